Context: an optimization exercise on an open-source flow, tuned for small area, a short achievable clock period and few clock cycles. The choices shown serve that exercise and are no tape-out recipe.
RTL that was checked went through simulation tests only; none was proved equivalent to the original.
Runs are listed by start time; runs that overlapped did not see each other's results, and the first one shown may already differ from the original design.
Not every run is shown, and edits may drop behaviour that the tests do not exercise.
Only the layout flow was run in runs 6, 7, 9, 12, 18, 20 and 35; the RTL was not checked for function there.

--- flow/run.sh ---
#!/bin/bash
# synth_recipe.tcl (not shown) runs the flow's synth.tcl, then flattens the netlist and writes it again
# the make line also repeats each setting of config.mk as NAME=value (left out here)
make -C /OpenROAD-flow-scripts/flow DESIGN_CONFIG=/design/flow/config.mk WORK_HOME=/design/flow/orfs CLKGATE_MAP_FILE= SYNTH_SCRIPT=/design/flow/synth_recipe.tcl finish
--- flow/config.mk ---
export PLATFORM = sky130hd
export DESIGN_NAME = bicubic_column
export DESIGN_NICKNAME = bicubic_column
export VERILOG_FILES = /design/flow/design.v
export SDC_FILE = /design/flow/constraint.sdc
export NUM_CORES = 4
export LEC_CHECK = 0
export CAP_MARGIN = 20
export CORE_MARGIN = 2
export CORE_UTILIZATION = 40
export SLEW_MARGIN = 20
--- flow/constraint.sdc ---
create_clock -name core_clock -period 11.0 [get_ports {CLK}]
set_input_delay 2.2000 -clock core_clock [delete_from_list [all_inputs] [get_ports {CLK}]]
set_output_delay 2.2000 -clock core_clock [all_outputs]
set_load 0.01 [all_outputs]
--- flow/design.v ---
`default_nettype none
package scaler_pkg;
    localparam int IMG_W      = 100;
    localparam int ROW_W      = 7;    
    localparam int ADDR_W     = 14;
    localparam int TABLE_ROW  = 101;  
    localparam int RESULT_COL = 1;
    localparam int CREDITS    = 2;    
    localparam int DIV_CYCLES = 8;    
    localparam int SPAN_W     = 6;    
    typedef enum logic [1:0] {
        REQ_TABLE = 2'd0,
        REQ_WB    = 2'd1,
        REQ_FETCH = 2'd2
    } sram_req_t;
endpackage
`default_nettype wire
`default_nettype none
package cubic_pkg;
    localparam int PIX_W  = 8;
    localparam int FRAC_W = 8;    
    typedef logic [PIX_W-1:0]  pixel_t;
    typedef logic [FRAC_W-1:0] frac_t;
    localparam int COEF_W      = 12;   
    localparam int ACC_W       = 36;   
    localparam int ROUND_SHIFT = 25;   
endpackage
`default_nettype wire
`timescale 1ns/1ps
`default_nettype none
module frac_divider (
    input  wire       CLK,
    input  wire       load_i,
    input  wire [5:0] x_i,
    input  wire [5:0] d_i,
    input  wire       step_i,
    output logic [7:0] quot_o,
    output logic [5:0] rem_o
);
    logic [6:0] s1, s2;
    logic [5:0] r1;
    logic       b1, b2;
    assign s1 = {rem_o, 1'b0};
    assign b1 = s1 >= {1'b0, d_i};
    assign r1 = b1 ? 6'(s1 - {1'b0, d_i}) : s1[5:0];
    assign s2 = {r1, 1'b0};
    assign b2 = s2 >= {1'b0, d_i};
    always_ff @(posedge CLK) begin
        if (load_i) begin
            rem_o  <= (x_i == d_i) ? 6'd0 : x_i;
            quot_o <= '0;
        end else if (step_i) begin
            rem_o  <= b2 ? 6'(s2 - {1'b0, d_i}) : s2[5:0];
            quot_o <= {quot_o[5:0], b1, b2};
        end
    end
endmodule
`default_nettype wire
`timescale 1ns/1ps
`default_nettype none
module cubic_engine (
    input  wire        CLK,
    input  wire        v_i,       
    input  wire        u1_i,      
    input  wire [7:0]  p0_i,
    input  wire [7:0]  p1_i,
    input  wire [7:0]  p2_i,
    input  wire [7:0]  p3_i,
    input  wire [7:0]  f_i,       
    input  wire [7:0]  d0_i,      
    output logic [7:0] res_o      
);
    logic signed [11:0] a, b;
    logic signed [9:0]  c;
    logic signed [26:0] h_q;    
    logic [7:0]         f_q;
    logic signed [19:0] h1;
    logic signed [34:0] u_add, u_out;    
    logic signed [34:0] u_mul;
    logic signed [9:0]  rnd;
    logic signed [8:0]  fi_s, fq_s;     
    logic signed [34:0] d_add;
    assign a  = 12'(p3_i) - 12'(p0_i) + 12'sd3 * (12'(p1_i) - 12'(p2_i));
    assign b  = 12'(p0_i) * 12'sd2 - 12'(p1_i) * 12'sd5 + 12'(p2_i) * 12'sd4 - 12'(p3_i);
    assign c  = 10'(p2_i) - 10'(p0_i);
    assign fi_s = {1'b0, f_i};
    assign fq_s = {1'b0, f_q};
    assign d_add = {2'd0, d0_i, 1'b1, 24'd0};
    assign h1 = a * fi_s + (20'(b) <<< 8);
    assign u_add = u1_i ? (35'(c) <<< 16) : d_add;
    assign u_mul = h_q * fq_s;
    assign u_out = u_mul + u_add;
    assign rnd   = u_out[34:25];
    always_ff @(posedge CLK) begin
        if (v_i) begin
            h_q <= 27'(h1);
            f_q <= f_i;
        end else if (u1_i) begin
            h_q <= u_out[26:0];
        end
        if (rnd[9])                 res_o <= 8'd0;
        else if (rnd[8])            res_o <= 8'hff;
        else                        res_o <= rnd[7:0];
    end
endmodule
`default_nettype wire
`timescale 1ns/1ps
`default_nettype none
import scaler_pkg::*;
import cubic_pkg::*;
module bicubic_column (
    input  wire                           CLK,
    input  wire                           RST,
    input  wire [scaler_pkg::ROW_W-1:0]   v0_i,
    input  wire [scaler_pkg::ROW_W-1:0]   h0_i,
    input  wire [scaler_pkg::SPAN_W-1:0]  sh_i,
    input  wire [scaler_pkg::SPAN_W-1:0]  th_i,
    output logic [scaler_pkg::ADDR_W-1:0] rom_addr_o,
    input  wire cubic_pkg::pixel_t        rom_data_i,
    output logic                          sram_cen_o,
    output logic                          sram_wen_o,
    output logic [scaler_pkg::ADDR_W-1:0] sram_addr_o,
    output cubic_pkg::pixel_t             sram_wdata_o,
    input  wire cubic_pkg::pixel_t        sram_rdata_i,
    output logic                          done_o
);
    logic [5:0]  dd;               
    logic [5:0]  sm1;              
    logic [7:0]  q_tab, q_row;     
    logic [5:0]  r_tab, r_row;     
    logic [2:0]  cnt_q;            
    logic        div_ok;
    logic [13:0] addr_q;           
    logic        rv_q;             
    logic [7:0]  win [4];          
    logic        ph_q;             
    logic        issue;
    logic [5:0]  ji_q;             
    logic        all_in_q;
    logic [5:0]  r_q;              
    logic [7:0]  f_q;              
    logic [5:0]  g_q;              
    logic [6:0]  rs;
    logic        wrap;
    logic [6:0]  gs;
    logic        gc;
    logic        u1_q, u2_q, wv_q, sh1_q, sh2_q;
    logic [5:0]  jw_q;             
    logic [7:0]  res;
    logic [5:0]  k_q;
    logic [7:0]  t_q;
    logic [5:0]  ta_q;
    logic        tab_done_q;
    logic [6:0]  ts;
    logic        tc;
    logic        tw;
    assign dd  = th_i - 6'd1;
    assign sm1 = sh_i - 6'd1;
    frac_divider u_div_tab (
        .CLK(CLK), .load_i(RST), .x_i(6'd1), .d_i(dd), .step_i(!div_ok),
        .quot_o(q_tab), .rem_o(r_tab)
    );
    frac_divider u_div_row (
        .CLK(CLK), .load_i(RST), .x_i(sm1), .d_i(dd), .step_i(!div_ok),
        .quot_o(q_row), .rem_o(r_row)
    );
    assign div_ok = cnt_q >= 3'd4;
    always_ff @(posedge CLK) begin
        if (RST)                cnt_q <= '0;
        else if (cnt_q != 3'd5) cnt_q <= cnt_q + 3'd1;
    end
    assign issue = ph_q && !all_in_q;
    assign rs    = {1'b0, r_q} + {1'b0, sm1};
    assign wrap  = rs >= {1'b0, dd};
    assign gs    = {1'b0, g_q} + {1'b0, r_row};
    assign gc    = gs >= {1'b0, dd};
    always_ff @(posedge CLK) begin
        if (RST) begin
            ph_q     <= 1'b0;
            ji_q     <= '0;
            all_in_q <= 1'b0;
            r_q      <= '0;
            f_q      <= '0;
            g_q      <= '0;
        end else begin
            ph_q <= (cnt_q == 3'd4) || (cnt_q == 3'd5 && !ph_q);
            if (issue) begin
                ji_q     <= ji_q + 6'd1;
                all_in_q <= (ji_q == dd);
                r_q      <= wrap ? 6'(rs - {1'b0, dd}) : rs[5:0];
                g_q      <= gc ? 6'(gs - {1'b0, dd}) : gs[5:0];
                f_q      <= f_q + q_row + {7'd0, gc};
            end
        end
    end
    logic fetch;
    assign fetch = (cnt_q < 3'd4) || (issue && wrap && ji_q != dd);
    assign rom_addr_o = addr_q;
    always_ff @(posedge CLK) begin
        if (RST) begin
            addr_q <= 14'(v0_i) * 14'd100 + 14'(h0_i) - 14'd100;
            rv_q   <= 1'b0;
        end else begin
            rv_q <= fetch;
            if (fetch) addr_q <= addr_q + 14'd100;
        end
        if (rv_q) begin
            win[0] <= win[1];
            win[1] <= win[2];
            win[2] <= win[3];
            win[3] <= rom_data_i;
        end
    end
    always_ff @(posedge CLK) begin
        if (RST) begin
            u1_q <= 1'b0;
            u2_q <= 1'b0;
            wv_q <= 1'b0;
        end else begin
            u1_q <= issue;
            u2_q <= u1_q;
            wv_q <= u2_q;
        end
        sh1_q <= issue && fetch;
        sh2_q <= sh1_q;
    end
    cubic_engine u_eng (
        .CLK(CLK), .v_i(issue), .u1_i(u1_q),
        .p0_i(win[0]), .p1_i(win[1]), .p2_i(win[2]), .p3_i(win[3]), .f_i(f_q),
        .d0_i(sh2_q ? win[0] : win[1]), .res_o(res)
    );
    assign tw = !tab_done_q && div_ok && !wv_q;
    assign ts = {1'b0, ta_q} + {1'b0, r_tab};
    assign tc = ts >= {1'b0, dd};
    always_ff @(posedge CLK) begin
        if (RST) begin
            k_q        <= '0;
            t_q        <= '0;
            ta_q       <= '0;
            tab_done_q <= 1'b0;
        end else if (tw) begin
            k_q        <= k_q + 6'd1;
            t_q        <= t_q + q_tab + {7'd0, tc};
            ta_q       <= tc ? 6'(ts - {1'b0, dd}) : ts[5:0];
            tab_done_q <= (k_q == dd - 6'd1);
        end
    end
    assign sram_cen_o   = !(wv_q || tw);
    assign sram_wen_o   = sram_cen_o;
    assign sram_addr_o  = wv_q ? {1'b0, jw_q, 7'd1} : {7'd101, 1'b0, k_q};
    assign sram_wdata_o = wv_q ? res : t_q;
    always_ff @(posedge CLK) begin
        if (RST) begin
            jw_q   <= '0;
            done_o <= 1'b0;
        end else if (wv_q) begin
            jw_q <= jw_q + 6'd1;
            if (jw_q == dd) done_o <= 1'b1;
        end
    end
endmodule
`default_nettype wire
==> results of run 1 <==
==> layout by cell type, fill, tap and decap left out, types with 4 or more instances in the layout <==
master	instances
a31o_2	5
and2_1	198
inv_6	4
nor2_1	130
edfxtp_1	93
mux2i_1	30
nand2b_1	23
nor3b_1	6
o21a_1	21
buf_4	16
nand2_1	249
or3_1	10
o21ai_0	55
nand3b_1	6
nor4_1	4
nor3_1	17
o22ai_1	6
clkdlybuf4s50_1	72
o31a_1	4
nand4_1	14
nor2b_1	18
o211ai_1	6
a211oi_1	16
xor2_1	91
and3_1	11
a31oi_1	11
or2_2	4
clkbuf_16	20
inv_1	483
a21o_1	59
o21bai_1	41
a211o_1	9
mux2_2	17
fa_1	306
xnor2_1	120
a21boi_0	4
dfxtp_1	89
ha_1	313
a21oi_1	183
nand3_1	22
==> cell usage after synthesis (9+ instances only) <==
library cell	number
nand2b_1	24
a21oi_1	183
a211o_1	9
and3_1	11
o21a_1	21
a211oi_1	16
nor2b_1	18
nor3_1	17
o21ai_0	55
ha_1	313
mux2i_1	30
xor2_1	91
inv_1	483
dfxtp_1	89
nand4_1	14
fa_1	306
a31oi_1	11
nor2_1	130
or3_1	10
o21bai_1	41
mux2_2	17
clkbuf_1	59
buf_1	10
nand2_1	249
and2_1	198
a21o_1	59
nand3_1	22
edfxtp_1	93
xnor2_1	121
==> flip-flops by register name, summed over array words and instances (netlist names), 6 cells and up <==
signal and cells:
r_q 6, g_q 6, u_eng.res_o 8, u_eng.f_q 8
u_div_tab.rem_o 6, t_q 8, u_div_row.rem_o 6, addr_q 14
u_div_row.quot_o 8, win 32, k_q 6, ta_q 6
ji_q 6, u_eng.h_q 27, jw_q 6, f_q 8
u_div_tab.quot_o 8
==> worst max-delay path by stage <==
stage / depth (start not counted) / start / to
floorplan: 37 / win[1][0]$_DFFE_PP_ / u_eng.h_q[19]$_DFFE_PP_
global placement: 37 / win[2][1]$_DFFE_PP_ / u_eng.h_q[20]$_DFFE_PP_
detailed placement: 35 / win[1][0]$_DFFE_PP_ / u_eng.h_q[20]$_DFFE_PP_
CTS: 35 / win[1][0]$_DFFE_PP_ / u_eng.h_q[20]$_DFFE_PP_
global route: 37 / win[2][1]$_DFFE_PP_ / u_eng.h_q[22]$_DFFE_PP_
finish: 37 / win[2][1]$_DFFE_PP_ / u_eng.h_q[20]$_DFFE_PP_
==> cell type report <==
cell class / instances / share of cell area, %
inverters: 484 / 6.57
well taps: 846 / 3.83
flip-flops and latches: 182 / 16.5
clock inverters: 10 / 0.398
repair buffers: 88 / 3.04
clock buffers: 22 / 1.91
multi-input cells: 2037 / 67.7
==> critical path, delay by kind of cell (launching register included) <==
| family | cells | cell delay, ns |
|---|---|---|
| buf+inv | 7 | 0.67 |
| fa+ha+maj | 9 | 3.98 |
| flops | 1 | 0.49 |
| simple gates | 5 | 1.23 |
| xor+xnor | 2 | 0.50 |
| compound gates | 12 | 1.89 |
| mux | 2 | 0.33 |
==> cells by family (layout without fill, tap and decap cells) <==
kind of cell	count (synthesis)	in the layout	synth area share (%)
xor gates and xnor gates	214	214	7.47
buffers and inverters	556	604	8.26
AOI/OAI and AO/OA	438	438	10.9
adders and majority gates	619	619	39.6
other	1	1	0.0148
and+or+nand+nor	718	718	13.9
DFF	182	182	18.0
muxes	47	47	1.94
==> metrics by stage <==
step	util, %	instances
final	44.0	3669
after CTS	44.0	3669
after global placement	43.0	3637
after floorplan	-	2775
after global routing	44.0	3669
after detailed placement	43.0	3637
==> per-layer routing <==
layer	routed length [µm]	global-route usage, %	vias up	share of wire, %
li1	-	-	9010	-
met1	26000	23.6	9128	45
met2	28800	32.5	263	50
met3	1570	2.23	44	2.7
met4	1110	5.56	0	1.9
met5	0	0	-	0
==> results.py, run 1 <==
metrics = {
    "critical_path": {
        "r2r_end": "u_eng.h_q[20]$_DFFE_PP_",
        "cp_max_fo": 8,
        "r2r_cells": 37,
        "critical_path_class": "reg2reg",
        "endpoint_kind": "register",
        "r2r-start": "win[2][1]$_DFFE_PP_",
        "worstSetupStartpointType": "register",
        "r2r_slack_ns": 1.64,
        "crit_path_max_incr_delay_ns": 0.71,
        "required_ns": 11.19,
        "cp_slowest_cell": "or4_1",
        "cp.arrival_ns": 9.55,
    },
    "clocking": {
        "cts_tree": "built",
        "cts-resized-gates": 0,
        "cts_buffers": 17,
        "clk_pin_slew_ns": 0.08,
        "postCtsSetupRepairBufs": 0,
        "insertion_delay_ns": 0.48,
        "hold_buffers": 0,
        "clockRootBuffer": "clkbuf_16",
        "cts_sinks": 182,
        "cts_max_path_buffers": 2,
        "h-tree-depth": 4,
    },
    "final_layout": {
        "n_antenna_cell": 0,
        "syn2layout_area_growth_pct": 8.94,
        "register_area_um2": 4570,
        "nets": 3473,
        "final_area_um2": 27700,
        "final.fill_count": 6152,
        "drive_above_1_share_pct": 3.05,
        "multi_input_area_um2": 18700,
    },
    "placement": {
        "gp_congestion": 0.895,
        "place_area_um2": 27000,
        "hpwlAfterDp_mm": 46.0,
        "dp_slack_ns": 1.59,
        "portBuffers": 73,
    },
    "drt": {
        "num_vias": 18400,
        "drt_pass1_iterations": 5,
        "drc": 0,
        "ant_nets": 0,
        "routedWlPerCell_um": 15.7,
        "vias_per_cell": 5.03,
        "initialDrtViolationCount": 724,
        "drt_wl_total_mm": 57.5,
    },
    "min_path": {
        "min_path_cells": 0,
        "worst_hold_path_type": "reg2reg",
        "hold_path_end": "sh2_q$_DFF_P_",
        "min-delay-start": "sh1_q$_DFF_P_",
    },
    "global_routing": {
        "grt_max_degree": 71,
        "grt_pass1_vias": 20100,
        "antenna_found_initial": 0,
        "grt_first_pass_wirelength_mm": 99.4,
        "overflow": 0,
        "grt_use_total_pct": 18.4,
    },
    "sta": {
        "fin_crit_ns": 9.36,
        "setup_violations": 0,
        "whs_ns": 0.342,
        "clock.fmax_mhz": 107,
        "rsz0062_at_grt": "false",
        "post-route-period-util_pct": 85.1,
        "worst_slew_pin_slew_ns": 1.07,
        "max_slew_margin_pct": 29.0,
        "maxSlewViolCount": 0,
        "fin_skew_ns": 0.0167,
        "hold_viol_final": 0,
        "setup_tns_ns": 0,
        "worst_slack_ns": 1.64,
    },
    "synth": {
        "syn_area_um2": 25400,
        "syn_inst": 2775,
        "ys_seq_area_share_pct": 18.0,
        "synth-async-reset-ratio_pct": 0,
        "ys.flop_type": "edfxtp_1",
        "yosys.area.top_type_share_pct": 24.1,
        "ys_warn_count": 5,
        "synth_edf_count": 93,
        "synth_area_leaders": "fa_1 (24%), ha_1 (15%), edfxtp_1 (11%)",
        "synth_top_area_cell": "fa_1",
        "synth_cell_types": 62,
        "syn_nets": 3438,
        "synth_seq_cells": 182,
        "syn_area_per_cell_um2": 9.15,
    },
    "status": {
        "status": "timing/DRC/antenna clean",
    },
    "floorplan": {
        "dieArea_um2": 65500,
        "die_h_um": 256,
        "die_w_um": 256,
        "core_region_area_um2": 62900,
        "rows": 92,
        "start_util_pct": 40.4,
        "io_pins": 83,
    },
    "job": {
        "drv_cap": 0,
    },
}
Testbench counts, summed over its fixed seeds: cycles 4,718.
Power of run 1 is not shown: the default activity estimate is doubtful for this run.
==> inputs of run 2 (changes only) <==
==> flow/design.v (replaced) <==
`default_nettype none
package scaler_pkg;
    localparam int IMG_W      = 100;
    localparam int ROW_W      = 7;    
    localparam int ADDR_W     = 14;
    localparam int TABLE_ROW  = 101;  
    localparam int RESULT_COL = 1;
    localparam int CREDITS    = 2;    
    localparam int DIV_CYCLES = 8;    
    localparam int SPAN_W     = 6;    
    typedef enum logic [1:0] {
        REQ_TABLE = 2'd0,
        REQ_WB    = 2'd1,
        REQ_FETCH = 2'd2
    } sram_req_t;
endpackage
`default_nettype wire
`default_nettype none
package cubic_pkg;
    localparam int PIX_W  = 8;
    localparam int FRAC_W = 8;    
    typedef logic [PIX_W-1:0]  pixel_t;
    typedef logic [FRAC_W-1:0] frac_t;
    localparam int COEF_W      = 12;   
    localparam int ACC_W       = 36;   
    localparam int ROUND_SHIFT = 25;   
endpackage
`default_nettype wire
`timescale 1ns/1ps
`default_nettype none
module frac_divider (
    input  wire       CLK,
    input  wire       load_i,
    input  wire [5:0] ld_x_i,
    input  wire [5:0] ld_d_i,
    input  wire [5:0] d_i,
    input  wire       step_i,
    output logic [7:0] quot_o,
    output logic [5:0] rem_o
);
    logic [7:0] t1, t2;    
    logic [5:0] r1;
    assign t1 = {1'b0, rem_o, 1'b0} - {2'b0, d_i};
    assign r1 = t1[7] ? {rem_o[4:0], 1'b0} : t1[5:0];
    assign t2 = {1'b0, r1, 1'b0} - {2'b0, d_i};
    always_ff @(posedge CLK) begin
        if (load_i) begin
            rem_o  <= (ld_x_i == ld_d_i) ? 6'd0 : ld_x_i;
            quot_o <= '0;
        end else if (step_i) begin
            rem_o  <= t2[7] ? {r1[4:0], 1'b0} : t2[5:0];
            quot_o <= {quot_o[5:0], !t1[7], !t2[7]};
        end
    end
endmodule
`default_nettype wire
`timescale 1ns/1ps
`default_nettype none
module cubic_engine (
    input  wire        CLK,
    input  wire        v_i,       
    input  wire        u1_i,      
    input  wire [7:0]  p0_i,
    input  wire [7:0]  p1_i,
    input  wire [7:0]  p2_i,
    input  wire [7:0]  p3_i,
    input  wire [7:0]  f_i,       
    input  wire [7:0]  d0_i,      
    output logic [7:0] res_o      
);
    logic signed [11:0] a, b, a_q, b_q;
    logic signed [9:0]  c, c_q;
    logic signed [26:0] h_q;    
    logic [7:0]         f_q;
    logic signed [19:0] h1;
    logic signed [34:0] u_add, u_out;    
    logic signed [34:0] u_mul;
    logic signed [9:0]  rnd;
    logic signed [8:0]  fi_s, fq_s;     
    logic signed [34:0] d_add;
    assign a  = 12'(p3_i) - 12'(p0_i) + 12'sd3 * (12'(p1_i) - 12'(p2_i));
    assign b  = 12'(p0_i) * 12'sd2 - 12'(p1_i) * 12'sd5 + 12'(p2_i) * 12'sd4 - 12'(p3_i);
    assign c  = 10'(p2_i) - 10'(p0_i);
    assign fi_s = {1'b0, f_i};
    assign fq_s = {1'b0, f_q};
    assign d_add = {2'd0, d0_i, 1'b1, 24'd0};
    assign h1 = a_q * fi_s + (20'(b_q) <<< 8);
    assign u_add = u1_i ? (35'(c_q) <<< 16) : d_add;
    assign u_mul = h_q * fq_s;
    assign u_out = u_mul + u_add;
    assign rnd   = u_out[34:25];
    always_ff @(posedge CLK) begin
        a_q <= a;
        b_q <= b;
        c_q <= c;
        if (v_i) begin
            h_q <= 27'(h1);
            f_q <= f_i;
        end else if (u1_i) begin
            h_q <= u_out[26:0];
        end
        if (rnd[9])                 res_o <= 8'd0;
        else if (rnd[8])            res_o <= 8'hff;
        else                        res_o <= rnd[7:0];
    end
endmodule
`default_nettype wire
`timescale 1ns/1ps
`default_nettype none
import scaler_pkg::*;
import cubic_pkg::*;
module bicubic_column (
    input  wire                           CLK,
    input  wire                           RST,
    input  wire [scaler_pkg::ROW_W-1:0]   v0_i,
    input  wire [scaler_pkg::ROW_W-1:0]   h0_i,
    input  wire [scaler_pkg::SPAN_W-1:0]  sh_i,
    input  wire [scaler_pkg::SPAN_W-1:0]  th_i,
    output logic [scaler_pkg::ADDR_W-1:0] rom_addr_o,
    input  wire cubic_pkg::pixel_t        rom_data_i,
    output logic                          sram_cen_o,
    output logic                          sram_wen_o,
    output logic [scaler_pkg::ADDR_W-1:0] sram_addr_o,
    output cubic_pkg::pixel_t             sram_wdata_o,
    input  wire cubic_pkg::pixel_t        sram_rdata_i,
    output logic                          done_o
);
    logic        w0;               
    logic [5:0]  dd_q;             
    logic [5:0]  sm1_q;            
    logic        w0_q;
    logic [7:0]  q_tab, q_row;     
    logic [5:0]  r_tab, r_row;     
    logic [2:0]  cnt_q;            
    logic        div_ok;
    logic        r0w_q;            
    logic [13:0] addr_q;           
    logic        rv_q;             
    logic [7:0]  win [4];          
    logic        fetch;
    logic        ph_q;             
    logic        issue;
    logic [5:0]  ji_q;             
    logic        all_in_q;
    logic [5:0]  r_q;              
    logic [7:0]  f_q;              
    logic [5:0]  g_q;              
    logic [7:0]  rs, gs;           
    logic        v_q, u1_q, u2_q, wv_q;
    logic        s1_q, s2_q, s3_q;   
    logic [5:0]  jw_q;             
    logic [7:0]  res;
    logic [5:0]  k_q;
    logic [7:0]  t_q;
    logic [5:0]  ta_q;
    logic        tab_done_q;
    logic [7:0]  ts;
    logic        tw;
    assign w0 = (sh_i == th_i);
    always_ff @(posedge CLK) begin
        if (RST) begin
            dd_q  <= th_i - 6'd1;
            sm1_q <= sh_i - 6'd1;
            w0_q  <= w0;
        end
    end
    frac_divider u_div_tab (
        .CLK(CLK), .load_i(RST), .ld_x_i(6'd1), .ld_d_i(th_i - 6'd1), .d_i(dd_q),
        .step_i(!div_ok), .quot_o(q_tab), .rem_o(r_tab)
    );
    frac_divider u_div_row (
        .CLK(CLK), .load_i(RST), .ld_x_i(sh_i - 6'd1), .ld_d_i(th_i - 6'd1), .d_i(dd_q),
        .step_i(!div_ok), .quot_o(q_row), .rem_o(r_row)
    );
    assign div_ok = cnt_q >= 3'd4;
    always_ff @(posedge CLK) begin
        if (RST)                cnt_q <= '0;
        else if (cnt_q != 3'd5) cnt_q <= cnt_q + 3'd1;
    end
    assign issue = ph_q && !all_in_q;
    assign rs    = {2'b0, r_q} + {2'b0, sm1_q} - {2'b0, dd_q};
    assign gs    = {2'b0, g_q} + {2'b0, r_row} - {2'b0, dd_q};
    always_ff @(posedge CLK) begin
        if (RST) begin
            ph_q     <= 1'b0;
            ji_q     <= 6'd1;
            all_in_q <= 1'b0;
            r_q      <= w0 ? 6'd0 : sh_i - 6'd1;
        end else begin
            ph_q <= (cnt_q == 3'd4) || (cnt_q == 3'd5 && !ph_q);
            if (issue) begin
                ji_q     <= ji_q + 6'd1;
                all_in_q <= (ji_q == dd_q);
                r_q      <= rs[7] ? 6'(rs + {2'b0, dd_q}) : rs[5:0];
            end
        end
    end
    always_ff @(posedge CLK) begin
        if (cnt_q == 3'd4) begin
            f_q <= q_row;
            g_q <= r_row;
        end else if (v_q) begin
            f_q <= f_q + q_row + {7'd0, !gs[7]};
            g_q <= gs[7] ? 6'(gs + {2'b0, dd_q}) : gs[5:0];
        end
    end
    assign fetch      = (cnt_q < 3'd4) || (issue && !rs[7] && ji_q != dd_q);
    assign rom_addr_o = addr_q;
    always_ff @(posedge CLK) begin
        if (RST) begin
            addr_q <= 14'(v0_i) * 14'd100 + 14'(h0_i) - (w0 ? 14'd0 : 14'd100);
            rv_q   <= 1'b0;
        end else begin
            rv_q <= fetch;
            if (fetch) addr_q <= addr_q + 14'd100;
        end
        if (rv_q) begin
            win[0] <= win[1];
            win[1] <= win[2];
            win[2] <= win[3];
            win[3] <= rom_data_i;
        end
    end
    always_ff @(posedge CLK) begin
        if (RST) begin
            v_q  <= 1'b0;
            u1_q <= 1'b0;
            u2_q <= 1'b0;
            wv_q <= 1'b0;
        end else begin
            v_q  <= issue;
            u1_q <= v_q;
            u2_q <= u1_q;
            wv_q <= u2_q;
        end
        s1_q <= issue && fetch;
        s2_q <= s1_q;
        s3_q <= s2_q;
    end
    cubic_engine u_eng (
        .CLK(CLK), .v_i(v_q), .u1_i(u1_q),
        .p0_i(win[0]), .p1_i(win[1]), .p2_i(win[2]), .p3_i(win[3]), .f_i(f_q),
        .d0_i(s3_q ? win[0] : win[1]), .res_o(res)
    );
    assign tw = !tab_done_q && div_ok && !wv_q && !r0w_q;
    assign ts = {2'b0, ta_q} + {2'b0, r_tab} - {2'b0, dd_q};
    always_ff @(posedge CLK) begin
        if (RST) begin
            k_q        <= '0;
            t_q        <= '0;
            ta_q       <= '0;
            tab_done_q <= 1'b0;
        end else if (tw) begin
            k_q        <= k_q + 6'd1;
            t_q        <= t_q + q_tab + {7'd0, !ts[7]};
            ta_q       <= ts[7] ? 6'(ts + {2'b0, dd_q}) : ts[5:0];
            tab_done_q <= (k_q + 6'd1 == dd_q);
        end
    end
    assign sram_cen_o   = !(wv_q || r0w_q || tw);
    assign sram_wen_o   = sram_cen_o;
    assign sram_addr_o  = wv_q ? {1'b0, jw_q, 7'd1} : r0w_q ? 14'd1 : {7'd101, 1'b0, k_q};
    assign sram_wdata_o = wv_q ? res : r0w_q ? (w0_q ? win[0] : win[1]) : t_q;
    always_ff @(posedge CLK) begin
        r0w_q <= !RST && (cnt_q == 3'd4);
        if (RST) begin
            jw_q   <= 6'd1;
            done_o <= 1'b0;
        end else if (wv_q) begin
            jw_q <= jw_q + 6'd1;
            if (jw_q == dd_q) done_o <= 1'b1;
        end
    end
endmodule
`default_nettype wire
--- a/flow/config.mk
+++ b/flow/config.mk
@@ -5,7 +5,9 @@
 export SDC_FILE = /design/flow/constraint.sdc
 export NUM_CORES = 4
 export LEC_CHECK = 0
+export ABC_CLOCK_PERIOD_IN_PS = 5000
 export CAP_MARGIN = 20
 export CORE_MARGIN = 2
 export CORE_UTILIZATION = 40
+export SETUP_SLACK_MARGIN = 4.0
 export SLEW_MARGIN = 20
==> run 2 against run 1 <==
Against the previous run: register-to-register slack improved by 2.8 ns; cell area rose by 7.4%; critical path depth shrank 18; clock-buffer cell count increased by 17; first-iteration DRC count is 24% higher; worst setup slack gained 2.8 ns; critical endpoint is now u_eng.res_o[1]$_SDFF_PP0_; final cell count increased by 4.0%; routed wire length rose by 4.7%; utilization grew 0.28 points; flip-flop and latch count increased by 49; still clean on timing, DRC and antenna; die area grew 6.3%.
==> results.py, run 2 <==
metrics = {
    "placement": {
        "portBuffers": 73,
        "hpwlAfterDp_mm": 48.2,
        "gp_congestion": 0.874,
        "dp_slack_ns": 4.17,
        "place_area_um2": 28600,
        "dp_cells": 3754,
    },
    "clocking": {
        "clockRootBuffer": "clkbuf_16",
        "h-tree-depth": 1,
        "cts_tree": "built",
        "hold_buffers": 0,
        "insertion_delay_ns": 0.56,
        "cts_buffers": 29,
        "cts_max_path_buffers": 3,
        "cts_sinks": 231,
        "cts-resized-gates": 0,
        "clk_pin_slew_ns": 0.06,
    },
    "sta": {
        "rsz0062_at_grt": "false",
        "fin_skew_ns": 0.0236,
        "setup_tns_ns": 0,
        "worst_slew_pin_slew_ns": 0.920,
        "worst_slack_ns": 4.45,
        "hold_viol_final": 0,
        "fin_crit_ns": 6.55,
        "clock.fmax_mhz": 153,
        "post-route-period-util_pct": 59.6,
        "max_slew_margin_pct": 38.7,
        "setup_violations": 0,
        "maxSlewViolCount": 0,
    },
    "critical_path": {
        "endpoint_kind": "register",
        "r2r_cells": 19,
        "worstSetupStartpointType": "register",
        "crit_cells": 19,
        "endpoint": "u_eng.res_o[1]$_SDFF_PP0_",
        "r2r_end": "u_eng.res_o[1]$_SDFF_PP0_",
        "cp_slowest_cell": "edfxtp_1",
        "cp_max_fo": 15,
        "crit_chain": "nand2_1 -> fa_1 -> inv_1 -> fa_1 -> fa_1 -> fa_1 -> inv_1 -> fa_1 -> inv_1 -> ha_1 -> nand2_1 -> nor3_1 -> o211ai_1 -> nand3_1 -> a21oi_2 -> o31ai_1 -> a311oi_2 -> xor2_1 -> a21oi_1",
        "critical_path_class": "reg2reg",
        "r2r-start": "u_eng.f_q[2]$_DFFE_PP_",
        "r2r_slack_ns": 4.45,
        "cp.arrival_ns": 6.96,
        "path_buf_inv": 3,
        "crit_start": "u_eng.f_q[2]$_DFFE_PP_",
        "crit_path_max_incr_delay_ns": 0.79,
        "cpLargestDelayFamily": "adder cells",
        "path_common_cell": "fa_1",
        "required_ns": 11.41,
    },
    "synth": {
        "synth_edf_count": 126,
        "synth_cell_types": 65,
        "syn_area_um2": 27000,
        "netlist_top_cells_count": "inv_1 (506), fa_1 (331), ha_1 (301), nand2_1 (264), and2_1 (182)",
        "synth_top_area_cell": "fa_1",
        "yosysMostFrequentCell": "inv_1",
        "ys_seq_area_share_pct": 21.8,
        "ys.flop_type": "edfxtp_1",
        "syn_area_per_cell_um2": 9.41,
        "syn_nets": 3546,
        "ys_warn_count": 5,
        "synth-async-reset-ratio_pct": 0,
        "yosys.area.top_type_share_pct": 24.5,
        "synth_seq_cells": 231,
        "syn_inst": 2870,
        "synth_area_leaders": "fa_1 (25%), edfxtp_1 (14%), ha_1 (14%)",
    },
    "status": {
        "status": "timing/DRC/antenna clean",
    },
    "final_layout": {
        "top_register": "win",
        "finalNonFillerCells": 3816,
        "top_regs": "win (32), u_eng.h_q (27), addr_q (14)",
        "final_common_cell": "inv_1",
        "drive_above_1_share_pct": 3.33,
        "nets": 3594,
        "largest_reg_flops": 32,
        "final_cell_mix": "inv_1 (506), fa_1 (331), ha_1 (301)",
        "syn2layout_area_growth_pct": 9.92,
        "final_area_um2": 29700,
    },
    "job": {
        "drv_cap": 0,
    },
    "drt": {
        "num_vias": 19100,
        "drt_pass1_iterations": 5,
        "routedWlPerCell_um": 15.8,
        "initialDrtViolationCount": 901,
        "drc": 0,
        "drt_wl_total_mm": 60.1,
        "vias_per_cell": 5.00,
        "ant_nets": 0,
    },
    "floorplan": {
        "dieArea_um2": 69600,
        "io_pins": 83,
        "rows": 95,
        "die_w_um": 264,
        "core_region_area_um2": 67000,
        "start_util_pct": 40.3,
        "die_h_um": 264,
    },
    "global_routing": {
        "grt_first_pass_wirelength_mm": 102,
        "grt_use_total_pct": 17.6,
        "grt_pass1_vias": 20500,
        "antenna_found_initial": 5,
        "grt_max_degree": 55,
        "overflow": 0,
    },
    "min_path": {
        "worst_hold_path_type": "reg2reg",
    },
}
-- run 2: cell families after synthesis --
| kind of cell | after synthesis | share of synthesized area (%) |
|---|---|---|
| XOR/XNOR | 214 | 6.99 |
| multiplexers | 57 | 2.17 |
| flip-flops | 231 | 21.8 |
| other | 1 | 0.0139 |
| buffers and inverters | 578 | 8.07 |
| adder cells (fa/ha/maj) | 632 | 38.5 |
| AO/OA/AOI/OAI | 425 | 9.53 |
| AND/OR/NAND/NOR | 732 | 12.9 |
-- run 2: repair_timing --
action / in CTS / in global routing
setup buffers: 0 / 6
endpoints found under the setup margin: 0 / 8
endpoints found under the hold margin: 0 / 0
-- run 2: stage by stage --
| stage | utilization [%] | hold WS [ns] |
|---|---|---|
| floorplan | - | 0.310 |
| global placement | 42.7 | 0.312 |
| detailed placement | 42.7 | 0.312 |
| CTS | 44.2 | 0.324 |
| global route | 44.3 | 0.346 |
| finish | 44.3 | 0.326 |
-- run 2: worst min-delay path by stage --
| stage | start | end | slack, ns | depth (start not counted) |
|---|---|---|---|---|
| finish | s2_q$_DFF_P_ | s3_q$_DFF_P_ | 0.33 | 0 |
| global route | s2_q$_DFF_P_ | s3_q$_DFF_P_ | 0.35 | 0 |
| CTS | s1_q$_DFF_P_ | s2_q$_DFF_P_ | 0.32 | 0 |
| detailed placement | s1_q$_DFF_P_ | s2_q$_DFF_P_ | 0.31 | 0 |
| global placement | s1_q$_DFF_P_ | s2_q$_DFF_P_ | 0.31 | 0 |
| floorplan | s1_q$_DFF_P_ | s2_q$_DFF_P_ | 0.31 | 0 |
-- run 2: per-layer routing --
| layer | GRT usage, % | vias up | share of wire, % |
|---|---|---|---|
| met5 | 0 | - | 0.076 |
| met4 | 4.08 | 6 | 2.5 |
| met3 | 2.02 | 83 | 3.5 |
| met2 | 31.8 | 338 | 50 |
| met1 | 22.6 | 9347 | 44 |
| li1 | - | 9299 | - |
-- run 2: cell type report --
type / count / area [µm²]
inverter: 506 / 1900
tap: 873 / 1090
timing repair buffer: 89 / 871
fill: 6458 / 37400
antenna: 2 / 5.00
sequential: 231 / 5890
clock buffer: 39 / 856
multi-input combinational: 2061 / 18900
clock inverter: 15 / 133
-- run 2: worst reg2reg max path: cells and delay by family, from the launching register on --
family | cells | cell delay (ns)
buffers and inverters | 3 | 0.15
adders and majority gates | 6 | 3.05
AOI/OAI and AO/OA | 5 | 1.16
xor gates and xnor gates | 1 | 0.49
DFF | 1 | 0.79
and+or+nand+nor | 4 | 0.76
Testbench counts for the RTL of run 2, summed over its fixed seeds: cycles 4,654.
Power of run 2 is not shown: default switching activity piles up to over one toggle a cycle in this logic, so the estimate is an artifact.
==> inputs of run 3 (changes only) <==
--- a/flow/config.mk
+++ b/flow/config.mk
@@ -5,9 +5,7 @@
 export SDC_FILE = /design/flow/constraint.sdc
 export NUM_CORES = 4
 export LEC_CHECK = 0
-export ABC_CLOCK_PERIOD_IN_PS = 5000
 export CAP_MARGIN = 20
 export CORE_MARGIN = 2
 export CORE_UTILIZATION = 40
-export SETUP_SLACK_MARGIN = 4.0
 export SLEW_MARGIN = 20
==> run 3 against run 2 <==
Against the previous run: still clean on timing, DRC and antenna; non-clock buffer count is 6 lower; worst hold slack hardly changed; clock-buffer cell count stayed put; final cell count is 0.16% lower; cell area is 0.23% lower; global-route usage stayed put; via count is 0.56% lower; synthesized area stayed put; critical path type unchanged.
==> results.py, run 3 <==
metrics = {
    "sta": {
        "max_slew_margin_pct": 24.7,
        "whs_ns": 0.326,
        "fin_crit_ns": 6.84,
        "post-route-period-util_pct": 62.2,
        "hold_viol_final": 0,
        "fin_skew_ns": 0.0229,
        "worst_slew_pin_slew_ns": 1.13,
        "setup_violations": 0,
        "rsz0062_at_grt": "false",
        "setup_tns_ns": 0,
        "maxSlewViolCount": 0,
        "clock.fmax_mhz": 146,
    },
    "synth": {
        "yosys.area.top_type_share_pct": 24.5,
        "synth-simple-area-share_pct": 12.9,
        "synth_cell_types": 65,
        "synth.area.mux_share_pct": 2.17,
        "synth_top_area_cell": "fa_1",
        "synth-async-reset-ratio_pct": 0,
        "netlist_top_cells_count": "inv_1 (506), fa_1 (331), ha_1 (301), nand2_1 (264), and2_1 (182)",
        "yosysMostFrequentCell": "inv_1",
        "syn_area_um2": 27000,
        "syn_nets": 3546,
        "syn_area_per_cell_um2": 9.41,
        "syn_inst": 2870,
        "ys_seq_area_share_pct": 21.8,
        "ys.flop_type": "edfxtp_1",
        "synth_seq_cells": 231,
        "synth_comb_area_leader": "adder cells",
        "synthAdderAreaFrac_pct": 38.5,
        "synth_area_leaders": "fa_1 (25%), edfxtp_1 (14%), ha_1 (14%)",
        "synth-xor-area-share_pct": 6.99,
        "ys_warn_count": 5,
        "synth_compound_area_share_pct": 9.53,
        "synth_edf_count": 126,
    },
    "placement": {
        "portBuffers": 73,
        "dp_cells": 3754,
        "gp_congestion": 0.874,
        "hpwlAfterDp_mm": 48.2,
    },
    "global_routing": {
        "overflow": 0,
        "grt_use_total_pct": 17.6,
        "antenna_found_initial": 5,
        "grt_pass1_vias": 20500,
        "grt_max_degree": 55,
        "grt_first_pass_wirelength_mm": 102,
    },
    "drt": {
        "num_vias": 19000,
        "initialDrtViolationCount": 865,
        "drt_wl_total_mm": 59.2,
        "drt_pass1_iterations": 7,
        "drc": 0,
        "ant_nets": 0,
        "vias_per_cell": 4.98,
        "routedWlPerCell_um": 15.5,
    },
    "final_layout": {
        "nets": 3588,
        "register_area_um2": 5890,
        "final_common_cell": "inv_1",
        "final_cell_mix": "inv_1 (506), fa_1 (331), ha_1 (301)",
        "top_register": "win",
        "top_regs": "win (32), u_eng.h_q (27), addr_q (14)",
        "finalNonFillerCells": 3810,
        "multi_input_area_um2": 18900,
        "drive_above_1_share_pct": 3.13,
        "syn2layout_area_growth_pct": 9.67,
        "largest_reg_flops": 32,
        "final.fill_count": 6465,
    },
    "floorplan": {
        "die_h_um": 264,
        "io_pins": 83,
        "die_w_um": 264,
        "dieArea_um2": 69600,
        "start_util_pct": 40.3,
        "rows": 95,
        "core_region_area_um2": 67000,
    },
    "critical_path": {
        "worstSetupStartpointType": "register",
        "required_ns": 11.41,
        "endpoint_kind": "register",
        "cp.arrival_ns": 7.25,
        "crit_path_max_incr_delay_ns": 1.09,
        "r2r_slack_ns": 4.16,
        "path_common_cell": "fa_1",
        "cp_slowest_cell": "edfxtp_1",
        "r2r-start": "u_eng.f_q[1]$_DFFE_PP_",
        "r2r_cells": 19,
        "crit_chain": "nand2_1 -> fa_1 -> inv_1 -> fa_1 -> fa_1 -> fa_1 -> inv_1 -> fa_1 -> inv_1 -> ha_1 -> nand2_1 -> nor3_1 -> o211ai_1 -> nand3_1 -> a21oi_2 -> o31ai_1 -> a311oi_2 -> xor2_1 -> a21oi_1",
        "r2r_end": "u_eng.res_o[1]$_SDFF_PP0_",
        "cp_max_fo": 27,
        "critical_path_class": "reg2reg",
    },
    "clocking": {
        "postCtsSetupRepairBufs": 0,
        "hold_buffers": 0,
        "cts_sinks": 231,
        "clk_pin_slew_ns": 0.06,
        "h-tree-depth": 1,
        "cts_max_path_buffers": 3,
        "cts_tree": "built",
        "cts_buffers": 29,
        "clockRootBuffer": "clkbuf_16",
        "cts-resized-gates": 0,
        "insertion_delay_ns": 0.56,
    },
    "status": {
        "status": "timing/DRC/antenna clean",
    },
    "min_path": {
        "min_path_cells": 0,
        "hold_path_end": "s3_q$_DFF_P_",
        "min-delay-start": "s2_q$_DFF_P_",
        "worst_hold_path_type": "reg2reg",
    },
    "job": {
        "drv_cap": 0,
    },
}
==> run 3: layout make-up <==
| type | instances | area share, % |
|---|---|---|
| well taps | 873 | 3.69 |
| inverters | 506 | 6.41 |
| clock buffers | 39 | 2.89 |
| repair buffers | 83 | 2.71 |
| flip-flops and latches | 231 | 19.9 |
| diodes | 2 | 0.0169 |
| multi-input cells | 2061 | 64.0 |
| clock inverters | 15 | 0.448 |
==> run 3: kinds of logic (layout without fill, tap and decap cells) <==
kind of cell | after synthesis | in the layout
AND/OR/NAND/NOR | 732 | 732
adder cells (fa/ha/maj) | 632 | 632
buffers and inverters | 578 | 643
AO/OA/AOI/OAI | 425 | 425
flip-flops | 231 | 231
XOR/XNOR | 214 | 214
multiplexers | 57 | 57
other | 1 | 3
==> run 3: routing by layer <==
metal  part of all wire, %  vias to the layer above  track usage [%]  wire, µm
met4                   2.0                        6             4.08      1160
met1                    45                     9325             22.6     26400
met5                 0.078                        -                0        46
li1                      -                     9282                -         -
met3                   3.2                       66             2.02      1880
met2                    50                      288             31.8     29700
==> run 3: worst max path at each step <==
| stage | startpoint | to | slack [ns] | depth (start not counted) |
|---|---|---|---|---|
| CTS | u_eng.f_q[3]$_DFFE_PP_ | u_eng.res_o[1]$_SDFF_PP0_ | 4.10 | 18 |
| floorplan | u_eng.f_q[2]$_DFFE_PP_ | u_eng.res_o[0]$_SDFF_PP0_ | 5.23 | 22 |
| global placement | u_eng.f_q[2]$_DFFE_PP_ | u_eng.res_o[7]$_SDFF_PP0_ | 4.23 | 19 |
| finish | u_eng.f_q[1]$_DFFE_PP_ | u_eng.res_o[1]$_SDFF_PP0_ | 4.16 | 19 |
| global route | u_eng.f_q[2]$_DFFE_PP_ | u_eng.res_o[1]$_SDFF_PP0_ | 3.80 | 19 |
| detailed placement | u_eng.f_q[1]$_DFFE_PP_ | u_eng.res_o[1]$_SDFF_PP0_ | 4.17 | 19 |
==> run 3: worst max-delay path: cells and delay by family, from the launching register on <==
kind,cells,cell delay (ns)
DFF,1,1.09
xor gates and xnor gates,1,0.49
and+or+nand+nor,4,0.74
buffers and inverters,3,0.15
adders and majority gates,6,3.04
AOI/OAI and AO/OA,5,1.14
==> run 3: stage by stage <==
stage	setup WS [ns]	area [µm²]	util [%]
floorplan	5.23	27000	-
CTS	4.10	29600	44.2
finish	4.16	29600	44.2
global route	3.80	29600	44.2
global placement	4.23	28600	42.7
detailed placement	4.17	28600	42.7
Power of run 3 is left out for the same reason.
==> inputs of run 4 (changes only) <==
--- a/flow/config.mk
+++ b/flow/config.mk
@@ -5,7 +5,9 @@
 export SDC_FILE = /design/flow/constraint.sdc
 export NUM_CORES = 4
 export LEC_CHECK = 0
+export ABC_CLOCK_PERIOD_IN_PS = 4500
 export CAP_MARGIN = 20
 export CORE_MARGIN = 2
 export CORE_UTILIZATION = 40
+export SETUP_SLACK_MARGIN = 4.5
 export SLEW_MARGIN = 20
==> run 4 against run 3 <==
Against the previous run: synthesized cell count stayed put; clock skew down 0.0015 ns; flip-flop and latch count did not move; worst hold slack got worse by 0.00084 ns; via count grew 0.96%; synthesized area unchanged; maximum frequency is 10% higher.
==> results.py, run 4 <==
metrics = {
    "synth": {
        "ys_seq_area_share_pct": 21.8,
        "synth_cell_types": 65,
        "ys_warn_count": 5,
        "syn_inst": 2870,
        "synth_edf_count": 126,
        "synth_seq_cells": 231,
        "synth_top_area_cell": "fa_1",
        "yosysMostFrequentCell": "inv_1",
        "synth_area_leaders": "fa_1 (25%), edfxtp_1 (14%), ha_1 (14%)",
        "synth-async-reset-ratio_pct": 0,
        "ys.flop_type": "edfxtp_1",
        "netlist_top_cells_count": "inv_1 (506), fa_1 (331), ha_1 (301), nand2_1 (264), and2_1 (182)",
        "syn_area_per_cell_um2": 9.41,
        "syn_area_um2": 27000,
        "syn_nets": 3546,
        "yosys.area.top_type_share_pct": 24.5,
    },
    "drt": {
        "ant_nets": 0,
        "vias_per_cell": 4.99,
        "num_vias": 19100,
        "initialDrtViolationCount": 911,
        "drt_pass1_iterations": 5,
        "drc": 0,
        "drt_wl_total_mm": 60.7,
        "routedWlPerCell_um": 15.8,
    },
    "global_routing": {
        "overflow": 0,
        "antenna_found_initial": 5,
        "grt_first_pass_wirelength_mm": 103,
        "grt_use_total_pct": 18.0,
        "grt_max_degree": 55,
        "grt_pass1_vias": 20500,
    },
    "placement": {
        "dp_cells": 3754,
        "gp_congestion": 0.874,
        "hpwlAfterDp_mm": 48.2,
        "portBuffers": 73,
    },
    "critical_path": {
        "crit_cells": 19,
        "crit_path_max_incr_delay_ns": 0.65,
        "endpoint_kind": "register",
        "path_buf_inv": 3,
        "crit_chain": "buf_6 -> and2_1 -> fa_1 -> fa_1 -> inv_1 -> fa_1 -> inv_1 -> fa_1 -> ha_1 -> ha_1 -> a21oi_1 -> o22ai_1 -> o211ai_1 -> nand3_1 -> a21oi_2 -> o31ai_2 -> a311oi_2 -> xor2_2 -> a21oi_1",
        "cp_slowest_cell": "edfxtp_1",
        "required_ns": 11.43,
        "critical_path_class": "reg2reg",
        "r2r_cells": 19,
        "cpLargestDelayFamily": "adder cells",
        "path_common_cell": "fa_1",
        "cp_max_fo": 15,
        "worstSetupStartpointType": "register",
        "cp.arrival_ns": 6.64,
    },
    "final_layout": {
        "top_register": "win",
        "drive_above_1_share_pct": 4.02,
        "finalNonFillerCells": 3834,
        "largest_reg_flops": 32,
        "final_cell_mix": "inv_1 (506), fa_1 (331), ha_1 (301)",
        "syn2layout_area_growth_pct": 10.7,
        "nets": 3612,
        "final_common_cell": "inv_1",
        "top_regs": "win (32), u_eng.h_q (27), addr_q (14)",
    },
    "clocking": {
        "clk_pin_slew_ns": 0.06,
        "cts_sinks": 231,
        "cts_max_path_buffers": 3,
        "h-tree-depth": 1,
        "cts_tree": "built",
        "clockRootBuffer": "clkbuf_16",
        "insertion_delay_ns": 0.56,
        "cts_buffers": 29,
    },
    "sta": {
        "fin_crit_ns": 6.22,
        "maxSlewViolCount": 0,
        "worst_slew_pin_slew_ns": 0.900,
        "post-route-period-util_pct": 56.5,
        "rsz0062_at_grt": "false",
        "setup_tns_ns": 0,
        "fin_skew_ns": 0.0215,
        "hold_viol_final": 0,
        "clock.fmax_mhz": 161,
        "max_slew_margin_pct": 39.6,
        "setup_violations": 0,
    },
    "floorplan": {
        "rows": 95,
        "io_pins": 83,
        "core_region_area_um2": 67000,
        "die_h_um": 264,
        "die_w_um": 264,
        "start_util_pct": 40.3,
        "dieArea_um2": 69600,
    },
    "min_path": {
        "worst_hold_path_type": "reg2reg",
        "min_path_cells": 0,
    },
    "job": {
        "drv_cap": 0,
    },
    "status": {
        "status": "timing/DRC/antenna clean",
    },
}
[run 4: layout make-up]
cell class                      count  area, µm²
Multi-Input combinational cell   2061      19000
Fill cell                        6445      37200
Antenna cell                        2       5.00
Sequential cell                   231       5890
Timing Repair Buffer              107       1050
Inverter                          506       1900
Clock inverter                     15        133
Clock buffer                       39        856
Tap cell                          873       1090
[run 4: path summary, 6_finish.rpt]
| path | from | to | slack [ns] |
|---|---|---|---|
| worst max-delay path | u_eng.f_q[5]$_DFFE_PP_ | u_eng.res_o[1]$_SDFF_PP0_ | 4.78 |
| worst min-delay path | s2_q$_DFF_P_ | s3_q$_DFF_P_ | 0.33 |
| worst max register to register | u_eng.f_q[5]$_DFFE_PP_ | u_eng.res_o[1]$_SDFF_PP0_ | 4.78 |
| worst min register to register | s2_q$_DFF_P_ | s3_q$_DFF_P_ | 0.33 |
[run 4: worst reg2reg max path, delay by kind of cell (launching register included)]
| kind | cells | cell delay [ns] |
|---|---|---|
| simple gates | 2 | 0.34 |
| buf+inv | 3 | 0.39 |
| xor+xnor | 1 | 0.36 |
| flops | 1 | 0.65 |
| compound gates | 7 | 1.72 |
| fa+ha+maj | 6 | 2.66 |
[run 4: logic make-up (layout without fill, tap and decap cells)]
kind of cell	count (synthesis)	count (layout)	synth area share, %
AND/OR/NAND/NOR	732	732	12.9
adder cells (fa/ha/maj)	632	632	38.5
buffers and inverters	578	667	8.07
AO/OA/AOI/OAI	425	425	9.53
flip-flops	231	231	21.8
XOR/XNOR	214	214	6.99
multiplexers	57	57	2.17
other	1	3	0.0139
[run 4: routing by layer]
metal  vias up  part of all wire [%]  GRT usage, %
li1       9324                     -             -
met5         -                 0.076             0
met1      9427                    44          22.9
met2       315                    50          32.4
met3        77                   3.5          2.11
met4         6                   2.2          4.44
[run 4: through the flow]
| step | instance area, µm² | setup WS (ns) | utilization (%) | hold WS [ns] |
|---|---|---|---|---|
| 4_1_cts | 29700 | 4.60 | 44.3 | 0.324 |
| 3_5_place_dp | 28600 | 4.17 | 42.7 | 0.312 |
| 2_1_floorplan | 27000 | 5.23 | - | 0.310 |
| 5_1_grt | 29900 | 4.52 | 44.6 | 0.346 |
| 3_3_place_gp | 28600 | 4.23 | 42.7 | 0.312 |
| 6_report | 29900 | 4.78 | 44.6 | 0.326 |
[run 4: what timing repair did]
action	in CTS	in global routing
setup buffers	9	15
endpoints found under the setup margin	8	16
gates cloned	0	0
resized for setup	1	2
hold buffers	0	0
Power of run 4 is not shown: the default activity estimate is doubtful for this run.
==> inputs of run 5 (changes only) <==
--- a/flow/config.mk
+++ b/flow/config.mk
@@ -5,9 +5,9 @@
 export SDC_FILE = /design/flow/constraint.sdc
 export NUM_CORES = 4
 export LEC_CHECK = 0
-export ABC_CLOCK_PERIOD_IN_PS = 4500
+export ABC_CLOCK_PERIOD_IN_PS = 3500
 export CAP_MARGIN = 20
 export CORE_MARGIN = 2
 export CORE_UTILIZATION = 40
-export SETUP_SLACK_MARGIN = 4.5
+export SETUP_SLACK_MARGIN = 5.0
 export SLEW_MARGIN = 20
==> run 5 against run 4 <==
Against the previous run: flip-flop and latch count unchanged; synthesized cell count stayed put; critical endpoint unchanged; sequential share of layout area decreased by 0.21 points; final cell count rose by 0.73%; register-to-register slack better by 0.36 ns; critical path depth increased by 3; largest cell class unchanged; still clean; maximum frequency increased by 6.1%; routed wire length rose by 1.0%.
==> results.py, run 5 <==
metrics = {
    "drt": {
        "dr_wl_met2_mm": 30.9,
        "routed.top_layer": "met5",
        "drt_pass1_iterations": 7,
        "wl_met1_mm": 26.7,
        "vias_per_cell": 5.01,
        "num_vias": 19400,
        "drt_wl_total_mm": 61.3,
        "drc": 0,
        "initialDrtViolationCount": 1001,
        "wl_met3_mm": 2.35,
        "ant_nets": 0,
        "routedWlPerCell_um": 15.9,
    },
    "clocking": {
        "h-tree-depth": 1,
        "clk_pin_slew_ns": 0.06,
        "insertion_delay_ns": 0.56,
        "cts_sinks": 231,
        "cts_tree": "built",
        "cts_max_path_buffers": 3,
        "cts_buffers": 29,
        "hold_buffers": 0,
        "clockRootBuffer": "clkbuf_16",
    },
    "floorplan": {
        "die_h_um": 264,
        "dieArea_um2": 69600,
        "io_pins": 83,
        "die_w_um": 264,
        "rows": 95,
        "start_util_pct": 40.3,
        "core_region_area_um2": 67000,
    },
    "critical_path": {
        "cp_max_fo": 10,
        "worstSetupStartpointType": "register",
        "critical_path_class": "reg2reg",
        "required_ns": 11.49,
        "cp.arrival_ns": 6.35,
        "endpoint_kind": "register",
        "r2r_end": "u_eng.res_o[1]$_SDFF_PP0_",
        "r2r_cells": 22,
        "r2r-start": "u_eng.f_q[4]$_DFFE_PP_",
        "r2r_slack_ns": 5.14,
    },
    "synth": {
        "synth-async-reset-ratio_pct": 0,
        "syn_area_per_cell_um2": 9.41,
        "yosysMostFrequentCell": "inv_1",
        "ys_warn_count": 5,
        "synth_seq_cells": 231,
        "synth_cell_types": 65,
        "synth-xor-area-share_pct": 6.99,
        "netlist_top_cells_count": "inv_1 (506), fa_1 (331), ha_1 (301), nand2_1 (264), and2_1 (182)",
        "synth_edf_count": 126,
        "synth_area_leaders": "fa_1 (25%), edfxtp_1 (14%), ha_1 (14%)",
        "syn_nets": 3546,
        "synthAdderAreaFrac_pct": 38.5,
        "synth-simple-area-share_pct": 12.9,
        "ys.flop_type": "edfxtp_1",
        "syn_area_um2": 27000,
        "syn_inst": 2870,
        "synth.area.mux_share_pct": 2.17,
        "synth_compound_area_share_pct": 9.53,
        "synth_comb_area_leader": "adder cells",
        "synth_top_area_cell": "fa_1",
        "yosys.area.top_type_share_pct": 24.5,
        "ys_seq_area_share_pct": 21.8,
    },
    "sta": {
        "max_slew_margin_pct": 38.0,
        "fin_crit_ns": 5.86,
        "worst_slew_pin_slew_ns": 0.924,
        "fin_skew_ns": 0.0233,
        "setup_tns_ns": 0,
        "hold_viol_final": 0,
        "whs_ns": 0.326,
        "maxSlewViolCount": 0,
        "rsz0062_at_grt": "true",
        "setup_violations": 0,
        "clock.fmax_mhz": 171,
        "post-route-period-util_pct": 53.3,
    },
    "global_routing": {
        "antenna_found_initial": 6,
        "grt_use_total_pct": 18.2,
        "grt_pass1_vias": 20600,
        "grt_first_pass_wirelength_mm": 104,
        "overflow": 0,
        "grt_max_degree": 55,
    },
    "final_layout": {
        "top_regs": "win (32), u_eng.h_q (27), addr_q (14)",
        "syn2layout_area_growth_pct": 11.8,
        "top_register": "win",
        "nets": 3640,
        "drive_above_1_share_pct": 5.39,
        "largest_reg_flops": 32,
        "finalNonFillerCells": 3862,
        "final.fill_count": 6439,
        "final_cell_mix": "inv_1 (506), fa_1 (330), ha_1 (297)",
        "final_common_cell": "inv_1",
    },
    "placement": {
        "dp_cells": 3754,
        "hpwlAfterDp_mm": 48.2,
        "portBuffers": 73,
        "gp_congestion": 0.874,
    },
    "min_path": {
        "min-delay-start": "s1_q$_DFF_P_",
        "min_path_cells": 0,
        "hold_path_end": "s2_q$_DFF_P_",
        "worst_hold_path_type": "reg2reg",
    },
    "job": {
        "drv_cap": 0,
    },
    "status": {
        "status": "timing/DRC/antenna clean",
    },
}
run 5: changes by cell type in the layout (fill, tap and decap cells not counted), moves of 2 or more:
cell | previous run | this run
a21oi_1 | 167 | 164
a21oi_2 | 1 | 3
buf_12 | 3 | 6
buf_4 | 24 | 49
ha_1 | 301 | 297
ha_2 | 0 | 4
nor3_1 | 23 | 21
nor3_2 | 0 | 2
o21ai_0 | 95 | 93
o21ai_1 | 7 | 9
run 5: critical path: stages (launching register included):
cell      delay [ns]
edfxtp_1        0.41
buf_12          0.17
buf_4           0.15
and2_1          0.15
fa_1            0.52
fa_1            0.45
fa_1            0.54
fa_1            0.56
inv_1           0.06
fa_1            0.53
inv_1           0.05
ha_2            0.37
nand4_1         0.15
nor3_2          0.23
o211ai_1        0.12
buf_4           0.17
nand3_1         0.12
a21oi_4         0.09
o31ai_4         0.28
a311oi_2        0.17
xor2_2          0.20
buf_4           0.17
a21oi_1         0.15
run 5: cell type report:
class | instances | area [µm²] | area share [%]
Timing Repair Buffer | 135 | 1300 | 4.30
Tap cell | 873 | 1090 | 3.62
Sequential cell | 231 | 5890 | 19.5
Antenna cell | 2 | 5.00 | 0.0166
Clock inverter | 15 | 133 | 0.439
Multi-Input combinational cell | 2061 | 19000 | 63.0
Inverter | 506 | 1900 | 6.29
Clock buffer | 39 | 856 | 2.83
run 5: worst max path at each step:
stage / startpoint / endpoint / slack (ns) / depth (start not counted)
final: u_eng.f_q[4]$_DFFE_PP_ / u_eng.res_o[1]$_SDFF_PP0_ / 5.14 / 22
after global routing: f_q[0]$_DFFE_PP_ / u_eng.h_q[21]$_DFFE_PP_ / 4.93 / 19
after CTS: u_eng.h_q[15]$_DFFE_PP_ / u_eng.res_o[1]$_SDFF_PP0_ / 4.98 / 19
after detailed placement: u_eng.f_q[1]$_DFFE_PP_ / u_eng.res_o[1]$_SDFF_PP0_ / 4.17 / 19
after global placement: u_eng.f_q[2]$_DFFE_PP_ / u_eng.res_o[7]$_SDFF_PP0_ / 4.23 / 19
after floorplan: u_eng.f_q[2]$_DFFE_PP_ / u_eng.res_o[0]$_SDFF_PP0_ / 5.23 / 22
run 5: kinds of logic after synthesis:
group,Yosys count
and+or+nand+nor,732
adders and majority gates,632
buffers and inverters,578
AOI/OAI and AO/OA,425
DFF,231
xor gates and xnor gates,214
muxes,57
other,1
run 5: stage by stage:
stage / cell area [µm²] / setup WS (ns) / utilization, %
CTS: 30000 / 4.98 / 44.8
global route: 30200 / 4.93 / 45.0
global placement: 28600 / 4.23 / 42.7
detailed placement: 28600 / 4.17 / 42.7
finish: 30200 / 5.14 / 45.1
floorplan: 27000 / 5.23 / -
run 5: per-layer routing:
layer  GRT usage (%)  vias up
li1                -     9395
met1            23.2     9524
met2            32.7      353
met3            2.10       80
met4            4.33        6
met5               0        -
run 5: repair_timing:
action                                 in CTS  in global routing
endpoints found under the hold margin       0                  0
setup buffers                              38                 14
setup endpoints to repair                  17                 17
resized for setup                           4                 17
pin swaps                                   1                  8
Power of run 5 is left out: the tool's default activity adds up to more than one toggle a clock period on the data nets, which glitch-free logic cannot reach.
==> inputs of run 6 (changes only) <==
--- a/flow/design.v
+++ b/flow/design.v
@@ -58,50 +58,60 @@
 `default_nettype none
 module cubic_engine (
     input  wire        CLK,
-    input  wire        v_i,       
-    input  wire        u1_i,      
+    input  wire        first_i,
     input  wire [7:0]  p0_i,
     input  wire [7:0]  p1_i,
     input  wire [7:0]  p2_i,
     input  wire [7:0]  p3_i,
     input  wire [7:0]  f_i,       
-    input  wire [7:0]  d0_i,      
-    output logic [7:0] res_o      
+    output logic [7:0] res_o
 );
-    logic signed [11:0] a, b, a_q, b_q;
-    logic signed [9:0]  c, c_q;
-    logic signed [26:0] h_q;    
-    logic [7:0]         f_q;
-    logic signed [19:0] h1;
-    logic signed [34:0] u_add, u_out;    
-    logic signed [34:0] u_mul;
+    logic signed [11:0] a_q, b_q;
+    logic signed [9:0]  c_q, c2_q;
+    logic [7:0]         d_q, d2_q, d3_q, d4_q;
+    logic [3:0]         nib, nd1_q, nd2_q, nd3_q, nd4_q;
+    logic signed [4:0]  nv, n1, n2;      
+    logic signed [16:0] pv_q;            
+    logic signed [19:0] h1_q, v_add, v_out;
+    logic signed [23:0] p1_q;            
+    logic signed [26:0] h2_q, u1_add, u1_out;
+    logic signed [31:0] p2_q;            
+    logic signed [34:0] u2_add, u2_out;
     logic signed [9:0]  rnd;
-    logic signed [8:0]  fi_s, fq_s;     
-    logic signed [34:0] d_add;
-    assign a  = 12'(p3_i) - 12'(p0_i) + 12'sd3 * (12'(p1_i) - 12'(p2_i));
-    assign b  = 12'(p0_i) * 12'sd2 - 12'(p1_i) * 12'sd5 + 12'(p2_i) * 12'sd4 - 12'(p3_i);
-    assign c  = 10'(p2_i) - 10'(p0_i);
-    assign fi_s = {1'b0, f_i};
-    assign fq_s = {1'b0, f_q};
-    assign d_add = {2'd0, d0_i, 1'b1, 24'd0};
-    assign h1 = a_q * fi_s + (20'(b_q) <<< 8);
-    assign u_add = u1_i ? (35'(c_q) <<< 16) : d_add;
-    assign u_mul = h_q * fq_s;
-    assign u_out = u_mul + u_add;
-    assign rnd   = u_out[34:25];
-    always_ff @(posedge CLK) begin
-        a_q <= a;
-        b_q <= b;
-        c_q <= c;
-        if (v_i) begin
-            h_q <= 27'(h1);
-            f_q <= f_i;
-        end else if (u1_i) begin
-            h_q <= u_out[26:0];
-        end
-        if (rnd[9])                 res_o <= 8'd0;
-        else if (rnd[8])            res_o <= 8'hff;
-        else                        res_o <= rnd[7:0];
+    assign nib = first_i ? f_i[7:4] : f_i[3:0];
+    assign nv  = {1'b0, nib};
+    assign n1  = {1'b0, nd2_q};
+    assign n2  = {1'b0, nd4_q};
+    assign v_add  = first_i ? (20'(b_q) <<< 4) : (20'(pv_q) <<< 4);
+    assign v_out  = a_q * nv + v_add;
+    assign u1_add = first_i ? (27'(c2_q) <<< 12) : (27'(p1_q) <<< 4);
+    assign u1_out = h1_q * n1 + u1_add;
+    assign u2_add = first_i ? 35'({d4_q, 1'b1, 20'd0}) : (35'(p2_q) <<< 4);
+    assign u2_out = h2_q * n2 + u2_add;
+    assign rnd    = u2_out[34:25];
+    always_ff @(posedge CLK) begin
+        a_q  <= 12'(p3_i) - 12'(p0_i) + 12'sd3 * (12'(p1_i) - 12'(p2_i));
+        b_q  <= 12'(p0_i) * 12'sd2 - 12'(p1_i) * 12'sd5 + 12'(p2_i) * 12'sd4 - 12'(p3_i);
+        c_q  <= 10'(p2_i) - 10'(p0_i);
+        d_q  <= p1_i;
+        c2_q <= c_q;
+        d2_q <= d_q;
+        d3_q <= d2_q;
+        d4_q <= d3_q;
+        nd1_q <= nib;
+        nd2_q <= nd1_q;
+        nd3_q <= nd2_q;
+        nd4_q <= nd3_q;
+        pv_q <= v_out[16:0];
+        p1_q <= u1_out[23:0];
+        p2_q <= u2_out[31:0];
+        if (!first_i) begin
+            h1_q <= v_out;
+            h2_q <= u1_out;
+        end
+        if (rnd[9])      res_o <= 8'd0;
+        else if (rnd[8]) res_o <= 8'hff;
+        else             res_o <= rnd[7:0];
     end
 endmodule
 `default_nettype wire
@@ -146,8 +156,8 @@
     logic [7:0]  f_q;              
     logic [5:0]  g_q;              
     logic [7:0]  rs, gs;           
-    logic        v_q, u1_q, u2_q, wv_q;
-    logic        s1_q, s2_q, s3_q;   
+    logic [6:0]  sv_q;             
+    logic        wv_q;
     logic [5:0]  jw_q;             
     logic [7:0]  res;
     logic [5:0]  k_q;
@@ -175,7 +185,7 @@
     assign div_ok = cnt_q >= 3'd4;
     always_ff @(posedge CLK) begin
         if (RST)                cnt_q <= '0;
-        else if (cnt_q != 3'd5) cnt_q <= cnt_q + 3'd1;
+        else if (cnt_q != 3'd7) cnt_q <= cnt_q + 3'd1;
     end
     assign issue = ph_q && !all_in_q;
     assign rs    = {2'b0, r_q} + {2'b0, sm1_q} - {2'b0, dd_q};
@@ -187,7 +197,7 @@
             all_in_q <= 1'b0;
             r_q      <= w0 ? 6'd0 : sh_i - 6'd1;
         end else begin
-            ph_q <= (cnt_q == 3'd4) || (cnt_q == 3'd5 && !ph_q);
+            ph_q <= (cnt_q == 3'd5) || (cnt_q >= 3'd6 && !ph_q);
             if (issue) begin
                 ji_q     <= ji_q + 6'd1;
                 all_in_q <= (ji_q == dd_q);
@@ -199,20 +209,22 @@
         if (cnt_q == 3'd4) begin
             f_q <= q_row;
             g_q <= r_row;
-        end else if (v_q) begin
+        end else if (sv_q[1]) begin
             f_q <= f_q + q_row + {7'd0, !gs[7]};
             g_q <= gs[7] ? 6'(gs + {2'b0, dd_q}) : gs[5:0];
         end
     end
-    assign fetch      = (cnt_q < 3'd4) || (issue && !rs[7] && ji_q != dd_q);
+    assign fetch      = (cnt_q >= 3'd1 && cnt_q <= 3'd4) || (issue && !rs[7] && ji_q != dd_q);
     assign rom_addr_o = addr_q;
     always_ff @(posedge CLK) begin
         if (RST) begin
-            addr_q <= 14'(v0_i) * 14'd100 + 14'(h0_i) - (w0 ? 14'd0 : 14'd100);
+            addr_q <= {v0_i, h0_i};
             rv_q   <= 1'b0;
         end else begin
             rv_q <= fetch;
-            if (fetch) addr_q <= addr_q + 14'd100;
+            if (cnt_q == 3'd0) addr_q <= 14'(addr_q[13:7]) * 14'd100 + 14'(addr_q[6:0])
+                                         - (w0_q ? 14'd0 : 14'd100);
+            else if (fetch)    addr_q <= addr_q + 14'd100;
         end
         if (rv_q) begin
             win[0] <= win[1];
@@ -222,25 +234,14 @@
         end
     end
     always_ff @(posedge CLK) begin
-        if (RST) begin
-            v_q  <= 1'b0;
-            u1_q <= 1'b0;
-            u2_q <= 1'b0;
-            wv_q <= 1'b0;
-        end else begin
-            v_q  <= issue;
-            u1_q <= v_q;
-            u2_q <= u1_q;
-            wv_q <= u2_q;
-        end
-        s1_q <= issue && fetch;
-        s2_q <= s1_q;
-        s3_q <= s2_q;
-    end
+        if (RST) sv_q <= '0;
+        else     sv_q <= {sv_q[5:0], issue};
+    end
+    assign wv_q = sv_q[6];
     cubic_engine u_eng (
-        .CLK(CLK), .v_i(v_q), .u1_i(u1_q),
+        .CLK(CLK), .first_i(!ph_q),
         .p0_i(win[0]), .p1_i(win[1]), .p2_i(win[2]), .p3_i(win[3]), .f_i(f_q),
-        .d0_i(s3_q ? win[0] : win[1]), .res_o(res)
+        .res_o(res)
     );
     assign tw = !tab_done_q && div_ok && !wv_q && !r0w_q;
     assign ts = {2'b0, ta_q} + {2'b0, r_tab} - {2'b0, dd_q};
@@ -262,7 +263,7 @@
     assign sram_addr_o  = wv_q ? {1'b0, jw_q, 7'd1} : r0w_q ? 14'd1 : {7'd101, 1'b0, k_q};
     assign sram_wdata_o = wv_q ? res : r0w_q ? (w0_q ? win[0] : win[1]) : t_q;
     always_ff @(posedge CLK) begin
-        r0w_q <= !RST && (cnt_q == 3'd4);
+        r0w_q <= !RST && (cnt_q == 3'd5);
         if (RST) begin
             jw_q   <= 6'd1;
             done_o <= 1'b0;
==> run 6 against run 5 <==
Against the previous run: still clean on timing, DRC and antenna; maximum frequency grew 3.8%; flip-flop and latch count grew 139; worst hold slack lost 0.0077 ns; via count grew 6.6%; critical path depth shrank 6; register-to-register slack gained 0.21 ns; final cell count grew 11%; synthesized cell count grew 11%; global-route usage shrank 1.5 points.
==> results.py, run 6 <==
metrics = {
    "critical_path": {
        "cp_max_fo": 27,
        "cp_slowest_cell": "dfxtp_1",
        "endpoint_kind": "register",
        "r2r_end": "u_eng.res_o[6]$_SDFF_PP0_",
        "required_ns": 11.45,
        "crit_path_max_incr_delay_ns": 0.91,
        "r2r_slack_ns": 5.35,
        "r2r_cells": 16,
        "endpoint": "u_eng.res_o[6]$_SDFF_PP0_",
        "crit_chain": "and2_1 -> fa_1 -> inv_1 -> fa_1 -> fa_1 -> inv_1 -> fa_1 -> a211oi_1 -> o211ai_1 -> nand2_1 -> o221ai_1 -> o31a_1 -> a221oi_2 -> o21ai_1 -> xnor2_2 -> a31oi_1",
        "path_common_cell": "fa_1",
        "cp.arrival_ns": 6.09,
        "crit_start": "u_eng.nd4_q[1]$_DFF_P_",
        "worstSetupStartpointType": "register",
        "r2r-start": "u_eng.nd4_q[1]$_DFF_P_",
        "critical_path_class": "reg2reg",
    },
    "final_layout": {
        "final_common_cell": "inv_1",
        "final.fill_count": 7287,
        "top_regs": "win (32), u_eng.p2_q (31), u_eng.h2_q (27)",
        "largest_reg_flops": 32,
        "top_register": "win",
        "nets": 3905,
        "register_area_um2": 8790,
        "syn2layout_area_growth_pct": 11.5,
        "drive_above_1_share_pct": 3.94,
        "final_cell_mix": "inv_1 (588), ha_1 (345), fa_1 (256)",
        "multi_input_area_um2": 19200,
    },
    "floorplan": {
        "rows": 101,
        "die_w_um": 280,
        "start_util_pct": 40.3,
        "dieArea_um2": 78300,
        "die_h_um": 280,
        "io_pins": 83,
        "core_region_area_um2": 75600,
    },
    "clocking": {
        "hold_buffers": 0,
        "h-tree-depth": 2,
        "cts_tree": "built",
        "clockRootBuffer": "clkbuf_16",
        "insertion_delay_ns": 0.60,
        "cts_sinks": 370,
        "cts_max_path_buffers": 3,
        "cts_buffers": 48,
        "clk_pin_slew_ns": 0.06,
    },
    "global_routing": {
        "antenna_found_initial": 1,
        "grt_first_pass_wirelength_mm": 107,
        "grt_use_total_pct": 16.7,
        "overflow": 0,
        "grt_max_degree": 68,
        "grt_pass1_vias": 21300,
    },
    "synth": {
        "synth_top_area_cell": "fa_1",
        "ys.flop_type": "dfxtp_1",
        "syn_inst": 3194,
        "syn_area_um2": 30400,
        "netlist_top_cells_count": "inv_1 (588), ha_1 (345), fa_1 (256), dfxtp_1 (232), and2_1 (207)",
        "synthAdderAreaFrac_pct": 31.0,
        "synth-simple-area-share_pct": 12.7,
        "synth_cell_types": 74,
        "yosys.area.top_type_share_pct": 16.8,
        "ys_seq_area_share_pct": 28.9,
        "yosysMostFrequentCell": "inv_1",
        "syn_area_per_cell_um2": 9.53,
        "synth_area_leaders": "fa_1 (17%), dfxtp_1 (15%), ha_1 (14%)",
        "synth.area.mux_share_pct": 2.72,
        "synth-xor-area-share_pct": 6.40,
        "synth_seq_cells": 370,
        "synth_comb_area_leader": "adder cells",
        "synth_edf_count": 138,
        "synth_compound_area_share_pct": 10.0,
        "syn_nets": 3839,
        "ys_warn_count": 5,
        "synth-async-reset-ratio_pct": 0,
    },
    "placement": {
        "portBuffers": 73,
        "gp_congestion": 0.841,
        "hpwlAfterDp_mm": 49.8,
    },
    "sta": {
        "post-route-period-util_pct": 51.3,
        "clock.fmax_mhz": 177,
        "hold_viol_final": 0,
        "setup_tns_ns": 0,
        "setup_violations": 0,
        "fin_skew_ns": 0.0287,
        "maxSlewViolCount": 0,
        "rsz0062_at_grt": "false",
        "max_slew_margin_pct": 39.3,
        "fin_crit_ns": 5.65,
        "worst_slew_pin_slew_ns": 0.909,
    },
    "job": {
        "drv_cap": 0,
    },
    "drt": {
        "num_vias": 20600,
        "drc": 0,
        "drt_pass1_iterations": 5,
        "routedWlPerCell_um": 14.9,
        "initialDrtViolationCount": 841,
        "drt_wl_total_mm": 63.7,
        "ant_nets": 0,
        "vias_per_cell": 4.82,
    },
    "status": {
        "status": "timing/DRC/antenna clean",
    },
    "min_path": {
        "worst_hold_path_type": "reg2reg",
    },
}
## run 6: cell types whose count changed in the layout (fill, tap and decap cells not counted), sizes merged, moves of 13 or more
| cell | before | now |
|---|---|---|
| and2 | 182 | 208 |
| dfxtp | 105 | 232 |
| fa | 331 | 256 |
| a21oi | 168 | 182 |
| mux2i | 44 | 68 |
| clkbuf | 39 | 56 |
| nand2b | 15 | 31 |
| ha | 301 | 345 |
| buf | 63 | 16 |
| inv | 509 | 594 |
| nor2b | 24 | 60 |
| o21a | 6 | 19 |
| nand2 | 264 | 193 |
## run 6: logic make-up after synthesis
| kind of cell | count (synthesis) |
|---|---|
| XOR/XNOR | 220 |
| adder cells (fa/ha/maj) | 601 |
| multiplexers | 81 |
| buffers and inverters | 660 |
| flip-flops | 370 |
| other | 1 |
| AND/OR/NAND/NOR | 770 |
| AO/OA/AOI/OAI | 491 |
## run 6: final cells by class
cell class	instances	share of cell area [%]
Inverter	588	6.51
Antenna cell	2	0.0148
Tap cell	978	3.61
Sequential cell	370	25.9
Clock inverter	34	1.18
Multi-Input combinational cell	2164	56.5
Timing Repair Buffer	88	2.53
Clock buffer	56	3.78
## run 6: per-stage QoR
step	hold slack (ns)	instances	cell area, µm²	setup WS [ns]	utilization (%)
after floorplan	0.310	3194	30400	5.02	-
after global placement	0.311	4187	32200	5.13	42.6
after detailed placement	0.312	4187	32200	5.16	42.6
after CTS	0.321	4277	33900	5.13	44.9
after global routing	0.321	4278	33900	5.03	44.9
final	0.318	4280	33900	5.35	44.9
## run 6: worst min-delay path by stage
stage | start | to | slack, ns | cells after the start
2_1_floorplan | u_eng.c_q[0]$_DFF_P_ | u_eng.c2_q[0]$_DFF_P_ | 0.31 | 0
3_3_place_gp | u_eng.nd3_q[0]$_DFF_P_ | u_eng.nd4_q[0]$_DFF_P_ | 0.31 | 0
3_5_place_dp | u_eng.nd3_q[0]$_DFF_P_ | u_eng.nd4_q[0]$_DFF_P_ | 0.31 | 0
4_1_cts | u_eng.d_q[2]$_DFF_P_ | u_eng.d2_q[2]$_DFF_P_ | 0.32 | 0
5_1_grt | u_eng.d_q[2]$_DFF_P_ | u_eng.d2_q[2]$_DFF_P_ | 0.32 | 0
6_report | u_eng.nd3_q[3]$_DFF_P_ | u_eng.nd4_q[3]$_DFF_P_ | 0.32 | 0
## run 6: layer usage
layer	share of wire, %	GRT usage (%)	up-vias
met5	0.017	0	-
met4	1.7	3.80	2
met3	3.7	2.33	60
met2	46	28.1	258
met1	48	22.6	9842
li1	-	-	10500
## run 6: critical path: cells and delay by family (launching register included)
kind / cells / cell delay (ns)
compound gates: 7 / 1.90
fa+ha+maj: 4 / 1.74
flops: 1 / 0.91
simple gates: 2 / 0.42
xor+xnor: 1 / 0.35
buf+inv: 2 / 0.15
## run 6: what timing repair did
item / CTS / global route
setup buffers: 0 / 1
resized for setup: 0 / 2
setup endpoints to repair: 0 / 13
Power of run 6 is not shown: the default activity estimate is doubtful for this run.
==> inputs of run 7 (changes only) <==
--- a/flow/config.mk
+++ b/flow/config.mk
@@ -5,7 +5,7 @@
 export SDC_FILE = /design/flow/constraint.sdc
 export NUM_CORES = 4
 export LEC_CHECK = 0
-export ABC_CLOCK_PERIOD_IN_PS = 3500
+export ABC_CLOCK_PERIOD_IN_PS = 2500
 export CAP_MARGIN = 20
 export CORE_MARGIN = 2
 export CORE_UTILIZATION = 40
==> run 7 against run 6 <==
Against the previous run: final cell count is the same; worst hold slack is the same; routed wire length is the same; die area is the same; first-iteration DRC count is the same; synthesized cell count is the same; largest cell class unchanged; maximum frequency is the same; cell area is the same; synthesized area is the same; global-route usage is the same; still clean; clock skew is the same; worst setup slack is the same.
==> results.py, run 7 <==
metrics = {
    "status": {
        "status": "timing/DRC/antenna clean",
    },
    "drt": {
        "drc": 0,
        "num_vias": 20600,
        "drt_pass1_iterations": 5,
        "ant_nets": 0,
        "initialDrtViolationCount": 841,
        "drt_wl_total_mm": 63.7,
        "vias_per_cell": 4.82,
        "routedWlPerCell_um": 14.9,
    },
    "final_layout": {
        "final_util_pct": 44.9,
        "largest_reg_flops": 32,
        "top_register": "win",
        "final_common_cell": "inv_1",
        "top_regs": "win (32), u_eng.p2_q (31), u_eng.h2_q (27)",
        "nets": 3905,
        "drive_above_1_share_pct": 3.94,
        "finalNonFillerCells": 4280,
        "syn2layout_area_growth_pct": 11.5,
        "final_cell_mix": "inv_1 (588), ha_1 (345), fa_1 (256)",
    },
    "critical_path": {
        "cp_max_fo": 27,
        "required_ns": 11.45,
        "worstSetupStartpointType": "register",
        "crit_path_max_incr_delay_ns": 0.91,
        "r2r_end": "u_eng.res_o[6]$_SDFF_PP0_",
        "crit_start": "u_eng.nd4_q[1]$_DFF_P_",
        "crit_chain": "and2_1 -> fa_1 -> inv_1 -> fa_1 -> fa_1 -> inv_1 -> fa_1 -> a211oi_1 -> o211ai_1 -> nand2_1 -> o221ai_1 -> o31a_1 -> a221oi_2 -> o21ai_1 -> xnor2_2 -> a31oi_1",
        "cp.arrival_ns": 6.09,
        "cp_slowest_cell": "dfxtp_1",
        "r2r-start": "u_eng.nd4_q[1]$_DFF_P_",
        "critical_path_class": "reg2reg",
        "endpoint_kind": "register",
        "path_common_cell": "fa_1",
        "r2r_slack_ns": 5.35,
        "r2r_cells": 16,
    },
    "sta": {
        "worst_slew_pin_slew_ns": 0.909,
        "fin_crit_ns": 5.65,
        "fin_skew_ns": 0.0287,
        "rsz0062_at_grt": "false",
        "setup_tns_ns": 0,
        "maxSlewViolCount": 0,
        "setup_violations": 0,
        "post-route-period-util_pct": 51.3,
        "clock.fmax_mhz": 177,
        "whs_ns": 0.318,
        "hold_viol_final": 0,
        "max_slew_margin_pct": 39.3,
    },
    "clocking": {
        "cts_sinks": 370,
        "h-tree-depth": 2,
        "insertion_delay_ns": 0.60,
        "cts_buffers": 48,
        "cts_tree": "built",
        "cts_max_path_buffers": 3,
        "clk_pin_slew_ns": 0.06,
        "clockRootBuffer": "clkbuf_16",
        "hold_buffers": 0,
    },
    "synth": {
        "synth_top_area_cell": "fa_1",
        "synth_area_leaders": "fa_1 (17%), dfxtp_1 (15%), ha_1 (14%)",
        "syn_nets": 3839,
        "synthAdderAreaFrac_pct": 31.0,
        "netlist_top_cells_count": "inv_1 (588), ha_1 (345), fa_1 (256), dfxtp_1 (232), and2_1 (207)",
        "synth-simple-area-share_pct": 12.7,
        "ys.flop_type": "dfxtp_1",
        "syn_inst": 3194,
        "synth-xor-area-share_pct": 6.40,
        "yosys.area.top_type_share_pct": 16.8,
        "synth_comb_area_leader": "adder cells",
        "synth.area.mux_share_pct": 2.72,
        "synth-async-reset-ratio_pct": 0,
        "synth_edf_count": 138,
        "synth_cell_types": 74,
        "syn_area_um2": 30400,
        "ys_warn_count": 5,
        "synth_seq_cells": 370,
        "syn_area_per_cell_um2": 9.53,
        "ys_seq_area_share_pct": 28.9,
        "yosysMostFrequentCell": "inv_1",
        "synth_compound_area_share_pct": 10.0,
    },
    "placement": {
        "portBuffers": 73,
        "gp_congestion": 0.841,
        "hpwlAfterDp_mm": 49.8,
        "dp_cells": 4187,
    },
    "min_path": {
        "min_path_cells": 0,
        "min-delay-start": "u_eng.nd3_q[3]$_DFF_P_",
        "hold_path_end": "u_eng.nd4_q[3]$_DFF_P_",
        "worst_hold_path_type": "reg2reg",
    },
    "global_routing": {
        "grt_first_pass_wirelength_mm": 107,
        "grt_pass1_vias": 21300,
        "grt_use_total_pct": 16.7,
        "grt_max_degree": 68,
        "antenna_found_initial": 1,
        "overflow": 0,
    },
    "floorplan": {
        "die_w_um": 280,
        "start_util_pct": 40.3,
        "io_pins": 83,
        "dieArea_um2": 78300,
        "rows": 101,
        "die_h_um": 280,
        "core_region_area_um2": 75600,
    },
    "job": {
        "drv_cap": 0,
    },
}
## run 7: cell counts in the layout (fill, tap and decap cells not counted)
Identical to the previous run, type by type.
## run 7: cell families (layout without fill, tap and decap cells)
| group | after synthesis | in the layout |
|---|---|---|
| XOR/XNOR | 220 | 220 |
| adder cells (fa/ha/maj) | 601 | 601 |
| flip-flops | 370 | 370 |
| other | 1 | 3 |
| multiplexers | 81 | 81 |
| AO/OA/AOI/OAI | 491 | 491 |
| AND/OR/NAND/NOR | 770 | 770 |
| buffers and inverters | 660 | 766 |
## run 7: area by class of cell
class,count,area (µm²)
Fill cell,7287,41600
Multi-Input combinational cell,2164,19200
Sequential cell,370,8790
Inverter,588,2210
Clock buffer,56,1280
Tap cell,978,1220
Timing Repair Buffer,88,857
Clock inverter,34,400
Antenna cell,2,5.00
## run 7: how the worst max path moves through the flow
stage / to / slack (ns)
global route: u_eng.res_o[7]$_SDFF_PP0_ / 5.03
floorplan: u_eng.h2_q[26]$_DFFE_PP_ / 5.02
finish: u_eng.res_o[6]$_SDFF_PP0_ / 5.35
detailed placement: u_eng.h2_q[26]$_DFFE_PP_ / 5.16
CTS: u_eng.h2_q[26]$_DFFE_PP_ / 5.13
global placement: u_eng.h2_q[26]$_DFFE_PP_ / 5.13
## run 7: what timing repair did
item	4_1_cts	5_1_grt
setup endpoints to repair	0	13
resized for setup	0	2
setup buffers	0	1
## run 7: through the flow
| stage | worst slack [ns] | cell area [µm²] |
|---|---|---|
| finish | 5.35 | 33900 |
| CTS | 5.13 | 33900 |
| floorplan | 5.02 | 30400 |
| detailed placement | 5.16 | 32200 |
| global placement | 5.13 | 32200 |
| global route | 5.03 | 33900 |
## run 7: layer usage
metal | global-route usage (%) | share of wire (%) | up-vias
met2 | 28.1 | 46 | 258
met3 | 2.33 | 3.7 | 60
met5 | 0 | 0.017 | -
met4 | 3.80 | 1.7 | 2
li1 | - | - | 10500
met1 | 22.6 | 48 | 9842
## run 7: critical path: cells and delay by family, from the launching register on
kind            cells  cell delay (ns)
compound gates      7             1.90
xor+xnor            1             0.35
fa+ha+maj           4             1.74
buf+inv             2             0.15
flops               1             0.91
simple gates        2             0.42
Power of run 7 is not shown: the default activity estimate is doubtful for this run.
==> inputs of run 8 (changes only) <==
==> flow/design.v: back to that of run 2 <==
==> run 8 against run 7 <==
Against the previous run: critical path depth is 6 higher; still clean on timing, DRC and antenna; synthesized area decreased by 11%; flip-flop and latch count decreased by 139; register-to-register slack got worse by 0.21 ns; highest routed layer unchanged; largest cell class unchanged; critical path type unchanged; worst setup slack worse by 0.21 ns; sequential share of layout area decreased by 6.4 points.
==> results.py, run 8 <==
metrics = {
    "status": {
        "status": "timing/DRC/antenna clean",
    },
    "clocking": {
        "h-tree-depth": 1,
        "cts_sinks": 231,
        "clockRootBuffer": "clkbuf_16",
        "cts_tree": "built",
        "cts_max_path_buffers": 3,
        "insertion_delay_ns": 0.56,
        "cts_buffers": 29,
        "clk_pin_slew_ns": 0.06,
    },
    "final_layout": {
        "nets": 3640,
        "final_common_cell": "inv_1",
        "top_register": "win",
        "final.fill_count": 6439,
        "final_cell_mix": "inv_1 (506), fa_1 (330), ha_1 (297)",
        "top_regs": "win (32), u_eng.h_q (27), addr_q (14)",
        "syn2layout_area_growth_pct": 11.8,
        "largest_reg_flops": 32,
        "drive_above_1_share_pct": 5.39,
    },
    "global_routing": {
        "antenna_found_initial": 6,
        "grt_use_total_pct": 18.2,
        "grt_max_degree": 55,
        "grt_first_pass_wirelength_mm": 104,
        "grt_pass1_vias": 20600,
        "overflow": 0,
    },
    "drt": {
        "num_vias": 19400,
        "drc": 0,
        "routedWlPerCell_um": 15.9,
        "drt_wl_total_mm": 61.3,
        "vias_per_cell": 5.01,
        "initialDrtViolationCount": 1001,
        "ant_nets": 0,
        "drt_pass1_iterations": 7,
    },
    "min_path": {
        "min_path_cells": 0,
        "worst_hold_path_type": "reg2reg",
    },
    "sta": {
        "setup_tns_ns": 0,
        "post-route-period-util_pct": 53.3,
        "worst_slew_pin_slew_ns": 0.924,
        "clock.fmax_mhz": 171,
        "hold_viol_final": 0,
        "fin_crit_ns": 5.86,
        "maxSlewViolCount": 0,
        "rsz0062_at_grt": "true",
        "max_slew_margin_pct": 38.0,
        "fin_skew_ns": 0.0233,
        "setup_violations": 0,
    },
    "synth": {
        "syn_area_um2": 27000,
        "ys_warn_count": 5,
        "yosysMostFrequentCell": "inv_1",
        "synth_cell_types": 65,
        "syn_area_per_cell_um2": 9.41,
        "synth_top_area_cell": "fa_1",
        "yosys.area.top_type_share_pct": 24.5,
        "synth-async-reset-ratio_pct": 0,
        "ys_seq_area_share_pct": 21.8,
        "synth_area_leaders": "fa_1 (25%), edfxtp_1 (14%), ha_1 (14%)",
        "synth_seq_cells": 231,
        "synth_edf_count": 126,
        "syn_nets": 3546,
        "ys.flop_type": "edfxtp_1",
        "syn_inst": 2870,
        "netlist_top_cells_count": "inv_1 (506), fa_1 (331), ha_1 (301), nand2_1 (264), and2_1 (182)",
    },
    "critical_path": {
        "endpoint_kind": "register",
        "cp_max_fo": 10,
        "worstSetupStartpointType": "register",
        "cp.arrival_ns": 6.35,
        "required_ns": 11.49,
        "r2r_cells": 22,
        "critical_path_class": "reg2reg",
    },
    "floorplan": {
        "rows": 95,
        "die_w_um": 264,
        "dieArea_um2": 69600,
        "io_pins": 83,
        "core_region_area_um2": 67000,
        "die_h_um": 264,
        "start_util_pct": 40.3,
    },
    "placement": {
        "hpwlAfterDp_mm": 48.2,
        "portBuffers": 73,
        "gp_congestion": 0.874,
    },
    "job": {
        "drv_cap": 0,
    },
}
==> run 8: cell count changes after synthesis, moves of 14 or more <==
cell	before	now
nor2b_1	60	24
mux2i_1	68	44
and2_1	207	182
o21ai_1	24	7
o21ai_0	81	95
dfxtp_1	232	105
fa_1	256	331
nand2b_1	31	15
ha_1	345	301
inv_1	588	506
nand2_1	193	264
==> run 8: worst paths after layout <==
check                               from                   endpoint  slack (ns)
hold reg to reg             s1_q$_DFF_P_               s2_q$_DFF_P_        0.33
setup reg to reg  u_eng.f_q[4]$_DFFE_PP_  u_eng.res_o[1]$_SDFF_PP0_        5.14
setup / recovery  u_eng.f_q[4]$_DFFE_PP_  u_eng.res_o[1]$_SDFF_PP0_        5.14
hold / removal              s1_q$_DFF_P_               s2_q$_DFF_P_        0.33
==> run 8: final cells by class <==
class	instances	area [µm²]	share of cell area, %
diodes	2	5.00	0.0166
clock buffers	39	856	2.83
clock inverters	15	133	0.439
inverters	506	1900	6.29
multi-input cells	2061	19000	63.0
flip-flops and latches	231	5890	19.5
well taps	873	1090	3.62
repair buffers	135	1300	4.30
==> run 8: through the flow <==
step / std cells / hold slack, ns / worst slack [ns] / instance area (µm²) / utilization [%]
after global routing: 3860 / 0.346 / 4.93 / 30200 / 45.0
after detailed placement: 3754 / 0.312 / 4.17 / 28600 / 42.7
final: 3862 / 0.326 / 5.14 / 30200 / 45.1
after floorplan: 2870 / 0.310 / 5.23 / 27000 / -
after CTS: 3846 / 0.324 / 4.98 / 30000 / 44.8
after global placement: 3754 / 0.312 / 4.23 / 28600 / 42.7
==> run 8: critical path, stage by stage, from the launching register on <==
cell	delay [ns]
edfxtp_1	0.41
buf_12	0.17
buf_4	0.15
and2_1	0.15
fa_1	0.52
fa_1	0.45
fa_1	0.54
fa_1	0.56
inv_1	0.06
fa_1	0.53
inv_1	0.05
ha_2	0.37
nand4_1	0.15
nor3_2	0.23
o211ai_1	0.12
buf_4	0.17
nand3_1	0.12
a21oi_4	0.09
o31ai_4	0.28
a311oi_2	0.17
xor2_2	0.20
buf_4	0.17
a21oi_1	0.15
==> run 8: repair_timing <==
item                       4_1_cts  5_1_grt
pin swaps                        1        8
hold buffers                     0        0
setup buffers                   38       14
gates resized for setup          4       17
setup endpoints to repair       17       17
==> run 8: kinds of logic after synthesis <==
| group | count (synthesis) | synth area share, % |
|---|---|---|
| AOI/OAI and AO/OA | 425 | 9.53 |
| other | 1 | 0.0139 |
| adders and majority gates | 632 | 38.5 |
| and+or+nand+nor | 732 | 12.9 |
| DFF | 231 | 21.8 |
| muxes | 57 | 2.17 |
| buffers and inverters | 578 | 8.07 |
| xor gates and xnor gates | 214 | 6.99 |
==> run 8: layer usage <==
metal	track usage, %	up-vias	share of wire, %
li1	-	9395	-
met1	23.2	9524	44
met5	0	-	0.075
met3	2.10	80	3.8
met4	4.33	6	2.1
met2	32.7	353	50
Testbench counts for the RTL of run 8, summed over its fixed seeds: cycles 4,654.
Power of run 8 is left out: the tool's default activity adds up to more than one toggle a clock period on the data nets, which glitch-free logic cannot reach.
==> inputs of run 9 (changes only) <==
==> flow/design.v: back to that of run 6 <==
==> flow/flow/run.sh (new file) <==
#!/bin/bash
set -euo pipefail
export SETUP_SLACK_MARGIN=${MARGIN:-7.0}
bash standard.sh > standard.log 2>&1
==> flow/standard.sh (new file) <==
#!/bin/bash
# synth_recipe.tcl (not shown) runs the flow's synth.tcl, then flattens the netlist and writes it again
# the make line also repeats each setting of config.mk as NAME=value (left out here)
make -C /OpenROAD-flow-scripts/flow DESIGN_CONFIG=/design/flow/config.mk WORK_HOME=/design/flow/orfs CLKGATE_MAP_FILE= SYNTH_SCRIPT=/design/flow/synth_recipe.tcl "${@:-finish}"
--- a/flow/config.mk
+++ b/flow/config.mk
@@ -5,9 +5,8 @@
 export SDC_FILE = /design/flow/constraint.sdc
 export NUM_CORES = 4
 export LEC_CHECK = 0
-export ABC_CLOCK_PERIOD_IN_PS = 2500
+export ABC_CLOCK_PERIOD_IN_PS = 3500
 export CAP_MARGIN = 20
 export CORE_MARGIN = 2
 export CORE_UTILIZATION = 40
-export SETUP_SLACK_MARGIN = 5.0
 export SLEW_MARGIN = 20
removed: flow/run.sh
==> run 9 against run 8 <==
Against the previous run: clock-buffer cell count grew 19; worst hold slack lost 0.020 ns; largest cell class unchanged; final cell count grew 17%; clock skew grew 0.0088 ns; utilization grew 5.9 points; first-iteration DRC count shrank 17%; register-to-register slack gained 0.90 ns; global-route usage shrank 0.059 points; worst setup slack gained 0.90 ns; critical path depth shrank 2; cell area grew 27%; routed wire length grew 17%.
==> results.py, run 9 <==
metrics = {
    "sta": {
        "hold_viol_final": 0,
        "maxSlewViolCount": 0,
        "setup_tns_ns": 0,
        "post-route-period-util_pct": 45.1,
        "clock.fmax_mhz": 202,
        "worst_slew_pin_slew_ns": 0.830,
        "rsz0062_at_grt": "true",
        "setup_violations": 0,
        "fin_skew_ns": 0.0321,
        "fin_crit_ns": 4.96,
        "whs_ns": 0.306,
        "max_slew_margin_pct": 44.7,
    },
    "final_layout": {
        "final_util_pct": 50.9,
        "syn2layout_area_growth_pct": 26.5,
        "drive_above_1_share_pct": 21.7,
        "top_regs": "win (32), u_eng.p2_q (31), u_eng.h2_q (27)",
        "final_common_cell": "inv_1",
        "final_cell_mix": "inv_1 (553), ha_1 (289), fa_1 (244)",
        "n_antenna_cell": 0,
        "multi_input_area_um2": 21400,
        "final.fill_count": 6824,
        "final_area_um2": 38500,
        "top_register": "win",
        "register_area_um2": 8810,
        "largest_reg_flops": 32,
        "nets": 4150,
    },
    "synth": {
        "syn_area_um2": 30400,
        "synth-async-reset-ratio_pct": 0,
        "ys.flop_type": "dfxtp_1",
        "syn_area_per_cell_um2": 9.53,
        "ys_warn_count": 5,
        "synth_cell_types": 74,
        "syn_nets": 3839,
        "synth_seq_cells": 370,
        "synth_edf_count": 138,
        "synth_top_area_cell": "fa_1",
        "yosys.area.top_type_share_pct": 16.8,
        "syn_inst": 3194,
        "netlist_top_cells_count": "inv_1 (588), ha_1 (345), fa_1 (256), dfxtp_1 (232), and2_1 (207)",
        "ys_seq_area_share_pct": 28.9,
        "yosysMostFrequentCell": "inv_1",
        "synth_area_leaders": "fa_1 (17%), dfxtp_1 (15%), ha_1 (14%)",
    },
    "drt": {
        "drc": 0,
        "num_vias": 22000,
        "drt_wl_total_mm": 71.7,
        "routedWlPerCell_um": 15.9,
        "ant_nets": 0,
        "drt_pass1_iterations": 6,
        "initialDrtViolationCount": 831,
        "vias_per_cell": 4.87,
    },
    "critical_path": {
        "cp_max_fo": 8,
        "r2r_cells": 20,
        "crit_start": "ph_q$_SDFF_PP0_",
        "worstSetupStartpointType": "register",
        "crit_path_max_incr_delay_ns": 0.55,
        "endpoint_kind": "register",
        "r2r_end": "u_eng.res_o[6]$_SDFF_PP0_",
        "r2r_slack_ns": 6.04,
        "critical_path_class": "reg2reg",
        "crit_chain": "buf_4 -> buf_12 -> buf_16 -> mux2i_1 -> fa_1 -> inv_1 -> fa_1 -> inv_1 -> fa_1 -> inv_1 -> ha_1 -> a21o_1 -> a21o_1 -> a21oi_2 -> a21oi_1 -> a221oi_4 -> o21ai_2 -> xnor2_2 -> buf_6 -> a31oi_1",
        "cp.arrival_ns": 5.46,
        "required_ns": 11.50,
        "cp_slowest_cell": "fa_1",
        "r2r-start": "ph_q$_SDFF_PP0_",
    },
    "clocking": {
        "h-tree-depth": 2,
        "cts_sinks": 370,
        "cts_tree": "built",
        "clockRootBuffer": "clkbuf_16",
        "clk_pin_slew_ns": 0.06,
        "insertion_delay_ns": 0.60,
        "cts_buffers": 44,
        "hold_buffers": 0,
        "cts_max_path_buffers": 3,
    },
    "global_routing": {
        "grt_pass1_vias": 22300,
        "antenna_found_initial": 3,
        "grt_max_degree": 72,
        "grt_first_pass_wirelength_mm": 114,
        "overflow": 0,
        "grt_use_total_pct": 18.1,
    },
    "floorplan": {
        "start_util_pct": 40.3,
        "rows": 101,
        "io_pins": 83,
        "dieArea_um2": 78300,
        "core_region_area_um2": 75600,
        "die_w_um": 280,
        "die_h_um": 280,
    },
    "placement": {
        "portBuffers": 73,
        "gp_congestion": 0.836,
        "place_area_um2": 32800,
        "hpwlAfterDp_mm": 50.6,
    },
    "job": {
        "drv_cap": 0,
    },
    "min_path": {
        "min-delay-start": "u_eng.d2_q[0]$_DFF_P_",
        "worst_hold_path_type": "reg2reg",
        "hold_path_end": "u_eng.d3_q[0]$_DFF_P_",
        "min_path_cells": 0,
    },
    "status": {
        "status": "timing/DRC/antenna clean",
    },
}
-- run 9: cell count changes after synthesis, moves of 16 or more --
cell	before	now
o21ai_1	7	24
fa_1	331	256
inv_1	506	588
nand2b_1	15	31
ha_1	301	345
dfxtp_1	105	232
and2_1	182	207
nand2_1	264	193
mux2i_1	44	68
nor2b_1	24	60
-- run 9: per-stage QoR --
step,instances,worst slack [ns]
after floorplan,3194,5.97
after global placement,4189,5.12
after detailed placement,4189,5.12
after CTS,4434,6.10
after global routing,4519,5.90
final,4519,6.04
-- run 9: timing repair --
item / 4_1_cts / 5_1_grt
endpoints found under the setup margin: 171 / 135
setup buffers: 156 / 84
hold endpoints to repair: 0 / 0
gates cloned: 7 / 1
gates resized for setup: 311 / 224
pin swaps: 164 / 148
-- run 9: worst max path at each step --
stage | to | slack, ns
3_5_place_dp | u_eng.res_o[2]$_SDFF_PP0_ | 5.12
4_1_cts | u_eng.h2_q[26]$_DFFE_PP_ | 6.10
6_report | u_eng.res_o[6]$_SDFF_PP0_ | 6.04
2_1_floorplan | u_eng.h2_q[26]$_DFFE_PP_ | 5.97
5_1_grt | u_eng.res_o[2]$_SDFF_PP0_ | 5.90
3_3_place_gp | u_eng.res_o[6]$_SDFF_PP0_ | 5.12
-- run 9: cells by family after synthesis --
group                      after synthesis  share of synthesized area, %
other                                    1                        0.0123
muxes                                   81                          2.72
xor gates and xnor gates               220                          6.40
adders and majority gates              601                          31.0
AOI/OAI and AO/OA                      491                          10.0
DFF                                    370                          28.9
buffers and inverters                  660                          8.17
and+or+nand+nor                        770                          12.7
-- run 9: critical path, delay by kind of cell, from the launching register on --
family,cells,cell delay [ns]
fa+ha+maj,4,2.01
buf+inv,7,0.73
compound gates,7,1.43
xor+xnor,1,0.14
flops,1,0.36
mux,1,0.16
-- run 9: layer usage --
metal / wire [µm] / share of wire (%) / global-route usage, %
met1: 32700 / 46 / 23.6
met2: 35100 / 49 / 31.3
met3: 2570 / 3.6 / 2.91
met4: 1280 / 1.8 / 4.46
met5: 40 / 0.056 / 0
-- run 9: cell type report --
type | instances | area share (%)
Clock buffer | 58 | 3.44
Clock inverter | 24 | 0.666
Inverter | 588 | 5.82
Multi-Input combinational cell | 2164 | 55.6
Sequential cell | 370 | 22.9
Tap cell | 978 | 3.18
Timing Repair Buffer | 337 | 8.37
Power of run 9 is not shown: the default activity estimate is doubtful for this run.
==> inputs of run 10 (changes only) <==
==> flow/design.v: back to that of run 2 <==
==> run 10 against run 9 <==
Against the previous run: still clean; worst hold slack better by 0.023 ns; final cell count is 10% lower; cell area is 11% lower; worst setup slack worse by 0.55 ns; sequential share of layout area is 5.6 points lower; via count is 7.0% lower; critical path depth is 3 lower; clock skew is 0.022 ns lower; flip-flop and latch count is 139 lower; first-iteration DRC count is 7.2% higher; utilization hardly changed; critical path type unchanged; critical endpoint is now u_eng.h_q[26]$_DFFE_PP_; largest cell class unchanged.
==> results.py, run 10 <==
metrics = {
    "status": {
        "status": "timing/DRC/antenna clean",
    },
    "clocking": {
        "insertion_delay_ns": 0.57,
        "clk_pin_slew_ns": 0.06,
        "clockRootBuffer": "clkbuf_16",
        "cts_max_path_buffers": 3,
        "cts_sinks": 231,
        "cts_buffers": 29,
        "cts_tree": "built",
        "h-tree-depth": 1,
    },
    "placement": {
        "hpwlAfterDp_mm": 48.5,
        "portBuffers": 73,
        "gp_congestion": 0.873,
        "dp_slack_ns": 4.77,
    },
    "drt": {
        "num_vias": 20500,
        "routedWlPerCell_um": 16.7,
        "initialDrtViolationCount": 891,
        "drt_pass1_iterations": 5,
        "drc": 0,
        "vias_per_cell": 5.05,
        "drt_wl_total_mm": 67.8,
        "ant_nets": 0,
    },
    "final_layout": {
        "final_cell_mix": "inv_1 (476), fa_1 (293), nand2_1 (233)",
        "top_register": "win",
        "drive_above_1_share_pct": 23.3,
        "nets": 3829,
        "syn2layout_area_growth_pct": 26.5,
        "final.fill_count": 6039,
        "top_regs": "win (32), u_eng.h_q (27), addr_q (14)",
        "largest_reg_flops": 32,
        "multi_input_area_um2": 21300,
        "register_area_um2": 5900,
        "final_common_cell": "inv_1",
    },
    "synth": {
        "synth-async-reset-ratio_pct": 0,
        "synth-simple-area-share_pct": 12.9,
        "syn_inst": 2870,
        "synth.area.mux_share_pct": 2.17,
        "syn_area_um2": 27000,
        "synthAdderAreaFrac_pct": 38.5,
        "synth_edf_count": 126,
        "synth_comb_area_leader": "adder cells",
        "ys_warn_count": 5,
        "netlist_top_cells_count": "inv_1 (506), fa_1 (331), ha_1 (301), nand2_1 (264), and2_1 (182)",
        "syn_area_per_cell_um2": 9.41,
        "synth_compound_area_share_pct": 9.53,
        "yosysMostFrequentCell": "inv_1",
        "ys_seq_area_share_pct": 21.8,
        "synth_area_leaders": "fa_1 (25%), edfxtp_1 (14%), ha_1 (14%)",
        "syn_nets": 3546,
        "yosys.area.top_type_share_pct": 24.5,
        "synth-xor-area-share_pct": 6.99,
        "ys.flop_type": "edfxtp_1",
        "synth_seq_cells": 231,
        "synth_cell_types": 65,
        "synth_top_area_cell": "fa_1",
    },
    "sta": {
        "setup_violations": 0,
        "fin_skew_ns": 0.00979,
        "worst_slack_ns": 5.49,
        "worst_slew_pin_slew_ns": 0.901,
        "whs_ns": 0.328,
        "rsz0062_at_grt": "true",
        "maxSlewViolCount": 0,
        "post-route-period-util_pct": 50.1,
        "fin_crit_ns": 5.51,
        "clock.fmax_mhz": 181,
        "setup_tns_ns": 0,
        "hold_viol_final": 0,
        "max_slew_margin_pct": 39.5,
    },
    "min_path": {
        "min-delay-start": "s1_q$_DFF_P_",
        "worst_hold_path_type": "reg2reg",
        "min_path_cells": 0,
        "hold_path_end": "s2_q$_DFF_P_",
    },
    "global_routing": {
        "grt_first_pass_wirelength_mm": 111,
        "grt_pass1_vias": 21700,
        "antenna_found_initial": 0,
        "overflow": 0,
        "grt_max_degree": 68,
        "grt_use_total_pct": 19.4,
    },
    "critical_path": {
        "r2r_slack_ns": 5.49,
        "r2r_cells": 17,
        "critical_path_class": "reg2reg",
        "worstSetupStartpointType": "register",
        "path_common_cell": "fa_1",
        "required_ns": 11.29,
        "r2r_end": "u_eng.h_q[26]$_DFFE_PP_",
        "path_buf_inv": 2,
        "crit_start": "u_eng.f_q[4]$_DFFE_PP_",
        "crit_chain": "buf_12 -> buf_8 -> and2_4 -> fa_1 -> fa_1 -> fa_1 -> fa_2 -> ha_4 -> ha_4 -> a2111o_1 -> o2111ai_4 -> a21boi_2 -> a31o_4 -> a211o_4 -> a21oi_4 -> xor2_2 -> o21ai_1",
        "crit_path_max_incr_delay_ns": 0.58,
        "r2r-start": "u_eng.f_q[4]$_DFFE_PP_",
        "endpoint_kind": "register",
        "cp_max_fo": 8,
        "cp_slowest_cell": "fa_2",
        "cp.arrival_ns": 5.80,
        "cpLargestDelayFamily": "adder cells",
    },
    "floorplan": {
        "rows": 95,
        "core_region_area_um2": 67000,
        "die_h_um": 264,
        "start_util_pct": 40.3,
        "die_w_um": 264,
        "dieArea_um2": 69600,
        "io_pins": 83,
    },
    "job": {
        "drv_cap": 0,
    },
}
[run 10: repair_timing]
item / in CTS / in global routing
hold buffers: 0 / 0
pin swaps: 145 / 176
setup buffers: 165 / 66
endpoints found under the setup margin: 102 / 84
gates resized for setup: 340 / 187
cloned: 4 / 3
[run 10: layout make-up]
class	count	area share, %
clock inverters	10	0.179
repair buffers	324	9.03
flip-flops and latches	231	17.3
clock buffers	43	2.46
well taps	873	3.20
multi-input cells	2061	62.3
diodes	1	0.00733
inverters	506	5.59
[run 10: cell families after synthesis]
logic type / count (synthesis)
buf+inv: 578
flops: 231
mux: 57
fa+ha+maj: 632
xor+xnor: 214
simple gates: 732
compound gates: 425
other cells: 1
[run 10: worst max-delay path by stage]
stage                                      endpoint  slack, ns  cells past startpoint
after floorplan                addr_q[12]$_DFFE_PN_       5.70                     17
after global placement    u_eng.res_o[2]$_SDFF_PP0_       4.77                     19
after detailed placement  u_eng.res_o[3]$_SDFF_PP0_       4.77                     19
after CTS                   u_eng.h_q[26]$_DFFE_PP_       5.59                     17
after global routing        u_eng.h_q[26]$_DFFE_PP_       5.37                     17
final                       u_eng.h_q[26]$_DFFE_PP_       5.49                     17
[run 10: per-stage QoR]
step           utilization (%)  std cells  instance area (µm²)
3_3_place_gp              44.0       3757                29500
4_1_cts                   48.9       3979                32800
3_5_place_dp              44.0       3757                29500
6_report                  51.0       4049                34200
5_1_grt                   50.9       4048                34200
2_1_floorplan                -       2870                28100
[run 10: layer usage]
| metal | GRT usage [%] | wire, µm |
|---|---|---|
| met1 | 24.9 | 28900 |
| met2 | 35.6 | 35300 |
| met3 | 1.45 | 1810 |
| met4 | 4.25 | 1740 |
| met5 | 0 | 0 |
Testbench counts for the RTL of run 10, summed over its fixed seeds: cycles 4,654.
Power of run 10 is left out: the tool's default activity adds up to more than one toggle a clock period on the data nets, which glitch-free logic cannot reach.
==> inputs of run 11 (changes only) <==
--- a/flow/design.v
+++ b/flow/design.v
@@ -137,17 +137,20 @@
     logic [13:0] addr_q;           
     logic        rv_q;             
     logic [7:0]  win [4];          
+    logic [7:0]  wn [4];           
     logic        fetch;
     logic        ph_q;             
     logic        issue;
     logic [5:0]  ji_q;             
+    logic        last;             
     logic        all_in_q;
     logic [5:0]  r_q;              
     logic [7:0]  f_q;              
     logic [5:0]  g_q;              
     logic [7:0]  rs, gs;           
-    logic        v_q, u1_q, u2_q, wv_q;
-    logic        s1_q, s2_q, s3_q;   
+    logic        u1_q, u2_q, wv_q;
+    logic        s1_q, s2_q;       
+    logic        eng_done_q, rd_done_q, rdw;
     logic [5:0]  jw_q;             
     logic [7:0]  res;
     logic [5:0]  k_q;
@@ -178,19 +181,20 @@
         else if (cnt_q != 3'd5) cnt_q <= cnt_q + 3'd1;
     end
     assign issue = ph_q && !all_in_q;
+    assign last  = (ji_q + 6'd1 == dd_q);
     assign rs    = {2'b0, r_q} + {2'b0, sm1_q} - {2'b0, dd_q};
     assign gs    = {2'b0, g_q} + {2'b0, r_row} - {2'b0, dd_q};
     always_ff @(posedge CLK) begin
         if (RST) begin
             ph_q     <= 1'b0;
             ji_q     <= 6'd1;
-            all_in_q <= 1'b0;
+            all_in_q <= (th_i == 6'd2);
             r_q      <= w0 ? 6'd0 : sh_i - 6'd1;
         end else begin
             ph_q <= (cnt_q == 3'd4) || (cnt_q == 3'd5 && !ph_q);
             if (issue) begin
                 ji_q     <= ji_q + 6'd1;
-                all_in_q <= (ji_q == dd_q);
+                all_in_q <= last;
                 r_q      <= rs[7] ? 6'(rs + {2'b0, dd_q}) : rs[5:0];
             end
         end
@@ -199,12 +203,12 @@
         if (cnt_q == 3'd4) begin
             f_q <= q_row;
             g_q <= r_row;
-        end else if (v_q) begin
+        end else if (issue) begin
             f_q <= f_q + q_row + {7'd0, !gs[7]};
             g_q <= gs[7] ? 6'(gs + {2'b0, dd_q}) : gs[5:0];
         end
     end
-    assign fetch      = (cnt_q < 3'd4) || (issue && !rs[7] && ji_q != dd_q);
+    assign fetch      = (cnt_q < 3'd4) || (issue && !rs[7] && !last);
     assign rom_addr_o = addr_q;
     always_ff @(posedge CLK) begin
         if (RST) begin
@@ -214,35 +218,38 @@
             rv_q <= fetch;
             if (fetch) addr_q <= addr_q + 14'd100;
         end
+        for (int i = 0; i < 4; i++) win[i] <= wn[i];
+    end
+    always_comb begin
         if (rv_q) begin
-            win[0] <= win[1];
-            win[1] <= win[2];
-            win[2] <= win[3];
-            win[3] <= rom_data_i;
-        end
-    end
-    always_ff @(posedge CLK) begin
-        if (RST) begin
-            v_q  <= 1'b0;
+            wn[0] = win[1];
+            wn[1] = win[2];
+            wn[2] = win[3];
+            wn[3] = rom_data_i;
+        end else begin
+            for (int i = 0; i < 4; i++) wn[i] = win[i];
+        end
+    end
+    always_ff @(posedge CLK) begin
+        if (RST) begin
             u1_q <= 1'b0;
             u2_q <= 1'b0;
             wv_q <= 1'b0;
         end else begin
-            v_q  <= issue;
-            u1_q <= v_q;
+            u1_q <= issue;
             u2_q <= u1_q;
             wv_q <= u2_q;
         end
         s1_q <= issue && fetch;
         s2_q <= s1_q;
-        s3_q <= s2_q;
     end
     cubic_engine u_eng (
-        .CLK(CLK), .v_i(v_q), .u1_i(u1_q),
-        .p0_i(win[0]), .p1_i(win[1]), .p2_i(win[2]), .p3_i(win[3]), .f_i(f_q),
-        .d0_i(s3_q ? win[0] : win[1]), .res_o(res)
+        .CLK(CLK), .v_i(issue), .u1_i(u1_q),
+        .p0_i(wn[0]), .p1_i(wn[1]), .p2_i(wn[2]), .p3_i(wn[3]), .f_i(f_q),
+        .d0_i(s2_q ? win[0] : win[1]), .res_o(res)
     );
-    assign tw = !tab_done_q && div_ok && !wv_q && !r0w_q;
+    assign rdw = all_in_q && !rd_done_q && cnt_q == 3'd5 && !wv_q && !r0w_q;
+    assign tw  = !tab_done_q && div_ok && !wv_q && !r0w_q && !rdw;
     assign ts = {2'b0, ta_q} + {2'b0, r_tab} - {2'b0, dd_q};
     always_ff @(posedge CLK) begin
         if (RST) begin
@@ -257,19 +264,28 @@
             tab_done_q <= (k_q + 6'd1 == dd_q);
         end
     end
-    assign sram_cen_o   = !(wv_q || r0w_q || tw);
+    assign sram_cen_o   = !(wv_q || r0w_q || rdw || tw);
     assign sram_wen_o   = sram_cen_o;
-    assign sram_addr_o  = wv_q ? {1'b0, jw_q, 7'd1} : r0w_q ? 14'd1 : {7'd101, 1'b0, k_q};
-    assign sram_wdata_o = wv_q ? res : r0w_q ? (w0_q ? win[0] : win[1]) : t_q;
+    assign sram_addr_o  = wv_q  ? {1'b0, jw_q, 7'd1} :
+                          r0w_q ? 14'd1 :
+                          rdw   ? {1'b0, dd_q, 7'd1} : {7'd101, 1'b0, k_q};
+    assign sram_wdata_o = wv_q  ? res :
+                          r0w_q ? (w0_q ? win[0] : win[1]) :
+                          rdw   ? (dd_q == 6'd1 ? win[1] : win[2]) : t_q;
     always_ff @(posedge CLK) begin
         r0w_q <= !RST && (cnt_q == 3'd4);
         if (RST) begin
-            jw_q   <= 6'd1;
-            done_o <= 1'b0;
-        end else if (wv_q) begin
-            jw_q <= jw_q + 6'd1;
-            if (jw_q == dd_q) done_o <= 1'b1;
-        end
-    end
+            jw_q       <= 6'd1;
+            eng_done_q <= (th_i == 6'd2);
+            rd_done_q  <= 1'b0;
+        end else begin
+            if (wv_q) begin
+                jw_q <= jw_q + 6'd1;
+                if (jw_q + 6'd1 == dd_q) eng_done_q <= 1'b1;
+            end
+            if (rdw) rd_done_q <= 1'b1;
+        end
+    end
+    assign done_o = eng_done_q && rd_done_q && tab_done_q;
 endmodule
 `default_nettype wire
==> flow/run.sh (new file) <==
#!/bin/bash
# synth_recipe.tcl (not shown) runs the flow's synth.tcl, then flattens the netlist and writes it again
# the make line also repeats each setting of config.mk as NAME=value (left out here)
make -C /OpenROAD-flow-scripts/flow DESIGN_CONFIG=/design/flow/config.mk WORK_HOME=/design/flow/orfs CLKGATE_MAP_FILE= SYNTH_SCRIPT=/design/flow/synth_recipe.tcl finish
--- a/flow/config.mk
+++ b/flow/config.mk
@@ -9,4 +9,5 @@
 export CAP_MARGIN = 20
 export CORE_MARGIN = 2
 export CORE_UTILIZATION = 40
+export SETUP_SLACK_MARGIN = 5.0
 export SLEW_MARGIN = 20
removed: flow/flow/run.sh
removed: flow/standard.sh
==> run 11 against run 10 <==
Against the previous run: still clean; flip-flop and latch count shrank 1; worst hold slack gained 0.00090 ns; via count shrank 5.2%; critical path type unchanged; critical endpoint is now u_eng.res_o[2]$_SDFF_PP0_; highest routed layer unchanged.
==> results.py, run 11 <==
metrics = {
    "critical_path": {
        "cp.arrival_ns": 6.37,
        "worstSetupStartpointType": "register",
        "critical_path_class": "reg2reg",
        "required_ns": 11.51,
        "cp_max_fo": 8,
        "endpoint_kind": "register",
    },
    "synth": {
        "synth_area_leaders": "fa_1 (24%), ha_1 (14%), edfxtp_1 (11%)",
        "synth.area.mux_share_pct": 3.94,
        "synthAdderAreaFrac_pct": 38.1,
        "ys_seq_area_share_pct": 20.4,
        "yosys.area.top_type_share_pct": 24.3,
        "synth_compound_area_share_pct": 9.65,
        "syn_nets": 3601,
        "yosysMostFrequentCell": "inv_1",
        "synth_cell_types": 66,
        "syn_area_um2": 27300,
        "synth-simple-area-share_pct": 13.0,
        "synth-async-reset-ratio_pct": 0,
        "netlist_top_cells_count": "inv_1 (495), fa_1 (331), ha_1 (301), nand2_1 (278), and2_1 (180)",
        "synth_top_area_cell": "fa_1",
        "syn_area_per_cell_um2": 9.34,
        "ys_warn_count": 7,
        "synth_seq_cells": 230,
        "synth_edf_count": 96,
        "synth-xor-area-share_pct": 6.93,
        "syn_inst": 2925,
        "ys.flop_type": "dfxtp_1",
        "synth_comb_area_leader": "adder cells",
    },
    "drt": {
        "drt_wl_total_mm": 63.0,
        "drc": 0,
        "routedWlPerCell_um": 16.1,
        "ant_nets": 0,
        "vias_per_cell": 4.97,
        "initialDrtViolationCount": 930,
        "num_vias": 19400,
        "drt_pass1_iterations": 5,
    },
    "clocking": {
        "hold_buffers": 0,
        "cts_max_path_buffers": 3,
        "cts_buffers": 29,
        "clockRootBuffer": "clkbuf_16",
        "cts_tree": "built",
        "h-tree-depth": 1,
        "insertion_delay_ns": 0.57,
        "clk_pin_slew_ns": 0.06,
        "cts_sinks": 230,
    },
    "floorplan": {
        "rows": 95,
        "die_h_um": 265,
        "die_w_um": 265,
        "dieArea_um2": 70400,
        "io_pins": 83,
        "start_util_pct": 40.5,
        "core_region_area_um2": 67400,
    },
    "final_layout": {
        "nets": 3688,
        "top_regs": "win (32), u_eng.h_q (27), addr_q (14)",
        "final.fill_count": 6484,
        "syn2layout_area_growth_pct": 12.3,
        "top_register": "win",
        "final_common_cell": "inv_1",
        "multi_input_area_um2": 19700,
        "final_area_um2": 30700,
        "final_util_pct": 45.5,
        "final_cell_mix": "inv_1 (495), fa_1 (330), ha_1 (299)",
        "register_area_um2": 5570,
        "largest_reg_flops": 32,
        "drive_above_1_share_pct": 6.56,
    },
    "placement": {
        "gp_congestion": 0.826,
        "dp_slack_ns": 4.47,
        "place_area_um2": 29000,
        "hpwlAfterDp_mm": 48.9,
        "portBuffers": 73,
    },
    "global_routing": {
        "overflow": 0,
        "grt_first_pass_wirelength_mm": 104,
        "antenna_found_initial": 0,
        "grt_max_degree": 66,
        "grt_use_total_pct": 18.3,
        "grt_pass1_vias": 19700,
    },
    "sta": {
        "clock.fmax_mhz": 171,
        "setup_violations": 0,
        "max_slew_margin_pct": 33.0,
        "setup_tns_ns": 0,
        "fin_skew_ns": 0.0203,
        "fin_crit_ns": 5.86,
        "rsz0062_at_grt": "true",
        "worst_slack_ns": 5.14,
        "hold_viol_final": 0,
        "post-route-period-util_pct": 53.3,
        "worst_slew_pin_slew_ns": 1.00,
        "maxSlewViolCount": 0,
    },
    "min_path": {
        "worst_hold_path_type": "reg2reg",
    },
    "job": {
        "drv_cap": 0,
    },
    "status": {
        "status": "timing/DRC/antenna clean",
    },
}
==> run 11: cell count changes after synthesis, moves of 7 or more <==
| cell | change |
|---|---|
| o21a_1 | +11 |
| inv_1 | -11 |
| edfxtp_1 | -30 |
| dfxtp_1 | +29 |
| a22oi_1 | +7 |
| nand2_1 | +14 |
| mux2_2 | +28 |
| a21oi_1 | -21 |
| o21ai_0 | -18 |
| mux2i_1 | +16 |
| clkbuf_1 | +11 |
==> run 11: per-layer routing <==
layer / global-route usage [%] / up-vias / wire [µm]
met5: 0 / - / 0
met4: 3.76 / 0 / 1190
met3: 2.24 / 69 / 2810
met2: 30.4 / 345 / 29200
met1: 25.7 / 9418 / 29800
li1: - / 9579 / -
==> run 11: logic make-up (layout without fill, tap and decap cells) <==
family / Yosys count / in the layout
AND/OR/NAND/NOR: 747 / 747
adder cells (fa/ha/maj): 632 / 632
buffers and inverters: 581 / 691
AO/OA/AOI/OAI: 416 / 416
flip-flops: 230 / 230
XOR/XNOR: 216 / 216
multiplexers: 102 / 102
other: 1 / 2
==> run 11: per-stage QoR <==
stage | instances | hold slack, ns
after floorplan | 2925 | 0.310
after global placement | 3803 | 0.312
after detailed placement | 3804 | 0.316
after CTS | 3892 | 0.330
after global routing | 3908 | 0.335
final | 3909 | 0.329
==> run 11: timing repair <==
item | 4_1_cts | 5_1_grt
resized for setup | 5 | 31
setup endpoints to repair | 18 | 21
gates cloned | 0 | 1
setup buffers | 34 | 15
pin swaps | 0 | 13
==> run 11: final cells by class <==
type | count | area share, %
timing repair buffer | 142 | 4.68
tap | 873 | 3.56
multi-input combinational | 2114 | 64.2
clock buffer | 40 | 2.91
sequential | 230 | 18.2
clock inverter | 14 | 0.408
inverter | 495 | 6.06
antenna | 1 | 0.00816
==> run 11: worst max-delay path: stages (launching register included) <==
cell	delay, ns
edfxtp_1	0.48
buf_4	0.20
and2_1	0.15
fa_1	0.48
fa_1	0.57
fa_1	0.44
fa_1	0.51
inv_1	0.05
fa_1	0.48
inv_1	0.04
ha_1	0.33
nand2_1	0.08
nor2_1	0.06
a221o_1	0.38
a2111oi_4	0.46
a21boi_2	0.16
o41ai_4	0.43
nand2_1	0.17
o211ai_4	0.17
o21a_1	0.18
==> run 11: worst paths after layout <==
kind                                 from                         to  cells after the start  slack (ns)
setup / recovery  u_eng.h_q[15]$_DFFE_PP_  u_eng.res_o[2]$_SDFF_PP0_                     19        5.14
hold / removal               s1_q$_DFF_P_               s2_q$_DFF_P_                      0        0.33
setup reg to reg  u_eng.h_q[15]$_DFFE_PP_  u_eng.res_o[2]$_SDFF_PP0_                     19        5.14
hold reg to reg              s1_q$_DFF_P_               s2_q$_DFF_P_                      0        0.33
Testbench counts for the RTL of run 11, summed over its fixed seeds: cycles 4,462.
Power of run 11 is left out for the same reason.
==> inputs of run 12 (changes only) <==
--- a/flow/design.v
+++ b/flow/design.v
@@ -58,7 +58,8 @@
 `default_nettype none
 module cubic_engine (
     input  wire        CLK,
-    input  wire        v_i,       
+    input  wire        va_i,      
+    input  wire        vb_i,      
     input  wire        u1_i,      
     input  wire [7:0]  p0_i,
     input  wire [7:0]  p1_i,
@@ -68,40 +69,46 @@
     input  wire [7:0]  d0_i,      
     output logic [7:0] res_o      
 );
-    logic signed [11:0] a, b, a_q, b_q;
-    logic signed [9:0]  c, c_q;
-    logic signed [26:0] h_q;    
+    logic signed [9:0]  u, v, w;
+    logic signed [10:0] a, a_q;
+    logic signed [9:0]  w_q;
+    logic signed [8:0]  c_q, c2_q;
+    logic signed [4:0]  dig;           
+    logic signed [19:0] v_add, v_out;
+    logic signed [15:0] pv_q;
+    logic signed [26:0] h_q;           
     logic [7:0]         f_q;
-    logic signed [19:0] h1;
-    logic signed [34:0] u_add, u_out;    
-    logic signed [34:0] u_mul;
+    logic signed [8:0]  fq_s;          
+    logic signed [34:0] u_add, u_out;  
+    logic signed [34:0] d_add;
     logic signed [9:0]  rnd;
-    logic signed [8:0]  fi_s, fq_s;     
-    logic signed [34:0] d_add;
-    assign a  = 12'(p3_i) - 12'(p0_i) + 12'sd3 * (12'(p1_i) - 12'(p2_i));
-    assign b  = 12'(p0_i) * 12'sd2 - 12'(p1_i) * 12'sd5 + 12'(p2_i) * 12'sd4 - 12'(p3_i);
-    assign c  = 10'(p2_i) - 10'(p0_i);
-    assign fi_s = {1'b0, f_i};
-    assign fq_s = {1'b0, f_q};
+    assign u = 10'(p1_i) - 10'(p2_i);
+    assign v = 10'(p3_i) - 10'(p0_i);
+    assign a = 11'(v) + 11'(u) + (11'(u) <<< 1);
+    assign w = 10'(p0_i) + 10'(p2_i) - (10'(p1_i) <<< 1);
+    assign dig   = va_i ? {1'b1, f_i[7:4]} : {1'b0, f_i[3:0]};
+    assign v_add = va_i ? (20'(w_q) <<< 4) : (20'(pv_q) <<< 4);
+    assign v_out = a_q * dig + v_add;
+    assign fq_s  = {1'b0, f_q};
     assign d_add = {2'd0, d0_i, 1'b1, 24'd0};
-    assign h1 = a_q * fi_s + (20'(b_q) <<< 8);
-    assign u_add = u1_i ? (35'(c_q) <<< 16) : d_add;
-    assign u_mul = h_q * fq_s;
-    assign u_out = u_mul + u_add;
+    assign u_add = u1_i ? (35'(c2_q) <<< 16) : d_add;
+    assign u_out = h_q * fq_s + u_add;
     assign rnd   = u_out[34:25];
     always_ff @(posedge CLK) begin
-        a_q <= a;
-        b_q <= b;
-        c_q <= c;
-        if (v_i) begin
-            h_q <= 27'(h1);
+        a_q  <= a;
+        w_q  <= w;
+        c_q  <= 9'(p2_i) - 9'(p0_i);
+        c2_q <= c_q;
+        pv_q <= v_out[15:0];
+        if (vb_i) begin
+            h_q <= 27'(v_out);
             f_q <= f_i;
         end else if (u1_i) begin
             h_q <= u_out[26:0];
         end
-        if (rnd[9])                 res_o <= 8'd0;
-        else if (rnd[8])            res_o <= 8'hff;
-        else                        res_o <= rnd[7:0];
+        if (rnd[9])      res_o <= 8'd0;
+        else if (rnd[8]) res_o <= 8'hff;
+        else             res_o <= rnd[7:0];
     end
 endmodule
 `default_nettype wire
@@ -148,8 +155,8 @@
     logic [7:0]  f_q;              
     logic [5:0]  g_q;              
     logic [7:0]  rs, gs;           
-    logic        u1_q, u2_q, wv_q;
-    logic        s1_q, s2_q;       
+    logic        vb_q, u1_q, u2_q, wv_q;
+    logic        s1_q, s2_q, s3_q;  
     logic        eng_done_q, rd_done_q, rdw;
     logic [5:0]  jw_q;             
     logic [7:0]  res;
@@ -203,7 +210,7 @@
         if (cnt_q == 3'd4) begin
             f_q <= q_row;
             g_q <= r_row;
-        end else if (issue) begin
+        end else if (vb_q) begin
             f_q <= f_q + q_row + {7'd0, !gs[7]};
             g_q <= gs[7] ? 6'(gs + {2'b0, dd_q}) : gs[5:0];
         end
@@ -232,21 +239,24 @@
     end
     always_ff @(posedge CLK) begin
         if (RST) begin
+            vb_q <= 1'b0;
             u1_q <= 1'b0;
             u2_q <= 1'b0;
             wv_q <= 1'b0;
         end else begin
-            u1_q <= issue;
+            vb_q <= issue;
+            u1_q <= vb_q;
             u2_q <= u1_q;
             wv_q <= u2_q;
         end
         s1_q <= issue && fetch;
         s2_q <= s1_q;
+        s3_q <= s2_q;
     end
     cubic_engine u_eng (
-        .CLK(CLK), .v_i(issue), .u1_i(u1_q),
+        .CLK(CLK), .va_i(ph_q), .vb_i(vb_q), .u1_i(u1_q),
         .p0_i(wn[0]), .p1_i(wn[1]), .p2_i(wn[2]), .p3_i(wn[3]), .f_i(f_q),
-        .d0_i(s2_q ? win[0] : win[1]), .res_o(res)
+        .d0_i(s3_q ? win[0] : win[1]), .res_o(res)
     );
     assign rdw = all_in_q && !rd_done_q && cnt_q == 3'd5 && !wv_q && !r0w_q;
     assign tw  = !tab_done_q && div_ok && !wv_q && !r0w_q && !rdw;
==> run 12 against run 11 <==
Against the previous run: largest cell class unchanged; non-clock buffer count rose by 6; clock-buffer cell count decreased by 8; clock skew down 0.0091 ns; cell area decreased by 0.52%; synthesized area is 2.0% lower; worst hold slack worse by 0.0016 ns; flip-flop and latch count grew 23; register-to-register slack worse by 0.08 ns; sequential share of layout area rose by 1.6 points; via count up 2.6%; global-route usage up 0.53 points; critical path type unchanged.
==> results.py, run 12 <==
metrics = {
    "clocking": {
        "clockRootBuffer": "clkbuf_16",
        "hold_buffers": 0,
        "h-tree-depth": 1,
        "insertion_delay_ns": 0.57,
        "cts_buffers": 29,
        "clk_pin_slew_ns": 0.07,
        "cts_tree": "built",
        "cts_max_path_buffers": 3,
        "cts_sinks": 253,
    },
    "synth": {
        "synthAdderAreaFrac_pct": 33.3,
        "synth.area.mux_share_pct": 4.69,
        "syn_nets": 3506,
        "synth-simple-area-share_pct": 13.2,
        "synth_seq_cells": 253,
        "synth_top_area_cell": "fa_1",
        "syn_inst": 2911,
        "syn_area_per_cell_um2": 9.19,
        "ys.flop_type": "dfxtp_1",
        "yosysMostFrequentCell": "inv_1",
        "synth-xor-area-share_pct": 7.42,
        "synth_edf_count": 96,
        "ys_warn_count": 7,
        "synth_compound_area_share_pct": 10.9,
        "yosys.area.top_type_share_pct": 19.9,
        "netlist_top_cells_count": "inv_1 (484), ha_1 (285), fa_1 (266), nand2_1 (197), nor2_1 (186)",
        "synth-async-reset-ratio_pct": 0,
        "ys_seq_area_share_pct": 22.5,
        "syn_area_um2": 26800,
        "synth_cell_types": 70,
        "synth_area_leaders": "fa_1 (20%), ha_1 (13%), dfxtp_1 (12%)",
        "synth_comb_area_leader": "adder cells",
    },
    "final_layout": {
        "top_register": "win",
        "top_regs": "win (32), u_eng.h_q (27), u_eng.pv_q (16)",
        "n_antenna_cell": 0,
        "largest_reg_flops": 32,
        "drive_above_1_share_pct": 8.56,
        "nets": 3599,
        "final_cell_mix": "inv_1 (482), ha_1 (271), fa_1 (263)",
        "final_common_cell": "inv_1",
        "final_util_pct": 46.2,
        "syn2layout_area_growth_pct": 14.0,
        "final.fill_count": 6121,
    },
    "placement": {
        "portBuffers": 73,
        "gp_congestion": 0.844,
        "hpwlAfterDp_mm": 49.3,
    },
    "sta": {
        "fin_skew_ns": 0.0112,
        "worst_slew_pin_slew_ns": 1.04,
        "maxSlewViolCount": 0,
        "hold_viol_final": 0,
        "rsz0062_at_grt": "true",
        "fin_crit_ns": 5.93,
        "setup_violations": 0,
        "clock.fmax_mhz": 169,
        "setup_tns_ns": 0,
        "post-route-period-util_pct": 53.9,
        "max_slew_margin_pct": 30.6,
    },
    "floorplan": {
        "die_h_um": 263,
        "core_region_area_um2": 66000,
        "die_w_um": 263,
        "start_util_pct": 40.6,
        "rows": 94,
        "dieArea_um2": 69000,
        "io_pins": 83,
    },
    "global_routing": {
        "grt_max_degree": 90,
        "grt_pass1_vias": 20700,
        "grt_first_pass_wirelength_mm": 107,
        "grt_use_total_pct": 18.8,
        "overflow": 0,
        "antenna_found_initial": 1,
    },
    "drt": {
        "vias_per_cell": 5.12,
        "initialDrtViolationCount": 1040,
        "drt_pass1_iterations": 5,
        "routedWlPerCell_um": 16.7,
        "ant_nets": 0,
        "drt_wl_total_mm": 65.1,
        "num_vias": 19900,
        "drc": 0,
    },
    "critical_path": {
        "endpoint_kind": "register",
        "worstSetupStartpointType": "register",
        "cp.arrival_ns": 6.23,
        "cp_max_fo": 8,
        "critical_path_class": "reg2reg",
        "required_ns": 11.30,
    },
    "min_path": {
        "worst_hold_path_type": "reg2reg",
    },
    "job": {
        "drv_cap": 0,
    },
    "status": {
        "status": "timing/DRC/antenna clean",
    },
}
## run 12: routing by layer
metal / track usage [%] / wire length, µm / vias to the layer above
met2: 32.9 / 31500 / 418
met5: 0 / 0 / -
met3: 1.69 / 2740 / 88
met4: 4.63 / 1450 / 0
met1: 25.1 / 29400 / 9753
li1: - / - / 9659
## run 12: path summary, 6_finish.rpt
path / startpoint / to / slack, ns / cells after the start
max: ph_q$_SDFF_PP0_ / u_eng.h_q[20]$_DFFE_PP_ / 5.07 / 27
min: u_eng.c_q[1]$_DFF_P_ / u_eng.c2_q[1]$_DFF_P_ / 0.33 / 0
min reg2reg: u_eng.c_q[1]$_DFF_P_ / u_eng.c2_q[1]$_DFF_P_ / 0.33 / 0
max reg2reg: ph_q$_SDFF_PP0_ / u_eng.h_q[20]$_DFFE_PP_ / 5.07 / 27
## run 12: critical path, stage by stage (launching register included)
cell and delay [ns]:
dfxtp_4 0.42, buf_12 0.14, mux2i_1 0.20, buf_4 0.17, nand2b_4 0.14, fa_1 0.43, fa_1 0.51, fa_1 0.42
inv_2 0.11, ha_4 0.20, a21o_1 0.18, a21oi_2 0.17, o21bai_1 0.09, a21oi_2 0.18, nor2b_2 0.08, o2111ai_2 0.18
nand3_2 0.17, nor2_4 0.15, xnor2_2 0.09, ha_4 0.31, nand3_2 0.08, nand2_1 0.09, a41oi_2 0.05, a211o_1 0.37
a211o_1 0.24, o21a_1 0.12, mux2_4 0.31, o21ai_1 0.09
## run 12: repair_timing
item	4_1_cts	5_1_grt
endpoints found under the hold margin	0	0
setup buffers	33	25
cloned	0	1
pin swaps	18	33
setup endpoints to repair	29	24
gates resized for setup	43	74
## run 12: final cells by class
cell class,instances,area [µm²],share of cell area [%]
Clock buffer,32,768,2.52
Clock inverter,22,206,0.677
Inverter,484,1820,5.97
Multi-Input combinational cell,2088,19100,62.6
Sequential cell,253,6030,19.8
Tap cell,864,1080,3.54
Timing Repair Buffer,148,1490,4.89
## run 12: kinds of logic (layout without fill, tap and decap cells)
family | Yosys count | count (layout)
buffers and inverters | 570 | 686
adders and majority gates | 552 | 552
and+or+nand+nor | 723 | 723
muxes | 120 | 120
xor gates and xnor gates | 225 | 225
DFF | 253 | 253
AOI/OAI and AO/OA | 467 | 467
other | 1 | 1
## run 12: per-stage QoR
stage	cell area [µm²]	hold slack, ns	instances	worst slack [ns]
global route	30500	0.332	3891	4.84
CTS	29800	0.324	3865	5.00
global placement	28400	0.311	3778	3.75
detailed placement	28400	0.314	3778	3.61
floorplan	26800	0.310	2911	5.01
finish	30500	0.327	3891	5.07
Power of run 12 is not shown: the default activity estimate is doubtful for this run.
==> inputs of run 13 (changes only) <==
==> flow/design.v: back to that of run 11 <==
==> flow/flow/run.sh (new file) <==
#!/bin/bash
set -euo pipefail
export SETUP_SLACK_MARGIN=${MARGIN:-5.5}
bash standard.sh > standard.log 2>&1
==> flow/standard.sh (new file) <==
#!/bin/bash
# synth_recipe.tcl (not shown) runs the flow's synth.tcl, then flattens the netlist and writes it again
# the make line also repeats each setting of config.mk as NAME=value (left out here)
make -C /OpenROAD-flow-scripts/flow DESIGN_CONFIG=/design/flow/config.mk WORK_HOME=/design/flow/orfs CLKGATE_MAP_FILE= SYNTH_SCRIPT=/design/flow/synth_recipe.tcl "${@:-finish}"
--- a/flow/config.mk
+++ b/flow/config.mk
@@ -9,5 +9,4 @@
 export CAP_MARGIN = 20
 export CORE_MARGIN = 2
 export CORE_UTILIZATION = 40
-export SETUP_SLACK_MARGIN = 5.0
 export SLEW_MARGIN = 20
removed: flow/run.sh
==> run 13 against run 12 <==
Against the previous run: worst hold slack improved by 0.018 ns; utilization rose by 1.8 points; cell area rose by 6.1%; register-to-register slack improved by 0.32 ns; largest cell class unchanged.
==> results.py, run 13 <==
metrics = {
    "status": {
        "status": "timing/DRC/antenna clean",
    },
    "placement": {
        "portBuffers": 73,
        "hpwlAfterDp_mm": 51.4,
        "dp_cells": 3810,
        "dp_slack_ns": 4.51,
        "gp_congestion": 0.865,
    },
    "global_routing": {
        "antenna_found_initial": 1,
        "grt_first_pass_wirelength_mm": 112,
        "busiest_layer": "met2",
        "overflow": 0,
        "grt_use_total_pct": 20.0,
        "grt_pass1_vias": 20400,
        "use_met2_pct": 35.3,
        "grt_max_degree": 60,
        "grtUsageMet3_pct": 1.74,
        "met1_usage_pct": 26.8,
    },
    "final_layout": {
        "final.fill_count": 6307,
        "drive_above_1_share_pct": 14.0,
        "finalNonFillerCells": 3991,
        "multi_input_area_um2": 20500,
        "top_regs": "win (32), u_eng.h_q (27), addr_q (14)",
        "syn2layout_area_growth_pct": 18.5,
        "nets": 3771,
        "top_register": "win",
        "final_common_cell": "inv_1",
        "register_area_um2": 5570,
        "final_cell_mix": "inv_1 (484), fa_1 (310), ha_1 (263)",
        "largest_reg_flops": 32,
        "n_antenna_cell": 0,
    },
    "sta": {
        "worst_slack_ns": 5.38,
        "fin_skew_ns": 0.0164,
        "hold_viol_final": 0,
        "worst_slew_pin_slew_ns": 0.974,
        "setup_tns_ns": 0,
        "fin_crit_ns": 5.62,
        "rsz0062_at_grt": "true",
        "setup_violations": 0,
        "clock.fmax_mhz": 178,
        "max_slew_margin_pct": 34.6,
        "maxSlewViolCount": 0,
        "post-route-period-util_pct": 51.1,
    },
    "synth": {
        "ys.flop_type": "dfxtp_1",
        "yosysMostFrequentCell": "inv_1",
        "ys_warn_count": 7,
        "syn_nets": 3601,
        "synth_top_area_cell": "fa_1",
        "synth-async-reset-ratio_pct": 0,
        "yosys.area.top_type_share_pct": 24.3,
        "syn_inst": 2925,
        "netlist_top_cells_count": "inv_1 (495), fa_1 (331), ha_1 (301), nand2_1 (278), and2_1 (180)",
        "synth_edf_count": 96,
        "ys_seq_area_share_pct": 20.4,
        "syn_area_um2": 27300,
        "synth_seq_cells": 230,
        "syn_area_per_cell_um2": 9.34,
        "synth_area_leaders": "fa_1 (24%), ha_1 (14%), edfxtp_1 (11%)",
        "synth_cell_types": 66,
    },
    "clocking": {
        "cts_buffers": 30,
        "clk_pin_slew_ns": 0.07,
        "clockRootBuffer": "clkbuf_16",
        "insertion_delay_ns": 0.59,
        "cts_sinks": 230,
        "cts_tree": "built",
        "cts_max_path_buffers": 3,
        "h-tree-depth": 1,
    },
    "drt": {
        "ant_nets": 0,
        "vias_per_cell": 5.00,
        "drt_pass1_iterations": 5,
        "routedWlPerCell_um": 17.4,
        "drt_wl_total_mm": 69.5,
        "drc": 0,
        "num_vias": 20000,
        "initialDrtViolationCount": 950,
    },
    "critical_path": {
        "required_ns": 11.52,
        "r2r_cells": 18,
        "cp.arrival_ns": 6.14,
        "endpoint": "u_eng.res_o[1]$_SDFF_PP0_",
        "r2r_end": "u_eng.res_o[1]$_SDFF_PP0_",
        "worstSetupStartpointType": "register",
        "r2r-start": "u_eng.f_q[5]$_DFFE_PP_",
        "r2r_slack_ns": 5.38,
        "critical_path_class": "reg2reg",
        "endpoint_kind": "register",
        "cp_max_fo": 8,
        "crit_start": "u_eng.f_q[5]$_DFFE_PP_",
    },
    "floorplan": {
        "dieArea_um2": 70400,
        "core_region_area_um2": 67400,
        "rows": 95,
        "die_w_um": 265,
        "io_pins": 83,
        "start_util_pct": 40.5,
        "die_h_um": 265,
    },
    "min_path": {
        "worst_hold_path_type": "reg2reg",
    },
    "job": {
        "drv_cap": 0,
    },
}
[run 13: changes by cell type after synthesis, moves of 17 or more]
cell,delta
nand2_1,+81
fa_1,+65
nor2b_1,-39
nor2_1,-33
and2_1,+31
dfxtp_1,-23
mux2i_1,-17
[run 13: logic make-up (layout without fill, tap and decap cells)]
| logic type | count (synthesis) | in the layout | synth area share [%] |
|---|---|---|---|
| adder cells (fa/ha/maj) | 632 | 632 | 38.1 |
| AO/OA/AOI/OAI | 416 | 416 | 9.65 |
| XOR/XNOR | 216 | 216 | 6.93 |
| flip-flops | 230 | 230 | 20.4 |
| multiplexers | 102 | 102 | 3.94 |
| buffers and inverters | 581 | 774 | 8.03 |
| AND/OR/NAND/NOR | 747 | 747 | 13.0 |
| other | 1 | 1 | 0.0137 |
[run 13: worst min path at each step]
stage	startpoint	endpoint	slack, ns	depth (start not counted)
final	s1_q$_DFF_P_	s2_q$_DFF_P_	0.35	0
after global routing	s1_q$_DFF_P_	s2_q$_DFF_P_	0.36	0
after detailed placement	s1_q$_DFF_P_	s2_q$_DFF_P_	0.34	0
after floorplan	s1_q$_DFF_P_	s2_q$_DFF_P_	0.31	0
after CTS	s1_q$_DFF_P_	s2_q$_DFF_P_	0.36	0
after global placement	s1_q$_DFF_P_	s2_q$_DFF_P_	0.36	0
[run 13: timing repair]
item | 4_1_cts | 5_1_grt
endpoints found under the hold margin | 0 | 0
setup endpoints to repair | 34 | 42
cloned | 6 | 0
setup buffers | 77 | 43
pin swaps | 56 | 102
gates resized for setup | 137 | 141
hold buffers | 0 | 0
[run 13: final cells by class]
| class | count | area share (%) |
|---|---|---|
| clock buffer | 35 | 2.57 |
| clock inverter | 20 | 0.913 |
| tap | 873 | 3.38 |
| inverter | 495 | 5.74 |
| timing repair buffer | 224 | 6.91 |
| sequential | 230 | 17.2 |
| multi-input combinational | 2114 | 63.3 |
[run 13: metrics by stage]
stage | cell area (µm²) | utilization [%] | hold WS, ns
after floorplan | 27300 | - | 0.310
after global placement | 29000 | 43.0 | 0.356
after detailed placement | 29000 | 43.0 | 0.339
after CTS | 31500 | 46.8 | 0.357
after global routing | 32400 | 48.0 | 0.364
final | 32400 | 48.0 | 0.345
[run 13: routing by layer]
metal / up-vias / wire length, µm
met5: - / 0
met4: 0 / 1520
met3: 85 / 2910
met2: 355 / 34000
met1: 9763 / 31100
li1: 9762 / -
[run 13: critical path, cell delays in order (launching register included)]
cell,delay (ns)
edfxtp_1,0.43
buf_4,0.16
buf_6,0.12
buf_16,0.13
and2_4,0.13
fa_1,0.55
fa_1,0.45
fa_1,0.49
fa_1,0.54
fa_1,0.46
ha_4,0.29
and3_4,0.22
nand3_4,0.09
a2111o_1,0.47
a21boi_2,0.27
o41ai_4,0.11
buf_4,0.16
o211ai_4,0.28
o21a_1,0.18
Testbench counts for the RTL of run 13, summed over its fixed seeds: cycles 4,462.
Power of run 13 is not shown: default switching activity piles up to over one toggle a cycle in this logic, so the estimate is an artifact.
==> inputs of run 14 (changes only) <==
==> flow/run.sh (new file) <==
#!/bin/bash
# synth_recipe.tcl (not shown) runs the flow's synth.tcl, then flattens the netlist and writes it again
# the make line also repeats each setting of config.mk as NAME=value (left out here)
make -C /OpenROAD-flow-scripts/flow DESIGN_CONFIG=/design/flow/config.mk WORK_HOME=/design/flow/orfs CLKGATE_MAP_FILE= SYNTH_SCRIPT=/design/flow/synth_recipe.tcl finish
--- a/flow/config.mk
+++ b/flow/config.mk
@@ -5,8 +5,10 @@
 export SDC_FILE = /design/flow/constraint.sdc
 export NUM_CORES = 4
 export LEC_CHECK = 0
+export ABC_AREA = 1
 export ABC_CLOCK_PERIOD_IN_PS = 3500
 export CAP_MARGIN = 20
 export CORE_MARGIN = 2
 export CORE_UTILIZATION = 40
+export SETUP_SLACK_MARGIN = 5.0
 export SLEW_MARGIN = 20
removed: flow/flow/run.sh
removed: flow/standard.sh
==> run 14 against run 13 <==
Against the previous run: first-iteration DRC count increased by 58%; via count increased by 20%; critical endpoint is now u_eng.h_q[18]$_DFFE_PP_; global-route usage decreased by 0.27 points; sequential share of layout area about the same; still clean.
==> results.py, run 14 <==
metrics = {
    "drt": {
        "initialDrtViolationCount": 1505,
        "drt_pass1_iterations": 6,
        "routedWlPerCell_um": 15.1,
        "num_vias": 24000,
        "ant_nets": 0,
        "drt_wl_total_mm": 74.0,
        "vias_per_cell": 4.89,
        "drc": 0,
    },
    "critical_path": {
        "worstSetupStartpointType": "register",
        "cp.arrival_ns": 6.07,
        "crit_chain": "buf_4 -> nand2_1 -> inv_1 -> fa_1 -> fa_1 -> fa_1 -> fa_1 -> inv_1 -> fa_1 -> inv_1 -> ha_1 -> nand2_1 -> inv_1 -> nand2_1 -> nand2_1 -> a21oi_1 -> nand2_1 -> or2_2 -> nand3_1 -> o21ai_1",
        "cp_max_fo": 16,
        "critical_path_class": "reg2reg",
        "endpoint_kind": "register",
        "cp_slowest_cell": "edfxtp_1",
        "crit_path_max_incr_delay_ns": 0.76,
        "required_ns": 11.29,
    },
    "floorplan": {
        "dieArea_um2": 76200,
        "die_h_um": 276,
        "io_pins": 83,
        "core_region_area_um2": 73100,
        "start_util_pct": 40.5,
        "rows": 99,
        "die_w_um": 276,
    },
    "global_routing": {
        "overflow": 0,
        "grt_pass1_vias": 23700,
        "grt_first_pass_wirelength_mm": 123,
        "antenna_found_initial": 0,
        "grt_use_total_pct": 19.7,
        "grt_max_degree": 65,
    },
    "final_layout": {
        "final_common_cell": "nand2_1",
        "top_regs": "win (32), u_eng.h_q (27), addr_q (14)",
        "syn2layout_area_growth_pct": 9.38,
        "drive_above_1_share_pct": 3.49,
        "n_antenna_cell": 0,
        "final_util_pct": 44.3,
        "nets": 4605,
        "top_register": "win",
        "largest_reg_flops": 32,
        "final_cell_mix": "nand2_1 (973), inv_1 (911), fa_1 (331)",
    },
    "clocking": {
        "clockRootBuffer": "clkbuf_16",
        "cts_buffers": 30,
        "cts_tree": "built",
        "hold_buffers": 0,
        "clk_pin_slew_ns": 0.07,
        "cts_sinks": 230,
        "h-tree-depth": 1,
        "cts_max_path_buffers": 3,
        "insertion_delay_ns": 0.58,
    },
    "synth": {
        "synth-async-reset-ratio_pct": 0,
        "ys_warn_count": 7,
        "synth_edf_count": 96,
        "syn_area_um2": 29600,
        "synth_cell_types": 58,
        "yosys.area.top_type_share_pct": 22.4,
        "ys.flop_type": "dfxtp_1",
        "netlist_top_cells_count": "nand2_1 (973), inv_1 (911), fa_1 (331), ha_1 (301), a21oi_1 (202)",
        "ys_seq_area_share_pct": 18.8,
        "synth_area_leaders": "fa_1 (22%), ha_1 (13%), nand2_1 (12%)",
        "syn_inst": 3908,
        "synth_seq_cells": 230,
        "yosysMostFrequentCell": "nand2_1",
        "synth_top_area_cell": "fa_1",
        "syn_area_per_cell_um2": 7.57,
        "syn_nets": 4584,
    },
    "min_path": {
        "worst_hold_path_type": "reg2reg",
    },
    "sta": {
        "hold_viol_final": 0,
        "post-route-period-util_pct": 52.6,
        "rsz0062_at_grt": "false",
        "setup_violations": 0,
        "worst_slew_pin_slew_ns": 1.06,
        "maxSlewViolCount": 0,
        "setup_tns_ns": 0,
        "max_slew_margin_pct": 29.1,
        "fin_crit_ns": 5.78,
        "clock.fmax_mhz": 173,
        "fin_skew_ns": 0.0149,
    },
    "status": {
        "status": "timing/DRC/antenna clean",
    },
    "placement": {
        "hpwlAfterDp_mm": 59.3,
        "portBuffers": 73,
        "gp_congestion": 0.893,
    },
    "job": {
        "drv_cap": 0,
    },
}
-- run 14: cell count changes after synthesis, sizes merged, moves of 31 or more --
cell,previous run,this run
a21o,41,10
a21oi,147,207
and2,180,3
inv,495,920
mux2,42,0
mux2i,60,0
nand2,278,982
nand3,22,152
nand4,8,51
o21ai,84,178
xnor2,145,52
-- run 14: layer usage --
layer  vias up  GRT usage [%]  part of all wire, %
met5         -              0                    0
met4         0           4.26                  1.7
met3        76           2.37                  4.9
met2       506           33.7                   47
met1     11400           26.9                   47
li1      12100              -                    -
-- run 14: cells by family after synthesis --
family          share of synthesized area [%]
other cells                            0.0127
xor+xnor                                 4.20
flops                                    18.8
fa+ha+maj                                35.1
buf+inv                                  13.4
simple gates                             19.5
compound gates                           8.97
-- run 14: worst max-delay path: cells and delay by family (launching register included) --
family / cells / cell delay, ns
fa+ha+maj: 6 / 2.80
simple gates: 7 / 1.01
compound gates: 2 / 0.29
buf+inv: 5 / 0.61
flops: 1 / 0.76
-- run 14: final timing paths --
check	end	depth (start not counted)	from	slack, ns
max	u_eng.h_q[18]$_DFFE_PP_	20	u_eng.f_q[4]$_DFFE_PP_	5.22
min	s2_q$_DFF_P_	0	s1_q$_DFF_P_	0.33
max reg2reg	u_eng.h_q[18]$_DFFE_PP_	20	u_eng.f_q[4]$_DFFE_PP_	5.22
min reg2reg	s2_q$_DFF_P_	0	s1_q$_DFF_P_	0.33
-- run 14: timing repair --
action                                  in CTS  in global routing
pin swaps                                    0                  1
setup buffers                                1                  8
resized for setup                            1                  5
endpoints found under the setup margin      12                 12
-- run 14: stage by stage --
stage	setup WS [ns]	cell area, µm²	instances	hold WS [ns]
finish	5.22	32400	4911	0.326
global route	5.00	32400	4911	0.330
CTS	5.05	32300	4903	0.327
detailed placement	4.56	31200	4847	0.312
global placement	4.60	31200	4847	0.312
floorplan	5.46	29600	3908	0.310
-- run 14: final cells by class --
type	instances	area [µm²]
well taps	959	1200
repair buffers	104	983
flip-flops and latches	230	5570
clock buffers	43	957
clock inverters	12	114
inverters	922	3470
multi-input cells	2641	20100
fillers	7429	40700
Power of run 14 is left out for the same reason.
==> inputs of run 15 (changes only) <==
--- a/flow/config.mk
+++ b/flow/config.mk
@@ -5,10 +5,9 @@
 export SDC_FILE = /design/flow/constraint.sdc
 export NUM_CORES = 4
 export LEC_CHECK = 0
-export ABC_AREA = 1
 export ABC_CLOCK_PERIOD_IN_PS = 3500
 export CAP_MARGIN = 20
 export CORE_MARGIN = 2
-export CORE_UTILIZATION = 40
+export CORE_UTILIZATION = 65
 export SETUP_SLACK_MARGIN = 5.0
 export SLEW_MARGIN = 20
==> run 15 against run 14 <==
Against the previous run: still clean on timing, DRC and antenna; worst hold slack improved by 0.018 ns; global-route usage increased by 9.4 points; cell area decreased by 6.7%; die area decreased by 43%; synthesized cell count decreased by 25%.
==> results.py, run 15 <==
metrics = {
    "clocking": {
        "cts_buffers": 28,
        "cts_tree": "built",
        "insertion_delay_ns": 0.57,
        "cts_max_path_buffers": 3,
        "cts_sinks": 230,
        "h-tree-depth": 1,
        "clockRootBuffer": "clkbuf_16",
        "clk_pin_slew_ns": 0.06,
        "hold_buffers": 0,
    },
    "critical_path": {
        "r2r-start": "u_eng.f_q[2]$_DFFE_PP_",
        "cp.arrival_ns": 6.23,
        "worstSetupStartpointType": "register",
        "cp_max_fo": 8,
        "r2r_end": "u_eng.res_o[7]$_SDFF_PP0_",
        "endpoint_kind": "register",
        "critical_path_class": "reg2reg",
        "required_ns": 11.45,
        "r2r_slack_ns": 5.22,
        "r2r_cells": 21,
    },
    "synth": {
        "synth_area_leaders": "fa_1 (24%), ha_1 (14%), edfxtp_1 (11%)",
        "syn_area_um2": 27300,
        "ys_warn_count": 7,
        "yosysMostFrequentCell": "inv_1",
        "synth_edf_count": 96,
        "ys_seq_area_share_pct": 20.4,
        "syn_inst": 2925,
        "synth_top_area_cell": "fa_1",
        "synth_cell_types": 66,
        "ys.flop_type": "dfxtp_1",
        "yosys.area.top_type_share_pct": 24.3,
        "netlist_top_cells_count": "inv_1 (495), fa_1 (331), ha_1 (301), nand2_1 (278), and2_1 (180)",
        "synth_seq_cells": 230,
        "syn_nets": 3601,
        "syn_area_per_cell_um2": 9.34,
        "synth-async-reset-ratio_pct": 0,
    },
    "final_layout": {
        "finalNonFillerCells": 3583,
        "largest_reg_flops": 32,
        "top_register": "win",
        "final_common_cell": "inv_1",
        "drive_above_1_share_pct": 6.60,
        "n_antenna_cell": 0,
        "final_area_um2": 30200,
        "nets": 3698,
        "top_regs": "win (32), u_eng.h_q (27), addr_q (14)",
        "syn2layout_area_growth_pct": 10.5,
        "final_cell_mix": "inv_1 (495), fa_1 (329), ha_1 (298)",
    },
    "job": {
        "drv_cap": 0,
    },
    "drt": {
        "drc": 0,
        "drt_wl_total_mm": 61.6,
        "num_vias": 19900,
        "initialDrtViolationCount": 867,
        "routedWlPerCell_um": 17.2,
        "vias_per_cell": 5.57,
        "drt_pass1_iterations": 5,
        "ant_nets": 0,
    },
    "global_routing": {
        "antenna_found_initial": 0,
        "grt_max_degree": 81,
        "grt_first_pass_wirelength_mm": 103,
        "grt_use_total_pct": 29.1,
        "overflow": 0,
        "grt_pass1_vias": 21100,
    },
    "min_path": {
        "worst_hold_path_type": "reg2reg",
        "min-delay-start": "s1_q$_DFF_P_",
        "hold_path_end": "s2_q$_DFF_P_",
        "min_path_cells": 0,
    },
    "sta": {
        "post-route-period-util_pct": 52.6,
        "setup_violations": 0,
        "worst_slew_pin_slew_ns": 0.926,
        "whs_ns": 0.344,
        "hold_viol_final": 0,
        "clock.fmax_mhz": 173,
        "max_slew_margin_pct": 38.2,
        "fin_skew_ns": 0.0144,
        "fin_crit_ns": 5.78,
        "maxSlewViolCount": 0,
        "rsz0062_at_grt": "true",
        "setup_tns_ns": 0,
    },
    "floorplan": {
        "core_region_area_um2": 41700,
        "io_pins": 83,
        "dieArea_um2": 43700,
        "rows": 75,
        "die_h_um": 209,
        "die_w_um": 209,
        "start_util_pct": 65.6,
    },
    "placement": {
        "portBuffers": 73,
        "dp_cells": 3469,
        "gp_congestion": 0.915,
        "hpwlAfterDp_mm": 47.6,
        "place_area_um2": 28500,
    },
    "status": {
        "status": "timing/DRC/antenna clean",
    },
}
## run 15: changes by cell type after synthesis, moves of 41 or more
| cell | previous run | this run |
|---|---|---|
| a21oi_1 | 202 | 146 |
| o21ai_0 | 166 | 77 |
| xnor2_1 | 52 | 145 |
| mux2i_1 | 0 | 60 |
| nand2_1 | 973 | 278 |
| nand3_1 | 143 | 22 |
| inv_1 | 911 | 495 |
| mux2_2 | 0 | 41 |
| and2_1 | 3 | 180 |
## run 15: cells by family after synthesis
logic type | share of synthesized area (%)
AND/OR/NAND/NOR | 13.0
adder cells (fa/ha/maj) | 38.1
buffers and inverters | 8.03
AO/OA/AOI/OAI | 9.65
flip-flops | 20.4
XOR/XNOR | 6.93
multiplexers | 3.94
other | 0.0137
## run 15: layout make-up
class,instances,area (µm²)
Clock inverter,15,156
Tap cell,539,674
Multi-Input combinational cell,2114,19700
Sequential cell,230,5570
Clock buffer,37,806
Inverter,495,1860
Timing Repair Buffer,153,1410
Fill cell,3192,11500
## run 15: layer usage
| metal | part of all wire (%) | vias to the layer above | global-route usage [%] | routed length (µm) |
|---|---|---|---|---|
| li1 | - | 9599 | - | - |
| met1 | 43 | 9811 | 37.5 | 26300 |
| met2 | 50 | 420 | 51.7 | 30900 |
| met3 | 3.8 | 113 | 2.87 | 2370 |
| met4 | 3.4 | 0 | 9.61 | 2070 |
| met5 | 0 | - | 0 | 0 |
## run 15: how the worst max path moves through the flow
stage,start,endpoint,slack (ns),cells after the start
floorplan,u_eng.f_q[0]$_DFFE_PP_,u_eng.res_o[0]$_SDFF_PP0_,5.33,21
global placement,u_eng.f_q[0]$_DFFE_PP_,u_eng.res_o[7]$_SDFF_PP0_,4.41,20
detailed placement,u_eng.f_q[0]$_DFFE_PP_,u_eng.res_o[7]$_SDFF_PP0_,4.28,20
CTS,u_eng.f_q[5]$_DFFE_PP_,u_eng.res_o[7]$_SDFF_PP0_,5.00,19
global route,u_eng.f_q[4]$_DFFE_PP_,u_eng.res_o[7]$_SDFF_PP0_,4.94,19
finish,u_eng.f_q[2]$_DFFE_PP_,u_eng.res_o[7]$_SDFF_PP0_,5.22,21
## run 15: worst max-delay path, cell delays in order, from the launching register on
cell	delay, ns
edfxtp_1	0.44
buf_12	0.15
buf_4	0.16
nand2_1	0.08
fa_1	0.49
inv_1	0.05
fa_1	0.54
fa_2	0.44
fa_1	0.51
inv_1	0.05
fa_1	0.48
inv_1	0.07
ha_4	0.17
a21oi_4	0.15
o21ai_0	0.11
a221o_1	0.40
a2111oi_4	0.41
a21boi_2	0.14
o41ai_4	0.37
buf_4	0.18
o211ai_4	0.11
o21a_1	0.16
## run 15: stage by stage
step,setup WS (ns),util [%]
final,5.22,72.5
after global routing,4.94,72.5
after CTS,5.00,71.4
after detailed placement,4.28,68.4
after global placement,4.41,68.4
after floorplan,5.33,-
## run 15: what timing repair did
item	4_1_cts	5_1_grt
setup buffers	30	32
resized for setup	3	33
hold endpoints to repair	0	0
pin swaps	0	10
endpoints found under the setup margin	17	23
Power of run 15 is left out for the same reason.
==> inputs of run 16 (changes only) <==
--- a/flow/config.mk
+++ b/flow/config.mk
@@ -9,5 +9,6 @@
 export CAP_MARGIN = 20
 export CORE_MARGIN = 2
 export CORE_UTILIZATION = 65
+export CTS_BUF_LIST = sky130_fd_sc_hd__clkbuf_4
 export SETUP_SLACK_MARGIN = 5.0
 export SLEW_MARGIN = 20
==> run 16 against run 15 <==
Against the previous run: clock-buffer cell count rose by 64; global-route usage rose by 0.14 points; worst setup slack barely moved; routed wire length fell by 0.39%; via count rose by 0.52%; critical path depth fell by 13; first-iteration DRC count rose by 12%; die area did not move; register-to-register slack barely moved; flip-flop and latch count did not move; synthesized cell count did not move; critical path type is now reg2out.
==> results.py, run 16 <==
metrics = {
    "global_routing": {
        "grt_max_degree": 81,
        "grt_first_pass_wirelength_mm": 103,
        "overflow": 0,
        "grt_use_total_pct": 29.3,
        "met1_usage_pct": 37.0,
        "antenna_found_initial": 1,
        "grt_pass1_vias": 21300,
        "grtUsageMet3_pct": 4.12,
        "busiest_layer": "met2",
        "use_met2_pct": 50.6,
    },
    "clocking": {
        "clockRootBuffer": "clkbuf_4",
        "insertion_delay_ns": 0.77,
        "cts_buffers": 66,
        "cts_max_path_buffers": 3,
        "cts_sinks": 230,
        "h-tree-depth": 3,
        "clk_pin_slew_ns": 0.07,
        "cts_tree": "built",
        "hold_buffers": 0,
    },
    "placement": {
        "dp_slack_ns": 4.28,
        "hpwlAfterDp_mm": 47.6,
        "place_area_um2": 28500,
        "portBuffers": 73,
        "gp_congestion": 0.915,
    },
    "synth": {
        "yosysMostFrequentCell": "inv_1",
        "netlist_top_cells_count": "inv_1 (495), fa_1 (331), ha_1 (301), nand2_1 (278), and2_1 (180)",
        "syn_inst": 2925,
        "yosys.area.top_type_share_pct": 24.3,
        "syn_area_um2": 27300,
        "synth-async-reset-ratio_pct": 0,
        "ys_seq_area_share_pct": 20.4,
        "synth_seq_cells": 230,
        "syn_area_per_cell_um2": 9.34,
        "synth_top_area_cell": "fa_1",
        "synth_cell_types": 66,
        "syn_nets": 3601,
        "synth_edf_count": 96,
        "synth_area_leaders": "fa_1 (24%), ha_1 (14%), edfxtp_1 (11%)",
        "ys_warn_count": 7,
        "ys.flop_type": "dfxtp_1",
    },
    "drt": {
        "num_vias": 20000,
        "routedWlPerCell_um": 16.8,
        "drc": 0,
        "initialDrtViolationCount": 967,
        "drt_wl_total_mm": 61.4,
        "vias_per_cell": 5.49,
        "ant_nets": 0,
        "drt_pass1_iterations": 5,
    },
    "final_layout": {
        "multi_input_area_um2": 19700,
        "final_area_um2": 30100,
        "register_area_um2": 5570,
        "final_common_cell": "inv_1",
        "top_register": "win",
        "largest_reg_flops": 32,
        "final.fill_count": 3217,
        "nets": 3736,
        "final_cell_mix": "inv_1 (495), fa_1 (330), ha_1 (298)",
        "top_regs": "win (32), u_eng.h_q (27), addr_q (14)",
        "syn2layout_area_growth_pct": 10.2,
        "drive_above_1_share_pct": 8.36,
    },
    "critical_path": {
        "cp_max_fo": 15,
        "endpoint": "sram_wdata_o[7]",
        "cpLargestDelayFamily": "buffers and inverters",
        "r2r_slack_ns": 5.22,
        "endpoint_kind": "primary output",
        "crit_chain": "buf_4 -> nor4_1 -> nand3_2 -> mux2i_1 -> a21oi_1 -> o21ai_0 -> o21ai_1 -> clkdlybuf4s50_1",
        "cp.arrival_ns": 3.58,
        "crit_cells": 8,
        "worstSetupStartpointType": "register",
        "crit_start": "dd_q[1]$_DFFE_PP_",
        "path_buf_inv": 2,
        "crit_path_max_incr_delay_ns": 0.62,
        "required_ns": 8.80,
        "r2r_cells": 21,
        "r2r-start": "u_eng.f_q[2]$_DFFE_PP_",
        "critical_path_class": "reg2out",
        "cp_slowest_cell": "clkdlybuf4s50_1",
        "r2r_end": "u_eng.res_o[7]$_SDFF_PP0_",
    },
    "sta": {
        "fin_crit_ns": 5.78,
        "setup_violations": 0,
        "worst_slack_ns": 5.22,
        "rsz0062_at_grt": "false",
        "hold_viol_final": 0,
        "worst_slew_pin_slew_ns": 0.924,
        "clock.fmax_mhz": 173,
        "post-route-period-util_pct": 52.6,
        "maxSlewViolCount": 0,
        "setup_tns_ns": 0,
        "max_slew_margin_pct": 38.4,
        "fin_skew_ns": 0.0614,
    },
    "floorplan": {
        "start_util_pct": 65.6,
        "io_pins": 83,
        "rows": 75,
        "die_w_um": 209,
        "dieArea_um2": 43700,
        "die_h_um": 209,
        "core_region_area_um2": 41700,
    },
    "status": {
        "status": "timing/DRC/antenna clean",
    },
    "min_path": {
        "worst_hold_path_type": "reg2reg",
    },
    "job": {
        "drv_cap": 0,
    },
}
==> run 16: worst min path at each step <==
| stage | startpoint | endpoint | cells after the start |
|---|---|---|---|
| 3_3_place_gp | s1_q$_DFF_P_ | s2_q$_DFF_P_ | 0 |
| 4_1_cts | s1_q$_DFF_P_ | s2_q$_DFF_P_ | 0 |
| 3_5_place_dp | s1_q$_DFF_P_ | s2_q$_DFF_P_ | 0 |
| 6_report | s1_q$_DFF_P_ | s2_q$_DFF_P_ | 0 |
| 5_1_grt | s1_q$_DFF_P_ | s2_q$_DFF_P_ | 0 |
| 2_1_floorplan | s1_q$_DFF_P_ | s2_q$_DFF_P_ | 0 |
==> run 16: layout make-up <==
type | instances | area share [%]
sequential | 230 | 18.5
clock buffer | 101 | 2.52
timing repair buffer | 153 | 4.69
tap | 539 | 2.24
clock inverter | 16 | 0.433
inverter | 495 | 6.18
antenna | 2 | 0.0166
multi-input combinational | 2114 | 65.4
==> run 16: per-layer routing <==
metal	vias to the layer above	routed length (µm)
li1	9720	-
met1	9805	26300
met2	407	30500
met3	114	2410
met4	0	2090
met5	-	0
==> run 16: kinds of logic (layout without fill, tap and decap cells) <==
group / count (synthesis) / in the layout / share of synthesized area, %
buf+inv: 581 / 765 / 8.03
xor+xnor: 216 / 216 / 6.93
simple gates: 747 / 747 / 13.0
mux: 102 / 102 / 3.94
fa+ha+maj: 632 / 632 / 38.1
other cells: 1 / 3 / 0.0137
compound gates: 416 / 416 / 9.65
flops: 230 / 230 / 20.4
==> run 16: repair_timing <==
action	in CTS	in global routing
gates resized for setup	3	23
setup buffers	36	26
pin swaps	0	9
endpoints found under the setup margin	18	21
==> run 16: metrics by stage <==
step	hold slack [ns]	utilization, %	instances
final	0.336	72.2	3650
after global routing	0.340	72.2	3650
after floorplan	0.310	-	2925
after detailed placement	0.329	68.4	3469
after CTS	0.337	71.4	3622
after global placement	0.330	68.4	3469
Power of run 16 is left out for the same reason.
==> inputs of run 17 (changes only) <==
--- a/flow/config.mk
+++ b/flow/config.mk
@@ -9,6 +9,6 @@
 export CAP_MARGIN = 20
 export CORE_MARGIN = 2
 export CORE_UTILIZATION = 65
-export CTS_BUF_LIST = sky130_fd_sc_hd__clkbuf_4
+export CTS_BUF_LIST = sky130_fd_sc_hd__clkbuf_8
 export SETUP_SLACK_MARGIN = 5.0
 export SLEW_MARGIN = 20
==> run 17 against run 16 <==
Against the previous run: still clean on timing, DRC and antenna; final cell count is 1.4% lower; critical path type is now reg2reg; synthesized cell count unchanged; global-route usage shrank 0.053 points; largest cell class unchanged; clock-buffer cell count decreased by 52.
==> results.py, run 17 <==
metrics = {
    "sta": {
        "fin_crit_ns": 5.79,
        "max_slew_margin_pct": 38.5,
        "post-route-period-util_pct": 52.7,
        "setup_tns_ns": 0,
        "maxSlewViolCount": 0,
        "fin_skew_ns": 0.0248,
        "setup_violations": 0,
        "rsz0062_at_grt": "true",
        "clock.fmax_mhz": 173,
        "worst_slew_pin_slew_ns": 0.922,
        "hold_viol_final": 0,
    },
    "final_layout": {
        "final_common_cell": "inv_1",
        "syn2layout_area_growth_pct": 10.2,
        "top_register": "win",
        "register_area_um2": 5570,
        "largest_reg_flops": 32,
        "n_antenna_cell": 0,
        "final_cell_mix": "inv_1 (506), fa_1 (329), ha_1 (298)",
        "top_regs": "win (32), u_eng.h_q (27), addr_q (14)",
        "final_area_um2": 30100,
        "drive_above_1_share_pct": 6.80,
        "final.fill_count": 3198,
        "multi_input_area_um2": 19700,
        "nets": 3705,
    },
    "synth": {
        "ys_warn_count": 7,
        "syn_inst": 2925,
        "yosys.area.top_type_share_pct": 24.3,
        "ys.flop_type": "dfxtp_1",
        "syn_nets": 3601,
        "synth_seq_cells": 230,
        "synth_cell_types": 66,
        "syn_area_um2": 27300,
        "yosysMostFrequentCell": "inv_1",
        "netlist_top_cells_count": "inv_1 (495), fa_1 (331), ha_1 (301), nand2_1 (278), and2_1 (180)",
        "synth-async-reset-ratio_pct": 0,
        "synth_top_area_cell": "fa_1",
        "ys_seq_area_share_pct": 20.4,
        "synth_edf_count": 96,
        "syn_area_per_cell_um2": 9.34,
        "synth_area_leaders": "fa_1 (24%), ha_1 (14%), edfxtp_1 (11%)",
    },
    "floorplan": {
        "core_region_area_um2": 41700,
        "die_h_um": 209,
        "die_w_um": 209,
        "dieArea_um2": 43700,
        "io_pins": 83,
        "start_util_pct": 65.6,
        "rows": 75,
    },
    "min_path": {
        "worst_hold_path_type": "reg2reg",
        "min-delay-start": "s1_q$_DFF_P_",
    },
    "clocking": {
        "insertion_delay_ns": 0.59,
        "cts_buffers": 43,
        "hold_buffers": 0,
        "cts_tree": "built",
        "h-tree-depth": 2,
        "cts_max_path_buffers": 3,
        "clockRootBuffer": "clkbuf_8",
        "clk_pin_slew_ns": 0.07,
        "cts_sinks": 230,
    },
    "placement": {
        "place_area_um2": 28500,
        "gp_congestion": 0.915,
        "hpwlAfterDp_mm": 47.6,
        "portBuffers": 73,
    },
    "critical_path": {
        "crit_chain": "buf_12 -> and2_1 -> fa_1 -> fa_1 -> fa_1 -> fa_1 -> inv_1 -> fa_1 -> inv_1 -> ha_4 -> a21oi_4 -> o21ai_0 -> a221o_1 -> a2111oi_4 -> a21boi_2 -> o41ai_4 -> buf_4 -> o211ai_4 -> o21a_1",
        "cp_max_fo": 11,
        "worstSetupStartpointType": "register",
        "crit_path_max_incr_delay_ns": 0.53,
        "endpoint_kind": "register",
        "crit_start": "u_eng.f_q[4]$_DFFE_PP_",
        "required_ns": 11.46,
        "path_common_cell": "fa_1",
        "critical_path_class": "reg2reg",
        "cp_slowest_cell": "fa_1",
        "r2r-start": "u_eng.f_q[4]$_DFFE_PP_",
        "cp.arrival_ns": 6.26,
    },
    "drt": {
        "routedWlPerCell_um": 17.1,
        "drt_wl_total_mm": 61.7,
        "drc": 0,
        "num_vias": 19900,
        "vias_per_cell": 5.54,
        "initialDrtViolationCount": 931,
        "ant_nets": 0,
        "drt_pass1_iterations": 5,
    },
    "global_routing": {
        "grt_use_total_pct": 29.2,
        "antenna_found_initial": 0,
        "grt_max_degree": 81,
        "overflow": 0,
        "grt_pass1_vias": 21200,
        "grt_first_pass_wirelength_mm": 104,
    },
    "job": {
        "drv_cap": 0,
    },
    "status": {
        "status": "timing/DRC/antenna clean",
    },
}
run 17: layout make-up:
| cell class | instances | share of cell area, % |
|---|---|---|
| inverters | 495 | 6.17 |
| multi-input cells | 2114 | 65.5 |
| clock buffers | 49 | 2.24 |
| clock inverters | 28 | 0.869 |
| flip-flops and latches | 230 | 18.5 |
| well taps | 539 | 2.24 |
| repair buffers | 145 | 4.53 |
run 17: worst max-delay path, delay by kind of cell, from the launching register on:
family / cells / cell delay (ns)
adder cells (fa/ha/maj): 6 / 2.72
AO/OA/AOI/OAI: 8 / 1.86
buffers and inverters: 4 / 0.47
flip-flops: 1 / 0.45
AND/OR/NAND/NOR: 1 / 0.17
run 17: kinds of logic (layout without fill, tap and decap cells):
kind of cell	count (synthesis)	in the layout	share of synthesized area [%]
XOR/XNOR	216	216	6.93
buffers and inverters	581	717	8.03
flip-flops	230	230	20.4
adder cells (fa/ha/maj)	632	632	38.1
AO/OA/AOI/OAI	416	416	9.65
multiplexers	102	102	3.94
other	1	1	0.0137
AND/OR/NAND/NOR	747	747	13.0
run 17: routing by layer:
layer	part of all wire [%]	GRT usage, %
met1	43	37.5
met2	50	51.4
met3	3.8	3.38
met4	3.1	10.1
met5	0	0
run 17: timing repair:
item,CTS,global route
pin swaps,0,9
setup buffers,27,27
setup endpoints to repair,18,23
resized for setup,2,30
run 17: path summary, 6_finish.rpt:
kind / slack [ns] / cells past startpoint / to
worst min register to register: 0.34 / 0 / s2_q$_DFF_P_
worst min-delay path: 0.34 / 0 / s2_q$_DFF_P_
worst max-delay path: 5.21 / 19 / u_eng.res_o[7]$_SDFF_PP0_
worst max register to register: 5.21 / 19 / u_eng.res_o[7]$_SDFF_PP0_
run 17: stage by stage:
step                      std cells  utilization (%)  setup WS, ns  hold WS [ns]
after CTS                      3573             71.3          5.00         0.342
after global placement         3469             68.4          4.41         0.330
after global routing           3600             72.2          4.94         0.342
final                          3600             72.2          5.21         0.339
after floorplan                2925                -          5.33         0.310
after detailed placement       3469             68.4          4.28         0.329
Power of run 17 is left out for the same reason.
==> inputs of run 18 (changes only) <==
--- a/flow/design.v
+++ b/flow/design.v
@@ -63,12 +63,12 @@
     input  wire [7:0]  p0_i,
     input  wire [7:0]  p1_i,
     input  wire [7:0]  p2_i,
-    input  wire [7:0]  p3_i,
+    input  wire [7:0]  p3_i,      
     input  wire [7:0]  f_i,       
     input  wire [7:0]  d0_i,      
-    output logic [7:0] res_o      
+    output logic signed [9:0] rnd_o   
 );
-    logic signed [11:0] a, b, a_q, b_q;
+    logic signed [11:0] a, b, a_q, b_q, a_rest, b_rest;
     logic signed [9:0]  c, c_q;
     logic signed [26:0] h_q;    
     logic [7:0]         f_q;
@@ -78,8 +78,10 @@
     logic signed [9:0]  rnd;
     logic signed [8:0]  fi_s, fq_s;     
     logic signed [34:0] d_add;
-    assign a  = 12'(p3_i) - 12'(p0_i) + 12'sd3 * (12'(p1_i) - 12'(p2_i));
-    assign b  = 12'(p0_i) * 12'sd2 - 12'(p1_i) * 12'sd5 + 12'(p2_i) * 12'sd4 - 12'(p3_i);
+    assign a_rest = 12'sd3 * (12'(p1_i) - 12'(p2_i)) - 12'(p0_i);
+    assign b_rest = 12'(p0_i) * 12'sd2 - 12'(p1_i) * 12'sd5 + 12'(p2_i) * 12'sd4;
+    assign a      = a_rest + 12'(p3_i);
+    assign b      = b_rest - 12'(p3_i);
     assign c  = 10'(p2_i) - 10'(p0_i);
     assign fi_s = {1'b0, f_i};
     assign fq_s = {1'b0, f_q};
@@ -99,9 +101,7 @@
         end else if (u1_i) begin
             h_q <= u_out[26:0];
         end
-        if (rnd[9])                 res_o <= 8'd0;
-        else if (rnd[8])            res_o <= 8'hff;
-        else                        res_o <= rnd[7:0];
+        rnd_o <= rnd;
     end
 endmodule
 `default_nettype wire
@@ -153,6 +153,7 @@
     logic        eng_done_q, rd_done_q, rdw;
     logic [5:0]  jw_q;             
     logic [7:0]  res;
+    logic signed [9:0] rnd;
     logic [5:0]  k_q;
     logic [7:0]  t_q;
     logic [5:0]  ta_q;
@@ -246,8 +247,9 @@
     cubic_engine u_eng (
         .CLK(CLK), .v_i(issue), .u1_i(u1_q),
         .p0_i(wn[0]), .p1_i(wn[1]), .p2_i(wn[2]), .p3_i(wn[3]), .f_i(f_q),
-        .d0_i(s2_q ? win[0] : win[1]), .res_o(res)
+        .d0_i(s2_q ? win[0] : win[1]), .rnd_o(rnd)
     );
+    assign res = rnd[9] ? 8'd0 : rnd[8] ? 8'hff : rnd[7:0];
     assign rdw = all_in_q && !rd_done_q && cnt_q == 3'd5 && !wv_q && !r0w_q;
     assign tw  = !tab_done_q && div_ok && !wv_q && !r0w_q && !rdw;
     assign ts = {2'b0, ta_q} + {2'b0, r_tab} - {2'b0, dd_q};
--- a/flow/config.mk
+++ b/flow/config.mk
@@ -9,6 +9,6 @@
 export CAP_MARGIN = 20
 export CORE_MARGIN = 2
 export CORE_UTILIZATION = 65
-export CTS_BUF_LIST = sky130_fd_sc_hd__clkbuf_8
+export CTS_BUF_LIST = sky130_fd_sc_hd__clkbuf_4
 export SETUP_SLACK_MARGIN = 5.0
 export SLEW_MARGIN = 20
==> run 18 against run 17 <==
Against the previous run: first-iteration DRC count up 19%; still clean on timing, DRC and antenna; global-route usage up 0.87 points; largest cell class unchanged; cell area down 0.65%.
==> results.py, run 18 <==
metrics = {
    "status": {
        "status": "timing/DRC/antenna clean",
    },
    "placement": {
        "portBuffers": 73,
        "gp_congestion": 0.872,
        "place_area_um2": 28500,
        "hpwlAfterDp_mm": 47.6,
    },
    "clocking": {
        "clk_pin_slew_ns": 0.06,
        "cts_tree": "built",
        "h-tree-depth": 3,
        "hold_buffers": 0,
        "cts_buffers": 68,
        "cts_sinks": 232,
        "insertion_delay_ns": 0.75,
        "clockRootBuffer": "clkbuf_4",
        "cts_max_path_buffers": 3,
    },
    "final_layout": {
        "syn2layout_area_growth_pct": 9.76,
        "drive_above_1_share_pct": 7.78,
        "nets": 3711,
        "final_common_cell": "inv_1",
        "final_area_um2": 29900,
        "final_util_pct": 71.8,
        "top_register": "win",
        "final_cell_mix": "inv_1 (482), fa_1 (336), ha_1 (298)",
        "top_regs": "win (32), u_eng.h_q (27), addr_q (14)",
        "largest_reg_flops": 32,
    },
    "critical_path": {
        "cp.arrival_ns": 3.62,
        "endpoint_kind": "primary output",
        "cp_max_fo": 27,
        "worstSetupStartpointType": "register",
        "critical_path_class": "reg2out",
        "required_ns": 8.80,
    },
    "floorplan": {
        "die_w_um": 209,
        "rows": 75,
        "io_pins": 83,
        "start_util_pct": 65.4,
        "die_h_um": 209,
        "core_region_area_um2": 41700,
        "dieArea_um2": 43600,
    },
    "synth": {
        "netlist_top_cells_count": "inv_1 (482), fa_1 (336), ha_1 (298), nand2_1 (275), and2_1 (180)",
        "syn_area_um2": 27200,
        "synth_edf_count": 96,
        "ys_seq_area_share_pct": 20.6,
        "syn_area_per_cell_um2": 9.39,
        "synth_cell_types": 70,
        "synth-async-reset-ratio_pct": 0,
        "synth_top_area_cell": "fa_1",
        "synth_seq_cells": 232,
        "ys_warn_count": 7,
        "syn_nets": 3580,
        "synth_area_leaders": "fa_1 (25%), ha_1 (14%), edfxtp_1 (11%)",
        "syn_inst": 2902,
        "yosys.area.top_type_share_pct": 24.7,
        "ys.flop_type": "dfxtp_1",
        "yosysMostFrequentCell": "inv_1",
    },
    "job": {
        "drv_cap": 0,
    },
    "global_routing": {
        "grt_pass1_vias": 21800,
        "grt_max_degree": 57,
        "grt_first_pass_wirelength_mm": 106,
        "grt_use_total_pct": 30.1,
        "overflow": 0,
        "antenna_found_initial": 1,
    },
    "sta": {
        "worst_slew_pin_slew_ns": 1.05,
        "clock.fmax_mhz": 172,
        "fin_skew_ns": 0.0465,
        "maxSlewViolCount": 0,
        "rsz0062_at_grt": "true",
        "fin_crit_ns": 5.82,
        "whs_ns": 0.324,
        "setup_violations": 0,
        "max_slew_margin_pct": 29.7,
        "hold_viol_final": 0,
        "post-route-period-util_pct": 52.9,
        "setup_tns_ns": 0,
    },
    "drt": {
        "drt_wl_total_mm": 62.1,
        "vias_per_cell": 5.55,
        "num_vias": 20100,
        "ant_nets": 0,
        "drc": 0,
        "initialDrtViolationCount": 1108,
        "drt_pass1_iterations": 6,
        "routedWlPerCell_um": 17.1,
    },
    "min_path": {
        "worst_hold_path_type": "reg2reg",
    },
}
## run 18: worst max-delay path, stage by stage (launching register included)
cell and delay (ns):
edfxtp_1 0.32, buf_4 0.34, nor4b_1 0.39, nand3_2 0.34, mux2_2 0.40, a222oi_1 0.40
mux2i_1 0.17, clkdlybuf4s50_1 0.52
## run 18: stage by stage
stage / instances / setup slack, ns
3_3_place_gp: 3449 / 4.54
2_1_floorplan: 2902 / 5.35
5_1_grt: 3625 / 4.97
3_5_place_dp: 3449 / 4.39
6_report: 3625 / 5.18
4_1_cts: 3611 / 5.05
## run 18: kinds of logic after synthesis
group / share of synthesized area, %
XOR/XNOR: 6.83
flip-flops: 20.6
AO/OA/AOI/OAI: 9.65
buffers and inverters: 7.87
adder cells (fa/ha/maj): 38.4
AND/OR/NAND/NOR: 13.1
multiplexers: 3.64
other: 0.0138
## run 18: final timing paths
kind | startpoint | to | slack, ns | cells after the start
worst max-delay path | dd_q[0]$_DFFE_PP_ | sram_wdata_o[1] | 5.18 | 7
worst min-delay path | s1_q$_DFF_P_ | s2_q$_DFF_P_ | 0.32 | 0
worst max register to register | u_eng.f_q[2]$_DFFE_PP_ | u_eng.h_q[23]$_DFFE_PP_ | 5.25 | 20
worst min register to register | s1_q$_DFF_P_ | s2_q$_DFF_P_ | 0.32 | 0
## run 18: cell type report
type                            count  area, µm²
Antenna cell                        1       2.50
Fill cell                        3304      11800
Clock inverter                     18        125
Tap cell                          539        674
Inverter                          485       1820
Clock buffer                      104        781
Sequential cell                   232       5610
Timing Repair Buffer              144       1350
Multi-Input combinational cell   2102      19500
## run 18: per-layer routing
layer / up-vias / part of all wire, % / track usage [%]
met4: 0 / 2.7 / 10.1
li1: 9670 / - / -
met3: 111 / 4.1 / 3.32
met1: 9892 / 42 / 37.6
met5: - / 0 / 0
met2: 461 / 51 / 54.4
## run 18: timing repair
action                     CTS  global route
pin swaps                    0             4
gates cloned                 0             0
resized for setup            2             9
setup buffers               40            13
setup endpoints to repair   19            14
Power of run 18 is left out for the same reason.
==> inputs of run 19 (changes only) <==
--- a/flow/design.v
+++ b/flow/design.v
@@ -63,12 +63,12 @@
     input  wire [7:0]  p0_i,
     input  wire [7:0]  p1_i,
     input  wire [7:0]  p2_i,
-    input  wire [7:0]  p3_i,      
+    input  wire [7:0]  p3_i,
     input  wire [7:0]  f_i,       
     input  wire [7:0]  d0_i,      
-    output logic signed [9:0] rnd_o   
+    output logic [7:0] res_o      
 );
-    logic signed [11:0] a, b, a_q, b_q, a_rest, b_rest;
+    logic signed [11:0] a, b, a_q, b_q;
     logic signed [9:0]  c, c_q;
     logic signed [26:0] h_q;    
     logic [7:0]         f_q;
@@ -78,10 +78,8 @@
     logic signed [9:0]  rnd;
     logic signed [8:0]  fi_s, fq_s;     
     logic signed [34:0] d_add;
-    assign a_rest = 12'sd3 * (12'(p1_i) - 12'(p2_i)) - 12'(p0_i);
-    assign b_rest = 12'(p0_i) * 12'sd2 - 12'(p1_i) * 12'sd5 + 12'(p2_i) * 12'sd4;
-    assign a      = a_rest + 12'(p3_i);
-    assign b      = b_rest - 12'(p3_i);
+    assign a  = 12'(p3_i) - 12'(p0_i) + 12'sd3 * (12'(p1_i) - 12'(p2_i));
+    assign b  = 12'(p0_i) * 12'sd2 - 12'(p1_i) * 12'sd5 + 12'(p2_i) * 12'sd4 - 12'(p3_i);
     assign c  = 10'(p2_i) - 10'(p0_i);
     assign fi_s = {1'b0, f_i};
     assign fq_s = {1'b0, f_q};
@@ -101,7 +99,9 @@
         end else if (u1_i) begin
             h_q <= u_out[26:0];
         end
-        rnd_o <= rnd;
+        if (rnd[9])                 res_o <= 8'd0;
+        else if (rnd[8])            res_o <= 8'hff;
+        else                        res_o <= rnd[7:0];
     end
 endmodule
 `default_nettype wire
@@ -153,7 +153,6 @@
     logic        eng_done_q, rd_done_q, rdw;
     logic [5:0]  jw_q;             
     logic [7:0]  res;
-    logic signed [9:0] rnd;
     logic [5:0]  k_q;
     logic [7:0]  t_q;
     logic [5:0]  ta_q;
@@ -247,9 +246,8 @@
     cubic_engine u_eng (
         .CLK(CLK), .v_i(issue), .u1_i(u1_q),
         .p0_i(wn[0]), .p1_i(wn[1]), .p2_i(wn[2]), .p3_i(wn[3]), .f_i(f_q),
-        .d0_i(s2_q ? win[0] : win[1]), .rnd_o(rnd)
+        .d0_i(s2_q ? win[0] : win[1]), .res_o(res)
     );
-    assign res = rnd[9] ? 8'd0 : rnd[8] ? 8'hff : rnd[7:0];
     assign rdw = all_in_q && !rd_done_q && cnt_q == 3'd5 && !wv_q && !r0w_q;
     assign tw  = !tab_done_q && div_ok && !wv_q && !r0w_q && !rdw;
     assign ts = {2'b0, ta_q} + {2'b0, r_tab} - {2'b0, dd_q};
--- a/flow/config.mk
+++ b/flow/config.mk
@@ -8,7 +8,7 @@
 export ABC_CLOCK_PERIOD_IN_PS = 3500
 export CAP_MARGIN = 20
 export CORE_MARGIN = 2
-export CORE_UTILIZATION = 65
+export CORE_UTILIZATION = 80
 export CTS_BUF_LIST = sky130_fd_sc_hd__clkbuf_4
 export SETUP_SLACK_MARGIN = 5.0
 export SLEW_MARGIN = 20
==> run 19 against run 18 <==
Against the previous run: sequential share of layout area shrank 0.065 points; worst setup slack lost 0.19 ns; flip-flop and latch count fell by 2; synthesized area is 0.24% higher; still clean; register-to-register slack lost 0.25 ns; worst hold slack improved by 0.017 ns; utilization grew 17 points; global-route usage rose by 9.2 points; clock-buffer cell count decreased by 12; final cell count decreased by 2.4%.
==> results.py, run 19 <==
metrics = {
    "final_layout": {
        "largest_reg_flops": 32,
        "final_common_cell": "inv_1",
        "top_register": "win",
        "final_area_um2": 29800,
        "final_cell_mix": "inv_1 (495), fa_1 (328), ha_1 (299)",
        "syn2layout_area_growth_pct": 9.13,
        "nets": 3718,
        "drive_above_1_share_pct": 7.87,
        "top_regs": "win (32), u_eng.h_q (27), addr_q (14)",
    },
    "status": {
        "status": "timing/DRC/antenna clean",
    },
    "clocking": {
        "cts_tree": "built",
        "hold_buffers": 0,
        "cts_sinks": 230,
        "h-tree-depth": 2,
        "cts_max_path_buffers": 3,
        "clk_pin_slew_ns": 0.08,
        "cts_buffers": 60,
        "clockRootBuffer": "clkbuf_4",
        "insertion_delay_ns": 0.77,
    },
    "drt": {
        "vias_per_cell": 6.15,
        "ant_nets": 0,
        "drt_pass1_iterations": 8,
        "drt_wl_total_mm": 70.9,
        "routed.top_layer": "met4",
        "drc": 0,
        "initialDrtViolationCount": 1982,
        "wl_met1_mm": 25.2,
        "num_vias": 21800,
        "dr_wl_met2_mm": 35.8,
        "wl_met3_mm": 5.27,
        "routedWlPerCell_um": 20.0,
    },
    "synth": {
        "ys.flop_type": "dfxtp_1",
        "yosys.area.top_type_share_pct": 24.3,
        "synth-async-reset-ratio_pct": 0,
        "synth_top_area_cell": "fa_1",
        "synth_edf_count": 96,
        "syn_inst": 2925,
        "syn_area_per_cell_um2": 9.34,
        "ys_seq_area_share_pct": 20.4,
        "yosysMostFrequentCell": "inv_1",
        "syn_area_um2": 27300,
        "netlist_top_cells_count": "inv_1 (495), fa_1 (331), ha_1 (301), nand2_1 (278), and2_1 (180)",
        "syn_nets": 3601,
        "synth_seq_cells": 230,
        "synth_cell_types": 66,
        "ys_warn_count": 7,
        "synth_area_leaders": "fa_1 (24%), ha_1 (14%), edfxtp_1 (11%)",
    },
    "floorplan": {
        "start_util_pct": 81.2,
        "io_pins": 83,
        "rows": 67,
        "die_h_um": 189,
        "dieArea_um2": 35600,
        "core_region_area_um2": 33600,
        "die_w_um": 189,
    },
    "critical_path": {
        "cp.arrival_ns": 6.65,
        "cp_max_fo": 8,
        "r2r-start": "u_eng.h_q[4]$_DFFE_PP_",
        "required_ns": 11.65,
        "crit_start": "u_eng.h_q[4]$_DFFE_PP_",
        "worstSetupStartpointType": "register",
        "endpoint_kind": "register",
        "critical_path_class": "reg2reg",
    },
    "sta": {
        "setup_tns_ns": 0,
        "setup_violations": 0,
        "worst_slew_pin_slew_ns": 1.02,
        "post-route-period-util_pct": 54.6,
        "max_slew_margin_pct": 32.1,
        "hold_viol_final": 0,
        "fin_crit_ns": 6.00,
        "fin_skew_ns": 0.0839,
        "rsz0062_at_grt": "false",
        "clock.fmax_mhz": 167,
        "maxSlewViolCount": 0,
    },
    "global_routing": {
        "grt_max_degree": 80,
        "antenna_found_initial": 2,
        "grt_pass1_vias": 23300,
        "overflow": 0,
        "grt_first_pass_wirelength_mm": 112,
        "grt_use_total_pct": 39.3,
    },
    "placement": {
        "portBuffers": 73,
        "gp_congestion": 0.911,
        "hpwlAfterDp_mm": 50.7,
        "place_area_um2": 28400,
    },
    "min_path": {
        "worst_hold_path_type": "reg2reg",
        "min-delay-start": "s1_q$_DFF_P_",
    },
    "job": {
        "drv_cap": 0,
    },
}
[run 19: cell count changes after synthesis, sizes merged, moves of 5 or more]
cell    previous run  this run
inv              482       495
o221ai             5         0
xnor2            135       145
o21a              10        17
o211ai             6         1
o21ai             76        84
buf               17        10
fa               336       331
clkbuf            66        76
mux2              32        42
o31ai              4         9
nand3             27        22
a22oi              1         7
[run 19: area by class of cell]
type	instances	area [µm²]
diodes	2	5.00
clock buffers	92	691
clock inverters	17	105
fillers	1643	3810
inverters	495	1860
multi-input cells	2114	19700
flip-flops and latches	230	5570
well taps	448	561
repair buffers	141	1350
[run 19: final timing paths]
path                                    end  slack [ns]  cells past startpoint
setup / recovery  u_eng.res_o[3]$_SDFF_PP0_        5.00                     21
hold / removal                 s2_q$_DFF_P_        0.34                      0
setup reg to reg  u_eng.res_o[3]$_SDFF_PP0_        5.00                     21
hold reg to reg                s2_q$_DFF_P_        0.34                      0
[run 19: cells by family after synthesis]
| family | Yosys count | synth area share, % |
|---|---|---|
| fa+ha+maj | 632 | 38.1 |
| mux | 102 | 3.94 |
| flops | 230 | 20.4 |
| buf+inv | 581 | 8.03 |
| simple gates | 747 | 13.0 |
| compound gates | 416 | 9.65 |
| xor+xnor | 216 | 6.93 |
| other cells | 1 | 0.0137 |
[run 19: routing by layer]
| layer | track usage, % | up-vias |
|---|---|---|
| li1 | - | 9679 |
| met1 | 44.9 | 10400 |
| met2 | 71.6 | 1229 |
| met3 | 5.31 | 425 |
| met4 | 20.9 | 0 |
| met5 | 0 | - |
[run 19: critical path, cell delays in order, from the launching register on]
cell	delay [ns]
edfxtp_1	0.56
nand2_1	0.14
fa_1	0.53
inv_1	0.05
fa_1	0.46
ha_1	0.30
inv_1	0.06
fa_1	0.50
inv_1	0.07
ha_1	0.29
ha_1	0.24
fa_1	0.48
a21o_1	0.25
a221oi_4	0.36
nand4b_1	0.26
a31oi_4	0.31
o31ai_4	0.13
a21oi_1	0.20
a21oi_1	0.15
xor2_2	0.19
buf_4	0.17
o21a_1	0.20
[run 19: timing repair]
item                                    in CTS  in global routing
pin swaps                                    0                 12
endpoints found under the setup margin      16                 17
cloned                                       0                  0
gates resized for setup                      1                 26
setup buffers                               16                 36
[run 19: through the flow]
stage / hold WS [ns] / setup WS, ns / util [%] / instances
floorplan: 0.310 / 5.33 / - / 2925
global placement: 0.315 / 4.59 / 84.4 / 3376
detailed placement: 0.319 / 4.38 / 84.4 / 3376
CTS: 0.344 / 5.01 / 87.4 / 3501
global route: 0.350 / 4.85 / 88.7 / 3538
finish: 0.341 / 5.00 / 88.7 / 3539
Testbench counts for the RTL of run 19, summed over its fixed seeds: cycles 4,462.
Power of run 19 is left out for the same reason.
==> inputs of run 20 (changes only) <==
--- a/flow/design.v
+++ b/flow/design.v
@@ -63,12 +63,12 @@
     input  wire [7:0]  p0_i,
     input  wire [7:0]  p1_i,
     input  wire [7:0]  p2_i,
-    input  wire [7:0]  p3_i,
+    input  wire [7:0]  p3_i,      
     input  wire [7:0]  f_i,       
     input  wire [7:0]  d0_i,      
-    output logic [7:0] res_o      
+    output logic signed [9:0] rnd_o   
 );
-    logic signed [11:0] a, b, a_q, b_q;
+    logic signed [11:0] a, b, a_q, b_q, a_rest, b_rest;
     logic signed [9:0]  c, c_q;
     logic signed [26:0] h_q;    
     logic [7:0]         f_q;
@@ -78,8 +78,10 @@
     logic signed [9:0]  rnd;
     logic signed [8:0]  fi_s, fq_s;     
     logic signed [34:0] d_add;
-    assign a  = 12'(p3_i) - 12'(p0_i) + 12'sd3 * (12'(p1_i) - 12'(p2_i));
-    assign b  = 12'(p0_i) * 12'sd2 - 12'(p1_i) * 12'sd5 + 12'(p2_i) * 12'sd4 - 12'(p3_i);
+    assign a_rest = 12'sd3 * (12'(p1_i) - 12'(p2_i)) - 12'(p0_i);
+    assign b_rest = 12'(p0_i) * 12'sd2 - 12'(p1_i) * 12'sd5 + 12'(p2_i) * 12'sd4;
+    assign a      = a_rest + 12'(p3_i);
+    assign b      = b_rest - 12'(p3_i);
     assign c  = 10'(p2_i) - 10'(p0_i);
     assign fi_s = {1'b0, f_i};
     assign fq_s = {1'b0, f_q};
@@ -99,9 +101,7 @@
         end else if (u1_i) begin
             h_q <= u_out[26:0];
         end
-        if (rnd[9])                 res_o <= 8'd0;
-        else if (rnd[8])            res_o <= 8'hff;
-        else                        res_o <= rnd[7:0];
+        rnd_o <= rnd;
     end
 endmodule
 `default_nettype wire
@@ -153,6 +153,7 @@
     logic        eng_done_q, rd_done_q, rdw;
     logic [5:0]  jw_q;             
     logic [7:0]  res;
+    logic signed [9:0] rnd;
     logic [5:0]  k_q;
     logic [7:0]  t_q;
     logic [5:0]  ta_q;
@@ -246,8 +247,9 @@
     cubic_engine u_eng (
         .CLK(CLK), .v_i(issue), .u1_i(u1_q),
         .p0_i(wn[0]), .p1_i(wn[1]), .p2_i(wn[2]), .p3_i(wn[3]), .f_i(f_q),
-        .d0_i(s2_q ? win[0] : win[1]), .res_o(res)
+        .d0_i(s2_q ? win[0] : win[1]), .rnd_o(rnd)
     );
+    assign res = rnd[9] ? 8'd0 : rnd[8] ? 8'hff : rnd[7:0];
     assign rdw = all_in_q && !rd_done_q && cnt_q == 3'd5 && !wv_q && !r0w_q;
     assign tw  = !tab_done_q && div_ok && !wv_q && !r0w_q && !rdw;
     assign ts = {2'b0, ta_q} + {2'b0, r_tab} - {2'b0, dd_q};
--- a/flow/config.mk
+++ b/flow/config.mk
@@ -5,10 +5,9 @@
 export SDC_FILE = /design/flow/constraint.sdc
 export NUM_CORES = 4
 export LEC_CHECK = 0
-export ABC_CLOCK_PERIOD_IN_PS = 3500
 export CAP_MARGIN = 20
 export CORE_MARGIN = 2
-export CORE_UTILIZATION = 80
+export CORE_UTILIZATION = 65
 export CTS_BUF_LIST = sky130_fd_sc_hd__clkbuf_4
 export SETUP_SLACK_MARGIN = 5.0
 export SLEW_MARGIN = 20
==> run 20 against run 19 <==
Against the previous run: non-clock buffer count grew 3; clock skew shrank 0.037 ns; flip-flop and latch count grew 2; first-iteration DRC count shrank 44%; cell area grew 0.33%; synthesized area shrank 0.24%; synthesized cell count shrank 0.79%.
==> results.py, run 20 <==
metrics = {
    "clocking": {
        "clk_pin_slew_ns": 0.06,
        "cts_tree": "built",
        "cts_sinks": 232,
        "h-tree-depth": 3,
        "clockRootBuffer": "clkbuf_4",
        "cts_max_path_buffers": 3,
        "insertion_delay_ns": 0.75,
        "cts_buffers": 68,
        "hold_buffers": 0,
    },
    "final_layout": {
        "drive_above_1_share_pct": 7.78,
        "nets": 3711,
        "final_cell_mix": "inv_1 (482), fa_1 (336), ha_1 (298)",
        "largest_reg_flops": 32,
        "final.fill_count": 3304,
        "final_area_um2": 29900,
        "final_util_pct": 71.8,
        "top_register": "win",
        "syn2layout_area_growth_pct": 9.76,
        "top_regs": "win (32), u_eng.h_q (27), addr_q (14)",
        "final_common_cell": "inv_1",
    },
    "global_routing": {
        "grt_max_degree": 57,
        "antenna_found_initial": 1,
        "grt_first_pass_wirelength_mm": 106,
        "grt_pass1_vias": 21800,
        "overflow": 0,
        "grt_use_total_pct": 30.1,
    },
    "synth": {
        "yosys.area.top_type_share_pct": 24.7,
        "ys_warn_count": 7,
        "syn_nets": 3580,
        "synth_cell_types": 70,
        "syn_inst": 2902,
        "yosysMostFrequentCell": "inv_1",
        "synth_edf_count": 96,
        "netlist_top_cells_count": "inv_1 (482), fa_1 (336), ha_1 (298), nand2_1 (275), and2_1 (180)",
        "ys_seq_area_share_pct": 20.6,
        "synth_seq_cells": 232,
        "syn_area_per_cell_um2": 9.39,
        "syn_area_um2": 27200,
        "ys.flop_type": "dfxtp_1",
        "synth-async-reset-ratio_pct": 0,
        "synth_area_leaders": "fa_1 (25%), ha_1 (14%), edfxtp_1 (11%)",
        "synth_top_area_cell": "fa_1",
    },
    "drt": {
        "drt_pass1_iterations": 6,
        "vias_per_cell": 5.55,
        "drt_wl_total_mm": 62.1,
        "drc": 0,
        "routedWlPerCell_um": 17.1,
        "initialDrtViolationCount": 1108,
        "ant_nets": 0,
        "num_vias": 20100,
    },
    "placement": {
        "place_area_um2": 28500,
        "gp_congestion": 0.872,
        "hpwlAfterDp_mm": 47.6,
        "portBuffers": 73,
    },
    "status": {
        "status": "timing/DRC/antenna clean",
    },
    "floorplan": {
        "rows": 75,
        "core_region_area_um2": 41700,
        "start_util_pct": 65.4,
        "die_w_um": 209,
        "io_pins": 83,
        "die_h_um": 209,
        "dieArea_um2": 43600,
    },
    "sta": {
        "fin_skew_ns": 0.0465,
        "max_slew_margin_pct": 29.7,
        "post-route-period-util_pct": 52.9,
        "maxSlewViolCount": 0,
        "setup_violations": 0,
        "rsz0062_at_grt": "true",
        "worst_slew_pin_slew_ns": 1.05,
        "fin_crit_ns": 5.82,
        "clock.fmax_mhz": 172,
        "hold_viol_final": 0,
        "setup_tns_ns": 0,
        "whs_ns": 0.324,
    },
    "critical_path": {
        "cp_slowest_cell": "clkdlybuf4s50_1",
        "critical_path_class": "reg2out",
        "cp_max_fo": 27,
        "cp.arrival_ns": 3.62,
        "crit_chain": "buf_4 -> nor4b_1 -> nand3_2 -> mux2_2 -> a222oi_1 -> mux2i_1 -> clkdlybuf4s50_1",
        "endpoint_kind": "primary output",
        "worstSetupStartpointType": "register",
        "crit_path_max_incr_delay_ns": 0.52,
        "required_ns": 8.80,
    },
    "job": {
        "drv_cap": 0,
    },
    "min_path": {
        "worst_hold_path_type": "reg2reg",
    },
}
==> run 20: cell types whose count changed in the layout (fill, tap and decap cells not counted), sizes merged, moves of 6 or more <==
cell and change:
o21a -7, clkbuf +12, xnor2 -10, o21ai -8, inv -13, a22oi -6
mux2 -10
==> run 20: stage by stage <==
| stage | cells | setup WS (ns) |
|---|---|---|
| 3_5_place_dp | 3449 | 4.39 |
| 4_1_cts | 3611 | 5.05 |
| 6_report | 3625 | 5.18 |
| 3_3_place_gp | 3449 | 4.54 |
| 2_1_floorplan | 2902 | 5.35 |
| 5_1_grt | 3625 | 4.97 |
==> run 20: final timing paths <==
kind,from,endpoint,slack [ns],cells past startpoint
max,dd_q[0]$_DFFE_PP_,sram_wdata_o[1],5.18,7
min,s1_q$_DFF_P_,s2_q$_DFF_P_,0.32,0
min reg2reg,s1_q$_DFF_P_,s2_q$_DFF_P_,0.32,0
max reg2reg,u_eng.f_q[2]$_DFFE_PP_,u_eng.h_q[23]$_DFFE_PP_,5.25,20
==> run 20: layer usage <==
| layer | track usage [%] | share of wire (%) | routed length (µm) | vias up |
|---|---|---|---|---|
| met5 | 0 | 0 | 0 | - |
| met3 | 3.32 | 4.1 | 2540 | 111 |
| li1 | - | - | - | 9670 |
| met4 | 10.1 | 2.7 | 1680 | 0 |
| met1 | 37.6 | 42 | 26000 | 9892 |
| met2 | 54.4 | 51 | 31900 | 461 |
==> run 20: layout make-up <==
class                   count  area (µm²)  share of cell area (%)
diodes                      1        2.50                 0.00837
flip-flops and latches    232        5610                    18.7
well taps                 539         674                    2.26
inverters                 485        1820                    6.09
clock buffers             104         781                    2.61
clock inverters            18         125                   0.418
multi-input cells        2102       19500                    65.3
repair buffers            144        1350                    4.53
==> run 20: kinds of logic (layout without fill, tap and decap cells) <==
group | count (synthesis) | count (layout) | share of synthesized area [%]
DFF | 232 | 232 | 20.6
other | 1 | 2 | 0.0138
buffers and inverters | 568 | 751 | 7.87
muxes | 95 | 95 | 3.64
AOI/OAI and AO/OA | 416 | 416 | 9.65
and+or+nand+nor | 745 | 745 | 13.1
xor gates and xnor gates | 211 | 211 | 6.83
adders and majority gates | 634 | 634 | 38.4
==> run 20: worst max-delay path: cells and delay by family, from the launching register on <==
kind                   cells  cell delay, ns
buffers and inverters      2            0.86
AND/OR/NAND/NOR            2            0.73
multiplexers               2            0.57
AO/OA/AOI/OAI              1            0.40
flip-flops                 1            0.32
==> run 20: timing repair <==
action	CTS	global route
pin swaps	0	4
setup endpoints to repair	19	14
setup buffers	40	13
gates resized for setup	2	9
Power of run 20 is left out for the same reason.
==> inputs of run 21 (changes only) <==
--- a/flow/design.v
+++ b/flow/design.v
@@ -68,32 +68,32 @@
     input  wire [7:0]  d0_i,      
     output logic signed [9:0] rnd_o   
 );
-    logic signed [11:0] a, b, a_q, b_q, a_rest, b_rest;
-    logic signed [9:0]  c, c_q;
+    logic signed [10:0] a, a_q, a_rest;    
+    logic signed [9:0]  w, w_q;            
+    logic signed [8:0]  c, c_q;
     logic signed [26:0] h_q;    
     logic [7:0]         f_q;
     logic signed [19:0] h1;
     logic signed [34:0] u_add, u_out;    
     logic signed [34:0] u_mul;
     logic signed [9:0]  rnd;
-    logic signed [8:0]  fi_s, fq_s;     
+    logic signed [8:0]  fm_s, fq_s;     
     logic signed [34:0] d_add;
-    assign a_rest = 12'sd3 * (12'(p1_i) - 12'(p2_i)) - 12'(p0_i);
-    assign b_rest = 12'(p0_i) * 12'sd2 - 12'(p1_i) * 12'sd5 + 12'(p2_i) * 12'sd4;
-    assign a      = a_rest + 12'(p3_i);
-    assign b      = b_rest - 12'(p3_i);
-    assign c  = 10'(p2_i) - 10'(p0_i);
-    assign fi_s = {1'b0, f_i};
+    assign a_rest = 11'sd3 * (11'(p1_i) - 11'(p2_i)) - 11'(p0_i);
+    assign a      = a_rest + 11'(p3_i);
+    assign w      = 10'(p0_i) + 10'(p2_i) - (10'(p1_i) <<< 1);
+    assign c      = 9'(p2_i) - 9'(p0_i);
+    assign fm_s = {1'b1, f_i};
     assign fq_s = {1'b0, f_q};
     assign d_add = {2'd0, d0_i, 1'b1, 24'd0};
-    assign h1 = a_q * fi_s + (20'(b_q) <<< 8);
+    assign h1 = a_q * fm_s + (20'(w_q) <<< 8);
     assign u_add = u1_i ? (35'(c_q) <<< 16) : d_add;
     assign u_mul = h_q * fq_s;
     assign u_out = u_mul + u_add;
     assign rnd   = u_out[34:25];
     always_ff @(posedge CLK) begin
         a_q <= a;
-        b_q <= b;
+        w_q <= w;
         c_q <= c;
         if (v_i) begin
             h_q <= 27'(h1);
==> flow/flow/run.sh (new file) <==
#!/bin/bash
set -euo pipefail
export BUFFER_PORTS_ARGS="-buffer_cell sky130_fd_sc_hd__buf_1"
bash standard.sh > standard.log 2>&1
==> flow/standard.sh (new file) <==
#!/bin/bash
# synth_recipe.tcl (not shown) runs the flow's synth.tcl, then flattens the netlist and writes it again
# the make line also repeats each setting of config.mk as NAME=value (left out here)
make -C /OpenROAD-flow-scripts/flow DESIGN_CONFIG=/design/flow/config.mk WORK_HOME=/design/flow/orfs CLKGATE_MAP_FILE= SYNTH_SCRIPT=/design/flow/synth_recipe.tcl "${@:-finish}"
--- a/flow/config.mk
+++ b/flow/config.mk
@@ -5,6 +5,7 @@
 export SDC_FILE = /design/flow/constraint.sdc
 export NUM_CORES = 4
 export LEC_CHECK = 0
+export ABC_CLOCK_PERIOD_IN_PS = 3500
 export CAP_MARGIN = 20
 export CORE_MARGIN = 2
 export CORE_UTILIZATION = 65
removed: flow/run.sh
==> run 21 against run 20 <==
Against the previous run: die area shrank 1.8%; final cell count shrank 1.6%; worst setup slack gained 0.0098 ns; non-clock buffer count shrank 16; via count shrank 2.2%; highest routed layer unchanged.
==> results.py, run 21 <==
metrics = {
    "status": {
        "status": "timing/DRC/antenna clean",
    },
    "final_layout": {
        "largest_reg_flops": 32,
        "nets": 3637,
        "top_register": "win",
        "final_common_cell": "inv_1",
        "syn2layout_area_growth_pct": 7.57,
        "drive_above_1_share_pct": 6.76,
        "top_regs": "win (32), u_eng.h_q (27), addr_q (14)",
        "final_cell_mix": "inv_1 (475), fa_1 (327), ha_1 (286)",
    },
    "clocking": {
        "hold_buffers": 0,
        "cts_sinks": 228,
        "cts_max_path_buffers": 3,
        "clockRootBuffer": "clkbuf_4",
        "cts_buffers": 67,
        "h-tree-depth": 3,
        "clk_pin_slew_ns": 0.08,
        "insertion_delay_ns": 0.76,
        "cts_tree": "built",
    },
    "floorplan": {
        "dieArea_um2": 42800,
        "start_util_pct": 65.7,
        "die_h_um": 207,
        "die_w_um": 207,
        "rows": 74,
        "core_region_area_um2": 40700,
        "io_pins": 83,
    },
    "sta": {
        "setup_tns_ns": 0,
        "fin_skew_ns": 0.0484,
        "rsz0062_at_grt": "true",
        "worst_slack_ns": 5.19,
        "worst_slew_pin_slew_ns": 1.05,
        "clock.fmax_mhz": 172,
        "maxSlewViolCount": 0,
        "post-route-period-util_pct": 52.8,
        "setup_violations": 0,
        "hold_viol_final": 0,
        "fin_crit_ns": 5.81,
        "max_slew_margin_pct": 29.4,
    },
    "synth": {
        "yosys.area.top_type_share_pct": 24.5,
        "synth_cell_types": 68,
        "synth-async-reset-ratio_pct": 0,
        "syn_nets": 3531,
        "synth-simple-area-share_pct": 13.0,
        "syn_inst": 2873,
        "synth_seq_cells": 228,
        "yosysMostFrequentCell": "inv_1",
        "ys_warn_count": 7,
        "ys.flop_type": "dfxtp_1",
        "synth_comb_area_leader": "adder cells",
        "syn_area_per_cell_um2": 9.31,
        "synth_top_area_cell": "fa_1",
        "syn_area_um2": 26700,
        "synth_edf_count": 96,
        "synth_compound_area_share_pct": 9.57,
        "ys_seq_area_share_pct": 20.7,
        "synth.area.mux_share_pct": 3.73,
        "synth-xor-area-share_pct": 7.09,
        "synthAdderAreaFrac_pct": 37.9,
        "netlist_top_cells_count": "inv_1 (475), fa_1 (328), ha_1 (286), nand2_1 (272), nor2_1 (183)",
        "synth_area_leaders": "fa_1 (25%), ha_1 (13%), edfxtp_1 (11%)",
    },
    "global_routing": {
        "grt_first_pass_wirelength_mm": 99.9,
        "antenna_found_initial": 2,
        "grt_max_degree": 56,
        "overflow": 0,
        "grt_pass1_vias": 20500,
        "grt_use_total_pct": 29.5,
    },
    "critical_path": {
        "critical_path_class": "reg2reg",
        "endpoint": "u_eng.h_q[26]$_DFFE_PP_",
        "cp_max_fo": 27,
        "r2r_end": "u_eng.h_q[26]$_DFFE_PP_",
        "r2r_slack_ns": 5.19,
        "required_ns": 11.49,
        "crit_start": "u_eng.f_q[1]$_DFFE_PP_",
        "cp.arrival_ns": 6.30,
        "r2r-start": "u_eng.f_q[1]$_DFFE_PP_",
        "endpoint_kind": "register",
        "worstSetupStartpointType": "register",
        "r2r_cells": 20,
    },
    "drt": {
        "wl_met3_mm": 2.74,
        "ant_nets": 0,
        "drt_wl_total_mm": 60.6,
        "wl_met1_mm": 25.3,
        "drc": 0,
        "initialDrtViolationCount": 942,
        "dr_wl_met2_mm": 30.6,
        "routedWlPerCell_um": 17.0,
        "vias_per_cell": 5.52,
        "routed.top_layer": "met4",
        "drt_pass1_iterations": 5,
        "num_vias": 19700,
    },
    "placement": {
        "gp_congestion": 0.899,
        "dp_slack_ns": 4.64,
        "portBuffers": 73,
        "hpwlAfterDp_mm": 46.5,
    },
    "min_path": {
        "worst_hold_path_type": "reg2reg",
    },
    "job": {
        "drv_cap": 0,
    },
}
==> run 21: worst min-delay path by stage <==
stage | start | endpoint | slack [ns] | cells past startpoint
floorplan | s1_q$_DFF_P_ | s2_q$_DFF_P_ | 0.31 | 0
global placement | s1_q$_DFF_P_ | s2_q$_DFF_P_ | 0.31 | 0
detailed placement | s1_q$_DFF_P_ | s2_q$_DFF_P_ | 0.32 | 0
CTS | s1_q$_DFF_P_ | s2_q$_DFF_P_ | 0.33 | 0
global route | s1_q$_DFF_P_ | s2_q$_DFF_P_ | 0.33 | 0
finish | s1_q$_DFF_P_ | s2_q$_DFF_P_ | 0.33 | 0
==> run 21: area by class of cell <==
class	count	area, µm²
Multi-Input combinational cell	2079	19100
Inverter	475	1780
Timing Repair Buffer	128	786
Clock buffer	95	713
Antenna cell	3	7.51
Clock inverter	28	165
Sequential cell	228	5530
Fill cell	3185	12000
Tap cell	532	666
==> run 21: stage by stage <==
| stage | utilization (%) | hold WS (ns) | instance area (µm²) | std cells |
|---|---|---|---|---|
| after floorplan | - | 0.310 | 26700 | 2873 |
| after global placement | 67.4 | 0.311 | 27400 | 3401 |
| after detailed placement | 67.4 | 0.318 | 27400 | 3401 |
| after CTS | 70.2 | 0.327 | 28600 | 3549 |
| after global routing | 70.6 | 0.331 | 28800 | 3566 |
| final | 70.6 | 0.331 | 28800 | 3568 |
==> run 21: logic make-up (layout without fill, tap and decap cells) <==
group,Yosys count,count (layout)
fa+ha+maj,614,614
buf+inv,566,726
compound gates,407,407
simple gates,746,746
mux,96,96
other cells,1,4
flops,228,228
xor+xnor,215,215
==> run 21: critical path, stage by stage, from the launching register on <==
cell and delay [ns]:
edfxtp_1 0.36, buf_6 0.24, nand2_1 0.11, fa_1 0.52, inv_1 0.06, fa_1 0.48
fa_1 0.53, fa_1 0.50, inv_1 0.05, fa_1 0.48, inv_1 0.04, ha_1 0.37
a21oi_1 0.14, o21ai_0 0.15, a221o_1 0.35, nor3_1 0.33, nor2_1 0.16, a311oi_2 0.37
xnor2_1 0.14, nand2_1 0.09, nand2_1 0.05
==> run 21: repair_timing <==
action,CTS,global route
setup endpoints to repair,21,15
hold endpoints to repair,0,0
setup buffers,25,16
gates resized for setup,1,8
==> run 21: metal layers <==
metal  GRT usage [%]  vias to the layer above
met4            11.3                        0
met5               0                        -
met3            3.92                      120
li1                -                     9524
met2            52.2                      459
met1            36.8                     9583
Testbench counts for the RTL of run 21, summed over its fixed seeds: cycles 4,462.
Power of run 21 is left out for the same reason.
==> inputs of run 22 (changes only) <==
==> flow/run.sh (new file) <==
#!/bin/bash
# synth_recipe.tcl (not shown) runs the flow's synth.tcl, then flattens the netlist and writes it again
# the make line also repeats each setting of config.mk as NAME=value (left out here)
make -C /OpenROAD-flow-scripts/flow DESIGN_CONFIG=/design/flow/config.mk WORK_HOME=/design/flow/orfs CLKGATE_MAP_FILE= SYNTH_SCRIPT=/design/flow/synth_recipe.tcl finish
removed: flow/flow/run.sh
removed: flow/standard.sh
==> run 22 against run 21 <==
Against the previous run: synthesized cell count unchanged; highest routed layer is now met5; worst hold slack worse by 0.0051 ns; cell area up 2.1%; critical path depth down 13; die area unchanged; maximum frequency up 0.60%; via count up 0.77%; register-to-register slack better by 0.03 ns; critical path type is now reg2out; non-clock buffer count up 14; first-iteration DRC count up 16%.
==> results.py, run 22 <==
metrics = {
    "critical_path": {
        "cp.arrival_ns": 3.57,
        "r2r-start": "u_eng.f_q[0]$_DFFE_PP_",
        "worstSetupStartpointType": "register",
        "endpoint_kind": "primary output",
        "cp_max_fo": 8,
        "required_ns": 8.80,
        "critical_path_class": "reg2out",
        "r2r_slack_ns": 5.23,
        "crit_start": "dd_q[5]$_DFFE_PP_",
        "r2r_cells": 19,
        "r2r_end": "u_eng.h_q[25]$_DFFE_PP_",
    },
    "sta": {
        "fin_crit_ns": 5.77,
        "setup_violations": 0,
        "fin_skew_ns": 0.0607,
        "maxSlewViolCount": 0,
        "hold_viol_final": 0,
        "post-route-period-util_pct": 52.5,
        "max_slew_margin_pct": 33.9,
        "setup_tns_ns": 0,
        "rsz0062_at_grt": "false",
        "worst_slack_ns": 5.23,
        "whs_ns": 0.326,
        "worst_slew_pin_slew_ns": 0.979,
        "clock.fmax_mhz": 173,
    },
    "synth": {
        "syn_area_um2": 26700,
        "synth_seq_cells": 228,
        "synth_cell_types": 68,
        "ys_warn_count": 7,
        "netlist_top_cells_count": "inv_1 (475), fa_1 (328), ha_1 (286), nand2_1 (272), nor2_1 (183)",
        "synth_area_leaders": "fa_1 (25%), ha_1 (13%), edfxtp_1 (11%)",
        "syn_area_per_cell_um2": 9.31,
        "synth-async-reset-ratio_pct": 0,
        "ys_seq_area_share_pct": 20.7,
        "yosys.area.top_type_share_pct": 24.5,
        "yosysMostFrequentCell": "inv_1",
        "synth_top_area_cell": "fa_1",
        "synth_edf_count": 96,
        "syn_inst": 2873,
        "ys.flop_type": "dfxtp_1",
        "syn_nets": 3531,
    },
    "floorplan": {
        "die_w_um": 207,
        "die_h_um": 207,
        "dieArea_um2": 42800,
        "rows": 74,
        "io_pins": 83,
        "start_util_pct": 65.7,
        "core_region_area_um2": 40700,
    },
    "clocking": {
        "insertion_delay_ns": 0.73,
        "cts_sinks": 228,
        "cts_max_path_buffers": 3,
        "cts_buffers": 69,
        "cts_tree": "built",
        "h-tree-depth": 3,
        "clk_pin_slew_ns": 0.07,
        "clockRootBuffer": "clkbuf_4",
    },
    "final_layout": {
        "largest_reg_flops": 32,
        "drive_above_1_share_pct": 7.39,
        "finalNonFillerCells": 3581,
        "top_register": "win",
        "final_cell_mix": "inv_1 (475), fa_1 (327), ha_1 (285)",
        "nets": 3653,
        "top_regs": "win (32), u_eng.h_q (27), addr_q (14)",
        "syn2layout_area_growth_pct": 9.82,
        "multi_input_area_um2": 19200,
        "final_common_cell": "inv_1",
        "register_area_um2": 5530,
        "final.fill_count": 3202,
    },
    "drt": {
        "drc": 0,
        "vias_per_cell": 5.54,
        "initialDrtViolationCount": 1092,
        "ant_nets": 0,
        "drt_wl_total_mm": 61.8,
        "routedWlPerCell_um": 17.2,
        "drt_pass1_iterations": 5,
        "num_vias": 19800,
    },
    "global_routing": {
        "grt_max_degree": 63,
        "overflow": 0,
        "grt_first_pass_wirelength_mm": 101,
        "antenna_found_initial": 4,
        "grt_use_total_pct": 29.9,
        "grt_pass1_vias": 21000,
    },
    "placement": {
        "portBuffers": 73,
        "gp_congestion": 0.918,
        "dp_cells": 3403,
        "dp_slack_ns": 4.45,
        "hpwlAfterDp_mm": 47.1,
    },
    "min_path": {
        "min-delay-start": "s1_q$_DFF_P_",
        "min_path_cells": 0,
        "hold_path_end": "s2_q$_DFF_P_",
        "worst_hold_path_type": "reg2reg",
    },
    "job": {
        "drv_cap": 0,
    },
    "status": {
        "status": "timing/DRC/antenna clean",
    },
}
==> run 22: layout make-up <==
type                    instances  share of cell area (%)
well taps                     532                    2.27
flip-flops and latches        228                    18.8
repair buffers                142                    4.61
clock buffers                  97                    2.48
inverters                     475                    6.07
multi-input cells            2079                    65.2
diodes                          3                  0.0256
clock inverters                25                   0.515
==> run 22: cells by family (layout without fill, tap and decap cells) <==
kind of cell / after synthesis / in the layout / synth area share, %
simple gates: 746 / 746 / 13.0
fa+ha+maj: 614 / 614 / 37.9
buf+inv: 566 / 739 / 7.98
compound gates: 407 / 407 / 9.57
flops: 228 / 228 / 20.7
xor+xnor: 215 / 215 / 7.09
other cells: 1 / 4 / 0.0140
mux: 96 / 96 / 3.73
==> run 22: what timing repair did <==
item,CTS,global route
hold buffers,0,0
setup buffers,25,28
gates resized for setup,2,15
pin swaps,0,6
setup endpoints to repair,16,18
==> run 22: worst max-delay path by stage <==
| stage | end | slack (ns) | cells past startpoint |
|---|---|---|---|
| global placement | addr_q[13]$_DFFE_PN_ | 4.48 | 18 |
| global route | u_eng.h_q[25]$_DFFE_PP_ | 4.99 | 19 |
| floorplan | u_eng.h_q[22]$_DFFE_PP_ | 5.32 | 19 |
| CTS | u_eng.rnd_o[3]$_DFF_P_ | 5.00 | 18 |
| detailed placement | addr_q[13]$_DFFE_PN_ | 4.45 | 18 |
| finish | sram_wdata_o[0] | 5.23 | 7 |
==> run 22: metrics by stage <==
stage | util, % | instance area, µm²
6_report | 72.1 | 29400
5_1_grt | 72.1 | 29400
4_1_cts | 71.4 | 29100
3_5_place_dp | 68.5 | 27900
3_3_place_gp | 68.5 | 27900
2_1_floorplan | - | 26700
==> run 22: worst max-delay path, stage by stage (launching register included) <==
cell and delay (ns):
edfxtp_1 0.36, buf_4 0.20, nor4_1 0.34, nand3_2 0.39, mux2_2 0.45, a222oi_1 0.39, mux2i_1 0.17, clkdlybuf4s50_1 0.53
==> run 22: per-layer routing <==
metal	vias to the layer above	wire length, µm	global-route usage [%]
li1	9525	-	-
met1	9741	25500	36.5
met2	440	31400	54.0
met3	130	2720	4.10
met4	2	2140	10.7
met5	-	13	0
Power of run 22 is left out for the same reason.
==> inputs of run 23 (changes only) <==
==> flow/flow/run.sh (new file) <==
#!/bin/bash
set -euo pipefail
export BUFFER_PORTS_ARGS="-buffer_cell sky130_fd_sc_hd__buf_1"
export CTS_ARGS="-sink_clustering_enable -repair_clock_nets -dont_use_dummy_load -buf_list sky130_fd_sc_hd__clkbuf_4"
bash standard.sh > standard.log 2>&1
==> flow/standard.sh (new file) <==
#!/bin/bash
# synth_recipe.tcl (not shown) runs the flow's synth.tcl, then flattens the netlist and writes it again
# the make line also repeats each setting of config.mk as NAME=value (left out here)
make -C /OpenROAD-flow-scripts/flow DESIGN_CONFIG=/design/flow/config.mk WORK_HOME=/design/flow/orfs CLKGATE_MAP_FILE= SYNTH_SCRIPT=/design/flow/synth_recipe.tcl "${@:-finish}"
removed: flow/run.sh
==> run 23 against run 22 <==
Against the previous run: die area did not move; worst hold slack better by 0.013 ns; global-route usage down 0.47 points; non-clock buffer count fell by 22; worst setup slack got worse by 0.14 ns; via count decreased by 1.8%; maximum frequency shrank 2.4%.
==> results.py, run 23 <==
metrics = {
    "status": {
        "status": "timing/DRC/antenna clean",
    },
    "global_routing": {
        "grt_pass1_vias": 20300,
        "grt_max_degree": 56,
        "grt_use_total_pct": 29.4,
        "antenna_found_initial": 3,
        "overflow": 0,
        "grt_first_pass_wirelength_mm": 99.5,
    },
    "clocking": {
        "clockRootBuffer": "clkbuf_4",
        "cts_sinks": 228,
        "clk_pin_slew_ns": 0.07,
        "h-tree-depth": 3,
        "cts_max_path_buffers": 3,
        "cts_tree": "built",
        "cts_buffers": 67,
        "insertion_delay_ns": 0.74,
    },
    "critical_path": {
        "endpoint_kind": "register",
        "cp.arrival_ns": 6.35,
        "critical_path_class": "reg2reg",
        "worstSetupStartpointType": "register",
        "r2r_slack_ns": 5.09,
        "cp_max_fo": 13,
        "required_ns": 11.44,
    },
    "synth": {
        "ys_seq_area_share_pct": 20.7,
        "netlist_top_cells_count": "inv_1 (475), fa_1 (328), ha_1 (286), nand2_1 (272), nor2_1 (183)",
        "synth_area_leaders": "fa_1 (25%), ha_1 (13%), edfxtp_1 (11%)",
        "syn_inst": 2873,
        "syn_area_per_cell_um2": 9.31,
        "synth_top_area_cell": "fa_1",
        "synth-async-reset-ratio_pct": 0,
        "synth_cell_types": 68,
        "yosys.area.top_type_share_pct": 24.5,
        "yosysMostFrequentCell": "inv_1",
        "synth_edf_count": 96,
        "ys.flop_type": "dfxtp_1",
        "syn_nets": 3531,
        "syn_area_um2": 26700,
        "synth_seq_cells": 228,
        "ys_warn_count": 7,
    },
    "drt": {
        "drc": 0,
        "routedWlPerCell_um": 17.2,
        "drt_wl_total_mm": 60.3,
        "num_vias": 19500,
        "initialDrtViolationCount": 983,
        "drt_pass1_iterations": 5,
        "vias_per_cell": 5.56,
        "ant_nets": 0,
    },
    "final_layout": {
        "syn2layout_area_growth_pct": 5.90,
        "top_register": "win",
        "largest_reg_flops": 32,
        "final_common_cell": "inv_1",
        "nets": 3629,
        "drive_above_1_share_pct": 5.25,
        "final_cell_mix": "inv_1 (475), fa_1 (327), ha_1 (286)",
        "top_regs": "win (32), u_eng.h_q (27), addr_q (14)",
    },
    "sta": {
        "worst_slew_pin_slew_ns": 1.03,
        "whs_ns": 0.340,
        "max_slew_margin_pct": 30.4,
        "fin_skew_ns": 0.0534,
        "maxSlewViolCount": 0,
        "hold_viol_final": 0,
        "rsz0062_at_grt": "true",
        "fin_crit_ns": 5.91,
        "clock.fmax_mhz": 169,
        "setup_violations": 0,
        "setup_tns_ns": 0,
        "post-route-period-util_pct": 53.7,
    },
    "floorplan": {
        "die_h_um": 207,
        "rows": 74,
        "die_w_um": 207,
        "io_pins": 83,
        "dieArea_um2": 42800,
        "start_util_pct": 65.7,
        "core_region_area_um2": 40700,
    },
    "placement": {
        "hpwlAfterDp_mm": 46.5,
        "gp_congestion": 0.899,
        "portBuffers": 73,
    },
    "job": {
        "drv_cap": 0,
    },
    "min_path": {
        "worst_hold_path_type": "reg2reg",
    },
}
run 23: cell counts after synthesis:
No cell type changed its count.
run 23: cell type report:
| cell class | count | area (µm²) |
|---|---|---|
| Antenna cell | 2 | 5.00 |
| Clock buffer | 67 | 503 |
| Fill cell | 3241 | 12400 |
| Inverter | 475 | 1780 |
| Multi-Input combinational cell | 2079 | 19100 |
| Sequential cell | 228 | 5530 |
| Tap cell | 532 | 666 |
| Timing Repair Buffer | 120 | 726 |
run 23: worst max-delay path, cell delays in order, from the launching register on:
cell      delay (ns)
edfxtp_1        0.42
buf_12          0.18
buf_8           0.15
and2_1          0.16
fa_1            0.42
fa_1            0.50
inv_1           0.05
fa_1            0.52
inv_1           0.05
fa_1            0.45
ha_1            0.29
ha_1            0.24
a211oi_1        0.38
o21ai_1         0.26
and2_1          0.26
o41a_1          0.39
a21o_1          0.24
a21o_1          0.19
a21oi_1         0.17
xor2_1          0.22
o21ai_1         0.08
run 23: cells by family after synthesis:
family / count (synthesis) / synth area share, %
and+or+nand+nor: 746 / 13.0
AOI/OAI and AO/OA: 407 / 9.57
xor gates and xnor gates: 215 / 7.09
adders and majority gates: 614 / 37.9
other: 1 / 0.0140
DFF: 228 / 20.7
buffers and inverters: 566 / 7.98
muxes: 96 / 3.73
run 23: worst paths after layout:
path / startpoint / to / depth (start not counted)
worst min register to register: s1_q$_DFF_P_ / s2_q$_DFF_P_ / 0
worst max-delay path: u_eng.f_q[4]$_DFFE_PP_ / u_eng.h_q[20]$_DFFE_PP_ / 20
worst min-delay path: s1_q$_DFF_P_ / s2_q$_DFF_P_ / 0
worst max register to register: u_eng.f_q[4]$_DFFE_PP_ / u_eng.h_q[20]$_DFFE_PP_ / 20
run 23: stage by stage:
step | std cells | cell area [µm²] | util [%] | worst slack [ns]
after floorplan | 2873 | 26700 | - | 5.32
after global placement | 3401 | 27400 | 67.4 | 4.62
after detailed placement | 3401 | 27400 | 67.4 | 4.64
after CTS | 3489 | 28200 | 69.2 | 5.00
after global routing | 3502 | 28300 | 69.5 | 4.90
final | 3503 | 28300 | 69.5 | 5.09
run 23: what timing repair did:
action                                  4_1_cts  5_1_grt
hold buffers                                  0        0
setup buffers                                21       12
endpoints found under the setup margin       20       19
resized for setup                             2        5
run 23: metal layers:
metal / part of all wire [%] / global-route usage [%] / wire length (µm) / up-vias
met1: 42 / 36.6 / 25200 / 9494
met5: 0 / 0 / 0 / -
met2: 50 / 51.7 / 30300 / 448
li1: - / - / - / 9436
met3: 4.6 / 4.24 / 2760 / 108
met4: 3.3 / 11.6 / 2000 / 0
Power of run 23 is left out for the same reason.
==> inputs of run 24 (changes only) <==
==> flow/flow/run.sh (replaced) <==
#!/bin/bash
set -euo pipefail
export BUFFER_PORTS_ARGS="-buffer_cell sky130_fd_sc_hd__buf_1"
export CTS_ARGS="-sink_clustering_enable -repair_clock_nets -dont_use_dummy_load -buf_list sky130_fd_sc_hd__clkbuf_4 -sink_clustering_size 10 -sink_clustering_max_diameter 40"
bash standard.sh > standard.log 2>&1
==> run 24 against run 23 <==
Against the previous run: non-clock buffer count is 8 higher; utilization is 0.16 points lower; flip-flop and latch count stayed put; synthesized cell count stayed put; worst hold slack better by 0.063 ns; cell area is 0.23% lower; global-route usage is 0.32 points lower; register-to-register slack better by 0.10 ns; first-iteration DRC count is 4.9% lower; clock-buffer cell count is 22 lower; synthesized area stayed put; die area stayed put.
==> results.py, run 24 <==
metrics = {
    "status": {
        "status": "timing/DRC/antenna clean",
    },
    "synth": {
        "synth-async-reset-ratio_pct": 0,
        "syn_area_um2": 26700,
        "yosysMostFrequentCell": "inv_1",
        "synth_cell_types": 68,
        "synth_compound_area_share_pct": 9.57,
        "ys_warn_count": 7,
        "netlist_top_cells_count": "inv_1 (475), fa_1 (328), ha_1 (286), nand2_1 (272), nor2_1 (183)",
        "synth_seq_cells": 228,
        "synth-xor-area-share_pct": 7.09,
        "syn_nets": 3531,
        "synthAdderAreaFrac_pct": 37.9,
        "synth_comb_area_leader": "adder cells",
        "synth.area.mux_share_pct": 3.73,
        "synth_edf_count": 96,
        "ys_seq_area_share_pct": 20.7,
        "synth_top_area_cell": "fa_1",
        "synth_area_leaders": "fa_1 (25%), ha_1 (13%), edfxtp_1 (11%)",
        "yosys.area.top_type_share_pct": 24.5,
        "syn_inst": 2873,
        "syn_area_per_cell_um2": 9.31,
        "synth-simple-area-share_pct": 13.0,
        "ys.flop_type": "dfxtp_1",
    },
    "min_path": {
        "min_path_cells": 0,
        "worst_hold_path_type": "reg2reg",
    },
    "final_layout": {
        "final_util_pct": 69.4,
        "largest_reg_flops": 32,
        "top_register": "win",
        "final_area_um2": 28300,
        "drive_above_1_share_pct": 5.04,
        "final_common_cell": "inv_1",
        "nets": 3615,
        "final_cell_mix": "inv_1 (475), fa_1 (327), ha_1 (286)",
        "final.fill_count": 3247,
        "top_regs": "win (32), u_eng.h_q (27), addr_q (14)",
        "syn2layout_area_growth_pct": 5.66,
    },
    "clocking": {
        "clk_pin_slew_ns": 0.10,
        "insertion_delay_ns": 0.73,
        "cts_tree": "built",
        "cts_max_path_buffers": 3,
        "cts_buffers": 45,
        "clockRootBuffer": "clkbuf_4",
        "cts_sinks": 228,
        "hold_buffers": 0,
        "h-tree-depth": 2,
    },
    "floorplan": {
        "start_util_pct": 65.7,
        "die_h_um": 207,
        "rows": 74,
        "io_pins": 83,
        "dieArea_um2": 42800,
        "core_region_area_um2": 40700,
        "die_w_um": 207,
    },
    "sta": {
        "post-route-period-util_pct": 52.8,
        "max_slew_margin_pct": 28.3,
        "maxSlewViolCount": 0,
        "hold_viol_final": 0,
        "setup_violations": 0,
        "rsz0062_at_grt": "false",
        "fin_crit_ns": 5.81,
        "clock.fmax_mhz": 172,
        "whs_ns": 0.403,
        "worst_slew_pin_slew_ns": 1.06,
        "fin_skew_ns": 0.101,
        "setup_tns_ns": 0,
    },
    "drt": {
        "drt_wl_total_mm": 59.9,
        "vias_per_cell": 5.56,
        "drc": 0,
        "routedWlPerCell_um": 17.2,
        "num_vias": 19400,
        "ant_nets": 0,
        "drt_pass1_iterations": 5,
        "initialDrtViolationCount": 935,
    },
    "critical_path": {
        "critical_path_class": "reg2reg",
        "required_ns": 11.45,
        "cp.arrival_ns": 6.26,
        "worstSetupStartpointType": "register",
        "r2r_cells": 19,
        "cp_max_fo": 10,
        "endpoint_kind": "register",
    },
    "global_routing": {
        "grt_max_degree": 56,
        "antenna_found_initial": 2,
        "grt_first_pass_wirelength_mm": 99.1,
        "grt_use_total_pct": 29.1,
        "grt_pass1_vias": 20200,
        "overflow": 0,
    },
    "placement": {
        "place_area_um2": 27400,
        "gp_congestion": 0.899,
        "hpwlAfterDp_mm": 46.5,
        "portBuffers": 73,
    },
    "job": {
        "drv_cap": 0,
    },
}
==> run 24: cell counts after synthesis <==
No cell type changed its count.
==> run 24: timing repair <==
action,in CTS,in global routing
endpoints found under the hold margin,0,0
setup buffers,24,17
setup endpoints to repair,21,15
resized for setup,2,12
==> run 24: cell families (layout without fill, tap and decap cells) <==
kind of cell	after synthesis	after routing
xor+xnor	215	215
simple gates	746	746
compound gates	407	407
mux	96	96
flops	228	228
buf+inv	566	648
other cells	1	4
fa+ha+maj	614	614
==> run 24: path summary, 6_finish.rpt <==
kind	from	to	slack (ns)
max reg2reg	u_eng.f_q[3]$_DFFE_PP_	u_eng.h_q[26]$_DFFE_PP_	5.19
min reg2reg	s1_q$_DFF_P_	s2_q$_DFF_P_	0.40
max	u_eng.f_q[3]$_DFFE_PP_	u_eng.h_q[26]$_DFFE_PP_	5.19
min	s1_q$_DFF_P_	s2_q$_DFF_P_	0.40
==> run 24: stage by stage <==
stage	setup WS, ns	cells
global placement	4.62	3401
global route	4.98	3488
finish	5.19	3490
detailed placement	4.64	3401
floorplan	5.32	2873
CTS	4.98	3470
==> run 24: area by class of cell <==
class	count	area [µm²]	share of cell area, %
clock buffers	45	338	1.20
flip-flops and latches	228	5530	19.6
well taps	532	666	2.36
repair buffers	128	786	2.78
inverters	475	1780	6.31
diodes	3	7.51	0.0266
multi-input cells	2079	19200	67.8
==> run 24: metal layers <==
metal  share of wire (%)  global-route usage [%]  up-vias  wire (µm)
li1                    -                       -     9404          -
met4                 2.8                    8.71        0       1700
met2                  51                    52.6      398      30500
met3                 4.3                    3.64      107       2590
met1                  42                    36.5     9487      25100
met5                   0                       0        -          0
==> run 24: worst max-delay path, stage by stage (launching register included) <==
cell and delay, ns:
edfxtp_1 0.39, buf_4 0.21, and2_1 0.17, fa_1 0.52
fa_1 0.57, fa_1 0.44, fa_1 0.50, inv_1 0.05
fa_1 0.48, inv_1 0.04, ha_1 0.37, a21oi_1 0.14
o21ai_0 0.15, a221o_1 0.34, nor3_1 0.33, nor2_1 0.16
a311oi_2 0.38, xnor2_1 0.15, nand2_1 0.09, nand2_1 0.05
Power of run 24 is left out for the same reason.
==> inputs of run 25 (changes only) <==
==> flow/flow/run.sh (replaced) <==
#!/bin/bash
set -euo pipefail
export BUFFER_PORTS_ARGS="-buffer_cell sky130_fd_sc_hd__buf_1"
export CTS_ARGS="-sink_clustering_enable -repair_clock_nets -dont_use_dummy_load -buf_list sky130_fd_sc_hd__clkbuf_8 -sink_clustering_size 16 -sink_clustering_max_diameter 50"
bash standard.sh > standard.log 2>&1
==> run 25 against run 24 <==
Against the previous run: still clean on timing, DRC and antenna; worst hold slack worse by 0.058 ns; die area did not move; synthesized area stayed put; flip-flop and latch count did not move; clock-buffer cell count shrank 16; sequential share of layout area is essentially flat; first-iteration DRC count is 7.1% lower; critical path type unchanged; highest routed layer unchanged.
==> results.py, run 25 <==
metrics = {
    "status": {
        "status": "timing/DRC/antenna clean",
    },
    "drt": {
        "vias_per_cell": 5.55,
        "routedWlPerCell_um": 17.2,
        "drc": 0,
        "num_vias": 19300,
        "drt_pass1_iterations": 5,
        "drt_wl_total_mm": 59.7,
        "initialDrtViolationCount": 869,
        "ant_nets": 0,
    },
    "synth": {
        "synth_seq_cells": 228,
        "syn_inst": 2873,
        "netlist_top_cells_count": "inv_1 (475), fa_1 (328), ha_1 (286), nand2_1 (272), nor2_1 (183)",
        "synth_top_area_cell": "fa_1",
        "synth_edf_count": 96,
        "synth_cell_types": 68,
        "syn_area_um2": 26700,
        "yosysMostFrequentCell": "inv_1",
        "syn_nets": 3531,
        "ys_seq_area_share_pct": 20.7,
        "syn_area_per_cell_um2": 9.31,
        "synth_area_leaders": "fa_1 (25%), ha_1 (13%), edfxtp_1 (11%)",
        "synth-async-reset-ratio_pct": 0,
        "ys.flop_type": "dfxtp_1",
        "ys_warn_count": 7,
        "yosys.area.top_type_share_pct": 24.5,
    },
    "placement": {
        "portBuffers": 73,
        "gp_congestion": 0.899,
        "hpwlAfterDp_mm": 46.5,
    },
    "global_routing": {
        "busiest_layer": "met2",
        "grt_use_total_pct": 29.0,
        "met1_usage_pct": 36.6,
        "grt_first_pass_wirelength_mm": 98.8,
        "grtUsageMet3_pct": 2.86,
        "use_met2_pct": 52.4,
        "grt_max_degree": 56,
        "overflow": 0,
        "antenna_found_initial": 1,
        "grt_pass1_vias": 20100,
    },
    "final_layout": {
        "final.fill_count": 3221,
        "top_regs": "win (32), u_eng.h_q (27), addr_q (14)",
        "largest_reg_flops": 32,
        "final_common_cell": "inv_1",
        "syn2layout_area_growth_pct": 5.72,
        "top_register": "win",
        "drive_above_1_share_pct": 4.36,
        "nets": 3598,
        "final_cell_mix": "inv_1 (475), fa_1 (327), ha_1 (286)",
    },
    "clocking": {
        "clockRootBuffer": "clkbuf_8",
        "h-tree-depth": 1,
        "cts_buffers": 29,
        "cts_max_path_buffers": 3,
        "hold_buffers": 0,
        "clk_pin_slew_ns": 0.10,
        "insertion_delay_ns": 0.63,
        "cts_sinks": 228,
        "cts_tree": "built",
    },
    "min_path": {
        "hold_path_end": "s2_q$_DFF_P_",
        "min_path_cells": 0,
        "min-delay-start": "s1_q$_DFF_P_",
        "worst_hold_path_type": "reg2reg",
    },
    "critical_path": {
        "endpoint_kind": "register",
        "cp_max_fo": 27,
        "r2r-start": "u_eng.f_q[1]$_DFFE_PP_",
        "r2r_end": "u_eng.h_q[26]$_DFFE_PP_",
        "r2r_cells": 20,
        "cp.arrival_ns": 6.17,
        "r2r_slack_ns": 5.22,
        "required_ns": 11.38,
        "worstSetupStartpointType": "register",
        "critical_path_class": "reg2reg",
    },
    "floorplan": {
        "io_pins": 83,
        "die_h_um": 207,
        "core_region_area_um2": 40700,
        "rows": 74,
        "die_w_um": 207,
        "dieArea_um2": 42800,
        "start_util_pct": 65.7,
    },
    "sta": {
        "rsz0062_at_grt": "false",
        "setup_tns_ns": 0,
        "maxSlewViolCount": 0,
        "fin_skew_ns": 0.0481,
        "post-route-period-util_pct": 52.6,
        "max_slew_margin_pct": 29.6,
        "hold_viol_final": 0,
        "clock.fmax_mhz": 173,
        "fin_crit_ns": 5.78,
        "setup_violations": 0,
        "worst_slew_pin_slew_ns": 1.04,
    },
    "job": {
        "drv_cap": 0,
    },
}
run 25: cell types whose count changed in the layout (fill, tap and decap cells not counted):
cell       change
clkbuf_8      +29
clkbuf_4      -45
a21oi_2        -1
buf_4          -1
a21oi_1        +1
diode_2        -2
nor4_1         +1
o21ai_2        -1
a2111oi_2      +1
a31oi_2        -1
o21ai_1        +1
nor4_2         -1
a2111oi_4      -1
a31oi_1        +1
run 25: logic make-up after synthesis:
group,after synthesis,share of synthesized area (%)
other,1,0.0140
multiplexers,96,3.73
XOR/XNOR,215,7.09
AND/OR/NAND/NOR,746,13.0
buffers and inverters,566,7.98
flip-flops,228,20.7
adder cells (fa/ha/maj),614,37.9
AO/OA/AOI/OAI,407,9.57
run 25: worst max path at each step:
stage | to | cells past startpoint | slack, ns | startpoint
detailed placement | u_eng.h_q[22]$_DFFE_PP_ | 18 | 4.64 | f_q[0]$_DFFE_PP_
global route | addr_q[13]$_DFFE_PN_ | 18 | 5.01 | v0_i[3]
global placement | u_eng.h_q[23]$_DFFE_PP_ | 18 | 4.62 | f_q[0]$_DFFE_PP_
finish | u_eng.h_q[26]$_DFFE_PP_ | 20 | 5.22 | u_eng.f_q[1]$_DFFE_PP_
CTS | u_eng.h_q[22]$_DFFE_PP_ | 18 | 5.01 | u_eng.a_q[10]$_DFF_P_
floorplan | u_eng.h_q[22]$_DFFE_PP_ | 19 | 5.32 | f_q[0]$_DFFE_PP_
run 25: what timing repair did:
| item | CTS | global route |
|---|---|---|
| setup endpoints to repair | 21 | 15 |
| gates resized for setup | 1 | 8 |
| setup buffers | 24 | 16 |
run 25: layout make-up:
type	count	area [µm²]	share of cell area (%)
multi-input cells	2079	19100	67.6
diodes	1	2.50	0.00885
well taps	532	666	2.35
clock buffers	29	399	1.41
inverters	475	1780	6.31
flip-flops and latches	228	5530	19.5
repair buffers	127	778	2.75
run 25: worst max-delay path, cell delays in order, from the launching register on:
cell and delay [ns]:
edfxtp_1 0.35, buf_6 0.24, nand2_1 0.11, fa_1 0.52
inv_1 0.06, fa_1 0.48, fa_1 0.53, fa_1 0.50
inv_1 0.05, fa_1 0.48, inv_1 0.04, ha_1 0.37
a21oi_1 0.14, o21ai_0 0.15, a221o_1 0.34, nor3_1 0.32
nor2_1 0.16, a311oi_2 0.39, xnor2_1 0.15, nand2_1 0.09
nand2_1 0.05
run 25: metrics by stage:
step	cell area [µm²]	worst slack, ns	hold slack [ns]	cells	utilization, %
3_3_place_gp	27400	4.62	0.311	3401	67.4
6_report	28300	5.22	0.345	3471	69.4
4_1_cts	28100	5.01	0.342	3454	69.0
2_1_floorplan	26700	5.32	0.310	2873	-
5_1_grt	28300	5.01	0.353	3470	69.4
3_5_place_dp	27400	4.64	0.318	3401	67.4
run 25: routing by layer:
metal	vias to the layer above	routed length (µm)
li1	9353	-
met1	9365	25000
met2	431	30300
met3	110	2650
met4	0	1810
met5	-	0
Power of run 25 is left out for the same reason.
==> inputs of run 26 (changes only) <==
--- a/flow/config.mk
+++ b/flow/config.mk
@@ -9,6 +9,7 @@
 export CAP_MARGIN = 20
 export CORE_MARGIN = 2
 export CORE_UTILIZATION = 65
-export CTS_BUF_LIST = sky130_fd_sc_hd__clkbuf_4
+export CTS_BUF_LIST = sky130_fd_sc_hd__clkbuf_8
 export SETUP_SLACK_MARGIN = 5.0
 export SLEW_MARGIN = 20
+export TNS_END_PERCENT = 0
==> run 26 against run 25 <==
Against the previous run: synthesized cell count unchanged; still clean; critical path type unchanged; clock skew barely moved; utilization decreased by 0.43 points.
==> results.py, run 26 <==
metrics = {
    "drt": {
        "drt_pass1_iterations": 5,
        "drt_wl_total_mm": 58.9,
        "num_vias": 19100,
        "routedWlPerCell_um": 17.1,
        "drc": 0,
        "initialDrtViolationCount": 948,
        "vias_per_cell": 5.53,
        "ant_nets": 0,
    },
    "sta": {
        "hold_viol_final": 0,
        "max_slew_margin_pct": 30.2,
        "maxSlewViolCount": 0,
        "fin_crit_ns": 5.87,
        "post-route-period-util_pct": 53.4,
        "fin_skew_ns": 0.0483,
        "whs_ns": 0.344,
        "clock.fmax_mhz": 170,
        "setup_tns_ns": 0,
        "worst_slew_pin_slew_ns": 1.03,
        "setup_violations": 0,
        "rsz0062_at_grt": "true",
    },
    "critical_path": {
        "r2r_slack_ns": 5.13,
        "worstSetupStartpointType": "register",
        "cp.arrival_ns": 6.25,
        "required_ns": 11.38,
        "r2r_cells": 18,
        "critical_path_class": "reg2reg",
        "endpoint_kind": "register",
        "r2r_end": "u_eng.h_q[26]$_DFFE_PP_",
        "r2r-start": "u_eng.f_q[6]$_DFFE_PP_",
        "cp_max_fo": 27,
    },
    "global_routing": {
        "grt_use_total_pct": 28.8,
        "grt_max_degree": 56,
        "overflow": 0,
        "grt_first_pass_wirelength_mm": 98.3,
        "grt_pass1_vias": 19900,
        "antenna_found_initial": 1,
    },
    "final_layout": {
        "n_antenna_cell": 0,
        "largest_reg_flops": 32,
        "top_register": "win",
        "final_util_pct": 69.0,
        "final_cell_mix": "inv_1 (475), fa_1 (327), ha_1 (286)",
        "top_regs": "win (32), u_eng.h_q (27), addr_q (14)",
        "nets": 3578,
        "final.fill_count": 3249,
        "syn2layout_area_growth_pct": 5.06,
        "final_common_cell": "inv_1",
        "drive_above_1_share_pct": 3.56,
        "finalNonFillerCells": 3450,
    },
    "floorplan": {
        "rows": 74,
        "start_util_pct": 65.7,
        "die_w_um": 207,
        "dieArea_um2": 42800,
        "io_pins": 83,
        "die_h_um": 207,
        "core_region_area_um2": 40700,
    },
    "synth": {
        "syn_inst": 2873,
        "synth_seq_cells": 228,
        "syn_nets": 3531,
        "synth_edf_count": 96,
        "yosys.area.top_type_share_pct": 24.5,
        "syn_area_per_cell_um2": 9.31,
        "ys_warn_count": 7,
        "synth_cell_types": 68,
        "ys.flop_type": "dfxtp_1",
        "netlist_top_cells_count": "inv_1 (475), fa_1 (328), ha_1 (286), nand2_1 (272), nor2_1 (183)",
        "ys_seq_area_share_pct": 20.7,
        "synth_area_leaders": "fa_1 (25%), ha_1 (13%), edfxtp_1 (11%)",
        "synth-async-reset-ratio_pct": 0,
        "syn_area_um2": 26700,
        "synth_top_area_cell": "fa_1",
        "yosysMostFrequentCell": "inv_1",
    },
    "min_path": {
        "hold_path_end": "s2_q$_DFF_P_",
        "min-delay-start": "s1_q$_DFF_P_",
        "min_path_cells": 0,
        "worst_hold_path_type": "reg2reg",
    },
    "clocking": {
        "clk_pin_slew_ns": 0.09,
        "cts_buffers": 29,
        "cts_sinks": 228,
        "h-tree-depth": 1,
        "cts_max_path_buffers": 3,
        "insertion_delay_ns": 0.63,
        "cts_tree": "built",
        "clockRootBuffer": "clkbuf_8",
        "hold_buffers": 0,
    },
    "job": {
        "drv_cap": 0,
    },
    "status": {
        "status": "timing/DRC/antenna clean",
    },
    "placement": {
        "dp_cells": 3401,
        "gp_congestion": 0.899,
        "hpwlAfterDp_mm": 46.5,
        "portBuffers": 73,
    },
}
run 26: cell counts after synthesis:
Identical to the previous run, type by type.
run 26: area by class of cell:
class / count / area (µm²) / area share [%]
clock buffers: 29 / 399 / 1.42
inverters: 475 / 1780 / 6.34
multi-input cells: 2079 / 19100 / 68.0
flip-flops and latches: 228 / 5530 / 19.7
well taps: 532 / 666 / 2.37
repair buffers: 107 / 626 / 2.23
run 26: how the worst max path moves through the flow:
stage,startpoint,endpoint,slack (ns),depth (start not counted)
after global routing,u_eng.f_q[1]$_DFFE_PP_,u_eng.h_q[20]$_DFFE_PP_,4.90,20
after detailed placement,f_q[0]$_DFFE_PP_,u_eng.h_q[22]$_DFFE_PP_,4.64,18
final,u_eng.f_q[6]$_DFFE_PP_,u_eng.h_q[26]$_DFFE_PP_,5.13,18
after CTS,u_eng.f_q[0]$_DFFE_PP_,u_eng.h_q[26]$_DFFE_PP_,4.92,19
after global placement,f_q[0]$_DFFE_PP_,u_eng.h_q[23]$_DFFE_PP_,4.62,18
after floorplan,f_q[0]$_DFFE_PP_,u_eng.h_q[22]$_DFFE_PP_,5.32,19
run 26: kinds of logic (layout without fill, tap and decap cells):
family | after synthesis | count (layout) | synth area share, %
simple gates | 746 | 746 | 13.0
fa+ha+maj | 614 | 614 | 37.9
buf+inv | 566 | 611 | 7.98
compound gates | 407 | 407 | 9.57
flops | 228 | 228 | 20.7
xor+xnor | 215 | 215 | 7.09
mux | 96 | 96 | 3.73
other cells | 1 | 1 | 0.0140
run 26: per-layer routing:
layer  global-route usage [%]  share of wire, %  up-vias
met5                        0                 0        -
met2                     51.9                51      344
met1                     36.5                43     9332
met4                     9.02               3.0        0
met3                     2.81               3.7      103
li1                         -                 -     9308
run 26: worst max-delay path, cell delays in order, from the launching register on:
cell and delay [ns]:
edfxtp_1 0.96, and2_1 0.24, ha_1 0.24, fa_1 0.52
fa_1 0.45, fa_1 0.50, inv_1 0.05, fa_1 0.47
inv_1 0.04, ha_1 0.34, nand3_1 0.20, nor4_1 0.12
a311o_1 0.36, nor3_1 0.26, nor2_1 0.13, a311oi_1 0.42
xnor2_1 0.16, nand2_1 0.09, nand2_1 0.05
run 26: metrics by stage:
step / cell area, µm² / setup slack, ns
finish: 28100 / 5.13
global route: 28100 / 4.90
CTS: 28000 / 4.92
detailed placement: 27400 / 4.64
global placement: 27400 / 4.62
floorplan: 26700 / 5.32
run 26: repair_timing:
action | 4_1_cts | 5_1_grt
setup buffers | 11 | 9
endpoints found under the setup margin | 21 | 22
resized for setup | 1 | 3
cloned | 0 | 0
Power of run 26 is left out for the same reason.
==> inputs of run 27 (changes only) <==
--- a/flow/design.v
+++ b/flow/design.v
@@ -66,11 +66,13 @@
     input  wire [7:0]  p3_i,      
     input  wire [7:0]  f_i,       
     input  wire [7:0]  d0_i,      
+    input  wire [7:0]  c0_i,      
+    input  wire [7:0]  c2_i,      
     output logic signed [9:0] rnd_o   
 );
     logic signed [10:0] a, a_q, a_rest;    
     logic signed [9:0]  w, w_q;            
-    logic signed [8:0]  c, c_q;
+    logic signed [8:0]  c;
     logic signed [26:0] h_q;    
     logic [7:0]         f_q;
     logic signed [19:0] h1;
@@ -82,19 +84,18 @@
     assign a_rest = 11'sd3 * (11'(p1_i) - 11'(p2_i)) - 11'(p0_i);
     assign a      = a_rest + 11'(p3_i);
     assign w      = 10'(p0_i) + 10'(p2_i) - (10'(p1_i) <<< 1);
-    assign c      = 9'(p2_i) - 9'(p0_i);
+    assign c      = 9'(c2_i) - 9'(c0_i);
     assign fm_s = {1'b1, f_i};
     assign fq_s = {1'b0, f_q};
     assign d_add = {2'd0, d0_i, 1'b1, 24'd0};
     assign h1 = a_q * fm_s + (20'(w_q) <<< 8);
-    assign u_add = u1_i ? (35'(c_q) <<< 16) : d_add;
+    assign u_add = u1_i ? (35'(c) <<< 16) : d_add;
     assign u_mul = h_q * fq_s;
     assign u_out = u_mul + u_add;
     assign rnd   = u_out[34:25];
     always_ff @(posedge CLK) begin
         a_q <= a;
         w_q <= w;
-        c_q <= c;
         if (v_i) begin
             h_q <= 27'(h1);
             f_q <= f_i;
@@ -247,7 +248,7 @@
     cubic_engine u_eng (
         .CLK(CLK), .v_i(issue), .u1_i(u1_q),
         .p0_i(wn[0]), .p1_i(wn[1]), .p2_i(wn[2]), .p3_i(wn[3]), .f_i(f_q),
-        .d0_i(s2_q ? win[0] : win[1]), .rnd_o(rnd)
+        .d0_i(s2_q ? win[0] : win[1]), .c0_i(win[0]), .c2_i(win[2]), .rnd_o(rnd)
     );
     assign res = rnd[9] ? 8'd0 : rnd[8] ? 8'hff : rnd[7:0];
     assign rdw = all_in_q && !rd_done_q && cnt_q == 3'd5 && !wv_q && !r0w_q;
--- a/flow/config.mk
+++ b/flow/config.mk
@@ -9,7 +9,6 @@
 export CAP_MARGIN = 20
 export CORE_MARGIN = 2
 export CORE_UTILIZATION = 65
-export CTS_BUF_LIST = sky130_fd_sc_hd__clkbuf_8
+export CTS_BUF_LIST = sky130_fd_sc_hd__clkbuf_4
 export SETUP_SLACK_MARGIN = 5.0
 export SLEW_MARGIN = 20
-export TNS_END_PERCENT = 0
==> run 27 against run 26 <==
Against the previous run: first-iteration DRC count grew 5.7%; maximum frequency grew 2.3%; sequential share of layout area shrank 0.64 points; worst hold slack lost 0.0091 ns.
==> results.py, run 27 <==
metrics = {
    "synth": {
        "ys_seq_area_share_pct": 20.1,
        "synth_seq_cells": 220,
        "syn_nets": 3575,
        "synth_comb_area_leader": "adder cells",
        "synth_top_area_cell": "fa_1",
        "ys_warn_count": 7,
        "synth_edf_count": 96,
        "syn_area_um2": 26700,
        "synth-async-reset-ratio_pct": 0,
        "synth-simple-area-share_pct": 13.4,
        "synth_compound_area_share_pct": 9.65,
        "yosysMostFrequentCell": "inv_1",
        "syn_area_per_cell_um2": 9.14,
        "syn_inst": 2917,
        "synth.area.mux_share_pct": 3.06,
        "yosys.area.top_type_share_pct": 24.6,
        "synth_area_leaders": "fa_1 (25%), ha_1 (13%), edfxtp_1 (11%)",
        "synth_cell_types": 62,
        "synthAdderAreaFrac_pct": 38.0,
        "ys.flop_type": "dfxtp_1",
        "synth-xor-area-share_pct": 7.14,
        "netlist_top_cells_count": "inv_1 (509), fa_1 (328), ha_1 (286), nand2_1 (285), nor2_1 (175)",
    },
    "sta": {
        "maxSlewViolCount": 0,
        "post-route-period-util_pct": 52.2,
        "setup_tns_ns": 0,
        "fin_crit_ns": 5.74,
        "max_slew_margin_pct": 29.2,
        "hold_viol_final": 0,
        "clock.fmax_mhz": 174,
        "rsz0062_at_grt": "false",
        "worst_slew_pin_slew_ns": 1.06,
        "fin_skew_ns": 0.0886,
        "setup_violations": 0,
        "whs_ns": 0.335,
    },
    "final_layout": {
        "largest_reg_flops": 32,
        "final_cell_mix": "inv_1 (509), fa_1 (326), ha_1 (286)",
        "final_common_cell": "inv_1",
        "final_area_um2": 28200,
        "nets": 3647,
        "syn2layout_area_growth_pct": 5.80,
        "final.fill_count": 3317,
        "top_register": "win",
        "drive_above_1_share_pct": 4.29,
        "n_antenna_cell": 0,
        "top_regs": "win (32), u_eng.h_q (27), addr_q (14)",
    },
    "floorplan": {
        "start_util_pct": 65.6,
        "rows": 74,
        "core_region_area_um2": 40600,
        "die_w_um": 207,
        "dieArea_um2": 42700,
        "io_pins": 83,
        "die_h_um": 207,
    },
    "placement": {
        "hpwlAfterDp_mm": 46.1,
        "portBuffers": 73,
        "place_area_um2": 27300,
        "gp_congestion": 0.893,
    },
    "global_routing": {
        "grt_max_degree": 73,
        "grt_use_total_pct": 28.4,
        "grt_first_pass_wirelength_mm": 97.0,
        "overflow": 0,
        "grt_pass1_vias": 19800,
        "antenna_found_initial": 2,
    },
    "drt": {
        "drt_pass1_iterations": 6,
        "routedWlPerCell_um": 16.8,
        "drc": 0,
        "initialDrtViolationCount": 1002,
        "drt_wl_total_mm": 59.0,
        "num_vias": 19400,
        "vias_per_cell": 5.51,
        "ant_nets": 0,
    },
    "clocking": {
        "insertion_delay_ns": 0.64,
        "cts_tree": "built",
        "hold_buffers": 0,
        "cts_buffers": 31,
        "clk_pin_slew_ns": 0.07,
        "cts_max_path_buffers": 3,
        "clockRootBuffer": "clkbuf_8",
        "h-tree-depth": 1,
        "cts_sinks": 220,
    },
    "critical_path": {
        "worstSetupStartpointType": "register",
        "required_ns": 11.35,
        "critical_path_class": "reg2reg",
        "endpoint_kind": "register",
        "cp.arrival_ns": 6.09,
        "r2r_slack_ns": 5.26,
        "cp_max_fo": 27,
    },
    "min_path": {
        "worst_hold_path_type": "reg2reg",
    },
    "job": {
        "drv_cap": 0,
    },
    "status": {
        "status": "timing/DRC/antenna clean",
    },
}
## run 27: cell types whose count changed in the layout (fill, tap and decap cells not counted), sizes merged, moves of 7 or more
cell	delta
dfxtp	-8
o21ai	+24
nor2	-8
inv	+34
nand2b	+11
mux2	-14
nor2b	-8
a21o	+7
nand2	+13
buf	+27
o21bai	-11
o22ai	+7
## run 27: worst max-delay path, stage by stage (launching register included)
cell	delay (ns)
edfxtp_1	0.96
and2_1	0.25
ha_1	0.14
inv_1	0.06
fa_1	0.52
inv_1	0.06
fa_1	0.53
fa_1	0.44
ha_1	0.29
ha_1	0.32
o21ai_0	0.30
o21ai_1	0.15
and3_1	0.20
o31a_1	0.36
a211o_1	0.34
a21o_1	0.20
a21oi_2	0.15
xnor2_1	0.07
a21o_1	0.19
## run 27: metal layers
layer  vias to the layer above  track usage [%]  share of wire [%]
met1                      9449             36.1                 43
met3                       123             3.05                4.2
met2                       395             50.7                 50
met4                         2             9.16                3.1
li1                       9435                -                  -
met5                         -                0              0.020
## run 27: metrics by stage
stage	instances	setup WS, ns	utilization [%]
final	3519	5.26	69.4
after global routing	3519	5.01	69.4
after CTS	3500	5.01	68.9
after detailed placement	3438	4.58	67.2
after global placement	3438	4.64	67.2
after floorplan	2917	5.33	-
## run 27: cells by family after synthesis
family	Yosys count
adder cells (fa/ha/maj)	614
flip-flops	220
multiplexers	80
AND/OR/NAND/NOR	764
other	1
AO/OA/AOI/OAI	418
buffers and inverters	604
XOR/XNOR	216
## run 27: worst paths after layout
kind,start,to,cells after the start
worst max-delay path,u_eng.f_q[7]$_DFFE_PP_,u_eng.h_q[23]$_DFFE_PP_,18
worst min-delay path,s1_q$_DFF_P_,s2_q$_DFF_P_,0
worst max register to register,u_eng.f_q[7]$_DFFE_PP_,u_eng.h_q[23]$_DFFE_PP_,18
worst min register to register,s1_q$_DFF_P_,s2_q$_DFF_P_,0
## run 27: layout make-up
| cell class | instances | area [µm²] | share of cell area [%] |
|---|---|---|---|
| multi-input cells | 2093 | 19100 | 67.6 |
| flip-flops and latches | 220 | 5370 | 19.0 |
| inverters | 509 | 1910 | 6.77 |
| repair buffers | 134 | 783 | 2.78 |
| well taps | 532 | 666 | 2.36 |
| clock buffers | 31 | 427 | 1.51 |
## run 27: repair_timing
| action | in CTS | in global routing |
|---|---|---|
| resized for setup | 3 | 5 |
| endpoints found under the setup margin | 19 | 14 |
| setup buffers | 31 | 19 |
| pin swaps | 0 | 0 |
Testbench counts for the RTL of run 27, summed over its fixed seeds: cycles 4,462.
Power of run 27 is left out for the same reason.
==> inputs of run 28 (changes only) <==
--- a/flow/config.mk
+++ b/flow/config.mk
@@ -8,7 +8,7 @@
 export ABC_CLOCK_PERIOD_IN_PS = 3500
 export CAP_MARGIN = 20
 export CORE_MARGIN = 2
-export CORE_UTILIZATION = 65
+export CORE_UTILIZATION = 70
 export CTS_BUF_LIST = sky130_fd_sc_hd__clkbuf_4
 export SETUP_SLACK_MARGIN = 5.0
 export SLEW_MARGIN = 20
==> run 28 against run 27 <==
Against the previous run: critical path type unchanged; worst setup slack worse by 0.055 ns; sequential share of layout area about the same; synthesized area unchanged; die area fell by 7.0%; maximum frequency is 0.96% lower; first-iteration DRC count fell by 2.5%; worst hold slack better by 0.0057 ns; clock-buffer cell count decreased by 1; utilization rose by 5.5 points.
==> results.py, run 28 <==
metrics = {
    "min_path": {
        "worst_hold_path_type": "reg2reg",
        "min-delay-start": "s1_q$_DFF_P_",
        "hold_path_end": "s2_q$_DFF_P_",
        "min_path_cells": 0,
    },
    "critical_path": {
        "worstSetupStartpointType": "register",
        "crit_path_max_incr_delay_ns": 0.55,
        "endpoint_kind": "register",
        "required_ns": 11.35,
        "critical_path_class": "reg2reg",
        "cp_max_fo": 8,
        "cp_slowest_cell": "edfxtp_1",
        "r2r_end": "u_eng.h_q[23]$_DFFE_PP_",
        "r2r-start": "u_eng.h_q[6]$_DFFE_PP_",
        "r2r_cells": 19,
        "r2r_slack_ns": 5.21,
        "path_common_cell": "fa_1",
        "cp.arrival_ns": 6.15,
        "cpLargestDelayFamily": "adder cells",
        "path_buf_inv": 3,
        "crit_chain": "nand2_1 -> fa_1 -> inv_1 -> fa_1 -> inv_1 -> fa_1 -> inv_1 -> fa_1 -> ha_1 -> ha_1 -> a211oi_2 -> o21ai_1 -> and3_1 -> o31a_1 -> a211o_1 -> a21o_1 -> a21oi_2 -> xnor2_1 -> a21o_1",
    },
    "floorplan": {
        "start_util_pct": 71.0,
        "dieArea_um2": 39700,
        "rows": 71,
        "core_region_area_um2": 37600,
        "die_h_um": 199,
        "die_w_um": 199,
        "io_pins": 83,
    },
    "global_routing": {
        "antenna_found_initial": 2,
        "grt_use_total_pct": 30.6,
        "overflow": 0,
        "grt_max_degree": 80,
        "grt_pass1_vias": 20000,
        "grt_first_pass_wirelength_mm": 97.4,
    },
    "sta": {
        "rsz0062_at_grt": "true",
        "setup_violations": 0,
        "max_slew_margin_pct": 32.9,
        "whs_ns": 0.341,
        "clock.fmax_mhz": 173,
        "post-route-period-util_pct": 52.7,
        "maxSlewViolCount": 0,
        "setup_tns_ns": 0,
        "fin_crit_ns": 5.79,
        "worst_slack_ns": 5.21,
        "worst_slew_pin_slew_ns": 1.01,
        "hold_viol_final": 0,
        "fin_skew_ns": 0.0624,
    },
    "drt": {
        "initialDrtViolationCount": 977,
        "drt_wl_total_mm": 58.8,
        "routedWlPerCell_um": 16.8,
        "vias_per_cell": 5.59,
        "num_vias": 19500,
        "drt_pass1_iterations": 7,
        "ant_nets": 0,
        "drc": 0,
    },
    "final_layout": {
        "finalNonFillerCells": 3498,
        "largest_reg_flops": 32,
        "final_cell_mix": "inv_1 (509), fa_1 (326), ha_1 (286)",
        "final_common_cell": "inv_1",
        "top_regs": "win (32), u_eng.h_q (27), addr_q (14)",
        "top_register": "win",
        "nets": 3646,
        "syn2layout_area_growth_pct": 5.62,
        "drive_above_1_share_pct": 4.35,
    },
    "clocking": {
        "cts_sinks": 220,
        "cts_max_path_buffers": 3,
        "h-tree-depth": 1,
        "cts_tree": "built",
        "insertion_delay_ns": 0.63,
        "clk_pin_slew_ns": 0.09,
        "clockRootBuffer": "clkbuf_8",
        "cts_buffers": 30,
    },
    "synth": {
        "synth_cell_types": 62,
        "synth-xor-area-share_pct": 7.14,
        "syn_nets": 3575,
        "synthAdderAreaFrac_pct": 38.0,
        "synth_seq_cells": 220,
        "synth_comb_area_leader": "adder cells",
        "syn_area_per_cell_um2": 9.14,
        "syn_area_um2": 26700,
        "synth_top_area_cell": "fa_1",
        "yosysMostFrequentCell": "inv_1",
        "synth_edf_count": 96,
        "syn_inst": 2917,
        "ys.flop_type": "dfxtp_1",
        "ys_seq_area_share_pct": 20.1,
        "synth.area.mux_share_pct": 3.06,
        "synth_compound_area_share_pct": 9.65,
        "ys_warn_count": 7,
        "yosys.area.top_type_share_pct": 24.6,
        "synth-simple-area-share_pct": 13.4,
        "synth_area_leaders": "fa_1 (25%), ha_1 (13%), edfxtp_1 (11%)",
        "netlist_top_cells_count": "inv_1 (509), fa_1 (328), ha_1 (286), nand2_1 (285), nor2_1 (175)",
        "synth-async-reset-ratio_pct": 0,
    },
    "placement": {
        "hpwlAfterDp_mm": 45.7,
        "dp_slack_ns": 4.62,
        "dp_cells": 3419,
        "portBuffers": 73,
        "gp_congestion": 0.931,
    },
    "job": {
        "drv_cap": 0,
    },
    "status": {
        "status": "timing/DRC/antenna clean",
    },
}
==> run 28: cell counts after synthesis <==
Identical to the previous run, type by type.
==> run 28: worst reg2reg max path, delay by kind of cell (launching register included) <==
kind / cells / cell delay (ns)
fa+ha+maj: 6 / 2.70
flops: 1 / 0.55
xor+xnor: 1 / 0.07
simple gates: 2 / 0.35
compound gates: 7 / 1.68
buf+inv: 3 / 0.16
==> run 28: cell families (layout without fill, tap and decap cells) <==
logic type      Yosys count  after routing
flops                   220            220
compound gates          418            418
mux                      80             80
fa+ha+maj               614            614
simple gates            764            764
other cells               1              2
xor+xnor                216            216
buf+inv                 604            673
==> run 28: final cells by class <==
cell class,instances,area (µm²)
diodes,1,2.50
inverters,509,1910
well taps,511,639
flip-flops and latches,220,5370
fillers,2835,9410
multi-input cells,2093,19100
clock buffers,30,413
repair buffers,134,761
==> run 28: how the worst max path moves through the flow <==
stage,startpoint,to,slack (ns),cells after the start
final,u_eng.h_q[6]$_DFFE_PP_,u_eng.h_q[23]$_DFFE_PP_,5.21,19
after global routing,u_eng.h_q[6]$_DFFE_PP_,u_eng.rnd_o[3]$_DFF_P_,4.99,19
after CTS,f_q[2]$_DFFE_PP_,u_eng.h_q[19]$_DFFE_PP_,5.02,16
after detailed placement,u_eng.f_q[0]$_DFFE_PP_,u_eng.h_q[26]$_DFFE_PP_,4.62,18
after global placement,u_eng.f_q[0]$_DFFE_PP_,u_eng.h_q[26]$_DFFE_PP_,4.75,18
after floorplan,u_eng.f_q[0]$_DFFE_PP_,u_eng.h_q[23]$_DFFE_PP_,5.33,22
==> run 28: through the flow <==
stage	area, µm²	utilization, %
final	28200	75.0
after global routing	28200	75.0
after CTS	27900	74.3
after detailed placement	27300	72.7
after global placement	27300	72.7
after floorplan	26700	-
==> run 28: timing repair <==
item	4_1_cts	5_1_grt
endpoints found under the hold margin	0	0
gates resized for setup	2	8
hold buffers	0	0
setup endpoints to repair	19	16
setup buffers	19	29
==> run 28: per-layer routing <==
layer  up-vias  global-route usage, %  share of wire, %
met1      9499                   38.8                41
met2       474                   55.2                52
met4         2                   9.56               2.7
met5         -                      0             0.020
li1       9447                      -                 -
met3       120                   3.12               4.3
Power of run 28 is left out for the same reason.
==> inputs of run 29 (changes only) <==
--- a/flow/config.mk
+++ b/flow/config.mk
@@ -8,7 +8,8 @@
 export ABC_CLOCK_PERIOD_IN_PS = 3500
 export CAP_MARGIN = 20
 export CORE_MARGIN = 2
-export CORE_UTILIZATION = 70
+export CORE_UTILIZATION = 65
 export CTS_BUF_LIST = sky130_fd_sc_hd__clkbuf_4
+export GPL_TIMING_DRIVEN = 1
 export SETUP_SLACK_MARGIN = 5.0
 export SLEW_MARGIN = 20
==> run 29 against run 28 <==
Against the previous run: final cell count increased by 0.60%; worst setup slack improved by 0.055 ns; clock skew increased by 0.026 ns; largest cell class unchanged; flip-flop and latch count unchanged; still clean on timing, DRC and antenna; synthesized cell count unchanged; routed wire length increased by 0.42%; clock-buffer cell count increased by 1; critical path depth decreased by 1; first-iteration DRC count increased by 2.6%; die area increased by 7.5%.
==> results.py, run 29 <==
metrics = {
    "synth": {
        "syn_area_um2": 26700,
        "yosys.area.top_type_share_pct": 24.6,
        "synth_area_leaders": "fa_1 (25%), ha_1 (13%), edfxtp_1 (11%)",
        "yosysMostFrequentCell": "inv_1",
        "synth-async-reset-ratio_pct": 0,
        "synth_seq_cells": 220,
        "syn_inst": 2917,
        "ys.flop_type": "dfxtp_1",
        "syn_area_per_cell_um2": 9.14,
        "synth_cell_types": 62,
        "ys_seq_area_share_pct": 20.1,
        "ys_warn_count": 7,
        "synth_edf_count": 96,
        "synth_top_area_cell": "fa_1",
        "syn_nets": 3575,
        "netlist_top_cells_count": "inv_1 (509), fa_1 (328), ha_1 (286), nand2_1 (285), nor2_1 (175)",
    },
    "clocking": {
        "h-tree-depth": 1,
        "clockRootBuffer": "clkbuf_8",
        "insertion_delay_ns": 0.64,
        "cts_tree": "built",
        "cts_sinks": 220,
        "cts_max_path_buffers": 3,
        "cts_buffers": 31,
        "clk_pin_slew_ns": 0.07,
    },
    "critical_path": {
        "critical_path_class": "reg2reg",
        "endpoint_kind": "register",
        "required_ns": 11.35,
        "cp.arrival_ns": 6.09,
        "r2r_cells": 18,
        "r2r_slack_ns": 5.26,
        "cp_max_fo": 27,
        "worstSetupStartpointType": "register",
    },
    "drt": {
        "initialDrtViolationCount": 1002,
        "vias_per_cell": 5.51,
        "drt_pass1_iterations": 6,
        "ant_nets": 0,
        "drt_wl_total_mm": 59.0,
        "routedWlPerCell_um": 16.8,
        "num_vias": 19400,
        "drc": 0,
    },
    "global_routing": {
        "grt_first_pass_wirelength_mm": 97.0,
        "grt_max_degree": 73,
        "antenna_found_initial": 2,
        "overflow": 0,
        "grt_pass1_vias": 19800,
        "grt_use_total_pct": 28.4,
    },
    "placement": {
        "portBuffers": 73,
        "gp_congestion": 0.893,
        "hpwlAfterDp_mm": 46.1,
    },
    "final_layout": {
        "final_util_pct": 69.4,
        "top_regs": "win (32), u_eng.h_q (27), addr_q (14)",
        "final_cell_mix": "inv_1 (509), fa_1 (326), ha_1 (286)",
        "largest_reg_flops": 32,
        "register_area_um2": 5370,
        "final_common_cell": "inv_1",
        "multi_input_area_um2": 19100,
        "n_antenna_cell": 0,
        "top_register": "win",
        "nets": 3647,
        "final.fill_count": 3317,
        "drive_above_1_share_pct": 4.29,
        "syn2layout_area_growth_pct": 5.80,
    },
    "status": {
        "status": "timing/DRC/antenna clean",
    },
    "floorplan": {
        "dieArea_um2": 42700,
        "die_h_um": 207,
        "rows": 74,
        "start_util_pct": 65.6,
        "die_w_um": 207,
        "core_region_area_um2": 40600,
        "io_pins": 83,
    },
    "sta": {
        "hold_viol_final": 0,
        "clock.fmax_mhz": 174,
        "setup_tns_ns": 0,
        "max_slew_margin_pct": 29.2,
        "rsz0062_at_grt": "false",
        "maxSlewViolCount": 0,
        "worst_slew_pin_slew_ns": 1.06,
        "fin_crit_ns": 5.74,
        "setup_violations": 0,
        "fin_skew_ns": 0.0886,
        "post-route-period-util_pct": 52.2,
    },
    "min_path": {
        "worst_hold_path_type": "reg2reg",
        "min_path_cells": 0,
    },
    "job": {
        "drv_cap": 0,
    },
}
## run 29: area by class of cell
type,count,share of cell area (%)
Sequential cell,220,19.0
Timing Repair Buffer,134,2.78
Multi-Input combinational cell,2093,67.6
Inverter,509,6.77
Tap cell,532,2.36
Clock buffer,31,1.51
## run 29: cell families after synthesis
group | after synthesis | synth area share, %
simple gates | 764 | 13.4
fa+ha+maj | 614 | 38.0
buf+inv | 604 | 8.54
compound gates | 418 | 9.65
flops | 220 | 20.1
xor+xnor | 216 | 7.14
mux | 80 | 3.06
other cells | 1 | 0.0141
## run 29: final timing paths
check / startpoint / endpoint
max: u_eng.f_q[7]$_DFFE_PP_ / u_eng.h_q[23]$_DFFE_PP_
min: s1_q$_DFF_P_ / s2_q$_DFF_P_
max reg2reg: u_eng.f_q[7]$_DFFE_PP_ / u_eng.h_q[23]$_DFFE_PP_
min reg2reg: s1_q$_DFF_P_ / s2_q$_DFF_P_
## run 29: per-stage QoR
| step | hold WS [ns] | area [µm²] | setup WS [ns] | instances |
|---|---|---|---|---|
| 2_1_floorplan | 0.310 | 26700 | 5.33 | 2917 |
| 5_1_grt | 0.343 | 28200 | 5.01 | 3519 |
| 3_5_place_dp | 0.322 | 27300 | 4.58 | 3438 |
| 6_report | 0.335 | 28200 | 5.26 | 3519 |
| 3_3_place_gp | 0.313 | 27300 | 4.64 | 3438 |
| 4_1_cts | 0.338 | 28000 | 5.01 | 3500 |
## run 29: routing by layer
| layer | track usage [%] | share of wire [%] | vias to the layer above |
|---|---|---|---|
| li1 | - | - | 9435 |
| met1 | 36.1 | 43 | 9449 |
| met2 | 50.7 | 50 | 395 |
| met3 | 3.05 | 4.2 | 123 |
| met4 | 9.16 | 3.1 | 2 |
| met5 | 0 | 0.020 | - |
## run 29: worst max-delay path, stage by stage, from the launching register on
cell and delay [ns]:
edfxtp_1 0.96, and2_1 0.25, ha_1 0.14, inv_1 0.06, fa_1 0.52, inv_1 0.06
fa_1 0.53, fa_1 0.44, ha_1 0.29, ha_1 0.32, o21ai_0 0.30, o21ai_1 0.15
and3_1 0.20, o31a_1 0.36, a211o_1 0.34, a21o_1 0.20, a21oi_2 0.15, xnor2_1 0.07
a21o_1 0.19
## run 29: timing repair
| item | CTS | global route |
|---|---|---|
| hold buffers | 0 | 0 |
| setup endpoints to repair | 19 | 14 |
| resized for setup | 3 | 5 |
| setup buffers | 31 | 19 |
Power of run 29 is left out for the same reason.
==> inputs of run 30 (changes only) <==
==> flow/flow/run.sh (replaced) <==
#!/bin/bash
set -euo pipefail
export SETUP_SLACK_MARGIN=5.2
export BUFFER_PORTS_ARGS="-buffer_cell sky130_fd_sc_hd__buf_1"
export CTS_ARGS="-sink_clustering_enable -repair_clock_nets -dont_use_dummy_load -buf_list sky130_fd_sc_hd__clkbuf_8 -sink_clustering_size 16 -sink_clustering_max_diameter 50"
bash standard.sh > standard.log 2>&1
--- a/flow/config.mk
+++ b/flow/config.mk
@@ -10,6 +10,4 @@
 export CORE_MARGIN = 2
 export CORE_UTILIZATION = 65
 export CTS_BUF_LIST = sky130_fd_sc_hd__clkbuf_4
-export GPL_TIMING_DRIVEN = 1
-export SETUP_SLACK_MARGIN = 5.0
 export SLEW_MARGIN = 20
==> run 30 against run 29 <==
Against the previous run: still clean on timing, DRC and antenna; maximum frequency grew 1.2%; clock-buffer cell count is the same; flip-flop and latch count did not move; final cell count grew 0.31%; clock skew down 0.0035 ns; register-to-register slack better by 0.07 ns; global-route usage is 0.20 points higher; critical path type unchanged.
==> results.py, run 30 <==
metrics = {
    "status": {
        "status": "timing/DRC/antenna clean",
    },
    "global_routing": {
        "grt_pass1_vias": 19800,
        "overflow": 0,
        "grt_use_total_pct": 28.6,
        "grt_first_pass_wirelength_mm": 97.5,
        "grt_max_degree": 73,
        "antenna_found_initial": 1,
    },
    "drt": {
        "initialDrtViolationCount": 955,
        "vias_per_cell": 5.53,
        "num_vias": 19500,
        "routedWlPerCell_um": 16.8,
        "wl_met1_mm": 25.4,
        "ant_nets": 0,
        "routed.top_layer": "met5",
        "wl_met3_mm": 2.42,
        "drc": 0,
        "drt_pass1_iterations": 5,
        "drt_wl_total_mm": 59.5,
        "dr_wl_met2_mm": 29.8,
    },
    "sta": {
        "rsz0062_at_grt": "true",
        "setup_violations": 0,
        "post-route-period-util_pct": 51.5,
        "worst_slew_pin_slew_ns": 1.10,
        "hold_viol_final": 0,
        "setup_tns_ns": 0,
        "fin_skew_ns": 0.0852,
        "clock.fmax_mhz": 176,
        "maxSlewViolCount": 0,
        "max_slew_margin_pct": 26.7,
        "fin_crit_ns": 5.67,
    },
    "synth": {
        "synth.area.mux_share_pct": 3.06,
        "syn_nets": 3575,
        "synth_edf_count": 96,
        "synth-xor-area-share_pct": 7.14,
        "synth-async-reset-ratio_pct": 0,
        "synthAdderAreaFrac_pct": 38.0,
        "netlist_top_cells_count": "inv_1 (509), fa_1 (328), ha_1 (286), nand2_1 (285), nor2_1 (175)",
        "syn_inst": 2917,
        "yosysMostFrequentCell": "inv_1",
        "synth_seq_cells": 220,
        "synth-simple-area-share_pct": 13.4,
        "syn_area_per_cell_um2": 9.14,
        "ys_warn_count": 7,
        "synth_cell_types": 62,
        "synth_top_area_cell": "fa_1",
        "ys.flop_type": "dfxtp_1",
        "ys_seq_area_share_pct": 20.1,
        "yosys.area.top_type_share_pct": 24.6,
        "synth_compound_area_share_pct": 9.65,
        "synth_area_leaders": "fa_1 (25%), ha_1 (13%), edfxtp_1 (11%)",
        "synth_comb_area_leader": "adder cells",
        "syn_area_um2": 26700,
    },
    "critical_path": {
        "endpoint_kind": "register",
        "cpLargestDelayFamily": "adder cells",
        "path_common_cell": "fa_1",
        "required_ns": 11.37,
        "crit_path_max_incr_delay_ns": 0.56,
        "path_buf_inv": 5,
        "cp_max_fo": 10,
        "cp.arrival_ns": 6.03,
        "critical_path_class": "reg2reg",
        "cp_slowest_cell": "fa_1",
        "worstSetupStartpointType": "register",
        "crit_chain": "buf_6 -> nand2_1 -> fa_1 -> inv_1 -> fa_1 -> fa_1 -> fa_1 -> inv_1 -> fa_1 -> inv_1 -> ha_1 -> and3_1 -> nand2_1 -> inv_1 -> a211oi_1 -> nand3b_1 -> a31oi_1 -> xnor2_1 -> a21o_1",
    },
    "final_layout": {
        "finalNonFillerCells": 3530,
        "nets": 3657,
        "syn2layout_area_growth_pct": 6.39,
        "final_cell_mix": "inv_1 (509), fa_1 (324), nand2_1 (285)",
        "drive_above_1_share_pct": 5.01,
        "top_register": "win",
        "final_common_cell": "inv_1",
        "largest_reg_flops": 32,
        "top_regs": "win (32), u_eng.h_q (27), addr_q (14)",
        "final_util_pct": 69.8,
    },
    "clocking": {
        "cts_max_path_buffers": 3,
        "hold_buffers": 0,
        "clk_pin_slew_ns": 0.07,
        "insertion_delay_ns": 0.64,
        "cts_tree": "built",
        "cts_sinks": 220,
        "h-tree-depth": 1,
        "cts_buffers": 31,
        "clockRootBuffer": "clkbuf_8",
    },
    "placement": {
        "hpwlAfterDp_mm": 46.1,
        "dp_cells": 3438,
        "gp_congestion": 0.893,
        "portBuffers": 73,
    },
    "floorplan": {
        "dieArea_um2": 42700,
        "core_region_area_um2": 40600,
        "die_w_um": 207,
        "start_util_pct": 65.6,
        "io_pins": 83,
        "rows": 74,
        "die_h_um": 207,
    },
    "min_path": {
        "worst_hold_path_type": "reg2reg",
    },
    "job": {
        "drv_cap": 0,
    },
}
-- run 30: cell counts after synthesis --
Identical to the previous run, type by type.
-- run 30: per-stage QoR --
step	instance area [µm²]	hold slack [ns]	setup WS (ns)
6_report	28400	0.334	5.33
5_1_grt	28400	0.343	5.18
4_1_cts	28200	0.338	5.25
3_5_place_dp	27300	0.322	4.58
3_3_place_gp	27300	0.313	4.64
2_1_floorplan	26700	0.310	5.33
-- run 30: what timing repair did --
action,4_1_cts,5_1_grt
pin swaps,0,8
endpoints found under the setup margin,23,12
setup buffers,51,9
resized for setup,8,15
-- run 30: kinds of logic (layout without fill, tap and decap cells) --
kind of cell	count (synthesis)	in the layout
xor gates and xnor gates	216	216
and+or+nand+nor	764	764
adders and majority gates	614	614
DFF	220	220
muxes	80	80
other	1	2
AOI/OAI and AO/OA	418	418
buffers and inverters	604	684
-- run 30: worst paths after layout --
path,from,endpoint,slack (ns),cells after the start
max reg2reg,u_eng.f_q[0]$_DFFE_PP_,u_eng.h_q[26]$_DFFE_PP_,5.33,19
min reg2reg,s1_q$_DFF_P_,s2_q$_DFF_P_,0.33,0
min,s1_q$_DFF_P_,s2_q$_DFF_P_,0.33,0
max,u_eng.f_q[0]$_DFFE_PP_,u_eng.h_q[26]$_DFFE_PP_,5.33,19
-- run 30: per-layer routing --
metal	track usage, %	vias up
met3	2.97	120
met2	50.9	399
met1	36.4	9552
met4	9.62	2
li1	-	9458
met5	0	-
-- run 30: layout make-up --
cell class | instances | area (µm²)
Sequential cell | 220 | 5370
Tap cell | 532 | 666
Timing Repair Buffer | 144 | 886
Inverter | 509 | 1910
Antenna cell | 1 | 2.50
Clock buffer | 31 | 427
Multi-Input combinational cell | 2093 | 19100
Fill cell | 3279 | 12300
Power of run 30 is left out for the same reason.
==> inputs of run 31 (changes only) <==
==> flow/flow/run.sh (replaced) <==
#!/bin/bash
set -euo pipefail
export SETUP_SLACK_MARGIN=5.4
export BUFFER_PORTS_ARGS="-buffer_cell sky130_fd_sc_hd__buf_1"
export CTS_ARGS="-sink_clustering_enable -repair_clock_nets -dont_use_dummy_load -buf_list sky130_fd_sc_hd__clkbuf_8 -sink_clustering_size 16 -sink_clustering_max_diameter 50"
bash standard.sh > standard.log 2>&1
==> run 31 against run 30 <==
Against the previous run: register-to-register slack improved by 0.13 ns; via count increased by 1.8%; clock-buffer cell count up 3; worst setup slack improved by 0.13 ns; synthesized area did not move; non-clock buffer count is 31 higher; maximum frequency up 2.4%; routed wire length is 3.5% higher; utilization rose by 1.8 points; flip-flop and latch count did not move; clock skew shrank 0.042 ns; first-iteration DRC count decreased by 6.3%; critical path type unchanged; critical endpoint is now u_eng.h_q[23]$_DFFE_PP_.
==> results.py, run 31 <==
metrics = {
    "drt": {
        "vias_per_cell": 5.58,
        "routedWlPerCell_um": 17.3,
        "drt_pass1_iterations": 7,
        "drc": 0,
        "ant_nets": 0,
        "initialDrtViolationCount": 895,
        "num_vias": 19900,
        "drt_wl_total_mm": 61.6,
    },
    "floorplan": {
        "die_h_um": 207,
        "core_region_area_um2": 40600,
        "io_pins": 83,
        "rows": 74,
        "dieArea_um2": 42700,
        "die_w_um": 207,
        "start_util_pct": 65.6,
    },
    "synth": {
        "yosys.area.top_type_share_pct": 24.6,
        "synth_edf_count": 96,
        "synth_top_area_cell": "fa_1",
        "syn_area_um2": 26700,
        "ys_seq_area_share_pct": 20.1,
        "ys_warn_count": 7,
        "netlist_top_cells_count": "inv_1 (509), fa_1 (328), ha_1 (286), nand2_1 (285), nor2_1 (175)",
        "synth_seq_cells": 220,
        "ys.flop_type": "dfxtp_1",
        "syn_area_per_cell_um2": 9.14,
        "synth-async-reset-ratio_pct": 0,
        "synth_area_leaders": "fa_1 (25%), ha_1 (13%), edfxtp_1 (11%)",
        "synth_cell_types": 62,
        "yosysMostFrequentCell": "inv_1",
        "syn_nets": 3575,
        "syn_inst": 2917,
    },
    "critical_path": {
        "critical_path_class": "reg2reg",
        "cp.arrival_ns": 5.83,
        "r2r-start": "u_eng.f_q[0]$_DFFE_PP_",
        "endpoint_kind": "register",
        "required_ns": 11.29,
        "worstSetupStartpointType": "register",
        "cp_max_fo": 4,
        "crit_start": "u_eng.f_q[0]$_DFFE_PP_",
    },
    "sta": {
        "post-route-period-util_pct": 50.3,
        "setup_tns_ns": 0,
        "rsz0062_at_grt": "true",
        "maxSlewViolCount": 0,
        "fin_crit_ns": 5.53,
        "setup_violations": 0,
        "max_slew_margin_pct": 34.9,
        "fin_skew_ns": 0.0430,
        "worst_slew_pin_slew_ns": 0.971,
        "hold_viol_final": 0,
        "clock.fmax_mhz": 181,
    },
    "clocking": {
        "clk_pin_slew_ns": 0.08,
        "h-tree-depth": 2,
        "cts_tree": "built",
        "cts_sinks": 220,
        "cts_buffers": 34,
        "cts_max_path_buffers": 3,
        "insertion_delay_ns": 0.55,
        "clockRootBuffer": "clkbuf_8",
    },
    "placement": {
        "hpwlAfterDp_mm": 46.9,
        "gp_congestion": 0.882,
        "portBuffers": 73,
    },
    "final_layout": {
        "final_cell_mix": "inv_1 (507), fa_1 (317), nand2_1 (280)",
        "top_regs": "win (32), u_eng.h_q (27), addr_q (14)",
        "largest_reg_flops": 32,
        "drive_above_1_share_pct": 8.08,
        "final_common_cell": "inv_1",
        "syn2layout_area_growth_pct": 9.10,
        "nets": 3691,
        "top_register": "win",
    },
    "status": {
        "status": "timing/DRC/antenna clean",
    },
    "global_routing": {
        "grt_max_degree": 82,
        "grt_use_total_pct": 29.5,
        "grt_first_pass_wirelength_mm": 101,
        "overflow": 0,
        "grt_pass1_vias": 20500,
        "antenna_found_initial": 2,
    },
    "min_path": {
        "min-delay-start": "s1_q$_DFF_P_",
        "worst_hold_path_type": "reg2reg",
    },
    "job": {
        "drv_cap": 0,
    },
}
run 31: cell types whose count changed in the layout (fill, tap and decap cells not counted), moves of 6 or more:
cell,change
ha_1,-21
dfxtp_2,+6
dfxtp_1,-6
fa_1,-7
ha_4,+19
buf_4,+24
fa_2,+7
run 31: path summary, 6_finish.rpt:
| check | cells past startpoint | end | slack [ns] |
|---|---|---|---|
| hold / removal | 0 | s2_q$_DFF_P_ | 0.36 |
| hold reg to reg | 0 | s2_q$_DFF_P_ | 0.36 |
| setup / recovery | 21 | u_eng.h_q[23]$_DFFE_PP_ | 5.47 |
| setup reg to reg | 21 | u_eng.h_q[23]$_DFFE_PP_ | 5.47 |
run 31: per-stage QoR:
| step | setup slack [ns] | std cells | util, % | instance area [µm²] | hold slack [ns] |
|---|---|---|---|---|---|
| global placement | 4.70 | 3439 | 67.3 | 27300 | 0.314 |
| global route | 5.30 | 3563 | 71.6 | 29100 | 0.347 |
| CTS | 5.37 | 3527 | 69.8 | 28400 | 0.362 |
| floorplan | 5.41 | 2917 | - | 26700 | 0.310 |
| finish | 5.47 | 3564 | 71.6 | 29100 | 0.361 |
| detailed placement | 4.56 | 3439 | 67.3 | 27300 | 0.340 |
run 31: what timing repair did:
| item | 4_1_cts | 5_1_grt |
|---|---|---|
| resized for setup | 20 | 87 |
| hold buffers | 0 | 0 |
| setup buffers | 54 | 35 |
| cloned | 0 | 1 |
| setup endpoints to repair | 23 | 21 |
| pin swaps | 4 | 39 |
run 31: cell type report:
type | instances | area (µm²)
multi-input combinational | 2093 | 19500
fill | 3150 | 11500
sequential | 220 | 5380
inverter | 509 | 1910
timing repair buffer | 175 | 1140
tap | 532 | 666
clock buffer | 34 | 468
antenna | 1 | 2.50
run 31: logic make-up after synthesis:
family,after synthesis,share of synthesized area [%]
AND/OR/NAND/NOR,764,13.4
adder cells (fa/ha/maj),614,38.0
buffers and inverters,604,8.54
AO/OA/AOI/OAI,418,9.65
flip-flops,220,20.1
XOR/XNOR,216,7.14
multiplexers,80,3.06
other,1,0.0141
run 31: worst max-delay path: stages (launching register included):
cell and delay [ns]:
edfxtp_1 0.46, buf_4 0.16, nand2_1 0.06, fa_1 0.53
inv_1 0.06, fa_1 0.47, ha_1 0.28, inv_1 0.05
fa_1 0.49, inv_1 0.05, ha_1 0.31, ha_4 0.19
fa_2 0.37, a211oi_4 0.27, o21ai_2 0.11, and3_1 0.18
o31a_1 0.33, a211o_1 0.32, a21o_1 0.21, a21oi_2 0.15
xnor2_1 0.07, a21o_1 0.19
run 31: per-layer routing:
metal / GRT usage [%] / vias to the layer above / part of all wire, % / wire [µm]
li1: - / 9533 / - / -
met3: 3.30 / 120 / 4.1 / 2550
met1: 36.4 / 9793 / 41 / 25200
met5: 0 / - / 0.021 / 13
met4: 9.62 / 2 / 2.7 / 1670
met2: 54.0 / 433 / 52 / 32100
Power of run 31 is left out for the same reason.
==> inputs of run 32 (changes only) <==
==> flow/flow/run.sh (replaced) <==
#!/bin/bash
set -euo pipefail
export SETUP_SLACK_MARGIN=4.8
export BUFFER_PORTS_ARGS="-buffer_cell sky130_fd_sc_hd__buf_1"
export CTS_ARGS="-sink_clustering_enable -repair_clock_nets -dont_use_dummy_load -buf_list sky130_fd_sc_hd__clkbuf_8 -sink_clustering_size 16 -sink_clustering_max_diameter 50"
bash standard.sh > standard.log 2>&1
==> run 32 against run 31 <==
Against the previous run: still clean; synthesized cell count did not move; synthesized area did not move; utilization fell by 2.5 points; maximum frequency fell by 5.5%; via count fell by 2.5%; first-iteration DRC count rose by 6.7%; cell area fell by 3.4%; global-route usage fell by 1.5 points; flip-flop and latch count did not move; register-to-register slack got worse by 0.32 ns; critical endpoint is now u_eng.h_q[24]$_DFFE_PP_; highest routed layer unchanged.
==> results.py, run 32 <==
metrics = {
    "sta": {
        "rsz0062_at_grt": "false",
        "hold_viol_final": 0,
        "fin_crit_ns": 5.86,
        "setup_violations": 0,
        "max_slew_margin_pct": 28.7,
        "post-route-period-util_pct": 53.2,
        "clock.fmax_mhz": 171,
        "maxSlewViolCount": 0,
        "worst_slew_pin_slew_ns": 1.07,
        "setup_tns_ns": 0,
        "fin_skew_ns": 0.0901,
    },
    "critical_path": {
        "r2r_cells": 18,
        "cp_slowest_cell": "fa_1",
        "endpoint_kind": "register",
        "r2r-start": "f_q[4]$_DFFE_PP_",
        "cp_max_fo": 8,
        "worstSetupStartpointType": "register",
        "crit_path_max_incr_delay_ns": 0.69,
        "required_ns": 11.35,
        "r2r_slack_ns": 5.14,
        "r2r_end": "u_eng.h_q[24]$_DFFE_PP_",
        "critical_path_class": "reg2reg",
        "path_common_cell": "fa_1",
        "crit_chain": "and2_1 -> fa_1 -> inv_1 -> fa_1 -> inv_1 -> fa_1 -> fa_1 -> inv_1 -> fa_1 -> inv_1 -> ha_1 -> and3_1 -> a21oi_1 -> o21ai_1 -> o41ai_1 -> nand4b_1 -> nand3_4 -> a21o_1",
        "cp.arrival_ns": 6.20,
    },
    "synth": {
        "synth-async-reset-ratio_pct": 0,
        "synth_seq_cells": 220,
        "synth_cell_types": 62,
        "syn_area_um2": 26700,
        "yosys.area.top_type_share_pct": 24.6,
        "ys_warn_count": 7,
        "ys.flop_type": "dfxtp_1",
        "netlist_top_cells_count": "inv_1 (509), fa_1 (328), ha_1 (286), nand2_1 (285), nor2_1 (175)",
        "syn_inst": 2917,
        "synth_top_area_cell": "fa_1",
        "syn_area_per_cell_um2": 9.14,
        "syn_nets": 3575,
        "synth_area_leaders": "fa_1 (25%), ha_1 (13%), edfxtp_1 (11%)",
        "ys_seq_area_share_pct": 20.1,
        "yosysMostFrequentCell": "inv_1",
        "synth_edf_count": 96,
    },
    "placement": {
        "portBuffers": 73,
        "gp_congestion": 0.893,
        "hpwlAfterDp_mm": 46.1,
    },
    "floorplan": {
        "die_w_um": 207,
        "die_h_um": 207,
        "dieArea_um2": 42700,
        "start_util_pct": 65.6,
        "io_pins": 83,
        "core_region_area_um2": 40600,
        "rows": 74,
    },
    "final_layout": {
        "largest_reg_flops": 32,
        "n_antenna_cell": 0,
        "final.fill_count": 3317,
        "multi_input_area_um2": 19100,
        "register_area_um2": 5370,
        "final_cell_mix": "inv_1 (509), fa_1 (327), ha_1 (286)",
        "top_register": "win",
        "top_regs": "win (32), u_eng.h_q (27), addr_q (14)",
        "syn2layout_area_growth_pct": 5.36,
        "drive_above_1_share_pct": 3.83,
        "nets": 3636,
        "final_common_cell": "inv_1",
    },
    "clocking": {
        "cts_tree": "built",
        "clockRootBuffer": "clkbuf_8",
        "cts_buffers": 31,
        "insertion_delay_ns": 0.64,
        "clk_pin_slew_ns": 0.07,
        "cts_max_path_buffers": 3,
        "h-tree-depth": 1,
        "cts_sinks": 220,
    },
    "drt": {
        "vias_per_cell": 5.53,
        "routedWlPerCell_um": 16.7,
        "initialDrtViolationCount": 955,
        "num_vias": 19400,
        "drt_pass1_iterations": 5,
        "ant_nets": 0,
        "drc": 0,
        "drt_wl_total_mm": 58.5,
    },
    "status": {
        "status": "timing/DRC/antenna clean",
    },
    "global_routing": {
        "grt_max_degree": 73,
        "overflow": 0,
        "grt_first_pass_wirelength_mm": 95.8,
        "grt_use_total_pct": 28.0,
        "grt_pass1_vias": 19600,
        "antenna_found_initial": 1,
    },
    "min_path": {
        "worst_hold_path_type": "reg2reg",
        "hold_path_end": "s2_q$_DFF_P_",
        "min-delay-start": "s1_q$_DFF_P_",
        "min_path_cells": 0,
    },
    "job": {
        "drv_cap": 0,
    },
}
run 32: cell counts after synthesis:
No cell type changed its count.
run 32: cell type report:
cell class | count | share of cell area [%]
multi-input cells | 2093 | 67.8
flip-flops and latches | 220 | 19.1
inverters | 509 | 6.80
repair buffers | 123 | 2.40
well taps | 532 | 2.37
clock buffers | 31 | 1.52
run 32: worst max path at each step:
| stage | startpoint | endpoint | cells after the start |
|---|---|---|---|
| floorplan | u_eng.f_q[0]$_DFFE_PP_ | u_eng.h_q[23]$_DFFE_PP_ | 22 |
| global placement | u_eng.f_q[0]$_DFFE_PP_ | u_eng.h_q[26]$_DFFE_PP_ | 18 |
| detailed placement | u_eng.f_q[1]$_DFFE_PP_ | u_eng.h_q[26]$_DFFE_PP_ | 18 |
| CTS | u_eng.f_q[0]$_DFFE_PP_ | u_eng.h_q[26]$_DFFE_PP_ | 18 |
| global route | f_q[3]$_DFFE_PP_ | u_eng.h_q[24]$_DFFE_PP_ | 19 |
| finish | f_q[4]$_DFFE_PP_ | u_eng.h_q[24]$_DFFE_PP_ | 18 |
run 32: through the flow:
step | worst slack, ns | util [%] | instances | hold WS [ns] | cell area, µm²
5_1_grt | 4.87 | 69.1 | 3508 | 0.343 | 28100
2_1_floorplan | 5.33 | - | 2917 | 0.310 | 26700
6_report | 5.14 | 69.1 | 3508 | 0.336 | 28100
3_5_place_dp | 4.58 | 67.2 | 3438 | 0.322 | 27300
3_3_place_gp | 4.64 | 67.2 | 3438 | 0.313 | 27300
4_1_cts | 4.87 | 68.4 | 3472 | 0.338 | 27800
run 32: repair_timing:
action | 4_1_cts | 5_1_grt
pin swaps | 0 | 0
hold endpoints to repair | 0 | 0
setup buffers | 3 | 36
resized for setup | 2 | 3
hold buffers | 0 | 0
setup endpoints to repair | 11 | 15
cloned | 0 | 0
run 32: per-layer routing:
| layer | track usage (%) | vias up | part of all wire (%) |
|---|---|---|---|
| met5 | 0 | - | 0.020 |
| met4 | 8.52 | 2 | 3.3 |
| met3 | 2.79 | 119 | 4.3 |
| met2 | 50.3 | 399 | 50 |
| met1 | 35.8 | 9459 | 43 |
| li1 | - | 9410 | - |
run 32: worst max-delay path, delay by kind of cell, from the launching register on:
kind	cells	cell delay, ns
adders and majority gates	6	3.19
and+or+nand+nor	4	0.81
AOI/OAI and AO/OA	4	0.80
DFF	1	0.50
buffers and inverters	4	0.32
run 32: cell families after synthesis:
logic type      synth area share [%]
simple gates                    13.4
fa+ha+maj                       38.0
buf+inv                         8.54
compound gates                  9.65
flops                           20.1
xor+xnor                        7.14
mux                             3.06
other cells                   0.0141
Power of run 32 is left out for the same reason.
==> inputs of run 33 (changes only) <==
==> flow/flow/run.sh (replaced) <==
#!/bin/bash
set -euo pipefail
export SETUP_SLACK_MARGIN=5.6
export BUFFER_PORTS_ARGS="-buffer_cell sky130_fd_sc_hd__buf_1"
export CTS_ARGS="-sink_clustering_enable -repair_clock_nets -dont_use_dummy_load -buf_list sky130_fd_sc_hd__clkbuf_8 -sink_clustering_size 16 -sink_clustering_max_diameter 50"
bash standard.sh > standard.log 2>&1
==> run 33 against run 32 <==
Against the previous run: die area unchanged; non-clock buffer count up 73; clock skew down 0.028 ns; final cell count up 2.2%; flip-flop and latch count unchanged; first-iteration DRC count up 14%; routed wire length up 8.0%; synthesized area unchanged; worst setup slack better by 0.20 ns.
==> results.py, run 33 <==
metrics = {
    "placement": {
        "hpwlAfterDp_mm": 46.5,
        "gp_congestion": 0.880,
        "portBuffers": 73,
    },
    "clocking": {
        "insertion_delay_ns": 0.57,
        "clockRootBuffer": "clkbuf_8",
        "cts_sinks": 220,
        "cts_max_path_buffers": 3,
        "clk_pin_slew_ns": 0.08,
        "h-tree-depth": 2,
        "cts_buffers": 34,
        "hold_buffers": 0,
        "cts_tree": "built",
    },
    "sta": {
        "maxSlewViolCount": 0,
        "clock.fmax_mhz": 177,
        "setup_violations": 0,
        "max_slew_margin_pct": 30.9,
        "fin_skew_ns": 0.0618,
        "rsz0062_at_grt": "true",
        "fin_crit_ns": 5.66,
        "post-route-period-util_pct": 51.4,
        "setup_tns_ns": 0,
        "hold_viol_final": 0,
        "worst_slew_pin_slew_ns": 1.03,
    },
    "synth": {
        "syn_area_um2": 26700,
        "ys.flop_type": "dfxtp_1",
        "syn_nets": 3575,
        "netlist_top_cells_count": "inv_1 (509), fa_1 (328), ha_1 (286), nand2_1 (285), nor2_1 (175)",
        "synth-async-reset-ratio_pct": 0,
        "synth_edf_count": 96,
        "syn_area_per_cell_um2": 9.14,
        "synth_top_area_cell": "fa_1",
        "yosysMostFrequentCell": "inv_1",
        "ys_warn_count": 7,
        "syn_inst": 2917,
        "yosys.area.top_type_share_pct": 24.6,
        "ys_seq_area_share_pct": 20.1,
        "synth_seq_cells": 220,
        "synth_cell_types": 62,
        "synth_area_leaders": "fa_1 (25%), ha_1 (13%), edfxtp_1 (11%)",
    },
    "global_routing": {
        "grt_max_degree": 75,
        "grt_first_pass_wirelength_mm": 102,
        "grt_use_total_pct": 29.9,
        "grt_pass1_vias": 20500,
        "overflow": 0,
        "antenna_found_initial": 2,
    },
    "critical_path": {
        "r2r_cells": 19,
        "r2r_slack_ns": 5.34,
        "endpoint_kind": "register",
        "critical_path_class": "reg2reg",
        "cp_max_fo": 8,
        "worstSetupStartpointType": "register",
        "cp.arrival_ns": 5.91,
        "required_ns": 11.26,
        "r2r_end": "u_eng.h_q[19]$_DFFE_PP_",
        "r2r-start": "f_q[3]$_DFFE_PP_",
    },
    "floorplan": {
        "dieArea_um2": 42700,
        "io_pins": 83,
        "rows": 74,
        "die_h_um": 207,
        "die_w_um": 207,
        "start_util_pct": 65.6,
        "core_region_area_um2": 40600,
    },
    "drt": {
        "num_vias": 20000,
        "ant_nets": 0,
        "drc": 0,
        "drt_wl_total_mm": 63.3,
        "initialDrtViolationCount": 1091,
        "routedWlPerCell_um": 17.6,
        "drt_pass1_iterations": 5,
        "vias_per_cell": 5.58,
    },
    "job": {
        "drv_cap": 0,
    },
    "final_layout": {
        "multi_input_area_um2": 19900,
        "nets": 3712,
        "register_area_um2": 5380,
        "largest_reg_flops": 32,
        "final_cell_mix": "inv_1 (491), fa_1 (312), nand2_1 (266)",
        "top_regs": "win (32), u_eng.h_q (27), addr_q (14)",
        "final.fill_count": 2988,
        "final_common_cell": "inv_1",
        "drive_above_1_share_pct": 11.3,
        "top_register": "win",
        "syn2layout_area_growth_pct": 11.7,
    },
    "min_path": {
        "min-delay-start": "s1_q$_DFF_P_",
        "hold_path_end": "s2_q$_DFF_P_",
        "worst_hold_path_type": "reg2reg",
        "min_path_cells": 0,
    },
    "status": {
        "status": "timing/DRC/antenna clean",
    },
}
[run 33: cell count changes in the layout (fill, tap and decap cells not counted), moves of 11 or more]
cell / change
a21oi_1: -12
a21oi_2: +11
buf_4: +42
buf_6: +19
fa_1: -15
fa_2: +15
ha_1: -39
ha_4: +34
inv_1: -18
inv_2: +16
nand2_1: -19
nand2_2: +15
[run 33: layout make-up]
| type | count | share of cell area [%] |
|---|---|---|
| antenna | 2 | 0.0168 |
| clock buffer | 34 | 1.57 |
| inverter | 509 | 6.42 |
| multi-input combinational | 2093 | 66.9 |
| sequential | 220 | 18.1 |
| tap | 532 | 2.23 |
| timing repair buffer | 196 | 4.84 |
[run 33: worst max path at each step]
stage	end	slack [ns]	start
detailed placement	u_eng.h_q[24]$_DFFE_PP_	4.62	u_eng.f_q[1]$_DFFE_PP_
finish	u_eng.h_q[19]$_DFFE_PP_	5.34	f_q[3]$_DFFE_PP_
floorplan	u_eng.h_q[23]$_DFFE_PP_	5.57	u_eng.f_q[0]$_DFFE_PP_
CTS	u_eng.h_q[23]$_DFFE_PP_	5.57	u_eng.f_q[0]$_DFFE_PP_
global placement	u_eng.h_q[24]$_DFFE_PP_	4.74	u_eng.f_q[1]$_DFFE_PP_
global route	u_eng.h_q[26]$_DFFE_PP_	5.21	f_q[3]$_DFFE_PP_
[run 33: logic make-up after synthesis]
family | count (synthesis) | share of synthesized area (%)
simple gates | 764 | 13.4
fa+ha+maj | 614 | 38.0
buf+inv | 604 | 8.54
compound gates | 418 | 9.65
flops | 220 | 20.1
xor+xnor | 216 | 7.14
mux | 80 | 3.06
other cells | 1 | 0.0141
[run 33: critical path, stage by stage (launching register included)]
cell and delay [ns]:
edfxtp_1 0.45, buf_6 0.14, buf_6 0.10, nand2_1 0.06
fa_1 0.53, inv_2 0.05, fa_1 0.49, fa_2 0.45
fa_1 0.50, inv_1 0.07, fa_1 0.55, inv_1 0.07
ha_4 0.17, or3_4 0.39, o22ai_4 0.16, o21ai_2 0.10
o41ai_2 0.43, nand4b_1 0.22, nand3_4 0.21, a21o_1 0.21
[run 33: layer usage]
layer / track usage (%) / part of all wire, % / vias to the layer above
met5: 0 / 0 / -
met4: 10.1 / 3.4 / 0
met3: 3.28 / 3.9 / 120
met2: 53.7 / 51 / 460
met1: 37.6 / 41 / 9833
li1: - / - / 9593
[run 33: metrics by stage]
step	cells	setup WS, ns	hold slack [ns]	area, µm²	utilization [%]
after detailed placement	3439	4.62	0.329	27400	67.4
after floorplan	2917	5.57	0.310	26700	-
after global routing	3584	5.21	0.333	29800	73.3
final	3586	5.34	0.329	29800	73.3
after CTS	3554	5.57	0.325	29100	71.6
after global placement	3439	4.74	0.313	27400	67.4
[run 33: repair_timing]
item	CTS	global route
pin swaps	53	88
endpoints found under the hold margin	0	0
resized for setup	103	115
setup buffers	80	29
setup endpoints to repair	25	25
gates cloned	1	1
Power of run 33 is left out for the same reason.
==> inputs of run 34 (changes only) <==
==> flow/flow/run.sh (replaced) <==
#!/bin/bash
set -euo pipefail
export SETUP_SLACK_MARGIN=5.3
export BUFFER_PORTS_ARGS="-buffer_cell sky130_fd_sc_hd__buf_1"
export CTS_ARGS="-sink_clustering_enable -repair_clock_nets -dont_use_dummy_load -buf_list sky130_fd_sc_hd__clkbuf_8 -sink_clustering_size 16 -sink_clustering_max_diameter 50"
bash standard.sh > standard.log 2>&1
==> run 34 against run 33 <==
Against the previous run: clock-buffer cell count is 3 lower; clock skew rose by 0.025 ns; cell area is 3.8% lower; synthesized area stayed put; sequential share of layout area increased by 0.69 points; global-route usage shrank 1.3 points; flip-flop and latch count unchanged; highest routed layer is now met5.
==> results.py, run 34 <==
metrics = {
    "critical_path": {
        "r2r_cells": 18,
        "r2r-start": "u_eng.h_q[18]$_DFFE_PP_",
        "r2r_end": "u_eng.h_q[26]$_DFFE_PP_",
        "cp_max_fo": 8,
        "worstSetupStartpointType": "register",
        "required_ns": 11.36,
        "r2r_slack_ns": 5.44,
        "cp.arrival_ns": 5.93,
        "endpoint_kind": "register",
        "critical_path_class": "reg2reg",
    },
    "drt": {
        "vias_per_cell": 5.53,
        "num_vias": 19600,
        "drc": 0,
        "routedWlPerCell_um": 16.9,
        "drt_wl_total_mm": 59.9,
        "dr_wl_met2_mm": 30.0,
        "wl_met1_mm": 25.3,
        "drt_pass1_iterations": 5,
        "wl_met3_mm": 2.55,
        "ant_nets": 0,
        "routed.top_layer": "met5",
        "initialDrtViolationCount": 940,
    },
    "clocking": {
        "hold_buffers": 0,
        "cts_sinks": 220,
        "cts_max_path_buffers": 3,
        "cts_tree": "built",
        "insertion_delay_ns": 0.64,
        "cts_buffers": 31,
        "clk_pin_slew_ns": 0.07,
        "clockRootBuffer": "clkbuf_8",
        "h-tree-depth": 1,
    },
    "placement": {
        "portBuffers": 73,
        "dp_cells": 3438,
        "dp_slack_ns": 4.58,
        "gp_congestion": 0.893,
        "hpwlAfterDp_mm": 46.1,
    },
    "sta": {
        "hold_viol_final": 0,
        "max_slew_margin_pct": 27.8,
        "setup_tns_ns": 0,
        "clock.fmax_mhz": 180,
        "setup_violations": 0,
        "worst_slack_ns": 5.44,
        "rsz0062_at_grt": "true",
        "worst_slew_pin_slew_ns": 1.08,
        "fin_skew_ns": 0.0872,
        "fin_crit_ns": 5.56,
        "maxSlewViolCount": 0,
        "post-route-period-util_pct": 50.6,
    },
    "job": {
        "drv_cap": 0,
    },
    "final_layout": {
        "final_util_pct": 70.5,
        "top_register": "win",
        "final_cell_mix": "inv_1 (509), fa_1 (321), nand2_1 (282)",
        "nets": 3673,
        "finalNonFillerCells": 3545,
        "n_antenna_cell": 0,
        "drive_above_1_share_pct": 6.47,
        "syn2layout_area_growth_pct": 7.49,
        "top_regs": "win (32), u_eng.h_q (27), addr_q (14)",
        "final_common_cell": "inv_1",
        "largest_reg_flops": 32,
    },
    "global_routing": {
        "grt_max_degree": 73,
        "grt_first_pass_wirelength_mm": 97.5,
        "overflow": 0,
        "grt_use_total_pct": 28.6,
        "antenna_found_initial": 1,
        "grt_pass1_vias": 19900,
    },
    "synth": {
        "synth_edf_count": 96,
        "syn_nets": 3575,
        "ys_seq_area_share_pct": 20.1,
        "synth_top_area_cell": "fa_1",
        "netlist_top_cells_count": "inv_1 (509), fa_1 (328), ha_1 (286), nand2_1 (285), nor2_1 (175)",
        "synth_area_leaders": "fa_1 (25%), ha_1 (13%), edfxtp_1 (11%)",
        "syn_inst": 2917,
        "syn_area_per_cell_um2": 9.14,
        "synth_cell_types": 62,
        "yosysMostFrequentCell": "inv_1",
        "synth-async-reset-ratio_pct": 0,
        "ys_warn_count": 7,
        "syn_area_um2": 26700,
        "ys.flop_type": "dfxtp_1",
        "synth_seq_cells": 220,
        "yosys.area.top_type_share_pct": 24.6,
    },
    "min_path": {
        "min-delay-start": "s1_q$_DFF_P_",
        "worst_hold_path_type": "reg2reg",
        "min_path_cells": 0,
        "hold_path_end": "s2_q$_DFF_P_",
    },
    "floorplan": {
        "dieArea_um2": 42700,
        "start_util_pct": 65.6,
        "rows": 74,
        "io_pins": 83,
        "die_w_um": 207,
        "die_h_um": 207,
        "core_region_area_um2": 40600,
    },
    "status": {
        "status": "timing/DRC/antenna clean",
    },
}
run 34: cell counts after synthesis:
No cell type changed its count.
run 34: worst max-delay path, cell delays in order, from the launching register on:
cell	delay, ns
edfxtp_1	0.55
nand2_1	0.16
fa_1	0.56
inv_1	0.05
fa_1	0.48
fa_1	0.52
fa_1	0.52
inv_1	0.06
fa_1	0.49
inv_1	0.07
ha_4	0.30
and3_1	0.19
nand2_1	0.12
nor4_1	0.31
nand2b_1	0.17
nand3b_1	0.21
a31oi_2	0.14
xnor2_1	0.18
a21o_1	0.19
run 34: worst max path at each step:
stage | start | to | slack (ns) | depth (start not counted)
finish | u_eng.h_q[18]$_DFFE_PP_ | u_eng.h_q[26]$_DFFE_PP_ | 5.44 | 18
global route | f_q[1]$_DFFE_PP_ | u_eng.h_q[18]$_DFFE_PP_ | 5.24 | 19
CTS | u_eng.h_q[4]$_DFFE_PP_ | u_eng.h_q[23]$_DFFE_PP_ | 5.32 | 20
detailed placement | u_eng.f_q[1]$_DFFE_PP_ | u_eng.h_q[26]$_DFFE_PP_ | 4.58 | 18
global placement | u_eng.f_q[0]$_DFFE_PP_ | u_eng.h_q[26]$_DFFE_PP_ | 4.64 | 18
floorplan | u_eng.f_q[0]$_DFFE_PP_ | u_eng.h_q[23]$_DFFE_PP_ | 5.33 | 22
run 34: per-stage QoR:
| step | hold WS [ns] | instance area (µm²) |
|---|---|---|
| floorplan | 0.310 | 26700 |
| global placement | 0.313 | 27300 |
| detailed placement | 0.322 | 27300 |
| CTS | 0.338 | 28300 |
| global route | 0.343 | 28700 |
| finish | 0.336 | 28700 |
run 34: cell type report:
cell class,instances,area [µm²]
clock buffers,31,427
fillers,3214,12000
inverters,509,1910
multi-input cells,2093,19300
flip-flops and latches,220,5370
well taps,532,666
repair buffers,160,1020
run 34: cells by family after synthesis:
logic type	count (synthesis)	share of synthesized area, %
AO/OA/AOI/OAI	418	9.65
XOR/XNOR	216	7.14
adder cells (fa/ha/maj)	614	38.0
buffers and inverters	604	8.54
flip-flops	220	20.1
multiplexers	80	3.06
other	1	0.0141
AND/OR/NAND/NOR	764	13.4
run 34: what timing repair did:
item / in CTS / in global routing
pin swaps: 0 / 20
endpoints found under the hold margin: 0 / 0
gates cloned: 0 / 1
endpoints found under the setup margin: 23 / 14
gates resized for setup: 11 / 50
setup buffers: 52 / 23
run 34: per-layer routing:
metal	global-route usage, %	vias to the layer above
met5	0	-
met4	9.36	2
met3	3.00	135
met2	51.1	432
met1	36.4	9550
li1	-	9490
Power of run 34 is left out for the same reason.
==> inputs of run 35 (changes only) <==
--- a/flow/design.v
+++ b/flow/design.v
@@ -73,34 +73,33 @@
     logic signed [10:0] a, a_q, a_rest;    
     logic signed [9:0]  w, w_q;            
     logic signed [8:0]  c;
-    logic signed [26:0] h_q;    
+    logic [26:0]        h_q;    
     logic [7:0]         f_q;
     logic signed [19:0] h1;
     logic signed [34:0] u_add, u_out;    
     logic signed [34:0] u_mul;
     logic signed [9:0]  rnd;
-    logic signed [8:0]  fm_s, fq_s;     
+    logic signed [8:0]  fm_s;           
     logic signed [34:0] d_add;
     assign a_rest = 11'sd3 * (11'(p1_i) - 11'(p2_i)) - 11'(p0_i);
     assign a      = a_rest + 11'(p3_i);
     assign w      = 10'(p0_i) + 10'(p2_i) - (10'(p1_i) <<< 1);
     assign c      = 9'(c2_i) - 9'(c0_i);
     assign fm_s = {1'b1, f_i};
-    assign fq_s = {1'b0, f_q};
     assign d_add = {2'd0, d0_i, 1'b1, 24'd0};
     assign h1 = a_q * fm_s + (20'(w_q) <<< 8);
     assign u_add = u1_i ? (35'(c) <<< 16) : d_add;
-    assign u_mul = h_q * fq_s;
-    assign u_out = u_mul + u_add;
+    assign u_mul = 35'(h_q) * 35'(f_q);
+    assign u_out = u_mul + (u_add - (35'(f_q) << 26));
     assign rnd   = u_out[34:25];
     always_ff @(posedge CLK) begin
         a_q <= a;
         w_q <= w;
         if (v_i) begin
-            h_q <= 27'(h1);
+            h_q <= {~h1[19], {7{h1[19]}}, h1[18:0]};
             f_q <= f_i;
         end else if (u1_i) begin
-            h_q <= u_out[26:0];
+            h_q <= {~u_out[26], u_out[25:0]};
         end
         rnd_o <= rnd;
     end
==> run 35 against run 34 <==
Against the previous run: register-to-register slack got worse by 0.08 ns; worst hold slack got worse by 0.0076 ns; clock skew fell by 0.048 ns; final cell count rose by 0.82%; flip-flop and latch count did not move; clock-buffer cell count rose by 5; maximum frequency fell by 1.4%; cell area rose by 1.2%; sequential share of layout area fell by 0.21 points; worst setup slack got worse by 0.076 ns; highest routed layer unchanged.
==> results.py, run 35 <==
metrics = {
    "sta": {
        "max_slew_margin_pct": 33.7,
        "setup_tns_ns": 0,
        "clock.fmax_mhz": 177,
        "fin_skew_ns": 0.0392,
        "fin_crit_ns": 5.64,
        "post-route-period-util_pct": 51.3,
        "maxSlewViolCount": 0,
        "worst_slew_pin_slew_ns": 0.987,
        "hold_viol_final": 0,
        "setup_violations": 0,
        "rsz0062_at_grt": "true",
    },
    "final_layout": {
        "top_register": "win",
        "syn2layout_area_growth_pct": 8.97,
        "top_regs": "win (32), u_eng.h_q (27), addr_q (14)",
        "final_common_cell": "inv_1",
        "final_cell_mix": "inv_1 (534), nand2_1 (324), fa_1 (314)",
        "drive_above_1_share_pct": 7.33,
        "nets": 3694,
        "largest_reg_flops": 32,
    },
    "synth": {
        "yosys.area.top_type_share_pct": 24.3,
        "synth_seq_cells": 220,
        "synth_cell_types": 70,
        "synth_area_leaders": "fa_1 (24%), ha_1 (13%), edfxtp_1 (11%)",
        "synth_edf_count": 96,
        "synth_top_area_cell": "fa_1",
        "syn_nets": 3585,
        "synthAdderAreaFrac_pct": 37.6,
        "synth-xor-area-share_pct": 6.99,
        "syn_area_um2": 26600,
        "yosysMostFrequentCell": "inv_1",
        "synth_comb_area_leader": "adder cells",
        "synth-simple-area-share_pct": 13.1,
        "ys.flop_type": "dfxtp_1",
        "ys_warn_count": 7,
        "syn_inst": 2934,
        "synth.area.mux_share_pct": 3.40,
        "netlist_top_cells_count": "inv_1 (534), nand2_1 (325), fa_1 (323), ha_1 (284), nor2_1 (162)",
        "syn_area_per_cell_um2": 9.07,
        "ys_seq_area_share_pct": 20.2,
        "synth_compound_area_share_pct": 9.77,
        "synth-async-reset-ratio_pct": 0,
    },
    "critical_path": {
        "crit_path_max_incr_delay_ns": 0.59,
        "cp_slowest_cell": "fa_2",
        "worstSetupStartpointType": "register",
        "cp_max_fo": 7,
        "cpLargestDelayFamily": "adder cells",
        "endpoint_kind": "register",
        "cp.arrival_ns": 6.04,
        "path_buf_inv": 2,
        "crit_chain": "buf_12 -> clkbuf_16 -> and2_1 -> fa_2 -> fa_2 -> fa_1 -> fa_1 -> ha_1 -> ha_4 -> o211ai_1 -> o211ai_1 -> a32oi_2 -> a21oi_4 -> o41ai_4 -> a31oi_2 -> nor2_2 -> and4b_1 -> or3_1",
        "critical_path_class": "reg2reg",
        "required_ns": 11.41,
    },
    "global_routing": {
        "grt_max_degree": 67,
        "antenna_found_initial": 1,
        "overflow": 0,
        "grt_first_pass_wirelength_mm": 99.5,
        "grt_pass1_vias": 20300,
        "grt_use_total_pct": 29.4,
    },
    "drt": {
        "num_vias": 19900,
        "drt_wl_total_mm": 62.2,
        "drt_pass1_iterations": 5,
        "drc": 0,
        "vias_per_cell": 5.57,
        "routedWlPerCell_um": 17.4,
        "initialDrtViolationCount": 1131,
        "ant_nets": 0,
    },
    "placement": {
        "hpwlAfterDp_mm": 46.3,
        "gp_congestion": 0.891,
        "portBuffers": 73,
    },
    "clocking": {
        "cts_tree": "built",
        "cts_buffers": 36,
        "h-tree-depth": 2,
        "cts_max_path_buffers": 3,
        "cts_sinks": 220,
        "clk_pin_slew_ns": 0.06,
        "insertion_delay_ns": 0.56,
        "hold_buffers": 0,
        "clockRootBuffer": "clkbuf_8",
    },
    "floorplan": {
        "start_util_pct": 65.5,
        "rows": 74,
        "core_region_area_um2": 40600,
        "io_pins": 83,
        "die_h_um": 206,
        "dieArea_um2": 42600,
        "die_w_um": 206,
    },
    "job": {
        "drv_cap": 0,
    },
    "status": {
        "status": "timing/DRC/antenna clean",
    },
    "min_path": {
        "worst_hold_path_type": "reg2reg",
    },
}
[run 35: cell types whose count changed after synthesis, sizes merged, moves of 12 or more]
cell / previous run / this run
inv: 509 / 534
nor2: 175 / 163
nand2: 285 / 325
and2: 159 / 127
[run 35: kinds of logic after synthesis]
family | after synthesis
fa+ha+maj | 607
simple gates | 755
compound gates | 421
other cells | 1
flops | 220
xor+xnor | 211
buf+inv | 631
mux | 88
[run 35: cell type report]
type                    instances  area [µm²]
well taps                     532         666
multi-input cells            2083       19300
clock buffers                  36         495
repair buffers                167        1190
inverters                     535        2010
diodes                          1        2.50
fillers                      3196       11600
flip-flops and latches        220        5370
[run 35: final timing paths]
check,start,end,slack [ns],depth (start not counted)
max,u_eng.f_q[3]$_DFFE_PP_,u_eng.rnd_o[7]$_DFF_P_,5.36,18
min,s1_q$_DFF_P_,s2_q$_DFF_P_,0.33,0
max reg2reg,u_eng.f_q[3]$_DFFE_PP_,u_eng.rnd_o[7]$_DFF_P_,5.36,18
min reg2reg,s1_q$_DFF_P_,s2_q$_DFF_P_,0.33,0
[run 35: worst reg2reg max path: stages, from the launching register on]
cell and delay [ns]:
edfxtp_1 0.52, buf_12 0.19, clkbuf_16 0.15, and2_1 0.16
fa_2 0.59, fa_2 0.44, fa_1 0.51, fa_1 0.42
ha_1 0.33, ha_4 0.30, o211ai_1 0.10, o211ai_1 0.32
a32oi_2 0.20, a21oi_4 0.23, o41ai_4 0.13, a31oi_2 0.26
nor2_2 0.08, and4b_1 0.20, or3_1 0.35
[run 35: metrics by stage]
step | utilization, % | worst slack (ns) | std cells | hold slack [ns] | area, µm²
floorplan | - | 5.40 | 2934 | 0.310 | 26600
global placement | 67.1 | 4.20 | 3455 | 0.313 | 27300
detailed placement | 67.1 | 4.13 | 3455 | 0.315 | 27300
CTS | 69.7 | 5.30 | 3542 | 0.329 | 28300
global route | 71.4 | 5.21 | 3573 | 0.344 | 29000
finish | 71.4 | 5.36 | 3574 | 0.328 | 29000
[run 35: routing by layer]
layer  vias to the layer above  track usage (%)  routed length (µm)
met2                       442             51.5               31400
met3                       123             3.78                2650
met4                         2             10.4                2270
li1                       9551                -                   -
met5                         -                0                   8
met1                      9793             37.4               25900
[run 35: what timing repair did]
action,in CTS,in global routing
setup buffers,51,28
gates cloned,0,3
endpoints found under the setup margin,24,20
pin swaps,7,38
gates resized for setup,18,71
Power of run 35 is left out for the same reason.
==> inputs of run 36 (changes only) <==
--- a/flow/design.v
+++ b/flow/design.v
@@ -73,33 +73,34 @@
     logic signed [10:0] a, a_q, a_rest;    
     logic signed [9:0]  w, w_q;            
     logic signed [8:0]  c;
-    logic [26:0]        h_q;    
+    logic signed [26:0] h_q;    
     logic [7:0]         f_q;
     logic signed [19:0] h1;
     logic signed [34:0] u_add, u_out;    
     logic signed [34:0] u_mul;
     logic signed [9:0]  rnd;
-    logic signed [8:0]  fm_s;           
+    logic signed [8:0]  fm_s, fq_s;     
     logic signed [34:0] d_add;
     assign a_rest = 11'sd3 * (11'(p1_i) - 11'(p2_i)) - 11'(p0_i);
     assign a      = a_rest + 11'(p3_i);
     assign w      = 10'(p0_i) + 10'(p2_i) - (10'(p1_i) <<< 1);
     assign c      = 9'(c2_i) - 9'(c0_i);
     assign fm_s = {1'b1, f_i};
+    assign fq_s = {1'b0, f_q};
     assign d_add = {2'd0, d0_i, 1'b1, 24'd0};
     assign h1 = a_q * fm_s + (20'(w_q) <<< 8);
     assign u_add = u1_i ? (35'(c) <<< 16) : d_add;
-    assign u_mul = 35'(h_q) * 35'(f_q);
-    assign u_out = u_mul + (u_add - (35'(f_q) << 26));
+    assign u_mul = h_q * fq_s;
+    assign u_out = u_mul + u_add;
     assign rnd   = u_out[34:25];
     always_ff @(posedge CLK) begin
         a_q <= a;
         w_q <= w;
         if (v_i) begin
-            h_q <= {~h1[19], {7{h1[19]}}, h1[18:0]};
+            h_q <= 27'(h1);
             f_q <= f_i;
         end else if (u1_i) begin
-            h_q <= {~u_out[26], u_out[25:0]};
+            h_q <= u_out[26:0];
         end
         rnd_o <= rnd;
     end
--- a/flow/config.mk
+++ b/flow/config.mk
@@ -8,6 +8,6 @@
 export ABC_CLOCK_PERIOD_IN_PS = 3500
 export CAP_MARGIN = 20
 export CORE_MARGIN = 2
-export CORE_UTILIZATION = 65
+export CORE_UTILIZATION = 55
 export CTS_BUF_LIST = sky130_fd_sc_hd__clkbuf_4
 export SLEW_MARGIN = 20
==> run 36 against run 35 <==
Against the previous run: routed wire length shrank 1.6%; die area grew 18%; clock skew grew 0.022 ns; non-clock buffer count shrank 13; flip-flop and latch count is the same; first-iteration DRC count shrank 29%; critical path depth shrank 1; cell area shrank 0.22%; critical path type unchanged.
==> results.py, run 36 <==
metrics = {
    "sta": {
        "hold_viol_final": 0,
        "fin_crit_ns": 5.58,
        "max_slew_margin_pct": 36.9,
        "rsz0062_at_grt": "true",
        "worst_slack_ns": 5.42,
        "setup_tns_ns": 0,
        "maxSlewViolCount": 0,
        "worst_slew_pin_slew_ns": 0.940,
        "setup_violations": 0,
        "post-route-period-util_pct": 50.7,
        "fin_skew_ns": 0.0609,
        "clock.fmax_mhz": 179,
    },
    "clocking": {
        "cts_sinks": 220,
        "hold_buffers": 0,
        "h-tree-depth": 2,
        "cts_tree": "built",
        "cts_buffers": 36,
        "cts_max_path_buffers": 3,
        "clockRootBuffer": "clkbuf_8",
        "insertion_delay_ns": 0.59,
        "clk_pin_slew_ns": 0.08,
    },
    "global_routing": {
        "overflow": 0,
        "grt_use_total_pct": 25.2,
        "grt_pass1_vias": 20400,
        "grt_max_degree": 66,
        "antenna_found_initial": 4,
        "grt_first_pass_wirelength_mm": 102,
    },
    "critical_path": {
        "worstSetupStartpointType": "register",
        "cp.arrival_ns": 5.91,
        "endpoint_kind": "register",
        "required_ns": 11.34,
        "critical_path_class": "reg2reg",
        "cp_max_fo": 7,
    },
    "floorplan": {
        "die_w_um": 224,
        "rows": 80,
        "dieArea_um2": 50300,
        "core_region_area_um2": 47800,
        "start_util_pct": 55.7,
        "io_pins": 83,
        "die_h_um": 224,
    },
    "final_layout": {
        "syn2layout_area_growth_pct": 8.52,
        "largest_reg_flops": 32,
        "drive_above_1_share_pct": 6.71,
        "nets": 3672,
        "final_common_cell": "inv_1",
        "top_register": "win",
        "final_cell_mix": "inv_1 (508), fa_1 (321), nand2_1 (283)",
        "final.fill_count": 4225,
        "top_regs": "win (32), u_eng.h_q (27), addr_q (14)",
    },
    "synth": {
        "yosys.area.top_type_share_pct": 24.6,
        "syn_area_um2": 26700,
        "synth-async-reset-ratio_pct": 0,
        "synth_cell_types": 62,
        "yosysMostFrequentCell": "inv_1",
        "ys.flop_type": "dfxtp_1",
        "synth_edf_count": 96,
        "syn_nets": 3575,
        "netlist_top_cells_count": "inv_1 (509), fa_1 (328), ha_1 (286), nand2_1 (285), nor2_1 (175)",
        "ys_seq_area_share_pct": 20.1,
        "synth_seq_cells": 220,
        "synth_area_leaders": "fa_1 (25%), ha_1 (13%), edfxtp_1 (11%)",
        "synth_top_area_cell": "fa_1",
        "syn_inst": 2917,
        "ys_warn_count": 7,
        "syn_area_per_cell_um2": 9.14,
    },
    "job": {
        "drv_cap": 0,
    },
    "drt": {
        "ant_nets": 0,
        "drt_wl_total_mm": 61.2,
        "num_vias": 19400,
        "drt_pass1_iterations": 5,
        "vias_per_cell": 5.35,
        "routedWlPerCell_um": 16.9,
        "initialDrtViolationCount": 802,
        "drc": 0,
    },
    "placement": {
        "dp_slack_ns": 4.58,
        "gp_congestion": 0.843,
        "hpwlAfterDp_mm": 47.0,
        "portBuffers": 73,
    },
    "min_path": {
        "worst_hold_path_type": "reg2reg",
    },
    "status": {
        "status": "timing/DRC/antenna clean",
    },
}
## run 36: changes by cell type in the layout (fill, tap and decap cells not counted), moves of 10 or more
| cell | delta |
|---|---|
| nor2_1 | +16 |
| ha_4 | -10 |
| and2_1 | +31 |
| o21ai_1 | +10 |
| inv_1 | -26 |
| nand2_1 | -41 |
## run 36: path summary, 6_finish.rpt
check	slack [ns]	startpoint	depth (start not counted)	to
max	5.42	u_eng.f_q[3]$_DFFE_PP_	17	u_eng.h_q[23]$_DFFE_PP_
min	0.33	s1_q$_DFF_P_	0	s2_q$_DFF_P_
max reg2reg	5.42	u_eng.f_q[3]$_DFFE_PP_	17	u_eng.h_q[23]$_DFFE_PP_
min reg2reg	0.33	s1_q$_DFF_P_	0	s2_q$_DFF_P_
## run 36: critical path, cell delays in order, from the launching register on
cell      delay (ns)
edfxtp_1        0.52
buf_12          0.20
buf_6           0.13
and2_1          0.15
fa_1            0.55
fa_1            0.45
fa_1            0.60
fa_1            0.46
ha_1            0.30
ha_1            0.32
o21a_1          0.22
and3_1          0.20
o31a_1          0.32
a211o_1         0.34
a21o_1          0.20
a21oi_2         0.14
xnor2_1         0.08
a21o_1          0.18
## run 36: area by class of cell
class                      instances  area (µm²)  area share (%)
clock buffer                      36         495            1.71
sequential                       220        5370            18.6
inverter                         509        1910            6.60
antenna                            1        2.50         0.00865
timing repair buffer             154        1050            3.63
multi-input combinational       2093       19300            66.8
tap                              615         769            2.66
## run 36: logic make-up after synthesis
| logic type | Yosys count | share of synthesized area [%] |
|---|---|---|
| buffers and inverters | 604 | 8.54 |
| XOR/XNOR | 216 | 7.14 |
| other | 1 | 0.0141 |
| adder cells (fa/ha/maj) | 614 | 38.0 |
| AND/OR/NAND/NOR | 764 | 13.4 |
| flip-flops | 220 | 20.1 |
| AO/OA/AOI/OAI | 418 | 9.65 |
| multiplexers | 80 | 3.06 |
## run 36: timing repair
item,CTS,global route
resized for setup,18,63
pin swaps,5,40
setup buffers,43,22
endpoints found under the setup margin,23,19
cloned,1,0
## run 36: per-layer routing
metal	global-route usage (%)	vias to the layer above	part of all wire (%)	wire length, µm
met5	0	-	0.016	10
met4	8.97	2	3.2	1970
met3	2.98	104	3.3	2040
met2	44.6	307	50	30800
met1	31.9	9517	43	26400
li1	-	9496	-	-
## run 36: metrics by stage
stage / std cells / utilization [%] / cell area [µm²] / hold slack [ns]
after global placement: 3525 / 57.4 / 27500 / 0.315
after global routing: 3627 / 60.5 / 28900 / 0.349
after CTS: 3605 / 59.5 / 28500 / 0.337
after detailed placement: 3525 / 57.4 / 27500 / 0.316
after floorplan: 2917 / - / 26700 / 0.310
final: 3628 / 60.5 / 28900 / 0.333
Testbench counts for the RTL of run 36, summed over its fixed seeds: cycles 4,462.
Power of run 36 is left out for the same reason.
==> inputs of run 37 (changes only) <==
--- a/flow/config.mk
+++ b/flow/config.mk
@@ -8,6 +8,6 @@
 export ABC_CLOCK_PERIOD_IN_PS = 3500
 export CAP_MARGIN = 20
 export CORE_MARGIN = 2
-export CORE_UTILIZATION = 55
+export CORE_UTILIZATION = 60
 export CTS_BUF_LIST = sky130_fd_sc_hd__clkbuf_4
 export SLEW_MARGIN = 20
==> run 37 against run 36 <==
Against the previous run: sequential share of layout area about the same; synthesized cell count unchanged; still clean on timing, DRC and antenna; non-clock buffer count unchanged; worst setup slack got worse by 0.010 ns; critical path depth increased by 4.
==> results.py, run 37 <==
metrics = {
    "floorplan": {
        "io_pins": 83,
        "dieArea_um2": 46200,
        "start_util_pct": 60.6,
        "die_h_um": 215,
        "die_w_um": 215,
        "core_region_area_um2": 44000,
        "rows": 77,
    },
    "clocking": {
        "clockRootBuffer": "clkbuf_8",
        "h-tree-depth": 2,
        "clk_pin_slew_ns": 0.08,
        "cts_max_path_buffers": 3,
        "cts_buffers": 34,
        "hold_buffers": 0,
        "cts_tree": "built",
        "insertion_delay_ns": 0.57,
        "cts_sinks": 220,
    },
    "synth": {
        "ys.flop_type": "dfxtp_1",
        "synth_seq_cells": 220,
        "syn_nets": 3575,
        "netlist_top_cells_count": "inv_1 (509), fa_1 (328), ha_1 (286), nand2_1 (285), nor2_1 (175)",
        "synth.area.mux_share_pct": 3.06,
        "yosysMostFrequentCell": "inv_1",
        "synth-simple-area-share_pct": 13.4,
        "syn_area_per_cell_um2": 9.14,
        "ys_seq_area_share_pct": 20.1,
        "ys_warn_count": 7,
        "synthAdderAreaFrac_pct": 38.0,
        "synth_compound_area_share_pct": 9.65,
        "yosys.area.top_type_share_pct": 24.6,
        "synth-xor-area-share_pct": 7.14,
        "synth_cell_types": 62,
        "syn_area_um2": 26700,
        "synth_edf_count": 96,
        "synth_area_leaders": "fa_1 (25%), ha_1 (13%), edfxtp_1 (11%)",
        "synth-async-reset-ratio_pct": 0,
        "synth_top_area_cell": "fa_1",
        "synth_comb_area_leader": "adder cells",
        "syn_inst": 2917,
    },
    "final_layout": {
        "final_cell_mix": "inv_1 (508), fa_1 (321), nand2_1 (284)",
        "nets": 3670,
        "final_common_cell": "inv_1",
        "register_area_um2": 5380,
        "multi_input_area_um2": 19400,
        "largest_reg_flops": 32,
        "top_register": "win",
        "syn2layout_area_growth_pct": 8.69,
        "top_regs": "win (32), u_eng.h_q (27), addr_q (14)",
        "drive_above_1_share_pct": 6.98,
        "final.fill_count": 3762,
    },
    "placement": {
        "gp_congestion": 0.879,
        "dp_slack_ns": 4.68,
        "hpwlAfterDp_mm": 47.0,
        "portBuffers": 73,
    },
    "sta": {
        "max_slew_margin_pct": 33.9,
        "clock.fmax_mhz": 179,
        "post-route-period-util_pct": 50.8,
        "setup_violations": 0,
        "worst_slew_pin_slew_ns": 0.985,
        "fin_skew_ns": 0.0603,
        "fin_crit_ns": 5.59,
        "maxSlewViolCount": 0,
        "rsz0062_at_grt": "true",
        "hold_viol_final": 0,
        "worst_slack_ns": 5.41,
        "setup_tns_ns": 0,
    },
    "global_routing": {
        "grt_first_pass_wirelength_mm": 102,
        "antenna_found_initial": 3,
        "grt_max_degree": 65,
        "overflow": 0,
        "grt_pass1_vias": 20300,
        "grt_use_total_pct": 27.3,
    },
    "critical_path": {
        "crit_path_max_incr_delay_ns": 0.53,
        "crit_chain": "buf_6 -> nand2_1 -> fa_1 -> fa_1 -> inv_1 -> ha_1 -> inv_1 -> fa_1 -> inv_1 -> ha_4 -> ha_4 -> fa_2 -> a21oi_2 -> nor2b_1 -> o31a_1 -> o22ai_4 -> o21ai_4 -> o41ai_2 -> nand4b_1 -> nand3_4 -> a21o_1",
        "required_ns": 11.28,
        "worstSetupStartpointType": "register",
        "critical_path_class": "reg2reg",
        "cp_max_fo": 8,
        "endpoint_kind": "register",
        "cp_slowest_cell": "fa_1",
        "cp.arrival_ns": 5.87,
    },
    "status": {
        "status": "timing/DRC/antenna clean",
    },
    "drt": {
        "ant_nets": 0,
        "routedWlPerCell_um": 17.2,
        "num_vias": 19600,
        "vias_per_cell": 5.45,
        "drt_pass1_iterations": 5,
        "drt_wl_total_mm": 61.8,
        "initialDrtViolationCount": 1034,
        "drc": 0,
    },
    "job": {
        "drv_cap": 0,
    },
    "min_path": {
        "worst_hold_path_type": "reg2reg",
    },
}
==> run 37: cell counts after synthesis <==
Identical to the previous run, type by type.
==> run 37: kinds of logic (layout without fill, tap and decap cells) <==
kind of cell	count (synthesis)	count (layout)
and+or+nand+nor	764	764
muxes	80	80
DFF	220	220
xor gates and xnor gates	216	216
other	1	2
AOI/OAI and AO/OA	418	418
buffers and inverters	604	697
adders and majority gates	614	614
==> run 37: stage by stage <==
| step | area (µm²) | hold WS (ns) | instances | utilization [%] |
|---|---|---|---|---|
| floorplan | 26700 | 0.310 | 2917 | - |
| CTS | 28400 | 0.336 | 3577 | 64.5 |
| global placement | 27400 | 0.314 | 3502 | 62.3 |
| detailed placement | 27400 | 0.315 | 3502 | 62.3 |
| finish | 29000 | 0.333 | 3603 | 65.8 |
| global route | 29000 | 0.361 | 3603 | 65.8 |
==> run 37: repair_timing <==
item,4_1_cts,5_1_grt
setup buffers,40,24
endpoints found under the setup margin,23,17
pin swaps,3,33
gates resized for setup,22,76
gates cloned,1,1
==> run 37: worst paths after layout <==
path	start	endpoint	cells past startpoint	slack [ns]
worst max-delay path	f_q[1]$_DFFE_PP_	u_eng.h_q[19]$_DFFE_PP_	21	5.41
worst min-delay path	s1_q$_DFF_P_	s2_q$_DFF_P_	0	0.33
worst max register to register	f_q[1]$_DFFE_PP_	u_eng.h_q[19]$_DFFE_PP_	21	5.41
worst min register to register	s1_q$_DFF_P_	s2_q$_DFF_P_	0	0.33
==> run 37: area by class of cell <==
type,instances,area share (%)
Tap cell,592,2.56
Inverter,509,6.59
Timing Repair Buffer,154,3.59
Antenna cell,1,0.00863
Multi-Input combinational cell,2093,67.1
Clock buffer,34,1.61
Sequential cell,220,18.6
==> run 37: per-layer routing <==
| layer | share of wire [%] | GRT usage [%] |
|---|---|---|
| met2 | 52 | 49.0 |
| met3 | 3.2 | 3.13 |
| met5 | 0.042 | 0 |
| met4 | 3.1 | 8.40 |
| met1 | 42 | 34.6 |
==> run 37: critical path: cells and delay by family (launching register included) <==
kind                     cells  cell delay (ns)
adder cells (fa/ha/maj)      7             2.59
AND/OR/NAND/NOR              4             0.51
buffers and inverters        4             0.34
flip-flops                   1             0.50
AO/OA/AOI/OAI                6             1.34
Power of run 37 is left out for the same reason.

==> re-timing with driven ports <==
How much do the figures lean on ideal ports? The routed layouts below were timed once more, with nothing changed but the port constraints.
Step 1: set_driving_cell puts a clkbuf_16 on CLK and a buf_2 on each other input, an assumption about the parent block.
Step 2, shift: input delay + t, output delay - t, t = (earliest + latest rising clock arrival at the registers) / 2. This alone moves slack from input paths to output paths.
Slacks: ideal ports / drivers / drivers and shift; pairs: ideal ports / drivers.
run	t (ns)	slack for setup (ns)	worst data-port slew with drivers (ns)	pins driven straight from the clock port
run 1	0.529	1.640 / 1.640 / 1.640	0.05	1
run 2	0.609	4.448 / 4.448 / 4.448	0.11	1
run 3	0.611	4.160 / 4.160 / 4.160	0.10	1
run 4	0.610	4.783 / 4.783 / 4.651	0.11	1
run 5	0.611	5.139 / 5.139 / 4.714	0.10	1
run 6	0.643	5.354 / 5.354 / 5.354	0.07	1
run 7	0.643	5.354 / 5.354 / 5.354	0.07	1
run 8	0.611	5.139 / 5.139 / 4.714	0.10	1
run 9	0.653	6.042 / 6.042 / 6.042	0.07	1
run 10	0.622	5.489 / 5.489 / 5.395	0.06	1
run 11	0.617	5.142 / 5.142 / 4.589	0.04	1
run 12	0.623	5.066 / 5.066 / 4.633	0.08	1
run 13	0.642	5.382 / 5.382 / 5.061	0.06	1
run 14	0.638	5.217 / 5.217 / 4.731	0.04	1
run 15	0.616	5.219 / 5.166 / 4.643	0.05	1
run 16	0.786	5.219 / 5.173 / 4.536	0.05	1
run 17	0.627	5.206 / 5.175 / 4.605	0.05	1
run 18	0.776	5.183 / 5.129 / 4.665	0.07	1
run 19	0.781	4.997 / 4.997 / 4.521	0.05	1
run 20	0.776	5.183 / 5.129 / 4.665	0.07	1
run 21	0.789	5.193 / 5.193 / 4.593	0.04	1
run 22	0.754	5.227 / 5.175 / 4.558	0.04	1
run 23	0.757	5.088 / 5.088 / 4.616	0.04	1
run 24	0.725	5.192 / 5.192 / 4.613	0.05	1
run 25	0.656	5.217 / 5.217 / 4.599	0.05	1
run 26	0.655	5.128 / 5.128 / 4.597	0.05	1
run 27	0.645	5.261 / 5.261 / 4.959	0.08	1
run 28	0.641	5.205 / 5.205 / 4.948	0.09	1
run 29	0.645	5.261 / 5.261 / 4.959	0.08	1
run 30	0.647	5.331 / 5.331 / 4.959	0.10	1
run 31	0.587	5.465 / 5.465 / 5.064	0.10	1
run 32	0.647	5.143 / 5.143 / 4.957	0.09	1
run 33	0.588	5.344 / 5.344 / 5.261	0.09	1
run 34	0.645	5.438 / 5.438 / 5.059	0.08	1
run 35	0.587	5.361 / 5.361 / 5.088	0.08	1
run 36	0.609	5.420 / 5.420 / 5.027	0.11	1
run 37	0.588	5.410 / 5.410 / 4.967	0.09	1
After both steps setup and hold are still met in every run listed. The setup slack of run 16, which loses most, moves by -0.046 ns with the drivers and by -0.683 ns with both steps.
